This is an optimization exercise on Yosys and OpenROAD, whose aim is small area and a short achievable clock period, not a production implementation. Where RTL was checked, it was by simulation tests only, not by an equivalence proof against the original. The runs stand in the order in which they began. Some may have run side by side, so a run need not build on the results above it, and the first need not be the original design. Not every run is shown, and edits may drop behaviour that the tests do not exercise. The RTL of runs 1 to 7, 9, 11, 16, 21, 29, 30, 33, 34, 37, 38, 43 and 46 was laid out without a check of its function. Power is estimated from default activity; no workload was simulated.

==> flow/design.v <==
`timescale 1ns/1ps
module fp16_pipe #(
    parameter int W  = 1,
    parameter bit EN = 1'b1
) (
    input  logic         clk,
    input  logic [W-1:0] d,
    output logic [W-1:0] q
);
    if (EN) begin : g_reg
        always_ff @(posedge clk) q <= d;
    end else begin : g_wire
        assign q = d;
    end
endmodule
module fp16_vpipe #(
    parameter bit EN = 1'b1
) (
    input  logic clk,
    input  logic rst,
    input  logic d,
    output logic q
);
    if (EN) begin : g_reg
        always_ff @(posedge clk)
            if (rst) q <= 1'b0;
            else     q <= d;
    end else begin : g_wire
        assign q = d & ~rst;
    end
endmodule
module fp16_unpack (
    input  logic [15:0] k_i,
    input  logic [15:0] x_i,
    input  logic [15:0] b_i,
    output logic [10:0] k_sig_o,
    output logic [10:0] x_sig_o,
    output logic [5:0]  exp_sum_o,    
    output logic [4:0]  b_exp_o,      
    output logic [10:0] b_sig_o
);
    logic       k_n, x_n, b_n;
    logic [4:0] k_e, x_e;
    always_comb begin
        k_n = k_i[14:10] != 5'd0;
        x_n = x_i[14:10] != 5'd0;
        b_n = b_i[14:10] != 5'd0;
        k_e = k_n ? k_i[14:10] : {4'd0, k_i[9:0] != 10'd0};
        x_e = x_n ? x_i[14:10] : {4'd0, x_i[9:0] != 10'd0};
        k_sig_o   = {k_n, k_i[9:0]};
        x_sig_o   = {x_n, x_i[9:0]};
        exp_sum_o = {1'b0, k_e} + {1'b0, x_e};
        b_exp_o   = b_n ? b_i[14:10] : 5'd1;
        b_sig_o   = {b_n, b_i[9:0]};
    end
endmodule
`timescale 1ns/1ps
module fp16_mul_a (
    input  logic [10:0] a_i,
    input  logic [10:0] b_i,
    output logic [72:0] cs_o
);
    logic pp0_0;
    assign pp0_0 = a_i[0] & b_i[0];
    logic pp0_1;
    assign pp0_1 = a_i[0] & b_i[1];
    logic pp0_2;
    assign pp0_2 = a_i[0] & b_i[2];
    logic pp0_3;
    assign pp0_3 = a_i[0] & b_i[3];
    logic pp0_4;
    assign pp0_4 = a_i[0] & b_i[4];
    logic pp0_5;
    assign pp0_5 = a_i[0] & b_i[5];
    logic pp0_6;
    assign pp0_6 = a_i[0] & b_i[6];
    logic pp0_7;
    assign pp0_7 = a_i[0] & b_i[7];
    logic pp0_8;
    assign pp0_8 = a_i[0] & b_i[8];
    logic pp0_9;
    assign pp0_9 = a_i[0] & b_i[9];
    logic pp0_10;
    assign pp0_10 = a_i[0] & b_i[10];
    logic pp1_0;
    assign pp1_0 = a_i[1] & b_i[0];
    logic pp1_1;
    assign pp1_1 = a_i[1] & b_i[1];
    logic pp1_2;
    assign pp1_2 = a_i[1] & b_i[2];
    logic pp1_3;
    assign pp1_3 = a_i[1] & b_i[3];
    logic pp1_4;
    assign pp1_4 = a_i[1] & b_i[4];
    logic pp1_5;
    assign pp1_5 = a_i[1] & b_i[5];
    logic pp1_6;
    assign pp1_6 = a_i[1] & b_i[6];
    logic pp1_7;
    assign pp1_7 = a_i[1] & b_i[7];
    logic pp1_8;
    assign pp1_8 = a_i[1] & b_i[8];
    logic pp1_9;
    assign pp1_9 = a_i[1] & b_i[9];
    logic pp1_10;
    assign pp1_10 = a_i[1] & b_i[10];
    logic pp2_0;
    assign pp2_0 = a_i[2] & b_i[0];
    logic pp2_1;
    assign pp2_1 = a_i[2] & b_i[1];
    logic pp2_2;
    assign pp2_2 = a_i[2] & b_i[2];
    logic pp2_3;
    assign pp2_3 = a_i[2] & b_i[3];
    logic pp2_4;
    assign pp2_4 = a_i[2] & b_i[4];
    logic pp2_5;
    assign pp2_5 = a_i[2] & b_i[5];
    logic pp2_6;
    assign pp2_6 = a_i[2] & b_i[6];
    logic pp2_7;
    assign pp2_7 = a_i[2] & b_i[7];
    logic pp2_8;
    assign pp2_8 = a_i[2] & b_i[8];
    logic pp2_9;
    assign pp2_9 = a_i[2] & b_i[9];
    logic pp2_10;
    assign pp2_10 = a_i[2] & b_i[10];
    logic pp3_0;
    assign pp3_0 = a_i[3] & b_i[0];
    logic pp3_1;
    assign pp3_1 = a_i[3] & b_i[1];
    logic pp3_2;
    assign pp3_2 = a_i[3] & b_i[2];
    logic pp3_3;
    assign pp3_3 = a_i[3] & b_i[3];
    logic pp3_4;
    assign pp3_4 = a_i[3] & b_i[4];
    logic pp3_5;
    assign pp3_5 = a_i[3] & b_i[5];
    logic pp3_6;
    assign pp3_6 = a_i[3] & b_i[6];
    logic pp3_7;
    assign pp3_7 = a_i[3] & b_i[7];
    logic pp3_8;
    assign pp3_8 = a_i[3] & b_i[8];
    logic pp3_9;
    assign pp3_9 = a_i[3] & b_i[9];
    logic pp3_10;
    assign pp3_10 = a_i[3] & b_i[10];
    logic pp4_0;
    assign pp4_0 = a_i[4] & b_i[0];
    logic pp4_1;
    assign pp4_1 = a_i[4] & b_i[1];
    logic pp4_2;
    assign pp4_2 = a_i[4] & b_i[2];
    logic pp4_3;
    assign pp4_3 = a_i[4] & b_i[3];
    logic pp4_4;
    assign pp4_4 = a_i[4] & b_i[4];
    logic pp4_5;
    assign pp4_5 = a_i[4] & b_i[5];
    logic pp4_6;
    assign pp4_6 = a_i[4] & b_i[6];
    logic pp4_7;
    assign pp4_7 = a_i[4] & b_i[7];
    logic pp4_8;
    assign pp4_8 = a_i[4] & b_i[8];
    logic pp4_9;
    assign pp4_9 = a_i[4] & b_i[9];
    logic pp4_10;
    assign pp4_10 = a_i[4] & b_i[10];
    logic pp5_0;
    assign pp5_0 = a_i[5] & b_i[0];
    logic pp5_1;
    assign pp5_1 = a_i[5] & b_i[1];
    logic pp5_2;
    assign pp5_2 = a_i[5] & b_i[2];
    logic pp5_3;
    assign pp5_3 = a_i[5] & b_i[3];
    logic pp5_4;
    assign pp5_4 = a_i[5] & b_i[4];
    logic pp5_5;
    assign pp5_5 = a_i[5] & b_i[5];
    logic pp5_6;
    assign pp5_6 = a_i[5] & b_i[6];
    logic pp5_7;
    assign pp5_7 = a_i[5] & b_i[7];
    logic pp5_8;
    assign pp5_8 = a_i[5] & b_i[8];
    logic pp5_9;
    assign pp5_9 = a_i[5] & b_i[9];
    logic pp5_10;
    assign pp5_10 = a_i[5] & b_i[10];
    logic pp6_0;
    assign pp6_0 = a_i[6] & b_i[0];
    logic pp6_1;
    assign pp6_1 = a_i[6] & b_i[1];
    logic pp6_2;
    assign pp6_2 = a_i[6] & b_i[2];
    logic pp6_3;
    assign pp6_3 = a_i[6] & b_i[3];
    logic pp6_4;
    assign pp6_4 = a_i[6] & b_i[4];
    logic pp6_5;
    assign pp6_5 = a_i[6] & b_i[5];
    logic pp6_6;
    assign pp6_6 = a_i[6] & b_i[6];
    logic pp6_7;
    assign pp6_7 = a_i[6] & b_i[7];
    logic pp6_8;
    assign pp6_8 = a_i[6] & b_i[8];
    logic pp6_9;
    assign pp6_9 = a_i[6] & b_i[9];
    logic pp6_10;
    assign pp6_10 = a_i[6] & b_i[10];
    logic pp7_0;
    assign pp7_0 = a_i[7] & b_i[0];
    logic pp7_1;
    assign pp7_1 = a_i[7] & b_i[1];
    logic pp7_2;
    assign pp7_2 = a_i[7] & b_i[2];
    logic pp7_3;
    assign pp7_3 = a_i[7] & b_i[3];
    logic pp7_4;
    assign pp7_4 = a_i[7] & b_i[4];
    logic pp7_5;
    assign pp7_5 = a_i[7] & b_i[5];
    logic pp7_6;
    assign pp7_6 = a_i[7] & b_i[6];
    logic pp7_7;
    assign pp7_7 = a_i[7] & b_i[7];
    logic pp7_8;
    assign pp7_8 = a_i[7] & b_i[8];
    logic pp7_9;
    assign pp7_9 = a_i[7] & b_i[9];
    logic pp7_10;
    assign pp7_10 = a_i[7] & b_i[10];
    logic pp8_0;
    assign pp8_0 = a_i[8] & b_i[0];
    logic pp8_1;
    assign pp8_1 = a_i[8] & b_i[1];
    logic pp8_2;
    assign pp8_2 = a_i[8] & b_i[2];
    logic pp8_3;
    assign pp8_3 = a_i[8] & b_i[3];
    logic pp8_4;
    assign pp8_4 = a_i[8] & b_i[4];
    logic pp8_5;
    assign pp8_5 = a_i[8] & b_i[5];
    logic pp8_6;
    assign pp8_6 = a_i[8] & b_i[6];
    logic pp8_7;
    assign pp8_7 = a_i[8] & b_i[7];
    logic pp8_8;
    assign pp8_8 = a_i[8] & b_i[8];
    logic pp8_9;
    assign pp8_9 = a_i[8] & b_i[9];
    logic pp8_10;
    assign pp8_10 = a_i[8] & b_i[10];
    logic pp9_0;
    assign pp9_0 = a_i[9] & b_i[0];
    logic pp9_1;
    assign pp9_1 = a_i[9] & b_i[1];
    logic pp9_2;
    assign pp9_2 = a_i[9] & b_i[2];
    logic pp9_3;
    assign pp9_3 = a_i[9] & b_i[3];
    logic pp9_4;
    assign pp9_4 = a_i[9] & b_i[4];
    logic pp9_5;
    assign pp9_5 = a_i[9] & b_i[5];
    logic pp9_6;
    assign pp9_6 = a_i[9] & b_i[6];
    logic pp9_7;
    assign pp9_7 = a_i[9] & b_i[7];
    logic pp9_8;
    assign pp9_8 = a_i[9] & b_i[8];
    logic pp9_9;
    assign pp9_9 = a_i[9] & b_i[9];
    logic pp9_10;
    assign pp9_10 = a_i[9] & b_i[10];
    logic pp10_0;
    assign pp10_0 = a_i[10] & b_i[0];
    logic pp10_1;
    assign pp10_1 = a_i[10] & b_i[1];
    logic pp10_2;
    assign pp10_2 = a_i[10] & b_i[2];
    logic pp10_3;
    assign pp10_3 = a_i[10] & b_i[3];
    logic pp10_4;
    assign pp10_4 = a_i[10] & b_i[4];
    logic pp10_5;
    assign pp10_5 = a_i[10] & b_i[5];
    logic pp10_6;
    assign pp10_6 = a_i[10] & b_i[6];
    logic pp10_7;
    assign pp10_7 = a_i[10] & b_i[7];
    logic pp10_8;
    assign pp10_8 = a_i[10] & b_i[8];
    logic pp10_9;
    assign pp10_9 = a_i[10] & b_i[9];
    logic pp10_10;
    assign pp10_10 = a_i[10] & b_i[10];
    logic w1;
    logic w2;
    logic w3;
    logic w4;
    logic w5;
    logic w6;
    logic w7;
    logic w8;
    logic w9;
    logic w10;
    logic w11;
    logic w12;
    assign w1 = pp0_9 ^ pp1_8;
    assign w2 = pp0_9 & pp1_8;
    assign w3 = pp0_10 ^ pp1_9 ^ pp2_8;
    assign w4 = (pp0_10 & pp1_9) | (pp0_10 & pp2_8) | (pp1_9 & pp2_8);
    assign w5 = pp3_7 ^ pp4_6;
    assign w6 = pp3_7 & pp4_6;
    assign w7 = pp1_10 ^ pp2_9 ^ pp3_8;
    assign w8 = (pp1_10 & pp2_9) | (pp1_10 & pp3_8) | (pp2_9 & pp3_8);
    assign w9 = pp4_7 ^ pp5_6;
    assign w10 = pp4_7 & pp5_6;
    assign w11 = pp2_10 ^ pp3_9 ^ pp4_8;
    assign w12 = (pp2_10 & pp3_9) | (pp2_10 & pp4_8) | (pp3_9 & pp4_8);
    logic w13;
    logic w14;
    logic w15;
    logic w16;
    logic w17;
    logic w18;
    logic w19;
    logic w20;
    logic w21;
    logic w22;
    logic w23;
    logic w24;
    logic w25;
    logic w26;
    logic w27;
    logic w28;
    logic w29;
    logic w30;
    logic w31;
    logic w32;
    logic w33;
    logic w34;
    logic w35;
    logic w36;
    logic w37;
    logic w38;
    logic w39;
    logic w40;
    logic w41;
    logic w42;
    logic w43;
    logic w44;
    logic w45;
    logic w46;
    logic w47;
    logic w48;
    logic w49;
    logic w50;
    logic w51;
    logic w52;
    logic w53;
    logic w54;
    logic w55;
    logic w56;
    logic w57;
    logic w58;
    logic w59;
    logic w60;
    assign w13 = pp0_6 ^ pp1_5;
    assign w14 = pp0_6 & pp1_5;
    assign w15 = pp0_7 ^ pp1_6 ^ pp2_5;
    assign w16 = (pp0_7 & pp1_6) | (pp0_7 & pp2_5) | (pp1_6 & pp2_5);
    assign w17 = pp3_4 ^ pp4_3;
    assign w18 = pp3_4 & pp4_3;
    assign w19 = pp0_8 ^ pp1_7 ^ pp2_6;
    assign w20 = (pp0_8 & pp1_7) | (pp0_8 & pp2_6) | (pp1_7 & pp2_6);
    assign w21 = pp3_5 ^ pp4_4 ^ pp5_3;
    assign w22 = (pp3_5 & pp4_4) | (pp3_5 & pp5_3) | (pp4_4 & pp5_3);
    assign w23 = pp6_2 ^ pp7_1;
    assign w24 = pp6_2 & pp7_1;
    assign w25 = pp2_7 ^ pp3_6 ^ pp4_5;
    assign w26 = (pp2_7 & pp3_6) | (pp2_7 & pp4_5) | (pp3_6 & pp4_5);
    assign w27 = pp5_4 ^ pp6_3 ^ pp7_2;
    assign w28 = (pp5_4 & pp6_3) | (pp5_4 & pp7_2) | (pp6_3 & pp7_2);
    assign w29 = pp8_1 ^ pp9_0 ^ w1;
    assign w30 = (pp8_1 & pp9_0) | (pp8_1 & w1) | (pp9_0 & w1);
    assign w31 = pp5_5 ^ pp6_4 ^ pp7_3;
    assign w32 = (pp5_5 & pp6_4) | (pp5_5 & pp7_3) | (pp6_4 & pp7_3);
    assign w33 = pp8_2 ^ pp9_1 ^ pp10_0;
    assign w34 = (pp8_2 & pp9_1) | (pp8_2 & pp10_0) | (pp9_1 & pp10_0);
    assign w35 = w3 ^ w5 ^ w2;
    assign w36 = (w3 & w5) | (w3 & w2) | (w5 & w2);
    assign w37 = pp6_5 ^ pp7_4 ^ pp8_3;
    assign w38 = (pp6_5 & pp7_4) | (pp6_5 & pp8_3) | (pp7_4 & pp8_3);
    assign w39 = pp9_2 ^ pp10_1 ^ w7;
    assign w40 = (pp9_2 & pp10_1) | (pp9_2 & w7) | (pp10_1 & w7);
    assign w41 = w9 ^ w4 ^ w6;
    assign w42 = (w9 & w4) | (w9 & w6) | (w4 & w6);
    assign w43 = pp5_7 ^ pp6_6 ^ pp7_5;
    assign w44 = (pp5_7 & pp6_6) | (pp5_7 & pp7_5) | (pp6_6 & pp7_5);
    assign w45 = pp8_4 ^ pp9_3 ^ pp10_2;
    assign w46 = (pp8_4 & pp9_3) | (pp8_4 & pp10_2) | (pp9_3 & pp10_2);
    assign w47 = w11 ^ w8 ^ w10;
    assign w48 = (w11 & w8) | (w11 & w10) | (w8 & w10);
    assign w49 = pp3_10 ^ pp4_9 ^ pp5_8;
    assign w50 = (pp3_10 & pp4_9) | (pp3_10 & pp5_8) | (pp4_9 & pp5_8);
    assign w51 = pp6_7 ^ pp7_6 ^ pp8_5;
    assign w52 = (pp6_7 & pp7_6) | (pp6_7 & pp8_5) | (pp7_6 & pp8_5);
    assign w53 = pp9_4 ^ pp10_3 ^ w12;
    assign w54 = (pp9_4 & pp10_3) | (pp9_4 & w12) | (pp10_3 & w12);
    assign w55 = pp4_10 ^ pp5_9 ^ pp6_8;
    assign w56 = (pp4_10 & pp5_9) | (pp4_10 & pp6_8) | (pp5_9 & pp6_8);
    assign w57 = pp7_7 ^ pp8_6 ^ pp9_5;
    assign w58 = (pp7_7 & pp8_6) | (pp7_7 & pp9_5) | (pp8_6 & pp9_5);
    assign w59 = pp5_10 ^ pp6_9 ^ pp7_8;
    assign w60 = (pp5_10 & pp6_9) | (pp5_10 & pp7_8) | (pp6_9 & pp7_8);
    logic w61;
    logic w62;
    logic w63;
    logic w64;
    logic w65;
    logic w66;
    logic w67;
    logic w68;
    logic w69;
    logic w70;
    logic w71;
    logic w72;
    logic w73;
    logic w74;
    logic w75;
    logic w76;
    logic w77;
    logic w78;
    logic w79;
    logic w80;
    logic w81;
    logic w82;
    logic w83;
    logic w84;
    logic w85;
    logic w86;
    logic w87;
    logic w88;
    logic w89;
    logic w90;
    logic w91;
    logic w92;
    logic w93;
    logic w94;
    logic w95;
    logic w96;
    logic w97;
    logic w98;
    logic w99;
    logic w100;
    logic w101;
    logic w102;
    logic w103;
    logic w104;
    logic w105;
    logic w106;
    logic w107;
    logic w108;
    logic w109;
    logic w110;
    logic w111;
    logic w112;
    assign w61 = pp0_4 ^ pp1_3;
    assign w62 = pp0_4 & pp1_3;
    assign w63 = pp0_5 ^ pp1_4 ^ pp2_3;
    assign w64 = (pp0_5 & pp1_4) | (pp0_5 & pp2_3) | (pp1_4 & pp2_3);
    assign w65 = pp3_2 ^ pp4_1;
    assign w66 = pp3_2 & pp4_1;
    assign w67 = pp2_4 ^ pp3_3 ^ pp4_2;
    assign w68 = (pp2_4 & pp3_3) | (pp2_4 & pp4_2) | (pp3_3 & pp4_2);
    assign w69 = pp5_1 ^ pp6_0 ^ w13;
    assign w70 = (pp5_1 & pp6_0) | (pp5_1 & w13) | (pp6_0 & w13);
    assign w71 = pp5_2 ^ pp6_1 ^ pp7_0;
    assign w72 = (pp5_2 & pp6_1) | (pp5_2 & pp7_0) | (pp6_1 & pp7_0);
    assign w73 = w15 ^ w17 ^ w14;
    assign w74 = (w15 & w17) | (w15 & w14) | (w17 & w14);
    assign w75 = pp8_0 ^ w19 ^ w21;
    assign w76 = (pp8_0 & w19) | (pp8_0 & w21) | (w19 & w21);
    assign w77 = w23 ^ w16 ^ w18;
    assign w78 = (w23 & w16) | (w23 & w18) | (w16 & w18);
    assign w79 = w25 ^ w27 ^ w29;
    assign w80 = (w25 & w27) | (w25 & w29) | (w27 & w29);
    assign w81 = w20 ^ w22 ^ w24;
    assign w82 = (w20 & w22) | (w20 & w24) | (w22 & w24);
    assign w83 = w31 ^ w33 ^ w35;
    assign w84 = (w31 & w33) | (w31 & w35) | (w33 & w35);
    assign w85 = w26 ^ w28 ^ w30;
    assign w86 = (w26 & w28) | (w26 & w30) | (w28 & w30);
    assign w87 = w37 ^ w39 ^ w41;
    assign w88 = (w37 & w39) | (w37 & w41) | (w39 & w41);
    assign w89 = w32 ^ w34 ^ w36;
    assign w90 = (w32 & w34) | (w32 & w36) | (w34 & w36);
    assign w91 = w43 ^ w45 ^ w47;
    assign w92 = (w43 & w45) | (w43 & w47) | (w45 & w47);
    assign w93 = w38 ^ w40 ^ w42;
    assign w94 = (w38 & w40) | (w38 & w42) | (w40 & w42);
    assign w95 = w49 ^ w51 ^ w53;
    assign w96 = (w49 & w51) | (w49 & w53) | (w51 & w53);
    assign w97 = w44 ^ w46 ^ w48;
    assign w98 = (w44 & w46) | (w44 & w48) | (w46 & w48);
    assign w99 = pp10_4 ^ w55 ^ w57;
    assign w100 = (pp10_4 & w55) | (pp10_4 & w57) | (w55 & w57);
    assign w101 = w50 ^ w52 ^ w54;
    assign w102 = (w50 & w52) | (w50 & w54) | (w52 & w54);
    assign w103 = pp8_7 ^ pp9_6 ^ pp10_5;
    assign w104 = (pp8_7 & pp9_6) | (pp8_7 & pp10_5) | (pp9_6 & pp10_5);
    assign w105 = w59 ^ w56 ^ w58;
    assign w106 = (w59 & w56) | (w59 & w58) | (w56 & w58);
    assign w107 = pp6_10 ^ pp7_9 ^ pp8_8;
    assign w108 = (pp6_10 & pp7_9) | (pp6_10 & pp8_8) | (pp7_9 & pp8_8);
    assign w109 = pp9_7 ^ pp10_6 ^ w60;
    assign w110 = (pp9_7 & pp10_6) | (pp9_7 & w60) | (pp10_6 & w60);
    assign w111 = pp7_10 ^ pp8_9 ^ pp9_8;
    assign w112 = (pp7_10 & pp8_9) | (pp7_10 & pp9_8) | (pp8_9 & pp9_8);
    assign cs_o = {pp10_10, pp10_9, pp9_10, w112, pp10_8, pp9_9, pp8_10, w111, w110, w108, pp10_7, w109, w107, w106, w104, w105, w103, w102, w100, w101, w99, w98, w96, w97, w95, w94, w92, w93, w91, w90, w88, w89, w87, w86, w84, w85, w83, w82, w80, w81, w79, w78, w76, w77, w75, w74, w72, w73, w71, w70, w68, w69, w67, w66, w64, w65, w63, w62, pp5_0, w61, pp4_0, pp3_1, pp2_2, pp3_0, pp2_1, pp1_2, pp0_3, pp2_0, pp1_1, pp0_2, pp1_0, pp0_1, pp0_0};
endmodule
module fp16_mul_b (
    input  logic [72:0] cs_i,
    output logic [21:0] row0_o,
    output logic [21:0] row1_o
);
    logic pp0_0;
    assign pp0_0 = cs_i[0];
    logic pp0_1;
    assign pp0_1 = cs_i[1];
    logic pp1_0;
    assign pp1_0 = cs_i[2];
    logic pp0_2;
    assign pp0_2 = cs_i[3];
    logic pp1_1;
    assign pp1_1 = cs_i[4];
    logic pp2_0;
    assign pp2_0 = cs_i[5];
    logic pp0_3;
    assign pp0_3 = cs_i[6];
    logic pp1_2;
    assign pp1_2 = cs_i[7];
    logic pp2_1;
    assign pp2_1 = cs_i[8];
    logic pp3_0;
    assign pp3_0 = cs_i[9];
    logic pp2_2;
    assign pp2_2 = cs_i[10];
    logic pp3_1;
    assign pp3_1 = cs_i[11];
    logic pp4_0;
    assign pp4_0 = cs_i[12];
    logic w61;
    assign w61 = cs_i[13];
    logic pp5_0;
    assign pp5_0 = cs_i[14];
    logic w62;
    assign w62 = cs_i[15];
    logic w63;
    assign w63 = cs_i[16];
    logic w65;
    assign w65 = cs_i[17];
    logic w64;
    assign w64 = cs_i[18];
    logic w66;
    assign w66 = cs_i[19];
    logic w67;
    assign w67 = cs_i[20];
    logic w69;
    assign w69 = cs_i[21];
    logic w68;
    assign w68 = cs_i[22];
    logic w70;
    assign w70 = cs_i[23];
    logic w71;
    assign w71 = cs_i[24];
    logic w73;
    assign w73 = cs_i[25];
    logic w72;
    assign w72 = cs_i[26];
    logic w74;
    assign w74 = cs_i[27];
    logic w75;
    assign w75 = cs_i[28];
    logic w77;
    assign w77 = cs_i[29];
    logic w76;
    assign w76 = cs_i[30];
    logic w78;
    assign w78 = cs_i[31];
    logic w79;
    assign w79 = cs_i[32];
    logic w81;
    assign w81 = cs_i[33];
    logic w80;
    assign w80 = cs_i[34];
    logic w82;
    assign w82 = cs_i[35];
    logic w83;
    assign w83 = cs_i[36];
    logic w85;
    assign w85 = cs_i[37];
    logic w84;
    assign w84 = cs_i[38];
    logic w86;
    assign w86 = cs_i[39];
    logic w87;
    assign w87 = cs_i[40];
    logic w89;
    assign w89 = cs_i[41];
    logic w88;
    assign w88 = cs_i[42];
    logic w90;
    assign w90 = cs_i[43];
    logic w91;
    assign w91 = cs_i[44];
    logic w93;
    assign w93 = cs_i[45];
    logic w92;
    assign w92 = cs_i[46];
    logic w94;
    assign w94 = cs_i[47];
    logic w95;
    assign w95 = cs_i[48];
    logic w97;
    assign w97 = cs_i[49];
    logic w96;
    assign w96 = cs_i[50];
    logic w98;
    assign w98 = cs_i[51];
    logic w99;
    assign w99 = cs_i[52];
    logic w101;
    assign w101 = cs_i[53];
    logic w100;
    assign w100 = cs_i[54];
    logic w102;
    assign w102 = cs_i[55];
    logic w103;
    assign w103 = cs_i[56];
    logic w105;
    assign w105 = cs_i[57];
    logic w104;
    assign w104 = cs_i[58];
    logic w106;
    assign w106 = cs_i[59];
    logic w107;
    assign w107 = cs_i[60];
    logic w109;
    assign w109 = cs_i[61];
    logic pp10_7;
    assign pp10_7 = cs_i[62];
    logic w108;
    assign w108 = cs_i[63];
    logic w110;
    assign w110 = cs_i[64];
    logic w111;
    assign w111 = cs_i[65];
    logic pp8_10;
    assign pp8_10 = cs_i[66];
    logic pp9_9;
    assign pp9_9 = cs_i[67];
    logic pp10_8;
    assign pp10_8 = cs_i[68];
    logic w112;
    assign w112 = cs_i[69];
    logic pp9_10;
    assign pp9_10 = cs_i[70];
    logic pp10_9;
    assign pp10_9 = cs_i[71];
    logic pp10_10;
    assign pp10_10 = cs_i[72];
    logic w113;
    logic w114;
    logic w115;
    logic w116;
    logic w117;
    logic w118;
    logic w119;
    logic w120;
    logic w121;
    logic w122;
    logic w123;
    logic w124;
    logic w125;
    logic w126;
    logic w127;
    logic w128;
    logic w129;
    logic w130;
    logic w131;
    logic w132;
    logic w133;
    logic w134;
    logic w135;
    logic w136;
    logic w137;
    logic w138;
    logic w139;
    logic w140;
    logic w141;
    logic w142;
    logic w143;
    logic w144;
    assign w113 = pp0_3 ^ pp1_2;
    assign w114 = pp0_3 & pp1_2;
    assign w115 = pp2_2 ^ pp3_1 ^ pp4_0;
    assign w116 = (pp2_2 & pp3_1) | (pp2_2 & pp4_0) | (pp3_1 & pp4_0);
    assign w117 = pp5_0 ^ w63 ^ w65;
    assign w118 = (pp5_0 & w63) | (pp5_0 & w65) | (w63 & w65);
    assign w119 = w67 ^ w69 ^ w64;
    assign w120 = (w67 & w69) | (w67 & w64) | (w69 & w64);
    assign w121 = w71 ^ w73 ^ w68;
    assign w122 = (w71 & w73) | (w71 & w68) | (w73 & w68);
    assign w123 = w75 ^ w77 ^ w72;
    assign w124 = (w75 & w77) | (w75 & w72) | (w77 & w72);
    assign w125 = w79 ^ w81 ^ w76;
    assign w126 = (w79 & w81) | (w79 & w76) | (w81 & w76);
    assign w127 = w83 ^ w85 ^ w80;
    assign w128 = (w83 & w85) | (w83 & w80) | (w85 & w80);
    assign w129 = w87 ^ w89 ^ w84;
    assign w130 = (w87 & w89) | (w87 & w84) | (w89 & w84);
    assign w131 = w91 ^ w93 ^ w88;
    assign w132 = (w91 & w93) | (w91 & w88) | (w93 & w88);
    assign w133 = w95 ^ w97 ^ w92;
    assign w134 = (w95 & w97) | (w95 & w92) | (w97 & w92);
    assign w135 = w99 ^ w101 ^ w96;
    assign w136 = (w99 & w101) | (w99 & w96) | (w101 & w96);
    assign w137 = w103 ^ w105 ^ w100;
    assign w138 = (w103 & w105) | (w103 & w100) | (w105 & w100);
    assign w139 = w107 ^ w109 ^ w104;
    assign w140 = (w107 & w109) | (w107 & w104) | (w109 & w104);
    assign w141 = pp10_7 ^ w111 ^ w108;
    assign w142 = (pp10_7 & w111) | (pp10_7 & w108) | (w111 & w108);
    assign w143 = pp8_10 ^ pp9_9 ^ pp10_8;
    assign w144 = (pp8_10 & pp9_9) | (pp8_10 & pp10_8) | (pp9_9 & pp10_8);
    logic w145;
    logic w146;
    logic w147;
    logic w148;
    logic w149;
    logic w150;
    logic w151;
    logic w152;
    logic w153;
    logic w154;
    logic w155;
    logic w156;
    logic w157;
    logic w158;
    logic w159;
    logic w160;
    logic w161;
    logic w162;
    logic w163;
    logic w164;
    logic w165;
    logic w166;
    logic w167;
    logic w168;
    logic w169;
    logic w170;
    logic w171;
    logic w172;
    logic w173;
    logic w174;
    logic w175;
    logic w176;
    logic w177;
    logic w178;
    logic w179;
    logic w180;
    assign w145 = pp0_2 ^ pp1_1;
    assign w146 = pp0_2 & pp1_1;
    assign w147 = pp2_1 ^ pp3_0 ^ w113;
    assign w148 = (pp2_1 & pp3_0) | (pp2_1 & w113) | (pp3_0 & w113);
    assign w149 = w61 ^ w115 ^ w114;
    assign w150 = (w61 & w115) | (w61 & w114) | (w115 & w114);
    assign w151 = w62 ^ w117 ^ w116;
    assign w152 = (w62 & w117) | (w62 & w116) | (w117 & w116);
    assign w153 = w66 ^ w119 ^ w118;
    assign w154 = (w66 & w119) | (w66 & w118) | (w119 & w118);
    assign w155 = w70 ^ w121 ^ w120;
    assign w156 = (w70 & w121) | (w70 & w120) | (w121 & w120);
    assign w157 = w74 ^ w123 ^ w122;
    assign w158 = (w74 & w123) | (w74 & w122) | (w123 & w122);
    assign w159 = w78 ^ w125 ^ w124;
    assign w160 = (w78 & w125) | (w78 & w124) | (w125 & w124);
    assign w161 = w82 ^ w127 ^ w126;
    assign w162 = (w82 & w127) | (w82 & w126) | (w127 & w126);
    assign w163 = w86 ^ w129 ^ w128;
    assign w164 = (w86 & w129) | (w86 & w128) | (w129 & w128);
    assign w165 = w90 ^ w131 ^ w130;
    assign w166 = (w90 & w131) | (w90 & w130) | (w131 & w130);
    assign w167 = w94 ^ w133 ^ w132;
    assign w168 = (w94 & w133) | (w94 & w132) | (w133 & w132);
    assign w169 = w98 ^ w135 ^ w134;
    assign w170 = (w98 & w135) | (w98 & w134) | (w135 & w134);
    assign w171 = w102 ^ w137 ^ w136;
    assign w172 = (w102 & w137) | (w102 & w136) | (w137 & w136);
    assign w173 = w106 ^ w139 ^ w138;
    assign w174 = (w106 & w139) | (w106 & w138) | (w139 & w138);
    assign w175 = w110 ^ w141 ^ w140;
    assign w176 = (w110 & w141) | (w110 & w140) | (w141 & w140);
    assign w177 = w112 ^ w143 ^ w142;
    assign w178 = (w112 & w143) | (w112 & w142) | (w143 & w142);
    assign w179 = pp9_10 ^ pp10_9 ^ w144;
    assign w180 = (pp9_10 & pp10_9) | (pp9_10 & w144) | (pp10_9 & w144);
    assign row0_o = {1'b0, pp10_10, w179, w177, w175, w173, w171, w169, w167, w165, w163, w161, w159, w157, w155, w153, w151, w149, w147, pp2_0, pp0_1, pp0_0};
    assign row1_o = {1'b0, w180, w178, w176, w174, w172, w170, w168, w166, w164, w162, w160, w158, w156, w154, w152, w150, w148, w146, w145, pp1_0, 1'b0};
endmodule
module fp16_mul_cpa (
    input  logic [21:0] row0_i,
    input  logic [21:0] row1_i,
    output logic [21:0] prod_o
);
    assign prod_o = row0_i + row1_i;
endmodule
`timescale 1ns/1ps
module fp16_align (
    input  logic [21:0] prod_i,
    input  logic [5:0]  exp_sum_i,
    input  logic [4:0]  b_exp_i,
    input  logic [10:0] b_sig_i,
    input  logic        p_sign_i,
    input  logic        b_sign_i,
    output logic [20:0] hi_o,       
    output logic [20:0] lo_o,       
    output logic [4:0]  shift_o,
    output logic        drop_o,
    output logic [5:0]  exp_o,      
    output logic        sign_o
);
    logic        p_top;
    logic [20:0] p_sig;
    logic signed [7:0] p_exp, d;
    logic        p_wins;
    logic [7:0]  diff;
    always_comb begin
        p_top  = prod_i[21];
        p_sig  = p_top ? prod_i[21:1] : prod_i[20:0];
        p_exp  = $signed({2'b00, exp_sum_i}) - 8'sd15 + $signed({7'd0, p_top});
        d      = p_exp - $signed({3'b000, b_exp_i});
        p_wins = d > 8'sd0;
        diff   = p_wins ? d : -d;
        hi_o   = p_wins ? p_sig : {b_sig_i, 10'd0};
        lo_o   = p_wins ? {b_sig_i, 10'd0} : p_sig;
        shift_o = diff[4:0];
        drop_o  = diff > 8'd21;
        exp_o   = p_wins ? p_exp[5:0] : {1'b0, b_exp_i};
        sign_o  = p_wins ? p_sign_i : b_sign_i;
    end
endmodule
module fp16_shift (
    input  logic [20:0] lo_i,
    input  logic [4:0]  shift_i,
    input  logic        drop_i,
    output logic [31:0] lo_o
);
    assign lo_o = drop_i ? 32'd0 : {lo_i, 11'd0} >> shift_i;
endmodule
module fp16_cadd #(
    parameter int W = 32
) (
    input  logic [W-1:0] a_i,
    input  logic [W-1:0] b_i,
    output logic [W:0]   s0_o,      
    output logic [W:0]   s1_o       
);
    localparam int L = $clog2(W);
    logic [W-1:0] g [L+1];
    logic [W-1:0] p [L+1];
    logic [W-1:0] hp;
    assign g[0]  = a_i & b_i;
    assign p[0]  = a_i | b_i;      
    assign hp    = a_i ^ b_i;
    for (genvar l = 0; l < L; l++) begin : g_lvl
        for (genvar i = 0; i < W; i++) begin : g_bit
            if ((i >> l) & 1) begin : g_op
                localparam int J = ((i >> l) << l) - 1;
                assign g[l+1][i] = g[l][i] | (p[l][i] & g[l][J]);
                assign p[l+1][i] = p[l][i] & p[l][J];
            end else begin : g_pass
                assign g[l+1][i] = g[l][i];
                assign p[l+1][i] = p[l][i];
            end
        end
    end
    logic [W:0] c0, c1;
    assign c0 = {g[L], 1'b0};
    assign c1 = {g[L] | p[L], 1'b1};
    assign s0_o = {c0[W], hp ^ c0[W-1:0]};
    assign s1_o = {c1[W], hp ^ c1[W-1:0]};
endmodule
module fp16_add (
    input  logic [20:0] hi_i,
    input  logic [31:0] lo_i,
    input  logic        sub_i,
    output logic [32:0] mag_o,
    output logic        neg_o
);
    logic [32:0] t0, t1;
    fp16_cadd #(32) cadd_i (
        .a_i({hi_i, 11'd0}), .b_i(sub_i ? ~lo_i : lo_i), .s0_o(t0), .s1_o(t1)
    );
    always_comb begin
        neg_o = sub_i & ~t0[32];
        if (!sub_i)
            mag_o = t0;
        else if (t0[32])
            mag_o = {1'b0, t1[31:0]};
        else
            mag_o = {1'b0, ~t0[31:0]};
    end
endmodule
`timescale 1ns/1ps
module fp16_normalize (
    input  logic [32:0] mag_i,
    input  logic [5:0]  exp_i,      
    output logic [10:0] sig_o,      
    output logic        rnd_o,      
    output logic [5:0]  exp_o       
);
    logic [32:0] m;
    logic [5:0]  s;
    logic [32:0] n;
    always_comb begin
        m = mag_i;
        if (exp_i <= 6'd32)
            m[6'd32 - exp_i] = 1'b1;
        s = 6'd33;
        for (int i = 0; i < 33; i++)
            if (m[i]) s = 6'(32 - i);
        n     = mag_i << s;
        sig_o = n[32:22];
        rnd_o = n[21];
        exp_o = n[32] ? exp_i + 6'd1 - s : 6'd0;
    end
endmodule
module fp16_round (
    input  logic        sign_i,
    input  logic [10:0] sig_i,
    input  logic        rnd_i,
    input  logic [5:0]  exp_i,
    output logic [15:0] result_o
);
    logic [15:0] r;
    always_comb begin
        r = {exp_i, sig_i[9:0]} + 16'(rnd_i);
        if (r[15:10] > 6'd30)
            result_o = {sign_i, 15'h7BFF};
        else if (r == 16'd0)
            result_o = 16'd0;
        else
            result_o = {sign_i, r[14:0]};
    end
endmodule
`timescale 1ns/1ps
module fp16_mac (
    input  logic                        clk,
    input  logic                        rst,
    input  logic                        in_valid_i,
    input  logic [2-1:0]           tag_i,
    input  logic [16-1:0]          k_i,
    input  logic [16-1:0]          x_i,
    input  logic [16-1:0]          b_i,
    output logic                        out_valid_o,
    output logic [2-1:0]           tag_o,
    output logic [16-1:0]          result_o
);
    localparam bit EN_M = 1'b1;    
    localparam bit EN_P = 1'b1;    
    localparam bit EN_A = 1'b0;    
    localparam bit EN_S = 1'b1;    
    localparam bit EN_D = 1'b1;    
    localparam bit EN_N = 1'b1;    
    logic [10:0] u_k_sig, u_x_sig, u_b_sig;
    logic [5:0]  u_exp_sum;
    logic [4:0]  u_b_exp;
    logic        u_valid;
    logic [10:0] c0_k_sig, c0_x_sig, c0_b_sig;
    logic [5:0]  c0_exp_sum;
    logic [4:0]  c0_b_exp;
    logic        c0_p_sign, c0_b_sign;
    logic [1:0]  c0_tag;
    fp16_unpack unpack_i (
        .k_i, .x_i, .b_i,
        .k_sig_o(u_k_sig), .x_sig_o(u_x_sig), .exp_sum_o(u_exp_sum),
        .b_exp_o(u_b_exp), .b_sig_o(u_b_sig)
    );
    fp16_vpipe #(1'b1) c0_v (.clk, .rst, .d(in_valid_i), .q(u_valid));
    fp16_pipe #(48, 1'b1) c0 (.clk,
        .d({u_k_sig, u_x_sig, u_b_sig, u_exp_sum, u_b_exp, k_i[15] ^ x_i[15], b_i[15], tag_i}),
        .q({c0_k_sig, c0_x_sig, c0_b_sig, c0_exp_sum, c0_b_exp, c0_p_sign, c0_b_sign, c0_tag}));
    logic [72:0] m_cs, cm_cs;
    logic [21:0] m_row0, m_row1, m_prod;
    logic        cm_valid;
    logic [10:0] cm_b_sig;
    logic [5:0]  cm_exp_sum;
    logic [4:0]  cm_b_exp;
    logic        cm_p_sign, cm_b_sign;
    logic [1:0]  cm_tag;
    logic        cp_valid;
    logic [21:0] cp_prod;
    logic [10:0] cp_b_sig;
    logic [5:0]  cp_exp_sum;
    logic [4:0]  cp_b_exp;
    logic        cp_p_sign, cp_b_sign;
    logic [1:0]  cp_tag;
    fp16_mul_a mul_a_i (.a_i(c0_k_sig), .b_i(c0_x_sig), .cs_o(m_cs));
    fp16_vpipe #(EN_M) cm_v (.clk, .rst, .d(u_valid), .q(cm_valid));
    fp16_pipe #(99, EN_M) cm (.clk,
        .d({m_cs, c0_b_sig, c0_exp_sum, c0_b_exp, c0_p_sign, c0_b_sign, c0_tag}),
        .q({cm_cs, cm_b_sig, cm_exp_sum, cm_b_exp, cm_p_sign, cm_b_sign, cm_tag}));
    fp16_mul_b mul_b_i (.cs_i(cm_cs), .row0_o(m_row0), .row1_o(m_row1));
    fp16_mul_cpa mul_cpa_i (.row0_i(m_row0), .row1_i(m_row1), .prod_o(m_prod));
    fp16_vpipe #(EN_P) cp_v (.clk, .rst, .d(cm_valid), .q(cp_valid));
    fp16_pipe #(48, EN_P) cp (.clk,
        .d({m_prod, cm_b_sig, cm_exp_sum, cm_b_exp, cm_p_sign, cm_b_sign, cm_tag}),
        .q({cp_prod, cp_b_sig, cp_exp_sum, cp_b_exp, cp_p_sign, cp_b_sign, cp_tag}));
    logic [20:0] a_hi, a_lo;
    logic [4:0]  a_shift;
    logic        a_drop, a_sign;
    logic [5:0]  a_exp;
    logic        ca_valid;
    logic [20:0] ca_hi, ca_lo;
    logic [4:0]  ca_shift;
    logic        ca_drop, ca_sign, ca_sub;
    logic [5:0]  ca_exp;
    logic [1:0]  ca_tag;
    fp16_align align_i (
        .prod_i(cp_prod), .exp_sum_i(cp_exp_sum), .b_exp_i(cp_b_exp), .b_sig_i(cp_b_sig),
        .p_sign_i(cp_p_sign), .b_sign_i(cp_b_sign),
        .hi_o(a_hi), .lo_o(a_lo), .shift_o(a_shift), .drop_o(a_drop), .exp_o(a_exp), .sign_o(a_sign)
    );
    fp16_vpipe #(EN_A) ca_v (.clk, .rst, .d(cp_valid), .q(ca_valid));
    fp16_pipe #(58, EN_A) ca (.clk,
        .d({a_hi, a_lo, a_shift, a_drop, a_exp, a_sign, cp_p_sign ^ cp_b_sign, cp_tag}),
        .q({ca_hi, ca_lo, ca_shift, ca_drop, ca_exp, ca_sign, ca_sub, ca_tag}));
    logic [31:0] s_lo;
    logic        cs_valid;
    logic [20:0] cs_hi;
    logic [31:0] cs_lo;
    logic        cs_sign, cs_sub;
    logic [5:0]  cs_exp;
    logic [1:0]  cs_tag;
    fp16_shift sh_i (.lo_i(ca_lo), .shift_i(ca_shift), .drop_i(ca_drop), .lo_o(s_lo));
    fp16_vpipe #(EN_S) cs_v (.clk, .rst, .d(ca_valid), .q(cs_valid));
    fp16_pipe #(63, EN_S) cs (.clk,
        .d({ca_hi, s_lo, ca_exp, ca_sign, ca_sub, ca_tag}),
        .q({cs_hi, cs_lo, cs_exp, cs_sign, cs_sub, cs_tag}));
    logic [32:0] d_mag;
    logic        d_neg;
    logic        cd_valid;
    logic [32:0] cd_mag;
    logic [5:0]  cd_exp;
    logic        cd_sign;
    logic [1:0]  cd_tag;
    fp16_add add_i (.hi_i(cs_hi), .lo_i(cs_lo), .sub_i(cs_sub), .mag_o(d_mag), .neg_o(d_neg));
    fp16_vpipe #(EN_D) cd_v (.clk, .rst, .d(cs_valid), .q(cd_valid));
    fp16_pipe #(42, EN_D) cd (.clk,
        .d({d_mag, cs_exp, cs_sign ^ d_neg, cs_tag}),
        .q({cd_mag, cd_exp, cd_sign, cd_tag}));
    logic [10:0] n_sig;
    logic        n_rnd;
    logic [5:0]  n_exp;
    logic        cn_valid;
    logic [10:0] cn_sig;
    logic        cn_rnd, cn_sign;
    logic [5:0]  cn_exp;
    logic [1:0]  cn_tag;
    fp16_normalize normalize_i (.mag_i(cd_mag), .exp_i(cd_exp), .sig_o(n_sig), .rnd_o(n_rnd), .exp_o(n_exp));
    fp16_vpipe #(EN_N) cn_v (.clk, .rst, .d(cd_valid), .q(cn_valid));
    fp16_pipe #(21, EN_N) cn (.clk,
        .d({n_sig, n_rnd, n_exp, cd_sign, cd_tag}),
        .q({cn_sig, cn_rnd, cn_exp, cn_sign, cn_tag}));
    logic [15:0] r_result;
    fp16_round round_i (.sign_i(cn_sign), .sig_i(cn_sig), .rnd_i(cn_rnd), .exp_i(cn_exp), .result_o(r_result));
    always_ff @(posedge clk) begin
        if (rst) begin
            out_valid_o <= 1'b0;
            tag_o       <= '0;
            result_o    <= '0;
        end else begin
            out_valid_o <= cn_valid;
            if (cn_valid) begin
                tag_o    <= cn_tag;
                result_o <= r_result;
            end
        end
    end
endmodule
==> flow/run.sh <==
#!/bin/bash
# synth_recipe.tcl (not shown) runs the flow's synth.tcl, then flattens the netlist and writes it again
# the make line also repeats each setting of config.mk as NAME=value (left out here)
make -C /OpenROAD-flow-scripts/flow DESIGN_CONFIG=/design/flow/config.mk WORK_HOME=/design/flow/orfs CLKGATE_MAP_FILE= SYNTH_SCRIPT=/design/flow/synth_recipe.tcl finish
==> flow/config.mk <==
export PLATFORM = sky130hd
export DESIGN_NAME = fp16_mac
export DESIGN_NICKNAME = fp16_mac
export VERILOG_FILES = /design/flow/design.v
export SDC_FILE = /design/flow/constraint.sdc
export NUM_CORES = 4
export LEC_CHECK = 0
export CAP_MARGIN = 20
export CORE_MARGIN = 2
export CORE_UTILIZATION = 40
export SLEW_MARGIN = 20
==> flow/constraint.sdc <==
create_clock -name core_clock -period 6.0 [get_ports {clk}]
set_input_delay 1.2000 -clock core_clock [delete_from_list [all_inputs] [get_ports {clk}]]
set_output_delay 1.2000 -clock core_clock [all_outputs]
set_load 0.01 [all_outputs]
==> reports/metrics.cfg, run 1 <==
[floorplan]
die_w_um=225
dieArea_mm2=0.0504
fp-row-count=80
initial_utilization=0.407
core_mm2=0.0478
ios=72
die-height_um=225

[clock_tree]
cts_buffer_depth=3
ctsRootBufferMaster=clkbuf_16
clk_latency_ns=0.57
htreeDepth=2
cts_buffers=40
cts_hold_buf=0
postCtsSetupBuffers=0
cts_tree=built
cts.repair.resized=0
clkSinkCount=345
path_clk_slew_ns=0.06

[timing]
rsz0062_at_grt=no
max_freq_mhz=187
setup_tns_ns=0
drv_slew=0
layout_min_cycle_time_ns=5.35
setup_violations=0
relSlewSlack=0.280
worstMarginPinSlew_ns=1.08
skew_ns=0.0349
timing.final.crit_share=0.891
hold_viol=0

[cells_and_area]
antenna_cells=0
fillers=4543
drive_above_1_share=0.0884
area_delta_synth_final_pct=13.0
layout_commonest_cell=dfxtp_1
layout.nets=2329
fin_area_mm2=0.0220
final_util=0.460
seqCellArea_mm2=0.00691
final_cell_mix=344 x dfxtp_1, 159 x nor2_1, 143 x inv_1, 140 x nand2_1, 104 x ha_1
multi_input_area_mm2=0.0116

[drt]
drt_pass1_iterations=7
wl_per_cell_um=17.6
vias=14600
viasPerCell=5.36
drc=0
drt-total-wl_mm=48.0
ant_nets=0
drt_iter0_markers=945

[status]
status=complete, no violations

[grt]
first_global_vias=14800
grt_max_degree=48
grt_antenna_before_repair=1
overflow=0
grtUsageTotal=0.193
grt_pass1_wl_mm=77.5

[synth]
syn_inst=2055
synth-edff-count=0
synth_cell_types=98
postSynthAreaPerCell_um2=9.47
yosysSeqAreaShare=0.355
synth_ff_type=dfxtp_1
ys_seq_elements=345
synth_area_mm2=0.0195
yosys_warnings=15
synth_fp_nets=2298
async_flop_share=0

[worst_setup_path]
cp_slowest_cell=o211ai_1
crit_path_max_incr_delay_ns=0.88
required_ns=6.43
setup.worst_path.class=reg -> reg
path_max_fanout=12
path_cells=inv_1 > ha_1 > nand3b_1 > a21oi_1 > o211ai_1 > nand4b_1 > o21ai_0 > o211ai_1 > o311ai_4 > and3_1 > inv_2 > ha_1 > fa_1 > a21o_1 > a21oi_1 > xnor2_1 > xnor2_1 > nor2_1
crit_arrival_ns=5.78
crit_path_start_kind=register
end_kind=register

[placement]
post-dp-hpwl_mm=37.4
port_buffers=71
place_congestion=0.943
placed_area_mm2=0.0207

[run]
maxCapViolCount=0

[min_path]
holdCritPathClass=reg -> reg

## cell families (layout without fill, tap and decap cells)
| logic type | count (synthesis) | count (layout) | synth area share |
|---|---|---|---|
| multiplexers | 151 | 151 | 0.0880 |
| adder cells (fa/ha/maj) | 190 | 190 | 0.155 |
| buffers and inverters | 250 | 310 | 0.0524 |
| AO/OA/AOI/OAI | 392 | 392 | 0.140 |
| AND/OR/NAND/NOR | 614 | 614 | 0.158 |
| flip-flops | 345 | 345 | 0.355 |
| XOR/XNOR | 113 | 113 | 0.0509 |
## synth_stat cells, types with 17 or more instances
cell        n  area share
dfxtp_1   345        0.35
nand3_1    32      0.0082
nor4_1     18      0.0058
nor3_1     37      0.0095
nor2b_1    22      0.0071
a211oi_1   24      0.0093
xnor2_1    44       0.020
mux2i_1   100       0.051
and2_1     94       0.030
a21oi_1    87       0.022
clkbuf_1   71       0.014
xor2_1     69       0.031
nand2b_1   28      0.0090
o21ai_0    79       0.020
fa_1       86       0.088
inv_1     143       0.028
ha_1      104       0.067
nor2_1    159       0.031
or3_1      18      0.0058
o21bai_1   17      0.0066
mux2_2     38       0.022
nand2_1   141       0.027
## metrics by stage
| stage | worst slack (ns) | hold slack, ns | instances |
|---|---|---|---|
| floorplan | 1.11 | 0.310 | 2055 |
| global placement | 0.872 | 0.310 | 2659 |
| detailed placement | 0.725 | 0.312 | 2659 |
| CTS | 0.724 | 0.318 | 2730 |
| global route | 0.260 | 0.318 | 2730 |
| finish | 0.654 | 0.317 | 2730 |
## path summary, 6_finish.rpt
check                                      start                 end  slack [ns]  depth (start not counted)
worst max-delay path             cd.q[4]$_DFF_P_  cn.q[8]$_SDFF_PN0_        0.65                         18
worst min-delay path            cm.q[16]$_DFF_P_    cp.q[16]$_DFF_P_        0.32                          0
worst max register to register   cd.q[4]$_DFF_P_  cn.q[8]$_SDFF_PN0_        0.65                         18
worst min register to register  cm.q[16]$_DFF_P_    cp.q[16]$_DFF_P_        0.32                          0
## area by class of cell
class                           instances  area share
Clock inverter                         20     0.00984
Inverter                              146      0.0249
Timing Repair Buffer                   93      0.0398
Tap cell                              615      0.0350
Multi-Input combinational cell       1460       0.526
Sequential cell                       345       0.314
Clock buffer                           51      0.0506
## registers in the layout, indices dropped and copies added, names as in the netlist
| signal | count |
|---|---|
| tag_o | 2 |
| cd.q | 42 |
| out_valid_o | 1 |
| cp.q | 48 |
| result_o | 16 |
| c0_v.q | 1 |
| cn.q | 20 |
| cm.q | 99 |
| cs_v.q | 1 |
| cd_v.q | 1 |
| cp_v.q | 1 |
| cs.q | 63 |
| cn_v.q | 1 |
| c0.q | 48 |
| cm_v.q | 1 |
## per-layer routing
layer	GRT usage	vias to the layer above	part of all wire
met5	0	-	0
met4	0.0882	0	0.040
met3	0.0252	114	0.040
met2	0.347	369	0.50
met1	0.228	6993	0.42
li1	-	7164	-
## worst max-delay path: cells and delay by family, from the launching register on
family                   cells  cell delay [ns]
XOR/XNOR                     2             0.28
adder cells (fa/ha/maj)      3             1.20
AO/OA/AOI/OAI                7             2.05
AND/OR/NAND/NOR              4             1.02
flip-flops                   1             0.47
buffers and inverters        2             0.21
Power of run 1 is not shown: the default activity estimate is doubtful for this run.
==> run 2, diff against run 1 <==
--- a/flow/config.mk
+++ b/flow/config.mk
@@ -8,4 +8,5 @@
 export CAP_MARGIN = 20
 export CORE_MARGIN = 2
 export CORE_UTILIZATION = 40
+export SETUP_SLACK_MARGIN = 2.5
 export SLEW_MARGIN = 20
==> run 2 against run 1 <==
Wire length grew 19%. Hold slack improved by 0.0016 ns. First-iteration DRC count decreased by 5.6%. Synthesized area unchanged. Register-to-register slack better by 1.1 ns. Utilization up 9.8 points. Sequential cell count unchanged. Synthesized cell count unchanged. Largest cell class unchanged. Highest routed layer unchanged.
==> reports/metrics.cfg, run 2 <==
[status]
status=complete, no violations  ; unchanged

[synth]
synth_mux_area_frac=0.0880  ; unchanged
synth_area_mm2=0.0195  ; unchanged
yosys.area.top_type_share=0.355  ; unchanged
synth_xor_area_frac=0.0509  ; unchanged
synth_area_leaders=dfxtp_1 35%, fa_1 8.8%, ha_1 6.7%, mux2i_1 5.1%, xor2_1 3.1%  ; unchanged
syn_inst=2055  ; unchanged
ys_seq_elements=345  ; unchanged
postSynthAreaPerCell_um2=9.47  ; unchanged
yosys_warnings=15  ; unchanged
synth_compound_area_frac=0.140  ; unchanged
yosysTopAreaCell=dfxtp_1  ; unchanged
synth-adder-area-share=0.155  ; unchanged
synth_fp_nets=2298  ; unchanged
synthSimpleGateAreaFrac=0.158  ; unchanged
synth_common_cells=345 x dfxtp_1, 159 x nor2_1, 143 x inv_1  ; unchanged
synth_cell_types=98  ; unchanged
yosysSeqAreaShare=0.355  ; unchanged
synth_comb_area_leader=simple AND/OR/NAND/NOR gates  ; unchanged
yosysMostFrequentCell=dfxtp_1  ; unchanged
synth_ff_type=dfxtp_1  ; unchanged
async_flop_share=0  ; unchanged
synth-edff-count=0  ; unchanged

[cells_and_area]
reg_top3=cm.q (99), cs.q (63)  ; unchanged
area_delta_synth_final_pct=37.0  ; was 13.0%
layout.nets=2525  ; was 2329
top_register=cm.q  ; unchanged
final_cell_mix=334 x dfxtp_1, 130 x inv_1, 129 x buf_4, 127 x nor2_1, 123 x nand2_1  ; was 344 x dfxtp_1, 159 x nor2_1, 143 x inv_1, 140 x nand2_1, 104 x ha_1
layout_commonest_cell=dfxtp_1  ; unchanged
largest_reg_flops=99  ; unchanged
drive_above_1_share=0.308  ; was 0.0884
final_cells=2924  ; was 2730
antenna_cells=0  ; unchanged

[drt]
viasPerCell=5.50  ; was 5.36
routed-wl-met2_mm=29.3  ; was 24.0 mm
wl_met3_mm=2.61  ; was 1.93 mm
drt-total-wl_mm=57.1  ; was 48.0 mm
drt_iter0_markers=892  ; was 945
ant_nets=0  ; unchanged
vias=16100  ; was 14600
drc=0  ; unchanged
met1Wirelength_mm=21.9  ; was 20.1 mm
wl_per_cell_um=19.5  ; was 17.6 um
highest_layer=met4  ; unchanged
drt_pass1_iterations=5  ; was 7

[grt]
grt_max_degree=26  ; was 48
grtUsageTotal=0.221  ; was 0.193
grt_antenna_before_repair=0  ; was 1
grt_pass1_wl_mm=88.1  ; was 77.5 mm
grtUsageMet3=0.0366  ; was 0.0252
first_global_vias=16500  ; was 14800
top_usage_layer=met2  ; unchanged
overflow=0  ; unchanged
use_met1=0.246  ; was 0.228
grtUsageMet2=0.401  ; was 0.347

[timing]
setup_violations=0  ; unchanged
timing.final.crit_share=0.707  ; was 0.891
hold_ws_ns=0.319  ; was 0.317 ns
skew_ns=0.0150  ; was 0.0349 ns
relSlewSlack=0.420  ; was 0.280
setup_tns_ns=0  ; unchanged
drv_slew=0  ; unchanged
max_freq_mhz=236  ; was 187 MHz
worstMarginPinSlew_ns=0.867  ; was 1.08 ns
rsz0062_at_grt=yes  ; was no
layout_min_cycle_time_ns=4.24  ; was 5.35 ns
hold_viol=0  ; unchanged

[floorplan]
dieArea_mm2=0.0504  ; unchanged
die-height_um=225  ; unchanged
fp-row-count=80  ; unchanged
core_mm2=0.0478  ; unchanged
die_w_um=225  ; unchanged
ios=72  ; unchanged
initial_utilization=0.407  ; unchanged

[clock_tree]
cts_buffers=39  ; was 40
ctsRootBufferMaster=clkbuf_16  ; unchanged
clkSinkCount=345  ; unchanged
cts_tree=built  ; unchanged
clk_latency_ns=0.56  ; was 0.57 ns
cts_buffer_depth=3  ; unchanged
path_clk_slew_ns=0.06  ; about the same
htreeDepth=2  ; unchanged

[worst_setup_path]
end_kind=register  ; unchanged
reg2reg_depth=19  ; was 18
r2r_start=cd.q[4]$_DFF_P_  ; unchanged
path_max_fanout=7  ; was 12
setup.worst_path.class=reg -> reg  ; unchanged
crit_arrival_ns=4.68  ; was 5.78 ns
required_ns=6.43  ; about the same
r2r_slack_ns=1.76  ; was 0.65 ns
crit_path_start_kind=register  ; unchanged
worst_r2r_endpoint=cn.q[8]$_SDFF_PN0_  ; unchanged

[placement]
dp.cells=2658  ; was 2659
place_congestion=0.931  ; was 0.943
port_buffers=71  ; unchanged
post-dp-hpwl_mm=38.7  ; was 37.4 mm

[min_path]
holdPathStages=0  ; unchanged
holdPathEnd=cp.q[23]$_DFF_P_  ; was cp.q[16]$_DFF_P_
holdCritPathClass=reg -> reg  ; unchanged
hp-start=cm.q[23]$_DFF_P_  ; was cm.q[16]$_DFF_P_

[run]
maxCapViolCount=0  ; unchanged

run 2: cell counts after synthesis:
Identical to the previous run, type by type.
run 2: cell type report:
type,instances,area [um2]
fill,4047,21200
clock inverter,7,88.8
multi-input combinational,1467,14100
tap,615,769
timing repair buffer,283,3050
sequential,345,6940
inverter,146,567
clock buffer,61,1160
run 2: cells by family after synthesis:
group | after synthesis
compound gates | 392
fa+ha+maj | 190
simple gates | 614
xor+xnor | 113
mux | 151
flops | 345
buf+inv | 250
run 2: what timing repair did:
item | 4_1_cts | 5_1_grt
setup buffers | 134 | 40
hold buffers | 0 | 0
pin swaps | 136 | 103
hold endpoints to repair | 0 | 0
endpoints found under the setup margin | 120 | 114
gates cloned | 19 | 4
gates resized for setup | 315 | 189
run 2: how the worst max path moves through the flow:
stage / startpoint / end / slack (ns) / cells after the start
after floorplan: cd.q[3]$_DFF_P_ / cn.q[8]$_SDFF_PN0_ / 1.62 / 24
after global placement: cd.q[3]$_DFF_P_ / cn.q[8]$_SDFF_PN0_ / 1.16 / 18
after detailed placement: cd.q[3]$_DFF_P_ / cn.q[8]$_SDFF_PN0_ / 1.10 / 18
after CTS: cd.q[4]$_DFF_P_ / cn.q[8]$_SDFF_PN0_ / 1.81 / 19
after global routing: cd.q[4]$_DFF_P_ / cn.q[4]$_SDFF_PN0_ / 1.59 / 15
final: cd.q[4]$_DFF_P_ / cn.q[8]$_SDFF_PN0_ / 1.76 / 19
run 2: critical path, cell delays in order (launching register included):
cell      delay (ns)
dfxtp_4         0.37
or3_4           0.45
buf_6           0.15
o31ai_4         0.27
o211ai_4        0.20
a211oi_4        0.41
a211oi_2        0.14
o21ai_2         0.30
a211oi_4        0.10
nor2_4          0.17
inv_4           0.07
ha_4            0.26
inv_2           0.03
ha_4            0.16
fa_2            0.36
a21o_1          0.19
a21oi_2         0.12
xnor2_1         0.15
xnor2_1         0.15
nor2_1          0.06
run 2: per-stage QoR:
step | worst slack, ns | area, um2 | util
floorplan | 1.62 | 20100 | -
global placement | 1.16 | 21100 | 0.441
detailed placement | 1.10 | 21100 | 0.441
CTS | 1.81 | 25300 | 0.529
global route | 1.59 | 26700 | 0.557
finish | 1.76 | 26700 | 0.557
Power of run 2 is not shown: the default activity estimate is doubtful for this run.
## Run 3: large edit since run 2, in outline
flow/design.v: 1101 -> 1098 lines; modules unchanged: 3
  fp16_unpack: edited, 25 -> 12 lines
  fp16_mul_a: edited, 473 -> 537 lines, shown in part
  fp16_mul_b: edited, 290 -> 196 lines, not shown
  fp16_expo1: new, 18 lines, not shown
  fp16_expo2: new, 35 lines, not shown
  fp16_align: edited, 34 -> 25 lines, not shown
  fp16_cadd: edited, 33 -> 33 lines
  fp16_add: edited, 21 -> 21 lines, not shown
  fp16_lzc: new, 27 lines, not shown
  fp16_normalize: edited, 23 -> 17 lines
  fp16_round: edited, 18 -> 28 lines, not shown
  fp16_mac: edited, 134 -> 107 lines, not shown
  removed: fp16_shift
==> module fp16_unpack as of run 3 <==
module fp16_unpack (
    input  logic [15:0] w_i,
    output logic [10:0] sig_o,
    output logic [4:0]  exp_o
);
    logic n;
    always_comb begin
        n     = w_i[14:10] != 5'd0;
        sig_o = {n, w_i[9:0]};
        exp_o = n ? w_i[14:10] : {4'd0, w_i[9:0] != 10'd0};
    end
endmodule
==> module fp16_mul_a, changes in run 3, first 45 of 186 lines <==
@@ -1,7 +1,7 @@
 module fp16_mul_a (
     input  logic [10:0] a_i,
     input  logic [10:0] b_i,
-    output logic [72:0] cs_o
+    output logic [57:0] cs_o
 );
     logic pp0_0;
     assign pp0_0 = a_i[0] & b_i[0];
@@ -259,16 +259,16 @@
     logic w12;
     assign w1 = pp0_9 ^ pp1_8;
     assign w2 = pp0_9 & pp1_8;
-    assign w3 = pp0_10 ^ pp1_9 ^ pp2_8;
-    assign w4 = (pp0_10 & pp1_9) | (pp0_10 & pp2_8) | (pp1_9 & pp2_8);
-    assign w5 = pp3_7 ^ pp4_6;
-    assign w6 = pp3_7 & pp4_6;
-    assign w7 = pp1_10 ^ pp2_9 ^ pp3_8;
-    assign w8 = (pp1_10 & pp2_9) | (pp1_10 & pp3_8) | (pp2_9 & pp3_8);
-    assign w9 = pp4_7 ^ pp5_6;
-    assign w10 = pp4_7 & pp5_6;
-    assign w11 = pp2_10 ^ pp3_9 ^ pp4_8;
-    assign w12 = (pp2_10 & pp3_9) | (pp2_10 & pp4_8) | (pp3_9 & pp4_8);
+    assign w3 = pp1_9 ^ pp2_8 ^ pp3_7;
+    assign w4 = (pp1_9 & pp2_8) | (pp1_9 & pp3_7) | (pp2_8 & pp3_7);
+    assign w5 = pp4_6 ^ pp5_5;
+    assign w6 = pp4_6 & pp5_5;
+    assign w7 = pp2_9 ^ pp3_8 ^ pp4_7;
+    assign w8 = (pp2_9 & pp3_8) | (pp2_9 & pp4_7) | (pp3_8 & pp4_7);
+    assign w9 = pp5_6 ^ pp6_5;
+    assign w10 = pp5_6 & pp6_5;
+    assign w11 = pp3_9 ^ pp4_8 ^ pp5_7;
+    assign w12 = (pp3_9 & pp4_8) | (pp3_9 & pp5_7) | (pp4_8 & pp5_7);
     logic w13;
     logic w14;
     logic w15;
@@ -335,36 +335,36 @@
     assign w28 = (pp5_4 & pp6_3) | (pp5_4 & pp7_2) | (pp6_3 & pp7_2);
     assign w29 = pp8_1 ^ pp9_0 ^ w1;
     assign w30 = (pp8_1 & pp9_0) | (pp8_1 & w1) | (pp9_0 & w1);
-    assign w31 = pp5_5 ^ pp6_4 ^ pp7_3;
-    assign w32 = (pp5_5 & pp6_4) | (pp5_5 & pp7_3) | (pp6_4 & pp7_3);
-    assign w33 = pp8_2 ^ pp9_1 ^ pp10_0;
-    assign w34 = (pp8_2 & pp9_1) | (pp8_2 & pp10_0) | (pp9_1 & pp10_0);
+    assign w31 = pp6_4 ^ pp7_3 ^ pp8_2;
==> module fp16_cadd, changes in run 3 <==
@@ -1,5 +1,5 @@
 module fp16_cadd #(
-    parameter int W = 32
+    parameter int W = 34
 ) (
     input  logic [W-1:0] a_i,
     input  logic [W-1:0] b_i,
@@ -11,7 +11,7 @@
     logic [W-1:0] p [L+1];
     logic [W-1:0] hp;
     assign g[0]  = a_i & b_i;
-    assign p[0]  = a_i | b_i;      
+    assign p[0]  = a_i | b_i;
     assign hp    = a_i ^ b_i;
     for (genvar l = 0; l < L; l++) begin : g_lvl
         for (genvar i = 0; i < W; i++) begin : g_bit
==> module fp16_normalize as of run 3 <==
module fp16_normalize (
    input  logic [33:0] mag_i,
    input  logic [5:0]  exp_i,      
    output logic [10:0] sig_o,      
    output logic        rnd_o,      
    output logic [5:0]  shift_o     
);
    logic [33:0] m, mark, n;
    fp16_lzc lzc_i (.v_i(m), .n_o(shift_o));
    always_comb begin
        mark  = (exp_i <= 6'd32) ? 34'(34'd1 << (6'd32 - exp_i)) : 34'd0;
        m     = mag_i | mark;
        n     = mag_i << shift_o;
        sig_o = n[33:23];
        rnd_o = n[22];
    end
endmodule
--- a/flow/config.mk
+++ b/flow/config.mk
@@ -8,5 +8,4 @@
 export CAP_MARGIN = 20
 export CORE_MARGIN = 2
 export CORE_UTILIZATION = 40
-export SETUP_SLACK_MARGIN = 2.5
 export SLEW_MARGIN = 20
==> run 3 against run 2 <==
Sequential share of layout area rose by 1.5 points. Critical path depth down 8. Cell count is 8.8% lower. Cell area fell by 23%. Register-to-register slack got worse by 0.93 ns. Fmax shrank 23%. Highest routed layer unchanged.
==> reports/metrics.cfg, run 3 <==
[drt]
drt_iter0_markers=918  ; was 892
drt_pass1_iterations=6  ; was 5
vias=14300  ; was 16100
drc=0  ; unchanged
ant_nets=0  ; unchanged
viasPerCell=5.38  ; was 5.50

[clock_tree]
cts_tree=built  ; unchanged
ctsRootBufferMaster=clkbuf_16  ; unchanged
clk_latency_ns=0.55  ; was 0.56 ns
htreeDepth=2  ; unchanged
cts_buffer_depth=3  ; unchanged
cts_buffers=35  ; was 39

[cells_and_area]
nNonClkInverters=173  ; was 146
drive_above_1_share=0.0750  ; was 0.308
multi_input_area_mm2=0.0114  ; was 0.0141 mm2
area_delta_synth_final_pct=12.8  ; was 37.0%
n_all_buffers=92  ; was 283
n_sequential_cell=283  ; was 345
buffer_area_frac=0.0428  ; was 0.114
final_cells=2666  ; was 2924
layout_commonest_cell=dfxtp_1  ; unchanged
nClkBuffers=50  ; was 61
antenna_cells=0  ; unchanged
reg_top3=c1.q (92), c3.q (65), c2.q (51)  ; was cm.q (99), cs.q (63)
seq_share=0.275  ; was 0.260
fin_area_mm2=0.0206  ; was 0.0267 mm2
final-clk-cell-share=0.0571  ; was 0.0468
largest_class=multi-input gates  ; unchanged

[min_path]
holdCritPathClass=reg -> reg  ; unchanged

[synth]
synth-edff-count=0  ; unchanged
postSynthAreaPerCell_um2=9.04  ; was 9.47 um2
syn_inst=2017  ; was 2055
synth_fp_nets=2265  ; was 2298
synthSimpleGateAreaFrac=0.166  ; was 0.158
yosys_warnings=19  ; was 15
synth_ff_type=dfxtp_1  ; unchanged
synth_area_mm2=0.0182  ; was 0.0195 mm2
synth_compound_area_frac=0.140  ; about the same
yosysSeqAreaShare=0.311  ; was 0.355
async_flop_share=0  ; unchanged
yosysMostFrequentCell=dfxtp_1  ; unchanged

[grt]
grt_pass1_wl_mm=77.6  ; was 88.1 mm
first_global_vias=14000  ; was 16500
grt_antenna_before_repair=0  ; unchanged
grtUsageTotal=0.208  ; was 0.221
grt_max_degree=40  ; was 26

[worst_setup_path]
critPathBufInv=1  ; was 3
cp_slowest_cell=clkdlybuf4s50_1  ; was or3_4
crit_arrival_ns=4.30  ; was 4.68 ns
end_kind=output pin  ; was register
path_max_fanout=10  ; was 7
path_delay_family=simple AND/OR/NAND/NOR gates  ; was compound AO/OA/AOI/OAI gates
crit_path_start_kind=register  ; unchanged
path_cells=and3_1 > nand3_1 > nor3_2 > nor4b_1 > nand3_1 > xnor2_1 > xnor2_1 > o31ai_1 > nand2_1 > a21boi_0 > clkdlybuf4s50_1  ; was or3_4 > buf_6 > o31ai_4 > o211ai_4 > a211oi_4 > a211oi_2 > o21ai_2 > a211oi_4 > nor2_4 > inv_4 > ha_4 > inv_2 > ha_4 > fa_2 > a21o_1 > a21oi_2 > xnor2_1 > xnor2_1 > nor2_1
crit_path_max_incr_delay_ns=0.57  ; was 0.45 ns

[floorplan]
n_tap_cell=600  ; was 615
fp-row-count=78  ; was 80
die-height_um=218  ; was 225 um
ios=72  ; unchanged
initial_utilization=0.404  ; was 0.407
die_w_um=218  ; was 225 um

[timing]
relSlewSlack=0.295  ; was 0.420
drv_slew=0  ; unchanged
setup_tns_ns=0  ; unchanged
worstMarginPinSlew_ns=1.06  ; was 0.867 ns
max_freq_mhz=182  ; was 236 MHz
setup_violations=0  ; unchanged
hold_ws_ns=0.321  ; was 0.319 ns

[placement]
post-dp-hpwl_mm=38.6  ; was 38.7 mm

[run]
maxCapViolCount=0  ; unchanged

[status]
status=complete, no violations  ; unchanged

-- run 3: cell count changes in the layout (fill, tap and decap cells not counted), sizes merged, moves of 9 or more --
cell	delta
xnor2	+14
dfxtp	-62
o211ai	+13
or3	-11
buf	-184
nand2b	-12
nand2	+26
nor2	-25
and2	-9
clkbuf	-15
inv	+26
nand3	+12
-- run 3: repair_timing --
item | 4_1_cts | 5_1_grt
endpoints found under the hold margin | 0 | 0
setup endpoints to repair | 0 | 8
resized for setup | 0 | 1
setup buffers | 0 | 0
-- run 3: logic make-up (layout without fill, tap and decap cells) --
| group | after synthesis | count (layout) |
|---|---|---|
| AO/OA/AOI/OAI | 379 | 379 |
| XOR/XNOR | 120 | 120 |
| adder cells (fa/ha/maj) | 195 | 195 |
| buffers and inverters | 280 | 329 |
| flip-flops | 283 | 283 |
| multiplexers | 154 | 154 |
| AND/OR/NAND/NOR | 606 | 606 |
-- run 3: worst paths after layout --
check	cells after the start	to	start
setup / recovery	11	result_o[0]	o_sig[4]$_SDFFE_PP0P_
hold / removal	0	c3.q[3]$_DFF_P_	c2.q[3]$_DFF_P_
setup reg to reg	15	o_sig[10]$_SDFFE_PP0P_	c4.q[5]$_DFF_P_
hold reg to reg	0	c3.q[3]$_DFF_P_	c2.q[3]$_DFF_P_
-- run 3: layer usage --
| metal | vias up | track usage | wire length (um) |
|---|---|---|---|
| met4 | 0 | 0.0724 | 1630 |
| met5 | - | 0 | 0 |
| li1 | 6949 | - | - |
| met2 | 470 | 0.337 | 22200 |
| met3 | 97 | 0.0389 | 3130 |
| met1 | 6821 | 0.278 | 22200 |
-- run 3: power by group --
part	switching (mW)	leakage, nW	total, mW	internal (mW)
Clock	0.848	0.571	2.13	1.28
Combinational	3.24	5.77	5.56	2.32
Sequential	0.701	2.37	3.20	2.50
Total	4.78	8.71	10.9	6.10
-- run 3: through the flow --
| stage | total power [mW] | worst slack, ns | utilization |
|---|---|---|---|
| floorplan | 7.20 | 1.81 | - |
| detailed placement | 8.73 | 0.839 | 0.429 |
| finish | 10.9 | 0.505 | 0.455 |
| global placement | 8.70 | 0.913 | 0.429 |
| CTS | 10.9 | 0.247 | 0.455 |
| global route | 11.7 | 0.0957 | 0.455 |
==> run 4, diff against run 3 <==
--- a/flow/config.mk
+++ b/flow/config.mk
@@ -8,4 +8,5 @@
 export CAP_MARGIN = 20
 export CORE_MARGIN = 2
 export CORE_UTILIZATION = 40
+export SETUP_SLACK_MARGIN = 2.2
 export SLEW_MARGIN = 20
==> run 4 against run 3 <==
Still clean on timing, DRC and antenna. Critical path type unchanged. Cell count increased by 3.3%. Global-route usage increased by 0.98 points. Wire length increased by 5.5%.
==> reports/metrics.cfg, run 4 <==
[floorplan]
core_mm2=0.0452  ; unchanged
fp-row-count=78  ; unchanged
ios=72  ; unchanged
die-height_um=218  ; unchanged
initial_utilization=0.404  ; unchanged
die_w_um=218  ; unchanged
dieArea_mm2=0.0473  ; unchanged

[synth]
synth-edff-count=0  ; unchanged
ys_seq_elements=283  ; unchanged
yosys.area.top_type_share=0.311  ; unchanged
synth_common_cells=283 x dfxtp_1, 173 x nand2_1, 171 x inv_1  ; unchanged
yosysTopAreaCell=dfxtp_1  ; unchanged
async_flop_share=0  ; unchanged
synth_cell_types=96  ; unchanged
yosysMostFrequentCell=dfxtp_1  ; unchanged
synth_area_leaders=dfxtp_1 31%, fa_1 9.6%, ha_1 7.4%, mux2i_1 5.9%, nand2_1 3.6%  ; unchanged
yosys_warnings=19  ; unchanged
postSynthAreaPerCell_um2=9.04  ; unchanged
syn_inst=2017  ; unchanged
yosysSeqAreaShare=0.311  ; unchanged
synth_area_mm2=0.0182  ; unchanged
synth_ff_type=dfxtp_1  ; unchanged
synth_fp_nets=2265  ; unchanged

[drt]
met1Wirelength_mm=23.6  ; was 22.2 mm
routed-wl-met2_mm=23.5  ; was 22.2 mm
highest_layer=met5  ; was met4
wl_per_cell_um=18.8  ; was 18.4 um
drt-total-wl_mm=51.8  ; was 49.1 mm
drt_pass1_iterations=5  ; was 6
wl_met3_mm=3.12  ; was 3.13 mm
drc=0  ; unchanged
vias=14900  ; was 14300
viasPerCell=5.42  ; was 5.38
drt_iter0_markers=1075  ; was 918
ant_nets=0  ; unchanged

[placement]
post-dp-hpwl_mm=38.4  ; was 38.6 mm
place_congestion=0.922  ; was 0.900
post-place-ws_ns=0.882  ; was 0.839 ns
port_buffers=71  ; unchanged

[grt]
grt_antenna_before_repair=1  ; was 0
grtUsageTotal=0.218  ; was 0.208
use_met1=0.301  ; was 0.278
top_usage_layer=met2  ; unchanged
first_global_vias=14900  ; was 14000
grtUsageMet3=0.0336  ; was 0.0389
grtUsageMet2=0.347  ; was 0.337
overflow=0  ; unchanged
grt_max_degree=40  ; unchanged
grt_pass1_wl_mm=82.1  ; was 77.6 mm

[timing]
rsz0062_at_grt=yes  ; was no
relSlewSlack=0.322  ; was 0.295
drv_slew=0  ; unchanged
skew_ns=0.0221  ; was 0.0133 ns
setup_violations=0  ; unchanged
timing.final.crit_share=0.745  ; was 0.916
setup_tns_ns=0  ; unchanged
max_freq_mhz=224  ; was 182 MHz
fin_ws_ns=1.53  ; was 0.505 ns
worstMarginPinSlew_ns=1.02  ; was 1.06 ns
hold_viol=0  ; unchanged
layout_min_cycle_time_ns=4.47  ; was 5.50 ns

[cells_and_area]
top_register=c1.q  ; unchanged
drive_above_1_share=0.194  ; was 0.0750
antenna_cells=0  ; unchanged
layout.nets=2379  ; was 2287
layout_commonest_cell=dfxtp_1  ; unchanged
reg_top3=c1.q (92), c3.q (65), c2.q (51)  ; unchanged
largest_reg_flops=92  ; unchanged
final_cell_mix=272 x dfxtp_1, 167 x inv_1, 166 x nand2_1, 130 x nor2_1, 103 x ha_1  ; was 282 x dfxtp_1, 173 x nand2_1, 171 x inv_1, 134 x nor2_1, 108 x ha_1
final_util=0.496  ; was 0.455
area_delta_synth_final_pct=22.9  ; was 12.8%

[clock_tree]
clkSinkCount=283  ; unchanged
cts_buffer_depth=3  ; unchanged
clk_latency_ns=0.53  ; was 0.55 ns
ctsRootBufferMaster=clkbuf_16  ; unchanged
cts_buffers=34  ; was 35
cts_tree=built  ; unchanged
path_clk_slew_ns=0.06  ; about the same
htreeDepth=2  ; unchanged

[worst_setup_path]
crit_path_start_kind=register  ; unchanged
path_max_fanout=5  ; was 10
r2r_slack_ns=2.02  ; was 0.83 ns
end_kind=output pin  ; unchanged
setup.worst_path.class=reg -> out  ; unchanged
endpoint=result_o[1]  ; was result_o[0]
crit_start=o_e2[0]$_SDFFE_PP0P_  ; was o_sig[4]$_SDFFE_PP0P_
crit_arrival_ns=3.27  ; was 4.30 ns
required_ns=4.80  ; about the same
r2r_start=c4.q[4]$_DFF_P_  ; was c4.q[5]$_DFF_P_
worst_r2r_endpoint=o_sig[10]$_SDFFE_PP0P_  ; unchanged
reg2reg_depth=15  ; unchanged

[min_path]
hp-start=c3.q[5]$_DFF_P_  ; was c2.q[3]$_DFF_P_
holdCritPathClass=reg -> reg  ; unchanged

[status]
status=complete, no violations  ; unchanged

[power]
peakVddDrop_v=0.000198  ; was 0.000214 V
power_mw=12.2  ; was 10.9 mW
powerDensity_mw_per_mm2=543  ; was 529 mW/mm2
leakage_nw=9.58  ; was 8.71 nW

[run]
maxCapViolCount=0  ; unchanged

run 4: changes by cell type in the layout (fill, tap and decap cells not counted), sizes merged, moves of 3 or more:
cell | previous run | this run
dlymetal6s2s | 0 | 10
clkdlybuf4s50 | 71 | 26
clkdlybuf4s15 | 0 | 4
o211a | 5 | 8
buf | 21 | 134
run 4: kinds of logic after synthesis:
kind of cell    count (synthesis)  synth area share
compound gates                379             0.140
flops                         283             0.311
fa+ha+maj                     195             0.170
buf+inv                       280            0.0622
simple gates                  606             0.166
mux                           154            0.0943
xor+xnor                      120            0.0576
run 4: metrics by stage:
step                hold WS (ns)  cell area (um2)  cells
floorplan                  0.310            18400   2017
global placement           0.310            19500   2603
detailed placement         0.312            19500   2603
CTS                        0.324            21800   2728
global route               0.325            22400   2755
finish                     0.323            22400   2755
run 4: area by class of cell:
type                    count  area [um2]
clock buffers              44         970
inverters                 173         657
clock inverters            16         193
multi-input cells        1458       12500
well taps                 600         751
flip-flops and latches    283        5690
fillers                  4129       22800
repair buffers            181        1620
run 4: timing repair:
item	CTS	global route
endpoints found under the setup margin	36	35
resized for setup	267	128
hold buffers	0	0
pin swaps	44	51
setup buffers	58	27
cloned	7	0
run 4: worst min path at each step:
stage | end | cells after the start
final | c4.q[4]$_DFF_P_ | 0
after global routing | c4.q[4]$_DFF_P_ | 0
after CTS | c4.q[5]$_DFF_P_ | 0
after detailed placement | c4.q[4]$_DFF_P_ | 0
after global placement | c3.q[0]$_DFF_P_ | 0
after floorplan | c4.q[4]$_DFF_P_ | 0
run 4: critical path: stages, from the launching register on:
cell and delay [ns]:
dfxtp_2 0.35, inv_4 0.05, ha_4 0.16, fa_2 0.43, xor2_4 0.18, nor4b_4 0.33, nand3_2 0.15, xnor2_2 0.17
xnor2_1 0.13, buf_4 0.15, o31ai_4 0.09, nand2_2 0.15, buf_6 0.16, a21boi_2 0.11, buf_2 0.13
run 4: power by group:
| group | leakage, nW | switching, mW | total (mW) | internal (mW) |
|---|---|---|---|---|
| Sequential | 2.37 | 0.791 | 3.30 | 2.51 |
| Clock | 0.567 | 0.841 | 2.12 | 1.28 |
| Combinational | 6.64 | 3.67 | 6.76 | 3.09 |
| Total | 9.58 | 5.31 | 12.2 | 6.87 |
==> run 5, diff against run 4 <==
--- a/flow/design.v
+++ b/flow/design.v
@@ -946,8 +946,7 @@
 module fp16_normalize (
     input  logic [33:0] mag_i,
     input  logic [5:0]  exp_i,      
-    output logic [10:0] sig_o,      
-    output logic        rnd_o,      
+    output logic [14:0] top_o,      
     output logic [5:0]  shift_o     
 );
     logic [33:0] m, mark, n;
@@ -955,9 +954,21 @@
     always_comb begin
         mark  = (exp_i <= 6'd32) ? 34'(34'd1 << (6'd32 - exp_i)) : 34'd0;
         m     = mag_i | mark;
-        n     = mag_i << shift_o;
-        sig_o = n[33:23];
-        rnd_o = n[22];
+        n     = mag_i << {shift_o[5:2], 2'b00};
+        top_o = n[33:19];
+    end
+endmodule
+module fp16_fine (
+    input  logic [14:0] top_i,
+    input  logic [1:0]  shift_i,
+    output logic [10:0] sig_o,
+    output logic        rnd_o
+);
+    logic [14:0] n;
+    always_comb begin
+        n     = top_i << shift_i;
+        sig_o = n[14:4];
+        rnd_o = n[3];
     end
 endmodule
 module fp16_round (
@@ -1069,30 +1080,32 @@
     fp16_pipe #(43, 1'b1) c4 (.clk,
         .d({d_mag, c3_exp, c3_sign ^ d_neg, c3_tag}),
         .q({c4_mag, c4_exp, c4_sign, c4_tag}));
-    logic [10:0] n_sig, o_sig;
-    logic        n_rnd, o_rnd, o_sign;
-    logic [5:0]  n_shift, o_shift, o_e2;
-    fp16_normalize normalize_i (.mag_i(c4_mag), .exp_i(c4_exp), .sig_o(n_sig), .rnd_o(n_rnd), .shift_o(n_shift));
+    logic [14:0] n_top, c5_top;
+    logic        c5_sign;
+    logic [5:0]  n_shift, c5_shift, c5_e2;
+    logic [1:0]  c5_tag;
+    logic        c5_valid;
+    fp16_normalize normalize_i (.mag_i(c4_mag), .exp_i(c4_exp), .top_o(n_top), .shift_o(n_shift));
+    fp16_vpipe #(1'b1) c5_v (.clk, .rst, .d(c4_valid), .q(c5_valid));
+    fp16_pipe #(30, 1'b1) c5 (.clk,
+        .d({n_top, n_shift, c4_exp + 6'd2, c4_sign, c4_tag}),
+        .q({c5_top, c5_shift, c5_e2, c5_sign, c5_tag}));
+    logic [15:0] r_result;
+    logic [10:0] f_sig;
+    logic        f_rnd;
+    fp16_fine fine_i (.top_i(c5_top), .shift_i(c5_shift[1:0]), .sig_o(f_sig), .rnd_o(f_rnd));
+    fp16_round round_i (.sign_i(c5_sign), .sig_i(f_sig), .rnd_i(f_rnd), .e2_i(c5_e2), .shift_i(c5_shift), .result_o(r_result));
     always_ff @(posedge clk) begin
         if (rst) begin
             out_valid_o <= 1'b0;
             tag_o       <= '0;
-            o_sig       <= '0;
-            o_rnd       <= 1'b0;
-            o_shift     <= '0;
-            o_e2        <= '0;
-            o_sign      <= 1'b0;
+            result_o    <= '0;
         end else begin
-            out_valid_o <= c4_valid;
-            if (c4_valid) begin
-                tag_o  <= c4_tag;
-                o_sig  <= n_sig;
-                o_rnd  <= n_rnd;
-                o_shift <= n_shift;
-                o_e2   <= c4_exp + 6'd2;
-                o_sign <= c4_sign;
+            out_valid_o <= c5_valid;
+            if (c5_valid) begin
+                tag_o    <= c5_tag;
+                result_o <= r_result;
             end
         end
     end
-    fp16_round round_i (.sign_i(o_sign), .sig_i(o_sig), .rnd_i(o_rnd), .e2_i(o_e2), .shift_i(o_shift), .result_o(result_o));
 endmodule
--- a/flow/config.mk
+++ b/flow/config.mk
@@ -8,5 +8,5 @@
 export CAP_MARGIN = 20
 export CORE_MARGIN = 2
 export CORE_UTILIZATION = 40
-export SETUP_SLACK_MARGIN = 2.2
+export SETUP_SLACK_MARGIN = 2.5
 export SLEW_MARGIN = 20
==> run 5 against run 4 <==
Die area is 0.50% higher. Sequential power increased by 7.9%. Clock skew up 0.012 ns. Utilization shrank 2.2 points. Cell count fell by 3.7%. Via count down 6.1%. Sequential share of layout area grew 3.1 points.
==> reports/metrics.cfg, run 5 <==
[status]
status=complete, no violations  ; unchanged

[drt]
viasPerCell=5.28  ; was 5.42
drt-total-wl_mm=48.0  ; was 51.8 mm
vias=14000  ; was 14900
ant_nets=0  ; unchanged
wl_per_cell_um=18.1  ; was 18.8 um
drc=0  ; unchanged

[floorplan]
initial_utilization=0.405  ; was 0.404
dieArea_mm2=0.0476  ; was 0.0473 mm2
core_mm2=0.0453  ; was 0.0452 mm2

[cells_and_area]
final_cell_mix=298 x dfxtp_1, 163 x inv_1, 160 x nand2_1, 130 x nor2_1, 102 x ha_1  ; was 272 x dfxtp_1, 167 x inv_1, 166 x nand2_1, 130 x nor2_1, 103 x ha_1
top_register=c1.q  ; unchanged
antenna_cells=0  ; unchanged
layout_commonest_cell=dfxtp_1  ; unchanged
layout.nets=2275  ; was 2379
drive_above_1_share=0.133  ; was 0.194
largest_reg_flops=92  ; unchanged
area_delta_synth_final_pct=17.2  ; was 22.9%

[power]
power.internal_mw=6.56  ; was 6.87 mW
pwr-share-clk=0.188  ; was 0.174
peakVddDrop_v=0.000181  ; was 0.000198 V
power_frac_comb=0.503  ; was 0.555
leakage_nw=9.18  ; was 9.58 nW
p_seq_frac=0.308  ; was 0.271
p_switching_mw=4.99  ; was 5.31 mW
switching_share=0.432  ; was 0.436

[placement]
post-place-ws_ns=1.27  ; was 0.882 ns
place_congestion=0.893  ; was 0.922
port_buffers=71  ; unchanged

[synth]
synthSimpleGateAreaFrac=0.169  ; was 0.166
synth_xor_area_frac=0.0601  ; was 0.0576
yosys_warnings=21  ; was 19
yosys.area.top_type_share=0.333  ; was 0.311
synth_ff_type=dfxtp_1  ; unchanged
synth-edff-count=0  ; unchanged
synth_compound_area_frac=0.132  ; was 0.140
synth_area_leaders=dfxtp_1 33%, fa_1 9.5%, ha_1 7.4%, inv_1 3.4%, nand2_1 3.4%  ; was dfxtp_1 31%, fa_1 9.6%, ha_1 7.4%, mux2i_1 5.9%, nand2_1 3.6%
synth_area_mm2=0.0183  ; was 0.0182 mm2
synth_common_cells=305 x dfxtp_1, 166 x inv_1, 164 x nand2_1  ; was 283 x dfxtp_1, 173 x nand2_1, 171 x inv_1
yosysMostFrequentCell=dfxtp_1  ; unchanged
yosysSeqAreaShare=0.333  ; was 0.311
synth_fp_nets=2215  ; was 2265
ys_seq_elements=305  ; was 283
async_flop_share=0  ; unchanged
synth_cell_types=92  ; was 96
postSynthAreaPerCell_um2=9.32  ; was 9.04 um2

[worst_setup_path]
crit_arrival_ns=3.93  ; was 3.27 ns
setup.worst_path.class=in -> reg  ; was reg -> out
path_delay_family=adder cells  ; was simple AND/OR/NAND/NOR gates
path_cells=dlygate4sd2_1 > nor2_2 > and2_4 > a21o_1 > ha_4 > inv_2 > fa_2 > ha_4 > inv_2 > ha_4 > fa_2 > a21o_1 > a21oi_2 > inv_1 > a21oi_2  ; was inv_4 > ha_4 > fa_2 > xor2_4 > nor4b_4 > nand3_2 > xnor2_2 > xnor2_1 > buf_4 > o31ai_4 > nand2_2 > buf_6 > a21boi_2 > buf_2
crit_top_cell=ha_4
cp_slowest_cell=fa_2  ; unchanged
required_ns=6.47  ; was 4.80 ns
crit_path_start_kind=primary input  ; was register
crit_path_max_incr_delay_ns=0.47  ; was 0.43 ns

[grt]
grtUsageTotal=0.204  ; was 0.218
first_global_vias=14200  ; was 14900

[timing]
drv_slew=0  ; unchanged
skew_ns=0.0342  ; was 0.0221 ns
fin_ws_ns=2.53  ; was 1.53 ns
timing.final.crit_share=0.578  ; was 0.745
rsz0062_at_grt=yes  ; unchanged
relSlewSlack=0.331  ; was 0.322
hold_viol=0  ; unchanged
setup_tns_ns=0  ; unchanged
layout_min_cycle_time_ns=3.47  ; was 4.47 ns

[run]
maxCapViolCount=0  ; unchanged

[clock_tree]
cts_hold_buf=0  ; unchanged
ctsRootBufferMaster=clkbuf_16  ; unchanged
cts_buffers=37  ; was 34
htreeDepth=2  ; unchanged

run 5: logic make-up after synthesis:
family                     after synthesis
and+or+nand+nor                        610
AOI/OAI and AO/OA                      355
DFF                                    305
buffers and inverters                  263
adders and majority gates              195
xor gates and xnor gates               125
muxes                                  114
run 5: area by class of cell:
cell class                 count  area [um2]
timing repair buffer         112        1080
multi-input combinational   1400       11700
clock inverter                19         203
inverter                     171         647
sequential                   305        6120
clock buffer                  47         983
fill                        4260       23800
tap                          600         751
run 5: final timing paths:
check / start / endpoint / slack, ns / cells after the start
worst max-delay path: k_i[13] / c1.q[11]$_DFF_P_ / 2.53 / 15
worst min-delay path: c1.q[1]$_DFF_P_ / c2.q[1]$_DFF_P_ / 0.30 / 0
worst max register to register: c4.q[3]$_DFF_P_ / c5.q[20]$_SDFF_PN0_ / 2.63 / 11
worst min register to register: c1.q[1]$_DFF_P_ / c2.q[1]$_DFF_P_ / 0.30 / 0
run 5: timing repair:
action / 4_1_cts / 5_1_grt
gates resized for setup: 183 / 52
gates cloned: 0 / 1
setup buffers: 12 / 17
setup endpoints to repair: 78 / 43
pin swaps: 21 / 27
run 5: metal layers:
layer,up-vias,GRT usage,part of all wire
met5,-,0,0
met4,0,0.0626,0.027
met3,98,0.0364,0.053
met2,395,0.347,0.48
met1,6632,0.263,0.44
li1,6896,-,-
run 5: metrics by stage:
stage                     std cells  utilization  area (um2)  hold slack, ns  power (mW)
after floorplan                1967            -       18600           0.310        7.49
after detailed placement       2558        0.434       19700           0.312        9.14
final                          2654        0.474       21500           0.299        11.5
after global placement         2558        0.434       19700           0.310        9.07
after CTS                      2636        0.467       21100           0.303        11.5
after global routing           2654        0.474       21500           0.318        12.4
run 5: power groups by stage:
stage	logic [mW]	clock network, mW	registers (mW)
floorplan	4.38	0	3.10
global placement	5.51	0	3.57
detailed placement	5.57	0	3.57
CTS	5.70	2.24	3.54
global route	6.46	2.32	3.64
finish	5.81	2.18	3.56
==> run 6, diff against run 5 <==
--- a/flow/config.mk
+++ b/flow/config.mk
@@ -8,5 +8,5 @@
 export CAP_MARGIN = 20
 export CORE_MARGIN = 2
 export CORE_UTILIZATION = 40
-export SETUP_SLACK_MARGIN = 2.5
+export SETUP_SLACK_MARGIN = 1.5
 export SLEW_MARGIN = 20
==> run 6 against run 5 <==
Sequential cell count is the same. Clock skew is 0.012 ns lower. First-iteration DRC count up 4.5%. Sequential share of layout area up 0.93 points. Hold slack better by 0.026 ns. Global-route usage decreased by 0.061 points. Wire length down 0.24%. Cell count shrank 1.1%.
==> reports/metrics.cfg, run 6 <==
[worst_setup_path]
r2r_slack_ns=1.92  ; was 2.63 ns
crit_path_max_incr_delay_ns=0.65  ; was 0.47 ns
setup.worst_path.class=in -> reg  ; unchanged
r2r_start=c4.q[5]$_DFF_P_  ; was c4.q[3]$_DFF_P_
path_delay_family=adder cells  ; unchanged
required_ns=6.47  ; about the same
path_max_fanout=12  ; was 2
end_kind=register  ; unchanged
worst_r2r_endpoint=c5.q[20]$_SDFF_PN0_  ; unchanged
crit_arrival_ns=4.85  ; was 3.93 ns

[power]
powerDensity_mw_per_mm2=542  ; was 538 mW/mm2
peakVddDrop_v=0.000241  ; was 0.000181 V
power_mw=11.2  ; was 11.5 mW

[cells_and_area]
largest_reg_flops=92  ; unchanged
drive_above_1_share=0.0786  ; was 0.133
final_cell_mix=304 x dfxtp_1, 166 x inv_1, 164 x nand2_1, 133 x nor2_1, 108 x ha_1  ; was 298 x dfxtp_1, 163 x inv_1, 160 x nand2_1, 130 x nor2_1, 102 x ha_1
layout.nets=2245  ; was 2275
top_register=c1.q  ; unchanged
reg_top3=c1.q (92), c3.q (65), c2.q (51)  ; unchanged
antenna_cells=0  ; unchanged
layout_commonest_cell=dfxtp_1  ; unchanged

[synth]
synth_area_mm2=0.0183  ; unchanged
yosys_warnings=21  ; unchanged
synth_common_cells=305 x dfxtp_1, 166 x inv_1, 164 x nand2_1  ; unchanged
postSynthAreaPerCell_um2=9.32  ; unchanged
async_flop_share=0  ; unchanged
yosysTopAreaCell=dfxtp_1  ; unchanged
synth_ff_type=dfxtp_1  ; unchanged
synth_cell_types=92  ; unchanged
synth-edff-count=0  ; unchanged
syn_inst=1967  ; unchanged
ys_seq_elements=305  ; unchanged
synth_fp_nets=2215  ; unchanged

[min_path]
hp-start=c4.q[0]$_DFF_P_  ; was c1.q[1]$_DFF_P_
holdPathEnd=c5.q[0]$_DFF_P_  ; was c2.q[1]$_DFF_P_
holdCritPathClass=reg -> reg  ; unchanged
holdPathStages=0  ; unchanged

[drt]
viasPerCell=5.32  ; was 5.28
drt_pass1_iterations=6  ; was 7
drc=0  ; unchanged
drt_iter0_markers=1019  ; was 975
drt-total-wl_mm=47.9  ; was 48.0 mm

[timing]
drv_slew=0  ; unchanged
rsz0062_at_grt=no  ; was yes
relSlewSlack=0.289  ; was 0.331
timing.final.crit_share=0.729  ; was 0.578
worstMarginPinSlew_ns=1.06  ; was 1.00 ns
max_freq_mhz=229  ; was 289 MHz
hold_ws_ns=0.325  ; was 0.299 ns
setup_tns_ns=0  ; unchanged

[placement]
port_buffers=71  ; unchanged
post-dp-hpwl_mm=37.2  ; was 37.1 mm
dp.cells=2559  ; was 2558
place_congestion=0.923  ; was 0.893

[run]
maxCapViolCount=0  ; unchanged

[clock_tree]
clkSinkCount=305  ; unchanged
clk_latency_ns=0.55  ; was 0.56 ns
cts_buffer_depth=3  ; unchanged
htreeDepth=2  ; unchanged
cts_buffers=36  ; was 37
cts_hold_buf=0  ; unchanged

[floorplan]
die_w_um=218  ; unchanged
die-height_um=218  ; unchanged
initial_utilization=0.405  ; unchanged
ios=72  ; unchanged

[grt]
overflow=0  ; unchanged
first_global_vias=14100  ; was 14200
grt_antenna_before_repair=0  ; unchanged
grtUsageTotal=0.203  ; was 0.204
grt_max_degree=51  ; unchanged

[status]
status=complete, no violations  ; unchanged

[run 6: per-layer routing]
metal / up-vias / wire length (um) / global-route usage
met2: 411 / 22900 / 0.348
met5: - / 0 / 0
li1: 6817 / - / -
met3: 73 / 2630 / 0.0371
met4: 0 / 1270 / 0.0660
met1: 6655 / 21000 / 0.259
[run 6: cell type report]
cell class / instances / area, um2
fill: 4362 / 24500
multi-input combinational: 1399 / 11200
sequential: 305 / 6110
clock inverter: 22 / 181
inverter: 171 / 642
clock buffer: 43 / 1010
timing repair buffer: 84 / 831
tap: 600 / 751
[run 6: worst max-delay path by stage]
stage | endpoint | cells past startpoint | slack [ns] | from
6_report | c1.q[11]$_DFF_P_ | 15 | 1.63 | k_i[8]
3_5_place_dp | c1.q[11]$_DFF_P_ | 15 | 1.07 | k_i[8]
5_1_grt | c1.q[11]$_DFF_P_ | 15 | 1.50 | k_i[9]
2_1_floorplan | c1.q[11]$_DFF_P_ | 13 | 2.09 | x_i[10]
4_1_cts | c1.q[11]$_DFF_P_ | 15 | 1.65 | x_i[1]
3_3_place_gp | c1.q[11]$_DFF_P_ | 15 | 1.09 | x_i[2]
[run 6: where the power goes]
group	total (mW)	leakage, nW	switching, mW	internal, mW
Combinational	5.57	5.84	3.18	2.38
Sequential	3.52	2.55	0.786	2.73
Clock	2.16	0.582	0.898	1.26
Total	11.2	8.97	4.87	6.38
[run 6: metrics by stage]
step / cell area (um2) / setup slack [ns] / util
floorplan: 18300 / 2.09 / -
CTS: 20700 / 1.65 / 0.457
finish: 20800 / 1.63 / 0.458
global route: 20800 / 1.50 / 0.458
detailed placement: 19500 / 1.07 / 0.431
global placement: 19500 / 1.09 / 0.431
[run 6: what timing repair did]
item	in CTS	in global routing
setup buffers	0	0
endpoints found under the setup margin	0	10
gates resized for setup	0	12
[run 6: worst reg2reg max path: stages (launching register included)]
cell and delay, ns:
dfxtp_1 0.30, buf_4 0.24, clkinv_1 0.32, ha_1 0.38, nand2b_1 0.20, xnor2_2 0.26, o41ai_2 0.22, nor3_2 0.53
nand4_1 0.26, o211ai_2 0.19, buf_4 0.38, mux2_2 0.39, a32oi_1 0.18, o211ai_1 0.11
[run 6: cells by family after synthesis]
group / count (synthesis) / synth area share
simple gates: 610 / 0.169
mux: 114 / 0.0815
compound gates: 355 / 0.132
fa+ha+maj: 195 / 0.169
buf+inv: 263 / 0.0553
xor+xnor: 125 / 0.0601
flops: 305 / 0.333
==> run 7, diff against run 6 <==
--- a/flow/config.mk
+++ b/flow/config.mk
@@ -8,5 +8,5 @@
 export CAP_MARGIN = 20
 export CORE_MARGIN = 2
 export CORE_UTILIZATION = 40
-export SETUP_SLACK_MARGIN = 1.5
+export SETUP_SLACK_MARGIN = 3.2
 export SLEW_MARGIN = 20
==> run 7 against run 6 <==
Sequential share of layout area is 4.2 points lower. Wire length is 9.7% higher. First-iteration DRC count is 9.4% higher. Synthesized cell count stayed put. Critical path type unchanged. Cell area is 18% higher.
==> reports/metrics.cfg, run 7 <==
[synth]
synth_compound_area_frac=0.132  ; unchanged
synth_xor_area_frac=0.0601  ; unchanged
yosysSeqAreaShare=0.333  ; unchanged
ys_seq_elements=305  ; unchanged
synth_cell_types=92  ; unchanged
yosysMostFrequentCell=dfxtp_1  ; unchanged
yosysTopAreaCell=dfxtp_1  ; unchanged
async_flop_share=0  ; unchanged
synth_fp_nets=2215  ; unchanged
synth-adder-area-share=0.169  ; unchanged
synth_ff_type=dfxtp_1  ; unchanged
yosys.area.top_type_share=0.333  ; unchanged
synth-edff-count=0  ; unchanged
synth_comb_area_leader=simple AND/OR/NAND/NOR gates  ; unchanged
synth_mux_area_frac=0.0815  ; unchanged
synth_common_cells=305 x dfxtp_1, 166 x inv_1, 164 x nand2_1  ; unchanged
yosys_warnings=21  ; unchanged
syn_inst=1967  ; unchanged
postSynthAreaPerCell_um2=9.32  ; unchanged

[min_path]
holdPathStages=0  ; unchanged
hp-start=c1.q[0]$_DFF_P_  ; was c4.q[0]$_DFF_P_
holdCritPathClass=reg -> reg  ; unchanged
holdPathEnd=c2.q[0]$_DFF_P_  ; was c5.q[0]$_DFF_P_

[grt]
first_global_vias=15000  ; was 14100
grt_antenna_before_repair=0  ; unchanged
grt_max_degree=50  ; was 51
grt_pass1_wl_mm=80.8  ; was 76.2 mm
grtUsageTotal=0.215  ; was 0.203
overflow=0  ; unchanged

[drt]
drt_iter0_markers=1115  ; was 1019
ant_nets=0  ; unchanged
wl_per_cell_um=18.7  ; was 18.3 um
drt_pass1_iterations=6  ; unchanged
drt-total-wl_mm=52.5  ; was 47.9 mm
drc=0  ; unchanged
viasPerCell=5.41  ; was 5.32
vias=15200  ; was 14000

[clock_tree]
cts_buffers=37  ; was 36
cts_buffer_depth=3  ; unchanged
htreeDepth=2  ; unchanged
cts_tree=built  ; unchanged
clk_latency_ns=0.56  ; was 0.55 ns
cts_hold_buf=0  ; unchanged
path_clk_slew_ns=0.06  ; about the same
clkSinkCount=305  ; unchanged

[power]
pwr-share-clk=0.170  ; was 0.192
power_mw=13.7  ; was 11.2 mW
powerDensity_mw_per_mm2=562  ; was 542 mW/mm2
p_seq_mw=3.60  ; was 3.52 mW
power.internal_mw=7.87  ; was 6.38 mW
peakVddDrop_v=0.000281  ; was 0.000241 V
power_frac_comb=0.567  ; was 0.495
p_seq_frac=0.262  ; was 0.313
switching_share=0.427  ; was 0.433
p_comb_mw=7.79  ; was 5.57 mW
top_power_group=combinational cells  ; unchanged
p_switching_mw=5.86  ; was 4.87 mW
clk-power_mw=2.34  ; was 2.16 mW

[worst_setup_path]
setup.worst_path.class=in -> reg  ; unchanged
r2r_start=c4.q[4]$_DFF_P_  ; was c4.q[5]$_DFF_P_
crit_path_start_kind=primary input  ; unchanged
crit_arrival_ns=4.00  ; was 4.85 ns
end_kind=register  ; unchanged
r2r_slack_ns=2.77  ; was 1.92 ns
reg2reg_depth=15  ; was 13
worst_r2r_endpoint=c5.q[16]$_SDFF_PN0_  ; was c5.q[20]$_SDFF_PN0_
required_ns=6.49  ; was 6.47 ns

[cells_and_area]
layout_commonest_cell=dfxtp_1  ; unchanged
drive_above_1_share=0.296  ; was 0.0786
layout.nets=2422  ; was 2245
antenna_cells=0  ; unchanged
top_register=c1.q  ; unchanged
area_delta_synth_final_pct=33.3  ; was 13.2%
final_cell_mix=283 x dfxtp_1, 147 x inv_1, 145 x nand2_1, 129 x buf_4, 124 x nor2_1  ; was 304 x dfxtp_1, 166 x inv_1, 164 x nand2_1, 133 x nor2_1, 108 x ha_1
reg_top3=c1.q (92), c3.q (65), c2.q (51)  ; unchanged
largest_reg_flops=92  ; unchanged
fin_area_mm2=0.0244  ; was 0.0208 mm2

[timing]
drv_slew=0  ; unchanged
setup_tns_ns=0  ; unchanged
layout_min_cycle_time_ns=3.51  ; was 4.37 ns
fin_ws_ns=2.49  ; was 1.63 ns
worstMarginPinSlew_ns=0.985  ; was 1.06 ns
hold_ws_ns=0.309  ; was 0.325 ns
timing.final.crit_share=0.585  ; was 0.729
max_freq_mhz=285  ; was 229 MHz
skew_ns=0.0354  ; was 0.0226 ns
rsz0062_at_grt=yes  ; was no
hold_viol=0  ; unchanged
relSlewSlack=0.343  ; was 0.289

[placement]
port_buffers=71  ; unchanged
place_congestion=0.882  ; was 0.923
post-place-ws_ns=1.22  ; was 1.07 ns
post-dp-hpwl_mm=36.9  ; was 37.2 mm
placed_area_mm2=0.0200  ; was 0.0195 mm2

[floorplan]
fp-row-count=78  ; unchanged
die_w_um=218  ; unchanged
ios=72  ; unchanged
die-height_um=218  ; unchanged
dieArea_mm2=0.0476  ; unchanged
initial_utilization=0.405  ; unchanged

[run]
maxCapViolCount=0  ; unchanged

[status]
status=complete, no violations  ; unchanged

==> run 7: cell types whose count changed in the layout (fill, tap and decap cells not counted), sizes merged, moves of 2 or more <==
cell | previous run | this run
o211ai | 24 | 26
clkinv | 15 | 13
buf | 13 | 208
dlymetal6s2s | 9 | 0
clkbuf | 43 | 53
inv | 172 | 169
bufinv | 1 | 3
clkdlybuf4s50 | 62 | 41
clkinvlp | 5 | 7
==> run 7: critical path, cell delays in order <==
cell     delay (ns)
buf_8          0.13
nor4_4         0.27
nand3_2        0.13
a21o_1         0.18
ha_2           0.19
inv_2          0.06
fa_2           0.46
ha_4           0.29
inv_4          0.03
ha_4           0.15
fa_2           0.35
a21o_1         0.21
a21oi_2        0.17
inv_1          0.07
a21oi_2        0.10
==> run 7: layer usage <==
| metal | wire [um] | track usage | vias to the layer above |
|---|---|---|---|
| li1 | - | - | 7174 |
| met3 | 2950 | 0.0344 | 148 |
| met5 | 0 | 0 | - |
| met2 | 25500 | 0.370 | 529 |
| met4 | 1980 | 0.0762 | 0 |
| met1 | 22100 | 0.273 | 7301 |
==> run 7: layout make-up <==
cell class	instances	area [um2]
well taps	600	751
multi-input cells	1403	13000
repair buffers	254	2480
repair inverters	2	18.8
flip-flops and latches	305	6150
fillers	3972	20800
clock inverters	19	235
clock buffers	49	1080
inverters	171	684
==> run 7: metrics by stage <==
| step | utilization | instances |
|---|---|---|
| after global routing | 0.540 | 2803 |
| after global placement | 0.441 | 2555 |
| after floorplan | - | 1967 |
| after CTS | 0.518 | 2759 |
| final | 0.540 | 2803 |
| after detailed placement | 0.441 | 2555 |
==> run 7: repair_timing <==
action	in CTS	in global routing
gates resized for setup	394	147
setup endpoints to repair	137	110
pin swaps	119	111
setup buffers	129	42
gates cloned	7	2
==> run 7: worst max-delay path by stage <==
stage / start / endpoint / cells after the start
after floorplan: k_i[4] / c1.q[11]$_DFF_P_ / 14
after global placement: k_i[4] / c1.q[11]$_DFF_P_ / 15
after detailed placement: k_i[4] / c1.q[11]$_DFF_P_ / 15
after CTS: x_i[5] / c1.q[11]$_DFF_P_ / 15
after global routing: x_i[9] / c1.q[11]$_DFF_P_ / 15
final: k_i[0] / c1.q[11]$_DFF_P_ / 15
==> run 8, diff against run 7 <==
--- a/flow/design.v
+++ b/flow/design.v
@@ -817,7 +817,7 @@
 );
     logic signed [7:0] d, nd;
     always_comb begin
-        d        = $signed(d_i);
+        d        = d_i;
         nd       = -d;
         p_wins_o = d > 8'sd0;
         if (p_wins_o) begin
--- a/flow/config.mk
+++ b/flow/config.mk
@@ -8,5 +8,5 @@
 export CAP_MARGIN = 20
 export CORE_MARGIN = 2
 export CORE_UTILIZATION = 40
-export SETUP_SLACK_MARGIN = 3.2
+export SETUP_SLACK_MARGIN = 2.5
 export SLEW_MARGIN = 20
==> run 8 against run 7 <==
Still clean on timing, DRC and antenna. Clock skew down 0.0012 ns. Clock power down 7%. Wire length down 8.6%. Clock-buffer cell count down 2.
==> reports/metrics.cfg, run 8 <==
[clock_tree]
path_clk_slew_ns=0.06  ; about the same
clk_latency_ns=0.56  ; about the same
clkSinkCount=305  ; unchanged
htreeDepth=2  ; unchanged
cts_buffers=37  ; unchanged
ctsRootBufferMaster=clkbuf_16  ; unchanged
cts_buffer_depth=3  ; unchanged
cts_tree=built  ; unchanged

[status]
status=complete, no violations  ; unchanged

[timing]
hold_ws_ns=0.299  ; was 0.309 ns
worstMarginPinSlew_ns=1.00  ; was 0.985 ns
setup_violations=0  ; unchanged
setup_tns_ns=0  ; unchanged
timing.final.crit_share=0.578  ; was 0.585
drv_slew=0  ; unchanged
rsz0062_at_grt=yes  ; unchanged
skew_ns=0.0342  ; was 0.0354 ns
relSlewSlack=0.331  ; was 0.343
layout_min_cycle_time_ns=3.47  ; was 3.51 ns
hold_viol=0  ; unchanged
fin_ws_ns=2.53  ; was 2.49 ns
max_freq_mhz=289  ; was 285 MHz

[grt]
grt_pass1_wl_mm=76.6  ; was 80.8 mm
grt_antenna_before_repair=0  ; unchanged
first_global_vias=14200  ; was 15000
grtUsageTotal=0.204  ; was 0.215
grt_max_degree=51  ; was 50
overflow=0  ; unchanged

[cells_and_area]
fillers=4260  ; was 3972
area_delta_synth_final_pct=17.2  ; was 33.3%
reg_top3=c1.q (92), c3.q (65), c2.q (51)  ; unchanged
largest_reg_flops=92  ; unchanged
antenna_cells=0  ; unchanged
top_register=c1.q  ; unchanged
fin_area_mm2=0.0215  ; was 0.0244 mm2
drive_above_1_share=0.133  ; was 0.296
layout_commonest_cell=dfxtp_1  ; unchanged
final_util=0.474  ; was 0.540
final_cells=2654  ; was 2803
layout.nets=2275  ; was 2422
final_cell_mix=298 x dfxtp_1, 163 x inv_1, 160 x nand2_1, 130 x nor2_1, 102 x ha_1  ; was 283 x dfxtp_1, 147 x inv_1, 145 x nand2_1, 129 x buf_4, 124 x nor2_1

[worst_setup_path]
required_ns=6.47  ; was 6.49 ns
reg2reg_depth=11  ; was 15
end_kind=register  ; unchanged
worst_r2r_endpoint=c5.q[20]$_SDFF_PN0_  ; was c5.q[16]$_SDFF_PN0_
crit_path_start_kind=primary input  ; unchanged
setup.worst_path.class=in -> reg  ; unchanged
r2r_start=c4.q[3]$_DFF_P_  ; was c4.q[4]$_DFF_P_
crit_arrival_ns=3.93  ; was 4.00 ns
path_max_fanout=2  ; was 12
r2r_slack_ns=2.63  ; was 2.77 ns

[power]
peakVddDrop_v=0.000181  ; was 0.000281 V
powerDensity_mw_per_mm2=538  ; was 562 mW/mm2
power_mw=11.5  ; was 13.7 mW
leakage_nw=9.18  ; was 10.3 nW

[min_path]
holdCritPathClass=reg -> reg  ; unchanged
holdPathStages=0  ; unchanged
holdPathEnd=c2.q[1]$_DFF_P_  ; was c2.q[0]$_DFF_P_
hp-start=c1.q[1]$_DFF_P_  ; was c1.q[0]$_DFF_P_

[drt]
vias=14000  ; was 15200
drc=0  ; unchanged
wl_per_cell_um=18.1  ; was 18.7 um
drt_iter0_markers=975  ; was 1115
ant_nets=0  ; unchanged
drt_pass1_iterations=7  ; was 6
viasPerCell=5.28  ; was 5.41
drt-total-wl_mm=48.0  ; was 52.5 mm

[floorplan]
die-height_um=218  ; unchanged
core_mm2=0.0453  ; unchanged
ios=72  ; unchanged
dieArea_mm2=0.0476  ; unchanged
initial_utilization=0.405  ; unchanged
fp-row-count=78  ; unchanged
die_w_um=218  ; unchanged

[synth]
synth_ff_type=dfxtp_1  ; unchanged
postSynthAreaPerCell_um2=9.32  ; unchanged
yosysSeqAreaShare=0.333  ; unchanged
yosysMostFrequentCell=dfxtp_1  ; unchanged
yosys_warnings=21  ; unchanged
yosys.area.top_type_share=0.333  ; unchanged
yosysTopAreaCell=dfxtp_1  ; unchanged
synth_cell_types=92  ; unchanged
synth_common_cells=305 x dfxtp_1, 166 x inv_1, 164 x nand2_1  ; unchanged
synth_fp_nets=2215  ; unchanged
synth_area_leaders=dfxtp_1 33%, fa_1 9.5%, ha_1 7.4%, inv_1 3.4%, nand2_1 3.4%  ; unchanged
syn_inst=1967  ; unchanged
synth_area_mm2=0.0183  ; unchanged
synth-edff-count=0  ; unchanged
async_flop_share=0  ; unchanged
ys_seq_elements=305  ; unchanged

[placement]
post-dp-hpwl_mm=37.1  ; was 36.9 mm
post-place-ws_ns=1.27  ; was 1.22 ns
port_buffers=71  ; unchanged
dp.cells=2558  ; was 2555
place_congestion=0.893  ; was 0.882
placed_area_mm2=0.0197  ; was 0.0200 mm2

[run]
maxCapViolCount=0  ; unchanged

[run 8: cell counts after synthesis]
No cell type changed its count.
[run 8: per-layer routing]
metal	up-vias	part of all wire	wire, um	GRT usage
met5	-	0	0	0
met4	0	0.027	1300	0.0626
met3	98	0.053	2540	0.0364
met2	395	0.48	23000	0.347
met1	6632	0.44	21100	0.263
li1	6896	-	-	-
[run 8: layout make-up]
class	count	area, um2	share of cell area
Sequential cell	305	6120	0.285
Multi-Input combinational cell	1400	11700	0.544
Clock buffer	47	983	0.0458
Timing Repair Buffer	112	1080	0.0503
Clock inverter	19	203	0.00944
Inverter	171	647	0.0301
Tap cell	600	751	0.0350
[run 8: timing repair]
item,CTS,global route
gates resized for setup,183,52
hold buffers,0,0
setup buffers,12,17
pin swaps,21,27
endpoints found under the setup margin,78,43
endpoints found under the hold margin,0,0
cloned,0,1
[run 8: critical path: stages]
cell and delay, ns:
dlygate4sd2_1 0.26, nor2_2 0.16, and2_4 0.17, a21o_1 0.15, ha_4 0.15, inv_2 0.04
fa_2 0.47, ha_4 0.28, inv_2 0.04, ha_4 0.15, fa_2 0.36, a21o_1 0.19
a21oi_2 0.15, inv_1 0.07, a21oi_2 0.10
[run 8: worst max path at each step]
stage                          startpoint                  end  slack [ns]
final                             k_i[13]     c1.q[11]$_DFF_P_        2.53
after global routing      c4.q[3]$_DFF_P_  c5.q[20]$_SDFF_PN0_        2.39
after CTS                 c4.q[5]$_DFF_P_  c5.q[20]$_SDFF_PN0_        2.41
after detailed placement           x_i[2]     c1.q[11]$_DFF_P_        1.27
after global placement             k_i[9]     c1.q[11]$_DFF_P_        1.30
after floorplan                    k_i[4]     c1.q[11]$_DFF_P_        2.27
[run 8: where the power goes]
group | internal, mW | switching (mW) | total (mW) | leakage (nW)
combinational | 2.52 | 3.29 | 5.81 | 6.05
clock | 1.30 | 0.876 | 2.18 | 0.572
sequential | 2.74 | 0.827 | 3.56 | 2.56
[run 8: kinds of logic after synthesis]
family	count (synthesis)	synth area share
adder cells (fa/ha/maj)	195	0.169
buffers and inverters	263	0.0553
flip-flops	305	0.333
AND/OR/NAND/NOR	610	0.169
XOR/XNOR	125	0.0601
multiplexers	114	0.0815
AO/OA/AOI/OAI	355	0.132
==> run 9, diff against run 8 <==
--- a/flow/design.v
+++ b/flow/design.v
@@ -789,22 +789,19 @@
     input  logic [15:0] b_i,
     output logic [10:0] b_sig_o,
     output logic [4:0]  b_exp_o,
-    output logic [6:0]  pe_o,        
-    output logic [7:0]  d_o          
+    output logic [5:0]  es_o         
 );
     logic b_n;
     always_comb begin
         b_n     = b_i[14:10] != 5'd0;
         b_exp_o = b_n ? b_i[14:10] : 5'd1;
         b_sig_o = {b_n, b_i[9:0]};
-        pe_o    = {2'd0, k_exp_i} + {2'd0, x_exp_i} - 7'd15;
-        d_o     = {3'd0, k_exp_i} + {3'd0, x_exp_i} - 8'd15 - {3'd0, b_exp_o};
+        es_o    = {1'b0, k_exp_i} + {1'b0, x_exp_i};
     end
 endmodule
 module fp16_expo2 (
     input  logic [4:0] b_exp_i,
-    input  logic [6:0] pe_i,
-    input  logic [7:0] d_i,
+    input  logic [5:0] es_i,
     input  logic       p_sign_i,
     input  logic       b_sign_i,
     output logic       p_wins_o,
@@ -815,21 +812,23 @@
     output logic       sign_o,
     output logic       sub_o
 );
-    logic signed [7:0] d, nd;
+    logic [7:0] d, nd;      
+    logic [5:0] pe;
     always_comb begin
-        d        = d_i;
-        nd       = -d;
-        p_wins_o = d > 8'sd0;
+        d        = {2'd0, es_i} - 8'd15 - {3'd0, b_exp_i};
+        nd       = {3'd0, b_exp_i} + 8'd15 - {2'd0, es_i};
+        pe       = es_i - 6'd15;           
+        p_wins_o = ~d[7] & (d != 8'd0);
         if (p_wins_o) begin
             shift_o = d[4:0];
-            drop_o  = d > 8'sd21;
-            edge_o  = d == 8'sd21;        
-            exp_o   = pe_i[5:0];
+            drop_o  = d > 8'd21;
+            edge_o  = d == 8'd21;         
+            exp_o   = pe;
             sign_o  = p_sign_i;
         end else begin
             shift_o = nd[4:0];
-            drop_o  = nd > 8'sd22;
-            edge_o  = nd == 8'sd22;       
+            drop_o  = nd > 8'd22;
+            edge_o  = nd == 8'd22;        
             exp_o   = {1'b0, b_exp_i};
             sign_o  = b_sign_i;
         end
@@ -1018,8 +1017,7 @@
     logic [CSW-1:0] m_cs, c1_cs;
     logic [10:0] e_b_sig, c1_b_sig;
     logic [4:0]  e_b_exp, c1_b_exp;
-    logic [6:0]  e_pe, c1_pe;
-    logic [7:0]  e_d, c1_d;
+    logic [5:0]  e_es, c1_es;
     logic        c1_p_sign, c1_b_sign;
     logic [1:0]  c1_tag;
     logic        c1_valid;
@@ -1028,12 +1026,12 @@
     fp16_mul_a mul_a_i (.a_i(u_k_sig), .b_i(u_x_sig), .cs_o(m_cs));
     fp16_expo1 expo1_i (
         .k_exp_i(u_k_exp), .x_exp_i(u_x_exp), .b_i(b_i),
-        .b_sig_o(e_b_sig), .b_exp_o(e_b_exp), .pe_o(e_pe), .d_o(e_d)
+        .b_sig_o(e_b_sig), .b_exp_o(e_b_exp), .es_o(e_es)
     );
     fp16_vpipe #(1'b1) c1_v (.clk, .rst, .d(in_valid_i), .q(c1_valid));
-    fp16_pipe #(CSW + 35, 1'b1) c1 (.clk,
-        .d({m_cs, e_b_sig, e_b_exp, e_pe, e_d, k_i[15] ^ x_i[15], b_i[15], tag_i}),
-        .q({c1_cs, c1_b_sig, c1_b_exp, c1_pe, c1_d, c1_p_sign, c1_b_sign, c1_tag}));
+    fp16_pipe #(CSW + 26, 1'b1) c1 (.clk,
+        .d({m_cs, e_b_sig, e_b_exp, e_es, k_i[15] ^ x_i[15], b_i[15], tag_i}),
+        .q({c1_cs, c1_b_sig, c1_b_exp, c1_es, c1_p_sign, c1_b_sign, c1_tag}));
     logic [21:0] m_row0, m_row1, m_prod, c2_prod;
     logic        x_p_wins, x_drop, x_edge, x_sign, x_sub;
     logic [4:0]  x_shift;
@@ -1047,7 +1045,7 @@
     fp16_mul_b mul_b_i (.cs_i(c1_cs), .row0_o(m_row0), .row1_o(m_row1));
     fp16_mul_cpa mul_cpa_i (.row0_i(m_row0), .row1_i(m_row1), .prod_o(m_prod));
     fp16_expo2 expo2_i (
-        .b_exp_i(c1_b_exp), .pe_i(c1_pe), .d_i(c1_d), .p_sign_i(c1_p_sign), .b_sign_i(c1_b_sign),
+        .b_exp_i(c1_b_exp), .es_i(c1_es), .p_sign_i(c1_p_sign), .b_sign_i(c1_b_sign),
         .p_wins_o(x_p_wins), .shift_o(x_shift), .drop_o(x_drop), .edge_o(x_edge),
         .exp_o(x_exp), .sign_o(x_sign), .sub_o(x_sub)
     );
==> run 9 against run 8 <==
Sequential share of layout area grew 0.69 points. Via count shrank 4.3%. Register-to-register slack is essentially flat. Critical path depth shrank 6. Non-clock buffer count shrank 3. Worst setup slack gained 0.051 ns. Synthesized area shrank 3.0%. First-iteration DRC count shrank 27%. Cell area shrank 4.8%. Clock-buffer cell count shrank 7. Sequential cell count shrank 8. Utilization shrank 1.0 points. Critical endpoint is now c1.q[67]$_DFF_P_. Largest power group unchanged.
==> reports/metrics.cfg, run 9 <==
[synth]
yosys_warnings=21  ; unchanged
yosysTopAreaCell=dfxtp_1  ; unchanged
yosysMostFrequentCell=dfxtp_1  ; unchanged
synth_area_leaders=dfxtp_1 33%, fa_1 9.9%, ha_1 7.5%, inv_1 3.6%, nand2_1 3.3%  ; was dfxtp_1 33%, fa_1 9.5%, ha_1 7.4%, inv_1 3.4%, nand2_1 3.4%
synth_common_cells=297 x dfxtp_1, 170 x inv_1, 158 x nand2_1  ; was 305 x dfxtp_1, 166 x inv_1, 164 x nand2_1
synth_fp_nets=2135  ; was 2215
yosys.area.top_type_share=0.334  ; was 0.333
synth_area_mm2=0.0178  ; was 0.0183 mm2
synth_cell_types=94  ; was 92
async_flop_share=0  ; unchanged
syn_inst=1888  ; was 1967
synth_ff_type=dfxtp_1  ; unchanged
postSynthAreaPerCell_um2=9.42  ; was 9.32 um2
synth-edff-count=0  ; unchanged
ys_seq_elements=297  ; was 305
yosysSeqAreaShare=0.334  ; was 0.333

[drt]
wl_per_cell_um=17.4  ; was 18.1 um
drc=0  ; unchanged
viasPerCell=5.25  ; was 5.28
drt_pass1_iterations=5  ; was 7

[clock_tree]
ctsRootBufferMaster=clkbuf_16  ; unchanged
cts_tree=built  ; unchanged
htreeDepth=1  ; was 2
clkSinkCount=297  ; was 305
path_clk_slew_ns=0.06  ; about the same
clk_latency_ns=0.57  ; was 0.56 ns
cts_hold_buf=0  ; unchanged

[placement]
dp.cells=2465  ; was 2558
port_buffers=71  ; unchanged
post-place-ws_ns=1.18  ; was 1.27 ns

[cells_and_area]
area_delta_synth_final_pct=14.9  ; was 17.2%
final_cells=2556  ; was 2654
layout_commonest_cell=dfxtp_1  ; unchanged
drive_above_1_share=0.120  ; was 0.133
fin_area_mm2=0.0204  ; was 0.0215 mm2
final_util=0.464  ; was 0.474
seqCellArea_mm2=0.00597  ; was 0.00612 mm2
antenna_cells=0  ; unchanged
fillers=4204  ; was 4260
top_register=c1.q  ; unchanged

[min_path]
holdPathStages=0  ; unchanged

[worst_setup_path]
required_ns=6.45  ; was 6.47 ns
path_delay_family=adder cells  ; unchanged
end_kind=register  ; unchanged
path_cells=clkdlybuf4s50_1 > nor3_2 > nand2_2 > and2_1 > fa_1 > inv_1 > fa_1 > inv_1 > fa_1  ; was dlygate4sd2_1 > nor2_2 > and2_4 > a21o_1 > ha_4 > inv_2 > fa_2 > ha_4 > inv_2 > ha_4 > fa_2 > a21o_1 > a21oi_2 > inv_1 > a21oi_2
crit_arrival_ns=3.87  ; was 3.93 ns
cp_slowest_cell=fa_1  ; was fa_2
critPathBufInv=3  ; was 4
path_max_fanout=10  ; was 2

[timing]
relSlewSlack=0.284  ; was 0.331
skew_ns=0.0215  ; was 0.0342 ns
setup_violations=0  ; unchanged
fin_ws_ns=2.59  ; was 2.53 ns
worstMarginPinSlew_ns=1.07  ; was 1.00 ns
setup_tns_ns=0  ; unchanged
rsz0062_at_grt=yes  ; unchanged
hold_ws_ns=0.325  ; was 0.299 ns
layout_min_cycle_time_ns=3.41  ; was 3.47 ns

[grt]
grtUsageTotal=0.187  ; was 0.204
grt_max_degree=40  ; was 51
first_global_vias=13200  ; was 14200
grt_pass1_wl_mm=70.3  ; was 76.6 mm

[power]
power_mw=11.4  ; was 11.5 mW
peakVddDrop_v=0.000207  ; was 0.000181 V
leakage_nw=8.61  ; was 9.18 nW

[run]
maxCapViolCount=0  ; unchanged

[floorplan]
core_mm2=0.0440  ; was 0.0453 mm2
die-height_um=215  ; was 218 um
ios=72  ; unchanged
fp-row-count=77  ; was 78

[status]
status=complete, no violations  ; unchanged

==> run 9: logic make-up (layout without fill, tap and decap cells) <==
kind of cell,after synthesis,after routing,synth area share
AND/OR/NAND/NOR,542,542,0.153
AO/OA/AOI/OAI,368,369,0.142
flip-flops,297,297,0.334
buffers and inverters,265,340,0.0607
adder cells (fa/ha/maj),194,194,0.174
XOR/XNOR,118,118,0.0590
multiplexers,104,104,0.0773
==> run 9: layout make-up <==
| type | instances | area share |
|---|---|---|
| clock buffer | 40 | 0.0421 |
| clock inverter | 17 | 0.0105 |
| inverter | 173 | 0.0321 |
| multi-input combinational | 1327 | 0.538 |
| sequential | 297 | 0.292 |
| tap | 592 | 0.0362 |
| timing repair buffer | 109 | 0.0487 |
| timing repair inverter | 1 | 0.000306 |
==> run 9: worst reg2reg max path: stages, from the launching register on <==
cell       delay, ns
dfxtp_2         0.37
inv_1           0.05
ha_1            0.24
or4_4           0.56
nor3_4          0.15
a21o_1          0.19
o221ai_4        0.14
a2bb2oi_4       0.23
a311o_1         0.29
buf_4           0.15
a21oi_2         0.06
fa_1            0.56
nor3_1          0.06
a221oi_1        0.22
==> run 9: path summary, 6_finish.rpt <==
| check | startpoint | end | slack, ns |
|---|---|---|---|
| setup / recovery | x_i[11] | c1.q[67]$_DFF_P_ | 2.59 |
| hold / removal | c3.q[5]$_DFF_P_ | c4.q[4]$_DFF_P_ | 0.33 |
| setup reg to reg | c3.q[48]$_SDFF_PN0_ | c4.q[41]$_DFF_P_ | 2.63 |
| hold reg to reg | c3.q[5]$_DFF_P_ | c4.q[4]$_DFF_P_ | 0.33 |
==> run 9: repair_timing <==
action	in CTS	in global routing
setup buffers	13	19
gates resized for setup	43	33
pin swaps	7	11
endpoints found under the setup margin	61	77
gates cloned	0	2
==> run 9: routing by layer <==
metal  global-route usage  share of wire  vias up
met5                    0              0        -
met4               0.0685          0.030        0
met3               0.0263          0.044       98
met2                0.328           0.49      331
met1                0.235           0.44     6405
li1                     -              -     6586
==> run 9: where the power goes <==
| group | switching, mW | leakage (nW) | internal (mW) |
|---|---|---|---|
| clock | 0.805 | 0.523 | 1.19 |
| combinational | 3.22 | 5.59 | 2.65 |
| sequential | 0.845 | 2.49 | 2.69 |
| total | 4.87 | 8.61 | 6.54 |
==> run 10, diff against run 9 <==
--- a/flow/design.v
+++ b/flow/design.v
@@ -812,23 +812,24 @@
     output logic       sign_o,
     output logic       sub_o
 );
-    logic [7:0] d, nd;      
-    logic [5:0] pe;
+    logic [5:0] t, pe;
+    logic [6:0] d, nd;      
     always_comb begin
-        d        = {2'd0, es_i} - 8'd15 - {3'd0, b_exp_i};
-        nd       = {3'd0, b_exp_i} + 8'd15 - {2'd0, es_i};
+        t        = {1'b0, b_exp_i} + 6'd15;
+        d        = {1'b0, es_i} - {1'b0, t};
+        nd       = {1'b0, t} - {1'b0, es_i};
         pe       = es_i - 6'd15;           
-        p_wins_o = ~d[7] & (d != 8'd0);
+        p_wins_o = nd[6];
         if (p_wins_o) begin
             shift_o = d[4:0];
-            drop_o  = d > 8'd21;
-            edge_o  = d == 8'd21;         
+            drop_o  = d[5:0] > 6'd21;
+            edge_o  = d[5:0] == 6'd21;    
             exp_o   = pe;
             sign_o  = p_sign_i;
         end else begin
             shift_o = nd[4:0];
-            drop_o  = nd > 8'd22;
-            edge_o  = nd == 8'd22;        
+            drop_o  = nd[5:0] > 6'd22;
+            edge_o  = nd[5:0] == 6'd22;   
             exp_o   = {1'b0, b_exp_i};
             sign_o  = b_sign_i;
         end
--- a/flow/config.mk
+++ b/flow/config.mk
@@ -7,6 +7,8 @@
 export LEC_CHECK = 0
 export CAP_MARGIN = 20
 export CORE_MARGIN = 2
-export CORE_UTILIZATION = 40
+export CORE_UTILIZATION = 55
+export CTS_BUF_LIST = sky130_fd_sc_hd__clkbuf_8
+export CTS_CLUSTER_SIZE = 30
 export SETUP_SLACK_MARGIN = 2.5
 export SLEW_MARGIN = 20
==> run 10 against run 9 <==
Wire length is 1.7% lower. Total power is 9.4% lower. Global-route usage is 7.7 points higher. Critical path depth stayed put. Clock power is 7% lower. Clock-buffer cell count is 19 higher. Highest routed layer unchanged. Synthesized area is 1.2% lower.
==> reports/metrics.cfg, run 10 <==
[synth]
synth_area_leaders=dfxtp_1 34%, fa_1 10%, ha_1 7.6%, mux2i_1 3.8%, inv_1 3.7%  ; was dfxtp_1 33%, fa_1 9.9%, ha_1 7.5%, inv_1 3.6%, nand2_1 3.3%
yosysSeqAreaShare=0.338  ; was 0.334
synth_compound_area_frac=0.133  ; was 0.142
synthSimpleGateAreaFrac=0.148  ; was 0.153
synth_comb_area_leader=adder cells  ; unchanged
yosys_warnings=21  ; unchanged
synth-adder-area-share=0.176  ; was 0.174
synth_xor_area_frac=0.0623  ; was 0.0590
synth_area_mm2=0.0176  ; was 0.0178 mm2
async_flop_share=0  ; unchanged
syn_inst=1862  ; was 1888

[placement]
post-place-ws_ns=1.49  ; was 1.18 ns
post-dp-hpwl_mm=33.9  ; was 34.1 mm

[timing]
layout_min_cycle_time_ns=3.48  ; was 3.41 ns
worstMarginPinSlew_ns=0.972  ; was 1.07 ns
relSlewSlack=0.352  ; was 0.284
max_freq_mhz=288  ; was 293 MHz
setup_tns_ns=0  ; unchanged
timing.final.crit_share=0.579  ; was 0.569
setup_violations=0  ; unchanged
fin_ws_ns=2.52  ; was 2.59 ns
rsz0062_at_grt=yes  ; unchanged

[power]
pwr-share-clk=0.179  ; was 0.175
powerDensity_mw_per_mm2=521  ; was 558 mW/mm2
power_frac_comb=0.490  ; was 0.515
power.internal_mw=5.94  ; was 6.54 mW
p_switching_mw=4.39  ; was 4.87 mW

[drt]
drt_iter0_markers=668  ; was 711
wl_per_cell_um=18.5  ; was 17.4 um
met1Wirelength_mm=18.4  ; was 19.3 mm
drt-total-wl_mm=43.6  ; was 44.4 mm
highest_layer=met4  ; unchanged
routed-wl-met2_mm=21.8  ; about the same
viasPerCell=5.62  ; was 5.25

[min_path]
holdCritPathClass=reg -> reg  ; unchanged

[cells_and_area]
final_util=0.629  ; was 0.464
final_cell_mix=287 x dfxtp_1, 189 x inv_1, 144 x nand2_1, 107 x ha_1, 102 x nor2_1  ; was 287 x dfxtp_1, 168 x inv_1, 155 x nand2_1, 117 x nor2_1, 105 x ha_1
antenna_cells=0  ; unchanged
layout.nets=2163  ; was 2187
top_register=c1.q  ; unchanged
reg_top3=c1.q (84), c3.q (65), c2.q (51)  ; unchanged
area_delta_synth_final_pct=12.8  ; was 14.9%
multi_input_area_mm2=0.0108  ; was 0.0110 mm2
drive_above_1_share=0.107  ; was 0.120
largest_reg_flops=84  ; unchanged

[floorplan]
ios=72  ; unchanged
die-height_um=183  ; was 215 um
initial_utilization=0.557  ; was 0.404
fp-row-count=65  ; was 77
die_w_um=183  ; was 215 um
dieArea_mm2=0.0334  ; was 0.0462 mm2

[worst_setup_path]
r2r_start=c4.q[3]$_DFF_P_  ; was c3.q[48]$_SDFF_PN0_
required_ns=6.48  ; was 6.45 ns
critPathBufInv=2  ; was 3
cp.depth=9  ; unchanged
r2r_slack_ns=2.52  ; was 2.63 ns
setup.worst_path.class=reg -> reg  ; was in -> reg
crit_path_start_kind=register  ; was primary input
crit_start=c4.q[3]$_DFF_P_  ; was x_i[11]
path_delay_family=compound AO/OA/AOI/OAI gates  ; was adder cells

[status]
status=complete, no violations  ; unchanged

[clock_tree]
cts_hold_buf=0  ; unchanged
cts_buffer_depth=3  ; unchanged
htreeDepth=2  ; was 1
clk_latency_ns=0.62  ; was 0.57 ns
clkSinkCount=297  ; unchanged

[grt]
overflow=0  ; unchanged
first_global_vias=13300  ; was 13200
grt_antenna_before_repair=0  ; unchanged
grt_max_degree=41  ; was 40

[run]
maxCapViolCount=0  ; unchanged

[run 10: through the flow]
step	instances	cell area (um2)	total power [mW]	hold WS, ns
2_1_floorplan	1862	17700	6.97	0.310
3_3_place_gp	2250	18500	8.25	0.310
3_5_place_dp	2250	18500	8.33	0.312
4_1_cts	2342	19600	10.3	0.311
5_1_grt	2355	19800	11.1	0.327
6_report	2355	19800	10.3	0.315
[run 10: final cells by class]
type	count	area share
timing repair buffer	91	0.0438
clock buffer	59	0.0409
sequential	297	0.301
inverter	178	0.0337
clock inverter	31	0.0116
multi-input combinational	1297	0.544
tap	402	0.0254
[run 10: what timing repair did]
| item | in CTS | in global routing |
|---|---|---|
| gates cloned | 1 | 1 |
| pin swaps | 2 | 6 |
| setup buffers | 1 | 12 |
| endpoints found under the setup margin | 61 | 60 |
| gates resized for setup | 31 | 34 |
[run 10: worst register-to-register path, stage by stage (launching register included)]
cell and delay [ns]:
dfxtp_2 0.59, and3b_1 0.43, o21ai_0 0.28, o311ai_0 0.68
o211ai_1 0.36, a21o_4 0.33, buf_4 0.14, inv_2 0.10
nor2_1 0.07, or3_1 0.37
[run 10: worst min-delay path by stage]
stage	startpoint	to	slack (ns)	depth (start not counted)
global placement	c1.q[0]$_DFF_P_	c2.q[0]$_DFF_P_	0.31	0
finish	c1.q[26]$_DFF_P_	c2.q[29]$_DFF_P_	0.32	0
CTS	c1.q[26]$_DFF_P_	c2.q[29]$_DFF_P_	0.31	0
floorplan	c1.q[0]$_DFF_P_	c2.q[0]$_DFF_P_	0.31	0
detailed placement	c1.q[1]$_DFF_P_	c2.q[1]$_DFF_P_	0.31	0
global route	c1.q[26]$_DFF_P_	c2.q[29]$_DFF_P_	0.33	0
[run 10: power by group through the flow]
stage	Clock (mW)	Sequential [mW]	Combinational, mW
after floorplan	0	3.00	3.96
after global placement	0	3.42	4.82
after detailed placement	0	3.43	4.90
after CTS	1.90	3.40	4.97
after global routing	1.99	3.48	5.67
final	1.85	3.41	5.06
[run 10: kinds of logic after synthesis]
logic type / Yosys count
xor gates and xnor gates: 125
DFF: 297
buffers and inverters: 270
adders and majority gates: 195
and+or+nand+nor: 515
AOI/OAI and AO/OA: 346
muxes: 114
[run 10: per-layer routing]
metal	up-vias	global-route usage
met4	0	0.124
met3	121	0.0367
met1	6355	0.318
li1	6460	-
met2	294	0.469
met5	-	0
==> run 11, diff against run 10 <==
--- a/flow/design.v
+++ b/flow/design.v
@@ -45,7 +45,7 @@
 module fp16_mul_a (
     input  logic [10:0] a_i,
     input  logic [10:0] b_i,
-    output logic [57:0] cs_o
+    output logic [40:0] cs_o
 );
     logic pp0_0;
     assign pp0_0 = a_i[0] & b_i[0];
@@ -577,129 +577,6 @@
     assign w142 = (pp10_7 & w111) | (pp10_7 & w108) | (w111 & w108);
     assign w143 = pp9_9 ^ pp8_10 ^ pp10_8;
     assign w144 = (pp9_9 & pp8_10) | (pp9_9 & pp10_8) | (pp8_10 & pp10_8);
-    assign cs_o = {pp10_10, w144, pp10_9, pp9_10, w143, w142, w112, w141, w140, w110, w139, w138, w106, w137, w136, w102, w135, w134, w98, w133, w132, w94, w131, w130, w90, w129, w128, w86, w127, w126, w82, w125, w124, w78, w123, w122, w74, w121, w120, w70, w119, w118, w66, w117, w116, w62, w115, w114, w61, w113, pp3_0, pp2_1, pp2_0, pp1_1, pp0_2, pp1_0, pp0_1, pp0_0};
-endmodule
-module fp16_mul_b (
-    input  logic [57:0] cs_i,
-    output logic [21:0] row0_o,
-    output logic [21:0] row1_o
-);
-    logic pp0_0;
-    assign pp0_0 = cs_i[0];
-    logic pp0_1;
-    assign pp0_1 = cs_i[1];
-    logic pp1_0;
-    assign pp1_0 = cs_i[2];
-    logic pp0_2;
-    assign pp0_2 = cs_i[3];
-    logic pp1_1;
-    assign pp1_1 = cs_i[4];
-    logic pp2_0;
-    assign pp2_0 = cs_i[5];
-    logic pp2_1;
-    assign pp2_1 = cs_i[6];
-    logic pp3_0;
-    assign pp3_0 = cs_i[7];
-    logic w113;
-    assign w113 = cs_i[8];
-    logic w61;
-    assign w61 = cs_i[9];
-    logic w114;
-    assign w114 = cs_i[10];
-    logic w115;
-    assign w115 = cs_i[11];
-    logic w62;
-    assign w62 = cs_i[12];
-    logic w116;
-    assign w116 = cs_i[13];
-    logic w117;
-    assign w117 = cs_i[14];
-    logic w66;
-    assign w66 = cs_i[15];
-    logic w118;
-    assign w118 = cs_i[16];
-    logic w119;
-    assign w119 = cs_i[17];
-    logic w70;
-    assign w70 = cs_i[18];
-    logic w120;
-    assign w120 = cs_i[19];
-    logic w121;
-    assign w121 = cs_i[20];
-    logic w74;
-    assign w74 = cs_i[21];
-    logic w122;
-    assign w122 = cs_i[22];
-    logic w123;
-    assign w123 = cs_i[23];
-    logic w78;
-    assign w78 = cs_i[24];
-    logic w124;
-    assign w124 = cs_i[25];
-    logic w125;
-    assign w125 = cs_i[26];
-    logic w82;
-    assign w82 = cs_i[27];
-    logic w126;
-    assign w126 = cs_i[28];
-    logic w127;
-    assign w127 = cs_i[29];
-    logic w86;
-    assign w86 = cs_i[30];
-    logic w128;
-    assign w128 = cs_i[31];
-    logic w129;
-    assign w129 = cs_i[32];
-    logic w90;
-    assign w90 = cs_i[33];
-    logic w130;
-    assign w130 = cs_i[34];
-    logic w131;
-    assign w131 = cs_i[35];
-    logic w94;
-    assign w94 = cs_i[36];
-    logic w132;
-    assign w132 = cs_i[37];
-    logic w133;
-    assign w133 = cs_i[38];
-    logic w98;
-    assign w98 = cs_i[39];
-    logic w134;
-    assign w134 = cs_i[40];
-    logic w135;
-    assign w135 = cs_i[41];
-    logic w102;
-    assign w102 = cs_i[42];
-    logic w136;
-    assign w136 = cs_i[43];
-    logic w137;
-    assign w137 = cs_i[44];
-    logic w106;
-    assign w106 = cs_i[45];
-    logic w138;
-    assign w138 = cs_i[46];
-    logic w139;
-    assign w139 = cs_i[47];
-    logic w110;
-    assign w110 = cs_i[48];
-    logic w140;
-    assign w140 = cs_i[49];
-    logic w141;
-    assign w141 = cs_i[50];
-    logic w112;
-    assign w112 = cs_i[51];
-    logic w142;
-    assign w142 = cs_i[52];
-    logic w143;
-    assign w143 = cs_i[53];
-    logic pp9_10;
-    assign pp9_10 = cs_i[54];
-    logic pp10_9;
-    assign pp10_9 = cs_i[55];
-    logic w144;
-    assign w144 = cs_i[56];
-    logic pp10_10;
-    assign pp10_10 = cs_i[57];
     logic w145;
     logic w146;
     logic w147;
@@ -772,6 +649,95 @@
     assign w178 = (w112 & w143) | (w112 & w142) | (w143 & w142);
     assign w179 = pp9_10 ^ pp10_9 ^ w144;
     assign w180 = (pp9_10 & pp10_9) | (pp9_10 & w144) | (pp10_9 & w144);
+    assign cs_o = {w180, pp10_10, w179, w178, w177, w176, w175, w174, w173, w172, w171, w170, w169, w168, w167, w166, w165, w164, w163, w162, w161, w160, w159, w158, w157, w156, w155, w154, w153, w152, w151, w150, w149, w148, w147, w146, w145, pp2_0, pp1_0, pp0_1, pp0_0};
+endmodule
+module fp16_mul_b (
+    input  logic [40:0] cs_i,
+    output logic [21:0] row0_o,
+    output logic [21:0] row1_o
+);
+    logic pp0_0;
+    assign pp0_0 = cs_i[0];
+    logic pp0_1;
+    assign pp0_1 = cs_i[1];
+    logic pp1_0;
+    assign pp1_0 = cs_i[2];
+    logic pp2_0;
+    assign pp2_0 = cs_i[3];
+    logic w145;
+    assign w145 = cs_i[4];
+    logic w146;
+    assign w146 = cs_i[5];
+    logic w147;
+    assign w147 = cs_i[6];
+    logic w148;
+    assign w148 = cs_i[7];
+    logic w149;
+    assign w149 = cs_i[8];
+    logic w150;
+    assign w150 = cs_i[9];
+    logic w151;
+    assign w151 = cs_i[10];
+    logic w152;
+    assign w152 = cs_i[11];
+    logic w153;
+    assign w153 = cs_i[12];
+    logic w154;
+    assign w154 = cs_i[13];
+    logic w155;
+    assign w155 = cs_i[14];
+    logic w156;
+    assign w156 = cs_i[15];
+    logic w157;
+    assign w157 = cs_i[16];
+    logic w158;
+    assign w158 = cs_i[17];
+    logic w159;
+    assign w159 = cs_i[18];
+    logic w160;
+    assign w160 = cs_i[19];
+    logic w161;
+    assign w161 = cs_i[20];
+    logic w162;
+    assign w162 = cs_i[21];
+    logic w163;
+    assign w163 = cs_i[22];
+    logic w164;
+    assign w164 = cs_i[23];
+    logic w165;
+    assign w165 = cs_i[24];
+    logic w166;
+    assign w166 = cs_i[25];
+    logic w167;
+    assign w167 = cs_i[26];
+    logic w168;
+    assign w168 = cs_i[27];
+    logic w169;
+    assign w169 = cs_i[28];
+    logic w170;
+    assign w170 = cs_i[29];
+    logic w171;
+    assign w171 = cs_i[30];
+    logic w172;
+    assign w172 = cs_i[31];
+    logic w173;
+    assign w173 = cs_i[32];
+    logic w174;
+    assign w174 = cs_i[33];
+    logic w175;
+    assign w175 = cs_i[34];
+    logic w176;
+    assign w176 = cs_i[35];
+    logic w177;
+    assign w177 = cs_i[36];
+    logic w178;
+    assign w178 = cs_i[37];
+    logic w179;
+    assign w179 = cs_i[38];
+    logic pp10_10;
+    assign pp10_10 = cs_i[39];
+    logic w180;
+    assign w180 = cs_i[40];
     assign row0_o = {1'b0, pp10_10, w179, w177, w175, w173, w171, w169, w167, w165, w163, w161, w159, w157, w155, w153, w151, w149, w147, pp2_0, pp0_1, pp0_0};
     assign row1_o = {1'b0, w180, w178, w176, w174, w172, w170, w168, w166, w164, w162, w160, w158, w156, w154, w152, w150, w148, w146, w145, pp1_0, 1'b0};
 endmodule
@@ -1012,7 +978,7 @@
     output logic [2-1:0]           tag_o,
     output logic [16-1:0]          result_o
 );
-    localparam int CSW = 58;       
+    localparam int CSW = 41;       
     logic [10:0] u_k_sig, u_x_sig;
     logic [4:0]  u_k_exp, u_x_exp;
     logic [CSW-1:0] m_cs, c1_cs;
--- a/flow/config.mk
+++ b/flow/config.mk
@@ -7,8 +7,6 @@
 export LEC_CHECK = 0
 export CAP_MARGIN = 20
 export CORE_MARGIN = 2
-export CORE_UTILIZATION = 55
-export CTS_BUF_LIST = sky130_fd_sc_hd__clkbuf_8
-export CTS_CLUSTER_SIZE = 30
+export CORE_UTILIZATION = 40
 export SETUP_SLACK_MARGIN = 2.5
 export SLEW_MARGIN = 20
==> run 11 against run 10 <==
Utilization down 15 points. Critical path depth unchanged. Clock-buffer cell count shrank 21. Sequential cell count shrank 17. Cell area is 4.1% higher. Synthesized area decreased by 1.4%.
==> reports/metrics.cfg, run 11 <==
[status]
status=complete, no violations  ; unchanged

[cells_and_area]
antenna_cells=0  ; unchanged
fillers=3987  ; was 2727
reg_top3=c1.q (67), c3.q (65), c2.q (51)  ; was c1.q (84), c3.q (65), c2.q (51)
largest_reg_flops=67  ; was 84
layout.nets=2228  ; was 2163
area_delta_synth_final_pct=19.2  ; was 12.8%
final_cell_mix=272 x dfxtp_1, 175 x inv_1, 159 x nand2_1, 106 x nor2_1, 106 x ha_1  ; was 287 x dfxtp_1, 189 x inv_1, 144 x nand2_1, 107 x ha_1, 102 x nor2_1
drive_above_1_share=0.163  ; was 0.107
top_register=c1.q  ; unchanged

[grt]
grtUsageTotal=0.203  ; was 0.265
overflow=0  ; unchanged
first_global_vias=14100  ; was 13300
grt_pass1_wl_mm=73.0  ; was 69.6 mm

[clock_tree]
cts_tree=built  ; unchanged
clkSinkCount=280  ; was 297
ctsRootBufferMaster=clkbuf_16  ; was clkbuf_8
cts.repair.resized=158  ; was 31
cts_buffer_depth=3  ; unchanged
postCtsSetupBuffers=30  ; was 1
cts_hold_buf=0  ; unchanged
htreeDepth=1  ; was 2

[timing]
max_freq_mhz=279  ; was 288 MHz
timing.final.crit_share=0.597  ; was 0.579
hold_ws_ns=0.325  ; was 0.315 ns
layout_min_cycle_time_ns=3.58  ; was 3.48 ns
setup_tns_ns=0  ; unchanged
drv_slew=0  ; unchanged
relSlewSlack=0.370  ; was 0.352
rsz0062_at_grt=yes  ; unchanged

[floorplan]
die-height_um=212  ; was 183 um
initial_utilization=0.404  ; was 0.557
fp-row-count=76  ; was 65
dieArea_mm2=0.0450  ; was 0.0334 mm2
ios=72  ; unchanged

[power]
leakage_nw=8.81  ; was 8.87 nW
p_comb_mw=5.37  ; was 5.06 mW
top_power_group=combinational cells  ; unchanged
powerDensity_mw_per_mm2=511  ; was 521 mW/mm2
power.internal_mw=6.06  ; was 5.94 mW
p_seq_frac=0.311  ; was 0.331
power_frac_comb=0.508  ; was 0.490
switching_share=0.426  ; was 0.425
clk-power_mw=1.91  ; was 1.85 mW
peakVddDrop_v=0.000273  ; was 0.000255 V
p_seq_mw=3.28  ; was 3.41 mW

[worst_setup_path]
crit_arrival_ns=4.08  ; was 3.96 ns
worst_r2r_endpoint=c5.q[29]$_DFF_P_  ; was c5.q[25]$_SDFF_PN0_
end_kind=register  ; unchanged
reg2reg_depth=15  ; was 9
crit_start=x_i[9]  ; was c4.q[3]$_DFF_P_
required_ns=6.50  ; was 6.48 ns
path_max_fanout=6  ; was 19
r2r_slack_ns=2.47  ; was 2.52 ns

[placement]
post-dp-hpwl_mm=34.1  ; was 33.9 mm
port_buffers=71  ; unchanged

[synth]
synth_cell_types=82  ; was 85
yosys.area.top_type_share=0.324  ; was 0.338
async_flop_share=0  ; unchanged
synth_area_leaders=dfxtp_1 32%, fa_1 10%, ha_1 7.7%, inv_1 4.0%, xnor2_1 3.8%  ; was dfxtp_1 34%, fa_1 10%, ha_1 7.6%, mux2i_1 3.8%, inv_1 3.7%
ys_seq_elements=280  ; was 297
synth-edff-count=0  ; unchanged
synth_common_cells=280 x dfxtp_1, 183 x inv_1, 169 x nand2_1  ; was 297 x dfxtp_1, 175 x inv_1, 147 x nand2_1
postSynthAreaPerCell_um2=9.16  ; was 9.44 um2
yosysMostFrequentCell=dfxtp_1  ; unchanged
yosysTopAreaCell=dfxtp_1  ; unchanged

[drt]
drt-total-wl_mm=45.5  ; was 43.6 mm
drc=0  ; unchanged
vias=13500  ; was 13200
wl_per_cell_um=17.6  ; was 18.5 um

[min_path]
holdCritPathClass=reg -> reg  ; unchanged

run 11: cell count changes after synthesis, sizes merged, moves of 7 or more:
cell	before	now
nor2	103	110
a311o	8	1
xnor2	64	76
nand2	147	170
mux2i	67	37
a21o	28	19
a21oi	70	100
dfxtp	297	280
o31ai	1	8
o211ai	12	19
o22a	10	1
a211oi	14	22
inv	177	184
xor2	61	49
run 11: worst min-delay path by stage:
stage                    start              end  cells past startpoint
3_3_place_gp   c4.q[1]$_DFF_P_  c5.q[1]$_DFF_P_                      0
4_1_cts        c3.q[0]$_DFF_P_  c4.q[0]$_DFF_P_                      0
2_1_floorplan  c3.q[5]$_DFF_P_  c4.q[4]$_DFF_P_                      0
5_1_grt        c2.q[1]$_DFF_P_  c3.q[1]$_DFF_P_                      0
3_5_place_dp   c3.q[0]$_DFF_P_  c4.q[0]$_DFF_P_                      0
6_report       c3.q[0]$_DFF_P_  c4.q[0]$_DFF_P_                      0
run 11: through the flow:
step | worst slack, ns | cell area [um2] | std cells | utilization
6_report | 2.42 | 20700 | 2589 | 0.482
3_3_place_gp | 1.28 | 18600 | 2464 | 0.433
4_1_cts | 2.41 | 20100 | 2554 | 0.468
2_1_floorplan | 1.94 | 17500 | 1891 | -
5_1_grt | 2.33 | 20700 | 2589 | 0.482
3_5_place_dp | 1.20 | 18600 | 2464 | 0.433
run 11: final cells by class:
type / count / area (um2) / area share
repair buffers: 149 / 1390 / 0.0672
well taps: 585 / 732 / 0.0354
multi-input cells: 1328 / 11100 / 0.539
clock inverters: 19 / 196 / 0.00951
flip-flops and latches: 280 / 5630 / 0.272
inverters: 188 / 726 / 0.0351
repair inverters: 2 / 17.5 / 0.000848
clock buffers: 38 / 842 / 0.0408
run 11: worst max-delay path, stage by stage:
cell and delay (ns):
buf_12 0.11, and2_4 0.15, fa_2 0.56, inv_2 0.04, fa_2 0.52, inv_2 0.04, fa_2 0.52, fa_1 0.42
fa_2 0.53
run 11: cells by family after synthesis:
logic type | synth area share
compound gates | 0.147
mux | 0.0690
simple gates | 0.155
flops | 0.324
buf+inv | 0.0628
xor+xnor | 0.0632
fa+ha+maj | 0.179
run 11: per-layer routing:
metal  global-route usage  up-vias  share of wire
met3               0.0253      115          0.040
li1                     -     6621              -
met1                0.228     6455           0.40
met4               0.0913        0          0.044
met5                    0        -              0
met2                0.381      358           0.52
==> run 12, diff against run 11 <==
==> flow/design.v: back to that of run 10 <==
--- a/flow/config.mk
+++ b/flow/config.mk
@@ -8,5 +8,5 @@
 export CAP_MARGIN = 20
 export CORE_MARGIN = 2
 export CORE_UTILIZATION = 40
-export SETUP_SLACK_MARGIN = 2.5
+export SETUP_SLACK_MARGIN = 3.0
 export SLEW_MARGIN = 20
==> run 12 against run 11 <==
Fmax grew 12%. Worst setup slack improved by 0.37 ns. Non-clock buffer count increased by 27. Die area increased by 1.4%. Cell count is 0.23% higher. Combinational power rose by 15%. Clock-buffer cell count up 8. Cell area increased by 6.2%. Largest power group unchanged. Synthesized area up 1.5%. Sequential power is 3% higher.
==> reports/metrics.cfg, run 12 <==
[status]
status=complete, no violations  ; unchanged

[floorplan]
die_w_um=214  ; was 212 um
ios=72  ; unchanged
dieArea_mm2=0.0456  ; was 0.0450 mm2
initial_utilization=0.406  ; was 0.404
core_mm2=0.0433  ; was 0.0429 mm2
die-height_um=214  ; was 212 um

[timing]
setup_tns_ns=0  ; unchanged
relSlewSlack=0.478  ; was 0.370
max_freq_mhz=311  ; was 279 MHz
drv_slew=0  ; unchanged
rsz0062_at_grt=yes  ; unchanged
skew_ns=0.0325  ; was 0.0108 ns
setup_violations=0  ; unchanged
layout_min_cycle_time_ns=3.21  ; was 3.58 ns
hold_viol=0  ; unchanged
timing.final.crit_share=0.535  ; was 0.597
worstMarginPinSlew_ns=0.781  ; was 0.946 ns
hold_ws_ns=0.320  ; was 0.325 ns

[synth]
yosys.area.top_type_share=0.338  ; was 0.324
ys_seq_elements=297  ; was 280
async_flop_share=0  ; unchanged
yosysMostFrequentCell=dfxtp_1  ; unchanged
synth_area_leaders=dfxtp_1 34%, fa_1 10%, ha_1 7.6%, mux2i_1 3.8%, inv_1 3.7%  ; was dfxtp_1 32%, fa_1 10%, ha_1 7.7%, inv_1 4.0%, xnor2_1 3.8%
synth_cell_types=85  ; was 82
synth_fp_nets=2110  ; was 2139
yosysSeqAreaShare=0.338  ; was 0.324
synth_ff_type=dfxtp_1  ; unchanged
synth_area_mm2=0.0176  ; was 0.0173 mm2

[drt]
routed-wl-met2_mm=23.3  ; was 23.6 mm
drt_pass1_iterations=5  ; was 7
viasPerCell=5.25  ; was 5.23
met1Wirelength_mm=19.0  ; was 18.1 mm
drt-total-wl_mm=46.5  ; was 45.5 mm
wl_per_cell_um=17.9  ; was 17.6 um
ant_nets=0  ; unchanged

[cells_and_area]
layout_commonest_cell=dfxtp_1  ; unchanged
final_cell_mix=278 x dfxtp_1, 162 x inv_1, 140 x nand2_1, 98 x nor2_1, 95 x ha_1  ; was 272 x dfxtp_1, 175 x inv_1, 159 x nand2_1, 106 x nor2_1, 106 x ha_1
reg_top3=c1.q (84), c3.q (65), c2.q (51)  ; was c1.q (67), c3.q (65), c2.q (51)
antenna_cells=0  ; unchanged
area_delta_synth_final_pct=24.8  ; was 19.2%
top_register=c1.q  ; unchanged
layout.nets=2232  ; was 2228
final_cells=2595  ; was 2589

[power]
power_mw=11.7  ; was 10.6 mW
leakage_nw=9.45  ; was 8.81 nW
powerDensity_mw_per_mm2=535  ; was 511 mW/mm2
peakVddDrop_v=0.000211  ; was 0.000273 V

[grt]
top_usage_layer=met2  ; unchanged
grt_max_degree=41  ; unchanged
use_met1=0.235  ; was 0.228
grt_antenna_before_repair=0  ; unchanged
grtUsageTotal=0.202  ; was 0.203

[clock_tree]
htreeDepth=2  ; was 1
cts_buffer_depth=3  ; unchanged
path_clk_slew_ns=0.06  ; about the same
ctsRootBufferMaster=clkbuf_16  ; unchanged
cts_buffers=35  ; was 31
clkSinkCount=297  ; was 280
cts_tree=built  ; unchanged

[worst_setup_path]
setup.worst_path.class=reg -> reg  ; was in -> reg
end_kind=register  ; unchanged
r2r_slack_ns=2.79  ; was 2.47 ns
crit_path_max_incr_delay_ns=0.44  ; was 0.56 ns
cp_slowest_cell=a311o_1  ; was fa_2
worst_r2r_endpoint=c5.q[25]$_SDFF_PN0_  ; was c5.q[29]$_DFF_P_
crit_top_cell=nor4_4  ; was fa_2
reg2reg_depth=10  ; was 15

[placement]
post-dp-hpwl_mm=33.7  ; was 34.1 mm
place_congestion=0.909  ; was 0.919

[min_path]
holdPathStages=0  ; unchanged

run 12: cell count changes after synthesis, moves of 8 or more:
cell / delta
mux2i_1: +29
a211oi_1: -8
xor2_1: +12
a21oi_1: -28
inv_1: -8
xnor2_1: -12
dfxtp_1: +17
a21o_1: +9
nand2_1: -22
nor2_1: -8
o22a_1: +9
run 12: area by class of cell:
cell class,instances,area (um2),area share
Multi-Input combinational cell,1296,11700,0.532
Sequential cell,297,5990,0.273
Timing Repair Buffer,176,1680,0.0767
Clock buffer,46,988,0.0451
Tap cell,585,732,0.0334
Inverter,178,683,0.0312
Clock inverter,17,193,0.00879
run 12: critical path: cells and delay by family (launching register included):
| kind | cells | cell delay, ns |
|---|---|---|
| AND/OR/NAND/NOR | 4 | 1.25 |
| multiplexers | 2 | 0.60 |
| AO/OA/AOI/OAI | 3 | 0.70 |
| buffers and inverters | 1 | 0.14 |
| flip-flops | 1 | 0.37 |
run 12: stage by stage:
stage	area, um2	setup WS, ns	utilization
6_report	21900	2.79	0.507
5_1_grt	21900	2.69	0.507
4_1_cts	21100	2.86	0.487
3_5_place_dp	18900	1.72	0.436
3_3_place_gp	18900	1.76	0.436
2_1_floorplan	17900	2.44	-
run 12: worst max path at each step:
stage | startpoint | end | slack (ns) | cells past startpoint
2_1_floorplan | x_i[7] | c1.q[58]$_DFF_P_ | 2.44 | 8
3_3_place_gp | k_i[4] | c1.q[58]$_DFF_P_ | 1.76 | 8
3_5_place_dp | k_i[4] | c1.q[58]$_DFF_P_ | 1.72 | 8
4_1_cts | k_i[4] | c1.q[58]$_DFF_P_ | 2.86 | 8
5_1_grt | c4.q[6]$_DFF_P_ | c5.q[25]$_SDFF_PN0_ | 2.69 | 10
6_report | c4.q[6]$_DFF_P_ | c5.q[25]$_SDFF_PN0_ | 2.79 | 10
run 12: logic make-up (layout without fill, tap and decap cells):
group	count (synthesis)	after routing	synth area share
mux	114	114	0.0826
fa+ha+maj	195	195	0.176
simple gates	515	516	0.148
compound gates	346	346	0.133
flops	297	297	0.338
buf+inv	270	417	0.0594
xor+xnor	125	125	0.0623
run 12: power by group:
group	switching (mW)	total [mW]	internal, mW
Combinational	3.28	6.20	2.93
Sequential	0.731	3.39	2.66
Clock	0.839	2.14	1.30
run 12: timing repair:
item,CTS,global route
pin swaps,61,65
setup buffers,56,35
hold buffers,0,0
cloned,2,3
resized for setup,252,160
setup endpoints to repair,126,83
==> run 13, diff against run 12 <==
--- a/flow/config.mk
+++ b/flow/config.mk
@@ -8,5 +8,5 @@
 export CAP_MARGIN = 20
 export CORE_MARGIN = 2
 export CORE_UTILIZATION = 40
-export SETUP_SLACK_MARGIN = 3.0
+export SETUP_SLACK_MARGIN = 3.2
 export SLEW_MARGIN = 20
==> run 13 against run 12 <==
Highest routed layer is now met5. Critical path type is now in -> reg. Combinational power up 5.3%. Cell area rose by 1.7%. Clock skew is 0.0098 ns lower. Largest power group unchanged. Still clean. Clock-buffer cell count decreased by 5.
==> reports/metrics.cfg, run 13 <==
[drt]
viasPerCell=5.25  ; about the same
wl_per_cell_um=18.1  ; was 17.9 um
ant_nets=0  ; unchanged
drt-total-wl_mm=47.2  ; was 46.5 mm
drc=0  ; unchanged
vias=13700  ; was 13600
drt_pass1_iterations=5  ; unchanged
drt_iter0_markers=723  ; was 709

[synth]
yosys.area.top_type_share=0.338  ; unchanged
ys_seq_elements=297  ; unchanged
synth_cell_types=85  ; unchanged
synth_fp_nets=2110  ; unchanged
yosys_warnings=21  ; unchanged
yosysMostFrequentCell=dfxtp_1  ; unchanged
async_flop_share=0  ; unchanged
synth_ff_type=dfxtp_1  ; unchanged
yosysTopAreaCell=dfxtp_1  ; unchanged
postSynthAreaPerCell_um2=9.44  ; unchanged
yosysSeqAreaShare=0.338  ; unchanged
synth_area_leaders=dfxtp_1 34%, fa_1 10%, ha_1 7.6%, mux2i_1 3.8%, inv_1 3.7%  ; unchanged
synth_area_mm2=0.0176  ; unchanged
synth-edff-count=0  ; unchanged
synth_common_cells=297 x dfxtp_1, 175 x inv_1, 147 x nand2_1  ; unchanged
syn_inst=1862  ; unchanged

[timing]
rsz0062_at_grt=yes  ; unchanged
setup_tns_ns=0  ; unchanged
worstMarginPinSlew_ns=0.987  ; was 0.781 ns
drv_slew=0  ; unchanged
setup_violations=0  ; unchanged
hold_viol=0  ; unchanged
max_freq_mhz=320  ; was 311 MHz
timing.final.crit_share=0.521  ; was 0.535
relSlewSlack=0.342  ; was 0.478
layout_min_cycle_time_ns=3.12  ; was 3.21 ns
skew_ns=0.0227  ; was 0.0325 ns

[cells_and_area]
largest_reg_flops=84  ; unchanged
area_delta_synth_final_pct=26.9  ; was 24.8%
layout_commonest_cell=dfxtp_1  ; unchanged
final_cell_mix=272 x dfxtp_1, 151 x inv_1, 138 x nand2_1, 95 x nor2_1, 93 x buf_4  ; was 278 x dfxtp_1, 162 x inv_1, 140 x nand2_1, 98 x nor2_1, 95 x ha_1
final_cells=2617  ; was 2595
top_register=c1.q  ; unchanged
layout.nets=2257  ; was 2232
drive_above_1_share=0.254  ; was 0.224
fillers=3903  ; was 3985
reg_top3=c1.q (84), c3.q (65), c2.q (51)  ; unchanged
antenna_cells=0  ; unchanged

[clock_tree]
cts_buffer_depth=3  ; unchanged
path_clk_slew_ns=0.06  ; about the same
clk_latency_ns=0.57  ; was 0.55 ns
htreeDepth=1  ; was 2
cts_hold_buf=0  ; unchanged
cts_tree=built  ; unchanged
clkSinkCount=297  ; unchanged
ctsRootBufferMaster=clkbuf_16  ; unchanged
cts_buffers=31  ; was 35

[floorplan]
ios=72  ; unchanged
die-height_um=214  ; unchanged
dieArea_mm2=0.0456  ; unchanged
fp-row-count=76  ; unchanged
die_w_um=214  ; unchanged
core_mm2=0.0433  ; unchanged
initial_utilization=0.406  ; unchanged

[placement]
dp.cells=2434  ; was 2436
port_buffers=71  ; unchanged
place_congestion=0.890  ; was 0.909
post-dp-hpwl_mm=34.0  ; was 33.7 mm

[grt]
grtUsageTotal=0.203  ; was 0.202
grt_max_degree=41  ; unchanged
grt_antenna_before_repair=1  ; was 0
overflow=0  ; unchanged
first_global_vias=13700  ; about the same
grt_pass1_wl_mm=73.1  ; was 72.2 mm

[worst_setup_path]
path_delay_family=adder cells  ; was simple AND/OR/NAND/NOR gates
crit_arrival_ns=3.56  ; was 3.61 ns
cp_slowest_cell=fa_2  ; was a311o_1
required_ns=6.43  ; was 6.40 ns
critPathBufInv=3  ; was 1
path_cells=buf_12 > and2_4 > fa_2 > inv_2 > fa_2 > inv_2 > fa_2 > fa_2  ; was nor4_4 > mux2_4 > a311o_1 > nor4_4 > and2b_2 > a21o_4 > buf_12 > mux2i_4 > o22ai_2 > or3_1
end_kind=register  ; unchanged
crit_path_start_kind=primary input  ; was register
crit_top_cell=fa_2  ; was nor4_4
path_max_fanout=5  ; was 7
setup.worst_path.class=in -> reg  ; was reg -> reg
crit_path_max_incr_delay_ns=0.56  ; was 0.44 ns

[power]
powerDensity_mw_per_mm2=528  ; was 535 mW/mm2
leakage_nw=9.56  ; was 9.45 nW
peakVddDrop_v=0.000210  ; was 0.000211 V
power_mw=11.8  ; was 11.7 mW

[min_path]
holdCritPathClass=reg -> reg  ; unchanged

[run]
maxCapViolCount=0  ; unchanged

[status]
status=complete, no violations  ; unchanged

==> run 13: cell counts after synthesis <==
No cell type changed its count.
==> run 13: logic make-up after synthesis <==
logic type               after synthesis  synth area share
AO/OA/AOI/OAI                        346             0.133
XOR/XNOR                             125            0.0623
adder cells (fa/ha/maj)              195             0.176
buffers and inverters                270            0.0594
flip-flops                           297             0.338
multiplexers                         114            0.0826
AND/OR/NAND/NOR                      515             0.148
==> run 13: final cells by class <==
| type | instances | area, um2 | area share |
|---|---|---|---|
| well taps | 585 | 732 | 0.0328 |
| multi-input cells | 1300 | 12000 | 0.536 |
| flip-flops and latches | 297 | 6000 | 0.269 |
| inverters | 178 | 691 | 0.0310 |
| clock inverters | 15 | 115 | 0.00516 |
| repair buffers | 201 | 1960 | 0.0877 |
| clock buffers | 41 | 853 | 0.0383 |
==> run 13: power by group <==
| part | total (mW) | internal (mW) | switching, mW |
|---|---|---|---|
| clock network | 1.82 | 1.01 | 0.807 |
| logic | 6.53 | 3.15 | 3.38 |
| registers | 3.44 | 2.67 | 0.777 |
==> run 13: final timing paths <==
check | slack (ns) | from | to | cells after the start
worst min register to register | 0.32 | c3.q[4]$_DFF_P_ | c4.q[3]$_DFF_P_ | 0
worst max register to register | 2.91 | c1.q[32]$_DFF_P_ | c2.q[38]$_DFF_P_ | 16
worst min-delay path | 0.32 | c3.q[4]$_DFF_P_ | c4.q[3]$_DFF_P_ | 0
worst max-delay path | 2.88 | x_i[7] | c1.q[58]$_DFF_P_ | 8
==> run 13: per-layer routing <==
metal,up-vias,part of all wire,GRT usage
met5,-,0.00023,0
met4,2,0.039,0.0694
met3,121,0.039,0.0246
met2,350,0.51,0.378
met1,6623,0.41,0.240
li1,6641,-,-
==> run 13: through the flow <==
step | instance area, um2 | hold WS [ns] | worst slack [ns] | util
4_1_cts | 21300 | 0.322 | 2.93 | 0.493
2_1_floorplan | 17900 | 0.309 | 2.44 | -
3_5_place_dp | 18900 | 0.312 | 1.71 | 0.437
3_3_place_gp | 18900 | 0.310 | 1.76 | 0.437
5_1_grt | 22300 | 0.330 | 2.79 | 0.516
6_report | 22300 | 0.322 | 2.88 | 0.516
==> run 13: timing repair <==
action                                  4_1_cts  5_1_grt
gates resized for setup                     346      165
setup buffers                                77       40
cloned                                        8        2
pin swaps                                    76       74
endpoints found under the setup margin      148      103
==> run 14, diff against run 13 <==
--- a/flow/config.mk
+++ b/flow/config.mk
@@ -8,5 +8,5 @@
 export CAP_MARGIN = 20
 export CORE_MARGIN = 2
 export CORE_UTILIZATION = 40
-export SETUP_SLACK_MARGIN = 3.2
+export SETUP_SLACK_MARGIN = 2.8
 export SLEW_MARGIN = 20
==> run 14 against run 13 <==
Still clean on timing, DRC and antenna. Non-clock buffer count fell by 88. Sequential cell count stayed put. Cell count decreased by 3.4%. Wire length decreased by 7.4%. Global-route usage shrank 1.1 points. Worst setup slack worse by 0.040 ns. Critical endpoint is now c5.q[25]$_SDFF_PN0_. Largest cell class unchanged. Highest routed layer is now met4.
==> reports/metrics.cfg, run 14 <==
[placement]
port_buffers=71  ; unchanged
post-dp-hpwl_mm=33.5  ; was 34.0 mm
place_congestion=0.913  ; was 0.890
dp.cells=2435  ; was 2434

[floorplan]
core_mm2=0.0433  ; unchanged
ios=72  ; unchanged
die_w_um=214  ; unchanged
fp-row-count=76  ; unchanged
dieArea_mm2=0.0456  ; unchanged
initial_utilization=0.406  ; unchanged
die-height_um=214  ; unchanged

[power]
peakVddDrop_v=0.000205  ; was 0.000210 V
power_frac_comb=0.497  ; was 0.554
leakage_nw=9.04  ; was 9.56 nW
pwr-share-clk=0.192  ; was 0.154
p_seq_frac=0.311  ; was 0.292
power.internal_mw=6.39  ; was 6.82 mW
switching_share=0.411  ; was 0.421
power_mw=10.8  ; was 11.8 mW
powerDensity_mw_per_mm2=524  ; was 528 mW/mm2

[drt]
drt-total-wl_mm=43.8  ; was 47.2 mm
drt_pass1_iterations=5  ; unchanged
ant_nets=0  ; unchanged
drc=0  ; unchanged
wl_per_cell_um=17.3  ; was 18.1 um
drt_iter0_markers=692  ; was 723
viasPerCell=5.23  ; was 5.25
vias=13200  ; was 13700

[synth]
synth-edff-count=0  ; unchanged
synth_cell_types=85  ; unchanged
yosys_warnings=21  ; unchanged
synth_mux_area_frac=0.0826  ; unchanged
yosysTopAreaCell=dfxtp_1  ; unchanged
synth_compound_area_frac=0.133  ; unchanged
postSynthAreaPerCell_um2=9.44  ; unchanged
synth_fp_nets=2110  ; unchanged
syn_inst=1862  ; unchanged
yosysMostFrequentCell=dfxtp_1  ; unchanged
synth_common_cells=297 x dfxtp_1, 175 x inv_1, 147 x nand2_1  ; unchanged
synth_xor_area_frac=0.0623  ; unchanged
synth_area_leaders=dfxtp_1 34%, fa_1 10%, ha_1 7.6%, mux2i_1 3.8%, inv_1 3.7%  ; unchanged
synth_ff_type=dfxtp_1  ; unchanged
yosysSeqAreaShare=0.338  ; unchanged
yosys.area.top_type_share=0.338  ; unchanged
ys_seq_elements=297  ; unchanged
synthSimpleGateAreaFrac=0.148  ; unchanged
synth_comb_area_leader=adder cells  ; unchanged
synth-adder-area-share=0.176  ; unchanged
synth_area_mm2=0.0176  ; unchanged
async_flop_share=0  ; unchanged

[cells_and_area]
area_delta_synth_final_pct=17.9  ; was 26.9%
antenna_cells=0  ; unchanged
reg_top3=c1.q (84), c3.q (65), c2.q (51)  ; unchanged
multi_input_area_mm2=0.0112  ; was 0.0120 mm2
final_cell_mix=286 x dfxtp_1, 173 x inv_1, 143 x nand2_1, 102 x ha_1, 98 x nor2_1  ; was 272 x dfxtp_1, 151 x inv_1, 138 x nand2_1, 95 x nor2_1, 93 x buf_4
fillers=4048  ; was 3903
drive_above_1_share=0.140  ; was 0.254
top_register=c1.q  ; unchanged
layout_commonest_cell=dfxtp_1  ; unchanged
layout.nets=2169  ; was 2257
final_cells=2529  ; was 2617

[grt]
grt_pass1_wl_mm=69.3  ; was 73.1 mm
grt_max_degree=41  ; unchanged
grt_antenna_before_repair=0  ; was 1
overflow=0  ; unchanged
grtUsageTotal=0.192  ; was 0.203
first_global_vias=13200  ; was 13700

[clock_tree]
ctsRootBufferMaster=clkbuf_16  ; unchanged
clk_latency_ns=0.53  ; was 0.57 ns
htreeDepth=2  ; was 1
clkSinkCount=297  ; unchanged
cts_buffers=34  ; was 31
path_clk_slew_ns=0.06  ; about the same
cts_buffer_depth=3  ; unchanged
cts_tree=built  ; unchanged

[timing]
layout_min_cycle_time_ns=3.16  ; was 3.12 ns
setup_violations=0  ; unchanged
hold_viol=0  ; unchanged
skew_ns=0.0258  ; was 0.0227 ns
hold_ws_ns=0.301  ; was 0.322 ns
worstMarginPinSlew_ns=1.00  ; was 0.987 ns
fin_ws_ns=2.84  ; was 2.88 ns
relSlewSlack=0.332  ; was 0.342
drv_slew=0  ; unchanged
timing.final.crit_share=0.527  ; was 0.521
setup_tns_ns=0  ; unchanged
rsz0062_at_grt=yes  ; unchanged
max_freq_mhz=316  ; was 320 MHz

[worst_setup_path]
end_kind=register  ; unchanged
crit_arrival_ns=3.55  ; was 3.56 ns
setup.worst_path.class=reg -> reg  ; was in -> reg
crit_path_start_kind=register  ; was primary input
required_ns=6.39  ; was 6.43 ns
crit_path_max_incr_delay_ns=0.59  ; was 0.56 ns
path_cells=inv_1 > mux2_4 > a311o_1 > nor4_4 > and2b_2 > a21o_4 > buf_12 > mux2i_4 > o22ai_1 > or3_1  ; was buf_12 > and2_4 > fa_2 > inv_2 > fa_2 > inv_2 > fa_2 > fa_2
cp_slowest_cell=dfxtp_1  ; was fa_2
path_delay_family=simple AND/OR/NAND/NOR gates  ; was adder cells
critPathBufInv=2  ; was 3
path_max_fanout=8  ; was 5

[status]
status=complete, no violations  ; unchanged

[run]
maxCapViolCount=0  ; unchanged

[min_path]
holdCritPathClass=reg -> reg  ; unchanged

==> run 14: power groups by stage <==
stage	sequential, mW	clock, mW	combinational [mW]
final	3.37	2.08	5.39
after global routing	3.44	2.22	6.02
after CTS	3.35	2.14	5.15
after detailed placement	3.40	0	4.94
after global placement	3.39	0	4.89
after floorplan	3.01	0	3.99
==> run 14: path summary, 6_finish.rpt <==
path / startpoint / end / slack [ns] / cells after the start
setup reg to reg: c4.q[7]$_DFF_P_ / c5.q[25]$_SDFF_PN0_ / 2.84 / 10
hold reg to reg: c1.q[21]$_DFF_P_ / c2.q[24]$_DFF_P_ / 0.30 / 0
setup / recovery: c4.q[7]$_DFF_P_ / c5.q[25]$_SDFF_PN0_ / 2.84 / 10
hold / removal: c1.q[21]$_DFF_P_ / c2.q[24]$_DFF_P_ / 0.30 / 0
==> run 14: per-stage QoR <==
stage | instance area [um2] | util
floorplan | 17800 | -
global placement | 18800 | 0.435
detailed placement | 18800 | 0.435
CTS | 20300 | 0.469
global route | 20700 | 0.479
finish | 20700 | 0.479
==> run 14: logic make-up (layout without fill, tap and decap cells) <==
| family | count (synthesis) | after routing |
|---|---|---|
| xor+xnor | 125 | 125 |
| simple gates | 515 | 515 |
| fa+ha+maj | 195 | 195 |
| buf+inv | 270 | 350 |
| compound gates | 346 | 348 |
| flops | 297 | 297 |
| mux | 114 | 114 |
==> run 14: area by class of cell <==
class | instances | share of cell area
well taps | 585 | 0.0353
inverters | 178 | 0.0324
repair buffers | 113 | 0.0499
clock buffers | 49 | 0.0482
clock inverters | 10 | 0.00676
flip-flops and latches | 297 | 0.288
multi-input cells | 1297 | 0.539
==> run 14: repair_timing <==
action,CTS,global route
setup buffers,17,15
cloned,1,2
hold buffers,0,0
endpoints found under the setup margin,98,68
resized for setup,123,83
pin swaps,19,22
==> run 14: routing by layer <==
metal	part of all wire	global-route usage	vias to the layer above
li1	-	-	6448
met1	0.43	0.228	6377
met2	0.50	0.348	310
met3	0.038	0.0249	93
met4	0.033	0.0824	0
met5	0	0	-
==> run 15, diff against run 14 <==
--- a/flow/design.v
+++ b/flow/design.v
@@ -943,17 +943,30 @@
         n_o = c[6][0];
     end
 endmodule
+module fp16_mark (
+    input  logic [5:0] exp_i,
+    output logic [3:0] hi_o,
+    output logic [7:0] lo_o
+);
+    logic [5:0] j;
+    always_comb begin
+        j    = 6'd32 - exp_i;
+        hi_o = (exp_i <= 6'd32) ? 4'(4'd1 << j[4:3]) : 4'd0;
+        lo_o = 8'(8'd1 << j[2:0]);
+    end
+endmodule
 module fp16_normalize (
     input  logic [33:0] mag_i,
-    input  logic [5:0]  exp_i,      
+    input  logic [3:0]  mark_hi_i,
+    input  logic [7:0]  mark_lo_i,
     output logic [14:0] top_o,      
     output logic [5:0]  shift_o     
 );
-    logic [33:0] m, mark, n;
+    logic [33:0] m, n;
     fp16_lzc lzc_i (.v_i(m), .n_o(shift_o));
     always_comb begin
-        mark  = (exp_i <= 6'd32) ? 34'(34'd1 << (6'd32 - exp_i)) : 34'd0;
-        m     = mag_i | mark;
+        for (int i = 0; i < 34; i++)
+            m[i] = mag_i[i] | (i < 32 && mark_hi_i[i / 8] && mark_lo_i[i % 8]);
         n     = mag_i << {shift_o[5:2], 2'b00};
         top_o = n[33:19];
     end
@@ -1070,24 +1083,27 @@
         .q({c3_hi, c3_lo, c3_exp, c3_sign, c3_sub, c3_tag}));
     logic [33:0] d_mag, c4_mag;
     logic        d_neg;
-    logic [5:0]  c4_exp;
+    logic [5:0]  c4_e2;
+    logic [3:0]  k_mark_hi, c4_mark_hi;
+    logic [7:0]  k_mark_lo, c4_mark_lo;
     logic        c4_sign;
     logic [1:0]  c4_tag;
     logic        c4_valid;
     fp16_add add_i (.hi_i(c3_hi), .lo_i(c3_lo), .sub_i(c3_sub), .mag_o(d_mag), .neg_o(d_neg));
     fp16_vpipe #(1'b1) c4_v (.clk, .rst, .d(c3_valid), .q(c4_valid));
-    fp16_pipe #(43, 1'b1) c4 (.clk,
-        .d({d_mag, c3_exp, c3_sign ^ d_neg, c3_tag}),
-        .q({c4_mag, c4_exp, c4_sign, c4_tag}));
+    fp16_mark mark_i (.exp_i(c3_exp), .hi_o(k_mark_hi), .lo_o(k_mark_lo));
+    fp16_pipe #(55, 1'b1) c4 (.clk,
+        .d({d_mag, c3_exp + 6'd2, k_mark_hi, k_mark_lo, c3_sign ^ d_neg, c3_tag}),
+        .q({c4_mag, c4_e2, c4_mark_hi, c4_mark_lo, c4_sign, c4_tag}));
     logic [14:0] n_top, c5_top;
     logic        c5_sign;
     logic [5:0]  n_shift, c5_shift, c5_e2;
     logic [1:0]  c5_tag;
     logic        c5_valid;
-    fp16_normalize normalize_i (.mag_i(c4_mag), .exp_i(c4_exp), .top_o(n_top), .shift_o(n_shift));
+    fp16_normalize normalize_i (.mag_i(c4_mag), .mark_hi_i(c4_mark_hi), .mark_lo_i(c4_mark_lo), .top_o(n_top), .shift_o(n_shift));
     fp16_vpipe #(1'b1) c5_v (.clk, .rst, .d(c4_valid), .q(c5_valid));
     fp16_pipe #(30, 1'b1) c5 (.clk,
-        .d({n_top, n_shift, c4_exp + 6'd2, c4_sign, c4_tag}),
+        .d({n_top, n_shift, c4_e2, c4_sign, c4_tag}),
         .q({c5_top, c5_shift, c5_e2, c5_sign, c5_tag}));
     logic [15:0] r_result;
     logic [10:0] f_sig;
==> run 15 against run 14 <==
Still clean on timing, DRC and antenna. Worst setup slack worse by 0.038 ns. Sequential share of layout area up 1.4 points. Register-to-register slack worse by 0.04 ns. Non-clock buffer count down 28. Clock-buffer cell count down 6. Fmax down 1.2%. Sequential cell count up 12. Synthesized area up 1.6%. First-iteration DRC count up 19%. Global-route usage up 0.33 points. Clock power up 13%.
==> reports/metrics.cfg, run 15 <==
[clock_tree]
cts_buffers=34  ; unchanged
clk_latency_ns=0.54  ; was 0.53 ns
cts_buffer_depth=3  ; unchanged
cts_tree=built  ; unchanged
htreeDepth=2  ; unchanged
ctsRootBufferMaster=clkbuf_16  ; unchanged
cts_hold_buf=0  ; unchanged
path_clk_slew_ns=0.06  ; about the same
clkSinkCount=309  ; was 297

[power]
powerDensity_mw_per_mm2=548  ; was 524 mW/mm2
peakVddDrop_v=0.000234  ; was 0.000205 V
power_mw=11.2  ; was 10.8 mW
leakage_nw=8.92  ; was 9.04 nW

[cells_and_area]
antenna_cells=0  ; unchanged
multi_input_area_mm2=0.0108  ; was 0.0112 mm2
final_cell_mix=306 x dfxtp_1, 173 x inv_1, 171 x nand2_1, 133 x nor2_1, 106 x ha_1  ; was 286 x dfxtp_1, 173 x inv_1, 143 x nand2_1, 102 x ha_1, 98 x nor2_1
reg_top3=c1.q (84), c3.q (65), c4.q (55)  ; was c1.q (84), c3.q (65), c2.q (51)
fillers=4296  ; was 4048
seqCellArea_mm2=0.00619  ; was 0.00597 mm2
final_util=0.465  ; was 0.479
layout_commonest_cell=dfxtp_1  ; unchanged
largest_reg_flops=84  ; unchanged
area_delta_synth_final_pct=14.9  ; was 17.9%

[synth]
synth_fp_nets=2193  ; was 2110
postSynthAreaPerCell_um2=9.18  ; was 9.44 um2
yosys.area.top_type_share=0.346  ; was 0.338
syn_inst=1945  ; was 1862
yosysSeqAreaShare=0.346  ; was 0.338
synth_common_cells=309 x dfxtp_1, 175 x nand2_1, 174 x inv_1  ; was 297 x dfxtp_1, 175 x inv_1, 147 x nand2_1
ys_seq_elements=309  ; was 297
async_flop_share=0  ; unchanged
yosysMostFrequentCell=dfxtp_1  ; unchanged
synth_ff_type=dfxtp_1  ; unchanged
synth_cell_types=79  ; was 85

[drt]
vias=13500  ; was 13200
drc=0  ; unchanged
ant_nets=0  ; unchanged
drt_pass1_iterations=5  ; unchanged
viasPerCell=5.20  ; was 5.23
wl_per_cell_um=17.2  ; was 17.3 um

[worst_setup_path]
path_cells=inv_1 > ha_1 > or4_4 > or2_2 > a311o_1 > nand2_1 > a21o_1 > inv_1 > fa_1 > a2111oi_2  ; was inv_1 > mux2_4 > a311o_1 > nor4_4 > and2b_2 > a21o_4 > buf_12 > mux2i_4 > o22ai_1 > or3_1
required_ns=6.43  ; was 6.39 ns
setup.worst_path.class=reg -> reg  ; unchanged
cp_slowest_cell=or4_4  ; was dfxtp_1
crit_arrival_ns=3.63  ; was 3.55 ns
crit_path_start_kind=register  ; unchanged

[timing]
setup_tns_ns=0  ; unchanged
layout_min_cycle_time_ns=3.20  ; was 3.16 ns
max_freq_mhz=312  ; was 316 MHz
rsz0062_at_grt=yes  ; unchanged
setup_violations=0  ; unchanged
skew_ns=0.0196  ; was 0.0258 ns
hold_viol=0  ; unchanged
worstMarginPinSlew_ns=0.926  ; was 1.00 ns
relSlewSlack=0.383  ; was 0.332
timing.final.crit_share=0.534  ; was 0.527

[placement]
port_buffers=71  ; unchanged
place_congestion=0.966  ; was 0.913

[grt]
grt_pass1_wl_mm=72.6  ; was 69.3 mm
grt_antenna_before_repair=0  ; unchanged
first_global_vias=13800  ; was 13200
grt_max_degree=46  ; was 41
overflow=0  ; unchanged

[min_path]
holdCritPathClass=reg -> reg  ; unchanged

[floorplan]
fp-row-count=77  ; was 76
dieArea_mm2=0.0463  ; was 0.0456 mm2
die_w_um=215  ; was 214 um
die-height_um=215  ; was 214 um
initial_utilization=0.405  ; was 0.406
core_mm2=0.0441  ; was 0.0433 mm2

[status]
status=complete, no violations  ; unchanged

## run 15: changes by cell type in the layout (fill, tap and decap cells not counted), sizes merged, moves of 10 or more
cell / previous run / this run
mux2i: 67 / 56
o21ai: 87 / 102
dfxtp: 297 / 309
and2: 100 / 90
nor2: 103 / 138
buf: 50 / 25
a31oi: 5 / 16
a21oi: 70 / 80
nand2: 147 / 175
a211oi: 14 / 26
## run 15: cell type report
type	instances	area share
clock buffers	43	0.0487
repair buffers	85	0.0384
well taps	592	0.0361
inverters	177	0.0327
flip-flops and latches	309	0.302
clock inverters	18	0.0143
multi-input cells	1368	0.528
## run 15: worst paths after layout
kind                          from  slack (ns)  depth (start not counted)                to
setup reg to reg  c3.q[57]$_DFF_P_        2.80                         10  c4.q[53]$_DFF_P_
hold / removal     c2.q[7]$_DFF_P_        0.32                          0   c3.q[7]$_DFF_P_
setup / recovery  c3.q[57]$_DFF_P_        2.80                         10  c4.q[53]$_DFF_P_
hold reg to reg    c2.q[7]$_DFF_P_        0.32                          0   c3.q[7]$_DFF_P_
## run 15: routing by layer
layer  global-route usage  routed length (um)
met5                    0                   0
met1                0.224               18400
met4                0.103                2420
met3               0.0334                1890
met2                0.348               22000
## run 15: metrics by stage
step	instance area, um2	instances
6_report	20500	2592
5_1_grt	20500	2592
4_1_cts	20400	2590
3_5_place_dp	19000	2524
3_3_place_gp	19000	2524
2_1_floorplan	18000	1945
## run 15: critical path: cells and delay by family (launching register included)
family	cells	cell delay, ns
compound gates	3	0.88
fa+ha+maj	2	0.77
buf+inv	2	0.13
flops	1	0.36
simple gates	3	0.95
## run 15: cell families (layout without fill, tap and decap cells)
family,Yosys count,count (layout),share of synthesized area
xor gates and xnor gates,120,120,0.0589
AOI/OAI and AO/OA,365,365,0.135
DFF,309,309,0.346
and+or+nand+nor,590,590,0.161
buffers and inverters,268,323,0.0577
adders and majority gates,195,195,0.174
muxes,98,98,0.0675
## run 15: where the power goes
| group | switching (mW) | internal (mW) | leakage [nW] |
|---|---|---|---|
| clock network | 0.856 | 1.49 | 0.622 |
| registers | 0.770 | 2.76 | 2.59 |
| logic | 3.06 | 2.31 | 5.71 |
| total | 4.68 | 6.56 | 8.92 |
## run 15: timing repair
item                       CTS  global route
pin swaps                    7            14
gates resized for setup     84            45
setup buffers                5             2
setup endpoints to repair   61            53
==> run 16, diff against run 15 <==
--- a/flow/design.v
+++ b/flow/design.v
@@ -45,7 +45,7 @@
 module fp16_mul_a (
     input  logic [10:0] a_i,
     input  logic [10:0] b_i,
-    output logic [57:0] cs_o
+    output logic [72:0] cs_o
 );
     logic pp0_0;
     assign pp0_0 = a_i[0] & b_i[0];
@@ -513,6 +513,159 @@
     assign w110 = (pp6_10 & pp10_6) | (pp6_10 & w60) | (pp10_6 & w60);
     assign w111 = pp8_9 ^ pp9_8 ^ pp7_10;
     assign w112 = (pp8_9 & pp9_8) | (pp8_9 & pp7_10) | (pp9_8 & pp7_10);
+    assign cs_o = {pp10_10, pp10_9, pp9_10, w112, pp10_8, pp9_9, pp8_10, w111, w110, w108, pp10_7, w109, w107, w106, w104, w105, w103, w102, w100, w101, w99, w98, w96, w97, w95, w94, w92, w93, w91, w90, w88, w89, w87, w86, w84, w85, w83, w82, w80, w81, w79, w78, w76, w77, w75, w74, w72, w73, w71, w70, w68, w69, w67, w66, w64, w65, w63, w62, pp5_0, w61, pp4_0, pp3_1, pp2_2, pp3_0, pp2_1, pp1_2, pp0_3, pp2_0, pp1_1, pp0_2, pp1_0, pp0_1, pp0_0};
+endmodule
+module fp16_mul_b (
+    input  logic [72:0] cs_i,
+    output logic [21:0] row0_o,
+    output logic [21:0] row1_o
+);
+    logic pp0_0;
+    assign pp0_0 = cs_i[0];
+    logic pp0_1;
+    assign pp0_1 = cs_i[1];
+    logic pp1_0;
+    assign pp1_0 = cs_i[2];
+    logic pp0_2;
+    assign pp0_2 = cs_i[3];
+    logic pp1_1;
+    assign pp1_1 = cs_i[4];
+    logic pp2_0;
+    assign pp2_0 = cs_i[5];
+    logic pp0_3;
+    assign pp0_3 = cs_i[6];
+    logic pp1_2;
+    assign pp1_2 = cs_i[7];
+    logic pp2_1;
+    assign pp2_1 = cs_i[8];
+    logic pp3_0;
+    assign pp3_0 = cs_i[9];
+    logic pp2_2;
+    assign pp2_2 = cs_i[10];
+    logic pp3_1;
+    assign pp3_1 = cs_i[11];
+    logic pp4_0;
+    assign pp4_0 = cs_i[12];
+    logic w61;
+    assign w61 = cs_i[13];
+    logic pp5_0;
+    assign pp5_0 = cs_i[14];
+    logic w62;
+    assign w62 = cs_i[15];
+    logic w63;
+    assign w63 = cs_i[16];
+    logic w65;
+    assign w65 = cs_i[17];
+    logic w64;
+    assign w64 = cs_i[18];
+    logic w66;
+    assign w66 = cs_i[19];
+    logic w67;
+    assign w67 = cs_i[20];
+    logic w69;
+    assign w69 = cs_i[21];
+    logic w68;
+    assign w68 = cs_i[22];
+    logic w70;
+    assign w70 = cs_i[23];
+    logic w71;
+    assign w71 = cs_i[24];
+    logic w73;
+    assign w73 = cs_i[25];
+    logic w72;
+    assign w72 = cs_i[26];
+    logic w74;
+    assign w74 = cs_i[27];
+    logic w75;
+    assign w75 = cs_i[28];
+    logic w77;
+    assign w77 = cs_i[29];
+    logic w76;
+    assign w76 = cs_i[30];
+    logic w78;
+    assign w78 = cs_i[31];
+    logic w79;
+    assign w79 = cs_i[32];
+    logic w81;
+    assign w81 = cs_i[33];
+    logic w80;
+    assign w80 = cs_i[34];
+    logic w82;
+    assign w82 = cs_i[35];
+    logic w83;
+    assign w83 = cs_i[36];
+    logic w85;
+    assign w85 = cs_i[37];
+    logic w84;
+    assign w84 = cs_i[38];
+    logic w86;
+    assign w86 = cs_i[39];
+    logic w87;
+    assign w87 = cs_i[40];
+    logic w89;
+    assign w89 = cs_i[41];
+    logic w88;
+    assign w88 = cs_i[42];
+    logic w90;
+    assign w90 = cs_i[43];
+    logic w91;
+    assign w91 = cs_i[44];
+    logic w93;
+    assign w93 = cs_i[45];
+    logic w92;
+    assign w92 = cs_i[46];
+    logic w94;
+    assign w94 = cs_i[47];
+    logic w95;
+    assign w95 = cs_i[48];
+    logic w97;
+    assign w97 = cs_i[49];
+    logic w96;
+    assign w96 = cs_i[50];
+    logic w98;
+    assign w98 = cs_i[51];
+    logic w99;
+    assign w99 = cs_i[52];
+    logic w101;
+    assign w101 = cs_i[53];
+    logic w100;
+    assign w100 = cs_i[54];
+    logic w102;
+    assign w102 = cs_i[55];
+    logic w103;
+    assign w103 = cs_i[56];
+    logic w105;
+    assign w105 = cs_i[57];
+    logic w104;
+    assign w104 = cs_i[58];
+    logic w106;
+    assign w106 = cs_i[59];
+    logic w107;
+    assign w107 = cs_i[60];
+    logic w109;
+    assign w109 = cs_i[61];
+    logic pp10_7;
+    assign pp10_7 = cs_i[62];
+    logic w108;
+    assign w108 = cs_i[63];
+    logic w110;
+    assign w110 = cs_i[64];
+    logic w111;
+    assign w111 = cs_i[65];
+    logic pp8_10;
+    assign pp8_10 = cs_i[66];
+    logic pp9_9;
+    assign pp9_9 = cs_i[67];
+    logic pp10_8;
+    assign pp10_8 = cs_i[68];
+    logic w112;
+    assign w112 = cs_i[69];
+    logic pp9_10;
+    assign pp9_10 = cs_i[70];
+    logic pp10_9;
+    assign pp10_9 = cs_i[71];
+    logic pp10_10;
+    assign pp10_10 = cs_i[72];
     logic w113;
     logic w114;
     logic w115;
@@ -577,129 +730,6 @@
     assign w142 = (pp10_7 & w111) | (pp10_7 & w108) | (w111 & w108);
     assign w143 = pp9_9 ^ pp8_10 ^ pp10_8;
     assign w144 = (pp9_9 & pp8_10) | (pp9_9 & pp10_8) | (pp8_10 & pp10_8);
-    assign cs_o = {pp10_10, w144, pp10_9, pp9_10, w143, w142, w112, w141, w140, w110, w139, w138, w106, w137, w136, w102, w135, w134, w98, w133, w132, w94, w131, w130, w90, w129, w128, w86, w127, w126, w82, w125, w124, w78, w123, w122, w74, w121, w120, w70, w119, w118, w66, w117, w116, w62, w115, w114, w61, w113, pp3_0, pp2_1, pp2_0, pp1_1, pp0_2, pp1_0, pp0_1, pp0_0};
-endmodule
-module fp16_mul_b (
-    input  logic [57:0] cs_i,
-    output logic [21:0] row0_o,
-    output logic [21:0] row1_o
-);
-    logic pp0_0;
-    assign pp0_0 = cs_i[0];
-    logic pp0_1;
-    assign pp0_1 = cs_i[1];
-    logic pp1_0;
-    assign pp1_0 = cs_i[2];
-    logic pp0_2;
-    assign pp0_2 = cs_i[3];
-    logic pp1_1;
-    assign pp1_1 = cs_i[4];
-    logic pp2_0;
-    assign pp2_0 = cs_i[5];
-    logic pp2_1;
-    assign pp2_1 = cs_i[6];
-    logic pp3_0;
-    assign pp3_0 = cs_i[7];
-    logic w113;
-    assign w113 = cs_i[8];
-    logic w61;
-    assign w61 = cs_i[9];
-    logic w114;
-    assign w114 = cs_i[10];
-    logic w115;
-    assign w115 = cs_i[11];
-    logic w62;
-    assign w62 = cs_i[12];
-    logic w116;
-    assign w116 = cs_i[13];
-    logic w117;
-    assign w117 = cs_i[14];
-    logic w66;
-    assign w66 = cs_i[15];
-    logic w118;
-    assign w118 = cs_i[16];
-    logic w119;
-    assign w119 = cs_i[17];
-    logic w70;
-    assign w70 = cs_i[18];
-    logic w120;
-    assign w120 = cs_i[19];
-    logic w121;
-    assign w121 = cs_i[20];
-    logic w74;
-    assign w74 = cs_i[21];
-    logic w122;
-    assign w122 = cs_i[22];
-    logic w123;
-    assign w123 = cs_i[23];
-    logic w78;
-    assign w78 = cs_i[24];
-    logic w124;
-    assign w124 = cs_i[25];
-    logic w125;
-    assign w125 = cs_i[26];
-    logic w82;
-    assign w82 = cs_i[27];
-    logic w126;
-    assign w126 = cs_i[28];
-    logic w127;
-    assign w127 = cs_i[29];
-    logic w86;
-    assign w86 = cs_i[30];
-    logic w128;
-    assign w128 = cs_i[31];
-    logic w129;
-    assign w129 = cs_i[32];
-    logic w90;
-    assign w90 = cs_i[33];
-    logic w130;
-    assign w130 = cs_i[34];
-    logic w131;
-    assign w131 = cs_i[35];
-    logic w94;
-    assign w94 = cs_i[36];
-    logic w132;
-    assign w132 = cs_i[37];
-    logic w133;
-    assign w133 = cs_i[38];
-    logic w98;
-    assign w98 = cs_i[39];
-    logic w134;
-    assign w134 = cs_i[40];
-    logic w135;
-    assign w135 = cs_i[41];
-    logic w102;
-    assign w102 = cs_i[42];
-    logic w136;
-    assign w136 = cs_i[43];
-    logic w137;
-    assign w137 = cs_i[44];
-    logic w106;
-    assign w106 = cs_i[45];
-    logic w138;
-    assign w138 = cs_i[46];
-    logic w139;
-    assign w139 = cs_i[47];
-    logic w110;
-    assign w110 = cs_i[48];
-    logic w140;
-    assign w140 = cs_i[49];
-    logic w141;
-    assign w141 = cs_i[50];
-    logic w112;
-    assign w112 = cs_i[51];
-    logic w142;
-    assign w142 = cs_i[52];
-    logic w143;
-    assign w143 = cs_i[53];
-    logic pp9_10;
-    assign pp9_10 = cs_i[54];
-    logic pp10_9;
-    assign pp10_9 = cs_i[55];
-    logic w144;
-    assign w144 = cs_i[56];
-    logic pp10_10;
-    assign pp10_10 = cs_i[57];
     logic w145;
     logic w146;
     logic w147;
@@ -1025,7 +1055,7 @@
     output logic [2-1:0]           tag_o,
     output logic [16-1:0]          result_o
 );
-    localparam int CSW = 58;       
+    localparam int CSW = 73;       
     logic [10:0] u_k_sig, u_x_sig;
     logic [4:0]  u_k_exp, u_x_exp;
     logic [CSW-1:0] m_cs, c1_cs;
==> run 16 against run 15 <==
Clock power fell by 8%. Cell count rose by 1.8%. Critical path type unchanged. Largest power group unchanged. Highest routed layer unchanged. Cell area rose by 3.6%. Sequential share of layout area rose by 0.37 points. Synthesized area rose by 2.8%. Hold slack improved by 0.00069 ns. Non-clock buffer count rose by 12. First-iteration DRC count fell by 1.5%. Critical path depth rose by 3. Die area rose by 2.7%. Still clean on timing, DRC and antenna. Clock-buffer cell count rose by 6.
==> reports/metrics.cfg, run 16 <==
[synth]
synth_ff_type=dfxtp_1  ; unchanged
synth_cell_types=81  ; was 79
yosysSeqAreaShare=0.353  ; was 0.346
synth-edff-count=0  ; unchanged
yosysTopAreaCell=dfxtp_1  ; unchanged
synth_fp_nets=2219  ; was 2193
postSynthAreaPerCell_um2=9.31  ; was 9.18 um2
syn_inst=1971  ; was 1945
yosysMostFrequentCell=dfxtp_1  ; unchanged
yosys.area.top_type_share=0.353  ; was 0.346
async_flop_share=0  ; unchanged
ys_seq_elements=324  ; was 309
synth_area_mm2=0.0184  ; was 0.0179 mm2

[grt]
overflow=0  ; unchanged
first_global_vias=14400  ; was 13800
grtUsageTotal=0.205  ; was 0.196
grt_antenna_before_repair=0  ; unchanged
grt_pass1_wl_mm=77.1  ; was 72.6 mm

[clock_tree]
path_clk_slew_ns=0.06  ; about the same
clkSinkCount=324  ; was 309
clk_latency_ns=0.56  ; was 0.54 ns
ctsRootBufferMaster=clkbuf_16  ; unchanged
cts_buffers=37  ; was 34
cts_tree=built  ; unchanged

[worst_setup_path]
crit_arrival_ns=3.60  ; was 3.63 ns
r2r_slack_ns=2.83  ; was 2.80 ns
worst_r2r_endpoint=c2.q[48]$_DFF_P_  ; was c4.q[53]$_DFF_P_
path_max_fanout=5  ; unchanged
crit_start=c1.q[43]$_DFF_P_  ; was c3.q[57]$_DFF_P_
required_ns=6.43  ; about the same
reg2reg_depth=13  ; was 10
crit_path_start_kind=register  ; unchanged
r2r_start=c1.q[43]$_DFF_P_  ; was c3.q[57]$_DFF_P_

[min_path]
hp-start=c1.q[26]$_DFF_P_  ; was c2.q[7]$_DFF_P_
holdPathStages=0  ; unchanged
holdCritPathClass=reg -> reg  ; unchanged
holdPathEnd=c2.q[29]$_DFF_P_  ; was c3.q[7]$_DFF_P_

[drt]
drt_pass1_iterations=5  ; unchanged
vias=14000  ; was 13500
ant_nets=0  ; unchanged
drc=0  ; unchanged
viasPerCell=5.29  ; was 5.20
drt_iter0_markers=812  ; was 824

[cells_and_area]
drive_above_1_share=0.0986  ; was 0.0970
reg_top3=c1.q (99), c3.q (65), c4.q (55)  ; was c1.q (84), c3.q (65), c4.q (55)
antenna_cells=0  ; unchanged
layout_commonest_cell=dfxtp_1  ; unchanged
largest_reg_flops=99  ; was 84
top_register=c1.q  ; unchanged
layout.nets=2264  ; was 2223

[placement]
post-dp-hpwl_mm=36.9  ; was 34.9 mm
place_congestion=0.918  ; was 0.966
port_buffers=71  ; unchanged

[timing]
relSlewSlack=0.387  ; was 0.383
timing.final.crit_share=0.528  ; was 0.534
skew_ns=0.0300  ; was 0.0196 ns
rsz0062_at_grt=yes  ; unchanged
max_freq_mhz=315  ; was 312 MHz
worstMarginPinSlew_ns=0.919  ; was 0.926 ns
setup_tns_ns=0  ; unchanged
hold_viol=0  ; unchanged
drv_slew=0  ; unchanged

[floorplan]
die-height_um=218  ; was 215 um
ios=72  ; unchanged
initial_utilization=0.404  ; was 0.405
core_mm2=0.0454  ; was 0.0441 mm2
die_w_um=218  ; was 215 um

[power]
powerDensity_mw_per_mm2=566  ; was 548 mW/mm2
peakVddDrop_v=0.000285  ; was 0.000234 V
power_mw=12.0  ; was 11.2 mW

[status]
status=complete, no violations  ; unchanged

==> run 16: where the power goes <==
group,switching (mW),internal (mW),total (mW)
clock,0.902,1.26,2.16
sequential,0.783,2.85,3.63
combinational,3.52,2.72,6.23
==> run 16: through the flow <==
| step | hold slack [ns] | cell area, um2 | util | setup slack [ns] | cells |
|---|---|---|---|---|---|
| after CTS | 0.326 | 21000 | 0.462 | 2.77 | 2628 |
| after global routing | 0.328 | 21200 | 0.468 | 2.67 | 2638 |
| after detailed placement | 0.312 | 19500 | 0.430 | 2.18 | 2560 |
| after floorplan | 0.310 | 18400 | - | 2.80 | 1971 |
| final | 0.324 | 21200 | 0.468 | 2.83 | 2638 |
| after global placement | 0.310 | 19500 | 0.430 | 2.20 | 2560 |
==> run 16: area by class of cell <==
type / count / area (um2)
Clock buffer: 49 / 1030
Sequential cell: 324 / 6490
Clock inverter: 12 / 119
Tap cell: 600 / 751
Inverter: 204 / 766
Fill cell: 4359 / 24100
Timing Repair Buffer: 97 / 943
Multi-Input combinational cell: 1352 / 11100
==> run 16: kinds of logic (layout without fill, tap and decap cells) <==
kind of cell             count (synthesis)  after routing  share of synthesized area
adder cells (fa/ha/maj)                195            195                      0.169
multiplexers                           100            100                     0.0737
flip-flops                             324            324                      0.353
XOR/XNOR                               117            117                     0.0558
AO/OA/AOI/OAI                          354            354                      0.127
buffers and inverters                  295            362                     0.0627
AND/OR/NAND/NOR                        586            586                      0.159
==> run 16: per-layer routing <==
| layer | GRT usage | part of all wire | vias up |
|---|---|---|---|
| met5 | 0 | 0 | - |
| met4 | 0.103 | 0.050 | 0 |
| met3 | 0.0256 | 0.035 | 137 |
| met2 | 0.372 | 0.50 | 345 |
| met1 | 0.235 | 0.42 | 6718 |
| li1 | - | - | 6757 |
==> run 16: worst max-delay path: stages, from the launching register on <==
cell      delay (ns)
dfxtp_2         0.32
inv_2           0.03
fa_1            0.49
fa_1            0.51
inv_2           0.05
ha_4            0.30
nand2_4         0.06
o21ai_4         0.16
o221ai_4        0.18
o311ai_4        0.27
nor4_1          0.07
nor3_1          0.27
a31oi_1         0.18
xnor2_1         0.15
==> run 16: repair_timing <==
action | in CTS | in global routing
setup endpoints to repair | 65 | 74
endpoints found under the hold margin | 0 | 0
pin swaps | 34 | 20
hold buffers | 0 | 0
setup buffers | 7 | 10
gates resized for setup | 50 | 49
==> run 17, diff against run 16 <==
==> flow/design.v: back to that of run 15 <==
--- a/flow/config.mk
+++ b/flow/config.mk
@@ -8,5 +8,5 @@
 export CAP_MARGIN = 20
 export CORE_MARGIN = 2
 export CORE_UTILIZATION = 40
-export SETUP_SLACK_MARGIN = 2.8
+export SETUP_SLACK_MARGIN = 3.1
 export SLEW_MARGIN = 20
==> run 17 against run 16 <==
Via count shrank 0.87%. First-iteration DRC count shrank 21%. Largest cell class unchanged. Sequential cell count shrank 15. Largest power group unchanged. Total power shrank 3.4%. Non-clock buffer count grew 50. Wire length shrank 2.6%. Clock skew shrank 0.018 ns.
==> reports/metrics.cfg, run 17 <==
[timing]
setup_violations=0  ; unchanged
drv_slew=0  ; unchanged
worstMarginPinSlew_ns=0.917  ; was 0.919 ns
rsz0062_at_grt=yes  ; unchanged
skew_ns=0.0121  ; was 0.0300 ns
relSlewSlack=0.384  ; was 0.387
max_freq_mhz=325  ; was 315 MHz

[placement]
place_congestion=0.941  ; was 0.918
post-dp-hpwl_mm=34.8  ; was 36.9 mm
placed_area_mm2=0.0191  ; was 0.0195 mm2
port_buffers=71  ; unchanged

[floorplan]
die_w_um=215  ; was 218 um
initial_utilization=0.405  ; was 0.404
dieArea_mm2=0.0463  ; was 0.0476 mm2
core_mm2=0.0441  ; was 0.0454 mm2
die-height_um=215  ; was 218 um
ios=72  ; unchanged

[grt]
first_global_vias=14000  ; was 14400
grtUsageTotal=0.195  ; was 0.205
grtUsageMet2=0.362  ; was 0.372
overflow=0  ; unchanged
top_usage_layer=met2  ; unchanged
use_met1=0.219  ; was 0.235

[drt]
met1Wirelength_mm=18.2  ; was 19.9 mm
drt-total-wl_mm=46.6  ; was 47.8 mm
drt_pass1_iterations=6  ; was 5
vias=13800  ; was 14000
drt_iter0_markers=640  ; was 812
viasPerCell=5.21  ; was 5.29

[cells_and_area]
area_delta_synth_final_pct=20.1  ; was 15.7%
layout_commonest_cell=dfxtp_1  ; unchanged
largest_reg_flops=84  ; was 99
final_cell_mix=299 x dfxtp_1, 165 x nand2_1, 161 x inv_1, 133 x nor2_1, 94 x ha_1  ; was 318 x dfxtp_1, 197 x inv_1, 155 x nand2_1, 128 x nor2_1, 106 x and2_1

[power]
p_seq_frac=0.300  ; was 0.302
p_seq_mw=3.48  ; was 3.63 mW
power.internal_mw=6.76  ; was 6.82 mW
leakage_nw=9.22  ; was 9.13 nW

[clock_tree]
htreeDepth=2  ; unchanged
cts_buffer_depth=3  ; unchanged
cts_tree=built  ; unchanged
clkSinkCount=309  ; was 324
clk_latency_ns=0.54  ; was 0.56 ns
path_clk_slew_ns=0.06  ; about the same
ctsRootBufferMaster=clkbuf_16  ; unchanged

[synth]
yosysSeqAreaShare=0.346  ; was 0.353
async_flop_share=0  ; unchanged
ys_seq_elements=309  ; was 324
postSynthAreaPerCell_um2=9.18  ; was 9.31 um2
synth_area_leaders=dfxtp_1 35%, fa_1 9.9%, ha_1 7.5%, nand2_1 3.7%, inv_1 3.7%  ; was dfxtp_1 35%, fa_1 9.6%, ha_1 7.3%, inv_1 4.1%, and2_1 3.6%
synth-adder-area-share=0.174  ; was 0.169
yosys_warnings=24  ; unchanged
synth_compound_area_frac=0.135  ; was 0.127
syn_inst=1945  ; was 1971
yosys.area.top_type_share=0.346  ; was 0.353

[min_path]
holdCritPathClass=reg -> reg  ; unchanged

[worst_setup_path]
crit_top_cell=fa_1
crit_path_start_kind=primary input  ; was register
endpoint=c1.q[58]$_DFF_P_  ; was c2.q[48]$_DFF_P_
worst_r2r_endpoint=c2.q[47]$_DFF_P_  ; was c2.q[48]$_DFF_P_
critPathBufInv=3  ; was 2
reg2reg_depth=10  ; was 13
path_delay_family=adder cells  ; unchanged
end_kind=register  ; unchanged
cp_slowest_cell=fa_1  ; unchanged
crit_start=k_i[3]  ; was c1.q[43]$_DFF_P_
crit_path_max_incr_delay_ns=0.54  ; was 0.51 ns
setup.worst_path.class=in -> reg  ; was reg -> reg
r2r_slack_ns=3.05  ; was 2.83 ns
required_ns=6.41  ; was 6.43 ns
path_cells=buf_12 > and2_4 > fa_1 > inv_2 > fa_1 > inv_2 > fa_1 > fa_2  ; was inv_2 > fa_1 > fa_1 > inv_2 > ha_4 > nand2_4 > o21ai_4 > o221ai_4 > o311ai_4 > nor4_1 > nor3_1 > a31oi_1 > xnor2_1

[status]
status=complete, no violations  ; unchanged

==> run 17: cell count changes in the layout (fill, tap and decap cells not counted), moves of 11 or more <==
cell	previous run	this run
o21ai_0	68	90
nor3_1	47	33
dlymetal6s2s_1	13	0
inv_1	197	161
and2_4	0	15
clkdlybuf4s50_1	56	41
buf_4	24	63
dfxtp_1	318	299
and2_1	106	75
mux4_1	11	0
==> run 17: per-stage QoR <==
| step | utilization | worst slack [ns] | power, mW | std cells |
|---|---|---|---|---|
| after floorplan | - | 2.44 | 7.26 | 1945 |
| after global placement | 0.433 | 1.70 | 8.62 | 2528 |
| after detailed placement | 0.433 | 1.67 | 8.69 | 2528 |
| after CTS | 0.472 | 2.91 | 11.2 | 2615 |
| after global routing | 0.486 | 2.89 | 12.5 | 2655 |
| final | 0.486 | 2.92 | 11.6 | 2655 |
==> run 17: layout make-up <==
class | count | area [um2]
clock buffers | 43 | 957
well taps | 592 | 741
repair inverters | 1 | 5.00
flip-flops and latches | 309 | 6200
clock inverters | 17 | 211
fillers | 4196 | 22700
inverters | 177 | 676
repair buffers | 147 | 1400
multi-input cells | 1369 | 11200
==> run 17: what timing repair did <==
action / CTS / global route
setup buffers: 25 / 38
pin swaps: 48 / 39
hold buffers: 0 / 0
gates cloned: 2 / 2
endpoints found under the setup margin: 98 / 74
resized for setup: 221 / 90
==> run 17: worst min path at each step <==
| stage | endpoint | cells after the start | start | slack, ns |
|---|---|---|---|---|
| detailed placement | c2.q[0]$_DFF_P_ | 0 | c1.q[0]$_DFF_P_ | 0.31 |
| floorplan | c2.q[0]$_DFF_P_ | 0 | c1.q[0]$_DFF_P_ | 0.31 |
| global route | c2.q[0]$_DFF_P_ | 0 | c1.q[0]$_DFF_P_ | 0.33 |
| global placement | c3.q[0]$_DFF_P_ | 0 | c2.q[0]$_DFF_P_ | 0.31 |
| CTS | c2.q[0]$_DFF_P_ | 0 | c1.q[0]$_DFF_P_ | 0.32 |
| finish | c5.q[8]$_DFF_P_ | 0 | c4.q[20]$_DFF_P_ | 0.32 |
==> run 17: kinds of logic (layout without fill, tap and decap cells) <==
group                    Yosys count  count (layout)
AND/OR/NAND/NOR                  590             590
AO/OA/AOI/OAI                    365             366
flip-flops                       309             309
buffers and inverters            268             385
adder cells (fa/ha/maj)          195             195
XOR/XNOR                         120             120
multiplexers                      98              98
==> run 18, diff against run 17 <==
--- a/flow/config.mk
+++ b/flow/config.mk
@@ -5,8 +5,9 @@
 export SDC_FILE = /design/flow/constraint.sdc
 export NUM_CORES = 4
 export LEC_CHECK = 0
+export ABC_AREA = 1
 export CAP_MARGIN = 20
 export CORE_MARGIN = 2
 export CORE_UTILIZATION = 40
-export SETUP_SLACK_MARGIN = 3.1
+export SETUP_SLACK_MARGIN = 2.8
 export SLEW_MARGIN = 20
==> run 18 against run 17 <==
Total power shrank 1.1%. Worst setup slack lost 0.094 ns. Hold slack is essentially flat. Global-route usage grew 0.32 points. Synthesized area grew 3.8%. Fmax shrank 3.0%. Wire length grew 0.46%. Clock power is essentially flat. Critical endpoint is now c1.q[55]$_DFF_P_.
==> reports/metrics.cfg, run 18 <==
[clock_tree]
cts_hold_buf=0  ; unchanged
htreeDepth=2  ; unchanged
cts_buffers=35  ; unchanged
cts_tree=built  ; unchanged
ctsRootBufferMaster=clkbuf_16  ; unchanged
clk_latency_ns=0.53  ; was 0.54 ns
path_clk_slew_ns=0.06  ; about the same
clkSinkCount=309  ; unchanged

[floorplan]
core_mm2=0.0456  ; was 0.0441 mm2
die_w_um=219  ; was 215 um
ios=72  ; unchanged
initial_utilization=0.407  ; was 0.405
fp-row-count=78  ; was 77

[timing]
hold_viol=0  ; unchanged
worstMarginPinSlew_ns=0.868  ; was 0.917 ns
setup_violations=0  ; unchanged
rsz0062_at_grt=no  ; was yes
timing.final.crit_share=0.529  ; was 0.513
drv_slew=0  ; unchanged
skew_ns=0.0284  ; was 0.0121 ns

[grt]
overflow=0  ; unchanged
grtUsageTotal=0.199  ; was 0.195
grt_max_degree=50  ; was 46
grt_pass1_wl_mm=76.6  ; was 72.8 mm
grt_antenna_before_repair=0  ; unchanged
first_global_vias=15200  ; was 14000

[cells_and_area]
final_cell_mix=605 x nand2_1, 374 x inv_1, 308 x dfxtp_1, 147 x nand3_1, 145 x nor2_1  ; was 299 x dfxtp_1, 165 x nand2_1, 161 x inv_1, 133 x nor2_1, 94 x ha_1
reg_top3=c1.q (84), c3.q (65), c4.q (55)  ; unchanged
antenna_cells=0  ; unchanged
layout_commonest_cell=nand2_1  ; was dfxtp_1
top_register=c1.q  ; unchanged
layout.nets=2730  ; was 2288
drive_above_1_share=0.0670  ; was 0.171

[worst_setup_path]
end_kind=register  ; unchanged
setup.worst_path.class=in -> reg  ; unchanged
critPathBufInv=2  ; was 3
r2r_slack_ns=3.06  ; was 3.05 ns
crit_path_start_kind=primary input  ; unchanged
path_delay_family=adder cells  ; unchanged
path_cells=dlygate4sd2_1 > nand2_1 > fa_1 > inv_1 > fa_1 > fa_2  ; was buf_12 > and2_4 > fa_1 > inv_2 > fa_1 > inv_2 > fa_1 > fa_2
crit_arrival_ns=3.58  ; was 3.49 ns
r2r_start=c3.q[48]$_SDFF_PN0_  ; was c1.q[37]$_DFF_P_
required_ns=6.41  ; about the same

[power]
powerDensity_mw_per_mm2=551  ; was 542 mW/mm2
power_mw=11.5  ; was 11.6 mW

[synth]
postSynthAreaPerCell_um2=7.56  ; was 9.18 um2
yosysSeqAreaShare=0.334  ; was 0.346
yosys.area.top_type_share=0.334  ; was 0.346
async_flop_share=0  ; unchanged
synth_cell_types=56  ; was 79
ys_seq_elements=309  ; unchanged
synth_compound_area_frac=0.0965  ; was 0.135
synth_xor_area_frac=0.0572  ; was 0.0589
synth_comb_area_leader=simple AND/OR/NAND/NOR gates  ; was adder cells
synth_fp_nets=2700  ; was 2193
synth_area_leaders=dfxtp_1 33%, nand2_1 12%, fa_1 9.5%, inv_1 7.6%, ha_1 7.2%  ; was dfxtp_1 35%, fa_1 9.9%, ha_1 7.5%, nand2_1 3.7%, inv_1 3.7%
synth_area_mm2=0.0185  ; was 0.0179 mm2
synth-edff-count=0  ; unchanged
synth_mux_area_frac=0.00702  ; was 0.0675
syn_inst=2452  ; was 1945
synth_common_cells=613 x nand2_1, 377 x inv_1, 309 x dfxtp_1  ; was 309 x dfxtp_1, 175 x nand2_1, 174 x inv_1

[placement]
post-dp-hpwl_mm=37.2  ; was 34.8 mm
port_buffers=71  ; unchanged

[drt]
drc=0  ; unchanged
ant_nets=0  ; unchanged
vias=15200  ; was 13800
viasPerCell=4.90  ; was 5.21
drt-total-wl_mm=46.8  ; was 46.6 mm

[min_path]
holdCritPathClass=reg -> reg  ; unchanged
holdPathEnd=c5.q[7]$_DFF_P_  ; was c5.q[8]$_DFF_P_

[status]
status=complete, no violations  ; unchanged

run 18: changes by cell type in the layout (fill, tap and decap cells not counted), sizes merged, moves of 25 or more:
cell    delta
nand2    +457
inv      +221
nand3    +117
and2      -86
buf       -74
o21ai     +52
mux2i     -43
xor2      +35
xnor2     -34
mux2      -27
o211ai    +27
a211oi    -25
a21o      -25
run 18: repair_timing:
item | CTS | global route
gates resized for setup | 62 | 36
gates cloned | 0 | 0
setup endpoints to repair | 19 | 44
pin swaps | 3 | 7
setup buffers | 2 | 1
run 18: cells by family after synthesis:
kind of cell    Yosys count
simple gates           1017
fa+ha+maj               195
mux                      13
flops                   309
xor+xnor                121
buf+inv                 484
compound gates          313
run 18: stage by stage:
step	cells	area (um2)	hold WS (ns)	util	setup WS, ns
final	3106	20900	0.323	0.458	2.83
after global routing	3106	20900	0.328	0.458	2.79
after CTS	3105	20800	0.324	0.457	2.76
after detailed placement	3042	19700	0.312	0.431	1.67
after global placement	3042	19700	0.309	0.431	1.70
after floorplan	2452	18700	0.310	-	2.48
run 18: per-layer routing:
metal,vias up,wire length (um),track usage
li1,7732,-,-
met1,7084,21000,0.251
met2,333,22600,0.353
met3,77,1750,0.0211
met4,0,1380,0.0631
met5,-,0,0
run 18: worst max-delay path by stage:
stage	start	endpoint	slack [ns]	depth (start not counted)
2_1_floorplan	k_i[4]	c1.q[58]$_DFF_P_	2.48	9
3_3_place_gp	x_i[7]	c1.q[61]$_DFF_P_	1.70	7
3_5_place_dp	x_i[7]	c1.q[61]$_DFF_P_	1.67	7
4_1_cts	k_i[5]	c1.q[61]$_DFF_P_	2.76	7
5_1_grt	k_i[11]	c1.q[64]$_DFF_P_	2.79	8
6_report	x_i[4]	c1.q[55]$_DFF_P_	2.83	6
run 18: layout make-up:
| class | instances | area, um2 |
|---|---|---|
| Inverter | 396 | 1500 |
| Clock inverter | 13 | 184 |
| Tap cell | 600 | 751 |
| Multi-Input combinational cell | 1659 | 10500 |
| Fill cell | 4469 | 24700 |
| Clock buffer | 48 | 985 |
| Sequential cell | 309 | 6190 |
| Timing Repair Buffer | 81 | 734 |
run 18: power by group:
part	switching [mW]	internal, mW
Sequential	0.594	2.77
Combinational	3.82	2.14
Clock	0.848	1.33
==> run 19, diff against run 18 <==
--- a/flow/config.mk
+++ b/flow/config.mk
@@ -5,9 +5,10 @@
 export SDC_FILE = /design/flow/constraint.sdc
 export NUM_CORES = 4
 export LEC_CHECK = 0
-export ABC_AREA = 1
 export CAP_MARGIN = 20
 export CORE_MARGIN = 2
 export CORE_UTILIZATION = 40
+export CTS_CLUSTER_DIAMETER = 60
+export CTS_CLUSTER_SIZE = 30
 export SETUP_SLACK_MARGIN = 2.8
 export SLEW_MARGIN = 20
==> run 19 against run 18 <==
Non-clock buffer count rose by 5. Cell count shrank 17%. Hold slack lost 0.019 ns. Register-to-register slack got worse by 0.25 ns. Total power down 6.3%. Clock skew up 0.0018 ns. Still clean on timing, DRC and antenna. Wire length shrank 5.0%. Sequential cell count unchanged.
==> reports/metrics.cfg, run 19 <==
[placement]
port_buffers=71  ; unchanged
post-place-ws_ns=1.67  ; about the same
post-dp-hpwl_mm=34.9  ; was 37.2 mm
place_congestion=0.966  ; was 0.933

[worst_setup_path]
cp.depth=10  ; was 6
r2r_slack_ns=2.81  ; was 3.06 ns
crit_arrival_ns=3.65  ; was 3.58 ns
crit_path_start_kind=register  ; was primary input
r2r_start=c3.q[57]$_DFF_P_  ; was c3.q[48]$_SDFF_PN0_
path_delay_family=simple AND/OR/NAND/NOR gates  ; was adder cells
crit_path_max_incr_delay_ns=0.52  ; was 0.61 ns
required_ns=6.47  ; was 6.41 ns
critPathBufInv=2  ; unchanged
worst_r2r_endpoint=c4.q[53]$_DFF_P_  ; was c4.q[42]$_DFF_P_
reg2reg_depth=10  ; was 16
end_kind=register  ; unchanged
setup.worst_path.class=reg -> reg  ; was in -> reg
crit_top_cell=inv_1  ; was fa_1
endpoint=c4.q[53]$_DFF_P_  ; was c1.q[55]$_DFF_P_

[synth]
synth_ff_type=dfxtp_1  ; unchanged
synth_fp_nets=2193  ; was 2700
synth_cell_types=79  ; was 56
postSynthAreaPerCell_um2=9.18  ; was 7.56 um2
yosysTopAreaCell=dfxtp_1  ; unchanged
synth-edff-count=0  ; unchanged
yosysMostFrequentCell=dfxtp_1  ; was nand2_1
synth_area_mm2=0.0179  ; was 0.0185 mm2
synth_common_cells=309 x dfxtp_1, 175 x nand2_1, 174 x inv_1  ; was 613 x nand2_1, 377 x inv_1, 309 x dfxtp_1

[min_path]
holdCritPathClass=reg -> reg  ; unchanged

[power]
leakage_nw=8.76  ; was 10.4 nW
power_mw=10.8  ; was 11.5 mW
powerDensity_mw_per_mm2=533  ; was 551 mW/mm2
peakVddDrop_v=0.000250  ; was 0.000179 V

[timing]
timing.final.crit_share=0.531  ; was 0.529
layout_min_cycle_time_ns=3.19  ; was 3.17 ns
setup_tns_ns=0  ; unchanged
drv_slew=0  ; unchanged
fin_ws_ns=2.81  ; was 2.83 ns
relSlewSlack=0.371  ; was 0.419
hold_viol=0  ; unchanged

[clock_tree]
cts_buffers=27  ; was 35
cts_tree=built  ; unchanged
htreeDepth=1  ; was 2
path_clk_slew_ns=0.08  ; was 0.06 ns
ctsRootBufferMaster=clkbuf_16  ; unchanged
clk_latency_ns=0.58  ; was 0.53 ns

[cells_and_area]
drive_above_1_share=0.0930  ; was 0.0670
multi_input_area_mm2=0.0108  ; was 0.0105 mm2
area_delta_synth_final_pct=13.2  ; was 12.5%
layout.nets=2217  ; was 2730
final_cell_mix=306 x dfxtp_1, 173 x inv_1, 171 x nand2_1, 132 x nor2_1, 106 x ha_1  ; was 605 x nand2_1, 374 x inv_1, 308 x dfxtp_1, 147 x nand3_1, 145 x nor2_1
top_register=c1.q  ; unchanged
seqCellArea_mm2=0.00619  ; about the same
layout_commonest_cell=dfxtp_1  ; was nand2_1
antenna_cells=0  ; unchanged

[floorplan]
dieArea_mm2=0.0463  ; was 0.0481 mm2
initial_utilization=0.405  ; was 0.407
die_w_um=215  ; was 219 um
fp-row-count=77  ; was 78
die-height_um=215  ; was 219 um

[drt]
vias=13500  ; was 15200
ant_nets=0  ; unchanged
drt_iter0_markers=822  ; was 885
drc=0  ; unchanged
wl_per_cell_um=17.2  ; was 15.1 um

[status]
status=complete, no violations  ; unchanged

[grt]
first_global_vias=13700  ; was 15200
grt_max_degree=46  ; was 50
grt_pass1_wl_mm=72.6  ; was 76.6 mm
grt_antenna_before_repair=0  ; unchanged

[run]
maxCapViolCount=0  ; unchanged

run 19: layout make-up:
class	count	area share
multi-input cells	1368	0.536
flip-flops and latches	309	0.307
repair buffers	86	0.0387
well taps	592	0.0367
clock buffers	28	0.0336
inverters	177	0.0332
clock inverters	22	0.0154
run 19: logic make-up (layout without fill, tap and decap cells):
family          Yosys count  after routing  share of synthesized area
fa+ha+maj               195            195                      0.174
buf+inv                 268            313                     0.0577
xor+xnor                120            120                     0.0589
flops                   309            309                      0.346
mux                      98             98                     0.0675
simple gates            590            590                      0.161
compound gates          365            365                      0.135
run 19: how the worst min path moves through the flow:
stage / startpoint / to / cells past startpoint
detailed placement: c4.q[16]$_DFF_P_ / c5.q[4]$_DFF_P_ / 0
global route: c2.q[8]$_DFF_P_ / c3.q[8]$_DFF_P_ / 0
finish: c2.q[7]$_DFF_P_ / c3.q[7]$_DFF_P_ / 0
floorplan: c1.q[0]$_DFF_P_ / c2.q[0]$_DFF_P_ / 0
CTS: c2.q[7]$_DFF_P_ / c3.q[7]$_DFF_P_ / 0
global placement: c4.q[1]$_DFF_P_ / c5.q[1]$_DFF_P_ / 0
run 19: power breakdown:
part	leakage, nW	switching (mW)	internal, mW
sequential	2.59	0.771	2.76
combinational	5.69	3.06	2.32
clock	0.476	0.924	0.952
total	8.76	4.75	6.03
run 19: per-layer routing:
layer / GRT usage / part of all wire
met2: 0.351 / 0.50
met5: 0 / 0
met3: 0.0229 / 0.039
met1: 0.227 / 0.41
met4: 0.0924 / 0.051
run 19: repair_timing:
item,4_1_cts,5_1_grt
cloned,0,0
setup buffers,5,3
endpoints found under the setup margin,61,59
gates resized for setup,80,34
pin swaps,7,13
hold buffers,0,0
run 19: stage by stage:
| stage | hold slack, ns | cells | utilization | instance area [um2] |
|---|---|---|---|---|
| after floorplan | 0.310 | 1945 | - | 18000 |
| after global placement | 0.313 | 2524 | 0.431 | 19000 |
| after detailed placement | 0.312 | 2524 | 0.431 | 19000 |
| after CTS | 0.301 | 2579 | 0.456 | 20100 |
| after global routing | 0.322 | 2582 | 0.458 | 20200 |
| final | 0.304 | 2582 | 0.458 | 20200 |
==> run 20, diff against run 19 <==
--- a/flow/config.mk
+++ b/flow/config.mk
@@ -8,7 +8,7 @@
 export CAP_MARGIN = 20
 export CORE_MARGIN = 2
 export CORE_UTILIZATION = 40
-export CTS_CLUSTER_DIAMETER = 60
-export CTS_CLUSTER_SIZE = 30
-export SETUP_SLACK_MARGIN = 2.8
+export CTS_CLUSTER_DIAMETER = 80
+export CTS_CLUSTER_SIZE = 40
+export SETUP_SLACK_MARGIN = 3.1
 export SLEW_MARGIN = 20
==> run 20 against run 19 <==
Synthesized cell count unchanged. Hold slack better by 0.021 ns. Fmax increased by 3.0%. Clock skew is 0.0088 ns higher. Highest routed layer unchanged.
==> reports/metrics.cfg, run 20 <==
[clock_tree]
cts_buffers=18  ; was 27
postCtsSetupBuffers=25  ; was 5
cts.repair.resized=214  ; was 80
cts_buffer_depth=3  ; unchanged
cts_hold_buf=0  ; unchanged
clk_latency_ns=0.54  ; was 0.58 ns
path_clk_slew_ns=0.12  ; was 0.08 ns
cts_tree=built  ; unchanged
htreeDepth=1  ; unchanged
clkSinkCount=309  ; unchanged
ctsRootBufferMaster=clkbuf_16  ; unchanged

[timing]
relSlewSlack=0.335  ; was 0.371
rsz0062_at_grt=yes  ; unchanged
fin_ws_ns=2.91  ; was 2.81 ns
layout_min_cycle_time_ns=3.09  ; was 3.19 ns
hold_viol=0  ; unchanged
skew_ns=0.0390  ; was 0.0302 ns
timing.final.crit_share=0.516  ; was 0.531
drv_slew=0  ; unchanged
max_freq_mhz=323  ; was 314 MHz
worstMarginPinSlew_ns=0.989  ; was 0.944 ns
setup_violations=0  ; unchanged
setup_tns_ns=0  ; unchanged

[status]
status=complete, no violations  ; unchanged

[floorplan]
die-height_um=215  ; unchanged
initial_utilization=0.405  ; unchanged
core_mm2=0.0441  ; unchanged
die_w_um=215  ; unchanged
fp-row-count=77  ; unchanged
ios=72  ; unchanged
dieArea_mm2=0.0463  ; unchanged

[synth]
postSynthAreaPerCell_um2=9.18  ; unchanged
synth_fp_nets=2193  ; unchanged
synth-edff-count=0  ; unchanged
syn_inst=1945  ; unchanged
synth_ff_type=dfxtp_1  ; unchanged
ys_seq_elements=309  ; unchanged
yosys_warnings=24  ; unchanged
async_flop_share=0  ; unchanged
yosysTopAreaCell=dfxtp_1  ; unchanged
yosysMostFrequentCell=dfxtp_1  ; unchanged
synth_area_mm2=0.0179  ; unchanged
synth_cell_types=79  ; unchanged
synth_area_leaders=dfxtp_1 35%, fa_1 9.9%, ha_1 7.5%, nand2_1 3.7%, inv_1 3.7%  ; unchanged
synth_common_cells=309 x dfxtp_1, 175 x nand2_1, 174 x inv_1  ; unchanged
yosys.area.top_type_share=0.346  ; unchanged
yosysSeqAreaShare=0.346  ; unchanged

[worst_setup_path]
crit_path_start_kind=primary input  ; was register
setup.worst_path.class=in -> reg  ; was reg -> reg
crit_top_cell=fa_1  ; was inv_1
crit_path_max_incr_delay_ns=0.54  ; was 0.52 ns
crit_arrival_ns=3.49  ; was 3.65 ns
required_ns=6.40  ; was 6.47 ns
end_kind=register  ; unchanged
path_max_fanout=5  ; unchanged
cp_slowest_cell=fa_1  ; was or4_4
path_cells=buf_12 > and2_4 > fa_1 > inv_2 > fa_1 > inv_2 > fa_1 > fa_2  ; was inv_1 > ha_1 > or4_4 > or2_2 > a311o_1 > nand2_1 > a21o_1 > inv_1 > fa_1 > a2111oi_2

[cells_and_area]
multi_input_area_mm2=0.0112  ; was 0.0108 mm2
top_register=c1.q  ; unchanged
largest_reg_flops=84  ; unchanged
antenna_cells=0  ; unchanged
drive_above_1_share=0.156  ; was 0.0930
fillers=4239  ; was 4318
seqCellArea_mm2=0.00621  ; was 0.00619 mm2
final_cell_mix=294 x dfxtp_1, 167 x nand2_1, 160 x inv_1, 132 x nor2_1, 98 x ha_1  ; was 306 x dfxtp_1, 173 x inv_1, 171 x nand2_1, 132 x nor2_1, 106 x ha_1
layout_commonest_cell=dfxtp_1  ; unchanged
area_delta_synth_final_pct=16.8  ; was 13.2%
reg_top3=c1.q (84), c3.q (65), c4.q (55)  ; unchanged
layout.nets=2268  ; was 2217
final_cells=2623  ; was 2582

[run]
maxCapViolCount=0  ; unchanged

[grt]
grtUsageTotal=0.190  ; was 0.194
grt_pass1_wl_mm=71.6  ; was 72.6 mm
overflow=0  ; unchanged
grt_max_degree=46  ; unchanged
first_global_vias=13700  ; about the same
grt_antenna_before_repair=0  ; unchanged

[placement]
place_congestion=0.941  ; was 0.966
dp.cells=2528  ; was 2524
post-place-ws_ns=1.67  ; about the same
post-dp-hpwl_mm=34.8  ; was 34.9 mm
port_buffers=71  ; unchanged

[drt]
vias=13700  ; was 13500
drt-total-wl_mm=45.8  ; was 44.5 mm
wl_per_cell_um=17.4  ; was 17.2 um
ant_nets=0  ; unchanged
drt_iter0_markers=664  ; was 822
viasPerCell=5.21  ; about the same
drc=0  ; unchanged
drt_pass1_iterations=8  ; was 5

[min_path]
holdCritPathClass=reg -> reg  ; unchanged

[power]
leakage_nw=8.97  ; was 8.76 nW
powerDensity_mw_per_mm2=521  ; was 533 mW/mm2
peakVddDrop_v=0.000282  ; was 0.000250 V

run 20: cell types whose count changed in the layout (fill, tap and decap cells not counted), sizes merged, moves of 4 or more:
cell,change
clkdlybuf4s15,+5
clkinv,-5
dlygate4sd2,-9
buf,+64
dlymetal6s2s,-4
inv,-10
run 20: path summary, 6_finish.rpt:
check | startpoint | to | slack, ns | cells past startpoint
worst max-delay path | k_i[3] | c1.q[58]$_DFF_P_ | 2.91 | 8
worst min-delay path | c1.q[21]$_DFF_P_ | c2.q[24]$_DFF_P_ | 0.32 | 0
worst max register to register | c1.q[37]$_DFF_P_ | c2.q[47]$_DFF_P_ | 3.07 | 10
worst min register to register | c1.q[21]$_DFF_P_ | c2.q[24]$_DFF_P_ | 0.32 | 0
run 20: layout make-up:
type | count | area share
Multi-Input combinational cell | 1370 | 0.536
Timing Repair Buffer | 143 | 0.0643
Inverter | 177 | 0.0324
Clock inverter | 10 | 0.00918
Sequential cell | 309 | 0.298
Clock buffer | 21 | 0.0241
Timing Repair inverter | 1 | 0.000360
Tap cell | 592 | 0.0355
run 20: logic make-up (layout without fill, tap and decap cells):
kind of cell | Yosys count | after routing | share of synthesized area
multiplexers | 98 | 98 | 0.0675
AND/OR/NAND/NOR | 590 | 591 | 0.161
AO/OA/AOI/OAI | 365 | 366 | 0.135
buffers and inverters | 268 | 352 | 0.0577
flip-flops | 309 | 309 | 0.346
XOR/XNOR | 120 | 120 | 0.0589
adder cells (fa/ha/maj) | 195 | 195 | 0.174
run 20: critical path, delay by kind of cell:
family                     cells  cell delay (ns)
and+or+nand+nor                1             0.15
buffers and inverters          3             0.18
adders and majority gates      4             1.94
run 20: power by group:
group          switching, mW  internal (mW)
Sequential             0.725           2.76
Clock                  0.756          0.736
Combinational           3.24           2.66
Total                   4.72           6.15
run 20: per-stage QoR:
stage | instance area [um2] | total power [mW] | hold slack (ns) | util
2_1_floorplan | 18100 | 7.26 | 0.310 | -
3_3_place_gp | 19100 | 8.62 | 0.312 | 0.433
3_5_place_dp | 19100 | 8.69 | 0.312 | 0.433
4_1_cts | 20300 | 10.5 | 0.331 | 0.461
5_1_grt | 20900 | 11.7 | 0.325 | 0.473
6_report | 20900 | 10.9 | 0.324 | 0.473
run 20: metal layers:
layer,vias to the layer above,wire (um),track usage
li1,6731,-,-
met1,6454,18100,0.218
met2,363,23700,0.357
met3,110,1800,0.0181
met4,0,2170,0.0839
met5,-,0,0
==> run 21, diff against run 20 <==
--- a/flow/design.v
+++ b/flow/design.v
@@ -786,24 +786,15 @@
 module fp16_expo1 (
     input  logic [4:0]  k_exp_i,
     input  logic [4:0]  x_exp_i,
-    input  logic [15:0] b_i,
-    output logic [10:0] b_sig_o,
-    output logic [4:0]  b_exp_o,
     output logic [5:0]  es_o         
 );
-    logic b_n;
-    always_comb begin
-        b_n     = b_i[14:10] != 5'd0;
-        b_exp_o = b_n ? b_i[14:10] : 5'd1;
-        b_sig_o = {b_n, b_i[9:0]};
-        es_o    = {1'b0, k_exp_i} + {1'b0, x_exp_i};
-    end
+    assign es_o = {1'b0, k_exp_i} + {1'b0, x_exp_i};
 endmodule
 module fp16_expo2 (
-    input  logic [4:0] b_exp_i,
+    input  logic [15:0] b_i,
     input  logic [5:0] es_i,
     input  logic       p_sign_i,
-    input  logic       b_sign_i,
+    output logic [10:0] b_sig_o,
     output logic       p_wins_o,
     output logic [4:0] shift_o,      
     output logic       drop_o,       
@@ -814,10 +805,16 @@
 );
     logic [5:0] t, pe;
     logic [6:0] d, nd;      
+    logic       b_n, b_sign_i;
+    logic [4:0] b_exp_i;
     always_comb begin
-        t        = {1'b0, b_exp_i} + 6'd15;
-        d        = {1'b0, es_i} - {1'b0, t};
-        nd       = {1'b0, t} - {1'b0, es_i};
+        b_n      = b_i[14:10] != 5'd0;
+        b_exp_i  = b_n ? b_i[14:10] : 5'd1;
+        b_sig_o  = {b_n, b_i[9:0]};
+        b_sign_i = b_i[15];
+        t        = {1'b0, b_i[14:10]} + 6'd15;
+        d        = b_n ? {1'b0, es_i} - {1'b0, t} : {1'b0, es_i} - 7'd16;
+        nd       = b_n ? {1'b0, t} - {1'b0, es_i} : 7'd16 - {1'b0, es_i};
         pe       = es_i - 6'd15;           
         p_wins_o = nd[6];
         if (p_wins_o) begin
@@ -1029,28 +1026,24 @@
     logic [10:0] u_k_sig, u_x_sig;
     logic [4:0]  u_k_exp, u_x_exp;
     logic [CSW-1:0] m_cs, c1_cs;
-    logic [10:0] e_b_sig, c1_b_sig;
-    logic [4:0]  e_b_exp, c1_b_exp;
+    logic [15:0] c1_b;
     logic [5:0]  e_es, c1_es;
-    logic        c1_p_sign, c1_b_sign;
+    logic        c1_p_sign;
     logic [1:0]  c1_tag;
     logic        c1_valid;
     fp16_unpack unpack_k (.w_i(k_i), .sig_o(u_k_sig), .exp_o(u_k_exp));
     fp16_unpack unpack_x (.w_i(x_i), .sig_o(u_x_sig), .exp_o(u_x_exp));
     fp16_mul_a mul_a_i (.a_i(u_k_sig), .b_i(u_x_sig), .cs_o(m_cs));
-    fp16_expo1 expo1_i (
-        .k_exp_i(u_k_exp), .x_exp_i(u_x_exp), .b_i(b_i),
-        .b_sig_o(e_b_sig), .b_exp_o(e_b_exp), .es_o(e_es)
-    );
+    fp16_expo1 expo1_i (.k_exp_i(u_k_exp), .x_exp_i(u_x_exp), .es_o(e_es));
     fp16_vpipe #(1'b1) c1_v (.clk, .rst, .d(in_valid_i), .q(c1_valid));
-    fp16_pipe #(CSW + 26, 1'b1) c1 (.clk,
-        .d({m_cs, e_b_sig, e_b_exp, e_es, k_i[15] ^ x_i[15], b_i[15], tag_i}),
-        .q({c1_cs, c1_b_sig, c1_b_exp, c1_es, c1_p_sign, c1_b_sign, c1_tag}));
+    fp16_pipe #(CSW + 25, 1'b1) c1 (.clk,
+        .d({m_cs, b_i, e_es, k_i[15] ^ x_i[15], tag_i}),
+        .q({c1_cs, c1_b, c1_es, c1_p_sign, c1_tag}));
     logic [21:0] m_row0, m_row1, m_prod, c2_prod;
     logic        x_p_wins, x_drop, x_edge, x_sign, x_sub;
     logic [4:0]  x_shift;
     logic [5:0]  x_exp;
-    logic [10:0] c2_b_sig;
+    logic [10:0] x_b_sig, c2_b_sig;
     logic        c2_p_wins, c2_drop, c2_edge, c2_sign, c2_sub;
     logic [4:0]  c2_shift;
     logic [5:0]  c2_exp;
@@ -1059,13 +1052,13 @@
     fp16_mul_b mul_b_i (.cs_i(c1_cs), .row0_o(m_row0), .row1_o(m_row1));
     fp16_mul_cpa mul_cpa_i (.row0_i(m_row0), .row1_i(m_row1), .prod_o(m_prod));
     fp16_expo2 expo2_i (
-        .b_exp_i(c1_b_exp), .es_i(c1_es), .p_sign_i(c1_p_sign), .b_sign_i(c1_b_sign),
+        .b_i(c1_b), .es_i(c1_es), .p_sign_i(c1_p_sign), .b_sig_o(x_b_sig),
         .p_wins_o(x_p_wins), .shift_o(x_shift), .drop_o(x_drop), .edge_o(x_edge),
         .exp_o(x_exp), .sign_o(x_sign), .sub_o(x_sub)
     );
     fp16_vpipe #(1'b1) c2_v (.clk, .rst, .d(c1_valid), .q(c2_valid));
     fp16_pipe #(51, 1'b1) c2 (.clk,
-        .d({m_prod, c1_b_sig, x_p_wins, x_shift, x_drop, x_edge, x_exp, x_sign, x_sub, c1_tag}),
+        .d({m_prod, x_b_sig, x_p_wins, x_shift, x_drop, x_edge, x_exp, x_sign, x_sub, c1_tag}),
         .q({c2_prod, c2_b_sig, c2_p_wins, c2_shift, c2_drop, c2_edge, c2_exp, c2_sign, c2_sub, c2_tag}));
     logic [21:0] a_hi, c3_hi;
     logic [32:0] a_lo, c3_lo;
--- a/flow/config.mk
+++ b/flow/config.mk
@@ -10,5 +10,5 @@
 export CORE_UTILIZATION = 40
 export CTS_CLUSTER_DIAMETER = 80
 export CTS_CLUSTER_SIZE = 40
-export SETUP_SLACK_MARGIN = 3.1
+export SETUP_SLACK_MARGIN = 2.8
 export SLEW_MARGIN = 20
==> run 21 against run 20 <==
Combinational power down 9.5%. Critical path depth is 2 lower. Sequential cell count is 1 lower. Wire length down 8.3%. Sequential power is 1% lower. Total power shrank 4.2%. Sequential share of layout area is 1.0 points higher. Global-route usage decreased by 1.0 points. Still clean. Die area decreased by 1.2%.
==> reports/metrics.cfg, run 21 <==
[timing]
skew_ns=0.0429  ; was 0.0390 ns
rsz0062_at_grt=yes  ; unchanged
max_freq_mhz=315  ; was 323 MHz
worstMarginPinSlew_ns=0.922  ; was 0.989 ns
setup_tns_ns=0  ; unchanged
setup_violations=0  ; unchanged
drv_slew=0  ; unchanged
layout_min_cycle_time_ns=3.17  ; was 3.09 ns
hold_viol=0  ; unchanged
relSlewSlack=0.385  ; was 0.335
timing.final.crit_share=0.528  ; was 0.516

[grt]
top_usage_layer=met2  ; unchanged
grt_antenna_before_repair=0  ; unchanged
grt_pass1_wl_mm=67.7  ; was 71.6 mm
grtUsageTotal=0.180  ; was 0.190
overflow=0  ; unchanged
grtUsageMet3=0.0179  ; was 0.0181
use_met1=0.222  ; was 0.218
grtUsageMet2=0.323  ; was 0.357
first_global_vias=13100  ; was 13700
grt_max_degree=41  ; was 46

[synth]
yosysTopAreaCell=dfxtp_1  ; unchanged
synth_fp_nets=2114  ; was 2193
synth_common_cells=308 x dfxtp_1, 163 x inv_1, 148 x nand2_1  ; was 309 x dfxtp_1, 175 x nand2_1, 174 x inv_1
yosys.area.top_type_share=0.350  ; was 0.346
async_flop_share=0  ; unchanged
syn_inst=1866  ; was 1945
synth_ff_type=dfxtp_1  ; unchanged
yosysSeqAreaShare=0.350  ; was 0.346
yosysMostFrequentCell=dfxtp_1  ; unchanged
postSynthAreaPerCell_um2=9.45  ; was 9.18 um2
synth_area_mm2=0.0176  ; was 0.0179 mm2
ys_seq_elements=308  ; was 309
synth_area_leaders=dfxtp_1 35%, fa_1 10%, ha_1 7.6%, xnor2_1 3.6%, inv_1 3.5%  ; was dfxtp_1 35%, fa_1 9.9%, ha_1 7.5%, nand2_1 3.7%, inv_1 3.7%
synth_cell_types=79  ; unchanged
synth-edff-count=0  ; unchanged
yosys_warnings=23  ; was 24

[worst_setup_path]
crit_start=k_i[1]  ; was k_i[3]
path_max_fanout=12  ; was 5
required_ns=6.43  ; was 6.40 ns
setup.worst_path.class=in -> reg  ; unchanged
end_kind=register  ; unchanged
crit_arrival_ns=3.60  ; was 3.49 ns
worst_r2r_endpoint=c4.q[53]$_DFF_P_  ; was c2.q[47]$_DFF_P_
crit_path_start_kind=primary input  ; unchanged
reg2reg_depth=13  ; was 10
r2r_slack_ns=2.85  ; was 3.07 ns
r2r_start=c3.q[43]$_SDFF_PN0_  ; was c1.q[37]$_DFF_P_

[cells_and_area]
largest_reg_flops=83  ; was 84
reg_top3=c1.q (83), c3.q (65), c4.q (55)  ; was c1.q (84), c3.q (65), c4.q (55)
antenna_cells=0  ; unchanged
layout_commonest_cell=dfxtp_1  ; unchanged
seqCellArea_mm2=0.00618  ; was 0.00621 mm2
area_delta_synth_final_pct=13.9  ; was 16.8%
final_cell_mix=301 x dfxtp_1, 155 x inv_1, 141 x nand2_1, 123 x nor2_1, 104 x ha_1  ; was 294 x dfxtp_1, 167 x nand2_1, 160 x inv_1, 132 x nor2_1, 98 x ha_1
top_register=c1.q  ; unchanged
layout.nets=2154  ; was 2268
drive_above_1_share=0.111  ; was 0.156
fillers=4136  ; was 4239
multi_input_area_mm2=0.0108  ; was 0.0112 mm2

[clock_tree]
path_clk_slew_ns=0.12  ; about the same
clkSinkCount=308  ; was 309
cts_buffers=20  ; was 18
ctsRootBufferMaster=clkbuf_16  ; unchanged
cts_buffer_depth=3  ; unchanged
cts_tree=built  ; unchanged
htreeDepth=1  ; unchanged
cts_hold_buf=0  ; unchanged
clk_latency_ns=0.55  ; was 0.54 ns

[floorplan]
core_mm2=0.0433  ; was 0.0441 mm2
fp-row-count=76  ; was 77
ios=72  ; unchanged
dieArea_mm2=0.0458  ; was 0.0463 mm2
die-height_um=214  ; was 215 um
die_w_um=214  ; was 215 um
initial_utilization=0.408  ; was 0.405

[min_path]
holdPathStages=0  ; unchanged
hp-start=c2.q[9]$_SDFF_PN0_  ; was c1.q[21]$_DFF_P_
holdPathEnd=c3.q[9]$_DFF_P_  ; was c2.q[24]$_DFF_P_
holdCritPathClass=reg -> reg  ; unchanged

[status]
status=complete, no violations  ; unchanged

[drt]
ant_nets=0  ; unchanged
wl_per_cell_um=16.8  ; was 17.4 um
drt_pass1_iterations=5  ; was 8
drt_iter0_markers=737  ; was 664
drc=0  ; unchanged
viasPerCell=5.14  ; was 5.21
drt-total-wl_mm=42.0  ; was 45.8 mm
vias=12900  ; was 13700

[placement]
place_congestion=0.920  ; was 0.941
port_buffers=71  ; unchanged
post-dp-hpwl_mm=32.6  ; was 34.8 mm

[power]
leakage_nw=8.52  ; was 8.97 nW
powerDensity_mw_per_mm2=519  ; was 521 mW/mm2
power_mw=10.4  ; was 10.9 mW
peakVddDrop_v=0.000296  ; was 0.000282 V

[run]
maxCapViolCount=0  ; unchanged

## run 21: area by class of cell
cell class,count,share of cell area
clock buffer,21,0.0262
clock inverter,15,0.0145
inverter,167,0.0315
multi-input combinational,1307,0.539
sequential,308,0.308
tap,585,0.0365
timing repair buffer,101,0.0441
timing repair inverter,1,0.000249
## run 21: how the worst max path moves through the flow
stage,to,cells past startpoint
after global routing,c4.q[53]$_DFF_P_,13
after floorplan,c1.q[57]$_DFF_P_,8
after CTS,c2.q[10]$_DFF_P_,16
final,c1.q[54]$_DFF_P_,6
after detailed placement,c1.q[57]$_DFF_P_,8
after global placement,c1.q[57]$_DFF_P_,8
## run 21: what timing repair did
item                                    in CTS  in global routing
gates resized for setup                     80                 70
gates cloned                                 1                  0
endpoints found under the setup margin      98                 69
pin swaps                                    3                 22
setup buffers                                7                 12
## run 21: cell families after synthesis
logic type                 Yosys count  share of synthesized area
DFF                                308                      0.350
buffers and inverters              251                     0.0549
and+or+nand+nor                    550                      0.156
muxes                               96                     0.0737
AOI/OAI and AO/OA                  345                      0.129
xor gates and xnor gates           120                     0.0596
adders and majority gates          196                      0.176
## run 21: report_power, final
part / leakage (nW) / internal (mW) / switching, mW
Combinational: 5.55 / 2.37 / 2.95
Sequential: 2.58 / 2.75 / 0.702
Clock: 0.385 / 0.772 / 0.862
## run 21: layer usage
layer | share of wire | routed length (um)
met5 | 0 | 0
met4 | 0.036 | 1490
met3 | 0.036 | 1500
met2 | 0.49 | 20700
met1 | 0.44 | 18300
## run 21: critical path: stages
cell and delay (ns):
clkdlybuf4s15_2 0.29, and2_4 0.19, fa_1 0.49, fa_1 0.44, fa_1 0.55, fa_2 0.43
## run 21: metrics by stage
step / instances / area [um2] / utilization / worst slack [ns] / hold WS [ns]
after floorplan: 1866 / 17800 / - / 2.44 / 0.310
after global placement: 2448 / 18900 / 0.436 / 1.76 / 0.310
after detailed placement: 2449 / 18900 / 0.436 / 1.72 / 0.312
after CTS: 2493 / 19800 / 0.457 / 2.79 / 0.302
after global routing: 2505 / 20100 / 0.464 / 2.76 / 0.289
final: 2505 / 20100 / 0.464 / 2.83 / 0.298
==> run 22, diff against run 21 <==
==> flow/design.v: back to that of run 15 <==
--- a/flow/config.mk
+++ b/flow/config.mk
@@ -8,7 +8,7 @@
 export CAP_MARGIN = 20
 export CORE_MARGIN = 2
 export CORE_UTILIZATION = 40
-export CTS_CLUSTER_DIAMETER = 80
-export CTS_CLUSTER_SIZE = 40
+export CTS_CLUSTER_DIAMETER = 60
+export CTS_CLUSTER_SIZE = 35
 export SETUP_SLACK_MARGIN = 2.8
 export SLEW_MARGIN = 20
==> run 22 against run 21 <==
Still clean on timing, DRC and antenna. Non-clock buffer count shrank 15. Hold slack better by 0.0056 ns. Clock power is 15% higher. Largest power group unchanged.
==> reports/metrics.cfg, run 22 <==
[cells_and_area]
final_util=0.458  ; was 0.464
top_register=c1.q  ; unchanged
fillers=4318  ; was 4136
antenna_cells=0  ; unchanged
drive_above_1_share=0.0930  ; was 0.111
fin_area_mm2=0.0202  ; was 0.0201 mm2
layout_commonest_cell=dfxtp_1  ; unchanged
final_cell_mix=306 x dfxtp_1, 173 x inv_1, 171 x nand2_1, 132 x nor2_1, 106 x ha_1  ; was 301 x dfxtp_1, 155 x inv_1, 141 x nand2_1, 123 x nor2_1, 104 x ha_1
area_delta_synth_final_pct=13.2  ; was 13.9%

[drt]
vias=13500  ; was 12900
ant_nets=0  ; unchanged
drt-total-wl_mm=44.5  ; was 42.0 mm
viasPerCell=5.21  ; was 5.14
drt_pass1_iterations=5  ; unchanged
drc=0  ; unchanged

[timing]
hold_viol=0  ; unchanged
skew_ns=0.0302  ; was 0.0429 ns
max_freq_mhz=314  ; was 315 MHz
timing.final.crit_share=0.531  ; was 0.528
relSlewSlack=0.371  ; was 0.385
setup_violations=0  ; unchanged
setup_tns_ns=0  ; unchanged
drv_slew=0  ; unchanged
layout_min_cycle_time_ns=3.19  ; was 3.17 ns

[grt]
top_usage_layer=met2  ; unchanged
grt_pass1_wl_mm=72.6  ; was 67.7 mm
first_global_vias=13700  ; was 13100
grt_antenna_before_repair=0  ; unchanged

[synth]
synth_fp_nets=2193  ; was 2114
yosys.area.top_type_share=0.346  ; was 0.350
syn_inst=1945  ; was 1866
synth_area_mm2=0.0179  ; was 0.0176 mm2
yosysTopAreaCell=dfxtp_1  ; unchanged
yosys_warnings=24  ; was 23
yosysMostFrequentCell=dfxtp_1  ; unchanged
synth_area_leaders=dfxtp_1 35%, fa_1 9.9%, ha_1 7.5%, nand2_1 3.7%, inv_1 3.7%  ; was dfxtp_1 35%, fa_1 10%, ha_1 7.6%, xnor2_1 3.6%, inv_1 3.5%
synth-edff-count=0  ; unchanged
ys_seq_elements=309  ; was 308
yosysSeqAreaShare=0.346  ; was 0.350
synth_common_cells=309 x dfxtp_1, 175 x nand2_1, 174 x inv_1  ; was 308 x dfxtp_1, 163 x inv_1, 148 x nand2_1
postSynthAreaPerCell_um2=9.18  ; was 9.45 um2

[power]
peakVddDrop_v=0.000250  ; was 0.000296 V
switching_share=0.441  ; was 0.434
power_mw=10.8  ; was 10.4 mW
pwr-share-clk=0.174  ; was 0.157
leakage_nw=8.76  ; was 8.52 nW
power_frac_comb=0.499  ; was 0.511
p_switching_mw=4.75  ; was 4.52 mW
power.internal_mw=6.03  ; was 5.90 mW

[clock_tree]
ctsRootBufferMaster=clkbuf_16  ; unchanged
htreeDepth=1  ; unchanged
cts_buffers=27  ; was 20
clkSinkCount=309  ; was 308
cts_tree=built  ; unchanged
clk_latency_ns=0.58  ; was 0.55 ns

[placement]
post-dp-hpwl_mm=34.9  ; was 32.6 mm
dp.cells=2524  ; was 2449
place_congestion=0.966  ; was 0.920
post-place-ws_ns=1.67  ; was 1.72 ns

[worst_setup_path]
required_ns=6.47  ; was 6.43 ns
crit_path_max_incr_delay_ns=0.52  ; was 0.55 ns
path_cells=inv_1 > ha_1 > or4_4 > or2_2 > a311o_1 > nand2_1 > a21o_1 > inv_1 > fa_1 > a2111oi_2  ; was clkdlybuf4s15_2 > and2_4 > fa_1 > fa_1 > fa_1 > fa_2
end_kind=register  ; unchanged
crit_top_cell=inv_1  ; was fa_1
crit_path_start_kind=register  ; was primary input
cp_slowest_cell=or4_4  ; was fa_1
path_max_fanout=5  ; was 12

[status]
status=complete, no violations  ; unchanged

[floorplan]
die-height_um=215  ; was 214 um
ios=72  ; unchanged

[min_path]
holdCritPathClass=reg -> reg  ; unchanged

run 22: cell count changes after synthesis, moves of 12 or more:
cell / previous run / this run
a211oi_1: 14 / 26
clkbuf_1: 63 / 81
nand2_1: 148 / 175
o21ai_0: 83 / 102
xnor2_1: 73 / 61
xor2_1: 47 / 59
run 22: worst max-delay path: cells and delay by family (launching register included):
family,cells,cell delay (ns)
compound gates,3,0.87
fa+ha+maj,2,0.77
buf+inv,2,0.13
flops,1,0.37
simple gates,3,0.95
run 22: worst paths after layout:
path                     from               end  slack (ns)
min reg2reg   c2.q[7]$_DFF_P_   c3.q[7]$_DFF_P_        0.30
max          c3.q[57]$_DFF_P_  c4.q[53]$_DFF_P_        2.81
min           c2.q[7]$_DFF_P_   c3.q[7]$_DFF_P_        0.30
max reg2reg  c3.q[57]$_DFF_P_  c4.q[53]$_DFF_P_        2.81
run 22: repair_timing:
item,4_1_cts,5_1_grt
pin swaps,7,13
endpoints found under the setup margin,61,59
setup buffers,5,3
hold endpoints to repair,0,0
gates resized for setup,80,34
run 22: layout make-up:
cell class	instances	area, um2	area share
clock inverters	22	310	0.0154
inverters	177	671	0.0332
well taps	592	741	0.0367
clock buffers	28	679	0.0336
repair buffers	86	782	0.0387
multi-input cells	1368	10800	0.536
flip-flops and latches	309	6190	0.307
run 22: routing by layer:
| metal | routed length (um) | vias up |
|---|---|---|
| met4 | 2270 | 0 |
| met2 | 22200 | 356 |
| met5 | 0 | - |
| met1 | 18200 | 6361 |
| li1 | - | 6636 |
| met3 | 1740 | 98 |
run 22: power groups by stage:
stage | registers [mW] | logic [mW] | clock network (mW)
3_3_place_gp | 3.55 | 5.14 | 0
6_report | 3.53 | 5.37 | 1.88
4_1_cts | 3.53 | 5.32 | 1.94
3_5_place_dp | 3.57 | 5.20 | 0
5_1_grt | 3.62 | 6.01 | 2.02
2_1_floorplan | 3.13 | 4.11 | 0
run 22: cells by family (layout without fill, tap and decap cells):
logic type / after synthesis / in the layout / share of synthesized area
muxes: 98 / 98 / 0.0675
buffers and inverters: 268 / 313 / 0.0577
DFF: 309 / 309 / 0.346
xor gates and xnor gates: 120 / 120 / 0.0589
AOI/OAI and AO/OA: 365 / 365 / 0.135
and+or+nand+nor: 590 / 590 / 0.161
adders and majority gates: 195 / 195 / 0.174
==> run 23, diff against run 22 <==
--- a/flow/config.mk
+++ b/flow/config.mk
@@ -5,6 +5,7 @@
 export SDC_FILE = /design/flow/constraint.sdc
 export NUM_CORES = 4
 export LEC_CHECK = 0
+export ABC_AREA = 1
 export CAP_MARGIN = 20
 export CORE_MARGIN = 2
 export CORE_UTILIZATION = 40
==> run 23 against run 22 <==
Synthesized cell count is 26% higher. Still clean. Critical path type is now in -> reg. First-iteration DRC count is 11% higher. Clock-buffer cell count is 4 higher. Cell area is 2.6% higher. Total power is 4.7% higher. Via count is 13% higher.
==> reports/metrics.cfg, run 23 <==
[synth]
ys_seq_elements=309  ; unchanged
async_flop_share=0  ; unchanged
synth_fp_nets=2700  ; was 2193
yosysTopAreaCell=dfxtp_1  ; unchanged
synth-edff-count=0  ; unchanged
synth_common_cells=613 x nand2_1, 377 x inv_1, 309 x dfxtp_1  ; was 309 x dfxtp_1, 175 x nand2_1, 174 x inv_1
yosys.area.top_type_share=0.334  ; was 0.346
postSynthAreaPerCell_um2=7.56  ; was 9.18 um2
yosys_warnings=24  ; unchanged
synth_area_mm2=0.0185  ; was 0.0179 mm2

[clock_tree]
clk_latency_ns=0.59  ; was 0.58 ns
ctsRootBufferMaster=clkbuf_16  ; unchanged
clkSinkCount=309  ; unchanged
cts_hold_buf=0  ; unchanged
htreeDepth=1  ; unchanged
cts_buffer_depth=3  ; unchanged
cts_buffers=29  ; was 27
cts_tree=built  ; unchanged
path_clk_slew_ns=0.08  ; about the same

[grt]
grtUsageTotal=0.197  ; was 0.194
overflow=0  ; unchanged
grtUsageMet3=0.0191  ; was 0.0229
grt_pass1_wl_mm=76.0  ; was 72.6 mm
top_usage_layer=met2  ; unchanged
grt_max_degree=50  ; was 46
grt_antenna_before_repair=0  ; unchanged

[cells_and_area]
final_util=0.455  ; was 0.458
final_cell_mix=606 x nand2_1, 374 x inv_1, 308 x dfxtp_1, 147 x nand3_1, 145 x nor2_1  ; was 306 x dfxtp_1, 173 x inv_1, 171 x nand2_1, 132 x nor2_1, 106 x ha_1
top_register=c1.q  ; unchanged
largest_reg_flops=84  ; unchanged
area_delta_synth_final_pct=11.9  ; was 13.2%
antenna_cells=0  ; unchanged
layout_commonest_cell=nand2_1  ; was dfxtp_1
reg_top3=c1.q (84), c3.q (65), c4.q (55)  ; unchanged
drive_above_1_share=0.0665  ; was 0.0930

[timing]
hold_ws_ns=0.317  ; was 0.304 ns
timing.final.crit_share=0.520  ; was 0.531
rsz0062_at_grt=no  ; was yes
max_freq_mhz=321  ; was 314 MHz
skew_ns=0.0232  ; was 0.0302 ns
worstMarginPinSlew_ns=0.867  ; was 0.944 ns
drv_slew=0  ; unchanged
fin_ws_ns=2.88  ; was 2.81 ns
setup_violations=0  ; unchanged
relSlewSlack=0.420  ; was 0.371

[worst_setup_path]
path_max_fanout=7  ; was 5
cp_slowest_cell=fa_2  ; was or4_4
crit_top_cell=inv_1  ; unchanged
path_delay_family=adder cells  ; was simple AND/OR/NAND/NOR gates
setup.worst_path.class=in -> reg  ; was reg -> reg
crit_arrival_ns=3.64  ; was 3.65 ns
crit_path_start_kind=primary input  ; was register
required_ns=6.52  ; was 6.47 ns
end_kind=register  ; unchanged
critPathBufInv=5  ; was 2

[min_path]
holdPathStages=0  ; unchanged

[drt]
drt-total-wl_mm=46.7  ; was 44.5 mm
wl_per_cell_um=15.1  ; was 17.2 um
drt_pass1_iterations=5  ; unchanged
drc=0  ; unchanged

[power]
peakVddDrop_v=0.000312  ; was 0.000250 V
power_mw=11.3  ; was 10.8 mW
powerDensity_mw_per_mm2=544  ; was 533 mW/mm2
leakage_nw=10.4  ; was 8.76 nW

[status]
status=complete, no violations  ; unchanged

[run]
maxCapViolCount=0  ; unchanged

[placement]
post-place-ws_ns=1.67  ; about the same
place_congestion=0.933  ; was 0.966
port_buffers=71  ; unchanged

[floorplan]
core_mm2=0.0456  ; was 0.0441 mm2
die_w_um=219  ; was 215 um

-- run 23: final timing paths --
path                            start               end  slack, ns
setup / recovery              x_i[11]  c1.q[67]$_DFF_P_       2.88
hold / removal        c2.q[1]$_DFF_P_   c3.q[1]$_DFF_P_       0.32
setup reg to reg  c3.q[48]$_SDFF_PN0_  c4.q[42]$_DFF_P_       3.05
hold reg to reg       c2.q[1]$_DFF_P_   c3.q[1]$_DFF_P_       0.32
-- run 23: metal layers --
metal,vias to the layer above,share of wire
li1,7711,-
met1,7090,0.45
met2,289,0.49
met3,75,0.035
met4,0,0.028
met5,-,0
-- run 23: cells by family after synthesis --
family                     synth area share
AOI/OAI and AO/OA                    0.0965
xor gates and xnor gates             0.0572
adders and majority gates             0.167
buffers and inverters                 0.103
DFF                                   0.334
muxes                               0.00702
and+or+nand+nor                       0.235
-- run 23: area by class of cell --
cell class / instances / area, um2
Fill cell: 4473 / 24800
Multi-Input combinational cell: 1659 / 10500
Sequential cell: 309 / 6190
Inverter: 396 / 1500
Clock buffer: 32 / 767
Tap cell: 600 / 751
Timing Repair Buffer: 81 / 738
Clock inverter: 21 / 282
-- run 23: what timing repair did --
item,4_1_cts,5_1_grt
resized for setup,44,36
endpoints found under the setup margin,19,46
setup buffers,2,1
pin swaps,3,6
cloned,0,0
-- run 23: worst reg2reg max path, cell delays in order (launching register included) --
cell and delay (ns):
dfxtp_1 0.40, inv_1 0.06, ha_1 0.22, nor2_2 0.15, nand2_1 0.11, nor2_2 0.15
inv_2 0.07, nor2_2 0.12, nand2_1 0.19, nor2_1 0.22, nand2_1 0.09, nand3_2 0.12
nand2_2 0.12, nand3_4 0.23, inv_1 0.27, nand2_1 0.12, o211ai_1 0.15
-- run 23: power breakdown --
group / leakage (nW) / internal (mW) / total [mW] / switching [mW]
clock network: 0.516 / 1.01 / 1.97 / 0.958
logic: 7.27 / 2.14 / 5.96 / 3.82
registers: 2.59 / 2.77 / 3.36 / 0.593
-- run 23: through the flow --
| stage | area, um2 | cells |
|---|---|---|
| after detailed placement | 19700 | 3042 |
| after global routing | 20700 | 3098 |
| after CTS | 20700 | 3097 |
| after global placement | 19700 | 3042 |
| final | 20700 | 3098 |
| after floorplan | 18700 | 2452 |
==> run 24, diff against run 23 <==
==> flow/config.mk (replaced) <==
export PLATFORM = sky130hd
export DESIGN_NAME = fp16_mac
export DESIGN_NICKNAME = fp16_mac
export VERILOG_FILES = /design/flow/design.v
export SDC_FILE = /design/flow/constraint.sdc
export NUM_CORES = 4
export LEC_CHECK = 0
export CAP_MARGIN = 0
export CORE_MARGIN = 2
export CORE_UTILIZATION = 40
export CTS_CLUSTER_DIAMETER = 60
export CTS_CLUSTER_SIZE = 35
export SETUP_SLACK_MARGIN = 2.8
export SLEW_MARGIN = 0
==> run 24 against run 23 <==
Largest power group unchanged. Synthesized area is 3.7% lower. Sequential share of layout area is 0.83 points higher. Cell count is 17% lower. Critical endpoint is now c4.q[53]$_DFF_P_. Register-to-register slack worse by 0.24 ns. Synthesized cell count is 21% lower.
==> reports/metrics.cfg, run 24 <==
[cells_and_area]
reg_top3=c1.q (84), c3.q (65), c4.q (55)  ; unchanged
area_delta_synth_final_pct=13.2  ; was 11.9%
layout_commonest_cell=dfxtp_1  ; was nand2_1
top_register=c1.q  ; unchanged
layout.nets=2217  ; was 2724
antenna_cells=0  ; unchanged
drive_above_1_share=0.0930  ; was 0.0665

[synth]
synth_fp_nets=2193  ; was 2700
synth_cell_types=79  ; was 56
syn_inst=1945  ; was 2452
synth_common_cells=309 x dfxtp_1, 175 x nand2_1, 174 x inv_1  ; was 613 x nand2_1, 377 x inv_1, 309 x dfxtp_1
ys_seq_elements=309  ; unchanged
synth-edff-count=0  ; unchanged
yosys.area.top_type_share=0.346  ; was 0.334
synth_area_leaders=dfxtp_1 35%, fa_1 9.9%, ha_1 7.5%, nand2_1 3.7%, inv_1 3.7%  ; was dfxtp_1 33%, nand2_1 12%, fa_1 9.5%, inv_1 7.6%, ha_1 7.2%
synth-adder-area-share=0.174  ; was 0.167
synthSimpleGateAreaFrac=0.161  ; was 0.235
synth_xor_area_frac=0.0589  ; was 0.0572
yosysTopAreaCell=dfxtp_1  ; unchanged
async_flop_share=0  ; unchanged
synth_ff_type=dfxtp_1  ; unchanged
synth_compound_area_frac=0.135  ; was 0.0965
synth_mux_area_frac=0.0675  ; was 0.00702

[min_path]
holdCritPathClass=reg -> reg  ; unchanged
holdPathStages=0  ; unchanged

[grt]
grt_antenna_before_repair=0  ; unchanged
first_global_vias=13700  ; was 15100
grt_pass1_wl_mm=72.6  ; was 76.0 mm
overflow=0  ; unchanged
grtUsageTotal=0.194  ; was 0.197

[placement]
post-dp-hpwl_mm=34.9  ; was 37.2 mm
port_buffers=71  ; unchanged

[floorplan]
die-height_um=215  ; was 219 um
core_mm2=0.0441  ; was 0.0456 mm2
fp-row-count=77  ; was 78
ios=72  ; unchanged
dieArea_mm2=0.0463  ; was 0.0481 mm2
initial_utilization=0.405  ; was 0.407

[timing]
setup_violations=0  ; unchanged
hold_viol=0  ; unchanged
relSlewSlack=0.371  ; was 0.420
setup_tns_ns=0  ; unchanged
skew_ns=0.0302  ; was 0.0232 ns
max_freq_mhz=314  ; was 321 MHz
worstMarginPinSlew_ns=0.944  ; was 0.867 ns

[drt]
viasPerCell=5.21  ; was 4.90
vias=13500  ; was 15200
drt_pass1_iterations=5  ; unchanged
drt-total-wl_mm=44.5  ; was 46.7 mm
drt_iter0_markers=822  ; was 910
wl_per_cell_um=17.2  ; was 15.1 um
ant_nets=0  ; unchanged
drc=0  ; unchanged

[worst_setup_path]
path_max_fanout=5  ; was 7
crit_path_max_incr_delay_ns=0.52  ; about the same
crit_arrival_ns=3.65  ; was 3.64 ns
path_delay_family=simple AND/OR/NAND/NOR gates  ; was adder cells
required_ns=6.47  ; was 6.52 ns
crit_path_start_kind=register  ; was primary input
cp.depth=10  ; unchanged
r2r_start=c3.q[57]$_DFF_P_  ; was c3.q[48]$_SDFF_PN0_
crit_start=c3.q[57]$_DFF_P_  ; was x_i[11]
crit_top_cell=inv_1  ; unchanged

[power]
peakVddDrop_v=0.000250  ; was 0.000312 V
leakage_nw=8.76  ; was 10.4 nW
power_mw=10.8  ; was 11.3 mW

[clock_tree]
cts_tree=built  ; unchanged
cts_buffers=27  ; was 29
clk_latency_ns=0.58  ; was 0.59 ns
path_clk_slew_ns=0.08  ; about the same

[status]
status=complete, no violations  ; unchanged

==> run 24: changes by cell type in the layout (fill, tap and decap cells not counted), sizes merged, moves of 25 or more <==
cell	change
a211oi	+25
and2	+86
inv	-218
mux2	+27
mux2i	+43
nand2	-457
nand3	-117
o211ai	-27
o21ai	-52
xnor2	+34
xor2	-35
==> run 24: kinds of logic (layout without fill, tap and decap cells) <==
kind of cell / Yosys count / count (layout)
fa+ha+maj: 195 / 195
xor+xnor: 120 / 120
flops: 309 / 309
compound gates: 365 / 365
buf+inv: 268 / 313
mux: 98 / 98
simple gates: 590 / 590
==> run 24: through the flow <==
stage | hold slack [ns] | instance area [um2] | setup WS [ns] | utilization | instances
5_1_grt | 0.322 | 20200 | 2.66 | 0.458 | 2582
4_1_cts | 0.301 | 20100 | 2.80 | 0.456 | 2579
3_5_place_dp | 0.312 | 19000 | 1.67 | 0.431 | 2524
2_1_floorplan | 0.310 | 18000 | 2.44 | - | 1945
3_3_place_gp | 0.313 | 19000 | 1.74 | 0.431 | 2524
6_report | 0.304 | 20200 | 2.81 | 0.458 | 2582
==> run 24: power breakdown <==
| part | switching [mW] | total (mW) | internal [mW] |
|---|---|---|---|
| Clock | 0.924 | 1.88 | 0.952 |
| Sequential | 0.771 | 3.53 | 2.76 |
| Combinational | 3.06 | 5.37 | 2.32 |
==> run 24: metal layers <==
metal  wire [um]  track usage  vias to the layer above
met2       22200        0.351                      356
li1            -            -                     6636
met1       18200        0.227                     6361
met4        2270       0.0924                        0
met3        1740       0.0229                       98
met5           0            0                        -
==> run 24: what timing repair did <==
action,CTS,global route
hold buffers,0,0
pin swaps,7,13
setup buffers,5,3
gates resized for setup,80,34
endpoints found under the hold margin,0,0
endpoints found under the setup margin,61,59
==> run 24: area by class of cell <==
| cell class | instances | area, um2 |
|---|---|---|
| Tap cell | 592 | 741 |
| Multi-Input combinational cell | 1368 | 10800 |
| Fill cell | 4318 | 23900 |
| Inverter | 177 | 671 |
| Sequential cell | 309 | 6190 |
| Clock inverter | 22 | 310 |
| Clock buffer | 28 | 679 |
| Timing Repair Buffer | 86 | 782 |
==> run 24: worst reg2reg max path, cell delays in order, from the launching register on <==
cell and delay, ns:
dfxtp_1 0.37, inv_1 0.06, ha_1 0.26, or4_4 0.52
or2_2 0.31, a311o_1 0.32, nand2_1 0.12, a21o_1 0.17
inv_1 0.07, fa_1 0.51, a2111oi_2 0.38
==> run 25, diff against run 24 <==
==> flow/config.mk (replaced) <==
export PLATFORM = sky130hd
export DESIGN_NAME = fp16_mac
export DESIGN_NICKNAME = fp16_mac
export VERILOG_FILES = /design/flow/design.v
export SDC_FILE = /design/flow/constraint.sdc
export NUM_CORES = 4
export LEC_CHECK = 0
export CAP_MARGIN = 20
export CORE_MARGIN = 2
export CORE_UTILIZATION = 40
export CTS_CLUSTER_DIAMETER = 70
export CTS_CLUSTER_SIZE = 40
export SETUP_SLACK_MARGIN = 2.8
export SLEW_MARGIN = 20
==> run 25 against run 24 <==
Worst setup slack better by 0.061 ns. Via count is 0.19% lower. Cell count is 0.19% lower. Synthesized area stayed put. Sequential share of layout area is 0.15 points higher. Cell area is 0.42% lower. Largest cell class unchanged. Clock-buffer cell count is 5 lower. Clock power is 9% lower. Total power is 0.78% lower. Wire length is 0.33% higher.
==> reports/metrics.cfg, run 25 <==
[status]
status=complete, no violations  ; unchanged

[synth]
syn_inst=1945  ; unchanged
synth_common_cells=309 x dfxtp_1, 175 x nand2_1, 174 x inv_1  ; unchanged
synth_ff_type=dfxtp_1  ; unchanged
synth-edff-count=0  ; unchanged
ys_seq_elements=309  ; unchanged
yosysMostFrequentCell=dfxtp_1  ; unchanged
synth_cell_types=79  ; unchanged
async_flop_share=0  ; unchanged
synth_area_leaders=dfxtp_1 35%, fa_1 9.9%, ha_1 7.5%, nand2_1 3.7%, inv_1 3.7%  ; unchanged
yosysSeqAreaShare=0.346  ; unchanged
yosys.area.top_type_share=0.346  ; unchanged

[power]
p_switching_mw=4.78  ; was 4.75 mW
leakage_nw=8.71  ; was 8.76 nW
switching_share=0.447  ; was 0.441
peakVddDrop_v=0.000267  ; was 0.000250 V
pwr-share-clk=0.161  ; was 0.174
p_seq_frac=0.330  ; was 0.327

[floorplan]
fp-row-count=77  ; unchanged
dieArea_mm2=0.0463  ; unchanged
core_mm2=0.0441  ; unchanged
die_w_um=215  ; unchanged
initial_utilization=0.405  ; unchanged
die-height_um=215  ; unchanged

[grt]
grtUsageTotal=0.193  ; was 0.194
first_global_vias=13700  ; about the same
overflow=0  ; unchanged

[worst_setup_path]
r2r_slack_ns=2.92  ; was 2.81 ns
end_kind=register  ; unchanged
path_cells=clkdlybuf4s50_1 > nor2_2 > nand2_2 > nand2_1 > fa_1 > inv_1 > fa_1 > fa_2  ; was inv_1 > ha_1 > or4_4 > or2_2 > a311o_1 > nand2_1 > a21o_1 > inv_1 > fa_1 > a2111oi_2
worst_r2r_endpoint=c2.q[47]$_DFF_P_  ; was c4.q[53]$_DFF_P_
crit_path_start_kind=primary input  ; was register
setup.worst_path.class=in -> reg  ; was reg -> reg
cp_slowest_cell=fa_2  ; was or4_4
path_max_fanout=5  ; unchanged
r2r_start=c1.q[37]$_DFF_P_  ; was c3.q[57]$_DFF_P_
crit_arrival_ns=3.64  ; was 3.65 ns

[timing]
setup_tns_ns=0  ; unchanged
worstMarginPinSlew_ns=0.951  ; was 0.944 ns
relSlewSlack=0.366  ; was 0.371
fin_ws_ns=2.87  ; was 2.81 ns
drv_slew=0  ; unchanged
setup_violations=0  ; unchanged
rsz0062_at_grt=no  ; was yes
max_freq_mhz=320  ; was 314 MHz
timing.final.crit_share=0.521  ; was 0.531
skew_ns=0.0197  ; was 0.0302 ns

[drt]
vias=13400  ; was 13500
drt_pass1_iterations=7  ; was 5
viasPerCell=5.21  ; about the same
drt_iter0_markers=969  ; was 822
wl_per_cell_um=17.3  ; was 17.2 um
ant_nets=0  ; unchanged
drc=0  ; unchanged

[placement]
post-place-ws_ns=1.67  ; unchanged
place_congestion=0.966  ; unchanged
post-dp-hpwl_mm=34.9  ; unchanged
port_buffers=71  ; unchanged

[cells_and_area]
reg_top3=c1.q (84), c3.q (65), c4.q (55)  ; unchanged
layout.nets=2216  ; was 2217
area_delta_synth_final_pct=12.7  ; was 13.2%
largest_reg_flops=84  ; unchanged

[clock_tree]
clk_latency_ns=0.58  ; about the same
path_clk_slew_ns=0.09  ; was 0.08 ns
clkSinkCount=309  ; unchanged
cts_buffers=23  ; was 27
cts_buffer_depth=3  ; unchanged

[min_path]
holdCritPathClass=reg -> reg  ; unchanged
hp-start=c4.q[16]$_DFF_P_  ; was c2.q[7]$_DFF_P_
holdPathEnd=c5.q[4]$_DFF_P_  ; was c3.q[7]$_DFF_P_

[run]
maxCapViolCount=0  ; unchanged

run 25: cell counts after synthesis:
Identical to the previous run, type by type.
run 25: what timing repair did:
action | in CTS | in global routing
setup buffers | 6 | 5
gates resized for setup | 76 | 45
pin swaps | 10 | 10
endpoints found under the setup margin | 59 | 61
run 25: how the worst max path moves through the flow:
stage	from	end	slack, ns	cells past startpoint
after floorplan	x_i[8]	c1.q[58]$_DFF_P_	2.44	8
after global placement	x_i[9]	c1.q[58]$_DFF_P_	1.74	8
after detailed placement	x_i[9]	c1.q[58]$_DFF_P_	1.67	8
after CTS	x_i[6]	c1.q[58]$_DFF_P_	2.80	8
after global routing	k_i[12]	c1.q[64]$_DFF_P_	2.80	8
final	k_i[12]	c1.q[64]$_DFF_P_	2.87	8
run 25: layer usage:
metal,part of all wire,wire [um],GRT usage,vias to the layer above
met2,0.50,22300,0.349,362
met5,0,0,0,-
met1,0.41,18300,0.228,6348
met3,0.041,1820,0.0221,91
met4,0.049,2170,0.0908,0
li1,-,-,-,6625
run 25: power groups by stage:
stage                     logic, mW  clock network, mW  registers [mW]
after floorplan                4.11                  0            3.13
after global placement         5.14                  0            3.55
after detailed placement       5.20                  0            3.57
after CTS                      5.34               1.78            3.52
after global routing           6.07               1.86            3.62
final                          5.44               1.72            3.53
run 25: metrics by stage:
stage                     hold slack, ns  cells  utilization  power [mW]  area (um2)
after floorplan                    0.310   1945            -        7.24       18000
after global placement             0.313   2524        0.431        8.69       19000
after detailed placement           0.312   2524        0.431        8.77       19000
after CTS                          0.332   2572        0.453        10.6       20000
after global routing               0.342   2577        0.456        11.5       20100
final                              0.331   2577        0.456        10.7       20100
run 25: worst max-delay path, delay by kind of cell:
kind / cells / cell delay [ns]
adder cells (fa/ha/maj): 3 / 1.59
buffers and inverters: 2 / 0.56
AND/OR/NAND/NOR: 3 / 0.28
run 25: cell type report:
| cell class | instances | area, um2 |
|---|---|---|
| fill | 4324 | 24000 |
| multi-input combinational | 1368 | 10900 |
| sequential | 309 | 6200 |
| timing repair buffer | 89 | 808 |
| tap | 592 | 741 |
| inverter | 177 | 671 |
| clock buffer | 23 | 576 |
| clock inverter | 19 | 273 |
run 25: kinds of logic after synthesis:
group | share of synthesized area
compound gates | 0.135
xor+xnor | 0.0589
fa+ha+maj | 0.174
buf+inv | 0.0577
flops | 0.346
mux | 0.0675
simple gates | 0.161
==> run 26, diff against run 25 <==
--- a/flow/config.mk
+++ b/flow/config.mk
@@ -8,7 +8,7 @@
 export CAP_MARGIN = 20
 export CORE_MARGIN = 2
 export CORE_UTILIZATION = 40
-export CTS_CLUSTER_DIAMETER = 70
+export CTS_CLUSTER_DIAMETER = 80
 export CTS_CLUSTER_SIZE = 40
 export SETUP_SLACK_MARGIN = 2.8
 export SLEW_MARGIN = 20
==> run 26 against run 25 <==
Total power decreased by 1.4%. Critical path depth is the same. Global-route usage down 0.074 points. Critical endpoint is now c1.q[58]$_DFF_P_. Highest routed layer unchanged.
==> reports/metrics.cfg, run 26 <==
[worst_setup_path]
setup.worst_path.class=in -> reg  ; unchanged
r2r_slack_ns=2.90  ; was 2.92 ns
crit_arrival_ns=3.55  ; was 3.64 ns
crit_top_cell=fa_1  ; unchanged
crit_path_max_incr_delay_ns=0.53  ; was 0.57 ns
end_kind=register  ; unchanged
reg2reg_depth=11  ; was 10
cp_slowest_cell=fa_1  ; was fa_2

[placement]
port_buffers=71  ; unchanged
dp.cells=2524  ; unchanged
post-dp-hpwl_mm=34.9  ; unchanged

[min_path]
holdCritPathClass=reg -> reg  ; unchanged
holdPathEnd=c3.q[7]$_DFF_P_  ; was c5.q[4]$_DFF_P_
holdPathStages=0  ; unchanged

[timing]
skew_ns=0.0356  ; was 0.0197 ns
timing.final.crit_share=0.523  ; was 0.521
setup_violations=0  ; unchanged
drv_slew=0  ; unchanged
layout_min_cycle_time_ns=3.14  ; was 3.13 ns
setup_tns_ns=0  ; unchanged
rsz0062_at_grt=no  ; unchanged
relSlewSlack=0.371  ; was 0.366

[synth]
synth-edff-count=0  ; unchanged
synth_comb_area_leader=adder cells  ; unchanged
synth_mux_area_frac=0.0675  ; unchanged
synth_fp_nets=2193  ; unchanged
synth_cell_types=79  ; unchanged
yosysTopAreaCell=dfxtp_1  ; unchanged
synth_area_mm2=0.0179  ; unchanged
async_flop_share=0  ; unchanged
ys_seq_elements=309  ; unchanged
synth_area_leaders=dfxtp_1 35%, fa_1 9.9%, ha_1 7.5%, nand2_1 3.7%, inv_1 3.7%  ; unchanged
synth_common_cells=309 x dfxtp_1, 175 x nand2_1, 174 x inv_1  ; unchanged
synth_compound_area_frac=0.135  ; unchanged
syn_inst=1945  ; unchanged
yosys.area.top_type_share=0.346  ; unchanged
synthSimpleGateAreaFrac=0.161  ; unchanged
synth_ff_type=dfxtp_1  ; unchanged
postSynthAreaPerCell_um2=9.18  ; unchanged
synth_xor_area_frac=0.0589  ; unchanged

[clock_tree]
ctsRootBufferMaster=clkbuf_16  ; unchanged
cts_tree=built  ; unchanged
path_clk_slew_ns=0.10  ; was 0.09 ns
cts_buffer_depth=3  ; unchanged
clk_latency_ns=0.56  ; was 0.58 ns
cts_buffers=20  ; was 23

[grt]
overflow=0  ; unchanged
grtUsageTotal=0.192  ; was 0.193
grt_max_degree=46  ; unchanged

[drt]
vias=13300  ; was 13400
wl_per_cell_um=17.3  ; about the same
ant_nets=0  ; unchanged
drt_iter0_markers=1029  ; was 969
drc=0  ; unchanged
viasPerCell=5.19  ; was 5.21
drt-total-wl_mm=44.4  ; was 44.6 mm
drt_pass1_iterations=5  ; was 7

[cells_and_area]
final_cells=2571  ; was 2577
area_delta_synth_final_pct=12.4  ; was 12.7%
largest_reg_flops=84  ; unchanged
final_cell_mix=301 x dfxtp_1, 173 x inv_1, 170 x nand2_1, 132 x nor2_1, 103 x ha_1  ; was 302 x dfxtp_1, 173 x inv_1, 170 x nand2_1, 132 x nor2_1, 103 x ha_1
layout.nets=2213  ; was 2216
top_register=c1.q  ; unchanged

[floorplan]
core_mm2=0.0441  ; unchanged
ios=72  ; unchanged
initial_utilization=0.405  ; unchanged
dieArea_mm2=0.0463  ; unchanged
fp-row-count=77  ; unchanged
die-height_um=215  ; unchanged

[status]
status=complete, no violations  ; unchanged

[power]
peakVddDrop_v=0.000232  ; was 0.000267 V

## run 26: through the flow
step	utilization	worst slack (ns)	hold WS, ns	total power [mW]	area (um2)
after floorplan	-	2.44	0.310	7.24	18000
after global placement	0.431	1.74	0.313	8.69	19000
after detailed placement	0.431	1.67	0.312	8.77	19000
after CTS	0.451	2.80	0.333	10.5	19900
after global routing	0.455	2.80	0.342	11.4	20100
final	0.455	2.86	0.332	10.5	20100
## run 26: worst max path at each step
stage,startpoint,endpoint
6_report,x_i[9],c1.q[58]$_DFF_P_
5_1_grt,x_i[8],c1.q[58]$_DFF_P_
4_1_cts,x_i[12],c1.q[67]$_DFF_P_
3_5_place_dp,x_i[9],c1.q[58]$_DFF_P_
3_3_place_gp,x_i[9],c1.q[58]$_DFF_P_
2_1_floorplan,x_i[8],c1.q[58]$_DFF_P_
## run 26: what timing repair did
item	in CTS	in global routing
setup buffers	5	6
resized for setup	84	59
setup endpoints to repair	61	56
pin swaps	9	16
hold buffers	0	0
endpoints found under the hold margin	0	0
## run 26: cells by family (layout without fill, tap and decap cells)
| kind of cell | count (synthesis) | in the layout |
|---|---|---|
| simple gates | 590 | 590 |
| compound gates | 365 | 365 |
| buf+inv | 268 | 302 |
| flops | 309 | 309 |
| fa+ha+maj | 195 | 195 |
| mux | 98 | 98 |
| xor+xnor | 120 | 120 |
## run 26: cell type report
| class | instances | area (um2) |
|---|---|---|
| well taps | 592 | 741 |
| repair buffers | 89 | 822 |
| clock inverters | 15 | 253 |
| inverters | 177 | 671 |
| flip-flops and latches | 309 | 6200 |
| fillers | 4334 | 24100 |
| multi-input cells | 1368 | 10900 |
| clock buffers | 21 | 526 |
## run 26: worst max-delay path, delay by kind of cell
kind / cells / cell delay (ns)
fa+ha+maj: 4 / 1.90
buf+inv: 3 / 0.27
simple gates: 1 / 0.17
## run 26: power by group
group | switching, mW | leakage [nW] | internal [mW] | total, mW
Sequential | 0.768 | 2.59 | 2.76 | 3.53
Clock | 0.852 | 0.370 | 0.723 | 1.58
Combinational | 3.08 | 5.74 | 2.35 | 5.44
## run 26: per-layer routing
layer | wire length (um) | share of wire | up-vias | GRT usage
li1 | - | - | 6614 | -
met1 | 18400 | 0.41 | 6317 | 0.227
met2 | 22300 | 0.50 | 315 | 0.350
met3 | 1590 | 0.036 | 93 | 0.0181
met4 | 2200 | 0.050 | 0 | 0.0920
met5 | 0 | 0 | - | 0
==> run 27, diff against run 26 <==
--- a/flow/config.mk
+++ b/flow/config.mk
@@ -8,7 +8,8 @@
 export CAP_MARGIN = 20
 export CORE_MARGIN = 2
 export CORE_UTILIZATION = 40
-export CTS_CLUSTER_DIAMETER = 80
+export CTS_CLUSTER_DIAMETER = 70
 export CTS_CLUSTER_SIZE = 40
+export PLACE_DENSITY = 0.72
 export SETUP_SLACK_MARGIN = 2.8
 export SLEW_MARGIN = 20
==> run 27 against run 26 <==
Still clean. Clock power grew 4%. Worst setup slack lost 0.12 ns. Sequential share of layout area shrank 0.077 points. Synthesized cell count is the same.
==> reports/metrics.cfg, run 27 <==
[status]
status=complete, no violations  ; unchanged

[synth]
yosysTopAreaCell=dfxtp_1  ; unchanged
postSynthAreaPerCell_um2=9.18  ; unchanged
synth_ff_type=dfxtp_1  ; unchanged
synthSimpleGateAreaFrac=0.161  ; unchanged
synth_comb_area_leader=adder cells  ; unchanged
synth_common_cells=309 x dfxtp_1, 175 x nand2_1, 174 x inv_1  ; unchanged
yosys.area.top_type_share=0.346  ; unchanged
async_flop_share=0  ; unchanged
synth_compound_area_frac=0.135  ; unchanged
synth_fp_nets=2193  ; unchanged
ys_seq_elements=309  ; unchanged
synth_xor_area_frac=0.0589  ; unchanged
synth-adder-area-share=0.174  ; unchanged
synth-edff-count=0  ; unchanged
yosys_warnings=24  ; unchanged
synth_area_mm2=0.0179  ; unchanged
synth_mux_area_frac=0.0675  ; unchanged
yosysMostFrequentCell=dfxtp_1  ; unchanged
synth_cell_types=79  ; unchanged
yosysSeqAreaShare=0.346  ; unchanged
syn_inst=1945  ; unchanged
synth_area_leaders=dfxtp_1 35%, fa_1 9.9%, ha_1 7.5%, nand2_1 3.7%, inv_1 3.7%  ; unchanged

[min_path]
holdCritPathClass=reg -> reg  ; unchanged

[cells_and_area]
antenna_cells=0  ; unchanged
final_cell_mix=305 x dfxtp_1, 173 x inv_1, 170 x nand2_1, 133 x nor2_1, 104 x ha_1  ; was 301 x dfxtp_1, 173 x inv_1, 170 x nand2_1, 132 x nor2_1, 103 x ha_1
final_util=0.456  ; was 0.455
drive_above_1_share=0.0899  ; was 0.0940
area_delta_synth_final_pct=12.6  ; was 12.4%
layout_commonest_cell=dfxtp_1  ; unchanged
fin_area_mm2=0.0201  ; about the same
largest_reg_flops=84  ; unchanged
reg_top3=c1.q (84), c3.q (65), c4.q (55)  ; unchanged
final_cells=2572  ; was 2571
layout.nets=2212  ; was 2213
top_register=c1.q  ; unchanged

[grt]
first_global_vias=13500  ; was 13700
grtUsageMet3=0.0212  ; was 0.0181
top_usage_layer=met2  ; unchanged
use_met1=0.217  ; was 0.227
grt_max_degree=46  ; unchanged
grt_pass1_wl_mm=69.8  ; was 72.1 mm
grtUsageTotal=0.184  ; was 0.192
overflow=0  ; unchanged
grt_antenna_before_repair=0  ; unchanged
grtUsageMet2=0.337  ; was 0.350

[power]
leakage_nw=8.71  ; was 8.70 nW
power_mw=10.5  ; about the same
peakVddDrop_v=0.000232  ; about the same
powerDensity_mw_per_mm2=520  ; was 525 mW/mm2

[timing]
hold_viol=0  ; unchanged
rsz0062_at_grt=yes  ; was no
drv_slew=0  ; unchanged
setup_tns_ns=0  ; unchanged
relSlewSlack=0.136  ; was 0.371
timing.final.crit_share=0.542  ; was 0.523
fin_ws_ns=2.75  ; was 2.86 ns
setup_violations=0  ; unchanged
hold_ws_ns=0.323  ; was 0.332 ns
skew_ns=0.0387  ; was 0.0356 ns
layout_min_cycle_time_ns=3.25  ; was 3.14 ns
worstMarginPinSlew_ns=1.28  ; was 0.944 ns
max_freq_mhz=308  ; was 319 MHz

[clock_tree]
clk_latency_ns=0.57  ; was 0.56 ns
clkSinkCount=309  ; unchanged
ctsRootBufferMaster=clkbuf_16  ; unchanged
path_clk_slew_ns=0.10  ; about the same
cts_hold_buf=0  ; unchanged
cts_tree=built  ; unchanged
cts_buffer_depth=3  ; unchanged
cts_buffers=22  ; was 20
htreeDepth=1  ; unchanged

[placement]
placed_area_mm2=0.0190  ; about the same
place_congestion=0.942  ; was 0.966
post-dp-hpwl_mm=33.6  ; was 34.9 mm
post-place-ws_ns=1.75  ; was 1.67 ns
port_buffers=71  ; unchanged
dp.cells=2524  ; unchanged

[worst_setup_path]
crit_top_cell=inv_1  ; was fa_1
path_cells=inv_1 > ha_2 > or4_4 > or2_2 > a311o_2 > nand2_1 > a21o_1 > inv_1 > fa_1 > a2111oi_4  ; was buf_4 > and2_4 > fa_1 > inv_1 > fa_1 > inv_1 > fa_1 > fa_1
crit_path_max_incr_delay_ns=0.55  ; was 0.53 ns
cp_slowest_cell=or4_4  ; was fa_1
end_kind=register  ; unchanged
crit_arrival_ns=3.69  ; was 3.55 ns
setup.worst_path.class=reg -> reg  ; was in -> reg
required_ns=6.44  ; was 6.42 ns
path_max_fanout=5  ; was 12
crit_path_start_kind=register  ; was primary input

[drt]
ant_nets=0  ; unchanged
vias=13500  ; was 13300
drt_iter0_markers=728  ; was 1029
wl_per_cell_um=16.8  ; was 17.3 um
drt_pass1_iterations=5  ; unchanged
drt-total-wl_mm=43.2  ; was 44.4 mm
viasPerCell=5.25  ; was 5.19
drc=0  ; unchanged

[floorplan]
core_mm2=0.0441  ; unchanged
fp-row-count=77  ; unchanged
dieArea_mm2=0.0463  ; unchanged
die-height_um=215  ; unchanged
initial_utilization=0.405  ; unchanged
ios=72  ; unchanged
die_w_um=215  ; unchanged

[run]
maxCapViolCount=0  ; unchanged

[run 27: cell counts after synthesis]
Identical to the previous run, type by type.
[run 27: repair_timing]
item | CTS | global route
endpoints found under the setup margin | 64 | 53
pin swaps | 6 | 8
gates cloned | 1 | 0
gates resized for setup | 63 | 47
setup buffers | 6 | 1
[run 27: layout make-up]
| class | count | area (um2) |
|---|---|---|
| clock buffers | 23 | 564 |
| fillers | 4247 | 24000 |
| flip-flops and latches | 309 | 6200 |
| well taps | 592 | 741 |
| multi-input cells | 1369 | 10900 |
| clock inverters | 17 | 260 |
| repair buffers | 85 | 793 |
| inverters | 177 | 666 |
[run 27: final timing paths]
| path | startpoint | end | slack, ns | cells past startpoint |
|---|---|---|---|---|
| max | c3.q[58]$_DFF_P_ | c4.q[53]$_DFF_P_ | 2.75 | 10 |
| min | c4.q[0]$_DFF_P_ | c5.q[0]$_DFF_P_ | 0.32 | 0 |
| max reg2reg | c3.q[58]$_DFF_P_ | c4.q[53]$_DFF_P_ | 2.75 | 10 |
| min reg2reg | c4.q[0]$_DFF_P_ | c5.q[0]$_DFF_P_ | 0.32 | 0 |
[run 27: per-layer routing]
metal / part of all wire / vias to the layer above
met4: 0.042 / 0
met2: 0.50 / 384
met5: 0 / -
li1: - / 6626
met3: 0.041 / 104
met1: 0.41 / 6389
[run 27: logic make-up after synthesis]
| group | after synthesis |
|---|---|
| compound gates | 365 |
| xor+xnor | 120 |
| fa+ha+maj | 195 |
| buf+inv | 268 |
| flops | 309 |
| mux | 98 |
| simple gates | 590 |
[run 27: critical path: cells and delay by family, from the launching register on]
| family | cells | cell delay [ns] |
|---|---|---|
| AO/OA/AOI/OAI | 3 | 0.95 |
| adder cells (fa/ha/maj) | 2 | 0.72 |
| buffers and inverters | 2 | 0.12 |
| flip-flops | 1 | 0.35 |
| AND/OR/NAND/NOR | 3 | 0.98 |
[run 27: power breakdown]
part,internal (mW),total (mW),leakage (nW),switching (mW)
Sequential,2.76,3.50,2.59,0.741
Combinational,2.32,5.31,5.73,2.99
Clock,0.773,1.64,0.394,0.867
==> run 28, diff against run 27 <==
--- a/flow/config.mk
+++ b/flow/config.mk
@@ -7,9 +7,8 @@
 export LEC_CHECK = 0
 export CAP_MARGIN = 20
 export CORE_MARGIN = 2
-export CORE_UTILIZATION = 40
+export CORE_UTILIZATION = 50
 export CTS_CLUSTER_DIAMETER = 70
 export CTS_CLUSTER_SIZE = 40
-export PLACE_DENSITY = 0.72
 export SETUP_SLACK_MARGIN = 2.8
 export SLEW_MARGIN = 20
==> run 28 against run 27 <==
Still clean. Die area fell by 20%. Total power fell by 0.44%. Clock skew fell by 0.014 ns.
==> reports/metrics.cfg, run 28 <==
[grt]
first_global_vias=13300  ; was 13500
overflow=0  ; unchanged
grtUsageMet2=0.441  ; was 0.337
grt_antenna_before_repair=0  ; unchanged
grt_pass1_wl_mm=71.3  ; was 69.8 mm
grtUsageMet3=0.0259  ; was 0.0212
grtUsageTotal=0.246  ; was 0.184

[status]
status=complete, no violations  ; unchanged

[run]
maxCapViolCount=0  ; unchanged

[timing]
timing.final.crit_share=0.525  ; was 0.542
max_freq_mhz=317  ; was 308 MHz
setup_violations=0  ; unchanged
rsz0062_at_grt=yes  ; unchanged
setup_tns_ns=0  ; unchanged
hold_viol=0  ; unchanged

[synth]
async_flop_share=0  ; unchanged
synth_area_leaders=dfxtp_1 35%, fa_1 9.9%, ha_1 7.5%, nand2_1 3.7%, inv_1 3.7%  ; unchanged
yosys_warnings=24  ; unchanged
yosys.area.top_type_share=0.346  ; unchanged
synth_area_mm2=0.0179  ; unchanged
yosysTopAreaCell=dfxtp_1  ; unchanged
synth-edff-count=0  ; unchanged
postSynthAreaPerCell_um2=9.18  ; unchanged
synth_fp_nets=2193  ; unchanged
synth_common_cells=309 x dfxtp_1, 175 x nand2_1, 174 x inv_1  ; unchanged
yosysMostFrequentCell=dfxtp_1  ; unchanged
ys_seq_elements=309  ; unchanged
syn_inst=1945  ; unchanged

[clock_tree]
cts_tree=built  ; unchanged
clk_latency_ns=0.55  ; was 0.57 ns
htreeDepth=1  ; unchanged
cts_buffer_depth=3  ; unchanged
ctsRootBufferMaster=clkbuf_16  ; unchanged
cts_buffers=20  ; was 22
path_clk_slew_ns=0.10  ; about the same
clkSinkCount=309  ; unchanged

[power]
powerDensity_mw_per_mm2=525  ; was 520 mW/mm2
pwr-share-clk=0.148  ; was 0.157
leakage_nw=8.67  ; was 8.71 nW
power_mw=10.4  ; was 10.5 mW

[worst_setup_path]
crit_arrival_ns=3.57  ; was 3.69 ns
worst_r2r_endpoint=c4.q[53]$_DFF_P_  ; unchanged
crit_start=x_i[9]  ; was c3.q[58]$_DFF_P_
setup.worst_path.class=in -> reg  ; was reg -> reg
required_ns=6.42  ; was 6.44 ns

[cells_and_area]
area_delta_synth_final_pct=11.0  ; was 12.6%
antenna_cells=0  ; unchanged
reg_top3=c1.q (84), c3.q (65), c4.q (55)  ; unchanged
seqCellArea_mm2=0.00621  ; was 0.00620 mm2
fillers=3302  ; was 4247
final_util=0.560  ; was 0.456
top_register=c1.q  ; unchanged
layout_commonest_cell=dfxtp_1  ; unchanged
drive_above_1_share=0.0899  ; about the same
largest_reg_flops=84  ; unchanged

[min_path]
holdPathStages=0  ; unchanged
holdPathEnd=c5.q[2]$_DFF_P_  ; was c5.q[0]$_DFF_P_
holdCritPathClass=reg -> reg  ; unchanged

[drt]
drt_iter0_markers=725  ; was 728
wl_per_cell_um=18.4  ; was 16.8 um
ant_nets=0  ; unchanged
viasPerCell=5.50  ; was 5.25
drt-total-wl_mm=45.0  ; was 43.2 mm
drt_pass1_iterations=5  ; unchanged

[floorplan]
die-height_um=193  ; was 215 um
dieArea_mm2=0.0372  ; was 0.0463 mm2
core_mm2=0.0354  ; was 0.0441 mm2
ios=72  ; unchanged
initial_utilization=0.504  ; was 0.405

[placement]
post-dp-hpwl_mm=35.3  ; was 33.6 mm
port_buffers=71  ; unchanged

## run 28: changes by cell type in the layout (fill, tap and decap cells not counted), moves of 4 or more
cell             before  now
clkdlybuf4s50_1      45   41
dlygate4sd2_1         8   15
dfxtp_2               2   10
buf_4                13   21
dlymetal6s2s_1        7    3
dfxtp_1             305  297
## run 28: layout make-up
class / count / share of cell area
clock inverter: 14 / 0.0107
multi-input combinational: 1369 / 0.546
tap: 461 / 0.0291
timing repair buffer: 90 / 0.0412
inverter: 177 / 0.0335
clock buffer: 22 / 0.0267
sequential: 309 / 0.313
## run 28: worst max-delay path, cell delays in order
cell and delay [ns]:
buf_4 0.16, and2_4 0.17, fa_1 0.50, inv_1 0.05
fa_1 0.48, inv_1 0.05, fa_1 0.54, fa_1 0.41
## run 28: logic make-up after synthesis
| kind of cell | Yosys count | synth area share |
|---|---|---|
| AOI/OAI and AO/OA | 365 | 0.135 |
| xor gates and xnor gates | 120 | 0.0589 |
| adders and majority gates | 195 | 0.174 |
| buffers and inverters | 268 | 0.0577 |
| DFF | 309 | 0.346 |
| muxes | 98 | 0.0675 |
| and+or+nand+nor | 590 | 0.161 |
## run 28: metrics by stage
| step | cell area [um2] | instances | hold slack [ns] | setup WS, ns |
|---|---|---|---|---|
| final | 19800 | 2442 | 0.326 | 2.85 |
| after global routing | 19800 | 2442 | 0.338 | 2.79 |
| after CTS | 19700 | 2440 | 0.330 | 2.81 |
| after detailed placement | 18900 | 2394 | 0.312 | 1.67 |
| after global placement | 18900 | 2394 | 0.310 | 1.70 |
| after floorplan | 18000 | 1945 | 0.310 | 2.44 |
## run 28: timing repair
action	4_1_cts	5_1_grt
hold endpoints to repair	0	0
setup buffers	9	2
pin swaps	11	7
setup endpoints to repair	62	26
hold buffers	0	0
gates resized for setup	92	44
cloned	1	0
## run 28: power by group through the flow
stage	combinational (mW)	sequential (mW)	clock, mW
6_report	5.27	3.60	1.54
5_1_grt	5.87	3.68	1.66
4_1_cts	5.20	3.59	1.59
3_5_place_dp	5.11	3.63	0
3_3_place_gp	5.08	3.63	0
2_1_floorplan	4.11	3.13	0
## run 28: routing by layer
| metal | vias to the layer above | part of all wire |
|---|---|---|
| met5 | - | 0 |
| met2 | 314 | 0.50 |
| met3 | 90 | 0.041 |
| met4 | 0 | 0.042 |
| li1 | 6630 | - |
| met1 | 6408 | 0.42 |
==> run 29, diff against run 28 <==
--- a/flow/design.v
+++ b/flow/design.v
@@ -786,24 +786,15 @@
 module fp16_expo1 (
     input  logic [4:0]  k_exp_i,
     input  logic [4:0]  x_exp_i,
-    input  logic [15:0] b_i,
-    output logic [10:0] b_sig_o,
-    output logic [4:0]  b_exp_o,
     output logic [5:0]  es_o         
 );
-    logic b_n;
-    always_comb begin
-        b_n     = b_i[14:10] != 5'd0;
-        b_exp_o = b_n ? b_i[14:10] : 5'd1;
-        b_sig_o = {b_n, b_i[9:0]};
-        es_o    = {1'b0, k_exp_i} + {1'b0, x_exp_i};
-    end
+    assign es_o = {1'b0, k_exp_i} + {1'b0, x_exp_i};
 endmodule
 module fp16_expo2 (
-    input  logic [4:0] b_exp_i,
+    input  logic [15:0] b_i,
     input  logic [5:0] es_i,
     input  logic       p_sign_i,
-    input  logic       b_sign_i,
+    output logic [10:0] b_sig_o,
     output logic       p_wins_o,
     output logic [4:0] shift_o,      
     output logic       drop_o,       
@@ -814,10 +805,16 @@
 );
     logic [5:0] t, pe;
     logic [6:0] d, nd;      
+    logic       b_n, b_sign_i;
+    logic [4:0] b_exp_i;
     always_comb begin
-        t        = {1'b0, b_exp_i} + 6'd15;
-        d        = {1'b0, es_i} - {1'b0, t};
-        nd       = {1'b0, t} - {1'b0, es_i};
+        b_n      = b_i[14:10] != 5'd0;
+        b_exp_i  = b_n ? b_i[14:10] : 5'd1;
+        b_sig_o  = {b_n, b_i[9:0]};
+        b_sign_i = b_i[15];
+        t        = {1'b0, b_i[14:10]} + 6'd15;
+        d        = b_n ? {1'b0, es_i} - {1'b0, t} : {1'b0, es_i} - 7'd16;
+        nd       = b_n ? {1'b0, t} - {1'b0, es_i} : 7'd16 - {1'b0, es_i};
         pe       = es_i - 6'd15;           
         p_wins_o = nd[6];
         if (p_wins_o) begin
@@ -946,29 +943,34 @@
 module fp16_mark (
     input  logic [5:0] exp_i,
     output logic [3:0] hi_o,
-    output logic [7:0] lo_o
+    output logic [2:0] lo_o
 );
     logic [5:0] j;
     always_comb begin
         j    = 6'd32 - exp_i;
         hi_o = (exp_i <= 6'd32) ? 4'(4'd1 << j[4:3]) : 4'd0;
-        lo_o = 8'(8'd1 << j[2:0]);
+        lo_o = j[2:0];
     end
 endmodule
 module fp16_normalize (
     input  logic [33:0] mag_i,
     input  logic [3:0]  mark_hi_i,
-    input  logic [7:0]  mark_lo_i,
+    input  logic [2:0]  mark_lo_i,
+    input  logic [5:0]  e2_i,       
     output logic [14:0] top_o,      
-    output logic [5:0]  shift_o     
+    output logic [1:0]  fine_o,     
+    output logic [5:0]  exp_o       
 );
     logic [33:0] m, n;
-    fp16_lzc lzc_i (.v_i(m), .n_o(shift_o));
+    logic [5:0]  shift;
+    fp16_lzc lzc_i (.v_i(m), .n_o(shift));
     always_comb begin
         for (int i = 0; i < 34; i++)
-            m[i] = mag_i[i] | (i < 32 && mark_hi_i[i / 8] && mark_lo_i[i % 8]);
-        n     = mag_i << {shift_o[5:2], 2'b00};
-        top_o = n[33:19];
+            m[i] = mag_i[i] | (i < 32 && mark_hi_i[i / 8] && mark_lo_i == 3'(i % 8));
+        n      = mag_i << {shift[5:2], 2'b00};
+        top_o  = n[33:19];
+        fine_o = shift[1:0];
+        exp_o  = e2_i - shift;
     end
 endmodule
 module fp16_fine (
@@ -988,8 +990,7 @@
     input  logic        sign_i,
     input  logic [10:0] sig_i,
     input  logic        rnd_i,
-    input  logic [5:0]  e2_i,
-    input  logic [5:0]  shift_i,
+    input  logic [5:0]  exp_i,      
     output logic [15:0] result_o
 );
     logic        inc;
@@ -998,8 +999,8 @@
     logic        sat, zero;
     always_comb begin
         inc  = rnd_i & (&sig_i[9:0]);           
-        e0   = e2_i - shift_i;
-        e1   = e2_i - shift_i + 6'd1;
+        e0   = exp_i;
+        e1   = exp_i + 6'd1;
         e    = sig_i[10] ? (inc ? e1 : e0) : {5'd0, inc};
         frac = sig_i[9:0] + 10'(rnd_i);
         sat  = e > 6'd30;
@@ -1029,28 +1030,24 @@
     logic [10:0] u_k_sig, u_x_sig;
     logic [4:0]  u_k_exp, u_x_exp;
     logic [CSW-1:0] m_cs, c1_cs;
-    logic [10:0] e_b_sig, c1_b_sig;
-    logic [4:0]  e_b_exp, c1_b_exp;
+    logic [15:0] c1_b;
     logic [5:0]  e_es, c1_es;
-    logic        c1_p_sign, c1_b_sign;
+    logic        c1_p_sign;
     logic [1:0]  c1_tag;
     logic        c1_valid;
     fp16_unpack unpack_k (.w_i(k_i), .sig_o(u_k_sig), .exp_o(u_k_exp));
     fp16_unpack unpack_x (.w_i(x_i), .sig_o(u_x_sig), .exp_o(u_x_exp));
     fp16_mul_a mul_a_i (.a_i(u_k_sig), .b_i(u_x_sig), .cs_o(m_cs));
-    fp16_expo1 expo1_i (
-        .k_exp_i(u_k_exp), .x_exp_i(u_x_exp), .b_i(b_i),
-        .b_sig_o(e_b_sig), .b_exp_o(e_b_exp), .es_o(e_es)
-    );
+    fp16_expo1 expo1_i (.k_exp_i(u_k_exp), .x_exp_i(u_x_exp), .es_o(e_es));
     fp16_vpipe #(1'b1) c1_v (.clk, .rst, .d(in_valid_i), .q(c1_valid));
-    fp16_pipe #(CSW + 26, 1'b1) c1 (.clk,
-        .d({m_cs, e_b_sig, e_b_exp, e_es, k_i[15] ^ x_i[15], b_i[15], tag_i}),
-        .q({c1_cs, c1_b_sig, c1_b_exp, c1_es, c1_p_sign, c1_b_sign, c1_tag}));
+    fp16_pipe #(CSW + 25, 1'b1) c1 (.clk,
+        .d({m_cs, b_i, e_es, k_i[15] ^ x_i[15], tag_i}),
+        .q({c1_cs, c1_b, c1_es, c1_p_sign, c1_tag}));
     logic [21:0] m_row0, m_row1, m_prod, c2_prod;
     logic        x_p_wins, x_drop, x_edge, x_sign, x_sub;
     logic [4:0]  x_shift;
     logic [5:0]  x_exp;
-    logic [10:0] c2_b_sig;
+    logic [10:0] x_b_sig, c2_b_sig;
     logic        c2_p_wins, c2_drop, c2_edge, c2_sign, c2_sub;
     logic [4:0]  c2_shift;
     logic [5:0]  c2_exp;
@@ -1059,13 +1056,13 @@
     fp16_mul_b mul_b_i (.cs_i(c1_cs), .row0_o(m_row0), .row1_o(m_row1));
     fp16_mul_cpa mul_cpa_i (.row0_i(m_row0), .row1_i(m_row1), .prod_o(m_prod));
     fp16_expo2 expo2_i (
-        .b_exp_i(c1_b_exp), .es_i(c1_es), .p_sign_i(c1_p_sign), .b_sign_i(c1_b_sign),
+        .b_i(c1_b), .es_i(c1_es), .p_sign_i(c1_p_sign), .b_sig_o(x_b_sig),
         .p_wins_o(x_p_wins), .shift_o(x_shift), .drop_o(x_drop), .edge_o(x_edge),
         .exp_o(x_exp), .sign_o(x_sign), .sub_o(x_sub)
     );
     fp16_vpipe #(1'b1) c2_v (.clk, .rst, .d(c1_valid), .q(c2_valid));
     fp16_pipe #(51, 1'b1) c2 (.clk,
-        .d({m_prod, c1_b_sig, x_p_wins, x_shift, x_drop, x_edge, x_exp, x_sign, x_sub, c1_tag}),
+        .d({m_prod, x_b_sig, x_p_wins, x_shift, x_drop, x_edge, x_exp, x_sign, x_sub, c1_tag}),
         .q({c2_prod, c2_b_sig, c2_p_wins, c2_shift, c2_drop, c2_edge, c2_exp, c2_sign, c2_sub, c2_tag}));
     logic [21:0] a_hi, c3_hi;
     logic [32:0] a_lo, c3_lo;
@@ -1085,31 +1082,33 @@
     logic        d_neg;
     logic [5:0]  c4_e2;
     logic [3:0]  k_mark_hi, c4_mark_hi;
-    logic [7:0]  k_mark_lo, c4_mark_lo;
+    logic [2:0]  k_mark_lo, c4_mark_lo;
     logic        c4_sign;
     logic [1:0]  c4_tag;
     logic        c4_valid;
     fp16_add add_i (.hi_i(c3_hi), .lo_i(c3_lo), .sub_i(c3_sub), .mag_o(d_mag), .neg_o(d_neg));
     fp16_vpipe #(1'b1) c4_v (.clk, .rst, .d(c3_valid), .q(c4_valid));
     fp16_mark mark_i (.exp_i(c3_exp), .hi_o(k_mark_hi), .lo_o(k_mark_lo));
-    fp16_pipe #(55, 1'b1) c4 (.clk,
+    fp16_pipe #(50, 1'b1) c4 (.clk,
         .d({d_mag, c3_exp + 6'd2, k_mark_hi, k_mark_lo, c3_sign ^ d_neg, c3_tag}),
         .q({c4_mag, c4_e2, c4_mark_hi, c4_mark_lo, c4_sign, c4_tag}));
     logic [14:0] n_top, c5_top;
     logic        c5_sign;
-    logic [5:0]  n_shift, c5_shift, c5_e2;
+    logic [1:0]  n_fine, c5_fine;
+    logic [5:0]  n_exp, c5_exp;
     logic [1:0]  c5_tag;
     logic        c5_valid;
-    fp16_normalize normalize_i (.mag_i(c4_mag), .mark_hi_i(c4_mark_hi), .mark_lo_i(c4_mark_lo), .top_o(n_top), .shift_o(n_shift));
+    fp16_normalize normalize_i (.mag_i(c4_mag), .mark_hi_i(c4_mark_hi), .mark_lo_i(c4_mark_lo), .e2_i(c4_e2),
+        .top_o(n_top), .fine_o(n_fine), .exp_o(n_exp));
     fp16_vpipe #(1'b1) c5_v (.clk, .rst, .d(c4_valid), .q(c5_valid));
-    fp16_pipe #(30, 1'b1) c5 (.clk,
-        .d({n_top, n_shift, c4_e2, c4_sign, c4_tag}),
-        .q({c5_top, c5_shift, c5_e2, c5_sign, c5_tag}));
+    fp16_pipe #(26, 1'b1) c5 (.clk,
+        .d({n_top, n_fine, n_exp, c4_sign, c4_tag}),
+        .q({c5_top, c5_fine, c5_exp, c5_sign, c5_tag}));
     logic [15:0] r_result;
     logic [10:0] f_sig;
     logic        f_rnd;
-    fp16_fine fine_i (.top_i(c5_top), .shift_i(c5_shift[1:0]), .sig_o(f_sig), .rnd_o(f_rnd));
-    fp16_round round_i (.sign_i(c5_sign), .sig_i(f_sig), .rnd_i(f_rnd), .e2_i(c5_e2), .shift_i(c5_shift), .result_o(r_result));
+    fp16_fine fine_i (.top_i(c5_top), .shift_i(c5_fine), .sig_o(f_sig), .rnd_o(f_rnd));
+    fp16_round round_i (.sign_i(c5_sign), .sig_i(f_sig), .rnd_i(f_rnd), .exp_i(c5_exp), .result_o(r_result));
     always_ff @(posedge clk) begin
         if (rst) begin
             out_valid_o <= 1'b0;
--- a/flow/config.mk
+++ b/flow/config.mk
@@ -7,7 +7,7 @@
 export LEC_CHECK = 0
 export CAP_MARGIN = 20
 export CORE_MARGIN = 2
-export CORE_UTILIZATION = 50
+export CORE_UTILIZATION = 40
 export CTS_CLUSTER_DIAMETER = 70
 export CTS_CLUSTER_SIZE = 40
 export SETUP_SLACK_MARGIN = 2.8
==> run 29 against run 28 <==
Largest cell class unchanged. Cell count up 3.8%. Global-route usage fell by 6.5 points. Fmax fell by 6.4%. Sequential share of layout area is 1.6 points lower. Still clean. Cell area rose by 1.9%. Hold slack gained 0.0029 ns. Combinational power increased by 2%. Synthesized cell count down 3.5%. Clock skew up 0.00096 ns. Critical path type is now reg -> reg. Clock power is 8% higher.
==> reports/metrics.cfg, run 29 <==
[worst_setup_path]
crit_arrival_ns=3.83  ; was 3.57 ns
crit_path_start_kind=register  ; was primary input
setup.worst_path.class=reg -> reg  ; was in -> reg
path_max_fanout=8  ; was 12
required_ns=6.47  ; was 6.42 ns
end_kind=register  ; unchanged

[cells_and_area]
final_cell_mix=286 x dfxtp_1, 166 x nand2_1, 156 x inv_1, 130 x nor2_1, 101 x ha_1  ; was 297 x dfxtp_1, 174 x inv_1, 171 x nand2_1, 134 x nor2_1, 104 x ha_1
top_register=c1.q  ; unchanged
antenna_cells=0  ; unchanged
reg_top3=c1.q (83), c3.q (65), c2.q (51)  ; was c1.q (84), c3.q (65), c4.q (55)
fin_area_mm2=0.0202  ; was 0.0198 mm2
final_util=0.467  ; was 0.560
final_cells=2535  ; was 2442
drive_above_1_share=0.133  ; was 0.0899
largest_reg_flops=83  ; was 84
layout_commonest_cell=dfxtp_1  ; unchanged
area_delta_synth_final_pct=14.9  ; was 11.0%
layout.nets=2182  ; was 2215
fillers=4119  ; was 3302

[drt]
drc=0  ; unchanged
viasPerCell=5.14  ; was 5.50
drt_iter0_markers=624  ; was 725
drt-total-wl_mm=41.2  ; was 45.0 mm
wl_per_cell_um=16.2  ; was 18.4 um
ant_nets=0  ; unchanged
vias=13000  ; was 13400
drt_pass1_iterations=7  ; was 5

[synth]
synth_ff_type=dfxtp_1  ; unchanged
synth_fp_nets=2125  ; was 2193
synth_cell_types=87  ; was 79
synth_common_cells=298 x dfxtp_1, 171 x nand2_1, 159 x inv_1  ; was 309 x dfxtp_1, 175 x nand2_1, 174 x inv_1
yosysMostFrequentCell=dfxtp_1  ; unchanged
async_flop_share=0  ; unchanged
yosysTopAreaCell=dfxtp_1  ; unchanged
syn_inst=1877  ; was 1945
synth_area_leaders=dfxtp_1 34%, fa_1 10%, ha_1 7.6%, xnor2_1 3.7%, nand2_1 3.7%  ; was dfxtp_1 35%, fa_1 9.9%, ha_1 7.5%, nand2_1 3.7%, inv_1 3.7%
synth_area_mm2=0.0176  ; was 0.0179 mm2
synth-edff-count=0  ; unchanged
postSynthAreaPerCell_um2=9.36  ; was 9.18 um2
yosys_warnings=23  ; was 24
yosysSeqAreaShare=0.339  ; was 0.346
ys_seq_elements=298  ; was 309
yosys.area.top_type_share=0.339  ; was 0.346

[grt]
overflow=0  ; unchanged
grt_max_degree=41  ; was 46
grtUsageTotal=0.182  ; was 0.246
grt_antenna_before_repair=0  ; unchanged
grt_pass1_wl_mm=66.9  ; was 71.3 mm
first_global_vias=13100  ; was 13300

[placement]
post-place-ws_ns=1.72  ; was 1.67 ns
port_buffers=71  ; unchanged
placed_area_mm2=0.0188  ; was 0.0189 mm2
dp.cells=2449  ; was 2394
place_congestion=0.909  ; was 0.910
post-dp-hpwl_mm=31.7  ; was 35.3 mm

[clock_tree]
cts_tree=built  ; unchanged
path_clk_slew_ns=0.08  ; was 0.10 ns
cts_buffer_depth=3  ; unchanged
htreeDepth=1  ; unchanged
ctsRootBufferMaster=clkbuf_16  ; unchanged
clk_latency_ns=0.55  ; about the same
cts_buffers=23  ; was 20
clkSinkCount=298  ; was 309

[floorplan]
core_mm2=0.0433  ; was 0.0354 mm2
fp-row-count=76  ; was 69
dieArea_mm2=0.0456  ; was 0.0372 mm2
die-height_um=214  ; was 193 um
ios=72  ; unchanged
initial_utilization=0.406  ; was 0.504
die_w_um=214  ; was 193 um

[timing]
drv_slew=0  ; unchanged
skew_ns=0.0255  ; was 0.0245 ns
setup_violations=0  ; unchanged
setup_tns_ns=0  ; unchanged
worstMarginPinSlew_ns=1.01  ; was 0.950 ns
layout_min_cycle_time_ns=3.37  ; was 3.15 ns
fin_ws_ns=2.63  ; was 2.85 ns
hold_viol=0  ; unchanged
relSlewSlack=0.322  ; was 0.367
rsz0062_at_grt=yes  ; unchanged
hold_ws_ns=0.329  ; was 0.326 ns
timing.final.crit_share=0.561  ; was 0.525
max_freq_mhz=297  ; was 317 MHz

[power]
power_mw=10.4  ; about the same
leakage_nw=8.60  ; was 8.67 nW
powerDensity_mw_per_mm2=517  ; was 525 mW/mm2
peakVddDrop_v=0.000211  ; was 0.000351 V

[run]
maxCapViolCount=0  ; unchanged

[min_path]
holdCritPathClass=reg -> reg  ; unchanged

[status]
status=complete, no violations  ; unchanged

run 29: cell types whose count changed after synthesis, sizes merged, moves of 6 or more:
cell / delta
o21ai: -28
a21oi: +22
buf: +16
clkbuf: -16
inv: -15
xnor2: +13
dfxtp: -11
nor3: -11
mux4: +9
o22ai: +9
xor2: -8
a221o: -6
and3: -6
nand4: -6
run 29: logic make-up after synthesis:
family,share of synthesized area
flip-flops,0.339
buffers and inverters,0.0567
AO/OA/AOI/OAI,0.129
adder cells (fa/ha/maj),0.178
XOR/XNOR,0.0623
multiplexers,0.0785
AND/OR/NAND/NOR,0.155
run 29: where the power goes:
group          leakage (nW)  total, mW  internal, mW  switching, mW
registers              2.50       3.42          2.70          0.726
logic                  5.70       5.36          2.49           2.87
clock network         0.403       1.66         0.826          0.830
run 29: cell type report:
type	count	area, um2	area share
well taps	585	732	0.0362
clock buffers	24	589	0.0292
multi-input cells	1329	10900	0.542
flip-flops and latches	298	5990	0.297
inverters	161	613	0.0304
clock inverters	17	249	0.0123
repair buffers	121	1080	0.0536
run 29: metal layers:
metal	GRT usage	wire [um]	part of all wire	vias up
li1	-	-	-	6469
met1	0.219	17600	0.43	6226
met2	0.332	20700	0.50	261
met3	0.0230	1560	0.038	77
met4	0.0620	1380	0.034	0
met5	0	0	0	-
run 29: repair_timing:
action / 4_1_cts / 5_1_grt
cloned: 2 / 0
pin swaps: 19 / 20
resized for setup: 105 / 55
setup endpoints to repair: 106 / 81
hold buffers: 0 / 0
setup buffers: 27 / 16
run 29: worst paths after layout:
kind                                      start               to  slack, ns  depth (start not counted)
worst max-delay path            c4.q[5]$_DFF_P_  c5.q[8]$_DFF_P_       2.63                         15
worst min-delay path            c4.q[1]$_DFF_P_  c5.q[1]$_DFF_P_       0.33                          0
worst max register to register  c4.q[5]$_DFF_P_  c5.q[8]$_DFF_P_       2.63                         15
worst min register to register  c4.q[1]$_DFF_P_  c5.q[1]$_DFF_P_       0.33                          0
run 29: critical path, stage by stage, from the launching register on:
cell	delay, ns
dfxtp_4	0.38
buf_4	0.14
a311oi_2	0.28
or4b_4	0.53
a311oi_2	0.25
o21ai_1	0.12
a22oi_1	0.19
o21ai_1	0.12
o31ai_2	0.11
ha_2	0.23
inv_2	0.05
a21o_1	0.18
a21o_1	0.16
maj3_2	0.30
a21oi_2	0.14
xnor2_1	0.12
==> run 30, diff against run 29 <==
==> flow/design.v: back to that of run 21 <==
==> run 30 against run 29 <==
Hold slack worse by 0.016 ns. Largest power group unchanged. Clock skew is 0.0087 ns lower. Global-route usage hardly changed. Highest routed layer unchanged.
==> reports/metrics.cfg, run 30 <==
[power]
p_seq_mw=3.45  ; was 3.42 mW
p_comb_mw=5.30  ; was 5.36 mW
p_switching_mw=4.50  ; was 4.43 mW
power.internal_mw=5.99  ; was 6.01 mW
peakVddDrop_v=0.000257  ; was 0.000211 V
pwr-share-clk=0.166  ; was 0.159
p_seq_frac=0.329  ; was 0.328
power_frac_comb=0.505  ; was 0.514
power_mw=10.5  ; was 10.4 mW
powerDensity_mw_per_mm2=523  ; was 517 mW/mm2
top_power_group=combinational cells  ; unchanged
switching_share=0.429  ; was 0.424
clk-power_mw=1.74  ; was 1.66 mW
leakage_nw=8.56  ; was 8.60 nW

[floorplan]
initial_utilization=0.408  ; was 0.406
die_w_um=214  ; about the same
core_mm2=0.0433  ; unchanged
die-height_um=214  ; about the same
fp-row-count=76  ; unchanged
dieArea_mm2=0.0458  ; was 0.0456 mm2
ios=72  ; unchanged

[cells_and_area]
final_cells=2513  ; was 2535
final_util=0.464  ; was 0.467
reg_top3=c1.q (83), c3.q (65), c4.q (55)  ; was c1.q (83), c3.q (65), c2.q (51)
layout.nets=2158  ; was 2182
area_delta_synth_final_pct=13.9  ; was 14.9%
layout_commonest_cell=dfxtp_1  ; unchanged
drive_above_1_share=0.109  ; was 0.133
top_register=c1.q  ; unchanged
antenna_cells=0  ; unchanged
fillers=4138  ; was 4119
fin_area_mm2=0.0201  ; was 0.0202 mm2
final_cell_mix=303 x dfxtp_1, 157 x inv_1, 142 x nand2_1, 122 x nor2_1, 104 x ha_1  ; was 286 x dfxtp_1, 166 x nand2_1, 156 x inv_1, 130 x nor2_1, 101 x ha_1
largest_reg_flops=83  ; unchanged

[synth]
yosys_warnings=23  ; unchanged
yosysTopAreaCell=dfxtp_1  ; unchanged
synth_fp_nets=2114  ; was 2125
ys_seq_elements=308  ; was 298
async_flop_share=0  ; unchanged
synth_common_cells=308 x dfxtp_1, 163 x inv_1, 148 x nand2_1  ; was 298 x dfxtp_1, 171 x nand2_1, 159 x inv_1
synth_area_leaders=dfxtp_1 35%, fa_1 10%, ha_1 7.6%, xnor2_1 3.6%, inv_1 3.5%  ; was dfxtp_1 34%, fa_1 10%, ha_1 7.6%, xnor2_1 3.7%, nand2_1 3.7%
yosys.area.top_type_share=0.350  ; was 0.339
syn_inst=1866  ; was 1877
synth_ff_type=dfxtp_1  ; unchanged
synth_cell_types=79  ; was 87
yosysSeqAreaShare=0.350  ; was 0.339
synth-edff-count=0  ; unchanged
yosysMostFrequentCell=dfxtp_1  ; unchanged
synth_area_mm2=0.0176  ; about the same
postSynthAreaPerCell_um2=9.45  ; was 9.36 um2

[clock_tree]
clkSinkCount=308  ; was 298
clk_latency_ns=0.56  ; was 0.55 ns
cts_tree=built  ; unchanged
ctsRootBufferMaster=clkbuf_16  ; unchanged
cts_buffers=25  ; was 23
cts_buffer_depth=3  ; unchanged
cts_hold_buf=0  ; unchanged
htreeDepth=1  ; unchanged
path_clk_slew_ns=0.09  ; was 0.08 ns

[worst_setup_path]
end_kind=register  ; unchanged
setup.worst_path.class=in -> reg  ; was reg -> reg
crit_path_start_kind=primary input  ; was register
required_ns=6.43  ; was 6.47 ns
path_max_fanout=6  ; was 8
crit_arrival_ns=3.61  ; was 3.83 ns

[grt]
overflow=0  ; unchanged
grt_antenna_before_repair=0  ; unchanged
grt_max_degree=41  ; unchanged
grt_pass1_wl_mm=68.1  ; was 66.9 mm
grtUsageTotal=0.181  ; was 0.182
first_global_vias=13200  ; was 13100

[timing]
setup_violations=0  ; unchanged
rsz0062_at_grt=yes  ; unchanged
worstMarginPinSlew_ns=0.925  ; was 1.01 ns
layout_min_cycle_time_ns=3.17  ; was 3.37 ns
max_freq_mhz=315  ; was 297 MHz
timing.final.crit_share=0.528  ; was 0.561
hold_ws_ns=0.313  ; was 0.329 ns
relSlewSlack=0.383  ; was 0.322
fin_ws_ns=2.83  ; was 2.63 ns
skew_ns=0.0168  ; was 0.0255 ns
drv_slew=0  ; unchanged
setup_tns_ns=0  ; unchanged
hold_viol=0  ; unchanged

[drt]
drc=0  ; unchanged
wl_per_cell_um=16.8  ; was 16.2 um
drt_iter0_markers=763  ; was 624
drt-total-wl_mm=42.1  ; was 41.2 mm
vias=12900  ; was 13000
ant_nets=0  ; unchanged
viasPerCell=5.14  ; about the same
drt_pass1_iterations=5  ; was 7

[run]
maxCapViolCount=0  ; unchanged

[min_path]
holdCritPathClass=reg -> reg  ; unchanged

[placement]
placed_area_mm2=0.0189  ; was 0.0188 mm2
dp.cells=2449  ; unchanged
post-place-ws_ns=1.72  ; about the same
port_buffers=71  ; unchanged
post-dp-hpwl_mm=32.6  ; was 31.7 mm
place_congestion=0.920  ; was 0.909

[status]
status=complete, no violations  ; unchanged

[run 30: cell count changes in the layout (fill, tap and decap cells not counted), sizes merged, moves of 7 or more]
cell / before / now
clkbuf: 25 / 32
dfxtp: 298 / 308
a31oi: 16 / 5
a211oi: 21 / 14
nor2: 136 / 127
a22o: 0 / 9
nor2b: 19 / 29
or2: 3 / 11
nand2: 174 / 149
o21ai: 74 / 84
a21oi: 102 / 88
buf: 61 / 36
[run 30: worst paths after layout]
kind,startpoint,endpoint,slack [ns],depth (start not counted)
min reg2reg,c2.q[9]$_SDFF_PN0_,c3.q[9]$_DFF_P_,0.31,0
max,x_i[14],c1.q[57]$_DFF_P_,2.83,9
min,c2.q[9]$_SDFF_PN0_,c3.q[9]$_DFF_P_,0.31,0
max reg2reg,c3.q[43]$_SDFF_PN0_,c4.q[53]$_DFF_P_,2.91,12
[run 30: what timing repair did]
action,in CTS,in global routing
pin swaps,3,14
setup buffers,7,11
gates resized for setup,77,56
cloned,0,1
setup endpoints to repair,96,65
[run 30: worst max-delay path, cell delays in order]
cell and delay (ns):
clkdlybuf4s50_1 0.53, nor2_4 0.06, nand2_4 0.11, buf_4 0.12
nand2_1 0.07, fa_1 0.55, inv_1 0.05, fa_1 0.50
fa_1 0.41
[run 30: cell type report]
| class | instances | area [um2] | share of cell area |
|---|---|---|---|
| flip-flops and latches | 308 | 6180 | 0.308 |
| inverters | 167 | 632 | 0.0315 |
| well taps | 585 | 732 | 0.0365 |
| clock buffers | 28 | 637 | 0.0317 |
| repair buffers | 100 | 880 | 0.0438 |
| clock inverters | 17 | 250 | 0.0125 |
| multi-input cells | 1308 | 10800 | 0.536 |
[run 30: cell families (layout without fill, tap and decap cells)]
logic type	after synthesis	in the layout	synth area share
fa+ha+maj	196	196	0.176
buf+inv	251	312	0.0549
xor+xnor	120	120	0.0596
mux	96	96	0.0737
simple gates	550	551	0.156
compound gates	345	345	0.129
flops	308	308	0.350
[run 30: per-layer routing]
metal  share of wire  track usage  vias up
met3           0.036       0.0195      103
met1            0.43        0.221     6115
li1                -            -     6430
met4           0.039       0.0753        0
met2            0.49        0.324      276
met5               0            0        -
==> run 31, diff against run 30 <==
==> flow/design.v: back to that of run 15 <==
--- a/flow/config.mk
+++ b/flow/config.mk
@@ -10,5 +10,5 @@
 export CORE_UTILIZATION = 40
 export CTS_CLUSTER_DIAMETER = 70
 export CTS_CLUSTER_SIZE = 40
-export SETUP_SLACK_MARGIN = 2.8
+export SETUP_SLACK_MARGIN = 2.7
 export SLEW_MARGIN = 20
==> run 31 against run 30 <==
Sequential power rose by 2%. Clock power fell by 5%. Worst setup slack got worse by 0.079 ns. Utilization fell by 1.1 points. Non-clock buffer count fell by 16. Hold slack improved by 0.021 ns. First-iteration DRC count fell by 5.9%. Largest power group unchanged. Highest routed layer unchanged.
==> reports/metrics.cfg, run 31 <==
[status]
status=complete, no violations  ; unchanged

[cells_and_area]
antenna_cells=0  ; unchanged
area_delta_synth_final_pct=12.0  ; was 13.9%
final_util=0.453  ; was 0.464
drive_above_1_share=0.0815  ; was 0.109
final_cells=2567  ; was 2513
layout_commonest_cell=dfxtp_1  ; unchanged
reg_top3=c1.q (84), c3.q (65), c4.q (55)  ; was c1.q (83), c3.q (65), c4.q (55)
largest_reg_flops=84  ; was 83
fin_area_mm2=0.0200  ; was 0.0201 mm2

[timing]
fin_ws_ns=2.75  ; was 2.83 ns
setup_tns_ns=0  ; unchanged
max_freq_mhz=308  ; was 315 MHz
rsz0062_at_grt=yes  ; unchanged
setup_violations=0  ; unchanged
layout_min_cycle_time_ns=3.25  ; was 3.17 ns
relSlewSlack=0.350  ; was 0.383

[clock_tree]
cts_hold_buf=0  ; unchanged
ctsRootBufferMaster=clkbuf_16  ; unchanged
cts_tree=built  ; unchanged
clkSinkCount=309  ; was 308
cts_buffers=21  ; was 25

[synth]
synth_area_leaders=dfxtp_1 35%, fa_1 9.9%, ha_1 7.5%, nand2_1 3.7%, inv_1 3.7%  ; was dfxtp_1 35%, fa_1 10%, ha_1 7.6%, xnor2_1 3.6%, inv_1 3.5%
ys_seq_elements=309  ; was 308
synth_cell_types=79  ; unchanged
yosys_warnings=24  ; was 23
postSynthAreaPerCell_um2=9.18  ; was 9.45 um2
async_flop_share=0  ; unchanged
synth_area_mm2=0.0179  ; was 0.0176 mm2
synth-edff-count=0  ; unchanged
syn_inst=1945  ; was 1866
yosysTopAreaCell=dfxtp_1  ; unchanged
synth_ff_type=dfxtp_1  ; unchanged
synth_common_cells=309 x dfxtp_1, 175 x nand2_1, 174 x inv_1  ; was 308 x dfxtp_1, 163 x inv_1, 148 x nand2_1

[floorplan]
die-height_um=215  ; was 214 um
dieArea_mm2=0.0463  ; was 0.0458 mm2
die_w_um=215  ; was 214 um
core_mm2=0.0441  ; was 0.0433 mm2
ios=72  ; unchanged

[worst_setup_path]
critPathBufInv=3  ; unchanged
path_delay_family=adder cells  ; unchanged
worst_r2r_endpoint=c4.q[53]$_DFF_P_  ; unchanged
reg2reg_depth=10  ; was 12
cp_slowest_cell=fa_1  ; unchanged
r2r_start=c3.q[56]$_DFF_P_  ; was c3.q[43]$_SDFF_PN0_
path_max_fanout=12  ; was 6
required_ns=6.42  ; was 6.43 ns
crit_path_max_incr_delay_ns=0.53  ; was 0.55 ns
end_kind=register  ; unchanged

[grt]
grt_max_degree=46  ; was 41
overflow=0  ; unchanged
grt_pass1_wl_mm=73.7  ; was 68.1 mm
grt_antenna_before_repair=0  ; unchanged
first_global_vias=13800  ; was 13200

[drt]
drc=0  ; unchanged
vias=13500  ; was 12900
drt-total-wl_mm=45.8  ; was 42.1 mm
ant_nets=0  ; unchanged
wl_per_cell_um=17.8  ; was 16.8 um
viasPerCell=5.24  ; was 5.14

[power]
power_mw=10.5  ; about the same
pwr-share-clk=0.157  ; was 0.166
powerDensity_mw_per_mm2=525  ; was 523 mW/mm2
p_seq_frac=0.336  ; was 0.329

[placement]
dp.cells=2525  ; was 2449
placed_area_mm2=0.0190  ; was 0.0189 mm2
post-dp-hpwl_mm=35.9  ; was 32.6 mm

[min_path]
holdPathEnd=c2.q[29]$_DFF_P_  ; was c3.q[9]$_DFF_P_
holdCritPathClass=reg -> reg  ; unchanged
hp-start=c1.q[26]$_DFF_P_  ; was c2.q[9]$_SDFF_PN0_

[run]
maxCapViolCount=0  ; unchanged

## run 31: cell types whose count changed in the layout (fill, tap and decap cells not counted), moves of 11 or more
| cell | before | now |
|---|---|---|
| xnor2_1 | 73 | 61 |
| inv_1 | 157 | 174 |
| nor2_1 | 122 | 134 |
| buf_4 | 27 | 13 |
| a211oi_1 | 13 | 26 |
| a31oi_1 | 4 | 16 |
| o21ai_0 | 83 | 99 |
| o22ai_1 | 19 | 8 |
| xor2_1 | 47 | 59 |
| nand2_1 | 142 | 171 |
| nor3_1 | 25 | 36 |
## run 31: what timing repair did
item	CTS	global route
pin swaps	3	7
endpoints found under the hold margin	0	0
setup endpoints to repair	44	39
cloned	0	0
gates resized for setup	47	50
setup buffers	3	2
## run 31: layout make-up
cell class,count,area (um2)
multi-input cells,1368,10800
inverters,177,666
clock buffers,21,526
flip-flops and latches,309,6200
repair buffers,84,781
fillers,4370,24100
well taps,592,741
clock inverters,16,303
## run 31: per-layer routing
metal	global-route usage	wire length, um
met2	0.374	24000
met5	0	0
met1	0.237	19000
met4	0.0533	1050
met3	0.0205	1660
## run 31: cells by family (layout without fill, tap and decap cells)
group           after synthesis  after routing  share of synthesized area
mux                          98             98                     0.0675
simple gates                590            590                      0.161
flops                       309            309                      0.346
xor+xnor                    120            120                     0.0589
compound gates              365            365                      0.135
fa+ha+maj                   195            195                      0.174
buf+inv                     268            298                     0.0577
## run 31: worst max path at each step
stage	from	to	depth (start not counted)
floorplan	x_i[8]	c1.q[58]$_DFF_P_	8
global placement	k_i[3]	c1.q[58]$_DFF_P_	8
detailed placement	k_i[3]	c1.q[58]$_DFF_P_	8
CTS	k_i[1]	c1.q[55]$_DFF_P_	6
global route	c3.q[48]$_SDFF_PN0_	c4.q[53]$_DFF_P_	11
finish	x_i[5]	c1.q[58]$_DFF_P_	8
## run 31: worst reg2reg max path, stage by stage (launching register included)
cell       delay (ns)
dfxtp_1          0.38
inv_1            0.06
ha_1             0.24
or4_4            0.53
or2_2            0.33
a311o_1          0.33
nand2_1          0.12
a21o_1           0.16
inv_1            0.07
fa_1             0.52
a2111oi_2        0.37
## run 31: power by group through the flow
stage,Combinational (mW),Clock (mW),Sequential (mW)
global placement,5.14,0,3.56
detailed placement,5.21,0,3.57
global route,5.93,1.78,3.61
finish,5.32,1.65,3.53
CTS,5.28,1.70,3.52
floorplan,4.11,0,3.13
==> run 32, diff against run 31 <==
--- a/flow/config.mk
+++ b/flow/config.mk
@@ -10,5 +10,5 @@
 export CORE_UTILIZATION = 40
 export CTS_CLUSTER_DIAMETER = 70
 export CTS_CLUSTER_SIZE = 40
-export SETUP_SLACK_MARGIN = 2.7
+export SETUP_SLACK_MARGIN = 2.9
 export SLEW_MARGIN = 20
==> run 32 against run 31 <==
Still clean on timing, DRC and antenna. Clock-buffer cell count grew 5. Cell count rose by 0.93%. Non-clock buffer count is 16 higher. Global-route usage shrank 0.55 points. First-iteration DRC count grew 6.4%. Critical path type unchanged. Critical endpoint unchanged. Largest cell class unchanged. Largest power group unchanged.
==> reports/metrics.cfg, run 32 <==
[status]
status=complete, no violations  ; unchanged

[synth]
synth_cell_types=79  ; unchanged
syn_inst=1945  ; unchanged
yosys.area.top_type_share=0.346  ; unchanged
synth_area_mm2=0.0179  ; unchanged
yosysSeqAreaShare=0.346  ; unchanged
synth-adder-area-share=0.174  ; unchanged
synth_ff_type=dfxtp_1  ; unchanged
yosys_warnings=24  ; unchanged
synth_compound_area_frac=0.135  ; unchanged
synth_xor_area_frac=0.0589  ; unchanged
synth-edff-count=0  ; unchanged
async_flop_share=0  ; unchanged
synth_area_leaders=dfxtp_1 35%, fa_1 9.9%, ha_1 7.5%, nand2_1 3.7%, inv_1 3.7%  ; unchanged
postSynthAreaPerCell_um2=9.18  ; unchanged
synth_comb_area_leader=adder cells  ; unchanged

[timing]
timing.final.crit_share=0.519  ; was 0.542
layout_min_cycle_time_ns=3.11  ; was 3.25 ns
max_freq_mhz=321  ; was 308 MHz
rsz0062_at_grt=yes  ; unchanged
setup_tns_ns=0  ; unchanged
skew_ns=0.0215  ; was 0.0330 ns
drv_slew=0  ; unchanged
worstMarginPinSlew_ns=0.891  ; was 0.976 ns
setup_violations=0  ; unchanged

[floorplan]
initial_utilization=0.405  ; unchanged
die_w_um=215  ; unchanged
fp-row-count=77  ; unchanged
core_mm2=0.0441  ; unchanged

[worst_setup_path]
crit_arrival_ns=3.55  ; was 3.67 ns
r2r_start=c1.q[35]$_DFF_P_  ; was c3.q[56]$_DFF_P_
path_cells=buf_6 > and2_4 > fa_1 > inv_1 > fa_1 > inv_1 > fa_1 > fa_1  ; was dlygate4sd2_1 > and2_1 > ha_1 > inv_1 > fa_1 > inv_1 > fa_1 > fa_1
crit_path_start_kind=primary input  ; unchanged
crit_start=k_i[3]  ; was x_i[5]
critPathBufInv=3  ; unchanged
crit_path_max_incr_delay_ns=0.53  ; about the same
path_delay_family=adder cells  ; unchanged

[cells_and_area]
layout.nets=2230  ; was 2209
seqCellArea_mm2=0.00620  ; unchanged
drive_above_1_share=0.113  ; was 0.0815
reg_top3=c1.q (84), c3.q (65), c4.q (55)  ; unchanged
multi_input_area_mm2=0.0110  ; was 0.0108 mm2
top_register=c1.q  ; unchanged
final_cells=2591  ; was 2567
largest_reg_flops=84  ; unchanged
final_cell_mix=301 x dfxtp_1, 171 x nand2_1, 170 x inv_1, 133 x nor2_1, 99 x ha_1  ; was 303 x dfxtp_1, 174 x inv_1, 171 x nand2_1, 134 x nor2_1, 107 x ha_1
fillers=4322  ; was 4370
area_delta_synth_final_pct=14.2  ; was 12.0%

[placement]
post-dp-hpwl_mm=35.0  ; was 35.9 mm
port_buffers=71  ; unchanged
dp.cells=2526  ; was 2525

[drt]
viasPerCell=5.24  ; about the same
drt_pass1_iterations=5  ; unchanged
drt_iter0_markers=764  ; was 718
ant_nets=0  ; unchanged

[clock_tree]
path_clk_slew_ns=0.09  ; was 0.10 ns
cts_buffers=24  ; was 21
cts_tree=built  ; unchanged
clk_latency_ns=0.56  ; about the same
cts_buffer_depth=3  ; unchanged

[power]
peakVddDrop_v=0.000276  ; was 0.000236 V
powerDensity_mw_per_mm2=534  ; was 525 mW/mm2
leakage_nw=8.78  ; was 8.70 nW

[grt]
grt_pass1_wl_mm=72.3  ; was 73.7 mm
grtUsageTotal=0.192  ; was 0.198
first_global_vias=13700  ; was 13800
grt_antenna_before_repair=0  ; unchanged
grt_max_degree=46  ; unchanged

[min_path]
holdCritPathClass=reg -> reg  ; unchanged
hp-start=c2.q[4]$_DFF_P_  ; was c1.q[26]$_DFF_P_

[run]
maxCapViolCount=0  ; unchanged

-- run 32: cell count changes in the layout (fill, tap and decap cells not counted), sizes merged --
| cell | before | now |
|---|---|---|
| buf | 19 | 40 |
| clkbuf | 24 | 31 |
| clkdlybuf4s15 | 1 | 2 |
| clkdlybuf4s50 | 44 | 41 |
| clkinv | 9 | 5 |
| clkinvlp | 1 | 4 |
| dlygate4sd2 | 7 | 10 |
| dlymetal6s2s | 10 | 2 |
| inv | 183 | 186 |
| nand2 | 175 | 176 |
-- run 32: area by class of cell --
type                            instances  share of cell area
Clock buffer                           26              0.0313
Clock inverter                         17              0.0101
Inverter                              177              0.0329
Multi-Input combinational cell       1369               0.540
Sequential cell                       309               0.304
Tap cell                              592              0.0363
Timing Repair Buffer                  100              0.0448
Timing Repair inverter                  1            0.000245
-- run 32: repair_timing --
item                                    in CTS  in global routing
cloned                                       1                  1
hold buffers                                 0                  0
resized for setup                          108                 84
setup buffers                                8                 12
endpoints found under the setup margin      69                 56
pin swaps                                   17                 28
-- run 32: stage by stage --
step / setup slack [ns] / hold slack, ns / area (um2)
floorplan: 2.44 / 0.310 / 18000
global placement: 1.75 / 0.313 / 19100
detailed placement: 1.72 / 0.312 / 19100
CTS: 2.83 / 0.329 / 20100
global route: 2.81 / 0.337 / 20400
finish: 2.89 / 0.327 / 20400
-- run 32: metal layers --
metal,vias up,part of all wire,track usage
met5,-,0,0
li1,6652,-,-
met3,122,0.036,0.0219
met1,6459,0.41,0.221
met4,0,0.051,0.0894
met2,336,0.51,0.354
-- run 32: kinds of logic after synthesis --
group	after synthesis
adders and majority gates	195
AOI/OAI and AO/OA	365
and+or+nand+nor	590
muxes	98
buffers and inverters	268
DFF	309
xor gates and xnor gates	120
-- run 32: report_power, final --
group	leakage, nW	switching, mW	internal (mW)
clock network	0.405	0.862	0.831
registers	2.59	0.729	2.76
logic	5.78	3.23	2.49
-- run 32: path summary, 6_finish.rpt --
check	to	slack, ns	cells past startpoint
setup / recovery	c1.q[58]$_DFF_P_	2.89	8
hold reg to reg	c3.q[4]$_DFF_P_	0.33	0
setup reg to reg	c2.q[47]$_DFF_P_	2.91	10
hold / removal	c3.q[4]$_DFF_P_	0.33	0
--- run 33: outline of the changes from run 32 ---
flow/design.v: 1126 -> 1126 lines; modules unchanged: 15
  fp16_mul_a: edited, 537 -> 537 lines, shown in part
  fp16_mul_b: edited, 196 -> 196 lines, not shown
==> module fp16_mul_a, changes in run 33, first 35 of 169 lines <==
@@ -337,22 +337,22 @@
     assign w30 = (pp8_1 & pp9_0) | (pp8_1 & w1) | (pp9_0 & w1);
     assign w31 = pp6_4 ^ pp7_3 ^ pp8_2;
     assign w32 = (pp6_4 & pp7_3) | (pp6_4 & pp8_2) | (pp7_3 & pp8_2);
-    assign w33 = pp9_1 ^ pp0_10 ^ pp10_0;
-    assign w34 = (pp9_1 & pp0_10) | (pp9_1 & pp10_0) | (pp0_10 & pp10_0);
-    assign w35 = w3 ^ w5 ^ w2;
-    assign w36 = (w3 & w5) | (w3 & w2) | (w5 & w2);
+    assign w33 = pp9_1 ^ w2 ^ pp0_10;
+    assign w34 = (pp9_1 & w2) | (pp9_1 & pp0_10) | (w2 & pp0_10);
+    assign w35 = pp10_0 ^ w5 ^ w3;
+    assign w36 = (pp10_0 & w5) | (pp10_0 & w3) | (w5 & w3);
     assign w37 = pp7_4 ^ pp8_3 ^ pp9_2;
     assign w38 = (pp7_4 & pp8_3) | (pp7_4 & pp9_2) | (pp8_3 & pp9_2);
-    assign w39 = pp1_10 ^ pp10_1 ^ w7;
-    assign w40 = (pp1_10 & pp10_1) | (pp1_10 & w7) | (pp10_1 & w7);
-    assign w41 = w9 ^ w4 ^ w6;
-    assign w42 = (w9 & w4) | (w9 & w6) | (w4 & w6);
+    assign w39 = w6 ^ pp1_10 ^ pp10_1;
+    assign w40 = (w6 & pp1_10) | (w6 & pp10_1) | (pp1_10 & pp10_1);
+    assign w41 = w9 ^ w4 ^ w7;
+    assign w42 = (w9 & w4) | (w9 & w7) | (w4 & w7);
     assign w43 = pp6_6 ^ pp7_5 ^ pp8_4;
     assign w44 = (pp6_6 & pp7_5) | (pp6_6 & pp8_4) | (pp7_5 & pp8_4);
-    assign w45 = pp9_3 ^ pp2_10 ^ pp10_2;
-    assign w46 = (pp9_3 & pp2_10) | (pp9_3 & pp10_2) | (pp2_10 & pp10_2);
-    assign w47 = w11 ^ w8 ^ w10;
-    assign w48 = (w11 & w8) | (w11 & w10) | (w8 & w10);
+    assign w45 = pp9_3 ^ w10 ^ pp2_10;
+    assign w46 = (pp9_3 & w10) | (pp9_3 & pp2_10) | (w10 & pp2_10);
+    assign w47 = pp10_2 ^ w8 ^ w11;
+    assign w48 = (pp10_2 & w8) | (pp10_2 & w11) | (w8 & w11);
     assign w49 = pp4_9 ^ pp5_8 ^ pp6_7;
     assign w50 = (pp4_9 & pp5_8) | (pp4_9 & pp6_7) | (pp5_8 & pp6_7);
     assign w51 = pp7_6 ^ pp8_5 ^ pp9_4;
--- a/flow/config.mk
+++ b/flow/config.mk
@@ -10,5 +10,5 @@
 export CORE_UTILIZATION = 40
 export CTS_CLUSTER_DIAMETER = 70
 export CTS_CLUSTER_SIZE = 40
-export SETUP_SLACK_MARGIN = 2.9
+export SETUP_SLACK_MARGIN = 2.8
 export SLEW_MARGIN = 20
==> run 33 against run 32 <==
Still clean. Clock power is essentially flat. Sequential power about the same. Die area up 1.1%. Cell area increased by 0.77%. Largest cell class unchanged.
==> reports/metrics.cfg, run 33 <==
[clock_tree]
cts_hold_buf=0  ; unchanged
cts_buffer_depth=3  ; unchanged
clk_latency_ns=0.55  ; was 0.56 ns
cts_buffers=23  ; was 24
path_clk_slew_ns=0.09  ; about the same
cts_tree=built  ; unchanged
clkSinkCount=309  ; unchanged
htreeDepth=1  ; unchanged
ctsRootBufferMaster=clkbuf_16  ; unchanged

[cells_and_area]
fillers=4284  ; was 4322
final_cells=2568  ; was 2591
drive_above_1_share=0.117  ; was 0.113
layout.nets=2208  ; was 2230
seqCellArea_mm2=0.00620  ; about the same
area_delta_synth_final_pct=13.8  ; was 14.2%
layout_commonest_cell=dfxtp_1  ; unchanged
final_cell_mix=298 x dfxtp_1, 168 x inv_1, 139 x nand2_1, 115 x nor2_1, 100 x ha_1  ; was 301 x dfxtp_1, 171 x nand2_1, 170 x inv_1, 133 x nor2_1, 99 x ha_1
final_util=0.463  ; was 0.462
largest_reg_flops=84  ; unchanged
top_register=c1.q  ; unchanged
antenna_cells=0  ; unchanged
multi_input_area_mm2=0.0111  ; was 0.0110 mm2
reg_top3=c1.q (84), c3.q (65), c4.q (55)  ; unchanged

[floorplan]
dieArea_mm2=0.0469  ; was 0.0463 mm2
initial_utilization=0.407  ; was 0.405
die-height_um=217  ; was 215 um
ios=72  ; unchanged
fp-row-count=77  ; unchanged
die_w_um=217  ; was 215 um
core_mm2=0.0444  ; was 0.0441 mm2

[drt]
vias=13700  ; was 13600
drc=0  ; unchanged
viasPerCell=5.35  ; was 5.24
wl_per_cell_um=17.7  ; was 17.4 um
drt_pass1_iterations=5  ; unchanged
ant_nets=0  ; unchanged
drt_iter0_markers=726  ; was 764
drt-total-wl_mm=45.5  ; was 45.1 mm

[synth]
async_flop_share=0  ; unchanged
ys_seq_elements=309  ; unchanged
yosysTopAreaCell=dfxtp_1  ; unchanged
yosys_warnings=24  ; unchanged
yosys.area.top_type_share=0.342  ; was 0.346
synth_ff_type=dfxtp_1  ; unchanged
yosysMostFrequentCell=dfxtp_1  ; unchanged
synth_common_cells=309 x dfxtp_1, 174 x inv_1, 141 x nand2_1  ; was 309 x dfxtp_1, 175 x nand2_1, 174 x inv_1
synth-edff-count=0  ; unchanged
postSynthAreaPerCell_um2=9.38  ; was 9.18 um2
yosysSeqAreaShare=0.342  ; was 0.346
synth_area_leaders=dfxtp_1 34%, fa_1 9.8%, ha_1 7.4%, inv_1 3.6%, and2_1 3.5%  ; was dfxtp_1 35%, fa_1 9.9%, ha_1 7.5%, nand2_1 3.7%, inv_1 3.7%
syn_inst=1925  ; was 1945
synth_cell_types=89  ; was 79
synth_area_mm2=0.0181  ; was 0.0179 mm2
synth_fp_nets=2173  ; was 2193

[power]
leakage_nw=8.73  ; was 8.78 nW
powerDensity_mw_per_mm2=540  ; was 534 mW/mm2
power_mw=11.1  ; was 10.9 mW
peakVddDrop_v=0.000355  ; was 0.000276 V

[timing]
setup_tns_ns=0  ; unchanged
worstMarginPinSlew_ns=0.940  ; was 0.891 ns
setup_violations=0  ; unchanged
timing.final.crit_share=0.514  ; was 0.519
skew_ns=0.0227  ; was 0.0215 ns
rsz0062_at_grt=yes  ; unchanged
max_freq_mhz=324  ; was 321 MHz
layout_min_cycle_time_ns=3.08  ; was 3.11 ns
drv_slew=0  ; unchanged
hold_viol=0  ; unchanged
relSlewSlack=0.373  ; was 0.406

[worst_setup_path]
crit_arrival_ns=3.52  ; was 3.55 ns
setup.worst_path.class=in -> reg  ; unchanged
required_ns=6.43  ; was 6.44 ns
end_kind=register  ; unchanged
crit_path_start_kind=primary input  ; unchanged
path_max_fanout=5  ; was 12

[placement]
port_buffers=71  ; unchanged
dp.cells=2497  ; was 2526
post-dp-hpwl_mm=35.3  ; was 35.0 mm
place_congestion=0.979  ; was 0.965

[grt]
grt_max_degree=42  ; was 46
grtUsageTotal=0.192  ; about the same
overflow=0  ; unchanged
first_global_vias=14100  ; was 13700
grt_pass1_wl_mm=72.9  ; was 72.3 mm
grt_antenna_before_repair=0  ; unchanged

[status]
status=complete, no violations  ; unchanged

[min_path]
holdCritPathClass=reg -> reg  ; unchanged

[run]
maxCapViolCount=0  ; unchanged

[run 33: changes by cell type after synthesis, sizes merged, moves of 8 or more]
cell / before / now
nand2: 175 / 141
nor2: 138 / 120
o21ai: 102 / 87
buf: 10 / 22
and2: 90 / 101
mux2i: 56 / 47
a21oi: 80 / 72
a221o: 7 / 15
[run 33: routing by layer]
metal,track usage,vias to the layer above,part of all wire
met3,0.0226,109,0.045
met2,0.336,387,0.49
met4,0.0719,0,0.037
li1,-,6678,-
met1,0.242,6558,0.43
met5,0,-,0
[run 33: power by group]
part | switching [mW] | total, mW | internal [mW]
Sequential | 0.737 | 3.51 | 2.77
Combinational | 3.25 | 5.88 | 2.63
Clock | 0.893 | 1.72 | 0.825
Total | 4.88 | 11.1 | 6.22
[run 33: cell type report]
type,instances,area share
Clock inverter,18,0.0128
Sequential cell,309,0.302
Tap cell,592,0.0360
Inverter,177,0.0324
Clock buffer,23,0.0280
Timing Repair Buffer,107,0.0467
Multi-Input combinational cell,1342,0.542
[run 33: stage by stage]
step | area, um2 | setup slack [ns] | hold slack, ns
floorplan | 18200 | 2.63 | 0.310
global placement | 19200 | 1.96 | 0.310
detailed placement | 19200 | 1.87 | 0.312
CTS | 20200 | 2.80 | 0.330
global route | 20600 | 2.72 | 0.333
finish | 20600 | 2.92 | 0.325
[run 33: timing repair]
item | 4_1_cts | 5_1_grt
hold endpoints to repair | 0 | 0
setup buffers | 10 | 20
endpoints found under the setup margin | 60 | 72
gates resized for setup | 52 | 70
pin swaps | 9 | 18
[run 33: critical path, stage by stage]
cell and delay (ns):
clkdlybuf4s50_1 0.43, nor3_2 0.23, nand2_2 0.13, and2_1 0.19
fa_1 0.40, fa_1 0.53, fa_1 0.41
[run 33: logic make-up after synthesis]
logic type / Yosys count / synth area share
fa+ha+maj: 195 / 0.172
buf+inv: 274 / 0.0599
xor+xnor: 119 / 0.0577
flops: 309 / 0.342
mux: 94 / 0.0672
simple gates: 553 / 0.156
compound gates: 381 / 0.146
[run 33: final timing paths]
check                                     start                       end  slack [ns]  cells past startpoint
worst min-delay path            c2.q[0]$_DFF_P_           c3.q[0]$_DFF_P_        0.33                      0
worst max register to register  c5.q[3]$_DFF_P_  result_o[7]$_SDFFE_PP0P_        2.92                     10
worst max-delay path                    k_i[10]          c1.q[61]$_DFF_P_        2.92                      7
worst min register to register  c2.q[0]$_DFF_P_           c3.q[0]$_DFF_P_        0.33                      0
==> run 34, diff against run 33 <==
--- a/flow/config.mk
+++ b/flow/config.mk
@@ -10,5 +10,5 @@
 export CORE_UTILIZATION = 40
 export CTS_CLUSTER_DIAMETER = 70
 export CTS_CLUSTER_SIZE = 40
-export SETUP_SLACK_MARGIN = 2.8
+export SETUP_SLACK_MARGIN = 3.0
 export SLEW_MARGIN = 20
==> run 34 against run 33 <==
Worst setup slack improved by 0.033 ns. Register-to-register slack improved by 0.03 ns. Fmax rose by 1.1%. Combinational power rose by 9.2%. First-iteration DRC count fell by 3.3%. Utilization rose by 1.5 points. Die area did not move. Sequential power barely moved.
==> reports/metrics.cfg, run 34 <==
[timing]
rsz0062_at_grt=yes  ; unchanged
hold_ws_ns=0.322  ; was 0.325 ns
max_freq_mhz=328  ; was 324 MHz
worstMarginPinSlew_ns=1.00  ; was 0.940 ns
hold_viol=0  ; unchanged
relSlewSlack=0.325  ; was 0.373
timing.final.crit_share=0.508  ; was 0.514
layout_min_cycle_time_ns=3.05  ; was 3.08 ns

[drt]
drt_pass1_iterations=6  ; was 5
vias=13800  ; was 13700
viasPerCell=5.28  ; was 5.35
drt-total-wl_mm=46.0  ; was 45.5 mm
drt_iter0_markers=702  ; was 726

[min_path]
holdCritPathClass=reg -> reg  ; unchanged

[cells_and_area]
largest_reg_flops=84  ; unchanged
layout_commonest_cell=dfxtp_1  ; unchanged
top_register=c1.q  ; unchanged
fillers=4174  ; was 4284
drive_above_1_share=0.164  ; was 0.117
area_delta_synth_final_pct=17.5  ; was 13.8%
seqCellArea_mm2=0.00622  ; was 0.00620 mm2
reg_top3=c1.q (84), c3.q (65), c4.q (55)  ; unchanged
multi_input_area_mm2=0.0114  ; was 0.0111 mm2
antenna_cells=0  ; unchanged
layout.nets=2244  ; was 2208

[worst_setup_path]
r2r_slack_ns=2.95  ; was 2.92 ns
end_kind=register  ; unchanged
crit_path_max_incr_delay_ns=0.53  ; about the same
required_ns=6.47  ; was 6.43 ns
path_max_fanout=5  ; unchanged
crit_arrival_ns=3.52  ; about the same
crit_path_start_kind=register  ; was primary input
path_delay_family=simple AND/OR/NAND/NOR gates  ; was adder cells
path_cells=inv_1 > ha_2 > or4_4 > nor4_4 > o311ai_4 > o21ai_2 > buf_6 > a21oi_4 > o21ai_2 > inv_1 > fa_1 > nor3_1 > a221oi_1  ; was clkdlybuf4s50_1 > nor3_2 > nand2_2 > and2_1 > fa_1 > fa_1 > fa_1

[synth]
yosysTopAreaCell=dfxtp_1  ; unchanged
ys_seq_elements=309  ; unchanged
yosysSeqAreaShare=0.342  ; unchanged
yosysMostFrequentCell=dfxtp_1  ; unchanged
postSynthAreaPerCell_um2=9.38  ; unchanged
synth_area_mm2=0.0181  ; unchanged
yosys.area.top_type_share=0.342  ; unchanged
syn_inst=1925  ; unchanged
synth_cell_types=89  ; unchanged
synth_common_cells=309 x dfxtp_1, 174 x inv_1, 141 x nand2_1  ; unchanged
yosys_warnings=24  ; unchanged
synth-edff-count=0  ; unchanged

[grt]
grt_antenna_before_repair=0  ; unchanged
grt_max_degree=36  ; was 42
grt_pass1_wl_mm=73.5  ; was 72.9 mm

[power]
p_seq_frac=0.302  ; was 0.316
power_frac_comb=0.549  ; was 0.529
powerDensity_mw_per_mm2=551  ; was 540 mW/mm2
switching_share=0.436  ; was 0.440
pwr-share-clk=0.149  ; was 0.155
leakage_nw=8.94  ; was 8.73 nW
p_switching_mw=5.10  ; was 4.88 mW
power_mw=11.7  ; was 11.1 mW

[clock_tree]
path_clk_slew_ns=0.10  ; was 0.09 ns
cts_buffers=23  ; unchanged
ctsRootBufferMaster=clkbuf_16  ; unchanged
clkSinkCount=309  ; unchanged

[floorplan]
die_w_um=217  ; unchanged
core_mm2=0.0444  ; unchanged
dieArea_mm2=0.0469  ; unchanged
initial_utilization=0.407  ; unchanged
die-height_um=217  ; unchanged
fp-row-count=77  ; unchanged

[placement]
post-dp-hpwl_mm=35.4  ; was 35.3 mm
dp.cells=2497  ; unchanged
place_congestion=0.992  ; was 0.979

[status]
status=complete, no violations  ; unchanged

run 34: metrics by stage:
| step | utilization | setup slack, ns | instance area, um2 |
|---|---|---|---|
| after floorplan | - | 2.63 | 18300 |
| after global placement | 0.434 | 1.92 | 19300 |
| after CTS | 0.464 | 2.85 | 20600 |
| after global routing | 0.478 | 2.82 | 21200 |
| after detailed placement | 0.434 | 1.89 | 19300 |
| final | 0.478 | 2.95 | 21200 |
run 34: what timing repair did:
item,CTS,global route
gates resized for setup,138,86
gates cloned,1,1
setup buffers,27,37
setup endpoints to repair,110,67
pin swaps,24,44
run 34: kinds of logic after synthesis:
logic type	after synthesis	synth area share
compound gates	381	0.146
xor+xnor	119	0.0577
fa+ha+maj	195	0.172
buf+inv	274	0.0599
flops	309	0.342
mux	94	0.0672
simple gates	553	0.156
run 34: worst min path at each step:
stage	start	endpoint	slack (ns)	cells past startpoint
floorplan	c1.q[0]$_DFF_P_	c2.q[0]$_DFF_P_	0.31	0
global placement	c1.q[26]$_DFF_P_	c2.q[29]$_DFF_P_	0.31	0
CTS	c2.q[0]$_DFF_P_	c3.q[0]$_DFF_P_	0.32	0
global route	c2.q[0]$_DFF_P_	c3.q[0]$_DFF_P_	0.32	0
finish	c2.q[0]$_DFF_P_	c3.q[0]$_DFF_P_	0.32	0
detailed placement	c1.q[18]$_DFF_P_	c2.q[21]$_DFF_P_	0.31	0
run 34: final cells by class:
type,count,share of cell area
clock buffer,24,0.0278
clock inverter,18,0.0147
inverter,177,0.0316
multi-input combinational,1343,0.538
sequential,309,0.293
tap,592,0.0349
timing repair buffer,142,0.0599
run 34: power by group through the flow:
stage | clock, mW | sequential [mW] | combinational [mW]
final | 1.75 | 3.53 | 6.42
after global routing | 1.89 | 3.63 | 7.06
after CTS | 1.80 | 3.52 | 5.86
after detailed placement | 0 | 3.59 | 5.40
after global placement | 0 | 3.57 | 5.34
after floorplan | 0 | 3.15 | 4.40
run 34: metal layers:
layer  track usage  vias to the layer above  part of all wire
met2         0.346                      279              0.50
li1              -                     6741                 -
met5             0                        -                 0
met4        0.0637                        0             0.032
met1         0.245                     6646              0.44
met3        0.0198                       95             0.033
==> run 35, diff against run 34 <==
==> flow/design.v: back to that of run 15 <==
--- a/flow/config.mk
+++ b/flow/config.mk
@@ -10,5 +10,6 @@
 export CORE_UTILIZATION = 40
 export CTS_CLUSTER_DIAMETER = 70
 export CTS_CLUSTER_SIZE = 40
-export SETUP_SLACK_MARGIN = 3.0
+export GPL_TIMING_DRIVEN = 0
+export SETUP_SLACK_MARGIN = 2.8
 export SLEW_MARGIN = 20
==> run 35 against run 34 <==
Wire length rose by 2.0%. Cell area fell by 1.1%. Die area fell by 1.1%. Worst setup slack got worse by 0.17 ns. Still clean on timing, DRC and antenna. Critical path type is now in -> reg. Synthesized cell count rose by 1.0%.
==> reports/metrics.cfg, run 35 <==
[synth]
yosysMostFrequentCell=dfxtp_1  ; unchanged
yosysTopAreaCell=dfxtp_1  ; unchanged
postSynthAreaPerCell_um2=9.18  ; was 9.38 um2
synth_area_leaders=dfxtp_1 35%, fa_1 9.9%, ha_1 7.5%, nand2_1 3.7%, inv_1 3.7%  ; was dfxtp_1 34%, fa_1 9.8%, ha_1 7.4%, inv_1 3.6%, and2_1 3.5%
synth_ff_type=dfxtp_1  ; unchanged
synth-edff-count=0  ; unchanged
yosys.area.top_type_share=0.346  ; was 0.342
ys_seq_elements=309  ; unchanged

[timing]
setup_violations=0  ; unchanged
setup_tns_ns=0  ; unchanged
timing.final.crit_share=0.537  ; was 0.508
relSlewSlack=0.459  ; was 0.325
layout_min_cycle_time_ns=3.22  ; was 3.05 ns
rsz0062_at_grt=yes  ; unchanged
worstMarginPinSlew_ns=0.802  ; was 1.00 ns
max_freq_mhz=311  ; was 328 MHz
hold_viol=0  ; unchanged

[worst_setup_path]
r2r_slack_ns=2.88  ; was 2.95 ns
path_max_fanout=3  ; was 5
required_ns=6.44  ; was 6.47 ns
r2r_start=c3.q[58]$_DFF_P_  ; was c3.q[48]$_SDFF_PN0_
endpoint=c1.q[55]$_DFF_P_  ; was c4.q[53]$_DFF_P_
worst_r2r_endpoint=c4.q[53]$_DFF_P_  ; unchanged
reg2reg_depth=11  ; was 13
crit_start=x_i[9]  ; was c3.q[48]$_SDFF_PN0_

[placement]
placed_area_mm2=0.0194  ; was 0.0193 mm2
place_congestion=0.944  ; was 0.992
port_buffers=71  ; unchanged
post-dp-hpwl_mm=37.3  ; was 35.4 mm
post-place-ws_ns=1.70  ; was 1.89 ns

[grt]
grtUsageTotal=0.203  ; was 0.194
overflow=0  ; unchanged
grt_antenna_before_repair=1  ; was 0
grt_max_degree=31  ; was 36

[cells_and_area]
area_delta_synth_final_pct=17.5  ; about the same
reg_top3=c1.q (84), c3.q (65), c4.q (55)  ; unchanged
final_cells=2690  ; was 2605
layout.nets=2329  ; was 2244
final_util=0.476  ; was 0.478
final_cell_mix=307 x dfxtp_1, 171 x nand2_1, 170 x inv_1, 131 x nor2_1, 103 x ha_1  ; was 288 x dfxtp_1, 164 x inv_1, 139 x nand2_1, 114 x nor2_1, 95 x ha_1

[clock_tree]
clk_latency_ns=0.55  ; was 0.56 ns
clkSinkCount=309  ; unchanged
path_clk_slew_ns=0.10  ; about the same
ctsRootBufferMaster=clkbuf_16  ; unchanged
htreeDepth=1  ; unchanged
cts_buffer_depth=3  ; unchanged
cts_tree=built  ; unchanged

[floorplan]
core_mm2=0.0441  ; was 0.0444 mm2
die_w_um=215  ; was 217 um
initial_utilization=0.405  ; was 0.407
die-height_um=215  ; was 217 um
dieArea_mm2=0.0463  ; was 0.0469 mm2
ios=72  ; unchanged
fp-row-count=77  ; unchanged

[min_path]
holdPathEnd=c2.q[23]$_DFF_P_  ; was c3.q[0]$_DFF_P_
holdPathStages=0  ; unchanged
hp-start=c1.q[20]$_DFF_P_  ; was c2.q[0]$_DFF_P_

[power]
p_seq_frac=0.314  ; was 0.302
power_frac_comb=0.523  ; was 0.549
p_switching_mw=4.79  ; was 5.10 mW
peakVddDrop_v=0.000213  ; was 0.000283 V
powerDensity_mw_per_mm2=513  ; was 551 mW/mm2
pwr-share-clk=0.163  ; was 0.149
switching_share=0.445  ; was 0.436

[drt]
drc=0  ; unchanged
drt-total-wl_mm=47.0  ; was 46.0 mm
viasPerCell=5.23  ; was 5.28
drt_pass1_iterations=5  ; was 6
drt_iter0_markers=801  ; was 702

[run]
maxCapViolCount=0  ; unchanged

[status]
status=complete, no violations  ; unchanged

## run 35: cell count changes in the layout (fill, tap and decap cells not counted), sizes merged, moves of 9 or more
cell | previous run | this run
buf | 77 | 65
clkbuf | 32 | 97
nand2 | 142 | 175
nor2 | 120 | 138
clkdlybuf4s50 | 41 | 52
and2 | 101 | 90
mux2i | 47 | 56
o21ai | 87 | 102
## run 35: power by group through the flow
stage	Combinational, mW	Sequential [mW]	Clock [mW]
floorplan	4.11	3.13	0
detailed placement	5.35	3.43	0
global placement	5.31	3.41	0
finish	5.63	3.38	1.75
global route	6.26	3.46	1.89
CTS	5.48	3.38	1.81
## run 35: kinds of logic (layout without fill, tap and decap cells)
| group | Yosys count | after routing | synth area share |
|---|---|---|---|
| muxes | 98 | 98 | 0.0675 |
| xor gates and xnor gates | 120 | 120 | 0.0589 |
| other | 0 | 1 | 0 |
| adders and majority gates | 195 | 195 | 0.174 |
| DFF | 309 | 309 | 0.346 |
| and+or+nand+nor | 590 | 590 | 0.161 |
| AOI/OAI and AO/OA | 365 | 365 | 0.135 |
| buffers and inverters | 268 | 420 | 0.0577 |
## run 35: critical path: stages
cell    delay (ns)
buf_8         0.10
buf_8         0.11
buf_6         0.10
and2_4        0.13
fa_1          0.49
fa_1          0.53
fa_1          0.57
fa_2          0.42
## run 35: layout make-up
type | count | area [um2] | area share
Sequential cell | 309 | 6190 | 0.295
Multi-Input combinational cell | 1368 | 10900 | 0.519
Tap cell | 592 | 741 | 0.0353
Buffer | 91 | 574 | 0.0274
Antenna cell | 1 | 2.50 | 0.000119
Clock buffer | 23 | 576 | 0.0274
Timing Repair Buffer | 111 | 1030 | 0.0489
Clock inverter | 18 | 322 | 0.0153
Inverter | 177 | 664 | 0.0317
## run 35: metal layers
metal | up-vias | track usage | part of all wire
met2 | 339 | 0.374 | 0.50
met5 | - | 0 | 0
li1 | 6882 | - | -
met4 | 0 | 0.110 | 0.057
met1 | 6705 | 0.228 | 0.41
met3 | 137 | 0.0221 | 0.034
## run 35: per-stage QoR
step	hold WS [ns]	total power, mW
final	0.325	10.8
after global routing	0.336	11.6
after CTS	0.328	10.7
after detailed placement	0.312	8.78
after global placement	0.313	8.72
after floorplan	0.310	7.24
## run 35: what timing repair did
action	in CTS	in global routing
endpoints found under the setup margin	91	83
setup buffers	31	9
endpoints found under the hold margin	0	0
pin swaps	16	23
gates resized for setup	100	87
hold buffers	0	0
==> run 36, diff against run 35 <==
--- a/flow/config.mk
+++ b/flow/config.mk
@@ -10,6 +10,6 @@
 export CORE_UTILIZATION = 40
 export CTS_CLUSTER_DIAMETER = 70
 export CTS_CLUSTER_SIZE = 40
-export GPL_TIMING_DRIVEN = 0
+export GPL_ROUTABILITY_DRIVEN = 0
 export SETUP_SLACK_MARGIN = 2.8
 export SLEW_MARGIN = 20
==> run 36 against run 35 <==
Combinational power decreased by 5.2%. Clock-buffer cell count stayed put. Wire length down 8.2%. Fmax increased by 2.4%. Synthesized area did not move. Hold slack got worse by 0.016 ns. First-iteration DRC count decreased by 4.1%. Critical endpoint is now c1.q[58]$_DFF_P_. Largest power group unchanged. Highest routed layer unchanged.
==> reports/metrics.cfg, run 36 <==
[status]
status=complete, no violations  ; unchanged

[grt]
grtUsageTotal=0.186  ; was 0.203
first_global_vias=13600  ; was 14400
grt_pass1_wl_mm=70.4  ; was 75.8 mm
grt_antenna_before_repair=0  ; was 1
grt_max_degree=46  ; was 31
overflow=0  ; unchanged

[timing]
skew_ns=0.0352  ; was 0.0205 ns
worstMarginPinSlew_ns=0.919  ; was 0.802 ns
max_freq_mhz=318  ; was 311 MHz
setup_violations=0  ; unchanged
relSlewSlack=0.388  ; was 0.459
fin_ws_ns=2.85  ; was 2.78 ns
hold_ws_ns=0.309  ; was 0.325 ns
rsz0062_at_grt=yes  ; unchanged
setup_tns_ns=0  ; unchanged
layout_min_cycle_time_ns=3.15  ; was 3.22 ns
hold_viol=0  ; unchanged
drv_slew=0  ; unchanged
timing.final.crit_share=0.524  ; was 0.537

[synth]
synth_cell_types=79  ; unchanged
synth_xor_area_frac=0.0589  ; unchanged
synth_compound_area_frac=0.135  ; unchanged
yosysMostFrequentCell=dfxtp_1  ; unchanged
yosys_warnings=24  ; unchanged
synth_area_mm2=0.0179  ; unchanged
async_flop_share=0  ; unchanged
synth_fp_nets=2193  ; unchanged
synth_common_cells=309 x dfxtp_1, 175 x nand2_1, 174 x inv_1  ; unchanged
postSynthAreaPerCell_um2=9.18  ; unchanged
yosys.area.top_type_share=0.346  ; unchanged
synth_area_leaders=dfxtp_1 35%, fa_1 9.9%, ha_1 7.5%, nand2_1 3.7%, inv_1 3.7%  ; unchanged
synth-adder-area-share=0.174  ; unchanged
synth_comb_area_leader=adder cells  ; unchanged
synth-edff-count=0  ; unchanged
syn_inst=1945  ; unchanged
synthSimpleGateAreaFrac=0.161  ; unchanged
yosysTopAreaCell=dfxtp_1  ; unchanged
yosysSeqAreaShare=0.346  ; unchanged
synth_ff_type=dfxtp_1  ; unchanged
ys_seq_elements=309  ; unchanged
synth_mux_area_frac=0.0675  ; unchanged

[drt]
drt-total-wl_mm=43.1  ; was 47.0 mm
viasPerCell=5.19  ; was 5.23
vias=13400  ; was 14100
drc=0  ; unchanged
drt_pass1_iterations=5  ; unchanged
ant_nets=0  ; unchanged
drt_iter0_markers=768  ; was 801
wl_per_cell_um=16.7  ; was 17.5 um

[floorplan]
die-height_um=215  ; unchanged
die_w_um=215  ; unchanged
core_mm2=0.0441  ; unchanged
fp-row-count=77  ; unchanged
dieArea_mm2=0.0463  ; unchanged
ios=72  ; unchanged
initial_utilization=0.405  ; unchanged

[cells_and_area]
fillers=4308  ; was 4278
layout.nets=2220  ; was 2329
area_delta_synth_final_pct=13.2  ; was 17.5%
fin_area_mm2=0.0202  ; was 0.0210 mm2
drive_above_1_share=0.0940  ; was 0.120
final_util=0.458  ; was 0.476
final_cells=2582  ; was 2690
final_cell_mix=302 x dfxtp_1, 173 x inv_1, 170 x nand2_1, 133 x nor2_1, 105 x ha_1  ; was 307 x dfxtp_1, 171 x nand2_1, 170 x inv_1, 131 x nor2_1, 103 x ha_1
largest_reg_flops=84  ; unchanged
multi_input_area_mm2=0.0108  ; was 0.0109 mm2
seqCellArea_mm2=0.00620  ; was 0.00619 mm2
reg_top3=c1.q (84), c3.q (65), c4.q (55)  ; unchanged
top_register=c1.q  ; unchanged
layout_commonest_cell=dfxtp_1  ; unchanged

[placement]
dp.cells=2524  ; was 2608
placed_area_mm2=0.0190  ; was 0.0194 mm2
port_buffers=71  ; unchanged
post-dp-hpwl_mm=33.9  ; was 37.3 mm
post-place-ws_ns=1.68  ; was 1.70 ns

[worst_setup_path]
end_kind=register  ; unchanged
r2r_start=c1.q[35]$_DFF_P_  ; was c3.q[58]$_DFF_P_
reg2reg_depth=10  ; was 11
endpoint=c1.q[58]$_DFF_P_  ; was c1.q[55]$_DFF_P_
worst_r2r_endpoint=c2.q[47]$_DFF_P_  ; was c4.q[53]$_DFF_P_
setup.worst_path.class=in -> reg  ; unchanged
crit_start=x_i[9]  ; unchanged
path_max_fanout=12  ; was 3
required_ns=6.44  ; about the same
crit_arrival_ns=3.59  ; was 3.66 ns
r2r_slack_ns=2.91  ; was 2.88 ns
crit_path_start_kind=primary input  ; unchanged

[power]
powerDensity_mw_per_mm2=527  ; was 513 mW/mm2
peakVddDrop_v=0.000234  ; was 0.000213 V
power_mw=10.7  ; was 10.8 mW
leakage_nw=8.76  ; was 9.12 nW

[min_path]
holdCritPathClass=reg -> reg  ; unchanged

[clock_tree]
cts_buffer_depth=3  ; unchanged
cts_hold_buf=0  ; unchanged
path_clk_slew_ns=0.10  ; about the same
clkSinkCount=309  ; unchanged
cts_tree=built  ; unchanged
cts_buffers=23  ; unchanged
htreeDepth=1  ; unchanged
ctsRootBufferMaster=clkbuf_16  ; unchanged
clk_latency_ns=0.58  ; was 0.55 ns

[run]
maxCapViolCount=0  ; unchanged

==> run 36: final cells by class <==
cell class,instances,area share
multi-input combinational,1368,0.536
sequential,309,0.307
timing repair buffer,93,0.0418
tap,592,0.0366
inverter,177,0.0331
clock buffer,23,0.0285
clock inverter,19,0.0170
antenna,1,0.000124
==> run 36: kinds of logic after synthesis <==
kind of cell,Yosys count
adder cells (fa/ha/maj),195
flip-flops,309
AO/OA/AOI/OAI,365
buffers and inverters,268
AND/OR/NAND/NOR,590
multiplexers,98
XOR/XNOR,120
==> run 36: how the worst min path moves through the flow <==
stage                                   from                to  slack (ns)  cells past startpoint
after detailed placement     c4.q[1]$_DFF_P_   c5.q[1]$_DFF_P_        0.31                      0
after floorplan              c1.q[0]$_DFF_P_   c2.q[0]$_DFF_P_        0.31                      0
after global routing      c2.q[9]$_SDFF_PN0_   c3.q[9]$_DFF_P_        0.32                      0
final                        c2.q[6]$_DFF_P_   c3.q[6]$_DFF_P_        0.31                      0
after CTS                    c2.q[6]$_DFF_P_   c3.q[6]$_DFF_P_        0.31                      0
after global placement      c1.q[23]$_DFF_P_  c2.q[26]$_DFF_P_        0.31                      0
==> run 36: layer usage <==
layer / GRT usage / wire, um / vias to the layer above
met3: 0.0252 / 1710 / 124
met4: 0.0869 / 2220 / 0
met5: 0 / 0 / -
met2: 0.339 / 21500 / 333
li1: - / - / 6642
met1: 0.216 / 17600 / 6304
==> run 36: what timing repair did <==
| item | CTS | global route |
|---|---|---|
| pin swaps | 8 | 13 |
| setup buffers | 5 | 10 |
| endpoints found under the setup margin | 48 | 52 |
| gates resized for setup | 83 | 39 |
==> run 36: where the power goes <==
| group | switching, mW | total (mW) | internal [mW] |
|---|---|---|---|
| combinational | 3.00 | 5.34 | 2.34 |
| clock | 0.966 | 1.80 | 0.830 |
| sequential | 0.763 | 3.52 | 2.76 |
==> run 36: worst max-delay path, cell delays in order <==
cell and delay (ns):
clkbuf_4 0.18, and2_4 0.18, fa_1 0.51, inv_1 0.05
fa_1 0.47, inv_1 0.05, fa_1 0.51, fa_1 0.41
==> run 37: too many edits to list; what changed since run 36 <==
flow/design.v: 1126 -> 1156 lines; modules unchanged: 14
  fp16_mul_a: edited, 537 -> 473 lines, shown in part
  fp16_mul_b: edited, 196 -> 290 lines, not shown
  fp16_mac: edited, 111 -> 111 lines
==> module fp16_mul_a, changes in run 37, first 40 of 187 lines <==
@@ -1,7 +1,7 @@
 module fp16_mul_a (
     input  logic [10:0] a_i,
     input  logic [10:0] b_i,
-    output logic [57:0] cs_o
+    output logic [72:0] cs_o
 );
     logic pp0_0;
     assign pp0_0 = a_i[0] & b_i[0];
@@ -337,22 +337,22 @@
     assign w30 = (pp8_1 & pp9_0) | (pp8_1 & w1) | (pp9_0 & w1);
     assign w31 = pp6_4 ^ pp7_3 ^ pp8_2;
     assign w32 = (pp6_4 & pp7_3) | (pp6_4 & pp8_2) | (pp7_3 & pp8_2);
-    assign w33 = pp9_1 ^ pp0_10 ^ pp10_0;
-    assign w34 = (pp9_1 & pp0_10) | (pp9_1 & pp10_0) | (pp0_10 & pp10_0);
-    assign w35 = w3 ^ w5 ^ w2;
-    assign w36 = (w3 & w5) | (w3 & w2) | (w5 & w2);
+    assign w33 = pp9_1 ^ w2 ^ pp0_10;
+    assign w34 = (pp9_1 & w2) | (pp9_1 & pp0_10) | (w2 & pp0_10);
+    assign w35 = pp10_0 ^ w5 ^ w3;
+    assign w36 = (pp10_0 & w5) | (pp10_0 & w3) | (w5 & w3);
     assign w37 = pp7_4 ^ pp8_3 ^ pp9_2;
     assign w38 = (pp7_4 & pp8_3) | (pp7_4 & pp9_2) | (pp8_3 & pp9_2);
-    assign w39 = pp1_10 ^ pp10_1 ^ w7;
-    assign w40 = (pp1_10 & pp10_1) | (pp1_10 & w7) | (pp10_1 & w7);
-    assign w41 = w9 ^ w4 ^ w6;
-    assign w42 = (w9 & w4) | (w9 & w6) | (w4 & w6);
+    assign w39 = w6 ^ pp1_10 ^ pp10_1;
+    assign w40 = (w6 & pp1_10) | (w6 & pp10_1) | (pp1_10 & pp10_1);
+    assign w41 = w9 ^ w4 ^ w7;
+    assign w42 = (w9 & w4) | (w9 & w7) | (w4 & w7);
     assign w43 = pp6_6 ^ pp7_5 ^ pp8_4;
     assign w44 = (pp6_6 & pp7_5) | (pp6_6 & pp8_4) | (pp7_5 & pp8_4);
-    assign w45 = pp9_3 ^ pp2_10 ^ pp10_2;
-    assign w46 = (pp9_3 & pp2_10) | (pp9_3 & pp10_2) | (pp2_10 & pp10_2);
-    assign w47 = w11 ^ w8 ^ w10;
-    assign w48 = (w11 & w8) | (w11 & w10) | (w8 & w10);
+    assign w45 = pp9_3 ^ w10 ^ pp2_10;
+    assign w46 = (pp9_3 & w10) | (pp9_3 & pp2_10) | (w10 & pp2_10);
+    assign w47 = pp10_2 ^ w8 ^ w11;
==> module fp16_mac, changes in run 37 <==
@@ -10,7 +10,7 @@
     output logic [2-1:0]           tag_o,
     output logic [16-1:0]          result_o
 );
-    localparam int CSW = 58;       
+    localparam int CSW = 73;       
     logic [10:0] u_k_sig, u_x_sig;
     logic [4:0]  u_k_exp, u_x_exp;
     logic [CSW-1:0] m_cs, c1_cs;
--- a/flow/config.mk
+++ b/flow/config.mk
@@ -10,6 +10,5 @@
 export CORE_UTILIZATION = 40
 export CTS_CLUSTER_DIAMETER = 70
 export CTS_CLUSTER_SIZE = 40
-export GPL_ROUTABILITY_DRIVEN = 0
-export SETUP_SLACK_MARGIN = 2.8
+export SETUP_SLACK_MARGIN = 3.1
 export SLEW_MARGIN = 20
==> run 37 against run 36 <==
First-iteration DRC count is 5.6% lower. Wire length grew 5.0%. Cell count grew 3.0%. Synthesized cell count hardly changed. Fmax fell by 1.1%. Still clean. Clock power up 5%. Largest power group unchanged. Cell area is 8.5% higher. Combinational power up 28%. Via count is 1.2% higher. Total power rose by 16%. Critical path depth up 6. Largest cell class unchanged.
==> reports/metrics.cfg, run 37 <==
[synth]
yosysMostFrequentCell=dfxtp_1  ; unchanged
synth_compound_area_frac=0.129  ; was 0.135
synth-adder-area-share=0.171  ; was 0.174
synth_ff_type=dfxtp_1  ; unchanged
synth_common_cells=324 x dfxtp_1, 216 x inv_1, 162 x nand2_1  ; was 309 x dfxtp_1, 175 x nand2_1, 174 x inv_1
yosysSeqAreaShare=0.357  ; was 0.346
async_flop_share=0  ; unchanged
synth-edff-count=0  ; unchanged
synth_area_mm2=0.0181  ; was 0.0179 mm2
yosys.area.top_type_share=0.357  ; was 0.346

[worst_setup_path]
worst_r2r_endpoint=c2.q[49]$_DFF_P_  ; was c2.q[47]$_DFF_P_
crit_start=c1.q[40]$_DFF_P_  ; was x_i[9]
crit_arrival_ns=3.65  ; was 3.59 ns
path_max_fanout=4  ; was 12
setup.worst_path.class=reg -> reg  ; was in -> reg
r2r_start=c1.q[40]$_DFF_P_  ; was c1.q[35]$_DFF_P_
r2r_slack_ns=2.82  ; was 2.91 ns
end_kind=register  ; unchanged
required_ns=6.47  ; was 6.44 ns
crit_path_start_kind=register  ; was primary input

[clock_tree]
cts_buffer_depth=3  ; unchanged
path_clk_slew_ns=0.10  ; about the same
htreeDepth=1  ; unchanged
cts_buffers=24  ; was 23
cts_tree=built  ; unchanged
clk_latency_ns=0.56  ; was 0.58 ns
clkSinkCount=324  ; was 309
ctsRootBufferMaster=clkbuf_16  ; unchanged

[timing]
hold_viol=0  ; unchanged
max_freq_mhz=314  ; was 318 MHz
drv_slew=0  ; unchanged
setup_violations=0  ; unchanged
skew_ns=0.0303  ; was 0.0352 ns

[min_path]
holdPathStages=0  ; unchanged
holdPathEnd=c3.q[9]$_DFF_P_  ; was c3.q[6]$_DFF_P_
holdCritPathClass=reg -> reg  ; unchanged

[power]
powerDensity_mw_per_mm2=561  ; was 527 mW/mm2
top_power_group=combinational cells  ; unchanged
pwr-share-clk=0.153  ; was 0.169
p_switching_mw=5.32  ; was 4.73 mW
peakVddDrop_v=0.000262  ; was 0.000234 V
p_seq_mw=3.61  ; was 3.52 mW
switching_share=0.432  ; was 0.444
leakage_nw=9.37  ; was 8.76 nW
power_frac_comb=0.554  ; was 0.501

[grt]
grtUsageTotal=0.190  ; was 0.186
overflow=0  ; unchanged
grt_max_degree=51  ; was 46
first_global_vias=13700  ; was 13600

[cells_and_area]
fillers=4213  ; was 4308
top_register=c1.q  ; unchanged
multi_input_area_mm2=0.0113  ; was 0.0108 mm2
largest_reg_flops=99  ; was 84
layout_commonest_cell=dfxtp_1  ; unchanged
final_util=0.487  ; was 0.458
antenna_cells=0  ; was 1
seqCellArea_mm2=0.00653  ; was 0.00620 mm2
area_delta_synth_final_pct=20.9  ; was 13.2%

[placement]
port_buffers=71  ; unchanged

[drt]
drt-total-wl_mm=45.2  ; was 43.1 mm
vias=13600  ; was 13400
drt_pass1_iterations=5  ; unchanged
wl_per_cell_um=17.0  ; was 16.7 um
drc=0  ; unchanged

[floorplan]
fp-row-count=78  ; was 77
core_mm2=0.0451  ; was 0.0441 mm2
dieArea_mm2=0.0471  ; was 0.0463 mm2
ios=72  ; unchanged
die_w_um=217  ; was 215 um

[status]
status=complete, no violations  ; unchanged

[run]
maxCapViolCount=0  ; unchanged

run 37: changes by cell type after synthesis, sizes merged, moves of 12 or more:
cell,change
inv,+42
o21ai,-18
dfxtp,+15
mux2i,-15
a21oi,+13
buf,+13
clkbuf,-13
and2,+12
nor2,-12
run 37: per-layer routing:
| layer | vias to the layer above | wire length, um | track usage |
|---|---|---|---|
| li1 | 6686 | - | - |
| met5 | - | 0 | 0 |
| met4 | 0 | 1160 | 0.0525 |
| met1 | 6478 | 19100 | 0.231 |
| met3 | 70 | 1620 | 0.0212 |
| met2 | 334 | 23400 | 0.354 |
run 37: worst max-delay path, cell delays in order (launching register included):
cell       delay, ns
dfxtp_2         0.33
fa_1            0.52
inv_1           0.05
fa_1            0.49
inv_2           0.05
ha_4            0.17
nor3_4          0.17
o211ai_1        0.17
nand2_1         0.16
o2111ai_4       0.16
a31o_4          0.27
a21oi_4         0.17
o21ai_1         0.07
a21oi_1         0.16
xnor2_1         0.16
run 37: metrics by stage:
stage | power (mW) | setup WS, ns | cells | hold slack (ns)
after floorplan | 7.68 | 2.93 | 1944 | 0.310
after global placement | 8.97 | 2.30 | 2530 | 0.311
after detailed placement | 9.04 | 2.20 | 2530 | 0.312
after CTS | 11.8 | 2.81 | 2625 | 0.330
after global routing | 13.2 | 2.67 | 2659 | 0.334
final | 12.3 | 2.82 | 2659 | 0.328
run 37: worst max-delay path by stage:
| stage | end | depth (start not counted) | slack (ns) |
|---|---|---|---|
| detailed placement | c1.q[8]$_DFF_P_ | 11 | 2.20 |
| global route | c2.q[47]$_DFF_P_ | 14 | 2.67 |
| CTS | c2.q[49]$_DFF_P_ | 14 | 2.81 |
| finish | c2.q[49]$_DFF_P_ | 14 | 2.82 |
| global placement | c1.q[67]$_DFF_P_ | 7 | 2.30 |
| floorplan | c1.q[67]$_DFF_P_ | 7 | 2.93 |
run 37: timing repair:
item                                    4_1_cts  5_1_grt
setup buffers                                48       33
resized for setup                           138      135
endpoints found under the setup margin      100      106
pin swaps                                    56       64
gates cloned                                  3        1
run 37: area by class of cell:
cell class / count / area share
sequential: 324 / 0.298
timing repair buffer: 161 / 0.0701
inverter: 218 / 0.0376
clock inverter: 18 / 0.0154
multi-input combinational: 1312 / 0.516
tap: 600 / 0.0342
clock buffer: 26 / 0.0291
==> run 38, diff against run 37 <==
--- a/flow/config.mk
+++ b/flow/config.mk
@@ -10,5 +10,5 @@
 export CORE_UTILIZATION = 40
 export CTS_CLUSTER_DIAMETER = 70
 export CTS_CLUSTER_SIZE = 40
-export SETUP_SLACK_MARGIN = 3.1
+export SETUP_SLACK_MARGIN = 2.8
 export SLEW_MARGIN = 20
==> run 38 against run 37 <==
Still clean. Sequential share of layout area grew 1.6 points. Via count shrank 4.2%. Global-route usage decreased by 0.62 points. Total power down 8.7%. Wire length down 4.4%. Non-clock buffer count down 69. Cell area down 5.6%. Register-to-register slack worse by 0.04 ns. Fmax shrank 1.3%. Critical path type unchanged. Largest cell class unchanged. Highest routed layer unchanged.
==> reports/metrics.cfg, run 38 <==
[floorplan]
dieArea_mm2=0.0471  ; unchanged
core_mm2=0.0451  ; unchanged
ios=72  ; unchanged
fp-row-count=78  ; unchanged
die_w_um=217  ; unchanged

[cells_and_area]
fin_area_mm2=0.0207  ; was 0.0219 mm2
seqCellArea_mm2=0.00649  ; was 0.00653 mm2
largest_reg_flops=99  ; unchanged
final_cell_mix=317 x dfxtp_1, 211 x inv_1, 160 x nand2_1, 118 x nor2_1, 102 x and2_1  ; was 298 x dfxtp_1, 203 x inv_1, 159 x nand2_1, 116 x nor2_1, 99 x and2_1
area_delta_synth_final_pct=14.1  ; was 20.9%
multi_input_area_mm2=0.0109  ; was 0.0113 mm2
final_util=0.459  ; was 0.487
fillers=4367  ; was 4213
reg_top3=c1.q (99), c3.q (65), c4.q (55)  ; unchanged
layout.nets=2218  ; was 2289
top_register=c1.q  ; unchanged

[placement]
dp.cells=2530  ; unchanged
placed_area_mm2=0.0193  ; was 0.0194 mm2

[clock_tree]
ctsRootBufferMaster=clkbuf_16  ; unchanged
cts_buffer_depth=3  ; unchanged
clk_latency_ns=0.56  ; about the same
htreeDepth=1  ; unchanged
path_clk_slew_ns=0.11  ; was 0.10 ns
cts_buffers=22  ; was 24

[synth]
synth_ff_type=dfxtp_1  ; unchanged
yosys_warnings=24  ; unchanged
yosysMostFrequentCell=dfxtp_1  ; unchanged
synth_cell_types=87  ; unchanged
async_flop_share=0  ; unchanged
synth_area_leaders=dfxtp_1 36%, fa_1 9.7%, ha_1 7.4%, inv_1 4.5%, and2_1 3.5%  ; unchanged
ys_seq_elements=324  ; unchanged
synth-edff-count=0  ; unchanged
postSynthAreaPerCell_um2=9.33  ; unchanged
synth_area_mm2=0.0181  ; unchanged
yosys.area.top_type_share=0.357  ; unchanged
syn_inst=1944  ; unchanged
synth_common_cells=324 x dfxtp_1, 216 x inv_1, 162 x nand2_1  ; unchanged
yosysSeqAreaShare=0.357  ; unchanged

[grt]
first_global_vias=13400  ; was 13700
overflow=0  ; unchanged

[timing]
skew_ns=0.0290  ; was 0.0303 ns
hold_ws_ns=0.335  ; was 0.328 ns
hold_viol=0  ; unchanged
timing.final.crit_share=0.537  ; was 0.530
layout_min_cycle_time_ns=3.22  ; was 3.18 ns
setup_tns_ns=0  ; unchanged
max_freq_mhz=310  ; was 314 MHz
setup_violations=0  ; unchanged
worstMarginPinSlew_ns=0.962  ; was 0.942 ns
drv_slew=0  ; unchanged

[worst_setup_path]
crit_arrival_ns=3.68  ; was 3.65 ns
crit_path_start_kind=register  ; unchanged
crit_path_max_incr_delay_ns=0.54  ; was 0.52 ns
required_ns=6.46  ; was 6.47 ns
path_cells=inv_2 > fa_1 > inv_2 > fa_1 > ha_4 > and3_4 > and3_4 > a21oi_4 > a21boi_4 > o31ai_2 > buf_4 > a211oi_2 > nor2b_2 > xnor2_1  ; was fa_1 > inv_1 > fa_1 > inv_2 > ha_4 > nor3_4 > o211ai_1 > nand2_1 > o2111ai_4 > a31o_4 > a21oi_4 > o21ai_1 > a21oi_1 > xnor2_1
end_kind=register  ; unchanged
setup.worst_path.class=reg -> reg  ; unchanged
path_max_fanout=4  ; unchanged

[status]
status=complete, no violations  ; unchanged

[power]
leakage_nw=8.92  ; was 9.37 nW
peakVddDrop_v=0.000247  ; was 0.000262 V

[run]
maxCapViolCount=0  ; unchanged

[drt]
viasPerCell=5.02  ; was 5.10
wl_per_cell_um=16.7  ; was 17.0 um
drt_pass1_iterations=5  ; unchanged
drt-total-wl_mm=43.2  ; was 45.2 mm
vias=13000  ; was 13600
ant_nets=0  ; unchanged
drc=0  ; unchanged
drt_iter0_markers=577  ; was 725

[min_path]
holdCritPathClass=reg -> reg  ; unchanged

run 38: final timing paths:
kind | slack [ns] | cells past startpoint | start | to
min reg2reg | 0.33 | 0 | c4.q[19]$_DFF_P_ | c5.q[7]$_DFF_P_
max reg2reg | 2.78 | 14 | c1.q[62]$_DFF_P_ | c2.q[48]$_DFF_P_
min | 0.33 | 0 | c4.q[19]$_DFF_P_ | c5.q[7]$_DFF_P_
max | 2.78 | 14 | c1.q[62]$_DFF_P_ | c2.q[48]$_DFF_P_
run 38: power breakdown:
part | total (mW) | internal [mW] | switching (mW)
Clock | 1.73 | 0.781 | 0.948
Combinational | 5.93 | 2.74 | 3.19
Sequential | 3.59 | 2.84 | 0.741
Total | 11.2 | 6.36 | 4.88
run 38: cells by family after synthesis:
logic type	Yosys count	synth area share
buffers and inverters	309	0.0665
muxes	88	0.0663
xor gates and xnor gates	119	0.0574
adders and majority gates	195	0.171
DFF	324	0.357
and+or+nand+nor	556	0.153
AOI/OAI and AO/OA	353	0.129
run 38: stage by stage:
stage               power, mW  worst slack, ns
finish                   11.2             2.78
CTS                      11.0             2.79
global route             12.2             2.54
global placement         8.83             2.22
detailed placement       8.90             2.20
floorplan                7.56             2.83
run 38: timing repair:
| item | 4_1_cts | 5_1_grt |
|---|---|---|
| hold buffers | 0 | 0 |
| setup buffers | 6 | 9 |
| hold endpoints to repair | 0 | 0 |
| pin swaps | 14 | 30 |
| cloned | 1 | 0 |
| gates resized for setup | 38 | 62 |
| setup endpoints to repair | 53 | 55 |
run 38: layer usage:
| metal | track usage | vias to the layer above | share of wire |
|---|---|---|---|
| li1 | - | 6535 | - |
| met1 | 0.227 | 6108 | 0.44 |
| met2 | 0.332 | 266 | 0.49 |
| met3 | 0.0198 | 83 | 0.036 |
| met4 | 0.0667 | 0 | 0.035 |
| met5 | 0 | - | 0 |
run 38: layout make-up:
cell class | instances | area share
clock buffers | 22 | 0.0266
clock inverters | 18 | 0.0155
inverters | 218 | 0.0395
multi-input cells | 1312 | 0.524
flip-flops and latches | 324 | 0.314
well taps | 600 | 0.0363
repair buffers | 92 | 0.0440
run 38: critical path: cells and delay by family (launching register included):
kind                       cells  cell delay (ns)
DFF                            1             0.35
adders and majority gates      3             1.36
and+or+nand+nor                3             0.45
AOI/OAI and AO/OA              4             0.60
buffers and inverters          3             0.24
xor gates and xnor gates       1             0.12
==> run 39, diff against run 38 <==
==> flow/design.v: back to that of run 15 <==
--- a/flow/config.mk
+++ b/flow/config.mk
@@ -9,6 +9,6 @@
 export CORE_MARGIN = 2
 export CORE_UTILIZATION = 40
 export CTS_CLUSTER_DIAMETER = 70
-export CTS_CLUSTER_SIZE = 40
+export CTS_CLUSTER_SIZE = 50
 export SETUP_SLACK_MARGIN = 2.8
 export SLEW_MARGIN = 20
==> run 39 against run 38 <==
Critical path depth down 6. Largest power group unchanged. Clock skew down 0.0093 ns. Die area down 1.6%. Fmax up 3.1%. Sequential power down 2%. Cell area down 2.8%. Clock power about the same. Critical path type is now in -> reg. Total power down 4.9%.
==> reports/metrics.cfg, run 39 <==
[synth]
postSynthAreaPerCell_um2=9.18  ; was 9.33 um2
yosysMostFrequentCell=dfxtp_1  ; unchanged
yosys.area.top_type_share=0.346  ; was 0.357
yosysTopAreaCell=dfxtp_1  ; unchanged
syn_inst=1945  ; was 1944
synth_common_cells=309 x dfxtp_1, 175 x nand2_1, 174 x inv_1  ; was 324 x dfxtp_1, 216 x inv_1, 162 x nand2_1
ys_seq_elements=309  ; was 324
synth_area_leaders=dfxtp_1 35%, fa_1 9.9%, ha_1 7.5%, nand2_1 3.7%, inv_1 3.7%  ; was dfxtp_1 36%, fa_1 9.7%, ha_1 7.4%, inv_1 4.5%, and2_1 3.5%
yosys_warnings=24  ; unchanged
synth_cell_types=79  ; was 87
synth_ff_type=dfxtp_1  ; unchanged
synth_area_mm2=0.0179  ; was 0.0181 mm2
async_flop_share=0  ; unchanged
synth-edff-count=0  ; unchanged
yosysSeqAreaShare=0.346  ; was 0.357

[power]
switching_share=0.447  ; was 0.434
powerDensity_mw_per_mm2=531  ; was 543 mW/mm2
leakage_nw=8.71  ; was 8.92 nW
power_mw=10.7  ; was 11.2 mW
pwr-share-clk=0.161  ; was 0.154
power.internal_mw=5.91  ; was 6.36 mW
p_seq_frac=0.330  ; was 0.319
power_frac_comb=0.509  ; was 0.527
p_switching_mw=4.78  ; was 4.88 mW

[floorplan]
ios=72  ; unchanged
fp-row-count=77  ; was 78
core_mm2=0.0441  ; was 0.0451 mm2
initial_utilization=0.405  ; was 0.402
dieArea_mm2=0.0463  ; was 0.0471 mm2
die_w_um=215  ; was 217 um
die-height_um=215  ; was 217 um

[cells_and_area]
final_util=0.456  ; was 0.459
fin_area_mm2=0.0201  ; was 0.0207 mm2
final_cells=2577  ; was 2586
reg_top3=c1.q (84), c3.q (65), c4.q (55)  ; was c1.q (99), c3.q (65), c4.q (55)
drive_above_1_share=0.0957  ; was 0.101
layout.nets=2216  ; was 2218
layout_commonest_cell=dfxtp_1  ; unchanged
top_register=c1.q  ; unchanged
area_delta_synth_final_pct=12.7  ; was 14.1%
largest_reg_flops=84  ; was 99
final_cell_mix=302 x dfxtp_1, 173 x inv_1, 170 x nand2_1, 132 x nor2_1, 103 x ha_1  ; was 317 x dfxtp_1, 211 x inv_1, 160 x nand2_1, 118 x nor2_1, 102 x and2_1
fillers=4324  ; was 4367
antenna_cells=0  ; unchanged

[drt]
ant_nets=0  ; unchanged
drt_iter0_markers=969  ; was 577
viasPerCell=5.21  ; was 5.02
vias=13400  ; was 13000
wl_per_cell_um=17.3  ; was 16.7 um
drt_pass1_iterations=7  ; was 5
drc=0  ; unchanged

[worst_setup_path]
setup.worst_path.class=in -> reg  ; was reg -> reg
crit_arrival_ns=3.64  ; was 3.68 ns
critPathBufInv=2  ; was 3
path_max_fanout=5  ; was 4
end_kind=register  ; unchanged
path_delay_family=adder cells  ; unchanged
cp.depth=8  ; was 14
path_cells=clkdlybuf4s50_1 > nor2_2 > nand2_2 > nand2_1 > fa_1 > inv_1 > fa_1 > fa_2  ; was inv_2 > fa_1 > inv_2 > fa_1 > ha_4 > and3_4 > and3_4 > a21oi_4 > a21boi_4 > o31ai_2 > buf_4 > a211oi_2 > nor2b_2 > xnor2_1
cp_slowest_cell=fa_2  ; was fa_1
required_ns=6.52  ; was 6.46 ns
reg2reg_depth=10  ; was 14
crit_path_max_incr_delay_ns=0.57  ; was 0.54 ns
crit_path_start_kind=primary input  ; was register
crit_top_cell=fa_1

[placement]
place_congestion=0.966  ; was 0.887
dp.cells=2524  ; was 2530
port_buffers=71  ; unchanged
post-place-ws_ns=1.67  ; was 2.20 ns
placed_area_mm2=0.0190  ; was 0.0193 mm2
post-dp-hpwl_mm=34.9  ; was 33.4 mm

[grt]
grt_max_degree=46  ; was 51
first_global_vias=13700  ; was 13400
overflow=0  ; unchanged
grtUsageTotal=0.193  ; was 0.184
grt_pass1_wl_mm=72.3  ; was 70.3 mm
grt_antenna_before_repair=0  ; unchanged

[run]
maxCapViolCount=0  ; unchanged

[clock_tree]
htreeDepth=1  ; unchanged
clkSinkCount=309  ; was 324
ctsRootBufferMaster=clkbuf_16  ; unchanged
cts_tree=built  ; unchanged
cts_buffers=23  ; was 22
cts_buffer_depth=3  ; unchanged
clk_latency_ns=0.58  ; was 0.56 ns
cts_hold_buf=0  ; unchanged

[timing]
max_freq_mhz=320  ; was 310 MHz
rsz0062_at_grt=no  ; was yes
setup_tns_ns=0  ; unchanged
hold_ws_ns=0.331  ; was 0.335 ns
skew_ns=0.0197  ; was 0.0290 ns
drv_slew=0  ; unchanged
worstMarginPinSlew_ns=0.951  ; was 0.962 ns
hold_viol=0  ; unchanged
timing.final.crit_share=0.521  ; was 0.537
fin_ws_ns=2.87  ; was 2.78 ns
layout_min_cycle_time_ns=3.13  ; was 3.22 ns
setup_violations=0  ; unchanged
relSlewSlack=0.366  ; was 0.359

[min_path]
holdPathStages=0  ; unchanged
holdCritPathClass=reg -> reg  ; unchanged

[status]
status=complete, no violations  ; unchanged

==> run 39: logic make-up after synthesis <==
kind of cell             Yosys count  synth area share
buffers and inverters            268            0.0577
flip-flops                       309             0.346
adder cells (fa/ha/maj)          195             0.174
multiplexers                      98            0.0675
AO/OA/AOI/OAI                    365             0.135
XOR/XNOR                         120            0.0589
AND/OR/NAND/NOR                  590             0.161
==> run 39: cell type report <==
class,count,area (um2),area share
clock buffers,23,576,0.0286
inverters,177,671,0.0333
clock inverters,19,273,0.0136
flip-flops and latches,309,6200,0.308
multi-input cells,1368,10900,0.539
well taps,592,741,0.0368
repair buffers,89,808,0.0402
==> run 39: power by group through the flow <==
stage	Clock [mW]	Combinational, mW	Sequential (mW)
2_1_floorplan	0	4.11	3.13
3_3_place_gp	0	5.14	3.55
3_5_place_dp	0	5.20	3.57
4_1_cts	1.78	5.34	3.52
5_1_grt	1.86	6.07	3.62
6_report	1.72	5.44	3.53
==> run 39: final timing paths <==
kind                     from               end  slack (ns)
max reg2reg  c1.q[37]$_DFF_P_  c2.q[47]$_DFF_P_        2.92
min reg2reg  c4.q[16]$_DFF_P_   c5.q[4]$_DFF_P_        0.33
min          c4.q[16]$_DFF_P_   c5.q[4]$_DFF_P_        0.33
max                   k_i[12]  c1.q[64]$_DFF_P_        2.87
==> run 39: repair_timing <==
item                                    4_1_cts  5_1_grt
hold endpoints to repair                      0        0
pin swaps                                    10       10
setup buffers                                 6        5
endpoints found under the setup margin       59       61
gates resized for setup                      76       45
==> run 39: routing by layer <==
| layer | track usage | vias up | wire length, um | share of wire |
|---|---|---|---|---|
| met5 | 0 | - | 0 | 0 |
| met4 | 0.0908 | 0 | 2170 | 0.049 |
| met3 | 0.0221 | 91 | 1820 | 0.041 |
| met2 | 0.349 | 362 | 22300 | 0.50 |
| met1 | 0.228 | 6348 | 18300 | 0.41 |
| li1 | - | 6625 | - | - |
==> run 40, diff against run 39 <==
--- a/flow/config.mk
+++ b/flow/config.mk
@@ -7,8 +7,8 @@
 export LEC_CHECK = 0
 export CAP_MARGIN = 20
 export CORE_MARGIN = 2
-export CORE_UTILIZATION = 40
+export CORE_UTILIZATION = 45
 export CTS_CLUSTER_DIAMETER = 70
-export CTS_CLUSTER_SIZE = 50
+export CTS_CLUSTER_SIZE = 40
 export SETUP_SLACK_MARGIN = 2.8
 export SLEW_MARGIN = 20
==> run 40 against run 39 <==
Hold slack got worse by 0.016 ns. Die area decreased by 11%. Highest routed layer unchanged. Wire length about the same. First-iteration DRC count decreased by 19%. Sequential cell count unchanged. Cell area decreased by 0.58%.
==> reports/metrics.cfg, run 40 <==
[grt]
grtUsageMet2=0.408  ; was 0.349
grt_pass1_wl_mm=72.4  ; was 72.3 mm
first_global_vias=13600  ; was 13700
top_usage_layer=met2  ; unchanged
grt_max_degree=46  ; unchanged
grt_antenna_before_repair=0  ; unchanged
grtUsageMet3=0.0195  ; was 0.0221
overflow=0  ; unchanged
grtUsageTotal=0.218  ; was 0.193
use_met1=0.260  ; was 0.228

[cells_and_area]
drive_above_1_share=0.0903  ; was 0.0957
largest_reg_flops=84  ; unchanged
top_register=c1.q  ; unchanged
reg_top3=c1.q (84), c3.q (65), c4.q (55)  ; unchanged
layout_commonest_cell=dfxtp_1  ; unchanged
final_cell_mix=303 x dfxtp_1, 174 x inv_1, 170 x nand2_1, 133 x nor2_1, 103 x ha_1  ; was 302 x dfxtp_1, 173 x inv_1, 170 x nand2_1, 132 x nor2_1, 103 x ha_1
final_util=0.514  ; was 0.456
area_delta_synth_final_pct=12.0  ; was 12.7%
antenna_cells=0  ; unchanged
layout.nets=2214  ; was 2216

[worst_setup_path]
end_kind=register  ; unchanged
crit_top_cell=fa_1  ; unchanged
path_max_fanout=12  ; was 5
crit_path_max_incr_delay_ns=0.53  ; was 0.57 ns
path_delay_family=adder cells  ; unchanged
path_cells=buf_2 > and2_4 > fa_1 > inv_1 > fa_1 > inv_1 > fa_1 > fa_1  ; was clkdlybuf4s50_1 > nor2_2 > nand2_2 > nand2_1 > fa_1 > inv_1 > fa_1 > fa_2
crit_path_start_kind=primary input  ; unchanged
required_ns=6.42  ; was 6.52 ns
cp_slowest_cell=fa_1  ; was fa_2
setup.worst_path.class=in -> reg  ; unchanged
critPathBufInv=3  ; was 2
crit_arrival_ns=3.57  ; was 3.64 ns

[timing]
drv_slew=0  ; unchanged
timing.final.crit_share=0.526  ; was 0.521
worstMarginPinSlew_ns=0.963  ; was 0.951 ns
setup_violations=0  ; unchanged
rsz0062_at_grt=no  ; unchanged
relSlewSlack=0.358  ; was 0.366
hold_ws_ns=0.315  ; was 0.331 ns
hold_viol=0  ; unchanged
setup_tns_ns=0  ; unchanged
layout_min_cycle_time_ns=3.16  ; was 3.13 ns
skew_ns=0.0442  ; was 0.0197 ns
max_freq_mhz=317  ; was 320 MHz

[synth]
synth_common_cells=309 x dfxtp_1, 175 x nand2_1, 174 x inv_1  ; unchanged
postSynthAreaPerCell_um2=9.18  ; unchanged
yosysTopAreaCell=dfxtp_1  ; unchanged
synth_cell_types=79  ; unchanged
ys_seq_elements=309  ; unchanged
yosysMostFrequentCell=dfxtp_1  ; unchanged
yosysSeqAreaShare=0.346  ; unchanged
yosys_warnings=24  ; unchanged
synth_area_leaders=dfxtp_1 35%, fa_1 9.9%, ha_1 7.5%, nand2_1 3.7%, inv_1 3.7%  ; unchanged
async_flop_share=0  ; unchanged
synth_fp_nets=2193  ; unchanged
yosys.area.top_type_share=0.346  ; unchanged
synth-edff-count=0  ; unchanged
syn_inst=1945  ; unchanged
synth_ff_type=dfxtp_1  ; unchanged
synth_area_mm2=0.0179  ; unchanged

[power]
leakage_nw=8.72  ; was 8.71 nW
peakVddDrop_v=0.000212  ; was 0.000267 V
powerDensity_mw_per_mm2=529  ; was 531 mW/mm2

[drt]
drt_pass1_iterations=5  ; was 7
wl_per_cell_um=17.8  ; was 17.3 um
routed-wl-met2_mm=23.2  ; was 22.3 mm
drt_iter0_markers=781  ; was 969
viasPerCell=5.36  ; was 5.21
met1Wirelength_mm=18.5  ; was 18.3 mm
wl_met3_mm=1.44  ; was 1.82 mm
drt-total-wl_mm=44.6  ; about the same
drc=0  ; unchanged
ant_nets=0  ; unchanged
vias=13400  ; about the same
highest_layer=met4  ; unchanged

[placement]
post-dp-hpwl_mm=35.3  ; was 34.9 mm
place_congestion=0.923  ; was 0.966
port_buffers=71  ; unchanged

[run]
maxCapViolCount=0  ; unchanged

[clock_tree]
clkSinkCount=309  ; unchanged
cts_buffers=22  ; was 23
htreeDepth=1  ; unchanged
path_clk_slew_ns=0.11  ; was 0.09 ns
cts_buffer_depth=3  ; unchanged
clk_latency_ns=0.56  ; was 0.58 ns
cts_tree=built  ; unchanged
cts_hold_buf=0  ; unchanged
ctsRootBufferMaster=clkbuf_16  ; unchanged

[floorplan]
initial_utilization=0.459  ; was 0.405
ios=72  ; unchanged
dieArea_mm2=0.0413  ; was 0.0463 mm2
fp-row-count=72  ; was 77
die-height_um=203  ; was 215 um
die_w_um=203  ; was 215 um
core_mm2=0.0389  ; was 0.0441 mm2

[min_path]
holdCritPathClass=reg -> reg  ; unchanged

[status]
status=complete, no violations  ; unchanged

[run 40: changes by cell type in the layout (fill, tap and decap cells not counted), sizes merged]
cell | previous run | this run
bufinv | 0 | 1
inv | 190 | 186
buf | 26 | 24
clkdlybuf4s15 | 1 | 3
clkdlybuf4s50 | 44 | 41
dlygate4sd2 | 10 | 13
clkinvlp | 2 | 1
clkbuf | 26 | 27
[run 40: final timing paths]
| check | start | end | slack [ns] | depth (start not counted) |
|---|---|---|---|---|
| max | x_i[8] | c1.q[58]$_DFF_P_ | 2.84 | 8 |
| min | c1.q[24]$_DFF_P_ | c2.q[27]$_DFF_P_ | 0.31 | 0 |
| max reg2reg | c1.q[35]$_DFF_P_ | c2.q[47]$_DFF_P_ | 2.93 | 10 |
| min reg2reg | c1.q[24]$_DFF_P_ | c2.q[27]$_DFF_P_ | 0.31 | 0 |
[run 40: area by class of cell]
cell class	instances	area, um2
Inverter	177	667
Clock inverter	15	240
Fill cell	3673	18900
Tap cell	518	648
Timing Repair Buffer	88	815
Multi-Input combinational cell	1368	10800
Clock buffer	25	593
Sequential cell	309	6200
[run 40: power by group]
group / switching (mW) / internal [mW]
Sequential: 0.782 / 2.76
Combinational: 3.02 / 2.34
Clock: 0.854 / 0.833
[run 40: worst reg2reg max path: stages (launching register included)]
cell	delay, ns
dfxtp_1	0.33
fa_1	0.58
ha_4	0.23
and2_1	0.14
a311o_1	0.34
o22ai_4	0.26
o21ai_2	0.11
a211o_1	0.33
or4_1	0.40
o311ai_1	0.11
xnor2_1	0.14
[run 40: logic make-up (layout without fill, tap and decap cells)]
kind of cell,count (synthesis),after routing,share of synthesized area
flops,309,309,0.346
compound gates,365,365,0.135
buf+inv,268,305,0.0577
fa+ha+maj,195,195,0.174
xor+xnor,120,120,0.0589
mux,98,98,0.0675
simple gates,590,590,0.161
[run 40: per-stage QoR]
stage                     instances  setup slack [ns]  power (mW)  area (um2)
after CTS                      2496              2.79        10.5       19900
after global routing           2500              2.77        11.4       20000
after floorplan                1945              2.44        7.24       18000
after detailed placement       2452              1.74        8.73       19000
after global placement         2450              1.78        8.67       18900
final                          2500              2.84        10.6       20000
[run 40: what timing repair did]
item / in CTS / in global routing
setup buffers: 4 / 4
endpoints found under the hold margin: 0 / 0
setup endpoints to repair: 47 / 56
cloned: 0 / 0
pin swaps: 8 / 16
gates resized for setup: 83 / 40
==> run 41, diff against run 40 <==
--- a/flow/design.v
+++ b/flow/design.v
@@ -861,39 +861,6 @@
         lo_o  = sub_i ? ~lo : lo;
     end
 endmodule
-module fp16_cadd #(
-    parameter int W = 34
-) (
-    input  logic [W-1:0] a_i,
-    input  logic [W-1:0] b_i,
-    output logic [W:0]   s0_o,      
-    output logic [W:0]   s1_o       
-);
-    localparam int L = $clog2(W);
-    logic [W-1:0] g [L+1];
-    logic [W-1:0] p [L+1];
-    logic [W-1:0] hp;
-    assign g[0]  = a_i & b_i;
-    assign p[0]  = a_i | b_i;
-    assign hp    = a_i ^ b_i;
-    for (genvar l = 0; l < L; l++) begin : g_lvl
-        for (genvar i = 0; i < W; i++) begin : g_bit
-            if ((i >> l) & 1) begin : g_op
-                localparam int J = ((i >> l) << l) - 1;
-                assign g[l+1][i] = g[l][i] | (p[l][i] & g[l][J]);
-                assign p[l+1][i] = p[l][i] & p[l][J];
-            end else begin : g_pass
-                assign g[l+1][i] = g[l][i];
-                assign p[l+1][i] = p[l][i];
-            end
-        end
-    end
-    logic [W:0] c0, c1;
-    assign c0 = {g[L], 1'b0};
-    assign c1 = {g[L] | p[L], 1'b1};
-    assign s0_o = {c0[W], hp ^ c0[W-1:0]};
-    assign s1_o = {c1[W], hp ^ c1[W-1:0]};
-endmodule
 module fp16_add (
     input  logic [21:0] hi_i,
     input  logic [32:0] lo_i,
@@ -902,10 +869,9 @@
     output logic        neg_o
 );
     logic [34:0] t0, t1;
-    fp16_cadd #(34) cadd_i (
-        .a_i({1'b0, hi_i, 11'd0}), .b_i({sub_i, lo_i}), .s0_o(t0), .s1_o(t1)
-    );
     always_comb begin
+        t0    = {1'b0, hi_i, 11'd0} + {1'b0, sub_i, lo_i};
+        t1    = {1'b0, hi_i, 11'd0} + {1'b0, sub_i, lo_i} + 35'd1;
         neg_o = sub_i & ~t0[34];
         if (!sub_i)
             mag_o = t0[33:0];
--- a/flow/config.mk
+++ b/flow/config.mk
@@ -7,8 +7,8 @@
 export LEC_CHECK = 0
 export CAP_MARGIN = 20
 export CORE_MARGIN = 2
-export CORE_UTILIZATION = 45
+export CORE_UTILIZATION = 40
 export CTS_CLUSTER_DIAMETER = 70
 export CTS_CLUSTER_SIZE = 40
-export SETUP_SLACK_MARGIN = 2.8
+export SETUP_SLACK_MARGIN = 3.0
 export SLEW_MARGIN = 20
==> run 41 against run 40 <==
Utilization decreased by 3.9 points. Worst setup slack improved by 0.057 ns. Via count down 3.6%. Synthesized area down 4.1%. Wire length decreased by 5.4%. Non-clock buffer count increased by 37. Critical endpoint unchanged. Largest cell class unchanged.
==> reports/metrics.cfg, run 41 <==
[status]
status=complete, no violations  ; unchanged

[synth]
synth_area_mm2=0.0171  ; was 0.0179 mm2
synth_area_leaders=dfxtp_1 36%, fa_1 10%, ha_1 6.0%, xnor2_1 4.5%, nand2_1 3.8%  ; was dfxtp_1 35%, fa_1 9.9%, ha_1 7.5%, nand2_1 3.7%, inv_1 3.7%
yosys_warnings=21  ; was 24
ys_seq_elements=309  ; unchanged
yosysMostFrequentCell=dfxtp_1  ; unchanged
yosysTopAreaCell=dfxtp_1  ; unchanged
synth_fp_nets=2022  ; was 2193
yosysSeqAreaShare=0.361  ; was 0.346
synth-edff-count=0  ; unchanged
syn_inst=1801  ; was 1945

[worst_setup_path]
worst_r2r_endpoint=c4.q[52]$_DFF_P_  ; was c2.q[47]$_DFF_P_
crit_start=k_i[2]  ; was x_i[8]
setup.worst_path.class=in -> reg  ; unchanged
r2r_slack_ns=3.08  ; was 2.93 ns
required_ns=6.44  ; was 6.42 ns
endpoint=c1.q[58]$_DFF_P_  ; unchanged
path_max_fanout=12  ; unchanged
r2r_start=c3.q[21]$_DFF_P_  ; was c1.q[35]$_DFF_P_

[floorplan]
ios=72  ; unchanged
initial_utilization=0.406  ; was 0.459
core_mm2=0.0421  ; was 0.0389 mm2
die-height_um=211  ; was 203 um
die_w_um=211  ; was 203 um

[clock_tree]
cts_buffers=22  ; unchanged
cts_tree=built  ; unchanged
htreeDepth=1  ; unchanged
path_clk_slew_ns=0.11  ; about the same
clkSinkCount=309  ; unchanged
ctsRootBufferMaster=clkbuf_16  ; unchanged
cts_buffer_depth=3  ; unchanged

[drt]
drc=0  ; unchanged
drt_pass1_iterations=6  ; was 5
routed-wl-met2_mm=20.7  ; was 23.2 mm
wl_met3_mm=1.62  ; was 1.44 mm
highest_layer=met4  ; unchanged
met1Wirelength_mm=18.7  ; was 18.5 mm
viasPerCell=5.33  ; was 5.36

[grt]
grtUsageMet3=0.0201  ; was 0.0195
top_usage_layer=met2  ; unchanged
grt_max_degree=40  ; was 46
grt_pass1_wl_mm=67.6  ; was 72.4 mm
first_global_vias=12800  ; was 13600
use_met1=0.241  ; was 0.260
grt_antenna_before_repair=0  ; unchanged

[timing]
worstMarginPinSlew_ns=0.924  ; was 0.963 ns
skew_ns=0.0345  ; was 0.0442 ns
hold_viol=0  ; unchanged
layout_min_cycle_time_ns=3.10  ; was 3.16 ns
timing.final.crit_share=0.517  ; was 0.526
setup_violations=0  ; unchanged
fin_ws_ns=2.90  ; was 2.84 ns

[run]
maxCapViolCount=0  ; unchanged

[power]
leakage_nw=8.40  ; was 8.72 nW
power.internal_mw=6.24  ; was 5.93 mW
power_mw=11.1  ; was 10.6 mW
powerDensity_mw_per_mm2=552  ; was 529 mW/mm2
p_seq_frac=0.314  ; was 0.334
power_frac_comb=0.535  ; was 0.506
p_switching_mw=4.82  ; was 4.65 mW

[cells_and_area]
antenna_cells=0  ; unchanged
fillers=3960  ; was 3673
reg_top3=c1.q (84), c3.q (65), c4.q (55)  ; unchanged
layout_commonest_cell=dfxtp_1  ; unchanged
final_cell_mix=304 x dfxtp_1, 169 x nand2_1, 113 x inv_1, 113 x nor2_1, 84 x xnor2_1  ; was 303 x dfxtp_1, 174 x inv_1, 170 x nand2_1, 133 x nor2_1, 103 x ha_1
largest_reg_flops=84  ; unchanged
area_delta_synth_final_pct=16.9  ; was 12.0%

[min_path]
holdPathStages=0  ; unchanged
holdCritPathClass=reg -> reg  ; unchanged

[placement]
place_congestion=0.917  ; was 0.923
post-place-ws_ns=1.70  ; was 1.74 ns

run 41: cell types whose count changed in the layout (fill, tap and decap cells not counted), moves of 9 or more:
cell and change:
fa_1 -10, inv_1 -61, nand3_1 -9, mux2i_1 -24
ha_1 -30, nor2_1 -20, xnor2_1 +23, dlygate4sd2_1 -9
buf_4 +31, a221o_1 +11, nor3_1 -16, o21ai_0 -16
run 41: how the worst min path moves through the flow:
| stage | startpoint | to |
|---|---|---|
| 2_1_floorplan | c1.q[0]$_DFF_P_ | c2.q[0]$_DFF_P_ |
| 3_3_place_gp | c4.q[19]$_DFF_P_ | c5.q[7]$_DFF_P_ |
| 3_5_place_dp | c4.q[15]$_DFF_P_ | c5.q[3]$_DFF_P_ |
| 4_1_cts | c2.q[6]$_DFF_P_ | c3.q[6]$_DFF_P_ |
| 5_1_grt | c2.q[6]$_DFF_P_ | c3.q[6]$_DFF_P_ |
| 6_report | c2.q[6]$_DFF_P_ | c3.q[6]$_DFF_P_ |
run 41: kinds of logic after synthesis:
group / synth area share
AO/OA/AOI/OAI: 0.137
buffers and inverters: 0.0463
AND/OR/NAND/NOR: 0.156
flip-flops: 0.361
multiplexers: 0.0649
adder cells (fa/ha/maj): 0.160
XOR/XNOR: 0.0742
run 41: area by class of cell:
cell class              instances  share of cell area
clock buffers                  26              0.0303
clock inverters                14              0.0118
inverters                     122              0.0235
multi-input cells            1286               0.535
flip-flops and latches        309               0.310
well taps                     539              0.0337
repair buffers                125              0.0558
repair inverters                1            0.000250
run 41: power groups by stage:
stage               logic (mW)  clock network (mW)  registers, mW
global route              6.53                1.81           3.54
finish                    5.91                1.68           3.47
detailed placement        5.16                   0           3.50
floorplan                 4.14                   0           3.11
CTS                       5.51                1.74           3.47
global placement          5.12                   0           3.48
run 41: metrics by stage:
stage | area [um2] | cells
5_1_grt | 20000 | 2422
4_1_cts | 19600 | 2396
3_5_place_dp | 18300 | 2333
3_3_place_gp | 18300 | 2333
2_1_floorplan | 17300 | 1801
6_report | 20000 | 2422
run 41: critical path, stage by stage:
cell	delay [ns]
buf_8	0.12
and2_4	0.14
fa_1	0.53
inv_1	0.06
fa_2	0.52
inv_2	0.04
fa_2	0.53
fa_1	0.40
run 41: what timing repair did:
item                       CTS  global route
setup buffers               21            25
setup endpoints to repair  110            68
gates cloned                 2             1
resized for setup          169            87
pin swaps                   26            42
==> run 42, diff against run 41 <==
--- a/flow/config.mk
+++ b/flow/config.mk
@@ -10,5 +10,5 @@
 export CORE_UTILIZATION = 40
 export CTS_CLUSTER_DIAMETER = 70
 export CTS_CLUSTER_SIZE = 40
-export SETUP_SLACK_MARGIN = 3.0
+export SETUP_SLACK_MARGIN = 2.8
 export SLEW_MARGIN = 20
==> run 42 against run 41 <==
Sequential power about the same. Cell count down 0.99%. Utilization down 1.1 points. Clock power down 9.5%. Worst setup slack worse by 0.038 ns. Cell area down 2.4%. Sequential share of layout area up 0.76 points. Highest routed layer is now met5. Largest power group unchanged. Total power down 4.6%.
==> reports/metrics.cfg, run 42 <==
[synth]
async_flop_share=0  ; unchanged
synth-edff-count=0  ; unchanged
synth_common_cells=309 x dfxtp_1, 175 x nand2_1, 119 x inv_1  ; unchanged
yosysMostFrequentCell=dfxtp_1  ; unchanged
postSynthAreaPerCell_um2=9.51  ; unchanged
synth_cell_types=82  ; unchanged
ys_seq_elements=309  ; unchanged
synth_area_leaders=dfxtp_1 36%, fa_1 10%, ha_1 6.0%, xnor2_1 4.5%, nand2_1 3.8%  ; unchanged
yosysTopAreaCell=dfxtp_1  ; unchanged
yosysSeqAreaShare=0.361  ; unchanged
syn_inst=1801  ; unchanged
yosys.area.top_type_share=0.361  ; unchanged
synth_ff_type=dfxtp_1  ; unchanged

[worst_setup_path]
r2r_start=c3.q[21]$_DFF_P_  ; unchanged
end_kind=register  ; unchanged
crit_path_max_incr_delay_ns=0.54  ; was 0.53 ns
critPathBufInv=3  ; unchanged
path_cells=buf_2 > and2_4 > fa_1 > inv_1 > fa_1 > inv_1 > fa_1 > fa_1  ; was buf_8 > and2_4 > fa_1 > inv_1 > fa_2 > inv_2 > fa_2 > fa_1
path_delay_family=adder cells  ; unchanged
path_max_fanout=12  ; unchanged
crit_path_start_kind=primary input  ; unchanged

[timing]
timing.final.crit_share=0.523  ; was 0.517
hold_viol=0  ; unchanged
max_freq_mhz=319  ; was 323 MHz
fin_ws_ns=2.86  ; was 2.90 ns
worstMarginPinSlew_ns=0.930  ; was 0.924 ns
setup_violations=0  ; unchanged
skew_ns=0.0470  ; was 0.0345 ns
rsz0062_at_grt=yes  ; unchanged
drv_slew=0  ; unchanged

[run]
maxCapViolCount=0  ; unchanged

[cells_and_area]
area_delta_synth_final_pct=14.1  ; was 16.9%
top_register=c1.q  ; unchanged
final_cell_mix=304 x dfxtp_1, 172 x nand2_1, 117 x inv_1, 114 x nor2_1, 89 x o21ai_0  ; was 304 x dfxtp_1, 169 x nand2_1, 113 x inv_1, 113 x nor2_1, 84 x xnor2_1
fin_area_mm2=0.0195  ; was 0.0200 mm2
final_util=0.464  ; was 0.475
largest_reg_flops=84  ; unchanged
reg_top3=c1.q (84), c3.q (65), c4.q (55)  ; unchanged
drive_above_1_share=0.114  ; was 0.151
layout_commonest_cell=dfxtp_1  ; unchanged

[min_path]
holdCritPathClass=reg -> reg  ; unchanged
hp-start=c4.q[16]$_DFF_P_  ; was c2.q[6]$_DFF_P_

[floorplan]
core_mm2=0.0421  ; unchanged
die-height_um=211  ; unchanged
dieArea_mm2=0.0445  ; unchanged
initial_utilization=0.406  ; unchanged
ios=72  ; unchanged

[clock_tree]
path_clk_slew_ns=0.10  ; was 0.11 ns
cts_tree=built  ; unchanged
ctsRootBufferMaster=clkbuf_16  ; unchanged
clkSinkCount=309  ; unchanged

[power]
p_switching_mw=4.64  ; was 4.82 mW
power_frac_comb=0.528  ; was 0.535
powerDensity_mw_per_mm2=540  ; was 552 mW/mm2
leakage_nw=8.28  ; was 8.40 nW
peakVddDrop_v=0.000266  ; was 0.000226 V
p_seq_frac=0.328  ; was 0.314

[placement]
place_congestion=0.925  ; was 0.917
port_buffers=71  ; unchanged
placed_area_mm2=0.0183  ; about the same
post-dp-hpwl_mm=32.3  ; was 32.4 mm
dp.cells=2334  ; was 2333

[drt]
viasPerCell=5.30  ; was 5.33
drt_pass1_iterations=6  ; unchanged
drt_iter0_markers=754  ; was 804
wl_per_cell_um=17.3  ; was 17.4 um

[grt]
grt_pass1_wl_mm=66.4  ; was 67.6 mm
grt_max_degree=40  ; unchanged
overflow=0  ; unchanged
first_global_vias=12700  ; was 12800

[status]
status=complete, no violations  ; unchanged

-- run 42: cell counts after synthesis --
No cell type changed its count.
-- run 42: routing by layer --
metal | track usage | vias up | part of all wire
met5 | 0 | - | 0.00031
met1 | 0.242 | 6124 | 0.45
met4 | 0.0520 | 2 | 0.024
met3 | 0.0245 | 63 | 0.037
li1 | - | 6262 | -
met2 | 0.322 | 256 | 0.49
-- run 42: through the flow --
| stage | power (mW) | hold WS [ns] |
|---|---|---|
| finish | 10.5 | 0.317 |
| global route | 11.4 | 0.339 |
| CTS | 10.4 | 0.327 |
| detailed placement | 8.63 | 0.312 |
| global placement | 8.58 | 0.311 |
| floorplan | 7.25 | 0.310 |
-- run 42: what timing repair did --
item | in CTS | in global routing
hold buffers | 0 | 0
setup buffers | 8 | 18
resized for setup | 84 | 62
endpoints found under the setup margin | 85 | 66
pin swaps | 9 | 25
gates cloned | 0 | 2
-- run 42: power by group through the flow --
stage | Combinational, mW | Clock, mW | Sequential (mW)
2_1_floorplan | 4.14 | 0 | 3.11
3_3_place_gp | 5.11 | 0 | 3.47
3_5_place_dp | 5.16 | 0 | 3.48
5_1_grt | 6.19 | 1.65 | 3.55
6_report | 5.57 | 1.52 | 3.46
4_1_cts | 5.34 | 1.58 | 3.44
-- run 42: worst paths after layout --
| path | endpoint | slack, ns | cells past startpoint |
|---|---|---|---|
| worst max-delay path | c1.q[58]$_DFF_P_ | 2.86 | 8 |
| worst max register to register | c4.q[50]$_DFF_P_ | 2.97 | 13 |
| worst min-delay path | c5.q[4]$_DFF_P_ | 0.32 | 0 |
| worst min register to register | c5.q[4]$_DFF_P_ | 0.32 | 0 |
-- run 42: layout make-up --
cell class | count | area [um2] | share of cell area
clock buffer | 20 | 500 | 0.0256
clock inverter | 16 | 249 | 0.0127
inverter | 122 | 465 | 0.0238
multi-input combinational | 1286 | 10500 | 0.539
sequential | 309 | 6200 | 0.317
tap | 539 | 674 | 0.0345
timing repair buffer | 105 | 922 | 0.0472
timing repair inverter | 1 | 5.00 | 0.000256
-- run 42: cells by family (layout without fill, tap and decap cells) --
family / after synthesis / in the layout / synth area share
multiplexers: 77 / 77 / 0.0649
flip-flops: 309 / 309 / 0.361
buffers and inverters: 207 / 264 / 0.0463
adder cells (fa/ha/maj): 168 / 168 / 0.160
AND/OR/NAND/NOR: 538 / 538 / 0.156
AO/OA/AOI/OAI: 357 / 358 / 0.137
XOR/XNOR: 145 / 145 / 0.0742
==> run 43, diff against run 42 <==
--- a/flow/design.v
+++ b/flow/design.v
@@ -381,22 +381,22 @@
     assign w30 = (pp8_1 & pp9_0) | (pp8_1 & w1) | (pp9_0 & w1);
     assign w31 = pp6_4 ^ pp7_3 ^ pp8_2;
     assign w32 = (pp6_4 & pp7_3) | (pp6_4 & pp8_2) | (pp7_3 & pp8_2);
-    assign w33 = pp9_1 ^ pp0_10 ^ pp10_0;
-    assign w34 = (pp9_1 & pp0_10) | (pp9_1 & pp10_0) | (pp0_10 & pp10_0);
-    assign w35 = w3 ^ w5 ^ w2;
-    assign w36 = (w3 & w5) | (w3 & w2) | (w5 & w2);
+    assign w33 = pp9_1 ^ w2 ^ pp0_10;
+    assign w34 = (pp9_1 & w2) | (pp9_1 & pp0_10) | (w2 & pp0_10);
+    assign w35 = pp10_0 ^ w5 ^ w3;
+    assign w36 = (pp10_0 & w5) | (pp10_0 & w3) | (w5 & w3);
     assign w37 = pp7_4 ^ pp8_3 ^ pp9_2;
     assign w38 = (pp7_4 & pp8_3) | (pp7_4 & pp9_2) | (pp8_3 & pp9_2);
-    assign w39 = pp1_10 ^ pp10_1 ^ w7;
-    assign w40 = (pp1_10 & pp10_1) | (pp1_10 & w7) | (pp10_1 & w7);
-    assign w41 = w9 ^ w4 ^ w6;
-    assign w42 = (w9 & w4) | (w9 & w6) | (w4 & w6);
+    assign w39 = w6 ^ pp1_10 ^ pp10_1;
+    assign w40 = (w6 & pp1_10) | (w6 & pp10_1) | (pp1_10 & pp10_1);
+    assign w41 = w9 ^ w4 ^ w7;
+    assign w42 = (w9 & w4) | (w9 & w7) | (w4 & w7);
     assign w43 = pp6_6 ^ pp7_5 ^ pp8_4;
     assign w44 = (pp6_6 & pp7_5) | (pp6_6 & pp8_4) | (pp7_5 & pp8_4);
-    assign w45 = pp9_3 ^ pp2_10 ^ pp10_2;
-    assign w46 = (pp9_3 & pp2_10) | (pp9_3 & pp10_2) | (pp2_10 & pp10_2);
-    assign w47 = w11 ^ w8 ^ w10;
-    assign w48 = (w11 & w8) | (w11 & w10) | (w8 & w10);
+    assign w45 = pp9_3 ^ w10 ^ pp2_10;
+    assign w46 = (pp9_3 & w10) | (pp9_3 & pp2_10) | (w10 & pp2_10);
+    assign w47 = pp10_2 ^ w8 ^ w11;
+    assign w48 = (pp10_2 & w8) | (pp10_2 & w11) | (w8 & w11);
     assign w49 = pp4_9 ^ pp5_8 ^ pp6_7;
     assign w50 = (pp4_9 & pp5_8) | (pp4_9 & pp6_7) | (pp5_8 & pp6_7);
     assign w51 = pp7_6 ^ pp8_5 ^ pp9_4;
@@ -473,40 +473,40 @@
     assign w70 = (pp5_1 & pp6_0) | (pp5_1 & w13) | (pp6_0 & w13);
     assign w71 = pp5_2 ^ pp6_1 ^ pp7_0;
     assign w72 = (pp5_2 & pp6_1) | (pp5_2 & pp7_0) | (pp6_1 & pp7_0);
-    assign w73 = w15 ^ w17 ^ w14;
-    assign w74 = (w15 & w17) | (w15 & w14) | (w17 & w14);
-    assign w75 = pp8_0 ^ w19 ^ w21;
-    assign w76 = (pp8_0 & w19) | (pp8_0 & w21) | (w19 & w21);
-    assign w77 = w23 ^ w16 ^ w18;
-    assign w78 = (w23 & w16) | (w23 & w18) | (w16 & w18);
-    assign w79 = w25 ^ w27 ^ w29;
-    assign w80 = (w25 & w27) | (w25 & w29) | (w27 & w29);
-    assign w81 = w20 ^ w22 ^ w24;
-    assign w82 = (w20 & w22) | (w20 & w24) | (w22 & w24);
-    assign w83 = w31 ^ w33 ^ w35;
-    assign w84 = (w31 & w33) | (w31 & w35) | (w33 & w35);
-    assign w85 = w26 ^ w28 ^ w30;
-    assign w86 = (w26 & w28) | (w26 & w30) | (w28 & w30);
-    assign w87 = w37 ^ w39 ^ w41;
-    assign w88 = (w37 & w39) | (w37 & w41) | (w39 & w41);
-    assign w89 = w32 ^ w34 ^ w36;
-    assign w90 = (w32 & w34) | (w32 & w36) | (w34 & w36);
-    assign w91 = w43 ^ w45 ^ w47;
-    assign w92 = (w43 & w45) | (w43 & w47) | (w45 & w47);
-    assign w93 = w38 ^ w40 ^ w42;
-    assign w94 = (w38 & w40) | (w38 & w42) | (w40 & w42);
-    assign w95 = w49 ^ w51 ^ w53;
-    assign w96 = (w49 & w51) | (w49 & w53) | (w51 & w53);
-    assign w97 = w44 ^ w46 ^ w48;
-    assign w98 = (w44 & w46) | (w44 & w48) | (w46 & w48);
-    assign w99 = pp10_4 ^ w55 ^ w57;
-    assign w100 = (pp10_4 & w55) | (pp10_4 & w57) | (w55 & w57);
-    assign w101 = w50 ^ w52 ^ w54;
-    assign w102 = (w50 & w52) | (w50 & w54) | (w52 & w54);
+    assign w73 = w14 ^ w17 ^ w15;
+    assign w74 = (w14 & w17) | (w14 & w15) | (w17 & w15);
+    assign w75 = pp8_0 ^ w18 ^ w23;
+    assign w76 = (pp8_0 & w18) | (pp8_0 & w23) | (w18 & w23);
+    assign w77 = w16 ^ w19 ^ w21;
+    assign w78 = (w16 & w19) | (w16 & w21) | (w19 & w21);
+    assign w79 = w24 ^ w20 ^ w22;
+    assign w80 = (w24 & w20) | (w24 & w22) | (w20 & w22);
+    assign w81 = w25 ^ w27 ^ w29;
+    assign w82 = (w25 & w27) | (w25 & w29) | (w27 & w29);
+    assign w83 = w26 ^ w28 ^ w31;
+    assign w84 = (w26 & w28) | (w26 & w31) | (w28 & w31);
+    assign w85 = w30 ^ w33 ^ w35;
+    assign w86 = (w30 & w33) | (w30 & w35) | (w33 & w35);
+    assign w87 = w32 ^ w37 ^ w34;
+    assign w88 = (w32 & w37) | (w32 & w34) | (w37 & w34);
+    assign w89 = w39 ^ w36 ^ w41;
+    assign w90 = (w39 & w36) | (w39 & w41) | (w36 & w41);
+    assign w91 = w38 ^ w43 ^ w40;
+    assign w92 = (w38 & w43) | (w38 & w40) | (w43 & w40);
+    assign w93 = w45 ^ w42 ^ w47;
+    assign w94 = (w45 & w42) | (w45 & w47) | (w42 & w47);
+    assign w95 = w44 ^ w49 ^ w51;
+    assign w96 = (w44 & w49) | (w44 & w51) | (w49 & w51);
+    assign w97 = w46 ^ w53 ^ w48;
+    assign w98 = (w46 & w53) | (w46 & w48) | (w53 & w48);
+    assign w99 = pp10_4 ^ w50 ^ w52;
+    assign w100 = (pp10_4 & w50) | (pp10_4 & w52) | (w50 & w52);
+    assign w101 = w55 ^ w57 ^ w54;
+    assign w102 = (w55 & w57) | (w55 & w54) | (w57 & w54);
     assign w103 = pp9_6 ^ pp5_10 ^ pp10_5;
     assign w104 = (pp9_6 & pp5_10) | (pp9_6 & pp10_5) | (pp5_10 & pp10_5);
-    assign w105 = w59 ^ w56 ^ w58;
-    assign w106 = (w59 & w56) | (w59 & w58) | (w56 & w58);
+    assign w105 = w56 ^ w59 ^ w58;
+    assign w106 = (w56 & w59) | (w56 & w58) | (w59 & w58);
     assign w107 = pp7_9 ^ pp8_8 ^ pp9_7;
     assign w108 = (pp7_9 & pp8_8) | (pp7_9 & pp9_7) | (pp8_8 & pp9_7);
     assign w109 = pp6_10 ^ pp10_6 ^ w60;
@@ -549,35 +549,35 @@
     assign w114 = pp0_3 & pp1_2;
     assign w115 = pp2_2 ^ pp3_1 ^ pp4_0;
     assign w116 = (pp2_2 & pp3_1) | (pp2_2 & pp4_0) | (pp3_1 & pp4_0);
-    assign w117 = pp5_0 ^ w63 ^ w65;
-    assign w118 = (pp5_0 & w63) | (pp5_0 & w65) | (w63 & w65);
-    assign w119 = w67 ^ w69 ^ w64;
-    assign w120 = (w67 & w69) | (w67 & w64) | (w69 & w64);
-    assign w121 = w71 ^ w73 ^ w68;
-    assign w122 = (w71 & w73) | (w71 & w68) | (w73 & w68);
-    assign w123 = w75 ^ w77 ^ w72;
-    assign w124 = (w75 & w77) | (w75 & w72) | (w77 & w72);
-    assign w125 = w79 ^ w81 ^ w76;
-    assign w126 = (w79 & w81) | (w79 & w76) | (w81 & w76);
-    assign w127 = w83 ^ w85 ^ w80;
-    assign w128 = (w83 & w85) | (w83 & w80) | (w85 & w80);
-    assign w129 = w87 ^ w89 ^ w84;
-    assign w130 = (w87 & w89) | (w87 & w84) | (w89 & w84);
-    assign w131 = w91 ^ w93 ^ w88;
-    assign w132 = (w91 & w93) | (w91 & w88) | (w93 & w88);
-    assign w133 = w95 ^ w97 ^ w92;
-    assign w134 = (w95 & w97) | (w95 & w92) | (w97 & w92);
-    assign w135 = w99 ^ w101 ^ w96;
-    assign w136 = (w99 & w101) | (w99 & w96) | (w101 & w96);
-    assign w137 = w103 ^ w105 ^ w100;
-    assign w138 = (w103 & w105) | (w103 & w100) | (w105 & w100);
-    assign w139 = w107 ^ w109 ^ w104;
-    assign w140 = (w107 & w109) | (w107 & w104) | (w109 & w104);
-    assign w141 = pp10_7 ^ w111 ^ w108;
-    assign w142 = (pp10_7 & w111) | (pp10_7 & w108) | (w111 & w108);
+    assign w117 = pp5_0 ^ w62 ^ w65;
+    assign w118 = (pp5_0 & w62) | (pp5_0 & w65) | (w62 & w65);
+    assign w119 = w66 ^ w64 ^ w67;
+    assign w120 = (w66 & w64) | (w66 & w67) | (w64 & w67);
+    assign w121 = w68 ^ w71 ^ w70;
+    assign w122 = (w68 & w71) | (w68 & w70) | (w71 & w70);
+    assign w123 = w72 ^ w75 ^ w74;
+    assign w124 = (w72 & w75) | (w72 & w74) | (w75 & w74);
+    assign w125 = w76 ^ w79 ^ w78;
+    assign w126 = (w76 & w79) | (w76 & w78) | (w79 & w78);
+    assign w127 = w80 ^ w83 ^ w82;
+    assign w128 = (w80 & w83) | (w80 & w82) | (w83 & w82);
+    assign w129 = w84 ^ w87 ^ w86;
+    assign w130 = (w84 & w87) | (w84 & w86) | (w87 & w86);
+    assign w131 = w88 ^ w91 ^ w90;
+    assign w132 = (w88 & w91) | (w88 & w90) | (w91 & w90);
+    assign w133 = w95 ^ w92 ^ w97;
+    assign w134 = (w95 & w92) | (w95 & w97) | (w92 & w97);
+    assign w135 = w99 ^ w96 ^ w101;
+    assign w136 = (w99 & w96) | (w99 & w101) | (w96 & w101);
+    assign w137 = w103 ^ w100 ^ w105;
+    assign w138 = (w103 & w100) | (w103 & w105) | (w100 & w105);
+    assign w139 = w107 ^ w104 ^ w109;
+    assign w140 = (w107 & w104) | (w107 & w109) | (w104 & w109);
+    assign w141 = pp10_7 ^ w108 ^ w111;
+    assign w142 = (pp10_7 & w108) | (pp10_7 & w111) | (w108 & w111);
     assign w143 = pp9_9 ^ pp8_10 ^ pp10_8;
     assign w144 = (pp9_9 & pp8_10) | (pp9_9 & pp10_8) | (pp8_10 & pp10_8);
-    assign cs_o = {pp10_10, w144, pp10_9, pp9_10, w143, w142, w112, w141, w140, w110, w139, w138, w106, w137, w136, w102, w135, w134, w98, w133, w132, w94, w131, w130, w90, w129, w128, w86, w127, w126, w82, w125, w124, w78, w123, w122, w74, w121, w120, w70, w119, w118, w66, w117, w116, w62, w115, w114, w61, w113, pp3_0, pp2_1, pp2_0, pp1_1, pp0_2, pp1_0, pp0_1, pp0_0};
+    assign cs_o = {pp10_10, w144, pp10_9, pp9_10, w143, w142, w112, w141, w140, w110, w139, w138, w106, w137, w136, w102, w135, w134, w98, w133, w132, w94, w131, w130, w93, w129, w128, w89, w127, w126, w85, w125, w124, w81, w123, w122, w77, w121, w120, w73, w119, w118, w69, w117, w116, w63, w115, w114, w61, w113, pp3_0, pp2_1, pp2_0, pp1_1, pp0_2, pp1_0, pp0_1, pp0_0};
 endmodule
 module fp16_mul_b (
     input  logic [57:0] cs_i,
@@ -608,50 +608,50 @@
     assign w114 = cs_i[10];
     logic w115;
     assign w115 = cs_i[11];
-    logic w62;
-    assign w62 = cs_i[12];
+    logic w63;
+    assign w63 = cs_i[12];
     logic w116;
     assign w116 = cs_i[13];
     logic w117;
     assign w117 = cs_i[14];
-    logic w66;
-    assign w66 = cs_i[15];
+    logic w69;
+    assign w69 = cs_i[15];
     logic w118;
     assign w118 = cs_i[16];
     logic w119;
     assign w119 = cs_i[17];
-    logic w70;
-    assign w70 = cs_i[18];
+    logic w73;
+    assign w73 = cs_i[18];
     logic w120;
     assign w120 = cs_i[19];
     logic w121;
     assign w121 = cs_i[20];
-    logic w74;
-    assign w74 = cs_i[21];
+    logic w77;
+    assign w77 = cs_i[21];
     logic w122;
     assign w122 = cs_i[22];
     logic w123;
     assign w123 = cs_i[23];
-    logic w78;
-    assign w78 = cs_i[24];
+    logic w81;
+    assign w81 = cs_i[24];
     logic w124;
     assign w124 = cs_i[25];
     logic w125;
     assign w125 = cs_i[26];
-    logic w82;
-    assign w82 = cs_i[27];
+    logic w85;
+    assign w85 = cs_i[27];
     logic w126;
     assign w126 = cs_i[28];
     logic w127;
     assign w127 = cs_i[29];
-    logic w86;
-    assign w86 = cs_i[30];
+    logic w89;
+    assign w89 = cs_i[30];
     logic w128;
     assign w128 = cs_i[31];
     logic w129;
     assign w129 = cs_i[32];
-    logic w90;
-    assign w90 = cs_i[33];
+    logic w93;
+    assign w93 = cs_i[33];
     logic w130;
     assign w130 = cs_i[34];
     logic w131;
@@ -740,28 +740,28 @@
     assign w146 = pp0_2 & pp1_1;
     assign w147 = pp2_1 ^ pp3_0 ^ w113;
     assign w148 = (pp2_1 & pp3_0) | (pp2_1 & w113) | (pp3_0 & w113);
-    assign w149 = w61 ^ w115 ^ w114;
-    assign w150 = (w61 & w115) | (w61 & w114) | (w115 & w114);
-    assign w151 = w62 ^ w117 ^ w116;
-    assign w152 = (w62 & w117) | (w62 & w116) | (w117 & w116);
-    assign w153 = w66 ^ w119 ^ w118;
-    assign w154 = (w66 & w119) | (w66 & w118) | (w119 & w118);
-    assign w155 = w70 ^ w121 ^ w120;
-    assign w156 = (w70 & w121) | (w70 & w120) | (w121 & w120);
-    assign w157 = w74 ^ w123 ^ w122;
-    assign w158 = (w74 & w123) | (w74 & w122) | (w123 & w122);
-    assign w159 = w78 ^ w125 ^ w124;
-    assign w160 = (w78 & w125) | (w78 & w124) | (w125 & w124);
-    assign w161 = w82 ^ w127 ^ w126;
-    assign w162 = (w82 & w127) | (w82 & w126) | (w127 & w126);
-    assign w163 = w86 ^ w129 ^ w128;
-    assign w164 = (w86 & w129) | (w86 & w128) | (w129 & w128);
-    assign w165 = w90 ^ w131 ^ w130;
-    assign w166 = (w90 & w131) | (w90 & w130) | (w131 & w130);
-    assign w167 = w94 ^ w133 ^ w132;
-    assign w168 = (w94 & w133) | (w94 & w132) | (w133 & w132);
-    assign w169 = w98 ^ w135 ^ w134;
-    assign w170 = (w98 & w135) | (w98 & w134) | (w135 & w134);
+    assign w149 = w114 ^ w61 ^ w115;
+    assign w150 = (w114 & w61) | (w114 & w115) | (w61 & w115);
+    assign w151 = w116 ^ w63 ^ w117;
+    assign w152 = (w116 & w63) | (w116 & w117) | (w63 & w117);
+    assign w153 = w118 ^ w69 ^ w119;
+    assign w154 = (w118 & w69) | (w118 & w119) | (w69 & w119);
+    assign w155 = w120 ^ w73 ^ w121;
+    assign w156 = (w120 & w73) | (w120 & w121) | (w73 & w121);
+    assign w157 = w77 ^ w122 ^ w123;
+    assign w158 = (w77 & w122) | (w77 & w123) | (w122 & w123);
+    assign w159 = w81 ^ w124 ^ w125;
+    assign w160 = (w81 & w124) | (w81 & w125) | (w124 & w125);
+    assign w161 = w126 ^ w85 ^ w127;
+    assign w162 = (w126 & w85) | (w126 & w127) | (w85 & w127);
+    assign w163 = w89 ^ w128 ^ w129;
+    assign w164 = (w89 & w128) | (w89 & w129) | (w128 & w129);
+    assign w165 = w93 ^ w130 ^ w131;
+    assign w166 = (w93 & w130) | (w93 & w131) | (w130 & w131);
+    assign w167 = w94 ^ w132 ^ w133;
+    assign w168 = (w94 & w132) | (w94 & w133) | (w132 & w133);
+    assign w169 = w98 ^ w134 ^ w135;
+    assign w170 = (w98 & w134) | (w98 & w135) | (w134 & w135);
     assign w171 = w102 ^ w137 ^ w136;
     assign w172 = (w102 & w137) | (w102 & w136) | (w137 & w136);
     assign w173 = w106 ^ w139 ^ w138;
==> run 43 against run 42 <==
Still clean. Utilization up 1.4 points. Sequential share of layout area down 1.6 points. Synthesized cell count up 3.4%. Clock skew down 0.0078 ns. Sequential power about the same. Sequential cell count unchanged. Combinational power up 21%. Cell area up 5.5%. First-iteration DRC count down 4.5%. Via count up 5.7%. Largest cell class unchanged.
==> reports/metrics.cfg, run 43 <==
[status]
status=complete, no violations  ; unchanged

[clock_tree]
htreeDepth=1  ; unchanged
path_clk_slew_ns=0.09  ; was 0.10 ns
cts_buffers=23  ; was 20
cts_hold_buf=0  ; unchanged
ctsRootBufferMaster=clkbuf_16  ; unchanged

[cells_and_area]
multi_input_area_mm2=0.0111  ; was 0.0105 mm2
fillers=4089  ; was 3980
antenna_cells=0  ; unchanged
layout.nets=2156  ; was 2066
drive_above_1_share=0.147  ; was 0.114
final_cells=2537  ; was 2398
top_register=c1.q  ; unchanged
largest_reg_flops=84  ; unchanged
seqCellArea_mm2=0.00621  ; was 0.00620 mm2
layout_commonest_cell=dfxtp_1  ; unchanged
area_delta_synth_final_pct=17.5  ; was 14.1%

[grt]
grt_antenna_before_repair=0  ; was 1
grtUsageTotal=0.197  ; was 0.185
grt_max_degree=40  ; unchanged
grt_pass1_wl_mm=72.1  ; was 66.4 mm
first_global_vias=13900  ; was 12700

[synth]
yosysSeqAreaShare=0.353  ; was 0.361
synth_fp_nets=2084  ; was 2022
ys_seq_elements=309  ; unchanged
synth_ff_type=dfxtp_1  ; unchanged
synth_cell_types=88  ; was 82
yosysMostFrequentCell=dfxtp_1  ; unchanged
yosys.area.top_type_share=0.353  ; was 0.361
syn_inst=1863  ; was 1801
yosys_warnings=21  ; unchanged
synth_area_mm2=0.0175  ; was 0.0171 mm2
synth_area_leaders=dfxtp_1 35%, fa_1 9.8%, ha_1 5.8%, xnor2_1 4.1%, and2_1 3.6%  ; was dfxtp_1 36%, fa_1 10%, ha_1 6.0%, xnor2_1 4.5%, nand2_1 3.8%

[floorplan]
die-height_um=213  ; was 211 um
initial_utilization=0.406  ; about the same
fp-row-count=76  ; was 75
dieArea_mm2=0.0456  ; was 0.0445 mm2

[timing]
skew_ns=0.0392  ; was 0.0470 ns
setup_violations=0  ; unchanged
relSlewSlack=0.388  ; was 0.380
worstMarginPinSlew_ns=0.919  ; was 0.930 ns
drv_slew=0  ; unchanged
timing.final.crit_share=0.554  ; was 0.523
hold_viol=0  ; unchanged
max_freq_mhz=301  ; was 319 MHz

[power]
power_mw=12.0  ; was 10.5 mW
leakage_nw=8.55  ; was 8.28 nW
peakVddDrop_v=0.000255  ; was 0.000266 V

[drt]
ant_nets=0  ; unchanged
drt-total-wl_mm=44.1  ; was 41.4 mm
wl_met3_mm=1.29  ; was 1.54 mm
drt_pass1_iterations=5  ; was 6
vias=13400  ; was 12700
highest_layer=met4  ; was met5
viasPerCell=5.29  ; was 5.30
routed-wl-met2_mm=22.6  ; was 20.2 mm
drt_iter0_markers=720  ; was 754
met1Wirelength_mm=18.7  ; was 18.6 mm
wl_per_cell_um=17.4  ; was 17.3 um

[worst_setup_path]
end_kind=register  ; unchanged
cp_slowest_cell=or4_4  ; was fa_1
required_ns=6.50  ; was 6.44 ns
path_max_fanout=4  ; was 12
setup.worst_path.class=reg -> reg  ; was in -> reg
crit_path_max_incr_delay_ns=0.52  ; was 0.54 ns
crit_arrival_ns=3.82  ; was 3.58 ns
path_delay_family=compound AO/OA/AOI/OAI gates  ; was adder cells

[placement]
port_buffers=71  ; unchanged
place_congestion=0.896  ; was 0.925
dp.cells=2437  ; was 2334
post-dp-hpwl_mm=34.2  ; was 32.3 mm

## run 43: changes by cell type in the layout (fill, tap and decap cells not counted), moves of 7 or more
cell,change
nand3_1,+8
buf_2,-9
ha_1,-9
buf_6,+9
nor3_1,+18
mux4_1,-8
nand2_1,-19
mux4_2,+8
buf_4,+17
and2_1,+15
xor2_1,-7
## run 43: per-stage QoR
step | util | hold slack (ns) | setup slack, ns | instance area (um2)
2_1_floorplan | - | 0.310 | 2.62 | 17700
3_3_place_gp | 0.435 | 0.310 | 1.92 | 18800
3_5_place_dp | 0.435 | 0.312 | 1.89 | 18800
4_1_cts | 0.470 | 0.332 | 2.65 | 20300
5_1_grt | 0.478 | 0.338 | 2.56 | 20600
6_report | 0.478 | 0.332 | 2.67 | 20600
## run 43: cells by family after synthesis
family | synth area share
and+or+nand+nor | 0.167
adders and majority gates | 0.157
DFF | 0.353
xor gates and xnor gates | 0.0659
muxes | 0.0662
AOI/OAI and AO/OA | 0.145
buffers and inverters | 0.0463
## run 43: final timing paths
path	from	endpoint	slack (ns)	cells past startpoint
worst max register to register	c3.q[43]$_SDFF_PN0_	c4.q[50]$_DFF_P_	2.67	12
worst max-delay path	c3.q[43]$_SDFF_PN0_	c4.q[50]$_DFF_P_	2.67	12
worst min-delay path	c2.q[5]$_DFF_P_	c3.q[5]$_DFF_P_	0.33	0
worst min register to register	c2.q[5]$_DFF_P_	c3.q[5]$_DFF_P_	0.33	0
## run 43: power by group
group          leakage [nW]  switching, mW  total [mW]  internal, mW
combinational          5.54           3.64        6.74          3.10
clock                 0.425          0.888        1.73         0.845
sequential             2.59          0.706        3.48          2.77
## run 43: metal layers
layer / global-route usage / up-vias
met1: 0.241 / 6486
met3: 0.0198 / 80
met2: 0.357 / 249
met4: 0.0761 / 0
met5: 0 / -
li1: - / 6615
## run 43: what timing repair did
action                     CTS  global route
setup buffers               43            12
pin swaps                   39            21
setup endpoints to repair   48            46
gates cloned                 1             2
gates resized for setup     92            60
## run 43: final cells by class
class,instances,share of cell area
clock inverter,19,0.0155
clock buffer,23,0.0279
timing repair buffer,132,0.0577
tap,585,0.0355
inverter,123,0.0224
sequential,309,0.301
multi-input combinational,1346,0.540
==> run 44, diff against run 43 <==
==> flow/design.v: back to that of run 41 <==
--- a/flow/config.mk
+++ b/flow/config.mk
@@ -7,7 +7,7 @@
 export LEC_CHECK = 0
 export CAP_MARGIN = 20
 export CORE_MARGIN = 2
-export CORE_UTILIZATION = 40
+export CORE_UTILIZATION = 45
 export CTS_CLUSTER_DIAMETER = 70
 export CTS_CLUSTER_SIZE = 40
 export SETUP_SLACK_MARGIN = 2.8
==> run 44 against run 43 <==
Clock-buffer cell count increased by 1. Wire length is 6.0% lower. First-iteration DRC count up 11%. Utilization is 4.1 points higher. Worst setup slack improved by 0.15 ns. Cell count shrank 6.9%. Critical endpoint is now c1.q[55]$_DFF_P_. Highest routed layer unchanged.
==> reports/metrics.cfg, run 44 <==
[status]
status=complete, no violations  ; unchanged

[synth]
synth_fp_nets=2022  ; was 2084
synth_area_mm2=0.0171  ; was 0.0175 mm2
synth_common_cells=309 x dfxtp_1, 175 x nand2_1, 119 x inv_1  ; was 309 x dfxtp_1, 157 x nand2_1, 119 x inv_1
synth-edff-count=0  ; unchanged
synth_cell_types=82  ; was 88
synth_area_leaders=dfxtp_1 36%, fa_1 10%, ha_1 6.0%, xnor2_1 4.5%, nand2_1 3.8%  ; was dfxtp_1 35%, fa_1 9.8%, ha_1 5.8%, xnor2_1 4.1%, and2_1 3.6%
yosysSeqAreaShare=0.361  ; was 0.353
postSynthAreaPerCell_um2=9.51  ; was 9.42 um2
yosysTopAreaCell=dfxtp_1  ; unchanged
ys_seq_elements=309  ; unchanged
yosysMostFrequentCell=dfxtp_1  ; unchanged
yosys_warnings=21  ; unchanged
yosys.area.top_type_share=0.361  ; was 0.353

[placement]
dp.cells=2306  ; was 2437
post-dp-hpwl_mm=32.5  ; was 34.2 mm
place_congestion=0.955  ; was 0.896
port_buffers=71  ; unchanged
post-place-ws_ns=1.72  ; was 1.89 ns

[cells_and_area]
final_util=0.519  ; was 0.478
antenna_cells=0  ; unchanged
final_cells=2363  ; was 2537
reg_top3=c1.q (84), c3.q (65), c4.q (55)  ; unchanged
fin_area_mm2=0.0195  ; was 0.0206 mm2
layout.nets=2057  ; was 2156
largest_reg_flops=84  ; unchanged
drive_above_1_share=0.107  ; was 0.147
final_cell_mix=303 x dfxtp_1, 172 x nand2_1, 118 x inv_1, 114 x nor2_1, 90 x o21ai_0  ; was 298 x dfxtp_1, 153 x nand2_1, 117 x inv_1, 113 x nor2_1, 96 x and2_1
fillers=3506  ; was 4089

[floorplan]
die-height_um=199  ; was 213 um
ios=72  ; unchanged
core_mm2=0.0376  ; was 0.0432 mm2
fp-row-count=71  ; was 76

[drt]
viasPerCell=5.42  ; was 5.29
drt_pass1_iterations=5  ; unchanged
drt_iter0_markers=797  ; was 720
wl_per_cell_um=17.6  ; was 17.4 um
ant_nets=0  ; unchanged

[clock_tree]
htreeDepth=1  ; unchanged
cts_buffers=22  ; was 23
cts_hold_buf=0  ; unchanged
clk_latency_ns=0.55  ; was 0.57 ns
clkSinkCount=309  ; unchanged
path_clk_slew_ns=0.10  ; was 0.09 ns

[timing]
skew_ns=0.0231  ; was 0.0392 ns
relSlewSlack=0.326  ; was 0.388
max_freq_mhz=315  ; was 301 MHz
rsz0062_at_grt=no  ; was yes
worstMarginPinSlew_ns=1.01  ; was 0.919 ns
hold_viol=0  ; unchanged
fin_ws_ns=2.83  ; was 2.67 ns
layout_min_cycle_time_ns=3.17  ; was 3.33 ns
drv_slew=0  ; unchanged

[min_path]
holdCritPathClass=reg -> reg  ; unchanged

[grt]
grt_antenna_before_repair=1  ; was 0
overflow=0  ; unchanged
first_global_vias=12500  ; was 13900
grt_max_degree=40  ; unchanged

[worst_setup_path]
path_cells=clkdlybuf4s50_1 > nor2_2 > nand2_2 > and2_4 > fa_1 > fa_1 > fa_2  ; was ha_4 > fa_2 > a211oi_4 > o21ai_2 > a2111oi_4 > o21ai_1 > a21oi_2 > o211ai_1 > or4_4 > buf_6 > or3_1 > nand3_1
path_delay_family=adder cells  ; was compound AO/OA/AOI/OAI gates
required_ns=6.42  ; was 6.50 ns
r2r_start=c3.q[25]$_DFF_P_  ; was c3.q[43]$_SDFF_PN0_
crit_path_max_incr_delay_ns=0.58  ; was 0.52 ns
end_kind=register  ; unchanged
r2r_slack_ns=2.92  ; was 2.67 ns
crit_top_cell=fa_1
reg2reg_depth=10  ; was 12
crit_arrival_ns=3.59  ; was 3.82 ns
crit_path_start_kind=primary input  ; was register
setup.worst_path.class=in -> reg  ; was reg -> reg

[run]
maxCapViolCount=0  ; unchanged

run 44: changes by cell type in the layout (fill, tap and decap cells not counted), sizes merged, moves of 6 or more:
cell / previous run / this run
xor2: 49 / 57
nor3: 43 / 24
or4: 10 / 1
mux2: 28 / 22
and2: 103 / 93
o21a: 18 / 8
buf: 61 / 32
nor2b: 21 / 15
nand2: 160 / 175
run 44: logic make-up (layout without fill, tap and decap cells):
logic type	Yosys count	in the layout	synth area share
flip-flops	309	309	0.361
multiplexers	77	77	0.0649
adder cells (fa/ha/maj)	168	168	0.160
XOR/XNOR	145	145	0.0742
buffers and inverters	207	258	0.0463
AO/OA/AOI/OAI	357	357	0.137
AND/OR/NAND/NOR	538	538	0.156
run 44: where the power goes:
part | leakage [nW] | internal (mW) | switching (mW)
clock network | 0.405 | 0.797 | 0.875
registers | 2.59 | 2.76 | 0.717
logic | 5.28 | 2.39 | 3.12
run 44: cell type report:
class | count | area [um2] | area share
inverter | 122 | 465 | 0.0239
multi-input combinational | 1285 | 10500 | 0.538
timing repair buffer | 95 | 857 | 0.0440
timing repair inverter | 1 | 7.51 | 0.000385
clock buffer | 24 | 589 | 0.0302
clock inverter | 16 | 259 | 0.0133
tap | 511 | 639 | 0.0328
sequential | 309 | 6190 | 0.318
run 44: what timing repair did:
action / CTS / global route
gates cloned: 0 / 1
endpoints found under the setup margin: 79 / 56
setup buffers: 4 / 12
pin swaps: 4 / 17
gates resized for setup: 81 / 56
run 44: worst min path at each step:
stage / startpoint / to / cells past startpoint
2_1_floorplan: c1.q[0]$_DFF_P_ / c2.q[0]$_DFF_P_ / 0
4_1_cts: c1.q[25]$_DFF_P_ / c2.q[28]$_DFF_P_ / 0
5_1_grt: c1.q[25]$_DFF_P_ / c2.q[28]$_DFF_P_ / 0
6_report: c1.q[25]$_DFF_P_ / c2.q[28]$_DFF_P_ / 0
3_3_place_gp: c1.q[20]$_DFF_P_ / c2.q[23]$_DFF_P_ / 0
3_5_place_dp: c1.q[18]$_DFF_P_ / c2.q[21]$_DFF_P_ / 0
run 44: per-layer routing:
| layer | up-vias | wire, um | global-route usage |
|---|---|---|---|
| li1 | 6241 | - | - |
| met3 | 55 | 1740 | 0.0230 |
| met5 | - | 0 | 0 |
| met1 | 6229 | 19200 | 0.292 |
| met4 | 0 | 1010 | 0.0547 |
| met2 | 287 | 19600 | 0.351 |
==> run 45, diff against run 44 <==
--- a/flow/config.mk
+++ b/flow/config.mk
@@ -7,8 +7,8 @@
 export LEC_CHECK = 0
 export CAP_MARGIN = 20
 export CORE_MARGIN = 2
-export CORE_UTILIZATION = 45
+export CORE_UTILIZATION = 40
 export CTS_CLUSTER_DIAMETER = 70
 export CTS_CLUSTER_SIZE = 40
-export SETUP_SLACK_MARGIN = 2.8
+export SETUP_SLACK_MARGIN = 2.9
 export SLEW_MARGIN = 20
==> run 45 against run 44 <==
Hold slack improved by 0.013 ns. Combinational power is 3% higher. Clock skew is 0.020 ns higher. Via count down 0.41%. Clock power fell by 7%. Sequential power hardly changed. Fmax increased by 3.1%. Cell area rose by 0.91%. Register-to-register slack gained 0.09 ns. Critical path type unchanged. Critical endpoint is now c1.q[67]$_DFF_P_. Synthesized area unchanged. Still clean on timing, DRC and antenna.
==> reports/metrics.cfg, run 45 <==
[status]
status=complete, no violations  ; unchanged

[synth]
synth_area_leaders=dfxtp_1 36%, fa_1 10%, ha_1 6.0%, xnor2_1 4.5%, nand2_1 3.8%  ; unchanged
synth-edff-count=0  ; unchanged
ys_seq_elements=309  ; unchanged
synth_fp_nets=2022  ; unchanged
synth_common_cells=309 x dfxtp_1, 175 x nand2_1, 119 x inv_1  ; unchanged
yosys_warnings=21  ; unchanged
yosysTopAreaCell=dfxtp_1  ; unchanged
synth_ff_type=dfxtp_1  ; unchanged
yosysMostFrequentCell=dfxtp_1  ; unchanged
yosysSeqAreaShare=0.361  ; unchanged
synth_cell_types=82  ; unchanged

[drt]
routed-wl-met2_mm=20.3  ; was 19.6 mm
wl_met3_mm=1.50  ; was 1.74 mm
drc=0  ; unchanged
vias=12800  ; about the same
wl_per_cell_um=17.3  ; was 17.6 um
drt-total-wl_mm=41.5  ; about the same
highest_layer=met4  ; unchanged
ant_nets=0  ; unchanged
drt_iter0_markers=846  ; was 797
viasPerCell=5.31  ; was 5.42

[cells_and_area]
top_register=c1.q  ; unchanged
area_delta_synth_final_pct=14.9  ; was 13.8%
reg_top3=c1.q (84), c3.q (65), c4.q (55)  ; unchanged
final_cell_mix=303 x dfxtp_1, 172 x nand2_1, 116 x inv_1, 114 x nor2_1  ; was 303 x dfxtp_1, 172 x nand2_1, 118 x inv_1, 114 x nor2_1, 90 x o21ai_0
layout_commonest_cell=dfxtp_1  ; unchanged

[run]
maxCapViolCount=0  ; unchanged

[worst_setup_path]
crit_arrival_ns=3.58  ; was 3.59 ns
critPathBufInv=3  ; was 1
required_ns=6.51  ; was 6.42 ns
crit_path_start_kind=primary input  ; unchanged
setup.worst_path.class=in -> reg  ; unchanged
path_cells=dlygate4sd2_1 > nor3_4 > nand2_4 > and2_4 > fa_1 > inv_1 > fa_1 > inv_1 > fa_2  ; was clkdlybuf4s50_1 > nor2_2 > nand2_2 > and2_4 > fa_1 > fa_1 > fa_2
crit_path_max_incr_delay_ns=0.55  ; was 0.58 ns

[grt]
overflow=0  ; unchanged
top_usage_layer=met2  ; unchanged
first_global_vias=12700  ; was 12500
grtUsageMet2=0.324  ; was 0.351
grt_pass1_wl_mm=66.7  ; was 66.1 mm
grt_max_degree=40  ; unchanged
grtUsageMet3=0.0213  ; was 0.0230
grtUsageTotal=0.186  ; was 0.210
use_met1=0.243  ; was 0.292

[clock_tree]
htreeDepth=1  ; unchanged
cts_hold_buf=0  ; unchanged
cts_buffers=20  ; was 22
clk_latency_ns=0.56  ; was 0.55 ns
path_clk_slew_ns=0.10  ; about the same
ctsRootBufferMaster=clkbuf_16  ; unchanged

[placement]
place_congestion=0.908  ; was 0.955
post-dp-hpwl_mm=32.4  ; was 32.5 mm
post-place-ws_ns=1.73  ; was 1.72 ns

[floorplan]
die-height_um=211  ; was 199 um
initial_utilization=0.406  ; was 0.456
core_mm2=0.0421  ; was 0.0376 mm2
fp-row-count=75  ; was 71
ios=72  ; unchanged

[timing]
layout_min_cycle_time_ns=3.08  ; was 3.17 ns
setup_violations=0  ; unchanged
worstMarginPinSlew_ns=0.935  ; was 1.01 ns
relSlewSlack=0.376  ; was 0.326
fin_ws_ns=2.92  ; was 2.83 ns
drv_slew=0  ; unchanged
rsz0062_at_grt=yes  ; was no
skew_ns=0.0433  ; was 0.0231 ns

[power]
powerDensity_mw_per_mm2=545  ; was 547 mW/mm2
power_mw=10.7  ; about the same
power_frac_comb=0.530  ; was 0.517
power.internal_mw=6.01  ; was 5.95 mW
p_switching_mw=4.71  ; was 4.72 mW

[run 45: metrics by stage]
| stage | cells | util | hold WS (ns) | cell area (um2) |
|---|---|---|---|---|
| 3_5_place_dp | 2332 | 0.434 | 0.312 | 18300 |
| 6_report | 2404 | 0.467 | 0.330 | 19700 |
| 2_1_floorplan | 1801 | - | 0.310 | 17300 |
| 4_1_cts | 2384 | 0.459 | 0.326 | 19300 |
| 3_3_place_gp | 2332 | 0.434 | 0.310 | 18300 |
| 5_1_grt | 2403 | 0.467 | 0.335 | 19700 |
[run 45: layout make-up]
| cell class | count | area [um2] |
|---|---|---|
| Clock inverter | 16 | 272 |
| Antenna cell | 1 | 2.50 |
| Clock buffer | 20 | 500 |
| Inverter | 122 | 468 |
| Multi-Input combinational cell | 1286 | 10600 |
| Sequential cell | 309 | 6200 |
| Timing Repair inverter | 1 | 5.00 |
| Timing Repair Buffer | 110 | 967 |
| Fill cell | 4002 | 22500 |
| Tap cell | 539 | 674 |
[run 45: final timing paths]
| check | start | endpoint | slack (ns) | cells after the start |
|---|---|---|---|---|
| max | x_i[13] | c1.q[67]$_DFF_P_ | 2.92 | 9 |
| min | c2.q[6]$_DFF_P_ | c3.q[6]$_DFF_P_ | 0.33 | 0 |
| max reg2reg | c5.q[9]$_DFF_P_ | result_o[9]$_SDFFE_PP0P_ | 3.01 | 11 |
| min reg2reg | c2.q[6]$_DFF_P_ | c3.q[6]$_DFF_P_ | 0.33 | 0 |
[run 45: logic make-up (layout without fill, tap and decap cells)]
family / after synthesis / after routing / synth area share
AO/OA/AOI/OAI: 357 / 358 / 0.137
XOR/XNOR: 145 / 145 / 0.0742
adder cells (fa/ha/maj): 168 / 168 / 0.160
buffers and inverters: 207 / 269 / 0.0463
flip-flops: 309 / 309 / 0.361
multiplexers: 77 / 77 / 0.0649
other: 0 / 1 / 0
AND/OR/NAND/NOR: 538 / 538 / 0.156
[run 45: power by group through the flow]
stage          Clock [mW]  Sequential (mW)  Combinational [mW]
2_1_floorplan           0             3.11                4.14
3_3_place_gp            0             3.50                5.10
3_5_place_dp            0             3.51                5.15
4_1_cts              1.61             3.47                5.37
5_1_grt              1.69             3.57                6.29
6_report             1.56             3.49                5.68
[run 45: timing repair]
action	CTS	global route
resized for setup	127	66
gates cloned	0	2
pin swaps	17	24
setup buffers	16	17
hold endpoints to repair	0	0
endpoints found under the setup margin	104	58
==> run 46, diff against run 45 <==
==> flow/design.v: back to that of run 43 <==
==> run 46 against run 45 <==
Clock power up about 10%. Sequential share of layout area down 0.94 points. Cell area up 3.1%. Cell count up 4.3%. Global-route usage up 0.75 points. Hold slack worse by 0.0075 ns. Highest routed layer unchanged. Synthesized area up 2.5%. Clock skew down 0.029 ns. Via count up 4.1%.
==> reports/metrics.cfg, run 46 <==
[status]
status=complete, no violations  ; unchanged

[timing]
timing.final.crit_share=0.551  ; was 0.513
setup_tns_ns=0  ; unchanged
relSlewSlack=0.318  ; was 0.376
layout_min_cycle_time_ns=3.30  ; was 3.08 ns
skew_ns=0.0146  ; was 0.0433 ns
drv_slew=0  ; unchanged
setup_violations=0  ; unchanged
hold_ws_ns=0.322  ; was 0.330 ns
hold_viol=0  ; unchanged

[worst_setup_path]
endpoint=c4.q[52]$_DFF_P_  ; was c1.q[67]$_DFF_P_
r2r_start=c3.q[21]$_DFF_P_  ; was c5.q[9]$_DFF_P_
setup.worst_path.class=reg -> reg  ; was in -> reg
r2r_slack_ns=2.70  ; was 3.01 ns
path_max_fanout=4  ; was 6
reg2reg_depth=11  ; unchanged
crit_path_start_kind=register  ; was primary input
crit_arrival_ns=3.79  ; was 3.58 ns
end_kind=register  ; unchanged
required_ns=6.49  ; was 6.51 ns

[synth]
yosysMostFrequentCell=dfxtp_1  ; unchanged
yosysSeqAreaShare=0.353  ; was 0.361
synth_ff_type=dfxtp_1  ; unchanged
ys_seq_elements=309  ; unchanged
postSynthAreaPerCell_um2=9.42  ; was 9.51 um2
synth_area_mm2=0.0175  ; was 0.0171 mm2
syn_inst=1863  ; was 1801
yosys_warnings=21  ; unchanged
synth_cell_types=88  ; was 82
synth-edff-count=0  ; unchanged
synth_area_leaders=dfxtp_1 35%, fa_1 9.8%, ha_1 5.8%, xnor2_1 4.1%, and2_1 3.6%  ; was dfxtp_1 36%, fa_1 10%, ha_1 6.0%, xnor2_1 4.5%, nand2_1 3.8%
synth_common_cells=309 x dfxtp_1, 157 x nand2_1, 119 x inv_1  ; was 309 x dfxtp_1, 175 x nand2_1, 119 x inv_1
async_flop_share=0  ; unchanged

[floorplan]
die_w_um=213  ; was 211 um
initial_utilization=0.406  ; about the same
fp-row-count=76  ; was 75
dieArea_mm2=0.0456  ; was 0.0445 mm2
ios=72  ; unchanged

[cells_and_area]
largest_reg_flops=84  ; unchanged
area_delta_synth_final_pct=15.5  ; was 14.9%
top_register=c1.q  ; unchanged
drive_above_1_share=0.131  ; was 0.125
layout.nets=2127  ; was 2071
antenna_cells=0  ; was 1

[power]
switching_share=0.445  ; was 0.440
power_frac_comb=0.546  ; was 0.530
powerDensity_mw_per_mm2=570  ; was 545 mW/mm2
p_seq_frac=0.305  ; was 0.325
leakage_nw=8.39  ; was 8.28 nW
p_switching_mw=5.15  ; was 4.71 mW
pwr-share-clk=0.149  ; was 0.145

[min_path]
holdPathStages=0  ; unchanged
holdCritPathClass=reg -> reg  ; unchanged
holdPathEnd=c2.q[25]$_DFF_P_  ; was c3.q[6]$_DFF_P_

[clock_tree]
cts_tree=built  ; unchanged
htreeDepth=1  ; unchanged
cts_buffers=22  ; was 20

[grt]
grtUsageTotal=0.194  ; was 0.186
grt_max_degree=40  ; unchanged
first_global_vias=13400  ; was 12700
overflow=0  ; unchanged
grt_pass1_wl_mm=70.0  ; was 66.7 mm

[drt]
ant_nets=0  ; unchanged
drc=0  ; unchanged
drt_pass1_iterations=5  ; was 6
viasPerCell=5.30  ; was 5.31
drt_iter0_markers=777  ; was 846

[run]
maxCapViolCount=0  ; unchanged

[placement]
post-dp-hpwl_mm=33.9  ; was 32.4 mm
dp.cells=2436  ; was 2332
place_congestion=0.883  ; was 0.908

[run 46: changes by cell type after synthesis, sizes merged, moves of 6 or more]
cell,change
or4,+9
o21a,+10
xor2,-8
buf,+8
nor2b,+6
and2,+10
nor3,+19
nand2,-16
mux2,+6
[run 46: routing by layer]
layer	vias to the layer above	wire, um	GRT usage
li1	6536	-	-
met1	6397	18100	0.224
met2	262	22300	0.363
met3	87	1330	0.0220
met4	0	1770	0.0759
met5	-	0	0
[run 46: repair_timing]
item	4_1_cts	5_1_grt
resized for setup	83	56
cloned	1	0
pin swaps	26	28
endpoints found under the setup margin	76	75
setup buffers	19	11
[run 46: stage by stage]
step	utilization	power, mW	instance area, um2	setup WS [ns]
floorplan	-	7.86	17800	2.62
global placement	0.437	9.28	18900	1.95
global route	0.470	12.4	20300	2.57
CTS	0.464	11.3	20100	2.66
detailed placement	0.437	9.34	18900	1.90
finish	0.470	11.6	20300	2.70
[run 46: layout make-up]
cell class | count | area (um2) | share of cell area
well taps | 585 | 732 | 0.0361
clock buffers | 24 | 579 | 0.0286
flip-flops and latches | 309 | 6200 | 0.306
multi-input cells | 1344 | 11100 | 0.546
inverters | 123 | 462 | 0.0228
repair buffers | 106 | 965 | 0.0476
clock inverters | 16 | 274 | 0.0135
[run 46: worst max-delay path, stage by stage, from the launching register on]
cell	delay (ns)
dfxtp_2	0.34
ha_4	0.17
fa_2	0.39
a211oi_4	0.27
o21ai_2	0.12
a2111oi_4	0.49
o21ai_1	0.10
nand4b_1	0.18
o211ai_1	0.17
or4_4	0.51
or4_4	0.41
o211ai_1	0.08
[run 46: power by group through the flow]
stage | combinational (mW) | clock, mW | sequential, mW
global route | 6.97 | 1.84 | 3.60
global placement | 5.73 | 0 | 3.55
detailed placement | 5.79 | 0 | 3.55
CTS | 6.06 | 1.77 | 3.52
finish | 6.31 | 1.72 | 3.52
floorplan | 4.72 | 0 | 3.14
[run 46: logic make-up (layout without fill, tap and decap cells)]
| logic type | after synthesis | in the layout | share of synthesized area |
|---|---|---|---|
| adders and majority gates | 168 | 168 | 0.157 |
| AOI/OAI and AO/OA | 381 | 381 | 0.145 |
| and+or+nand+nor | 577 | 578 | 0.167 |
| buffers and inverters | 211 | 269 | 0.0463 |
| muxes | 85 | 85 | 0.0662 |
| xor gates and xnor gates | 132 | 132 | 0.0659 |
| DFF | 309 | 309 | 0.353 |
==> run 47, diff against run 46 <==
==> flow/design.v: back to that of run 41 <==
==> flow/flow/run.sh (new file) <==
#!/bin/bash
# Standard layout, with the port buffers made of plain buffers (buf_2)
# instead of the delay cells that buffer_ports picks by default.
set -e
export BUFFER_PORTS_ARGS="-buffer_cell sky130_fd_sc_hd__buf_2"
bash standard.sh > standard.log 2>&1
==> flow/standard.sh (new file) <==
#!/bin/bash
# synth_recipe.tcl (not shown) runs the flow's synth.tcl, then flattens the netlist and writes it again
# the make line also repeats each setting of config.mk as NAME=value (left out here)
make -C /OpenROAD-flow-scripts/flow DESIGN_CONFIG=/design/flow/config.mk WORK_HOME=/design/flow/orfs CLKGATE_MAP_FILE= SYNTH_SCRIPT=/design/flow/synth_recipe.tcl "${@:-finish}"
removed: flow/run.sh
==> run 47 against run 46 <==
Wire length decreased by 5.8%. Critical path type is now in -> reg. Hold slack got worse by 0.0020 ns. Critical endpoint is now c1.q[58]$_DFF_P_. Sequential cell count unchanged. Still clean on timing, DRC and antenna. Combinational power decreased by 13%. Clock-buffer cell count decreased by 1. Global-route usage decreased by 0.98 points.
==> reports/metrics.cfg, run 47 <==
[placement]
port_buffers=71  ; unchanged
placed_area_mm2=0.0180  ; was 0.0189 mm2

[synth]
synth_ff_type=dfxtp_1  ; unchanged
synth-edff-count=0  ; unchanged
yosys.area.top_type_share=0.361  ; was 0.353
synth_area_mm2=0.0171  ; was 0.0175 mm2
synth_cell_types=82  ; was 88
yosysTopAreaCell=dfxtp_1  ; unchanged
synth_common_cells=309 x dfxtp_1, 175 x nand2_1, 119 x inv_1  ; was 309 x dfxtp_1, 157 x nand2_1, 119 x inv_1
yosysSeqAreaShare=0.361  ; was 0.353
synth_area_leaders=dfxtp_1 36%, fa_1 10%, ha_1 6.0%, xnor2_1 4.5%, nand2_1 3.8%  ; was dfxtp_1 35%, fa_1 9.8%, ha_1 5.8%, xnor2_1 4.1%, and2_1 3.6%
ys_seq_elements=309  ; unchanged
async_flop_share=0  ; unchanged

[cells_and_area]
top_register=c1.q  ; unchanged
reg_top3=c1.q (84), c3.q (65), c4.q (55)  ; unchanged
drive_above_1_share=0.149  ; was 0.131
antenna_cells=0  ; unchanged
area_delta_synth_final_pct=12.7  ; was 15.5%
final_util=0.458  ; was 0.470
fin_area_mm2=0.0193  ; was 0.0203 mm2
final_cell_mix=306 x dfxtp_1, 171 x nand2_1, 116 x inv_1, 116 x nor2_1, 87 x o21ai_0  ; was 301 x dfxtp_1, 152 x nand2_1, 117 x inv_1, 115 x nor2_1, 96 x and2_1

[worst_setup_path]
setup.worst_path.class=in -> reg  ; was reg -> reg
crit_path_start_kind=primary input  ; was register
required_ns=6.42  ; was 6.49 ns
crit_path_max_incr_delay_ns=0.53  ; was 0.51 ns
crit_top_cell=fa_1
path_cells=buf_6 > and2_4 > fa_1 > inv_1 > fa_2 > inv_1 > fa_1 > fa_1  ; was ha_4 > fa_2 > a211oi_4 > o21ai_2 > a2111oi_4 > o21ai_1 > nand4b_1 > o211ai_1 > or4_4 > or4_4 > o211ai_1
path_max_fanout=12  ; was 4

[floorplan]
dieArea_mm2=0.0445  ; was 0.0456 mm2
die-height_um=211  ; was 213 um
die_w_um=211  ; was 213 um
core_mm2=0.0421  ; was 0.0432 mm2
initial_utilization=0.406  ; about the same
ios=72  ; unchanged

[timing]
relSlewSlack=0.381  ; was 0.318
setup_violations=0  ; unchanged
drv_slew=0  ; unchanged
timing.final.crit_share=0.518  ; was 0.551
hold_viol=0  ; unchanged
rsz0062_at_grt=yes  ; unchanged
worstMarginPinSlew_ns=0.927  ; was 1.02 ns
skew_ns=0.0256  ; was 0.0146 ns
layout_min_cycle_time_ns=3.11  ; was 3.30 ns
max_freq_mhz=322  ; was 303 MHz
setup_tns_ns=0  ; unchanged

[grt]
overflow=0  ; unchanged
grt_antenna_before_repair=0  ; unchanged
grt_max_degree=40  ; unchanged

[power]
leakage_nw=8.24  ; was 8.39 nW
powerDensity_mw_per_mm2=545  ; was 570 mW/mm2
power.internal_mw=5.91  ; was 6.41 mW
pwr-share-clk=0.145  ; was 0.149
peakVddDrop_v=0.000260  ; was 0.000253 V
power_frac_comb=0.524  ; was 0.546
switching_share=0.438  ; was 0.445
power_mw=10.5  ; was 11.6 mW

[drt]
ant_nets=0  ; unchanged
drt_pass1_iterations=6  ; was 5
viasPerCell=5.31  ; was 5.30
vias=12700  ; was 13300
wl_per_cell_um=17.1  ; was 17.4 um
drc=0  ; unchanged

[clock_tree]
clk_latency_ns=0.55  ; was 0.56 ns
cts_buffers=21  ; was 22
cts_buffer_depth=3  ; unchanged
path_clk_slew_ns=0.09  ; was 0.10 ns
htreeDepth=1  ; unchanged
clkSinkCount=309  ; unchanged
cts_tree=built  ; unchanged

[run]
maxCapViolCount=0  ; unchanged

[status]
status=complete, no violations  ; unchanged

run 47: per-stage QoR:
stage / setup WS (ns) / cells / hold WS [ns]
global placement: 2.30 / 2333 / 0.310
detailed placement: 2.28 / 2333 / 0.312
floorplan: 2.44 / 1801 / 0.310
global route: 2.76 / 2401 / 0.335
CTS: 2.90 / 2376 / 0.330
finish: 2.89 / 2401 / 0.320
run 47: kinds of logic after synthesis:
kind of cell / synth area share
xor+xnor: 0.0742
compound gates: 0.137
mux: 0.0649
fa+ha+maj: 0.160
buf+inv: 0.0463
simple gates: 0.156
flops: 0.361
run 47: repair_timing:
action / in CTS / in global routing
setup buffers: 7 / 24
resized for setup: 35 / 66
setup endpoints to repair: 75 / 47
hold buffers: 0 / 0
pin swaps: 9 / 28
gates cloned: 0 / 1
run 47: routing by layer:
layer  GRT usage  part of all wire  up-vias
met5           0                 0        -
met4      0.0614             0.035        0
met3      0.0210             0.037       87
met2       0.319              0.48      311
met1       0.238              0.44     6067
li1            -                 -     6274
run 47: critical path: cells and delay by family:
kind | cells | cell delay, ns
buffers and inverters | 3 | 0.22
and+or+nand+nor | 1 | 0.16
adders and majority gates | 4 | 1.94
run 47: worst paths after layout:
| check | startpoint | to | slack, ns | cells past startpoint |
|---|---|---|---|---|
| setup / recovery | k_i[4] | c1.q[58]$_DFF_P_ | 2.89 | 8 |
| hold / removal | c4.q[18]$_DFF_P_ | c5.q[6]$_DFF_P_ | 0.32 | 0 |
| setup reg to reg | c3.q[21]$_DFF_P_ | c4.q[52]$_DFF_P_ | 2.99 | 12 |
| hold reg to reg | c4.q[18]$_DFF_P_ | c5.q[6]$_DFF_P_ | 0.32 | 0 |
run 47: power by group through the flow:
| stage | combinational (mW) | sequential [mW] | clock [mW] |
|---|---|---|---|
| 3_3_place_gp | 5.02 | 3.51 | 0 |
| 3_5_place_dp | 5.07 | 3.52 | 0 |
| 2_1_floorplan | 4.14 | 3.11 | 0 |
| 6_report | 5.51 | 3.49 | 1.52 |
| 4_1_cts | 5.24 | 3.47 | 1.58 |
| 5_1_grt | 6.12 | 3.57 | 1.66 |
run 47: cell type report:
cell class	count	area (um2)
fill	4017	22800
multi-input combinational	1286	10500
sequential	309	6190
timing repair buffer	109	707
tap	539	674
clock buffer	23	543
inverter	122	465
clock inverter	13	189
==> run 48, diff against run 47 <==
--- a/flow/config.mk
+++ b/flow/config.mk
@@ -10,5 +10,5 @@
 export CORE_UTILIZATION = 40
 export CTS_CLUSTER_DIAMETER = 70
 export CTS_CLUSTER_SIZE = 40
-export SETUP_SLACK_MARGIN = 2.9
+export SETUP_SLACK_MARGIN = 2.8
 export SLEW_MARGIN = 20
==> run 48 against run 47 <==
Clock power down 4%. Hold slack improved by 0.014 ns. Register-to-register slack lost 0.03 ns. First-iteration DRC count down 25%. Largest cell class unchanged. Total power shrank 0.39%. Clock skew decreased by 0.0017 ns. Via count decreased by 1.0%. Sequential power about the same. Critical path depth is the same. Still clean. Critical path type unchanged. Sequential share of layout area is 0.40 points higher. Utilization fell by 0.57 points. Combinational power about the same.
==> reports/metrics.cfg, run 48 <==
[synth]
synth_compound_area_frac=0.137  ; unchanged
synthSimpleGateAreaFrac=0.156  ; unchanged
synth_area_mm2=0.0171  ; unchanged
yosysSeqAreaShare=0.361  ; unchanged
synth_xor_area_frac=0.0742  ; unchanged
synth_mux_area_frac=0.0649  ; unchanged
synth_cell_types=82  ; unchanged
synth_common_cells=309 x dfxtp_1, 175 x nand2_1, 119 x inv_1  ; unchanged
yosysTopAreaCell=dfxtp_1  ; unchanged
postSynthAreaPerCell_um2=9.51  ; unchanged
synth_fp_nets=2022  ; unchanged
synth_area_leaders=dfxtp_1 36%, fa_1 10%, ha_1 6.0%, xnor2_1 4.5%, nand2_1 3.8%  ; unchanged
ys_seq_elements=309  ; unchanged
synth_ff_type=dfxtp_1  ; unchanged
async_flop_share=0  ; unchanged
syn_inst=1801  ; unchanged
yosys.area.top_type_share=0.361  ; unchanged
yosysMostFrequentCell=dfxtp_1  ; unchanged
synth-edff-count=0  ; unchanged
synth-adder-area-share=0.160  ; unchanged
synth_comb_area_leader=adder cells  ; unchanged
yosys_warnings=21  ; unchanged

[floorplan]
die_w_um=211  ; unchanged
initial_utilization=0.406  ; unchanged
fp-row-count=75  ; unchanged
dieArea_mm2=0.0445  ; unchanged
die-height_um=211  ; unchanged
core_mm2=0.0421  ; unchanged
ios=72  ; unchanged

[drt]
drc=0  ; unchanged
ant_nets=0  ; unchanged
drt_iter0_markers=553  ; was 739
routed-wl-met2_mm=20.2  ; was 19.8 mm
wl_per_cell_um=17.1  ; about the same
vias=12600  ; was 12700
wl_met3_mm=1.42  ; was 1.50 mm
met1Wirelength_mm=18.3  ; was 18.2 mm
viasPerCell=5.27  ; was 5.31
highest_layer=met4  ; unchanged
drt-total-wl_mm=40.9  ; was 41.0 mm
drt_pass1_iterations=5  ; was 6

[timing]
hold_viol=0  ; unchanged
layout_min_cycle_time_ns=3.14  ; was 3.11 ns
drv_slew=0  ; unchanged
setup_violations=0  ; unchanged
timing.final.crit_share=0.524  ; was 0.518
max_freq_mhz=318  ; was 322 MHz
rsz0062_at_grt=yes  ; unchanged
skew_ns=0.0239  ; was 0.0256 ns
worstMarginPinSlew_ns=0.924  ; was 0.927 ns
setup_tns_ns=0  ; unchanged
relSlewSlack=0.384  ; was 0.381

[clock_tree]
cts_hold_buf=0  ; unchanged
htreeDepth=1  ; unchanged
clk_latency_ns=0.54  ; was 0.55 ns
cts_buffer_depth=3  ; unchanged
path_clk_slew_ns=0.09  ; about the same
cts_buffers=20  ; was 21
ctsRootBufferMaster=clkbuf_16  ; unchanged
cts_tree=built  ; unchanged
clkSinkCount=309  ; unchanged

[cells_and_area]
layout.nets=2060  ; was 2070
layout_commonest_cell=dfxtp_1  ; unchanged
top_register=c1.q  ; unchanged
antenna_cells=0  ; unchanged
seqCellArea_mm2=0.00619  ; unchanged
reg_top3=c1.q (84), c3.q (65), c4.q (55)  ; unchanged
area_delta_synth_final_pct=11.3  ; was 12.7%
multi_input_area_mm2=0.0105  ; about the same
final_cells=2392  ; was 2401
drive_above_1_share=0.137  ; was 0.149
final_cell_mix=306 x dfxtp_1, 173 x nand2_1, 118 x inv_1, 116 x nor2_1, 89 x o21ai_0  ; was 306 x dfxtp_1, 171 x nand2_1, 116 x inv_1, 116 x nor2_1, 87 x o21ai_0
fillers=3961  ; was 4017
largest_reg_flops=84  ; unchanged

[grt]
grt_max_degree=40  ; unchanged
first_global_vias=12600  ; was 12700
grtUsageTotal=0.182  ; was 0.184
grt_antenna_before_repair=0  ; unchanged
overflow=0  ; unchanged
grt_pass1_wl_mm=65.3  ; was 66.2 mm

[run]
maxCapViolCount=0  ; unchanged

[power]
peakVddDrop_v=0.000208  ; was 0.000260 V
leakage_nw=8.14  ; was 8.24 nW
powerDensity_mw_per_mm2=549  ; was 545 mW/mm2

[worst_setup_path]
required_ns=6.42  ; about the same
setup.worst_path.class=in -> reg  ; unchanged
end_kind=register  ; unchanged
crit_path_start_kind=primary input  ; unchanged
crit_arrival_ns=3.56  ; was 3.52 ns
path_max_fanout=12  ; unchanged

[min_path]
holdCritPathClass=reg -> reg  ; unchanged

[placement]
port_buffers=71  ; unchanged
place_congestion=0.937  ; was 0.941
dp.cells=2333  ; unchanged
post-dp-hpwl_mm=32.4  ; was 32.2 mm

[status]
status=complete, no violations  ; unchanged

run 48: cells by family (layout without fill, tap and decap cells):
group,count (synthesis),after routing
simple gates,538,538
compound gates,357,358
flops,309,309
buf+inv,207,258
fa+ha+maj,168,168
xor+xnor,145,145
mux,77,77
run 48: power by group:
group / internal (mW) / leakage [nW] / total (mW) / switching, mW
combinational: 2.43 / 5.22 / 5.54 / 3.10
sequential: 2.76 / 2.59 / 3.47 / 0.714
clock: 0.675 / 0.334 / 1.46 / 0.788
total: 5.87 / 8.14 / 10.5 / 4.61
run 48: critical path: stages:
cell and delay (ns):
clkbuf_4 0.18, and2_4 0.18, fa_1 0.53, inv_1 0.05
fa_1 0.47, inv_1 0.05, fa_1 0.49, fa_1 0.41
run 48: what timing repair did:
item / CTS / global route
setup endpoints to repair: 67 / 38
pin swaps: 4 / 21
gates resized for setup: 20 / 43
setup buffers: 6 / 16
cloned: 0 / 1
run 48: path summary, 6_finish.rpt:
path	cells past startpoint	startpoint	end	slack, ns
setup reg to reg	11	c5.q[9]$_DFF_P_	result_o[10]$_SDFFE_PP0P_	2.96
setup / recovery	8	k_i[4]	c1.q[58]$_DFF_P_	2.86
hold / removal	0	c1.q[25]$_DFF_P_	c2.q[28]$_DFF_P_	0.33
hold reg to reg	0	c1.q[25]$_DFF_P_	c2.q[28]$_DFF_P_	0.33
run 48: layout make-up:
type	instances	area share
Multi-Input combinational cell	1286	0.549
Clock inverter	15	0.00972
Timing Repair Buffer	100	0.0304
Sequential cell	309	0.325
Tap cell	539	0.0354
Clock buffer	21	0.0265
Inverter	122	0.0242
run 48: stage by stage:
step / cell area [um2] / hold slack, ns / power (mW) / setup WS (ns) / util
6_report: 19100 / 0.334 / 10.5 / 2.86 / 0.452
4_1_cts: 18800 / 0.335 / 10.2 / 2.80 / 0.445
3_3_place_gp: 17900 / 0.310 / 8.57 / 2.29 / 0.426
3_5_place_dp: 17900 / 0.312 / 8.63 / 2.27 / 0.426
5_1_grt: 19100 / 0.338 / 11.3 / 2.77 / 0.452
2_1_floorplan: 17300 / 0.310 / 7.25 / 2.44 / -
run 48: routing by layer:
layer | up-vias | GRT usage
met2 | 258 | 0.325
met3 | 62 | 0.0186
li1 | 6247 | -
met1 | 6039 | 0.233
met5 | - | 0
met4 | 0 | 0.0571
==> run 49, diff against run 48 <==
==> flow/flow/run.sh (replaced) <==
#!/bin/bash
# Standard layout, with the port buffers made of plain buffers (buf_1)
# instead of the delay cells that buffer_ports picks by default.
set -e
export BUFFER_PORTS_ARGS="-buffer_cell sky130_fd_sc_hd__buf_1"
bash standard.sh > standard.log 2>&1
--- a/flow/config.mk
+++ b/flow/config.mk
@@ -10,5 +10,5 @@
 export CORE_UTILIZATION = 40
 export CTS_CLUSTER_DIAMETER = 70
 export CTS_CLUSTER_SIZE = 40
-export SETUP_SLACK_MARGIN = 2.8
+export SETUP_SLACK_MARGIN = 3.0
 export SLEW_MARGIN = 20
==> run 49 against run 48 <==
Still clean. Synthesized cell count unchanged. Combinational power increased by 5.6%. Non-clock buffer count rose by 23. First-iteration DRC count is 26% higher. Clock power rose by 7%. Cell area increased by 2.7%. Fmax up 2.8%. Die area stayed put. Global-route usage hardly changed. Total power rose by 3.9%. Largest cell class unchanged. Highest routed layer unchanged.
==> reports/metrics.cfg, run 49 <==
[clock_tree]
clkSinkCount=309  ; unchanged
path_clk_slew_ns=0.10  ; was 0.09 ns
htreeDepth=1  ; unchanged
cts_buffer_depth=3  ; unchanged
clk_latency_ns=0.55  ; was 0.54 ns
cts_hold_buf=0  ; unchanged

[cells_and_area]
fin_area_mm2=0.0196  ; was 0.0191 mm2
largest_reg_flops=84  ; unchanged
drive_above_1_share=0.146  ; was 0.137
final_cell_mix=300 x dfxtp_1, 169 x nand2_1, 115 x nor2_1, 109 x inv_1, 84 x xnor2_1  ; was 306 x dfxtp_1, 173 x nand2_1, 118 x inv_1, 116 x nor2_1, 89 x o21ai_0
area_delta_synth_final_pct=14.3  ; was 11.3%
final_util=0.464  ; was 0.452
layout.nets=2084  ; was 2060
top_register=c1.q  ; unchanged
antenna_cells=0  ; unchanged

[synth]
synth-edff-count=0  ; unchanged
ys_seq_elements=309  ; unchanged
yosysTopAreaCell=dfxtp_1  ; unchanged
synth_fp_nets=2022  ; unchanged
synth_cell_types=82  ; unchanged
synth_area_leaders=dfxtp_1 36%, fa_1 10%, ha_1 6.0%, xnor2_1 4.5%, nand2_1 3.8%  ; unchanged
synth_common_cells=309 x dfxtp_1, 175 x nand2_1, 119 x inv_1  ; unchanged
yosys_warnings=21  ; unchanged
syn_inst=1801  ; unchanged
async_flop_share=0  ; unchanged
yosysMostFrequentCell=dfxtp_1  ; unchanged
postSynthAreaPerCell_um2=9.51  ; unchanged
synth_area_mm2=0.0171  ; unchanged

[timing]
drv_slew=0  ; unchanged
rsz0062_at_grt=yes  ; unchanged
timing.final.crit_share=0.509  ; was 0.524
layout_min_cycle_time_ns=3.05  ; was 3.14 ns
fin_ws_ns=2.95  ; was 2.86 ns
max_freq_mhz=327  ; was 318 MHz
hold_viol=0  ; unchanged
relSlewSlack=0.387  ; was 0.384

[grt]
first_global_vias=12800  ; was 12600
top_usage_layer=met2  ; unchanged
grt_antenna_before_repair=0  ; unchanged
grtUsageMet3=0.0180  ; was 0.0186
use_met1=0.236  ; was 0.233

[placement]
port_buffers=71  ; unchanged
placed_area_mm2=0.0179  ; about the same
post-dp-hpwl_mm=31.5  ; was 32.4 mm

[worst_setup_path]
path_max_fanout=12  ; unchanged
cp.depth=8  ; unchanged
cp_slowest_cell=fa_2  ; was fa_1
crit_start=k_i[3]  ; was k_i[4]
reg2reg_depth=11  ; unchanged
crit_arrival_ns=3.50  ; was 3.56 ns
r2r_start=c3.q[21]$_DFF_P_  ; was c5.q[9]$_DFF_P_
r2r_slack_ns=3.07  ; was 2.96 ns
crit_path_start_kind=primary input  ; unchanged
endpoint=c1.q[58]$_DFF_P_  ; unchanged
crit_top_cell=fa_1  ; unchanged

[power]
p_seq_frac=0.320  ; was 0.332
power_frac_comb=0.537  ; was 0.529

[drt]
met1Wirelength_mm=18.2  ; was 18.3 mm
highest_layer=met4  ; unchanged
drt-total-wl_mm=41.0  ; was 40.9 mm
drt_iter0_markers=698  ; was 553
routed-wl-met2_mm=20.0  ; was 20.2 mm
ant_nets=0  ; unchanged

[floorplan]
initial_utilization=0.406  ; unchanged
die-height_um=211  ; unchanged
fp-row-count=75  ; unchanged
ios=72  ; unchanged
dieArea_mm2=0.0445  ; unchanged

[status]
status=complete, no violations  ; unchanged

[min_path]
holdCritPathClass=reg -> reg  ; unchanged

[run]
maxCapViolCount=0  ; unchanged

run 49: cell counts after synthesis:
Identical to the previous run, type by type.
run 49: kinds of logic (layout without fill, tap and decap cells):
family	after synthesis	after routing	synth area share
xor gates and xnor gates	145	145	0.0742
muxes	77	77	0.0649
buffers and inverters	207	281	0.0463
adders and majority gates	168	168	0.160
and+or+nand+nor	538	539	0.156
AOI/OAI and AO/OA	357	357	0.137
DFF	309	309	0.361
run 49: stage by stage:
stage | cells | power [mW] | hold slack, ns
2_1_floorplan | 1801 | 7.25 | 0.310
3_3_place_gp | 2333 | 8.50 | 0.310
3_5_place_dp | 2333 | 8.58 | 0.312
4_1_cts | 2382 | 10.4 | 0.321
5_1_grt | 2415 | 11.7 | 0.327
6_report | 2415 | 10.9 | 0.320
run 49: what timing repair did:
item                       CTS  global route
gates resized for setup     84            92
gates cloned                 0             3
setup buffers               14            30
setup endpoints to repair   97            59
hold endpoints to repair     0             0
pin swaps                   24            42
run 49: power groups by stage:
stage,Combinational (mW),Sequential (mW),Clock (mW)
after floorplan,4.14,3.11,0
after global placement,5.01,3.50,0
after detailed placement,5.08,3.51,0
after CTS,5.37,3.47,1.61
after global routing,6.47,3.56,1.68
final,5.85,3.48,1.56
run 49: how the worst min path moves through the flow:
| stage | startpoint | endpoint | slack, ns | cells past startpoint |
|---|---|---|---|---|
| floorplan | c1.q[0]$_DFF_P_ | c2.q[0]$_DFF_P_ | 0.31 | 0 |
| global placement | c2.q[9]$_SDFF_PN0_ | c3.q[9]$_DFF_P_ | 0.31 | 0 |
| detailed placement | c1.q[25]$_DFF_P_ | c2.q[28]$_DFF_P_ | 0.31 | 0 |
| CTS | c3.q[0]$_DFF_P_ | c4.q[0]$_DFF_P_ | 0.32 | 0 |
| global route | c3.q[0]$_DFF_P_ | c4.q[0]$_DFF_P_ | 0.33 | 0 |
| finish | c3.q[0]$_DFF_P_ | c4.q[0]$_DFF_P_ | 0.32 | 0 |
run 49: layout make-up:
class | instances | area share
Tap cell | 539 | 0.0345
Sequential cell | 309 | 0.317
Timing Repair Buffer | 123 | 0.0410
Clock inverter | 14 | 0.0109
Clock buffer | 21 | 0.0269
Timing Repair inverter | 1 | 0.000256
Inverter | 122 | 0.0240
Multi-Input combinational cell | 1286 | 0.546
==> run 50, diff against run 49 <==
==> flow/flow/run.sh (replaced) <==
#!/bin/bash
# Standard layout, with the port buffers made of plain buffers (buf_2)
# instead of the delay cells that buffer_ports picks by default.
set -e
export BUFFER_PORTS_ARGS="-buffer_cell sky130_fd_sc_hd__buf_2"
bash standard.sh > standard.log 2>&1
==> run 50 against run 49 <==
Register-to-register slack about the same. Fmax is 0.41% higher. Total power decreased by 0.27%. Critical endpoint unchanged. Largest cell class unchanged.
==> reports/metrics.cfg, run 50 <==
[status]
status=complete, no violations  ; unchanged

[synth]
postSynthAreaPerCell_um2=9.51  ; unchanged
synth_xor_area_frac=0.0742  ; unchanged
synth_comb_area_leader=adder cells  ; unchanged
synth_common_cells=309 x dfxtp_1, 175 x nand2_1, 119 x inv_1  ; unchanged
synth-edff-count=0  ; unchanged
synth_area_mm2=0.0171  ; unchanged
ys_seq_elements=309  ; unchanged
yosysSeqAreaShare=0.361  ; unchanged
synth_ff_type=dfxtp_1  ; unchanged
synth_fp_nets=2022  ; unchanged
synthSimpleGateAreaFrac=0.156  ; unchanged
yosys.area.top_type_share=0.361  ; unchanged
synth_mux_area_frac=0.0649  ; unchanged
yosys_warnings=21  ; unchanged
synth_area_leaders=dfxtp_1 36%, fa_1 10%, ha_1 6.0%, xnor2_1 4.5%, nand2_1 3.8%  ; unchanged
syn_inst=1801  ; unchanged
async_flop_share=0  ; unchanged
synth-adder-area-share=0.160  ; unchanged
yosysMostFrequentCell=dfxtp_1  ; unchanged

[min_path]
holdPathStages=0  ; unchanged
holdCritPathClass=reg -> reg  ; unchanged

[floorplan]
initial_utilization=0.406  ; unchanged
die_w_um=211  ; unchanged
dieArea_mm2=0.0445  ; unchanged
core_mm2=0.0421  ; unchanged

[worst_setup_path]
crit_arrival_ns=3.47  ; was 3.50 ns
path_cells=buf_12 > and2_4 > fa_1 > inv_2 > fa_1 > inv_2 > fa_1 > fa_1  ; was buf_6 > and2_4 > fa_1 > inv_2 > fa_2 > inv_2 > fa_1 > fa_1
crit_path_start_kind=primary input  ; unchanged
r2r_start=c5.q[10]$_DFF_P_  ; was c3.q[21]$_DFF_P_
required_ns=6.42  ; was 6.44 ns
end_kind=register  ; unchanged
critPathBufInv=3  ; unchanged
path_max_fanout=8  ; was 12
r2r_slack_ns=3.08  ; was 3.07 ns
path_delay_family=adder cells  ; unchanged
setup.worst_path.class=in -> reg  ; unchanged
reg2reg_depth=12  ; was 11

[clock_tree]
cts_tree=built  ; unchanged
postCtsSetupBuffers=14  ; unchanged
clk_latency_ns=0.54  ; was 0.55 ns
cts_buffer_depth=3  ; unchanged
htreeDepth=1  ; unchanged
ctsRootBufferMaster=clkbuf_16  ; unchanged
cts.repair.resized=69  ; was 84
path_clk_slew_ns=0.10  ; about the same

[cells_and_area]
top_register=c1.q  ; unchanged
fillers=3955  ; was 3919
drive_above_1_share=0.170  ; was 0.146
reg_top3=c1.q (84), c3.q (65), c4.q (55)  ; unchanged
layout_commonest_cell=dfxtp_1  ; unchanged
area_delta_synth_final_pct=14.2  ; was 14.3%
final_cell_mix=301 x dfxtp_1, 172 x nand2_1, 114 x nor2_1, 111 x inv_1, 85 x xnor2_1  ; was 300 x dfxtp_1, 169 x nand2_1, 115 x nor2_1, 109 x inv_1, 84 x xnor2_1

[timing]
layout_min_cycle_time_ns=3.04  ; was 3.05 ns
rsz0062_at_grt=yes  ; unchanged
drv_slew=0  ; unchanged
skew_ns=0.0203  ; was 0.0260 ns
setup_tns_ns=0  ; unchanged
max_freq_mhz=329  ; was 327 MHz
relSlewSlack=0.391  ; was 0.387

[power]
leakage_nw=8.35  ; was 8.17 nW
power_mw=10.9  ; about the same

[drt]
drc=0  ; unchanged
ant_nets=0  ; unchanged
viasPerCell=5.33  ; was 5.32
drt-total-wl_mm=40.9  ; was 41.0 mm

[placement]
post-dp-hpwl_mm=31.8  ; was 31.5 mm
port_buffers=71  ; unchanged
place_congestion=0.924  ; was 0.940

[grt]
grt_pass1_wl_mm=65.9  ; was 65.7 mm
grtUsageTotal=0.183  ; was 0.182

==> run 50: changes by cell type in the layout (fill, tap and decap cells not counted), sizes merged <==
cell / previous run / this run
clkinv: 3 / 4
clkinvlp: 5 / 6
buf: 118 / 121
clkbuf: 26 / 22
nand2: 176 / 175
==> run 50: worst max path at each step <==
stage,start,to,slack (ns),cells after the start
after floorplan,x_i[7],c1.q[58]$_DFF_P_,2.44,8
after global placement,k_i[4],c1.q[58]$_DFF_P_,2.30,8
after detailed placement,k_i[4],c1.q[58]$_DFF_P_,2.28,8
after CTS,x_i[9],c1.q[58]$_DFF_P_,2.93,8
after global routing,k_i[2],c1.q[58]$_DFF_P_,2.92,8
final,k_i[2],c1.q[58]$_DFF_P_,2.96,8
==> run 50: final cells by class <==
type	instances	area, um2	area share
multi-input combinational	1285	10600	0.542
sequential	309	6200	0.317
timing repair buffer	122	837	0.0428
tap	539	674	0.0345
clock buffer	21	526	0.0269
inverter	122	469	0.0240
clock inverter	16	256	0.0131
timing repair inverter	1	5.00	0.000256
==> run 50: routing by layer <==
| layer | GRT usage | wire (um) | part of all wire | vias up |
|---|---|---|---|---|
| li1 | - | - | - | 6303 |
| met1 | 0.236 | 18200 | 0.44 | 6189 |
| met2 | 0.319 | 20000 | 0.49 | 295 |
| met3 | 0.0196 | 1430 | 0.035 | 81 |
| met4 | 0.0653 | 1330 | 0.032 | 0 |
| met5 | 0 | 0 | 0 | - |
==> run 50: power by group <==
group          leakage (nW)  internal (mW)  switching, mW
logic                  5.39           2.57           3.22
clock network         0.370          0.760          0.832
registers              2.59           2.76          0.711
total                  8.35           6.09           4.76
==> run 50: metrics by stage <==
| stage | hold slack, ns | util | instance area (um2) | cells | setup WS (ns) |
|---|---|---|---|---|---|
| 3_3_place_gp | 0.311 | 0.426 | 18000 | 2334 | 2.30 |
| 2_1_floorplan | 0.310 | - | 17300 | 1801 | 2.44 |
| 6_report | 0.322 | 0.464 | 19600 | 2415 | 2.96 |
| 5_1_grt | 0.338 | 0.464 | 19600 | 2415 | 2.92 |
| 4_1_cts | 0.331 | 0.454 | 19100 | 2385 | 2.93 |
| 3_5_place_dp | 0.312 | 0.426 | 18000 | 2334 | 2.28 |
==> run 50: cells by family after synthesis <==
kind of cell             Yosys count
XOR/XNOR                         145
flip-flops                       309
AND/OR/NAND/NOR                  538
AO/OA/AOI/OAI                    357
adder cells (fa/ha/maj)          168
buffers and inverters            207
multiplexers                      77

separate check: timing with driven ports:
The flow's constraints put no driver on any port. The routed layouts listed below were extracted and timed again, unchanged, in two steps.
Step 1: set_driving_cell puts a clkbuf_16 on clk and a buf_2 on each other input, an assumption about the parent block.
Step 2 moves the port delays by t, midway between the first and last clock arrival at a register: inputs arrive t later, outputs are due t later. That takes back most of the time a late clock gives input paths.
a / b / c = ideal / step 1 / step 2; a / b = the first two.
run | t (ns) | setup WS [ns] | hold WS [ns] | worst setup path at the end | slew at the worst register clock pin (ns)
run 1 | 0.611 | 0.654 / 0.654 / 0.654 | 0.317 / 0.317 / 0.317 | register to register | 0.07 / 0.07
run 2 | 0.607 | 1.756 / 1.756 / 1.756 | 0.319 / 0.319 / 0.319 | register to register | 0.06 / 0.06
run 3 | 0.599 | 0.505 / 0.445 / 0.829 | 0.321 / 0.321 / 0.321 | register to register | 0.06 / 0.06
run 4 | 0.579 | 1.531 / 1.473 / 1.780 | 0.323 / 0.323 / 0.323 | input to register | 0.07 / 0.07
run 5 | 0.599 | 2.534 / 2.546 / 1.946 | 0.299 / 0.299 / 0.299 | input to register | 0.07 / 0.07
run 6 | 0.597 | 1.627 / 1.662 / 1.066 | 0.325 / 0.325 / 0.325 | input to register | 0.06 / 0.06
run 7 | 0.596 | 2.493 / 2.507 / 1.911 | 0.309 / 0.309 / 0.309 | input to register | 0.07 / 0.07
run 8 | 0.599 | 2.534 / 2.546 / 1.946 | 0.299 / 0.299 / 0.299 | input to register | 0.07 / 0.07
run 9 | 0.614 | 2.585 / 2.610 / 1.996 | 0.325 / 0.325 / 0.325 | input to register | 0.07 / 0.07
run 10 | 0.651 | 2.524 / 2.524 / 2.028 | 0.315 / 0.315 / 0.315 | input to register | 0.07 / 0.07
run 11 | 0.611 | 2.416 / 2.426 / 1.815 | 0.325 / 0.325 / 0.325 | input to register | 0.07 / 0.07
run 12 | 0.583 | 2.788 / 2.788 / 2.239 | 0.320 / 0.320 / 0.320 | input to register | 0.07 / 0.07
run 13 | 0.613 | 2.877 / 2.883 / 2.269 | 0.322 / 0.322 / 0.322 | input to register | 0.07 / 0.07
run 14 | 0.573 | 2.837 / 2.837 / 2.304 | 0.301 / 0.301 / 0.301 | input to register | 0.06 / 0.06
run 15 | 0.587 | 2.798 / 2.798 / 2.298 | 0.324 / 0.324 / 0.324 | input to register | 0.06 / 0.06
run 16 | 0.602 | 2.830 / 2.830 / 2.380 | 0.324 / 0.324 / 0.324 | input to register | 0.06 / 0.06
run 17 | 0.585 | 2.920 / 2.921 / 2.336 | 0.323 / 0.323 / 0.323 | input to register | 0.07 / 0.07
run 18 | 0.573 | 2.826 / 2.866 / 2.294 | 0.323 / 0.323 / 0.323 | input to register | 0.07 / 0.07
run 19 | 0.617 | 2.812 / 2.812 / 2.286 | 0.304 / 0.304 / 0.304 | input to register | 0.08 / 0.08
run 20 | 0.578 | 2.906 / 2.916 / 2.338 | 0.324 / 0.324 / 0.324 | input to register | 0.12 / 0.12
run 21 | 0.585 | 2.830 / 2.845 / 2.272 | 0.298 / 0.298 / 0.298 | input to register | 0.12 / 0.12
run 22 | 0.617 | 2.812 / 2.812 / 2.286 | 0.304 / 0.304 / 0.304 | input to register | 0.08 / 0.08
run 23 | 0.637 | 2.881 / 2.905 / 2.267 | 0.317 / 0.317 / 0.317 | input to register | 0.08 / 0.08
run 24 | 0.617 | 2.812 / 2.812 / 2.286 | 0.304 / 0.304 / 0.304 | input to register | 0.08 / 0.08
run 25 | 0.621 | 2.873 / 2.897 / 2.276 | 0.331 / 0.331 / 0.331 | input to register | 0.10 / 0.10
run 26 | 0.595 | 2.864 / 2.896 / 2.301 | 0.332 / 0.332 / 0.332 | input to register | 0.11 / 0.11
run 27 | 0.603 | 2.748 / 2.748 / 2.246 | 0.323 / 0.323 / 0.323 | input to register | 0.10 / 0.10
run 28 | 0.585 | 2.850 / 2.878 / 2.293 | 0.326 / 0.326 / 0.326 | input to register | 0.10 / 0.10
run 29 | 0.592 | 2.634 / 2.634 / 2.286 | 0.329 / 0.329 / 0.329 | input to register | 0.10 / 0.10
run 30 | 0.605 | 2.829 / 2.859 / 2.254 | 0.313 / 0.313 / 0.313 | input to register | 0.09 / 0.09
run 31 | 0.592 | 2.750 / 2.783 / 2.191 | 0.334 / 0.334 / 0.334 | input to register | 0.11 / 0.11
run 32 | 0.601 | 2.887 / 2.905 / 2.304 | 0.327 / 0.327 / 0.327 | input to register | 0.09 / 0.09
run 33 | 0.597 | 2.917 / 2.923 / 2.353 | 0.325 / 0.325 / 0.325 | input to register | 0.09 / 0.09
run 34 | 0.613 | 2.949 / 2.949 / 2.438 | 0.322 / 0.322 / 0.322 | input to register | 0.10 / 0.10
run 35 | 0.603 | 2.780 / 2.801 / 2.197 | 0.325 / 0.325 / 0.325 | input to register | 0.10 / 0.10
run 36 | 0.611 | 2.854 / 2.887 / 2.276 | 0.309 / 0.309 / 0.309 | input to register | 0.10 / 0.10
run 37 | 0.608 | 2.820 / 2.820 / 2.600 | 0.328 / 0.328 / 0.328 | input to register | 0.10 / 0.10
run 38 | 0.599 | 2.778 / 2.778 / 2.318 | 0.335 / 0.335 / 0.335 | input to register | 0.11 / 0.11
run 39 | 0.621 | 2.873 / 2.897 / 2.276 | 0.331 / 0.331 / 0.331 | input to register | 0.10 / 0.10
run 40 | 0.593 | 2.843 / 2.877 / 2.284 | 0.315 / 0.315 / 0.315 | input to register | 0.11 / 0.11
run 41 | 0.591 | 2.900 / 2.910 / 2.320 | 0.322 / 0.322 / 0.322 | input to register | 0.11 / 0.11
run 42 | 0.583 | 2.862 / 2.891 / 2.308 | 0.317 / 0.317 / 0.317 | input to register | 0.10 / 0.10
run 43 | 0.603 | 2.674 / 2.674 / 2.289 | 0.332 / 0.332 / 0.332 | input to register | 0.10 / 0.10
run 44 | 0.587 | 2.829 / 2.855 / 2.268 | 0.316 / 0.316 / 0.316 | input to register | 0.10 / 0.10
run 45 | 0.591 | 2.923 / 2.947 / 2.357 | 0.330 / 0.330 / 0.330 | input to register | 0.10 / 0.10
run 46 | 0.606 | 2.697 / 2.697 / 2.373 | 0.322 / 0.322 / 0.322 | input to register | 0.10 / 0.10
run 47 | 0.582 | 2.895 / 2.913 / 2.331 | 0.320 / 0.320 / 0.320 | input to register | 0.10 / 0.10
run 48 | 0.581 | 2.859 / 2.885 / 2.305 | 0.334 / 0.334 / 0.334 | input to register | 0.10 / 0.10
run 49 | 0.589 | 2.945 / 2.953 / 2.364 | 0.320 / 0.320 / 0.320 | input to register | 0.10 / 0.10
run 50 | 0.579 | 2.958 / 2.962 / 2.383 | 0.322 / 0.322 / 0.322 | input to register | 0.10 / 0.10
After both steps setup and hold are still met in every run listed. For run 23, which loses most, drivers alone change the setup slack by +0.024 ns; drivers and shift together by -0.614 ns.
